What follows belongs to an exercise in optimizing a design on an open flow for small area; a production flow would make more cautious choices.
At most, simulation tests tie the RTL to the original design; equivalence was not proved.
Runs are listed by start time; runs that overlapped did not see each other's results, and the first one shown may already differ from the original design.
Some runs may be left out. An edit can pass the tests and still lose a function that they never use.
Function not checked in run 1: the RTL went through the layout flow alone.

## design.v

```verilog
`default_nettype none
package dct_types_pkg;
	typedef logic signed [22-1:0] sample_t;
	typedef logic signed [23-1:0] pair_t;
	typedef logic signed [24-1:0] prod_t;
	typedef logic signed [22-1:0] coef_t;
endpackage
`default_nettype wire
`default_nettype none
package dct_ctrl_pkg;
	typedef logic [$clog2(8)-1:0] sample_idx_t;
	typedef logic [1:0] step_t;
endpackage
`default_nettype wire
`default_nettype none
module dct_butterfly (
	input  logic    clk,
	input  logic    rst,
	input  logic    in_valid,
	input  dct_types_pkg::sample_t in_sample,
	output logic    pair_valid,
	output dct_ctrl_pkg::step_t pair_step,
	output dct_types_pkg::pair_t pair_sum,
	output dct_types_pkg::pair_t pair_diff
);
	dct_ctrl_pkg::sample_idx_t idx;
	logic                   late;      
	dct_types_pkg::sample_t r0, r1, r2, r3;
	dct_types_pkg::sample_t p, q;
	logic                   load;
	dct_ctrl_pkg::step_t    step;
	always_comb begin
		p = r1;
		q = r3;
		load = late;
		step = 2'd3;
		if (in_valid) begin
			case (idx)
				3'd4: begin p = r3; q = in_sample; load = 1'b1; step = 2'd0; end
				3'd5: begin p = r2; q = in_sample; load = 1'b1; step = 2'd1; end
				3'd7: begin p = r0; q = in_sample; load = 1'b1; step = 2'd2; end
				default: ;
			endcase
		end
	end
	always_ff @(posedge clk or negedge rst) begin
		if (!rst) begin
			idx <= '0;
			late <= 1'b0;
			pair_valid <= 1'b0;
		end else begin
			late <= in_valid && idx == 3'd7;
			pair_valid <= load;
			if (in_valid)
				idx <= idx + 1'b1;
		end
	end
	always_ff @(posedge clk) begin
		if (in_valid && idx == 3'd0)
			r0 <= in_sample;
		if (in_valid && idx == 3'd1)
			r1 <= in_sample;
		if (in_valid && idx == 3'd2)
			r2 <= in_sample;
		if (in_valid && (idx == 3'd3 || idx == 3'd6))
			r3 <= in_sample;
		pair_sum <= dct_types_pkg::pair_t'(p) + dct_types_pkg::pair_t'(q);
		pair_diff <= dct_types_pkg::pair_t'(p) - dct_types_pkg::pair_t'(q);
		pair_step <= step;
	end
endmodule
`default_nettype wire
`default_nettype none
module dct_pair_buffer (
	input  logic  clk,
	input  logic  rst,
	input  logic  done,
	input  logic [8*(24+2)-1:0] acc,
	input  logic [8*(24+2)-1:0] acc_next,
	output logic       out_valid,
	output dct_ctrl_pkg::sample_idx_t out_index,
	output dct_types_pkg::coef_t      out_coef
);
	localparam int SW = 24 + 2;
	logic [22+1:0] hold [4];
	logic [22+1:0] sel;
	always_ff @(posedge clk) begin
		if (done) begin
			for (int k = 0; k < 4; k++)
				hold[k] <= acc_next[(k + 4)*SW + 2 +: 22 + 2];
		end
	end
	always_ff @(posedge clk or negedge rst) begin
		if (!rst) begin
			out_valid <= 1'b0;
			out_index <= '0;
		end else begin
			if (done) begin
				out_valid <= 1'b1;
				out_index <= '0;
			end else if (out_valid) begin
				out_index <= out_index + 1'b1;
				if (out_index == dct_ctrl_pkg::sample_idx_t'(8 - 1))
					out_valid <= 1'b0;
			end
		end
	end
	always_comb begin
		case (out_index)
			3'd0: sel = acc[0*SW + 2 +: 22 + 2];
			3'd1: sel = acc[1*SW + 2 +: 22 + 2];
			3'd2: sel = acc[2*SW + 2 +: 22 + 2];
			3'd3: sel = acc[3*SW + 2 +: 22 + 2];
			3'd4: sel = hold[0];
			3'd5: sel = hold[1];
			3'd6: sel = hold[2];
			default: sel = hold[3];
		endcase
	end
	assign out_coef = sel[22-1:0]
		+ {7'd0, sel[22+1], 7'd0, sel[22], 6'd0};
endmodule
`default_nettype wire
`default_nettype none
module dct_even_odd_mac (
	input  logic  clk,
	input  logic  pair_valid,
	input  dct_ctrl_pkg::step_t pair_step,
	input  dct_types_pkg::pair_t pair_sum,
	input  dct_types_pkg::pair_t pair_diff,
	output logic [8*(24+2)-1:0] acc,
	output logic [8*(24+2)-1:0] acc_next
);
	logic [23:0] s_x0, s_x4, s_c2, s_c6, s_o1, s_o3, s_o5, s_o7;
	logic [23:0] n_x0, n_x4, n_c2, n_c6, n_o1, n_o3, n_o5, n_o7;
	logic [1:0] k_x0, k_x4, k_c2, k_c6, k_o1, k_o3, k_o5, k_o7;
	logic [1:0] nk_x0, nk_x4, nk_c2, nk_c6, nk_o1, nk_o3, nk_o5, nk_o7;
	logic  first, keep;
	logic  neg1, neg5, neg7;
	logic [22:0] d1, d5, d7;
	assign first = pair_step == 2'd0;
	assign keep = ~first;
	assign neg1 = pair_step != 2'd2;
	assign neg5 = pair_step == 2'd0 || pair_step == 2'd3;
	assign neg7 = pair_step == 2'd3;
	assign d1 = pair_diff ^ {23{neg1}};
	assign d5 = pair_diff ^ {23{neg5}};
	assign d7 = pair_diff ^ {23{neg7}};
	wire t_c4_s1, t_c4_c2;
	assign t_c4_s1 = pair_sum[2] ^ pair_sum[4] ^ pair_sum[5];
	assign t_c4_c2 = (pair_sum[2] & pair_sum[4]) | (pair_sum[2] & pair_sum[5]) | (pair_sum[4] & pair_sum[5]);
	wire t_c4_s3, t_c4_c4;
	assign t_c4_s3 = pair_sum[3] ^ pair_sum[5] ^ pair_sum[6];
	assign t_c4_c4 = (pair_sum[3] & pair_sum[5]) | (pair_sum[3] & pair_sum[6]) | (pair_sum[5] & pair_sum[6]);
	wire t_c4_s5, t_c4_c6;
	assign t_c4_s5 = pair_sum[4] ^ pair_sum[6] ^ pair_sum[7];
	assign t_c4_c6 = (pair_sum[4] & pair_sum[6]) | (pair_sum[4] & pair_sum[7]) | (pair_sum[6] & pair_sum[7]);
	wire t_c4_s7, t_c4_c8;
	assign t_c4_s7 = pair_sum[5] ^ pair_sum[7] ^ pair_sum[8];
	assign t_c4_c8 = (pair_sum[5] & pair_sum[7]) | (pair_sum[5] & pair_sum[8]) | (pair_sum[7] & pair_sum[8]);
	wire t_c4_s9, t_c4_c10;
	assign t_c4_s9 = pair_sum[6] ^ pair_sum[8] ^ pair_sum[9];
	assign t_c4_c10 = (pair_sum[6] & pair_sum[8]) | (pair_sum[6] & pair_sum[9]) | (pair_sum[8] & pair_sum[9]);
	wire t_c4_s11, t_c4_c12;
	assign t_c4_s11 = pair_sum[7] ^ pair_sum[9] ^ pair_sum[10];
	assign t_c4_c12 = (pair_sum[7] & pair_sum[9]) | (pair_sum[7] & pair_sum[10]) | (pair_sum[9] & pair_sum[10]);
	wire t_c4_s13, t_c4_c14;
	assign t_c4_s13 = pair_sum[8] ^ pair_sum[10] ^ pair_sum[11];
	assign t_c4_c14 = (pair_sum[8] & pair_sum[10]) | (pair_sum[8] & pair_sum[11]) | (pair_sum[10] & pair_sum[11]);
	wire t_c4_s15, t_c4_c16;
	assign t_c4_s15 = pair_sum[9] ^ pair_sum[11] ^ pair_sum[12];
	assign t_c4_c16 = (pair_sum[9] & pair_sum[11]) | (pair_sum[9] & pair_sum[12]) | (pair_sum[11] & pair_sum[12]);
	wire t_c4_s17, t_c4_c18;
	assign t_c4_s17 = pair_sum[10] ^ pair_sum[12] ^ pair_sum[13];
	assign t_c4_c18 = (pair_sum[10] & pair_sum[12]) | (pair_sum[10] & pair_sum[13]) | (pair_sum[12] & pair_sum[13]);
	wire t_c4_s19, t_c4_c20;
	assign t_c4_s19 = pair_sum[11] ^ pair_sum[13] ^ pair_sum[14];
	assign t_c4_c20 = (pair_sum[11] & pair_sum[13]) | (pair_sum[11] & pair_sum[14]) | (pair_sum[13] & pair_sum[14]);
	wire t_c4_s21, t_c4_c22;
	assign t_c4_s21 = pair_sum[12] ^ pair_sum[14] ^ pair_sum[15];
	assign t_c4_c22 = (pair_sum[12] & pair_sum[14]) | (pair_sum[12] & pair_sum[15]) | (pair_sum[14] & pair_sum[15]);
	wire t_c4_s23, t_c4_c24;
	assign t_c4_s23 = pair_sum[13] ^ pair_sum[15] ^ pair_sum[16];
	assign t_c4_c24 = (pair_sum[13] & pair_sum[15]) | (pair_sum[13] & pair_sum[16]) | (pair_sum[15] & pair_sum[16]);
	wire t_c4_s25, t_c4_c26;
	assign t_c4_s25 = pair_sum[14] ^ pair_sum[16] ^ pair_sum[17];
	assign t_c4_c26 = (pair_sum[14] & pair_sum[16]) | (pair_sum[14] & pair_sum[17]) | (pair_sum[16] & pair_sum[17]);
	wire t_c4_s27, t_c4_c28;
	assign t_c4_s27 = pair_sum[15] ^ pair_sum[17] ^ pair_sum[18];
	assign t_c4_c28 = (pair_sum[15] & pair_sum[17]) | (pair_sum[15] & pair_sum[18]) | (pair_sum[17] & pair_sum[18]);
	wire t_c4_s29, t_c4_c30;
	assign t_c4_s29 = ~pair_sum[20] ^ pair_sum[22] ^ 1'b0;
	assign t_c4_c30 = (~pair_sum[20] & pair_sum[22]) | (~pair_sum[20] & 1'b0) | (pair_sum[22] & 1'b0);
	wire t_c4_s31, t_c4_c32;
	assign t_c4_s31 = pair_sum[16] ^ pair_sum[18] ^ pair_sum[19];
	assign t_c4_c32 = (pair_sum[16] & pair_sum[18]) | (pair_sum[16] & pair_sum[19]) | (pair_sum[18] & pair_sum[19]);
	wire t_c4_s33, t_c4_c34;
	assign t_c4_s33 = pair_sum[17] ^ pair_sum[19] ^ pair_sum[20];
	assign t_c4_c34 = (pair_sum[17] & pair_sum[19]) | (pair_sum[17] & pair_sum[20]) | (pair_sum[19] & pair_sum[20]);
	wire t_c4_s35, t_c4_c36;
	assign t_c4_s35 = pair_sum[18] ^ pair_sum[20] ^ pair_sum[21];
	assign t_c4_c36 = (pair_sum[18] & pair_sum[20]) | (pair_sum[18] & pair_sum[21]) | (pair_sum[20] & pair_sum[21]);
	wire t_c4_s37, t_c4_c38;
	assign t_c4_s37 = pair_sum[19] ^ pair_sum[21] ^ ~pair_sum[22];
	assign t_c4_c38 = (pair_sum[19] & pair_sum[21]) | (pair_sum[19] & ~pair_sum[22]) | (pair_sum[21] & ~pair_sum[22]);
	wire t_c4_s39, t_c4_c40;
	assign t_c4_s39 = t_c4_s1 ^ pair_sum[7] ^ pair_sum[9];
	assign t_c4_c40 = (t_c4_s1 & pair_sum[7]) | (t_c4_s1 & pair_sum[9]) | (pair_sum[7] & pair_sum[9]);
	wire t_c4_s41, t_c4_c42;
	assign t_c4_s41 = t_c4_c2 ^ t_c4_s3 ^ pair_sum[8];
	assign t_c4_c42 = (t_c4_c2 & t_c4_s3) | (t_c4_c2 & pair_sum[8]) | (t_c4_s3 & pair_sum[8]);
	wire t_c4_s43, t_c4_c44;
	assign t_c4_s43 = t_c4_c4 ^ t_c4_s5 ^ pair_sum[9];
	assign t_c4_c44 = (t_c4_c4 & t_c4_s5) | (t_c4_c4 & pair_sum[9]) | (t_c4_s5 & pair_sum[9]);
	wire t_c4_s45, t_c4_c46;
	assign t_c4_s45 = t_c4_c6 ^ t_c4_s7 ^ pair_sum[10];
	assign t_c4_c46 = (t_c4_c6 & t_c4_s7) | (t_c4_c6 & pair_sum[10]) | (t_c4_s7 & pair_sum[10]);
	wire t_c4_s47, t_c4_c48;
	assign t_c4_s47 = t_c4_c8 ^ t_c4_s9 ^ pair_sum[11];
	assign t_c4_c48 = (t_c4_c8 & t_c4_s9) | (t_c4_c8 & pair_sum[11]) | (t_c4_s9 & pair_sum[11]);
	wire t_c4_s49, t_c4_c50;
	assign t_c4_s49 = t_c4_c10 ^ t_c4_s11 ^ pair_sum[12];
	assign t_c4_c50 = (t_c4_c10 & t_c4_s11) | (t_c4_c10 & pair_sum[12]) | (t_c4_s11 & pair_sum[12]);
	wire t_c4_s51, t_c4_c52;
	assign t_c4_s51 = t_c4_c12 ^ t_c4_s13 ^ pair_sum[13];
	assign t_c4_c52 = (t_c4_c12 & t_c4_s13) | (t_c4_c12 & pair_sum[13]) | (t_c4_s13 & pair_sum[13]);
	wire t_c4_s53, t_c4_c54;
	assign t_c4_s53 = t_c4_c14 ^ t_c4_s15 ^ pair_sum[14];
	assign t_c4_c54 = (t_c4_c14 & t_c4_s15) | (t_c4_c14 & pair_sum[14]) | (t_c4_s15 & pair_sum[14]);
	wire t_c4_s55, t_c4_c56;
	assign t_c4_s55 = t_c4_c16 ^ t_c4_s17 ^ pair_sum[15];
	assign t_c4_c56 = (t_c4_c16 & t_c4_s17) | (t_c4_c16 & pair_sum[15]) | (t_c4_s17 & pair_sum[15]);
	wire t_c4_s57, t_c4_c58;
	assign t_c4_s57 = t_c4_c18 ^ t_c4_s19 ^ pair_sum[16];
	assign t_c4_c58 = (t_c4_c18 & t_c4_s19) | (t_c4_c18 & pair_sum[16]) | (t_c4_s19 & pair_sum[16]);
	wire t_c4_s59, t_c4_c60;
	assign t_c4_s59 = t_c4_c20 ^ t_c4_s21 ^ pair_sum[17];
	assign t_c4_c60 = (t_c4_c20 & t_c4_s21) | (t_c4_c20 & pair_sum[17]) | (t_c4_s21 & pair_sum[17]);
	wire t_c4_s61, t_c4_c62;
	assign t_c4_s61 = t_c4_c22 ^ t_c4_s23 ^ pair_sum[18];
	assign t_c4_c62 = (t_c4_c22 & t_c4_s23) | (t_c4_c22 & pair_sum[18]) | (t_c4_s23 & pair_sum[18]);
	wire t_c4_s63, t_c4_c64;
	assign t_c4_s63 = t_c4_c24 ^ t_c4_s25 ^ pair_sum[19];
	assign t_c4_c64 = (t_c4_c24 & t_c4_s25) | (t_c4_c24 & pair_sum[19]) | (t_c4_s25 & pair_sum[19]);
	wire t_c4_s65, t_c4_c66;
	assign t_c4_s65 = t_c4_c26 ^ t_c4_s27 ^ ~t_c4_s29;
	assign t_c4_c66 = (t_c4_c26 & t_c4_s27) | (t_c4_c26 & ~t_c4_s29) | (t_c4_s27 & ~t_c4_s29);
	wire t_c4_s67, t_c4_c68;
	assign t_c4_s67 = t_c4_c28 ^ ~t_c4_c30 ^ t_c4_s31;
	assign t_c4_c68 = (t_c4_c28 & ~t_c4_c30) | (t_c4_c28 & t_c4_s31) | (~t_c4_c30 & t_c4_s31);
	wire t_c4_s69, t_c4_c70;
	assign t_c4_s69 = t_c4_c32 ^ t_c4_s33 ^ ~pair_sum[22];
	assign t_c4_c70 = (t_c4_c32 & t_c4_s33) | (t_c4_c32 & ~pair_sum[22]) | (t_c4_s33 & ~pair_sum[22]);
	wire t_c4_s71, t_c4_c72;
	assign t_c4_s71 = t_c4_c34 ^ t_c4_s35 ^ ~1'b0;
	assign t_c4_c72 = (t_c4_c34 & t_c4_s35) | (t_c4_c34 & ~1'b0) | (t_c4_s35 & ~1'b0);
	wire t_c4_s73, t_c4_c74;
	assign t_c4_s73 = t_c4_c38 ^ pair_sum[20] ^ ~pair_sum[22];
	assign t_c4_c74 = (t_c4_c38 & pair_sum[20]) | (t_c4_c38 & ~pair_sum[22]) | (pair_sum[20] & ~pair_sum[22]);
	wire t_c4_s75, t_c4_c76;
	assign t_c4_s75 = t_c4_c40 ^ t_c4_s41 ^ pair_sum[10];
	assign t_c4_c76 = (t_c4_c40 & t_c4_s41) | (t_c4_c40 & pair_sum[10]) | (t_c4_s41 & pair_sum[10]);
	wire t_c4_s77, t_c4_c78;
	assign t_c4_s77 = t_c4_c42 ^ t_c4_s43 ^ pair_sum[11];
	assign t_c4_c78 = (t_c4_c42 & t_c4_s43) | (t_c4_c42 & pair_sum[11]) | (t_c4_s43 & pair_sum[11]);
	wire t_c4_s79, t_c4_c80;
	assign t_c4_s79 = t_c4_c44 ^ t_c4_s45 ^ pair_sum[12];
	assign t_c4_c80 = (t_c4_c44 & t_c4_s45) | (t_c4_c44 & pair_sum[12]) | (t_c4_s45 & pair_sum[12]);
	wire t_c4_s81, t_c4_c82;
	assign t_c4_s81 = t_c4_c46 ^ t_c4_s47 ^ pair_sum[13];
	assign t_c4_c82 = (t_c4_c46 & t_c4_s47) | (t_c4_c46 & pair_sum[13]) | (t_c4_s47 & pair_sum[13]);
	wire t_c4_s83, t_c4_c84;
	assign t_c4_s83 = t_c4_c48 ^ t_c4_s49 ^ pair_sum[14];
	assign t_c4_c84 = (t_c4_c48 & t_c4_s49) | (t_c4_c48 & pair_sum[14]) | (t_c4_s49 & pair_sum[14]);
	wire t_c4_s85, t_c4_c86;
	assign t_c4_s85 = t_c4_c50 ^ t_c4_s51 ^ pair_sum[15];
	assign t_c4_c86 = (t_c4_c50 & t_c4_s51) | (t_c4_c50 & pair_sum[15]) | (t_c4_s51 & pair_sum[15]);
	wire t_c4_s87, t_c4_c88;
	assign t_c4_s87 = t_c4_c52 ^ t_c4_s53 ^ pair_sum[16];
	assign t_c4_c88 = (t_c4_c52 & t_c4_s53) | (t_c4_c52 & pair_sum[16]) | (t_c4_s53 & pair_sum[16]);
	wire t_c4_s89, t_c4_c90;
	assign t_c4_s89 = t_c4_c54 ^ t_c4_s55 ^ pair_sum[17];
	assign t_c4_c90 = (t_c4_c54 & t_c4_s55) | (t_c4_c54 & pair_sum[17]) | (t_c4_s55 & pair_sum[17]);
	wire t_c4_s91, t_c4_c92;
	assign t_c4_s91 = t_c4_c56 ^ t_c4_s57 ^ pair_sum[18];
	assign t_c4_c92 = (t_c4_c56 & t_c4_s57) | (t_c4_c56 & pair_sum[18]) | (t_c4_s57 & pair_sum[18]);
	wire t_c4_s93, t_c4_c94;
	assign t_c4_s93 = t_c4_c58 ^ t_c4_s59 ^ pair_sum[19];
	assign t_c4_c94 = (t_c4_c58 & t_c4_s59) | (t_c4_c58 & pair_sum[19]) | (t_c4_s59 & pair_sum[19]);
	wire t_c4_s95, t_c4_c96;
	assign t_c4_s95 = t_c4_c60 ^ t_c4_s61 ^ pair_sum[20];
	assign t_c4_c96 = (t_c4_c60 & t_c4_s61) | (t_c4_c60 & pair_sum[20]) | (t_c4_s61 & pair_sum[20]);
	wire t_c4_s97, t_c4_c98;
	assign t_c4_s97 = t_c4_c62 ^ t_c4_s63 ^ pair_sum[21];
	assign t_c4_c98 = (t_c4_c62 & t_c4_s63) | (t_c4_c62 & pair_sum[21]) | (t_c4_s63 & pair_sum[21]);
	wire t_c4_s99, t_c4_c100;
	assign t_c4_s99 = t_c4_c66 ^ t_c4_s67 ^ pair_sum[21];
	assign t_c4_c100 = (t_c4_c66 & t_c4_s67) | (t_c4_c66 & pair_sum[21]) | (t_c4_s67 & pair_sum[21]);
	wire t_c4_s101, t_c4_c102;
	assign t_c4_s101 = t_c4_c72 ^ t_c4_c36 ^ t_c4_s37;
	assign t_c4_c102 = (t_c4_c72 & t_c4_c36) | (t_c4_c72 & t_c4_s37) | (t_c4_c36 & t_c4_s37);
	wire t_c4_s103, t_c4_c104;
	assign t_c4_s103 = t_c4_c74 ^ pair_sum[21] ^ ~1'b0;
	assign t_c4_c104 = (t_c4_c74 & pair_sum[21]) | (t_c4_c74 & ~1'b0) | (pair_sum[21] & ~1'b0);
	wire t_c4_s105, t_c4_c106;
	assign t_c4_s105 = t_c4_c98 ^ t_c4_c64 ^ t_c4_s65;
	assign t_c4_c106 = (t_c4_c98 & t_c4_c64) | (t_c4_c98 & t_c4_s65) | (t_c4_c64 & t_c4_s65);
	wire t_c4_s107, t_c4_c108;
	assign t_c4_s107 = t_c4_c100 ^ t_c4_c68 ^ t_c4_s69;
	assign t_c4_c108 = (t_c4_c100 & t_c4_c68) | (t_c4_c100 & t_c4_s69) | (t_c4_c68 & t_c4_s69);
	wire t_c4_s109, t_c4_c110;
	assign t_c4_s109 = t_c4_c106 ^ t_c4_s99 ^ ~1'b0;
	assign t_c4_c110 = (t_c4_c106 & t_c4_s99) | (t_c4_c106 & ~1'b0) | (t_c4_s99 & ~1'b0);
	wire t_c4_s111, t_c4_c112;
	assign t_c4_s111 = t_c4_c108 ^ t_c4_c70 ^ t_c4_s71;
	assign t_c4_c112 = (t_c4_c108 & t_c4_c70) | (t_c4_c108 & t_c4_s71) | (t_c4_c70 & t_c4_s71);
	logic [23:0] c4u, c4w;
	assign c4u[0] = t_c4_s39;
	assign c4w[0] = 1'b0;
	assign c4u[1] = t_c4_s75;
	assign c4w[1] = 1'b0;
	assign c4u[2] = t_c4_c76;
	assign c4w[2] = t_c4_s77;
	assign c4u[3] = t_c4_c78;
	assign c4w[3] = t_c4_s79;
	assign c4u[4] = t_c4_c80;
	assign c4w[4] = t_c4_s81;
	assign c4u[5] = t_c4_c82;
	assign c4w[5] = t_c4_s83;
	assign c4u[6] = t_c4_c84;
	assign c4w[6] = t_c4_s85;
	assign c4u[7] = t_c4_c86;
	assign c4w[7] = t_c4_s87;
	assign c4u[8] = t_c4_c88;
	assign c4w[8] = t_c4_s89;
	assign c4u[9] = t_c4_c90;
	assign c4w[9] = t_c4_s91;
	assign c4u[10] = t_c4_c92;
	assign c4w[10] = t_c4_s93;
	assign c4u[11] = t_c4_c94;
	assign c4w[11] = t_c4_s95;
	assign c4u[12] = t_c4_c96;
	assign c4w[12] = t_c4_s97;
	assign c4u[13] = t_c4_s105;
	assign c4w[13] = 1'b0;
	assign c4u[14] = t_c4_s109;
	assign c4w[14] = 1'b0;
	assign c4u[15] = t_c4_c110;
	assign c4w[15] = t_c4_s107;
	assign c4u[16] = t_c4_s111;
	assign c4w[16] = 1'b0;
	assign c4u[17] = t_c4_c112;
	assign c4w[17] = t_c4_s101;
	assign c4u[18] = t_c4_c102;
	assign c4w[18] = t_c4_s73;
	assign c4u[19] = t_c4_s103;
	assign c4w[19] = 1'b0;
	assign c4u[20] = t_c4_c104;
	assign c4w[20] = ~pair_sum[22];
	assign c4u[21] = ~1'b0;
	assign c4w[21] = 1'b0;
	assign c4u[22] = ~1'b0;
	assign c4w[22] = 1'b0;
	assign c4u[23] = ~1'b0;
	assign c4w[23] = 1'b0;
	wire t_x0_s113, t_x0_c114;
	assign t_x0_s113 = (s_x0[0] & keep) ^ c4u[0] ^ c4w[0];
	assign t_x0_c114 = ((s_x0[0] & keep) & c4u[0]) | ((s_x0[0] & keep) & c4w[0]) | (c4u[0] & c4w[0]);
	wire t_x0_s115, t_x0_c116;
	assign t_x0_s115 = (s_x0[1] & keep) ^ c4u[1] ^ c4w[1];
	assign t_x0_c116 = ((s_x0[1] & keep) & c4u[1]) | ((s_x0[1] & keep) & c4w[1]) | (c4u[1] & c4w[1]);
	wire t_x0_s117, t_x0_c118;
	assign t_x0_s117 = (s_x0[2] & keep) ^ c4u[2] ^ c4w[2];
	assign t_x0_c118 = ((s_x0[2] & keep) & c4u[2]) | ((s_x0[2] & keep) & c4w[2]) | (c4u[2] & c4w[2]);
	wire t_x0_s119, t_x0_c120;
	assign t_x0_s119 = (s_x0[3] & keep) ^ c4u[3] ^ c4w[3];
	assign t_x0_c120 = ((s_x0[3] & keep) & c4u[3]) | ((s_x0[3] & keep) & c4w[3]) | (c4u[3] & c4w[3]);
	wire t_x0_s121, t_x0_c122;
	assign t_x0_s121 = (s_x0[4] & keep) ^ c4u[4] ^ c4w[4];
	assign t_x0_c122 = ((s_x0[4] & keep) & c4u[4]) | ((s_x0[4] & keep) & c4w[4]) | (c4u[4] & c4w[4]);
	wire t_x0_s123, t_x0_c124;
	assign t_x0_s123 = (s_x0[5] & keep) ^ c4u[5] ^ c4w[5];
	assign t_x0_c124 = ((s_x0[5] & keep) & c4u[5]) | ((s_x0[5] & keep) & c4w[5]) | (c4u[5] & c4w[5]);
	wire t_x0_s125, t_x0_c126;
	assign t_x0_s125 = (s_x0[6] & keep) ^ c4u[6] ^ c4w[6];
	assign t_x0_c126 = ((s_x0[6] & keep) & c4u[6]) | ((s_x0[6] & keep) & c4w[6]) | (c4u[6] & c4w[6]);
	wire t_x0_s127, t_x0_c128;
	assign t_x0_s127 = (s_x0[7] & keep) ^ c4u[7] ^ c4w[7];
	assign t_x0_c128 = ((s_x0[7] & keep) & c4u[7]) | ((s_x0[7] & keep) & c4w[7]) | (c4u[7] & c4w[7]);
	wire t_x0_s129, t_x0_c130;
	assign t_x0_s129 = (s_x0[8] & keep) ^ (k_x0[0] & keep) ^ c4u[8];
	assign t_x0_c130 = ((s_x0[8] & keep) & (k_x0[0] & keep)) | ((s_x0[8] & keep) & c4u[8]) | ((k_x0[0] & keep) & c4u[8]);
	wire t_x0_s131, t_x0_c132;
	assign t_x0_s131 = (s_x0[9] & keep) ^ c4u[9] ^ c4w[9];
	assign t_x0_c132 = ((s_x0[9] & keep) & c4u[9]) | ((s_x0[9] & keep) & c4w[9]) | (c4u[9] & c4w[9]);
	wire t_x0_s133, t_x0_c134;
	assign t_x0_s133 = (s_x0[10] & keep) ^ c4u[10] ^ c4w[10];
	assign t_x0_c134 = ((s_x0[10] & keep) & c4u[10]) | ((s_x0[10] & keep) & c4w[10]) | (c4u[10] & c4w[10]);
	wire t_x0_s135, t_x0_c136;
	assign t_x0_s135 = (s_x0[11] & keep) ^ c4u[11] ^ c4w[11];
	assign t_x0_c136 = ((s_x0[11] & keep) & c4u[11]) | ((s_x0[11] & keep) & c4w[11]) | (c4u[11] & c4w[11]);
	wire t_x0_s137, t_x0_c138;
	assign t_x0_s137 = (s_x0[12] & keep) ^ c4u[12] ^ c4w[12];
	assign t_x0_c138 = ((s_x0[12] & keep) & c4u[12]) | ((s_x0[12] & keep) & c4w[12]) | (c4u[12] & c4w[12]);
	wire t_x0_s139, t_x0_c140;
	assign t_x0_s139 = (s_x0[13] & keep) ^ c4u[13] ^ c4w[13];
	assign t_x0_c140 = ((s_x0[13] & keep) & c4u[13]) | ((s_x0[13] & keep) & c4w[13]) | (c4u[13] & c4w[13]);
	wire t_x0_s141, t_x0_c142;
	assign t_x0_s141 = (s_x0[14] & keep) ^ c4u[14] ^ c4w[14];
	assign t_x0_c142 = ((s_x0[14] & keep) & c4u[14]) | ((s_x0[14] & keep) & c4w[14]) | (c4u[14] & c4w[14]);
	wire t_x0_s143, t_x0_c144;
	assign t_x0_s143 = (s_x0[15] & keep) ^ c4u[15] ^ c4w[15];
	assign t_x0_c144 = ((s_x0[15] & keep) & c4u[15]) | ((s_x0[15] & keep) & c4w[15]) | (c4u[15] & c4w[15]);
	wire t_x0_s145, t_x0_c146;
	assign t_x0_s145 = (s_x0[16] & keep) ^ (k_x0[1] & keep) ^ c4u[16];
	assign t_x0_c146 = ((s_x0[16] & keep) & (k_x0[1] & keep)) | ((s_x0[16] & keep) & c4u[16]) | ((k_x0[1] & keep) & c4u[16]);
	wire t_x0_s147, t_x0_c148;
	assign t_x0_s147 = (s_x0[17] & keep) ^ c4u[17] ^ c4w[17];
	assign t_x0_c148 = ((s_x0[17] & keep) & c4u[17]) | ((s_x0[17] & keep) & c4w[17]) | (c4u[17] & c4w[17]);
	wire t_x0_s149, t_x0_c150;
	assign t_x0_s149 = (s_x0[18] & keep) ^ c4u[18] ^ c4w[18];
	assign t_x0_c150 = ((s_x0[18] & keep) & c4u[18]) | ((s_x0[18] & keep) & c4w[18]) | (c4u[18] & c4w[18]);
	wire t_x0_s151, t_x0_c152;
	assign t_x0_s151 = (s_x0[19] & keep) ^ c4u[19] ^ c4w[19];
	assign t_x0_c152 = ((s_x0[19] & keep) & c4u[19]) | ((s_x0[19] & keep) & c4w[19]) | (c4u[19] & c4w[19]);
	wire t_x0_s153, t_x0_c154;
	assign t_x0_s153 = (s_x0[20] & keep) ^ c4u[20] ^ c4w[20];
	assign t_x0_c154 = ((s_x0[20] & keep) & c4u[20]) | ((s_x0[20] & keep) & c4w[20]) | (c4u[20] & c4w[20]);
	wire t_x0_s155, t_x0_c156;
	assign t_x0_s155 = (s_x0[21] & keep) ^ c4u[21] ^ c4w[21];
	assign t_x0_c156 = ((s_x0[21] & keep) & c4u[21]) | ((s_x0[21] & keep) & c4w[21]) | (c4u[21] & c4w[21]);
	wire t_x0_s157, t_x0_c158;
	assign t_x0_s157 = (s_x0[22] & keep) ^ c4u[22] ^ c4w[22];
	assign t_x0_c158 = ((s_x0[22] & keep) & c4u[22]) | ((s_x0[22] & keep) & c4w[22]) | (c4u[22] & c4w[22]);
	wire t_x0_s159, t_x0_c160;
	assign t_x0_s159 = (s_x0[23] & keep) ^ c4u[23] ^ c4w[23];
	assign t_x0_c160 = ((s_x0[23] & keep) & c4u[23]) | ((s_x0[23] & keep) & c4w[23]) | (c4u[23] & c4w[23]);
	wire t_x0_s161, t_x0_c162;
	assign t_x0_s161 = t_x0_c128 ^ t_x0_s129 ^ c4w[8];
	assign t_x0_c162 = (t_x0_c128 & t_x0_s129) | (t_x0_c128 & c4w[8]) | (t_x0_s129 & c4w[8]);
	wire t_x0_s163, t_x0_c164;
	assign t_x0_s163 = t_x0_c144 ^ t_x0_s145 ^ c4w[16];
	assign t_x0_c164 = (t_x0_c144 & t_x0_s145) | (t_x0_c144 & c4w[16]) | (t_x0_s145 & c4w[16]);
	wire t_x0_s165, t_x0_c166;
	assign t_x0_s165 = t_x0_c162 ^ t_x0_c130 ^ t_x0_s131;
	assign t_x0_c166 = (t_x0_c162 & t_x0_c130) | (t_x0_c162 & t_x0_s131) | (t_x0_c130 & t_x0_s131);
	wire t_x0_s167, t_x0_c168;
	assign t_x0_s167 = t_x0_c164 ^ t_x0_c146 ^ t_x0_s147;
	assign t_x0_c168 = (t_x0_c164 & t_x0_c146) | (t_x0_c164 & t_x0_s147) | (t_x0_c146 & t_x0_s147);
	wire t_x0_s169, t_x0_c170;
	assign t_x0_s169 = t_x0_c166 ^ t_x0_c132 ^ t_x0_s133;
	assign t_x0_c170 = (t_x0_c166 & t_x0_c132) | (t_x0_c166 & t_x0_s133) | (t_x0_c132 & t_x0_s133);
	wire t_x0_s171, t_x0_c172;
	assign t_x0_s171 = t_x0_c168 ^ t_x0_c148 ^ t_x0_s149;
	assign t_x0_c172 = (t_x0_c168 & t_x0_c148) | (t_x0_c168 & t_x0_s149) | (t_x0_c148 & t_x0_s149);
	wire t_x0_s173, t_x0_c174;
	assign t_x0_s173 = t_x0_c170 ^ t_x0_c134 ^ t_x0_s135;
	assign t_x0_c174 = (t_x0_c170 & t_x0_c134) | (t_x0_c170 & t_x0_s135) | (t_x0_c134 & t_x0_s135);
	wire t_x0_s175, t_x0_c176;
	assign t_x0_s175 = t_x0_c172 ^ t_x0_c150 ^ t_x0_s151;
	assign t_x0_c176 = (t_x0_c172 & t_x0_c150) | (t_x0_c172 & t_x0_s151) | (t_x0_c150 & t_x0_s151);
	wire t_x0_s177, t_x0_c178;
	assign t_x0_s177 = t_x0_c174 ^ t_x0_c136 ^ t_x0_s137;
	assign t_x0_c178 = (t_x0_c174 & t_x0_c136) | (t_x0_c174 & t_x0_s137) | (t_x0_c136 & t_x0_s137);
	wire t_x0_s179, t_x0_c180;
	assign t_x0_s179 = t_x0_c176 ^ t_x0_c152 ^ t_x0_s153;
	assign t_x0_c180 = (t_x0_c176 & t_x0_c152) | (t_x0_c176 & t_x0_s153) | (t_x0_c152 & t_x0_s153);
	wire t_x0_s181, t_x0_c182;
	assign t_x0_s181 = t_x0_c178 ^ t_x0_c138 ^ t_x0_s139;
	assign t_x0_c182 = (t_x0_c178 & t_x0_c138) | (t_x0_c178 & t_x0_s139) | (t_x0_c138 & t_x0_s139);
	wire t_x0_s183, t_x0_c184;
	assign t_x0_s183 = t_x0_c180 ^ t_x0_c154 ^ t_x0_s155;
	assign t_x0_c184 = (t_x0_c180 & t_x0_c154) | (t_x0_c180 & t_x0_s155) | (t_x0_c154 & t_x0_s155);
	wire t_x0_s185, t_x0_c186;
	assign t_x0_s185 = t_x0_c182 ^ t_x0_c140 ^ t_x0_s141;
	assign t_x0_c186 = (t_x0_c182 & t_x0_c140) | (t_x0_c182 & t_x0_s141) | (t_x0_c140 & t_x0_s141);
	wire t_x0_s187, t_x0_c188;
	assign t_x0_s187 = t_x0_c184 ^ t_x0_c156 ^ t_x0_s157;
	assign t_x0_c188 = (t_x0_c184 & t_x0_c156) | (t_x0_c184 & t_x0_s157) | (t_x0_c156 & t_x0_s157);
	wire t_x0_s189, t_x0_c190;
	assign t_x0_s189 = t_x0_c186 ^ t_x0_c142 ^ t_x0_s143;
	assign t_x0_c190 = (t_x0_c186 & t_x0_c142) | (t_x0_c186 & t_x0_s143) | (t_x0_c142 & t_x0_s143);
	wire t_x0_s191, t_x0_c192;
	assign t_x0_s191 = t_x0_c188 ^ t_x0_c158 ^ t_x0_s159;
	assign t_x0_c192 = (t_x0_c188 & t_x0_c158) | (t_x0_c188 & t_x0_s159) | (t_x0_c158 & t_x0_s159);
	assign n_x0[0] = t_x0_s113;
	wire r_x0_c193;
	assign n_x0[1] = t_x0_c114 ^ t_x0_s115;
	assign r_x0_c193 = t_x0_c114 & t_x0_s115;
	wire r_x0_c194;
	assign n_x0[2] = t_x0_c116 ^ t_x0_s117 ^ r_x0_c193;
	assign r_x0_c194 = (t_x0_c116 & t_x0_s117) | (t_x0_c116 & r_x0_c193) | (t_x0_s117 & r_x0_c193);
	wire r_x0_c195;
	assign n_x0[3] = t_x0_c118 ^ t_x0_s119 ^ r_x0_c194;
	assign r_x0_c195 = (t_x0_c118 & t_x0_s119) | (t_x0_c118 & r_x0_c194) | (t_x0_s119 & r_x0_c194);
	wire r_x0_c196;
	assign n_x0[4] = t_x0_c120 ^ t_x0_s121 ^ r_x0_c195;
	assign r_x0_c196 = (t_x0_c120 & t_x0_s121) | (t_x0_c120 & r_x0_c195) | (t_x0_s121 & r_x0_c195);
	wire r_x0_c197;
	assign n_x0[5] = t_x0_c122 ^ t_x0_s123 ^ r_x0_c196;
	assign r_x0_c197 = (t_x0_c122 & t_x0_s123) | (t_x0_c122 & r_x0_c196) | (t_x0_s123 & r_x0_c196);
	wire r_x0_c198;
	assign n_x0[6] = t_x0_c124 ^ t_x0_s125 ^ r_x0_c197;
	assign r_x0_c198 = (t_x0_c124 & t_x0_s125) | (t_x0_c124 & r_x0_c197) | (t_x0_s125 & r_x0_c197);
	wire r_x0_c199;
	assign n_x0[7] = t_x0_c126 ^ t_x0_s127 ^ r_x0_c198;
	assign r_x0_c199 = (t_x0_c126 & t_x0_s127) | (t_x0_c126 & r_x0_c198) | (t_x0_s127 & r_x0_c198);
	assign nk_x0[0] = r_x0_c199;
	assign n_x0[8] = t_x0_s161;
	assign n_x0[9] = t_x0_s165;
	assign n_x0[10] = t_x0_s169;
	assign n_x0[11] = t_x0_s173;
	assign n_x0[12] = t_x0_s177;
	assign n_x0[13] = t_x0_s181;
	assign n_x0[14] = t_x0_s185;
	assign n_x0[15] = t_x0_s189;
	assign nk_x0[1] = 1'b0;
	wire r_x0_c200;
	assign n_x0[16] = t_x0_c190 ^ t_x0_s163;
	assign r_x0_c200 = t_x0_c190 & t_x0_s163;
	wire r_x0_c201;
	assign n_x0[17] = t_x0_s167 ^ r_x0_c200;
	assign r_x0_c201 = t_x0_s167 & r_x0_c200;
	wire r_x0_c202;
	assign n_x0[18] = t_x0_s171 ^ r_x0_c201;
	assign r_x0_c202 = t_x0_s171 & r_x0_c201;
	wire r_x0_c203;
	assign n_x0[19] = t_x0_s175 ^ r_x0_c202;
	assign r_x0_c203 = t_x0_s175 & r_x0_c202;
	wire r_x0_c204;
	assign n_x0[20] = t_x0_s179 ^ r_x0_c203;
	assign r_x0_c204 = t_x0_s179 & r_x0_c203;
	wire r_x0_c205;
	assign n_x0[21] = t_x0_s183 ^ r_x0_c204;
	assign r_x0_c205 = t_x0_s183 & r_x0_c204;
	wire r_x0_c206;
	assign n_x0[22] = t_x0_s187 ^ r_x0_c205;
	assign r_x0_c206 = t_x0_s187 & r_x0_c205;
	wire r_x0_c207;
	assign n_x0[23] = t_x0_s191 ^ r_x0_c206;
	assign r_x0_c207 = t_x0_s191 & r_x0_c206;
	wire t_x4_s208, t_x4_c209;
	assign t_x4_s208 = (s_x4[0] | first) ^ ~keep ^ c4u[0];
	assign t_x4_c209 = ((s_x4[0] | first) & ~keep) | ((s_x4[0] | first) & c4u[0]) | (~keep & c4u[0]);
	wire t_x4_s210, t_x4_c211;
	assign t_x4_s210 = (s_x4[1] | first) ^ c4u[1] ^ c4w[1];
	assign t_x4_c211 = ((s_x4[1] | first) & c4u[1]) | ((s_x4[1] | first) & c4w[1]) | (c4u[1] & c4w[1]);
	wire t_x4_s212, t_x4_c213;
	assign t_x4_s212 = (s_x4[2] | first) ^ c4u[2] ^ c4w[2];
	assign t_x4_c213 = ((s_x4[2] | first) & c4u[2]) | ((s_x4[2] | first) & c4w[2]) | (c4u[2] & c4w[2]);
	wire t_x4_s214, t_x4_c215;
	assign t_x4_s214 = (s_x4[3] | first) ^ c4u[3] ^ c4w[3];
	assign t_x4_c215 = ((s_x4[3] | first) & c4u[3]) | ((s_x4[3] | first) & c4w[3]) | (c4u[3] & c4w[3]);
	wire t_x4_s216, t_x4_c217;
	assign t_x4_s216 = (s_x4[4] | first) ^ c4u[4] ^ c4w[4];
	assign t_x4_c217 = ((s_x4[4] | first) & c4u[4]) | ((s_x4[4] | first) & c4w[4]) | (c4u[4] & c4w[4]);
	wire t_x4_s218, t_x4_c219;
	assign t_x4_s218 = (s_x4[5] | first) ^ c4u[5] ^ c4w[5];
	assign t_x4_c219 = ((s_x4[5] | first) & c4u[5]) | ((s_x4[5] | first) & c4w[5]) | (c4u[5] & c4w[5]);
	wire t_x4_s220, t_x4_c221;
	assign t_x4_s220 = (s_x4[6] | first) ^ c4u[6] ^ c4w[6];
	assign t_x4_c221 = ((s_x4[6] | first) & c4u[6]) | ((s_x4[6] | first) & c4w[6]) | (c4u[6] & c4w[6]);
	wire t_x4_s222, t_x4_c223;
	assign t_x4_s222 = (s_x4[7] | first) ^ c4u[7] ^ c4w[7];
	assign t_x4_c223 = ((s_x4[7] | first) & c4u[7]) | ((s_x4[7] | first) & c4w[7]) | (c4u[7] & c4w[7]);
	wire t_x4_s224, t_x4_c225;
	assign t_x4_s224 = (s_x4[8] | first) ^ (k_x4[0] | first) ^ ~first;
	assign t_x4_c225 = ((s_x4[8] | first) & (k_x4[0] | first)) | ((s_x4[8] | first) & ~first) | ((k_x4[0] | first) & ~first);
	wire t_x4_s226, t_x4_c227;
	assign t_x4_s226 = c4u[8] ^ c4w[8] ^ 1'b0;
	assign t_x4_c227 = (c4u[8] & c4w[8]) | (c4u[8] & 1'b0) | (c4w[8] & 1'b0);
	wire t_x4_s228, t_x4_c229;
	assign t_x4_s228 = (s_x4[9] | first) ^ c4u[9] ^ c4w[9];
	assign t_x4_c229 = ((s_x4[9] | first) & c4u[9]) | ((s_x4[9] | first) & c4w[9]) | (c4u[9] & c4w[9]);
	wire t_x4_s230, t_x4_c231;
	assign t_x4_s230 = (s_x4[10] | first) ^ c4u[10] ^ c4w[10];
	assign t_x4_c231 = ((s_x4[10] | first) & c4u[10]) | ((s_x4[10] | first) & c4w[10]) | (c4u[10] & c4w[10]);
	wire t_x4_s232, t_x4_c233;
	assign t_x4_s232 = (s_x4[11] | first) ^ c4u[11] ^ c4w[11];
	assign t_x4_c233 = ((s_x4[11] | first) & c4u[11]) | ((s_x4[11] | first) & c4w[11]) | (c4u[11] & c4w[11]);
	wire t_x4_s234, t_x4_c235;
	assign t_x4_s234 = (s_x4[12] | first) ^ c4u[12] ^ c4w[12];
	assign t_x4_c235 = ((s_x4[12] | first) & c4u[12]) | ((s_x4[12] | first) & c4w[12]) | (c4u[12] & c4w[12]);
	wire t_x4_s236, t_x4_c237;
	assign t_x4_s236 = (s_x4[13] | first) ^ c4u[13] ^ c4w[13];
	assign t_x4_c237 = ((s_x4[13] | first) & c4u[13]) | ((s_x4[13] | first) & c4w[13]) | (c4u[13] & c4w[13]);
	wire t_x4_s238, t_x4_c239;
	assign t_x4_s238 = (s_x4[14] | first) ^ c4u[14] ^ c4w[14];
	assign t_x4_c239 = ((s_x4[14] | first) & c4u[14]) | ((s_x4[14] | first) & c4w[14]) | (c4u[14] & c4w[14]);
	wire t_x4_s240, t_x4_c241;
	assign t_x4_s240 = (s_x4[15] | first) ^ c4u[15] ^ c4w[15];
	assign t_x4_c241 = ((s_x4[15] | first) & c4u[15]) | ((s_x4[15] | first) & c4w[15]) | (c4u[15] & c4w[15]);
	wire t_x4_s242, t_x4_c243;
	assign t_x4_s242 = (s_x4[16] | first) ^ (k_x4[1] | first) ^ ~first;
	assign t_x4_c243 = ((s_x4[16] | first) & (k_x4[1] | first)) | ((s_x4[16] | first) & ~first) | ((k_x4[1] | first) & ~first);
	wire t_x4_s244, t_x4_c245;
	assign t_x4_s244 = (s_x4[17] | first) ^ c4u[17] ^ c4w[17];
	assign t_x4_c245 = ((s_x4[17] | first) & c4u[17]) | ((s_x4[17] | first) & c4w[17]) | (c4u[17] & c4w[17]);
	wire t_x4_s246, t_x4_c247;
	assign t_x4_s246 = (s_x4[18] | first) ^ c4u[18] ^ c4w[18];
	assign t_x4_c247 = ((s_x4[18] | first) & c4u[18]) | ((s_x4[18] | first) & c4w[18]) | (c4u[18] & c4w[18]);
	wire t_x4_s248, t_x4_c249;
	assign t_x4_s248 = (s_x4[19] | first) ^ c4u[19] ^ c4w[19];
	assign t_x4_c249 = ((s_x4[19] | first) & c4u[19]) | ((s_x4[19] | first) & c4w[19]) | (c4u[19] & c4w[19]);
	wire t_x4_s250, t_x4_c251;
	assign t_x4_s250 = (s_x4[20] | first) ^ c4u[20] ^ c4w[20];
	assign t_x4_c251 = ((s_x4[20] | first) & c4u[20]) | ((s_x4[20] | first) & c4w[20]) | (c4u[20] & c4w[20]);
	wire t_x4_s252, t_x4_c253;
	assign t_x4_s252 = (s_x4[21] | first) ^ c4u[21] ^ c4w[21];
	assign t_x4_c253 = ((s_x4[21] | first) & c4u[21]) | ((s_x4[21] | first) & c4w[21]) | (c4u[21] & c4w[21]);
	wire t_x4_s254, t_x4_c255;
	assign t_x4_s254 = (s_x4[22] | first) ^ c4u[22] ^ c4w[22];
	assign t_x4_c255 = ((s_x4[22] | first) & c4u[22]) | ((s_x4[22] | first) & c4w[22]) | (c4u[22] & c4w[22]);
	wire t_x4_s256, t_x4_c257;
	assign t_x4_s256 = (s_x4[23] | first) ^ c4u[23] ^ c4w[23];
	assign t_x4_c257 = ((s_x4[23] | first) & c4u[23]) | ((s_x4[23] | first) & c4w[23]) | (c4u[23] & c4w[23]);
	wire t_x4_s258, t_x4_c259;
	assign t_x4_s258 = t_x4_c209 ^ t_x4_s210 ^ 1'b0;
	assign t_x4_c259 = (t_x4_c209 & t_x4_s210) | (t_x4_c209 & 1'b0) | (t_x4_s210 & 1'b0);
	wire t_x4_s260, t_x4_c261;
	assign t_x4_s260 = t_x4_c223 ^ t_x4_s224 ^ t_x4_s226;
	assign t_x4_c261 = (t_x4_c223 & t_x4_s224) | (t_x4_c223 & t_x4_s226) | (t_x4_s224 & t_x4_s226);
	wire t_x4_s262, t_x4_c263;
	assign t_x4_s262 = t_x4_c225 ^ t_x4_c227 ^ t_x4_s228;
	assign t_x4_c263 = (t_x4_c225 & t_x4_c227) | (t_x4_c225 & t_x4_s228) | (t_x4_c227 & t_x4_s228);
	wire t_x4_s264, t_x4_c265;
	assign t_x4_s264 = t_x4_c229 ^ t_x4_s230 ^ 1'b0;
	assign t_x4_c265 = (t_x4_c229 & t_x4_s230) | (t_x4_c229 & 1'b0) | (t_x4_s230 & 1'b0);
	wire t_x4_s266, t_x4_c267;
	assign t_x4_s266 = t_x4_c231 ^ t_x4_s232 ^ 1'b0;
	assign t_x4_c267 = (t_x4_c231 & t_x4_s232) | (t_x4_c231 & 1'b0) | (t_x4_s232 & 1'b0);
	wire t_x4_s268, t_x4_c269;
	assign t_x4_s268 = t_x4_c233 ^ t_x4_s234 ^ 1'b0;
	assign t_x4_c269 = (t_x4_c233 & t_x4_s234) | (t_x4_c233 & 1'b0) | (t_x4_s234 & 1'b0);
	wire t_x4_s270, t_x4_c271;
	assign t_x4_s270 = t_x4_c235 ^ t_x4_s236 ^ 1'b0;
	assign t_x4_c271 = (t_x4_c235 & t_x4_s236) | (t_x4_c235 & 1'b0) | (t_x4_s236 & 1'b0);
	wire t_x4_s272, t_x4_c273;
	assign t_x4_s272 = t_x4_c237 ^ t_x4_s238 ^ 1'b0;
	assign t_x4_c273 = (t_x4_c237 & t_x4_s238) | (t_x4_c237 & 1'b0) | (t_x4_s238 & 1'b0);
	wire t_x4_s274, t_x4_c275;
	assign t_x4_s274 = t_x4_c239 ^ t_x4_s240 ^ 1'b0;
	assign t_x4_c275 = (t_x4_c239 & t_x4_s240) | (t_x4_c239 & 1'b0) | (t_x4_s240 & 1'b0);
	wire t_x4_s276, t_x4_c277;
	assign t_x4_s276 = t_x4_c241 ^ t_x4_s242 ^ c4u[16];
	assign t_x4_c277 = (t_x4_c241 & t_x4_s242) | (t_x4_c241 & c4u[16]) | (t_x4_s242 & c4u[16]);
	wire t_x4_s278, t_x4_c279;
	assign t_x4_s278 = t_x4_c243 ^ t_x4_s244 ^ 1'b0;
	assign t_x4_c279 = (t_x4_c243 & t_x4_s244) | (t_x4_c243 & 1'b0) | (t_x4_s244 & 1'b0);
	wire t_x4_s280, t_x4_c281;
	assign t_x4_s280 = t_x4_c245 ^ t_x4_s246 ^ 1'b0;
	assign t_x4_c281 = (t_x4_c245 & t_x4_s246) | (t_x4_c245 & 1'b0) | (t_x4_s246 & 1'b0);
	wire t_x4_s282, t_x4_c283;
	assign t_x4_s282 = t_x4_c247 ^ t_x4_s248 ^ 1'b0;
	assign t_x4_c283 = (t_x4_c247 & t_x4_s248) | (t_x4_c247 & 1'b0) | (t_x4_s248 & 1'b0);
	wire t_x4_s284, t_x4_c285;
	assign t_x4_s284 = t_x4_c249 ^ t_x4_s250 ^ 1'b0;
	assign t_x4_c285 = (t_x4_c249 & t_x4_s250) | (t_x4_c249 & 1'b0) | (t_x4_s250 & 1'b0);
	wire t_x4_s286, t_x4_c287;
	assign t_x4_s286 = t_x4_c251 ^ t_x4_s252 ^ 1'b0;
	assign t_x4_c287 = (t_x4_c251 & t_x4_s252) | (t_x4_c251 & 1'b0) | (t_x4_s252 & 1'b0);
	wire t_x4_s288, t_x4_c289;
	assign t_x4_s288 = t_x4_c253 ^ t_x4_s254 ^ 1'b0;
	assign t_x4_c289 = (t_x4_c253 & t_x4_s254) | (t_x4_c253 & 1'b0) | (t_x4_s254 & 1'b0);
	wire t_x4_s290, t_x4_c291;
	assign t_x4_s290 = t_x4_c255 ^ t_x4_s256 ^ 1'b0;
	assign t_x4_c291 = (t_x4_c255 & t_x4_s256) | (t_x4_c255 & 1'b0) | (t_x4_s256 & 1'b0);
	wire t_x4_s292, t_x4_c293;
	assign t_x4_s292 = t_x4_c259 ^ t_x4_c211 ^ t_x4_s212;
	assign t_x4_c293 = (t_x4_c259 & t_x4_c211) | (t_x4_c259 & t_x4_s212) | (t_x4_c211 & t_x4_s212);
	wire t_x4_s294, t_x4_c295;
	assign t_x4_s294 = t_x4_c261 ^ t_x4_s262 ^ 1'b0;
	assign t_x4_c295 = (t_x4_c261 & t_x4_s262) | (t_x4_c261 & 1'b0) | (t_x4_s262 & 1'b0);
	wire t_x4_s296, t_x4_c297;
	assign t_x4_s296 = t_x4_c275 ^ t_x4_s276 ^ c4w[16];
	assign t_x4_c297 = (t_x4_c275 & t_x4_s276) | (t_x4_c275 & c4w[16]) | (t_x4_s276 & c4w[16]);
	wire t_x4_s298, t_x4_c299;
	assign t_x4_s298 = t_x4_c293 ^ t_x4_c213 ^ t_x4_s214;
	assign t_x4_c299 = (t_x4_c293 & t_x4_c213) | (t_x4_c293 & t_x4_s214) | (t_x4_c213 & t_x4_s214);
	wire t_x4_s300, t_x4_c301;
	assign t_x4_s300 = t_x4_c295 ^ t_x4_c263 ^ t_x4_s264;
	assign t_x4_c301 = (t_x4_c295 & t_x4_c263) | (t_x4_c295 & t_x4_s264) | (t_x4_c263 & t_x4_s264);
	wire t_x4_s302, t_x4_c303;
	assign t_x4_s302 = t_x4_c297 ^ t_x4_c277 ^ t_x4_s278;
	assign t_x4_c303 = (t_x4_c297 & t_x4_c277) | (t_x4_c297 & t_x4_s278) | (t_x4_c277 & t_x4_s278);
	wire t_x4_s304, t_x4_c305;
	assign t_x4_s304 = t_x4_c299 ^ t_x4_c215 ^ t_x4_s216;
	assign t_x4_c305 = (t_x4_c299 & t_x4_c215) | (t_x4_c299 & t_x4_s216) | (t_x4_c215 & t_x4_s216);
	wire t_x4_s306, t_x4_c307;
	assign t_x4_s306 = t_x4_c301 ^ t_x4_c265 ^ t_x4_s266;
	assign t_x4_c307 = (t_x4_c301 & t_x4_c265) | (t_x4_c301 & t_x4_s266) | (t_x4_c265 & t_x4_s266);
	wire t_x4_s308, t_x4_c309;
	assign t_x4_s308 = t_x4_c303 ^ t_x4_c279 ^ t_x4_s280;
	assign t_x4_c309 = (t_x4_c303 & t_x4_c279) | (t_x4_c303 & t_x4_s280) | (t_x4_c279 & t_x4_s280);
	wire t_x4_s310, t_x4_c311;
	assign t_x4_s310 = t_x4_c305 ^ t_x4_c217 ^ t_x4_s218;
	assign t_x4_c311 = (t_x4_c305 & t_x4_c217) | (t_x4_c305 & t_x4_s218) | (t_x4_c217 & t_x4_s218);
	wire t_x4_s312, t_x4_c313;
	assign t_x4_s312 = t_x4_c307 ^ t_x4_c267 ^ t_x4_s268;
	assign t_x4_c313 = (t_x4_c307 & t_x4_c267) | (t_x4_c307 & t_x4_s268) | (t_x4_c267 & t_x4_s268);
	wire t_x4_s314, t_x4_c315;
	assign t_x4_s314 = t_x4_c309 ^ t_x4_c281 ^ t_x4_s282;
	assign t_x4_c315 = (t_x4_c309 & t_x4_c281) | (t_x4_c309 & t_x4_s282) | (t_x4_c281 & t_x4_s282);
	wire t_x4_s316, t_x4_c317;
	assign t_x4_s316 = t_x4_c311 ^ t_x4_c219 ^ t_x4_s220;
	assign t_x4_c317 = (t_x4_c311 & t_x4_c219) | (t_x4_c311 & t_x4_s220) | (t_x4_c219 & t_x4_s220);
	wire t_x4_s318, t_x4_c319;
	assign t_x4_s318 = t_x4_c313 ^ t_x4_c269 ^ t_x4_s270;
	assign t_x4_c319 = (t_x4_c313 & t_x4_c269) | (t_x4_c313 & t_x4_s270) | (t_x4_c269 & t_x4_s270);
	wire t_x4_s320, t_x4_c321;
	assign t_x4_s320 = t_x4_c315 ^ t_x4_c283 ^ t_x4_s284;
	assign t_x4_c321 = (t_x4_c315 & t_x4_c283) | (t_x4_c315 & t_x4_s284) | (t_x4_c283 & t_x4_s284);
	wire t_x4_s322, t_x4_c323;
	assign t_x4_s322 = t_x4_c317 ^ t_x4_c221 ^ t_x4_s222;
	assign t_x4_c323 = (t_x4_c317 & t_x4_c221) | (t_x4_c317 & t_x4_s222) | (t_x4_c221 & t_x4_s222);
	wire t_x4_s324, t_x4_c325;
	assign t_x4_s324 = t_x4_c319 ^ t_x4_c271 ^ t_x4_s272;
	assign t_x4_c325 = (t_x4_c319 & t_x4_c271) | (t_x4_c319 & t_x4_s272) | (t_x4_c271 & t_x4_s272);
	wire t_x4_s326, t_x4_c327;
	assign t_x4_s326 = t_x4_c321 ^ t_x4_c285 ^ t_x4_s286;
	assign t_x4_c327 = (t_x4_c321 & t_x4_c285) | (t_x4_c321 & t_x4_s286) | (t_x4_c285 & t_x4_s286);
	wire t_x4_s328, t_x4_c329;
	assign t_x4_s328 = t_x4_c325 ^ t_x4_c273 ^ t_x4_s274;
	assign t_x4_c329 = (t_x4_c325 & t_x4_c273) | (t_x4_c325 & t_x4_s274) | (t_x4_c273 & t_x4_s274);
	wire t_x4_s330, t_x4_c331;
	assign t_x4_s330 = t_x4_c327 ^ t_x4_c287 ^ t_x4_s288;
	assign t_x4_c331 = (t_x4_c327 & t_x4_c287) | (t_x4_c327 & t_x4_s288) | (t_x4_c287 & t_x4_s288);
	wire t_x4_s332, t_x4_c333;
	assign t_x4_s332 = t_x4_c331 ^ t_x4_c289 ^ t_x4_s290;
	assign t_x4_c333 = (t_x4_c331 & t_x4_c289) | (t_x4_c331 & t_x4_s290) | (t_x4_c289 & t_x4_s290);
	wire r_x4_c334;
	assign n_x4[0] = ~t_x4_s208 ^ ~c4w[0];
	assign r_x4_c334 = ~t_x4_s208 & ~c4w[0];
	wire r_x4_c335;
	assign n_x4[1] = ~t_x4_s258 ^ r_x4_c334;
	assign r_x4_c335 = ~t_x4_s258 & r_x4_c334;
	wire r_x4_c336;
	assign n_x4[2] = ~t_x4_s292 ^ r_x4_c335;
	assign r_x4_c336 = ~t_x4_s292 & r_x4_c335;
	wire r_x4_c337;
	assign n_x4[3] = ~t_x4_s298 ^ r_x4_c336;
	assign r_x4_c337 = ~t_x4_s298 & r_x4_c336;
	wire r_x4_c338;
	assign n_x4[4] = ~t_x4_s304 ^ r_x4_c337;
	assign r_x4_c338 = ~t_x4_s304 & r_x4_c337;
	wire r_x4_c339;
	assign n_x4[5] = ~t_x4_s310 ^ r_x4_c338;
	assign r_x4_c339 = ~t_x4_s310 & r_x4_c338;
	wire r_x4_c340;
	assign n_x4[6] = ~t_x4_s316 ^ r_x4_c339;
	assign r_x4_c340 = ~t_x4_s316 & r_x4_c339;
	wire r_x4_c341;
	assign n_x4[7] = ~t_x4_s322 ^ r_x4_c340;
	assign r_x4_c341 = ~t_x4_s322 & r_x4_c340;
	assign nk_x4[0] = r_x4_c341;
	wire r_x4_c342;
	assign n_x4[8] = ~t_x4_c323 ^ ~t_x4_s260;
	assign r_x4_c342 = ~t_x4_c323 & ~t_x4_s260;
	wire r_x4_c343;
	assign n_x4[9] = ~t_x4_s294 ^ r_x4_c342;
	assign r_x4_c343 = ~t_x4_s294 & r_x4_c342;
	wire r_x4_c344;
	assign n_x4[10] = ~t_x4_s300 ^ r_x4_c343;
	assign r_x4_c344 = ~t_x4_s300 & r_x4_c343;
	wire r_x4_c345;
	assign n_x4[11] = ~t_x4_s306 ^ r_x4_c344;
	assign r_x4_c345 = ~t_x4_s306 & r_x4_c344;
	wire r_x4_c346;
	assign n_x4[12] = ~t_x4_s312 ^ r_x4_c345;
	assign r_x4_c346 = ~t_x4_s312 & r_x4_c345;
	wire r_x4_c347;
	assign n_x4[13] = ~t_x4_s318 ^ r_x4_c346;
	assign r_x4_c347 = ~t_x4_s318 & r_x4_c346;
	wire r_x4_c348;
	assign n_x4[14] = ~t_x4_s324 ^ r_x4_c347;
	assign r_x4_c348 = ~t_x4_s324 & r_x4_c347;
	wire r_x4_c349;
	assign n_x4[15] = ~t_x4_s328 ^ r_x4_c348;
	assign r_x4_c349 = ~t_x4_s328 & r_x4_c348;
	assign nk_x4[1] = r_x4_c349;
	wire r_x4_c350;
	assign n_x4[16] = ~t_x4_c329 ^ ~t_x4_s296;
	assign r_x4_c350 = ~t_x4_c329 & ~t_x4_s296;
	wire r_x4_c351;
	assign n_x4[17] = ~t_x4_s302 ^ r_x4_c350;
	assign r_x4_c351 = ~t_x4_s302 & r_x4_c350;
	wire r_x4_c352;
	assign n_x4[18] = ~t_x4_s308 ^ r_x4_c351;
	assign r_x4_c352 = ~t_x4_s308 & r_x4_c351;
	wire r_x4_c353;
	assign n_x4[19] = ~t_x4_s314 ^ r_x4_c352;
	assign r_x4_c353 = ~t_x4_s314 & r_x4_c352;
	wire r_x4_c354;
	assign n_x4[20] = ~t_x4_s320 ^ r_x4_c353;
	assign r_x4_c354 = ~t_x4_s320 & r_x4_c353;
	wire r_x4_c355;
	assign n_x4[21] = ~t_x4_s326 ^ r_x4_c354;
	assign r_x4_c355 = ~t_x4_s326 & r_x4_c354;
	wire r_x4_c356;
	assign n_x4[22] = ~t_x4_s330 ^ r_x4_c355;
	assign r_x4_c356 = ~t_x4_s330 & r_x4_c355;
	wire r_x4_c357;
	assign n_x4[23] = ~t_x4_s332 ^ r_x4_c356;
	assign r_x4_c357 = ~t_x4_s332 & r_x4_c356;
	wire t_c2_s358, t_c2_c359;
	assign t_c2_s358 = (s_c6[0] & keep) ^ ~pair_sum[1] ^ pair_sum[5];
	assign t_c2_c359 = ((s_c6[0] & keep) & ~pair_sum[1]) | ((s_c6[0] & keep) & pair_sum[5]) | (~pair_sum[1] & pair_sum[5]);
	wire t_c2_s360, t_c2_c361;
	assign t_c2_s360 = (s_c6[1] & keep) ^ ~pair_sum[2] ^ pair_sum[6];
	assign t_c2_c361 = ((s_c6[1] & keep) & ~pair_sum[2]) | ((s_c6[1] & keep) & pair_sum[6]) | (~pair_sum[2] & pair_sum[6]);
	wire t_c2_s362, t_c2_c363;
	assign t_c2_s362 = ~pair_sum[8] ^ pair_sum[11] ^ 1'b0;
	assign t_c2_c363 = (~pair_sum[8] & pair_sum[11]) | (~pair_sum[8] & 1'b0) | (pair_sum[11] & 1'b0);
	wire t_c2_s364, t_c2_c365;
	assign t_c2_s364 = (s_c6[2] & keep) ^ ~pair_sum[3] ^ pair_sum[7];
	assign t_c2_c365 = ((s_c6[2] & keep) & ~pair_sum[3]) | ((s_c6[2] & keep) & pair_sum[7]) | (~pair_sum[3] & pair_sum[7]);
	wire t_c2_s366, t_c2_c367;
	assign t_c2_s366 = (s_c6[3] & keep) ^ ~pair_sum[4] ^ pair_sum[8];
	assign t_c2_c367 = ((s_c6[3] & keep) & ~pair_sum[4]) | ((s_c6[3] & keep) & pair_sum[8]) | (~pair_sum[4] & pair_sum[8]);
	wire t_c2_s368, t_c2_c369;
	assign t_c2_s368 = (s_c6[4] & keep) ^ ~pair_sum[5] ^ pair_sum[9];
	assign t_c2_c369 = ((s_c6[4] & keep) & ~pair_sum[5]) | ((s_c6[4] & keep) & pair_sum[9]) | (~pair_sum[5] & pair_sum[9]);
	wire t_c2_s370, t_c2_c371;
	assign t_c2_s370 = (s_c6[5] & keep) ^ ~pair_sum[6] ^ pair_sum[10];
	assign t_c2_c371 = ((s_c6[5] & keep) & ~pair_sum[6]) | ((s_c6[5] & keep) & pair_sum[10]) | (~pair_sum[6] & pair_sum[10]);
	wire t_c2_s372, t_c2_c373;
	assign t_c2_s372 = (s_c6[6] & keep) ^ ~pair_sum[7] ^ pair_sum[11];
	assign t_c2_c373 = ((s_c6[6] & keep) & ~pair_sum[7]) | ((s_c6[6] & keep) & pair_sum[11]) | (~pair_sum[7] & pair_sum[11]);
	wire t_c2_s374, t_c2_c375;
	assign t_c2_s374 = (s_c6[7] & keep) ^ ~pair_sum[8] ^ pair_sum[12];
	assign t_c2_c375 = ((s_c6[7] & keep) & ~pair_sum[8]) | ((s_c6[7] & keep) & pair_sum[12]) | (~pair_sum[8] & pair_sum[12]);
	wire t_c2_s376, t_c2_c377;
	assign t_c2_s376 = (s_c6[8] & keep) ^ (k_c6[0] & keep) ^ ~pair_sum[9];
	assign t_c2_c377 = ((s_c6[8] & keep) & (k_c6[0] & keep)) | ((s_c6[8] & keep) & ~pair_sum[9]) | ((k_c6[0] & keep) & ~pair_sum[9]);
	wire t_c2_s378, t_c2_c379;
	assign t_c2_s378 = pair_sum[13] ^ pair_sum[15] ^ ~pair_sum[18];
	assign t_c2_c379 = (pair_sum[13] & pair_sum[15]) | (pair_sum[13] & ~pair_sum[18]) | (pair_sum[15] & ~pair_sum[18]);
	wire t_c2_s380, t_c2_c381;
	assign t_c2_s380 = (s_c6[9] & keep) ^ ~pair_sum[10] ^ pair_sum[14];
	assign t_c2_c381 = ((s_c6[9] & keep) & ~pair_sum[10]) | ((s_c6[9] & keep) & pair_sum[14]) | (~pair_sum[10] & pair_sum[14]);
	wire t_c2_s382, t_c2_c383;
	assign t_c2_s382 = (s_c6[10] & keep) ^ ~pair_sum[11] ^ pair_sum[15];
	assign t_c2_c383 = ((s_c6[10] & keep) & ~pair_sum[11]) | ((s_c6[10] & keep) & pair_sum[15]) | (~pair_sum[11] & pair_sum[15]);
	wire t_c2_s384, t_c2_c385;
	assign t_c2_s384 = (s_c6[11] & keep) ^ ~pair_sum[12] ^ pair_sum[16];
	assign t_c2_c385 = ((s_c6[11] & keep) & ~pair_sum[12]) | ((s_c6[11] & keep) & pair_sum[16]) | (~pair_sum[12] & pair_sum[16]);
	wire t_c2_s386, t_c2_c387;
	assign t_c2_s386 = (s_c6[12] & keep) ^ ~pair_sum[13] ^ pair_sum[17];
	assign t_c2_c387 = ((s_c6[12] & keep) & ~pair_sum[13]) | ((s_c6[12] & keep) & pair_sum[17]) | (~pair_sum[13] & pair_sum[17]);
	wire t_c2_s388, t_c2_c389;
	assign t_c2_s388 = pair_sum[19] ^ pair_sum[22] ^ ~1'b0;
	assign t_c2_c389 = (pair_sum[19] & pair_sum[22]) | (pair_sum[19] & ~1'b0) | (pair_sum[22] & ~1'b0);
	wire t_c2_s390, t_c2_c391;
	assign t_c2_s390 = (s_c6[13] & keep) ^ ~pair_sum[14] ^ pair_sum[18];
	assign t_c2_c391 = ((s_c6[13] & keep) & ~pair_sum[14]) | ((s_c6[13] & keep) & pair_sum[18]) | (~pair_sum[14] & pair_sum[18]);
	wire t_c2_s392, t_c2_c393;
	assign t_c2_s392 = (s_c6[14] & keep) ^ ~pair_sum[15] ^ pair_sum[19];
	assign t_c2_c393 = ((s_c6[14] & keep) & ~pair_sum[15]) | ((s_c6[14] & keep) & pair_sum[19]) | (~pair_sum[15] & pair_sum[19]);
	wire t_c2_s394, t_c2_c395;
	assign t_c2_s394 = (s_c6[15] & keep) ^ ~pair_sum[16] ^ pair_sum[20];
	assign t_c2_c395 = ((s_c6[15] & keep) & ~pair_sum[16]) | ((s_c6[15] & keep) & pair_sum[20]) | (~pair_sum[16] & pair_sum[20]);
	wire t_c2_s396, t_c2_c397;
	assign t_c2_s396 = (s_c6[16] & keep) ^ (k_c6[1] & keep) ^ ~pair_sum[17];
	assign t_c2_c397 = ((s_c6[16] & keep) & (k_c6[1] & keep)) | ((s_c6[16] & keep) & ~pair_sum[17]) | ((k_c6[1] & keep) & ~pair_sum[17]);
	wire t_c2_s398, t_c2_c399;
	assign t_c2_s398 = ~(s_c6[17] & keep) ^ pair_sum[18] ^ pair_sum[22];
	assign t_c2_c399 = (~(s_c6[17] & keep) & pair_sum[18]) | (~(s_c6[17] & keep) & pair_sum[22]) | (pair_sum[18] & pair_sum[22]);
	wire t_c2_s400, t_c2_c401;
	assign t_c2_s400 = ~(s_c6[18] & keep) ^ pair_sum[19] ^ 1'b0;
	assign t_c2_c401 = (~(s_c6[18] & keep) & pair_sum[19]) | (~(s_c6[18] & keep) & 1'b0) | (pair_sum[19] & 1'b0);
	wire t_c2_s402, t_c2_c403;
	assign t_c2_s402 = ~(s_c6[19] & keep) ^ pair_sum[20] ^ 1'b0;
	assign t_c2_c403 = (~(s_c6[19] & keep) & pair_sum[20]) | (~(s_c6[19] & keep) & 1'b0) | (pair_sum[20] & 1'b0);
	wire t_c2_s404, t_c2_c405;
	assign t_c2_s404 = ~(s_c6[20] & keep) ^ pair_sum[21] ^ 1'b0;
	assign t_c2_c405 = (~(s_c6[20] & keep) & pair_sum[21]) | (~(s_c6[20] & keep) & 1'b0) | (pair_sum[21] & 1'b0);
	wire t_c2_s406, t_c2_c407;
	assign t_c2_s406 = t_c2_s358 ^ pair_sum[7] ^ ~pair_sum[10];
	assign t_c2_c407 = (t_c2_s358 & pair_sum[7]) | (t_c2_s358 & ~pair_sum[10]) | (pair_sum[7] & ~pair_sum[10]);
	wire t_c2_s408, t_c2_c409;
	assign t_c2_s408 = t_c2_c359 ^ t_c2_s360 ^ ~t_c2_s362;
	assign t_c2_c409 = (t_c2_c359 & t_c2_s360) | (t_c2_c359 & ~t_c2_s362) | (t_c2_s360 & ~t_c2_s362);
	wire t_c2_s410, t_c2_c411;
	assign t_c2_s410 = t_c2_c361 ^ ~t_c2_c363 ^ t_c2_s364;
	assign t_c2_c411 = (t_c2_c361 & ~t_c2_c363) | (t_c2_c361 & t_c2_s364) | (~t_c2_c363 & t_c2_s364);
	wire t_c2_s412, t_c2_c413;
	assign t_c2_s412 = t_c2_c365 ^ t_c2_s366 ^ pair_sum[10];
	assign t_c2_c413 = (t_c2_c365 & t_c2_s366) | (t_c2_c365 & pair_sum[10]) | (t_c2_s366 & pair_sum[10]);
	wire t_c2_s414, t_c2_c415;
	assign t_c2_s414 = t_c2_c367 ^ t_c2_s368 ^ pair_sum[11];
	assign t_c2_c415 = (t_c2_c367 & t_c2_s368) | (t_c2_c367 & pair_sum[11]) | (t_c2_s368 & pair_sum[11]);
	wire t_c2_s416, t_c2_c417;
	assign t_c2_s416 = t_c2_c369 ^ t_c2_s370 ^ pair_sum[12];
	assign t_c2_c417 = (t_c2_c369 & t_c2_s370) | (t_c2_c369 & pair_sum[12]) | (t_c2_s370 & pair_sum[12]);
	wire t_c2_s418, t_c2_c419;
	assign t_c2_s418 = t_c2_c371 ^ t_c2_s372 ^ pair_sum[13];
	assign t_c2_c419 = (t_c2_c371 & t_c2_s372) | (t_c2_c371 & pair_sum[13]) | (t_c2_s372 & pair_sum[13]);
	wire t_c2_s420, t_c2_c421;
	assign t_c2_s420 = t_c2_c373 ^ t_c2_s374 ^ pair_sum[14];
	assign t_c2_c421 = (t_c2_c373 & t_c2_s374) | (t_c2_c373 & pair_sum[14]) | (t_c2_s374 & pair_sum[14]);
	wire t_c2_s422, t_c2_c423;
	assign t_c2_s422 = t_c2_c375 ^ t_c2_s376 ^ t_c2_s378;
	assign t_c2_c423 = (t_c2_c375 & t_c2_s376) | (t_c2_c375 & t_c2_s378) | (t_c2_s376 & t_c2_s378);
	wire t_c2_s424, t_c2_c425;
	assign t_c2_s424 = t_c2_c377 ^ t_c2_c379 ^ t_c2_s380;
	assign t_c2_c425 = (t_c2_c377 & t_c2_c379) | (t_c2_c377 & t_c2_s380) | (t_c2_c379 & t_c2_s380);
	wire t_c2_s426, t_c2_c427;
	assign t_c2_s426 = t_c2_c381 ^ t_c2_s382 ^ pair_sum[17];
	assign t_c2_c427 = (t_c2_c381 & t_c2_s382) | (t_c2_c381 & pair_sum[17]) | (t_c2_s382 & pair_sum[17]);
	wire t_c2_s428, t_c2_c429;
	assign t_c2_s428 = t_c2_c383 ^ t_c2_s384 ^ pair_sum[18];
	assign t_c2_c429 = (t_c2_c383 & t_c2_s384) | (t_c2_c383 & pair_sum[18]) | (t_c2_s384 & pair_sum[18]);
	wire t_c2_s430, t_c2_c431;
	assign t_c2_s430 = t_c2_c385 ^ t_c2_s386 ^ t_c2_s388;
	assign t_c2_c431 = (t_c2_c385 & t_c2_s386) | (t_c2_c385 & t_c2_s388) | (t_c2_s386 & t_c2_s388);
	wire t_c2_s432, t_c2_c433;
	assign t_c2_s432 = t_c2_c387 ^ t_c2_c389 ^ t_c2_s390;
	assign t_c2_c433 = (t_c2_c387 & t_c2_c389) | (t_c2_c387 & t_c2_s390) | (t_c2_c389 & t_c2_s390);
	wire t_c2_s434, t_c2_c435;
	assign t_c2_s434 = t_c2_c391 ^ t_c2_s392 ^ pair_sum[21];
	assign t_c2_c435 = (t_c2_c391 & t_c2_s392) | (t_c2_c391 & pair_sum[21]) | (t_c2_s392 & pair_sum[21]);
	wire t_c2_s436, t_c2_c437;
	assign t_c2_s436 = t_c2_c393 ^ t_c2_s394 ^ ~pair_sum[22];
	assign t_c2_c437 = (t_c2_c393 & t_c2_s394) | (t_c2_c393 & ~pair_sum[22]) | (t_c2_s394 & ~pair_sum[22]);
	wire t_c2_s438, t_c2_c439;
	assign t_c2_s438 = t_c2_c395 ^ t_c2_s396 ^ pair_sum[21];
	assign t_c2_c439 = (t_c2_c395 & t_c2_s396) | (t_c2_c395 & pair_sum[21]) | (t_c2_s396 & pair_sum[21]);
	wire t_c2_s440, t_c2_c441;
	assign t_c2_s440 = ~t_c2_c405 ^ (s_c6[21] & keep) ^ pair_sum[22];
	assign t_c2_c441 = (~t_c2_c405 & (s_c6[21] & keep)) | (~t_c2_c405 & pair_sum[22]) | ((s_c6[21] & keep) & pair_sum[22]);
	wire t_c2_s442, t_c2_c443;
	assign t_c2_s442 = t_c2_c409 ^ t_c2_s410 ^ pair_sum[9];
	assign t_c2_c443 = (t_c2_c409 & t_c2_s410) | (t_c2_c409 & pair_sum[9]) | (t_c2_s410 & pair_sum[9]);
	wire t_c2_s444, t_c2_c445;
	assign t_c2_s444 = t_c2_c411 ^ t_c2_s412 ^ ~pair_sum[13];
	assign t_c2_c445 = (t_c2_c411 & t_c2_s412) | (t_c2_c411 & ~pair_sum[13]) | (t_c2_s412 & ~pair_sum[13]);
	wire t_c2_s446, t_c2_c447;
	assign t_c2_s446 = t_c2_c413 ^ t_c2_s414 ^ ~pair_sum[14];
	assign t_c2_c447 = (t_c2_c413 & t_c2_s414) | (t_c2_c413 & ~pair_sum[14]) | (t_c2_s414 & ~pair_sum[14]);
	wire t_c2_s448, t_c2_c449;
	assign t_c2_s448 = t_c2_c415 ^ t_c2_s416 ^ ~pair_sum[15];
	assign t_c2_c449 = (t_c2_c415 & t_c2_s416) | (t_c2_c415 & ~pair_sum[15]) | (t_c2_s416 & ~pair_sum[15]);
	wire t_c2_s450, t_c2_c451;
	assign t_c2_s450 = t_c2_c417 ^ t_c2_s418 ^ ~pair_sum[16];
	assign t_c2_c451 = (t_c2_c417 & t_c2_s418) | (t_c2_c417 & ~pair_sum[16]) | (t_c2_s418 & ~pair_sum[16]);
	wire t_c2_s452, t_c2_c453;
	assign t_c2_s452 = t_c2_c419 ^ t_c2_s420 ^ ~pair_sum[17];
	assign t_c2_c453 = (t_c2_c419 & t_c2_s420) | (t_c2_c419 & ~pair_sum[17]) | (t_c2_s420 & ~pair_sum[17]);
	wire t_c2_s454, t_c2_c455;
	assign t_c2_s454 = t_c2_c423 ^ t_c2_s424 ^ pair_sum[16];
	assign t_c2_c455 = (t_c2_c423 & t_c2_s424) | (t_c2_c423 & pair_sum[16]) | (t_c2_s424 & pair_sum[16]);
	wire t_c2_s456, t_c2_c457;
	assign t_c2_s456 = t_c2_c425 ^ t_c2_s426 ^ ~pair_sum[20];
	assign t_c2_c457 = (t_c2_c425 & t_c2_s426) | (t_c2_c425 & ~pair_sum[20]) | (t_c2_s426 & ~pair_sum[20]);
	wire t_c2_s458, t_c2_c459;
	assign t_c2_s458 = t_c2_c427 ^ t_c2_s428 ^ ~pair_sum[21];
	assign t_c2_c459 = (t_c2_c427 & t_c2_s428) | (t_c2_c427 & ~pair_sum[21]) | (t_c2_s428 & ~pair_sum[21]);
	wire t_c2_s460, t_c2_c461;
	assign t_c2_s460 = t_c2_c431 ^ t_c2_s432 ^ pair_sum[20];
	assign t_c2_c461 = (t_c2_c431 & t_c2_s432) | (t_c2_c431 & pair_sum[20]) | (t_c2_s432 & pair_sum[20]);
	wire t_c2_s462, t_c2_c463;
	assign t_c2_s462 = t_c2_c433 ^ t_c2_s434 ^ ~1'b0;
	assign t_c2_c463 = (t_c2_c433 & t_c2_s434) | (t_c2_c433 & ~1'b0) | (t_c2_s434 & ~1'b0);
	wire t_c2_s464, t_c2_c465;
	assign t_c2_s464 = t_c2_c437 ^ t_c2_s438 ^ ~1'b0;
	assign t_c2_c465 = (t_c2_c437 & t_c2_s438) | (t_c2_c437 & ~1'b0) | (t_c2_s438 & ~1'b0);
	wire t_c2_s466, t_c2_c467;
	assign t_c2_s466 = t_c2_c439 ^ t_c2_c397 ^ ~t_c2_s398;
	assign t_c2_c467 = (t_c2_c439 & t_c2_c397) | (t_c2_c439 & ~t_c2_s398) | (t_c2_c397 & ~t_c2_s398);
	wire t_c2_s468, t_c2_c469;
	assign t_c2_s468 = t_c2_c441 ^ (s_c6[22] & keep) ^ ~1'b0;
	assign t_c2_c469 = (t_c2_c441 & (s_c6[22] & keep)) | (t_c2_c441 & ~1'b0) | ((s_c6[22] & keep) & ~1'b0);
	wire t_c2_s470, t_c2_c471;
	assign t_c2_s470 = t_c2_c453 ^ t_c2_c421 ^ t_c2_s422;
	assign t_c2_c471 = (t_c2_c453 & t_c2_c421) | (t_c2_c453 & t_c2_s422) | (t_c2_c421 & t_c2_s422);
	wire t_c2_s472, t_c2_c473;
	assign t_c2_s472 = t_c2_c459 ^ t_c2_c429 ^ t_c2_s430;
	assign t_c2_c473 = (t_c2_c459 & t_c2_c429) | (t_c2_c459 & t_c2_s430) | (t_c2_c429 & t_c2_s430);
	wire t_c2_s474, t_c2_c475;
	assign t_c2_s474 = t_c2_c463 ^ t_c2_c435 ^ t_c2_s436;
	assign t_c2_c475 = (t_c2_c463 & t_c2_c435) | (t_c2_c463 & t_c2_s436) | (t_c2_c435 & t_c2_s436);
	wire t_c2_s476, t_c2_c477;
	assign t_c2_s476 = ~t_c2_c467 ^ t_c2_c399 ^ t_c2_s400;
	assign t_c2_c477 = (~t_c2_c467 & t_c2_c399) | (~t_c2_c467 & t_c2_s400) | (t_c2_c399 & t_c2_s400);
	wire t_c2_s478, t_c2_c479;
	assign t_c2_s478 = t_c2_c469 ^ (s_c6[23] & keep) ^ ~1'b0;
	assign t_c2_c479 = (t_c2_c469 & (s_c6[23] & keep)) | (t_c2_c469 & ~1'b0) | ((s_c6[23] & keep) & ~1'b0);
	wire t_c2_s480, t_c2_c481;
	assign t_c2_s480 = t_c2_c471 ^ t_c2_s454 ^ ~pair_sum[19];
	assign t_c2_c481 = (t_c2_c471 & t_c2_s454) | (t_c2_c471 & ~pair_sum[19]) | (t_c2_s454 & ~pair_sum[19]);
	wire t_c2_s482, t_c2_c483;
	assign t_c2_s482 = t_c2_c473 ^ t_c2_s460 ^ ~1'b0;
	assign t_c2_c483 = (t_c2_c473 & t_c2_s460) | (t_c2_c473 & ~1'b0) | (t_c2_s460 & ~1'b0);
	wire t_c2_s484, t_c2_c485;
	assign t_c2_s484 = t_c2_c477 ^ t_c2_c401 ^ t_c2_s402;
	assign t_c2_c485 = (t_c2_c477 & t_c2_c401) | (t_c2_c477 & t_c2_s402) | (t_c2_c401 & t_c2_s402);
	wire t_c2_s486, t_c2_c487;
	assign t_c2_s486 = t_c2_c481 ^ t_c2_c455 ^ t_c2_s456;
	assign t_c2_c487 = (t_c2_c481 & t_c2_c455) | (t_c2_c481 & t_c2_s456) | (t_c2_c455 & t_c2_s456);
	wire t_c2_s488, t_c2_c489;
	assign t_c2_s488 = t_c2_c483 ^ t_c2_c461 ^ t_c2_s462;
	assign t_c2_c489 = (t_c2_c483 & t_c2_c461) | (t_c2_c483 & t_c2_s462) | (t_c2_c461 & t_c2_s462);
	wire t_c2_s490, t_c2_c491;
	assign t_c2_s490 = t_c2_c485 ^ t_c2_c403 ^ t_c2_s404;
	assign t_c2_c491 = (t_c2_c485 & t_c2_c403) | (t_c2_c485 & t_c2_s404) | (t_c2_c403 & t_c2_s404);
	wire t_c2_s492, t_c2_c493;
	assign t_c2_s492 = t_c2_c487 ^ t_c2_c457 ^ t_c2_s458;
	assign t_c2_c493 = (t_c2_c487 & t_c2_c457) | (t_c2_c487 & t_c2_s458) | (t_c2_c457 & t_c2_s458);
	assign n_c2[0] = t_c2_s406;
	wire r_c2_c494;
	assign n_c2[1] = t_c2_c407 ^ t_c2_s408;
	assign r_c2_c494 = t_c2_c407 & t_c2_s408;
	wire r_c2_c495;
	assign n_c2[2] = t_c2_s442 ^ ~pair_sum[12] ^ r_c2_c494;
	assign r_c2_c495 = (t_c2_s442 & ~pair_sum[12]) | (t_c2_s442 & r_c2_c494) | (~pair_sum[12] & r_c2_c494);
	wire r_c2_c496;
	assign n_c2[3] = t_c2_c443 ^ t_c2_s444 ^ r_c2_c495;
	assign r_c2_c496 = (t_c2_c443 & t_c2_s444) | (t_c2_c443 & r_c2_c495) | (t_c2_s444 & r_c2_c495);
	wire r_c2_c497;
	assign n_c2[4] = t_c2_c445 ^ t_c2_s446 ^ r_c2_c496;
	assign r_c2_c497 = (t_c2_c445 & t_c2_s446) | (t_c2_c445 & r_c2_c496) | (t_c2_s446 & r_c2_c496);
	wire r_c2_c498;
	assign n_c2[5] = t_c2_c447 ^ t_c2_s448 ^ r_c2_c497;
	assign r_c2_c498 = (t_c2_c447 & t_c2_s448) | (t_c2_c447 & r_c2_c497) | (t_c2_s448 & r_c2_c497);
	wire r_c2_c499;
	assign n_c2[6] = t_c2_c449 ^ t_c2_s450 ^ r_c2_c498;
	assign r_c2_c499 = (t_c2_c449 & t_c2_s450) | (t_c2_c449 & r_c2_c498) | (t_c2_s450 & r_c2_c498);
	wire r_c2_c500;
	assign n_c2[7] = t_c2_c451 ^ t_c2_s452 ^ r_c2_c499;
	assign r_c2_c500 = (t_c2_c451 & t_c2_s452) | (t_c2_c451 & r_c2_c499) | (t_c2_s452 & r_c2_c499);
	assign nk_c2[0] = r_c2_c500;
	assign n_c2[8] = t_c2_s470;
	assign n_c2[9] = t_c2_s480;
	assign n_c2[10] = t_c2_s486;
	assign n_c2[11] = t_c2_s492;
	wire r_c2_c501;
	assign n_c2[12] = t_c2_c493 ^ t_c2_s472;
	assign r_c2_c501 = t_c2_c493 & t_c2_s472;
	wire r_c2_c502;
	assign n_c2[13] = t_c2_s482 ^ r_c2_c501;
	assign r_c2_c502 = t_c2_s482 & r_c2_c501;
	wire r_c2_c503;
	assign n_c2[14] = t_c2_s488 ^ r_c2_c502;
	assign r_c2_c503 = t_c2_s488 & r_c2_c502;
	wire r_c2_c504;
	assign n_c2[15] = t_c2_c489 ^ t_c2_s474 ^ r_c2_c503;
	assign r_c2_c504 = (t_c2_c489 & t_c2_s474) | (t_c2_c489 & r_c2_c503) | (t_c2_s474 & r_c2_c503);
	assign nk_c2[1] = r_c2_c504;
	wire r_c2_c505;
	assign n_c2[16] = t_c2_c475 ^ t_c2_s464;
	assign r_c2_c505 = t_c2_c475 & t_c2_s464;
	wire r_c2_c506;
	assign n_c2[17] = t_c2_c465 ^ t_c2_s466 ^ r_c2_c505;
	assign r_c2_c506 = (t_c2_c465 & t_c2_s466) | (t_c2_c465 & r_c2_c505) | (t_c2_s466 & r_c2_c505);
	wire r_c2_c507;
	assign n_c2[18] = ~t_c2_s476 ^ r_c2_c506;
	assign r_c2_c507 = ~t_c2_s476 & r_c2_c506;
	wire r_c2_c508;
	assign n_c2[19] = ~t_c2_s484 ^ r_c2_c507;
	assign r_c2_c508 = ~t_c2_s484 & r_c2_c507;
	wire r_c2_c509;
	assign n_c2[20] = ~t_c2_s490 ^ r_c2_c508;
	assign r_c2_c509 = ~t_c2_s490 & r_c2_c508;
	wire r_c2_c510;
	assign n_c2[21] = ~t_c2_c491 ^ t_c2_s440 ^ r_c2_c509;
	assign r_c2_c510 = (~t_c2_c491 & t_c2_s440) | (~t_c2_c491 & r_c2_c509) | (t_c2_s440 & r_c2_c509);
	wire r_c2_c511;
	assign n_c2[22] = t_c2_s468 ^ r_c2_c510;
	assign r_c2_c511 = t_c2_s468 & r_c2_c510;
	wire r_c2_c512;
	assign n_c2[23] = t_c2_s478 ^ r_c2_c511;
	assign r_c2_c512 = t_c2_s478 & r_c2_c511;
	wire t_c6_s513, t_c6_c514;
	assign t_c6_s513 = ~(s_c2[0] | first) ^ keep ^ pair_sum[3];
	assign t_c6_c514 = (~(s_c2[0] | first) & keep) | (~(s_c2[0] | first) & pair_sum[3]) | (keep & pair_sum[3]);
	wire t_c6_s515, t_c6_c516;
	assign t_c6_s515 = pair_sum[4] ^ pair_sum[8] ^ ~pair_sum[14];
	assign t_c6_c516 = (pair_sum[4] & pair_sum[8]) | (pair_sum[4] & ~pair_sum[14]) | (pair_sum[8] & ~pair_sum[14]);
	wire t_c6_s517, t_c6_c518;
	assign t_c6_s517 = ~(s_c2[1] | first) ^ pair_sum[4] ^ pair_sum[5];
	assign t_c6_c518 = (~(s_c2[1] | first) & pair_sum[4]) | (~(s_c2[1] | first) & pair_sum[5]) | (pair_sum[4] & pair_sum[5]);
	wire t_c6_s519, t_c6_c520;
	assign t_c6_s519 = ~(s_c2[2] | first) ^ pair_sum[5] ^ pair_sum[6];
	assign t_c6_c520 = (~(s_c2[2] | first) & pair_sum[5]) | (~(s_c2[2] | first) & pair_sum[6]) | (pair_sum[5] & pair_sum[6]);
	wire t_c6_s521, t_c6_c522;
	assign t_c6_s521 = ~(s_c2[3] | first) ^ pair_sum[6] ^ pair_sum[7];
	assign t_c6_c522 = (~(s_c2[3] | first) & pair_sum[6]) | (~(s_c2[3] | first) & pair_sum[7]) | (pair_sum[6] & pair_sum[7]);
	wire t_c6_s523, t_c6_c524;
	assign t_c6_s523 = ~(s_c2[4] | first) ^ pair_sum[7] ^ pair_sum[8];
	assign t_c6_c524 = (~(s_c2[4] | first) & pair_sum[7]) | (~(s_c2[4] | first) & pair_sum[8]) | (pair_sum[7] & pair_sum[8]);
	wire t_c6_s525, t_c6_c526;
	assign t_c6_s525 = ~(s_c2[5] | first) ^ pair_sum[8] ^ pair_sum[9];
	assign t_c6_c526 = (~(s_c2[5] | first) & pair_sum[8]) | (~(s_c2[5] | first) & pair_sum[9]) | (pair_sum[8] & pair_sum[9]);
	wire t_c6_s527, t_c6_c528;
	assign t_c6_s527 = ~(s_c2[6] | first) ^ pair_sum[9] ^ pair_sum[10];
	assign t_c6_c528 = (~(s_c2[6] | first) & pair_sum[9]) | (~(s_c2[6] | first) & pair_sum[10]) | (pair_sum[9] & pair_sum[10]);
	wire t_c6_s529, t_c6_c530;
	assign t_c6_s529 = ~(s_c2[7] | first) ^ pair_sum[10] ^ pair_sum[11];
	assign t_c6_c530 = (~(s_c2[7] | first) & pair_sum[10]) | (~(s_c2[7] | first) & pair_sum[11]) | (pair_sum[10] & pair_sum[11]);
	wire t_c6_s531, t_c6_c532;
	assign t_c6_s531 = (s_c2[8] | first) ^ (k_c2[0] | first) ^ ~first;
	assign t_c6_c532 = ((s_c2[8] | first) & (k_c2[0] | first)) | ((s_c2[8] | first) & ~first) | ((k_c2[0] | first) & ~first);
	wire t_c6_s533, t_c6_c534;
	assign t_c6_s533 = pair_sum[11] ^ pair_sum[12] ^ pair_sum[16];
	assign t_c6_c534 = (pair_sum[11] & pair_sum[12]) | (pair_sum[11] & pair_sum[16]) | (pair_sum[12] & pair_sum[16]);
	wire t_c6_s535, t_c6_c536;
	assign t_c6_s535 = ~(s_c2[9] | first) ^ pair_sum[12] ^ pair_sum[13];
	assign t_c6_c536 = (~(s_c2[9] | first) & pair_sum[12]) | (~(s_c2[9] | first) & pair_sum[13]) | (pair_sum[12] & pair_sum[13]);
	wire t_c6_s537, t_c6_c538;
	assign t_c6_s537 = ~(s_c2[10] | first) ^ pair_sum[13] ^ pair_sum[14];
	assign t_c6_c538 = (~(s_c2[10] | first) & pair_sum[13]) | (~(s_c2[10] | first) & pair_sum[14]) | (pair_sum[13] & pair_sum[14]);
	wire t_c6_s539, t_c6_c540;
	assign t_c6_s539 = ~(s_c2[11] | first) ^ pair_sum[14] ^ pair_sum[15];
	assign t_c6_c540 = (~(s_c2[11] | first) & pair_sum[14]) | (~(s_c2[11] | first) & pair_sum[15]) | (pair_sum[14] & pair_sum[15]);
	wire t_c6_s541, t_c6_c542;
	assign t_c6_s541 = ~(s_c2[12] | first) ^ pair_sum[15] ^ pair_sum[16];
	assign t_c6_c542 = (~(s_c2[12] | first) & pair_sum[15]) | (~(s_c2[12] | first) & pair_sum[16]) | (pair_sum[15] & pair_sum[16]);
	wire t_c6_s543, t_c6_c544;
	assign t_c6_s543 = ~(s_c2[13] | first) ^ pair_sum[16] ^ pair_sum[17];
	assign t_c6_c544 = (~(s_c2[13] | first) & pair_sum[16]) | (~(s_c2[13] | first) & pair_sum[17]) | (pair_sum[16] & pair_sum[17]);
	wire t_c6_s545, t_c6_c546;
	assign t_c6_s545 = ~(s_c2[14] | first) ^ pair_sum[17] ^ pair_sum[18];
	assign t_c6_c546 = (~(s_c2[14] | first) & pair_sum[17]) | (~(s_c2[14] | first) & pair_sum[18]) | (pair_sum[17] & pair_sum[18]);
	wire t_c6_s547, t_c6_c548;
	assign t_c6_s547 = ~(s_c2[15] | first) ^ pair_sum[18] ^ pair_sum[19];
	assign t_c6_c548 = (~(s_c2[15] | first) & pair_sum[18]) | (~(s_c2[15] | first) & pair_sum[19]) | (pair_sum[18] & pair_sum[19]);
	wire t_c6_s549, t_c6_c550;
	assign t_c6_s549 = (s_c2[16] | first) ^ (k_c2[1] | first) ^ ~first;
	assign t_c6_c550 = ((s_c2[16] | first) & (k_c2[1] | first)) | ((s_c2[16] | first) & ~first) | ((k_c2[1] | first) & ~first);
	wire t_c6_s551, t_c6_c552;
	assign t_c6_s551 = ~(s_c2[17] | first) ^ pair_sum[20] ^ pair_sum[21];
	assign t_c6_c552 = (~(s_c2[17] | first) & pair_sum[20]) | (~(s_c2[17] | first) & pair_sum[21]) | (pair_sum[20] & pair_sum[21]);
	wire t_c6_s553, t_c6_c554;
	assign t_c6_s553 = (s_c2[18] | first) ^ ~pair_sum[21] ^ pair_sum[22];
	assign t_c6_c554 = ((s_c2[18] | first) & ~pair_sum[21]) | ((s_c2[18] | first) & pair_sum[22]) | (~pair_sum[21] & pair_sum[22]);
	wire t_c6_s555, t_c6_c556;
	assign t_c6_s555 = t_c6_s513 ^ t_c6_s515 ^ ~1'b0;
	assign t_c6_c556 = (t_c6_s513 & t_c6_s515) | (t_c6_s513 & ~1'b0) | (t_c6_s515 & ~1'b0);
	wire t_c6_s557, t_c6_c558;
	assign t_c6_s557 = t_c6_c514 ^ t_c6_c516 ^ t_c6_s517;
	assign t_c6_c558 = (t_c6_c514 & t_c6_c516) | (t_c6_c514 & t_c6_s517) | (t_c6_c516 & t_c6_s517);
	wire t_c6_s559, t_c6_c560;
	assign t_c6_s559 = t_c6_c518 ^ t_c6_s519 ^ pair_sum[10];
	assign t_c6_c560 = (t_c6_c518 & t_c6_s519) | (t_c6_c518 & pair_sum[10]) | (t_c6_s519 & pair_sum[10]);
	wire t_c6_s561, t_c6_c562;
	assign t_c6_s561 = t_c6_c520 ^ t_c6_s521 ^ pair_sum[11];
	assign t_c6_c562 = (t_c6_c520 & t_c6_s521) | (t_c6_c520 & pair_sum[11]) | (t_c6_s521 & pair_sum[11]);
	wire t_c6_s563, t_c6_c564;
	assign t_c6_s563 = t_c6_c522 ^ t_c6_s523 ^ pair_sum[12];
	assign t_c6_c564 = (t_c6_c522 & t_c6_s523) | (t_c6_c522 & pair_sum[12]) | (t_c6_s523 & pair_sum[12]);
	wire t_c6_s565, t_c6_c566;
	assign t_c6_s565 = t_c6_c524 ^ t_c6_s525 ^ pair_sum[13];
	assign t_c6_c566 = (t_c6_c524 & t_c6_s525) | (t_c6_c524 & pair_sum[13]) | (t_c6_s525 & pair_sum[13]);
	wire t_c6_s567, t_c6_c568;
	assign t_c6_s567 = t_c6_c526 ^ t_c6_s527 ^ pair_sum[14];
	assign t_c6_c568 = (t_c6_c526 & t_c6_s527) | (t_c6_c526 & pair_sum[14]) | (t_c6_s527 & pair_sum[14]);
	wire t_c6_s569, t_c6_c570;
	assign t_c6_s569 = t_c6_c528 ^ t_c6_s529 ^ pair_sum[15];
	assign t_c6_c570 = (t_c6_c528 & t_c6_s529) | (t_c6_c528 & pair_sum[15]) | (t_c6_s529 & pair_sum[15]);
	wire t_c6_s571, t_c6_c572;
	assign t_c6_s571 = t_c6_c530 ^ ~t_c6_s531 ^ t_c6_s533;
	assign t_c6_c572 = (t_c6_c530 & ~t_c6_s531) | (t_c6_c530 & t_c6_s533) | (~t_c6_s531 & t_c6_s533);
	wire t_c6_s573, t_c6_c574;
	assign t_c6_s573 = ~t_c6_c532 ^ t_c6_c534 ^ t_c6_s535;
	assign t_c6_c574 = (~t_c6_c532 & t_c6_c534) | (~t_c6_c532 & t_c6_s535) | (t_c6_c534 & t_c6_s535);
	wire t_c6_s575, t_c6_c576;
	assign t_c6_s575 = t_c6_c536 ^ t_c6_s537 ^ pair_sum[18];
	assign t_c6_c576 = (t_c6_c536 & t_c6_s537) | (t_c6_c536 & pair_sum[18]) | (t_c6_s537 & pair_sum[18]);
	wire t_c6_s577, t_c6_c578;
	assign t_c6_s577 = t_c6_c538 ^ t_c6_s539 ^ pair_sum[19];
	assign t_c6_c578 = (t_c6_c538 & t_c6_s539) | (t_c6_c538 & pair_sum[19]) | (t_c6_s539 & pair_sum[19]);
	wire t_c6_s579, t_c6_c580;
	assign t_c6_s579 = t_c6_c540 ^ t_c6_s541 ^ pair_sum[20];
	assign t_c6_c580 = (t_c6_c540 & t_c6_s541) | (t_c6_c540 & pair_sum[20]) | (t_c6_s541 & pair_sum[20]);
	wire t_c6_s581, t_c6_c582;
	assign t_c6_s581 = t_c6_c542 ^ t_c6_s543 ^ pair_sum[21];
	assign t_c6_c582 = (t_c6_c542 & t_c6_s543) | (t_c6_c542 & pair_sum[21]) | (t_c6_s543 & pair_sum[21]);
	wire t_c6_s583, t_c6_c584;
	assign t_c6_s583 = t_c6_c544 ^ t_c6_s545 ^ ~pair_sum[22];
	assign t_c6_c584 = (t_c6_c544 & t_c6_s545) | (t_c6_c544 & ~pair_sum[22]) | (t_c6_s545 & ~pair_sum[22]);
	wire t_c6_s585, t_c6_c586;
	assign t_c6_s585 = t_c6_c546 ^ t_c6_s547 ^ ~1'b0;
	assign t_c6_c586 = (t_c6_c546 & t_c6_s547) | (t_c6_c546 & ~1'b0) | (t_c6_s547 & ~1'b0);
	wire t_c6_s587, t_c6_c588;
	assign t_c6_s587 = t_c6_c548 ^ ~t_c6_s549 ^ pair_sum[19];
	assign t_c6_c588 = (t_c6_c548 & ~t_c6_s549) | (t_c6_c548 & pair_sum[19]) | (~t_c6_s549 & pair_sum[19]);
	wire t_c6_s589, t_c6_c590;
	assign t_c6_s589 = t_c6_c550 ^ ~t_c6_s551 ^ 1'b0;
	assign t_c6_c590 = (t_c6_c550 & ~t_c6_s551) | (t_c6_c550 & 1'b0) | (~t_c6_s551 & 1'b0);
	wire t_c6_s591, t_c6_c592;
	assign t_c6_s591 = t_c6_c554 ^ (s_c2[19] | first) ^ pair_sum[22];
	assign t_c6_c592 = (t_c6_c554 & (s_c2[19] | first)) | (t_c6_c554 & pair_sum[22]) | ((s_c2[19] | first) & pair_sum[22]);
	wire t_c6_s593, t_c6_c594;
	assign t_c6_s593 = t_c6_c556 ^ t_c6_s557 ^ pair_sum[9];
	assign t_c6_c594 = (t_c6_c556 & t_c6_s557) | (t_c6_c556 & pair_sum[9]) | (t_c6_s557 & pair_sum[9]);
	wire t_c6_s595, t_c6_c596;
	assign t_c6_s595 = t_c6_c558 ^ t_c6_s559 ^ ~pair_sum[16];
	assign t_c6_c596 = (t_c6_c558 & t_c6_s559) | (t_c6_c558 & ~pair_sum[16]) | (t_c6_s559 & ~pair_sum[16]);
	wire t_c6_s597, t_c6_c598;
	assign t_c6_s597 = t_c6_c560 ^ t_c6_s561 ^ ~pair_sum[17];
	assign t_c6_c598 = (t_c6_c560 & t_c6_s561) | (t_c6_c560 & ~pair_sum[17]) | (t_c6_s561 & ~pair_sum[17]);
	wire t_c6_s599, t_c6_c600;
	assign t_c6_s599 = t_c6_c562 ^ t_c6_s563 ^ ~pair_sum[18];
	assign t_c6_c600 = (t_c6_c562 & t_c6_s563) | (t_c6_c562 & ~pair_sum[18]) | (t_c6_s563 & ~pair_sum[18]);
	wire t_c6_s601, t_c6_c602;
	assign t_c6_s601 = t_c6_c564 ^ t_c6_s565 ^ ~pair_sum[19];
	assign t_c6_c602 = (t_c6_c564 & t_c6_s565) | (t_c6_c564 & ~pair_sum[19]) | (t_c6_s565 & ~pair_sum[19]);
	wire t_c6_s603, t_c6_c604;
	assign t_c6_s603 = t_c6_c566 ^ t_c6_s567 ^ ~pair_sum[20];
	assign t_c6_c604 = (t_c6_c566 & t_c6_s567) | (t_c6_c566 & ~pair_sum[20]) | (t_c6_s567 & ~pair_sum[20]);
	wire t_c6_s605, t_c6_c606;
	assign t_c6_s605 = t_c6_c568 ^ t_c6_s569 ^ ~pair_sum[21];
	assign t_c6_c606 = (t_c6_c568 & t_c6_s569) | (t_c6_c568 & ~pair_sum[21]) | (t_c6_s569 & ~pair_sum[21]);
	wire t_c6_s607, t_c6_c608;
	assign t_c6_s607 = t_c6_c570 ^ t_c6_s571 ^ pair_sum[22];
	assign t_c6_c608 = (t_c6_c570 & t_c6_s571) | (t_c6_c570 & pair_sum[22]) | (t_c6_s571 & pair_sum[22]);
	wire t_c6_s609, t_c6_c610;
	assign t_c6_s609 = t_c6_c572 ^ t_c6_s573 ^ pair_sum[17];
	assign t_c6_c610 = (t_c6_c572 & t_c6_s573) | (t_c6_c572 & pair_sum[17]) | (t_c6_s573 & pair_sum[17]);
	wire t_c6_s611, t_c6_c612;
	assign t_c6_s611 = t_c6_c574 ^ t_c6_s575 ^ ~1'b0;
	assign t_c6_c612 = (t_c6_c574 & t_c6_s575) | (t_c6_c574 & ~1'b0) | (t_c6_s575 & ~1'b0);
	wire t_c6_s613, t_c6_c614;
	assign t_c6_s613 = t_c6_c576 ^ t_c6_s577 ^ ~1'b0;
	assign t_c6_c614 = (t_c6_c576 & t_c6_s577) | (t_c6_c576 & ~1'b0) | (t_c6_s577 & ~1'b0);
	wire t_c6_s615, t_c6_c616;
	assign t_c6_s615 = t_c6_c578 ^ t_c6_s579 ^ ~1'b0;
	assign t_c6_c616 = (t_c6_c578 & t_c6_s579) | (t_c6_c578 & ~1'b0) | (t_c6_s579 & ~1'b0);
	wire t_c6_s617, t_c6_c618;
	assign t_c6_s617 = t_c6_c580 ^ t_c6_s581 ^ ~1'b0;
	assign t_c6_c618 = (t_c6_c580 & t_c6_s581) | (t_c6_c580 & ~1'b0) | (t_c6_s581 & ~1'b0);
	wire t_c6_s619, t_c6_c620;
	assign t_c6_s619 = t_c6_c586 ^ t_c6_s587 ^ pair_sum[20];
	assign t_c6_c620 = (t_c6_c586 & t_c6_s587) | (t_c6_c586 & pair_sum[20]) | (t_c6_s587 & pair_sum[20]);
	wire t_c6_s621, t_c6_c622;
	assign t_c6_s621 = t_c6_c590 ^ ~t_c6_c552 ^ t_c6_s553;
	assign t_c6_c622 = (t_c6_c590 & ~t_c6_c552) | (t_c6_c590 & t_c6_s553) | (~t_c6_c552 & t_c6_s553);
	wire t_c6_s623, t_c6_c624;
	assign t_c6_s623 = t_c6_c592 ^ (s_c2[20] | first) ^ 1'b0;
	assign t_c6_c624 = (t_c6_c592 & (s_c2[20] | first)) | (t_c6_c592 & 1'b0) | ((s_c2[20] | first) & 1'b0);
	wire t_c6_s625, t_c6_c626;
	assign t_c6_s625 = t_c6_c608 ^ t_c6_s609 ^ ~1'b0;
	assign t_c6_c626 = (t_c6_c608 & t_c6_s609) | (t_c6_c608 & ~1'b0) | (t_c6_s609 & ~1'b0);
	wire t_c6_s627, t_c6_c628;
	assign t_c6_s627 = t_c6_c618 ^ t_c6_c582 ^ t_c6_s583;
	assign t_c6_c628 = (t_c6_c618 & t_c6_c582) | (t_c6_c618 & t_c6_s583) | (t_c6_c582 & t_c6_s583);
	wire t_c6_s629, t_c6_c630;
	assign t_c6_s629 = t_c6_c620 ^ t_c6_c588 ^ ~t_c6_s589;
	assign t_c6_c630 = (t_c6_c620 & t_c6_c588) | (t_c6_c620 & ~t_c6_s589) | (t_c6_c588 & ~t_c6_s589);
	wire t_c6_s631, t_c6_c632;
	assign t_c6_s631 = t_c6_c624 ^ (s_c2[21] | first) ^ 1'b0;
	assign t_c6_c632 = (t_c6_c624 & (s_c2[21] | first)) | (t_c6_c624 & 1'b0) | ((s_c2[21] | first) & 1'b0);
	wire t_c6_s633, t_c6_c634;
	assign t_c6_s633 = t_c6_c626 ^ t_c6_c610 ^ t_c6_s611;
	assign t_c6_c634 = (t_c6_c626 & t_c6_c610) | (t_c6_c626 & t_c6_s611) | (t_c6_c610 & t_c6_s611);
	wire t_c6_s635, t_c6_c636;
	assign t_c6_s635 = t_c6_c628 ^ t_c6_c584 ^ t_c6_s585;
	assign t_c6_c636 = (t_c6_c628 & t_c6_c584) | (t_c6_c628 & t_c6_s585) | (t_c6_c584 & t_c6_s585);
	wire t_c6_s637, t_c6_c638;
	assign t_c6_s637 = t_c6_c632 ^ (s_c2[22] | first) ^ 1'b0;
	assign t_c6_c638 = (t_c6_c632 & (s_c2[22] | first)) | (t_c6_c632 & 1'b0) | ((s_c2[22] | first) & 1'b0);
	wire t_c6_s639, t_c6_c640;
	assign t_c6_s639 = t_c6_c634 ^ t_c6_c612 ^ t_c6_s613;
	assign t_c6_c640 = (t_c6_c634 & t_c6_c612) | (t_c6_c634 & t_c6_s613) | (t_c6_c612 & t_c6_s613);
	wire t_c6_s641, t_c6_c642;
	assign t_c6_s641 = t_c6_c638 ^ (s_c2[23] | first) ^ 1'b0;
	assign t_c6_c642 = (t_c6_c638 & (s_c2[23] | first)) | (t_c6_c638 & 1'b0) | ((s_c2[23] | first) & 1'b0);
	wire t_c6_s643, t_c6_c644;
	assign t_c6_s643 = t_c6_c640 ^ t_c6_c614 ^ t_c6_s615;
	assign t_c6_c644 = (t_c6_c640 & t_c6_c614) | (t_c6_c640 & t_c6_s615) | (t_c6_c614 & t_c6_s615);
	wire t_c6_s645, t_c6_c646;
	assign t_c6_s645 = t_c6_c644 ^ t_c6_c616 ^ t_c6_s617;
	assign t_c6_c646 = (t_c6_c644 & t_c6_c616) | (t_c6_c644 & t_c6_s617) | (t_c6_c616 & t_c6_s617);
	assign n_c6[0] = t_c6_s555;
	wire r_c6_c647;
	assign n_c6[1] = t_c6_s593 ^ ~pair_sum[15];
	assign r_c6_c647 = t_c6_s593 & ~pair_sum[15];
	wire r_c6_c648;
	assign n_c6[2] = t_c6_c594 ^ t_c6_s595 ^ r_c6_c647;
	assign r_c6_c648 = (t_c6_c594 & t_c6_s595) | (t_c6_c594 & r_c6_c647) | (t_c6_s595 & r_c6_c647);
	wire r_c6_c649;
	assign n_c6[3] = t_c6_c596 ^ t_c6_s597 ^ r_c6_c648;
	assign r_c6_c649 = (t_c6_c596 & t_c6_s597) | (t_c6_c596 & r_c6_c648) | (t_c6_s597 & r_c6_c648);
	wire r_c6_c650;
	assign n_c6[4] = t_c6_c598 ^ t_c6_s599 ^ r_c6_c649;
	assign r_c6_c650 = (t_c6_c598 & t_c6_s599) | (t_c6_c598 & r_c6_c649) | (t_c6_s599 & r_c6_c649);
	wire r_c6_c651;
	assign n_c6[5] = t_c6_c600 ^ t_c6_s601 ^ r_c6_c650;
	assign r_c6_c651 = (t_c6_c600 & t_c6_s601) | (t_c6_c600 & r_c6_c650) | (t_c6_s601 & r_c6_c650);
	wire r_c6_c652;
	assign n_c6[6] = t_c6_c602 ^ t_c6_s603 ^ r_c6_c651;
	assign r_c6_c652 = (t_c6_c602 & t_c6_s603) | (t_c6_c602 & r_c6_c651) | (t_c6_s603 & r_c6_c651);
	wire r_c6_c653;
	assign n_c6[7] = t_c6_c604 ^ t_c6_s605 ^ r_c6_c652;
	assign r_c6_c653 = (t_c6_c604 & t_c6_s605) | (t_c6_c604 & r_c6_c652) | (t_c6_s605 & r_c6_c652);
	assign nk_c6[0] = r_c6_c653;
	wire r_c6_c654;
	assign n_c6[8] = t_c6_c606 ^ t_c6_s607;
	assign r_c6_c654 = t_c6_c606 & t_c6_s607;
	wire r_c6_c655;
	assign n_c6[9] = t_c6_s625 ^ r_c6_c654;
	assign r_c6_c655 = t_c6_s625 & r_c6_c654;
	wire r_c6_c656;
	assign n_c6[10] = t_c6_s633 ^ r_c6_c655;
	assign r_c6_c656 = t_c6_s633 & r_c6_c655;
	wire r_c6_c657;
	assign n_c6[11] = t_c6_s639 ^ r_c6_c656;
	assign r_c6_c657 = t_c6_s639 & r_c6_c656;
	wire r_c6_c658;
	assign n_c6[12] = t_c6_s643 ^ r_c6_c657;
	assign r_c6_c658 = t_c6_s643 & r_c6_c657;
	wire r_c6_c659;
	assign n_c6[13] = t_c6_s645 ^ r_c6_c658;
	assign r_c6_c659 = t_c6_s645 & r_c6_c658;
	wire r_c6_c660;
	assign n_c6[14] = t_c6_c646 ^ t_c6_s627 ^ r_c6_c659;
	assign r_c6_c660 = (t_c6_c646 & t_c6_s627) | (t_c6_c646 & r_c6_c659) | (t_c6_s627 & r_c6_c659);
	wire r_c6_c661;
	assign n_c6[15] = t_c6_s635 ^ r_c6_c660;
	assign r_c6_c661 = t_c6_s635 & r_c6_c660;
	assign nk_c6[1] = r_c6_c661;
	wire r_c6_c662;
	assign n_c6[16] = t_c6_c636 ^ t_c6_s619;
	assign r_c6_c662 = t_c6_c636 & t_c6_s619;
	wire r_c6_c663;
	assign n_c6[17] = t_c6_s629 ^ r_c6_c662;
	assign r_c6_c663 = t_c6_s629 & r_c6_c662;
	wire r_c6_c664;
	assign n_c6[18] = t_c6_c630 ^ ~t_c6_s621 ^ r_c6_c663;
	assign r_c6_c664 = (t_c6_c630 & ~t_c6_s621) | (t_c6_c630 & r_c6_c663) | (~t_c6_s621 & r_c6_c663);
	wire r_c6_c665;
	assign n_c6[19] = ~t_c6_c622 ^ ~t_c6_s591 ^ r_c6_c664;
	assign r_c6_c665 = (~t_c6_c622 & ~t_c6_s591) | (~t_c6_c622 & r_c6_c664) | (~t_c6_s591 & r_c6_c664);
	wire r_c6_c666;
	assign n_c6[20] = ~t_c6_s623 ^ r_c6_c665;
	assign r_c6_c666 = ~t_c6_s623 & r_c6_c665;
	wire r_c6_c667;
	assign n_c6[21] = ~t_c6_s631 ^ r_c6_c666;
	assign r_c6_c667 = ~t_c6_s631 & r_c6_c666;
	wire r_c6_c668;
	assign n_c6[22] = ~t_c6_s637 ^ r_c6_c667;
	assign r_c6_c668 = ~t_c6_s637 & r_c6_c667;
	wire r_c6_c669;
	assign n_c6[23] = ~t_c6_s641 ^ r_c6_c668;
	assign r_c6_c669 = ~t_c6_s641 & r_c6_c668;
	wire t_o1_s670, t_o1_c671;
	assign t_o1_s670 = (s_o5[0] & keep) ^ d1[1] ^ ~d1[7];
	assign t_o1_c671 = ((s_o5[0] & keep) & d1[1]) | ((s_o5[0] & keep) & ~d1[7]) | (d1[1] & ~d1[7]);
	wire t_o1_s672, t_o1_c673;
	assign t_o1_s672 = (s_o5[1] & keep) ^ d1[2] ^ ~d1[8];
	assign t_o1_c673 = ((s_o5[1] & keep) & d1[2]) | ((s_o5[1] & keep) & ~d1[8]) | (d1[2] & ~d1[8]);
	wire t_o1_s674, t_o1_c675;
	assign t_o1_s674 = d1[10] ^ ~d1[14] ^ 1'b0;
	assign t_o1_c675 = (d1[10] & ~d1[14]) | (d1[10] & 1'b0) | (~d1[14] & 1'b0);
	wire t_o1_s676, t_o1_c677;
	assign t_o1_s676 = (s_o5[2] & keep) ^ d1[3] ^ ~d1[9];
	assign t_o1_c677 = ((s_o5[2] & keep) & d1[3]) | ((s_o5[2] & keep) & ~d1[9]) | (d1[3] & ~d1[9]);
	wire t_o1_s678, t_o1_c679;
	assign t_o1_s678 = (s_o5[3] & keep) ^ d1[4] ^ ~d1[10];
	assign t_o1_c679 = ((s_o5[3] & keep) & d1[4]) | ((s_o5[3] & keep) & ~d1[10]) | (d1[4] & ~d1[10]);
	wire t_o1_s680, t_o1_c681;
	assign t_o1_s680 = (s_o5[4] & keep) ^ d1[5] ^ ~d1[11];
	assign t_o1_c681 = ((s_o5[4] & keep) & d1[5]) | ((s_o5[4] & keep) & ~d1[11]) | (d1[5] & ~d1[11]);
	wire t_o1_s682, t_o1_c683;
	assign t_o1_s682 = (s_o5[5] & keep) ^ d1[6] ^ ~d1[12];
	assign t_o1_c683 = ((s_o5[5] & keep) & d1[6]) | ((s_o5[5] & keep) & ~d1[12]) | (d1[6] & ~d1[12]);
	wire t_o1_s684, t_o1_c685;
	assign t_o1_s684 = (s_o5[6] & keep) ^ d1[7] ^ ~d1[13];
	assign t_o1_c685 = ((s_o5[6] & keep) & d1[7]) | ((s_o5[6] & keep) & ~d1[13]) | (d1[7] & ~d1[13]);
	wire t_o1_s686, t_o1_c687;
	assign t_o1_s686 = (s_o5[7] & keep) ^ d1[8] ^ ~d1[14];
	assign t_o1_c687 = ((s_o5[7] & keep) & d1[8]) | ((s_o5[7] & keep) & ~d1[14]) | (d1[8] & ~d1[14]);
	wire t_o1_s688, t_o1_c689;
	assign t_o1_s688 = (s_o5[8] & keep) ^ (k_o5[0] & keep) ^ d1[9];
	assign t_o1_c689 = ((s_o5[8] & keep) & (k_o5[0] & keep)) | ((s_o5[8] & keep) & d1[9]) | ((k_o5[0] & keep) & d1[9]);
	wire t_o1_s690, t_o1_c691;
	assign t_o1_s690 = d1[15] ^ d1[17] ^ ~d1[21];
	assign t_o1_c691 = (d1[15] & d1[17]) | (d1[15] & ~d1[21]) | (d1[17] & ~d1[21]);
	wire t_o1_s692, t_o1_c693;
	assign t_o1_s692 = (s_o5[9] & keep) ^ d1[10] ^ ~d1[16];
	assign t_o1_c693 = ((s_o5[9] & keep) & d1[10]) | ((s_o5[9] & keep) & ~d1[16]) | (d1[10] & ~d1[16]);
	wire t_o1_s694, t_o1_c695;
	assign t_o1_s694 = d1[18] ^ d1[22] ^ 1'b0;
	assign t_o1_c695 = (d1[18] & d1[22]) | (d1[18] & 1'b0) | (d1[22] & 1'b0);
	wire t_o1_s696, t_o1_c697;
	assign t_o1_s696 = (s_o5[10] & keep) ^ d1[11] ^ ~d1[17];
	assign t_o1_c697 = ((s_o5[10] & keep) & d1[11]) | ((s_o5[10] & keep) & ~d1[17]) | (d1[11] & ~d1[17]);
	wire t_o1_s698, t_o1_c699;
	assign t_o1_s698 = (s_o5[11] & keep) ^ d1[12] ^ ~d1[18];
	assign t_o1_c699 = ((s_o5[11] & keep) & d1[12]) | ((s_o5[11] & keep) & ~d1[18]) | (d1[12] & ~d1[18]);
	wire t_o1_s700, t_o1_c701;
	assign t_o1_s700 = (s_o5[12] & keep) ^ d1[13] ^ ~d1[19];
	assign t_o1_c701 = ((s_o5[12] & keep) & d1[13]) | ((s_o5[12] & keep) & ~d1[19]) | (d1[13] & ~d1[19]);
	wire t_o1_s702, t_o1_c703;
	assign t_o1_s702 = (s_o5[13] & keep) ^ d1[14] ^ ~d1[20];
	assign t_o1_c703 = ((s_o5[13] & keep) & d1[14]) | ((s_o5[13] & keep) & ~d1[20]) | (d1[14] & ~d1[20]);
	wire t_o1_s704, t_o1_c705;
	assign t_o1_s704 = (s_o5[14] & keep) ^ d1[15] ^ ~d1[21];
	assign t_o1_c705 = ((s_o5[14] & keep) & d1[15]) | ((s_o5[14] & keep) & ~d1[21]) | (d1[15] & ~d1[21]);
	wire t_o1_s706, t_o1_c707;
	assign t_o1_s706 = (s_o5[15] & keep) ^ d1[16] ^ d1[22];
	assign t_o1_c707 = ((s_o5[15] & keep) & d1[16]) | ((s_o5[15] & keep) & d1[22]) | (d1[16] & d1[22]);
	wire t_o1_s708, t_o1_c709;
	assign t_o1_s708 = (s_o5[16] & keep) ^ (k_o5[1] & keep) ^ d1[17];
	assign t_o1_c709 = ((s_o5[16] & keep) & (k_o5[1] & keep)) | ((s_o5[16] & keep) & d1[17]) | ((k_o5[1] & keep) & d1[17]);
	wire t_o1_s710, t_o1_c711;
	assign t_o1_s710 = (s_o5[17] & keep) ^ d1[18] ^ ~1'b0;
	assign t_o1_c711 = ((s_o5[17] & keep) & d1[18]) | ((s_o5[17] & keep) & ~1'b0) | (d1[18] & ~1'b0);
	wire t_o1_s712, t_o1_c713;
	assign t_o1_s712 = (s_o5[18] & keep) ^ d1[19] ^ ~1'b0;
	assign t_o1_c713 = ((s_o5[18] & keep) & d1[19]) | ((s_o5[18] & keep) & ~1'b0) | (d1[19] & ~1'b0);
	wire t_o1_s714, t_o1_c715;
	assign t_o1_s714 = (s_o5[19] & keep) ^ d1[20] ^ ~1'b0;
	assign t_o1_c715 = ((s_o5[19] & keep) & d1[20]) | ((s_o5[19] & keep) & ~1'b0) | (d1[20] & ~1'b0);
	wire t_o1_s716, t_o1_c717;
	assign t_o1_s716 = (s_o5[20] & keep) ^ d1[21] ^ ~1'b0;
	assign t_o1_c717 = ((s_o5[20] & keep) & d1[21]) | ((s_o5[20] & keep) & ~1'b0) | (d1[21] & ~1'b0);
	wire t_o1_s718, t_o1_c719;
	assign t_o1_s718 = t_o1_s670 ^ ~d1[9] ^ d1[13];
	assign t_o1_c719 = (t_o1_s670 & ~d1[9]) | (t_o1_s670 & d1[13]) | (~d1[9] & d1[13]);
	wire t_o1_s720, t_o1_c721;
	assign t_o1_s720 = t_o1_c671 ^ t_o1_s672 ^ ~t_o1_s674;
	assign t_o1_c721 = (t_o1_c671 & t_o1_s672) | (t_o1_c671 & ~t_o1_s674) | (t_o1_s672 & ~t_o1_s674);
	wire t_o1_s722, t_o1_c723;
	assign t_o1_s722 = t_o1_c673 ^ ~t_o1_c675 ^ t_o1_s676;
	assign t_o1_c723 = (t_o1_c673 & ~t_o1_c675) | (t_o1_c673 & t_o1_s676) | (~t_o1_c675 & t_o1_s676);
	wire t_o1_s724, t_o1_c725;
	assign t_o1_s724 = t_o1_c677 ^ t_o1_s678 ^ ~d1[12];
	assign t_o1_c725 = (t_o1_c677 & t_o1_s678) | (t_o1_c677 & ~d1[12]) | (t_o1_s678 & ~d1[12]);
	wire t_o1_s726, t_o1_c727;
	assign t_o1_s726 = t_o1_c679 ^ t_o1_s680 ^ ~d1[13];
	assign t_o1_c727 = (t_o1_c679 & t_o1_s680) | (t_o1_c679 & ~d1[13]) | (t_o1_s680 & ~d1[13]);
	wire t_o1_s728, t_o1_c729;
	assign t_o1_s728 = t_o1_c681 ^ t_o1_s682 ^ ~d1[14];
	assign t_o1_c729 = (t_o1_c681 & t_o1_s682) | (t_o1_c681 & ~d1[14]) | (t_o1_s682 & ~d1[14]);
	wire t_o1_s730, t_o1_c731;
	assign t_o1_s730 = t_o1_c683 ^ t_o1_s684 ^ ~d1[15];
	assign t_o1_c731 = (t_o1_c683 & t_o1_s684) | (t_o1_c683 & ~d1[15]) | (t_o1_s684 & ~d1[15]);
	wire t_o1_s732, t_o1_c733;
	assign t_o1_s732 = t_o1_c685 ^ t_o1_s686 ^ ~d1[16];
	assign t_o1_c733 = (t_o1_c685 & t_o1_s686) | (t_o1_c685 & ~d1[16]) | (t_o1_s686 & ~d1[16]);
	wire t_o1_s734, t_o1_c735;
	assign t_o1_s734 = t_o1_c687 ^ t_o1_s688 ^ ~t_o1_s690;
	assign t_o1_c735 = (t_o1_c687 & t_o1_s688) | (t_o1_c687 & ~t_o1_s690) | (t_o1_s688 & ~t_o1_s690);
	wire t_o1_s736, t_o1_c737;
	assign t_o1_s736 = t_o1_c689 ^ ~t_o1_c691 ^ t_o1_s692;
	assign t_o1_c737 = (t_o1_c689 & ~t_o1_c691) | (t_o1_c689 & t_o1_s692) | (~t_o1_c691 & t_o1_s692);
	wire t_o1_s738, t_o1_c739;
	assign t_o1_s738 = t_o1_c693 ^ ~t_o1_c695 ^ t_o1_s696;
	assign t_o1_c739 = (t_o1_c693 & ~t_o1_c695) | (t_o1_c693 & t_o1_s696) | (~t_o1_c695 & t_o1_s696);
	wire t_o1_s740, t_o1_c741;
	assign t_o1_s740 = t_o1_c697 ^ t_o1_s698 ^ ~d1[20];
	assign t_o1_c741 = (t_o1_c697 & t_o1_s698) | (t_o1_c697 & ~d1[20]) | (t_o1_s698 & ~d1[20]);
	wire t_o1_s742, t_o1_c743;
	assign t_o1_s742 = t_o1_c699 ^ t_o1_s700 ^ ~d1[21];
	assign t_o1_c743 = (t_o1_c699 & t_o1_s700) | (t_o1_c699 & ~d1[21]) | (t_o1_s700 & ~d1[21]);
	wire t_o1_s744, t_o1_c745;
	assign t_o1_s744 = t_o1_c701 ^ t_o1_s702 ^ d1[22];
	assign t_o1_c745 = (t_o1_c701 & t_o1_s702) | (t_o1_c701 & d1[22]) | (t_o1_s702 & d1[22]);
	wire t_o1_s746, t_o1_c747;
	assign t_o1_s746 = t_o1_c703 ^ t_o1_s704 ^ ~1'b0;
	assign t_o1_c747 = (t_o1_c703 & t_o1_s704) | (t_o1_c703 & ~1'b0) | (t_o1_s704 & ~1'b0);
	wire t_o1_s748, t_o1_c749;
	assign t_o1_s748 = t_o1_c707 ^ t_o1_s708 ^ ~1'b0;
	assign t_o1_c749 = (t_o1_c707 & t_o1_s708) | (t_o1_c707 & ~1'b0) | (t_o1_s708 & ~1'b0);
	wire t_o1_s750, t_o1_c751;
	assign t_o1_s750 = t_o1_c717 ^ (s_o5[21] & keep) ^ ~d1[22];
	assign t_o1_c751 = (t_o1_c717 & (s_o5[21] & keep)) | (t_o1_c717 & ~d1[22]) | ((s_o5[21] & keep) & ~d1[22]);
	wire t_o1_s752, t_o1_c753;
	assign t_o1_s752 = t_o1_c721 ^ t_o1_s722 ^ ~d1[11];
	assign t_o1_c753 = (t_o1_c721 & t_o1_s722) | (t_o1_c721 & ~d1[11]) | (t_o1_s722 & ~d1[11]);
	wire t_o1_s754, t_o1_c755;
	assign t_o1_s754 = t_o1_c723 ^ t_o1_s724 ^ d1[16];
	assign t_o1_c755 = (t_o1_c723 & t_o1_s724) | (t_o1_c723 & d1[16]) | (t_o1_s724 & d1[16]);
	wire t_o1_s756, t_o1_c757;
	assign t_o1_s756 = t_o1_c725 ^ t_o1_s726 ^ d1[17];
	assign t_o1_c757 = (t_o1_c725 & t_o1_s726) | (t_o1_c725 & d1[17]) | (t_o1_s726 & d1[17]);
	wire t_o1_s758, t_o1_c759;
	assign t_o1_s758 = t_o1_c727 ^ t_o1_s728 ^ d1[18];
	assign t_o1_c759 = (t_o1_c727 & t_o1_s728) | (t_o1_c727 & d1[18]) | (t_o1_s728 & d1[18]);
	wire t_o1_s760, t_o1_c761;
	assign t_o1_s760 = t_o1_c729 ^ t_o1_s730 ^ d1[19];
	assign t_o1_c761 = (t_o1_c729 & t_o1_s730) | (t_o1_c729 & d1[19]) | (t_o1_s730 & d1[19]);
	wire t_o1_s762, t_o1_c763;
	assign t_o1_s762 = t_o1_c731 ^ t_o1_s732 ^ d1[20];
	assign t_o1_c763 = (t_o1_c731 & t_o1_s732) | (t_o1_c731 & d1[20]) | (t_o1_s732 & d1[20]);
	wire t_o1_s764, t_o1_c765;
	assign t_o1_s764 = t_o1_c735 ^ t_o1_s736 ^ ~t_o1_s694;
	assign t_o1_c765 = (t_o1_c735 & t_o1_s736) | (t_o1_c735 & ~t_o1_s694) | (t_o1_s736 & ~t_o1_s694);
	wire t_o1_s766, t_o1_c767;
	assign t_o1_s766 = t_o1_c737 ^ t_o1_s738 ^ ~d1[19];
	assign t_o1_c767 = (t_o1_c737 & t_o1_s738) | (t_o1_c737 & ~d1[19]) | (t_o1_s738 & ~d1[19]);
	wire t_o1_s768, t_o1_c769;
	assign t_o1_s768 = t_o1_c739 ^ t_o1_s740 ^ ~1'b0;
	assign t_o1_c769 = (t_o1_c739 & t_o1_s740) | (t_o1_c739 & ~1'b0) | (t_o1_s740 & ~1'b0);
	wire t_o1_s770, t_o1_c771;
	assign t_o1_s770 = t_o1_c741 ^ t_o1_s742 ^ ~1'b0;
	assign t_o1_c771 = (t_o1_c741 & t_o1_s742) | (t_o1_c741 & ~1'b0) | (t_o1_s742 & ~1'b0);
	wire t_o1_s772, t_o1_c773;
	assign t_o1_s772 = t_o1_c747 ^ t_o1_c705 ^ t_o1_s706;
	assign t_o1_c773 = (t_o1_c747 & t_o1_c705) | (t_o1_c747 & t_o1_s706) | (t_o1_c705 & t_o1_s706);
	wire t_o1_s774, t_o1_c775;
	assign t_o1_s774 = t_o1_c749 ^ t_o1_c709 ^ t_o1_s710;
	assign t_o1_c775 = (t_o1_c749 & t_o1_c709) | (t_o1_c749 & t_o1_s710) | (t_o1_c709 & t_o1_s710);
	wire t_o1_s776, t_o1_c777;
	assign t_o1_s776 = t_o1_c751 ^ (s_o5[22] & keep) ^ ~1'b0;
	assign t_o1_c777 = (t_o1_c751 & (s_o5[22] & keep)) | (t_o1_c751 & ~1'b0) | ((s_o5[22] & keep) & ~1'b0);
	wire t_o1_s778, t_o1_c779;
	assign t_o1_s778 = t_o1_c763 ^ t_o1_c733 ^ t_o1_s734;
	assign t_o1_c779 = (t_o1_c763 & t_o1_c733) | (t_o1_c763 & t_o1_s734) | (t_o1_c733 & t_o1_s734);
	wire t_o1_s780, t_o1_c781;
	assign t_o1_s780 = t_o1_c765 ^ t_o1_s766 ^ ~1'b0;
	assign t_o1_c781 = (t_o1_c765 & t_o1_s766) | (t_o1_c765 & ~1'b0) | (t_o1_s766 & ~1'b0);
	wire t_o1_s782, t_o1_c783;
	assign t_o1_s782 = t_o1_c771 ^ t_o1_c743 ^ t_o1_s744;
	assign t_o1_c783 = (t_o1_c771 & t_o1_c743) | (t_o1_c771 & t_o1_s744) | (t_o1_c743 & t_o1_s744);
	wire t_o1_s784, t_o1_c785;
	assign t_o1_s784 = t_o1_c775 ^ t_o1_c711 ^ t_o1_s712;
	assign t_o1_c785 = (t_o1_c775 & t_o1_c711) | (t_o1_c775 & t_o1_s712) | (t_o1_c711 & t_o1_s712);
	wire t_o1_s786, t_o1_c787;
	assign t_o1_s786 = t_o1_c777 ^ (s_o5[23] & keep) ^ ~1'b0;
	assign t_o1_c787 = (t_o1_c777 & (s_o5[23] & keep)) | (t_o1_c777 & ~1'b0) | ((s_o5[23] & keep) & ~1'b0);
	wire t_o1_s788, t_o1_c789;
	assign t_o1_s788 = t_o1_c781 ^ t_o1_c767 ^ t_o1_s768;
	assign t_o1_c789 = (t_o1_c781 & t_o1_c767) | (t_o1_c781 & t_o1_s768) | (t_o1_c767 & t_o1_s768);
	wire t_o1_s790, t_o1_c791;
	assign t_o1_s790 = t_o1_c783 ^ t_o1_c745 ^ t_o1_s746;
	assign t_o1_c791 = (t_o1_c783 & t_o1_c745) | (t_o1_c783 & t_o1_s746) | (t_o1_c745 & t_o1_s746);
	wire t_o1_s792, t_o1_c793;
	assign t_o1_s792 = t_o1_c785 ^ t_o1_c713 ^ t_o1_s714;
	assign t_o1_c793 = (t_o1_c785 & t_o1_c713) | (t_o1_c785 & t_o1_s714) | (t_o1_c713 & t_o1_s714);
	wire t_o1_s794, t_o1_c795;
	assign t_o1_s794 = t_o1_c789 ^ t_o1_c769 ^ t_o1_s770;
	assign t_o1_c795 = (t_o1_c789 & t_o1_c769) | (t_o1_c789 & t_o1_s770) | (t_o1_c769 & t_o1_s770);
	wire t_o1_s796, t_o1_c797;
	assign t_o1_s796 = t_o1_c793 ^ t_o1_c715 ^ t_o1_s716;
	assign t_o1_c797 = (t_o1_c793 & t_o1_c715) | (t_o1_c793 & t_o1_s716) | (t_o1_c715 & t_o1_s716);
	assign n_o1[0] = t_o1_s718;
	wire r_o1_c798;
	assign n_o1[1] = t_o1_c719 ^ t_o1_s720;
	assign r_o1_c798 = t_o1_c719 & t_o1_s720;
	wire r_o1_c799;
	assign n_o1[2] = t_o1_s752 ^ d1[15] ^ r_o1_c798;
	assign r_o1_c799 = (t_o1_s752 & d1[15]) | (t_o1_s752 & r_o1_c798) | (d1[15] & r_o1_c798);
	wire r_o1_c800;
	assign n_o1[3] = t_o1_c753 ^ t_o1_s754 ^ r_o1_c799;
	assign r_o1_c800 = (t_o1_c753 & t_o1_s754) | (t_o1_c753 & r_o1_c799) | (t_o1_s754 & r_o1_c799);
	wire r_o1_c801;
	assign n_o1[4] = t_o1_c755 ^ t_o1_s756 ^ r_o1_c800;
	assign r_o1_c801 = (t_o1_c755 & t_o1_s756) | (t_o1_c755 & r_o1_c800) | (t_o1_s756 & r_o1_c800);
	wire r_o1_c802;
	assign n_o1[5] = t_o1_c757 ^ t_o1_s758 ^ r_o1_c801;
	assign r_o1_c802 = (t_o1_c757 & t_o1_s758) | (t_o1_c757 & r_o1_c801) | (t_o1_s758 & r_o1_c801);
	wire r_o1_c803;
	assign n_o1[6] = t_o1_c759 ^ t_o1_s760 ^ r_o1_c802;
	assign r_o1_c803 = (t_o1_c759 & t_o1_s760) | (t_o1_c759 & r_o1_c802) | (t_o1_s760 & r_o1_c802);
	wire r_o1_c804;
	assign n_o1[7] = t_o1_c761 ^ t_o1_s762 ^ r_o1_c803;
	assign r_o1_c804 = (t_o1_c761 & t_o1_s762) | (t_o1_c761 & r_o1_c803) | (t_o1_s762 & r_o1_c803);
	assign nk_o1[0] = r_o1_c804;
	assign n_o1[8] = t_o1_s778;
	wire r_o1_c805;
	assign n_o1[9] = t_o1_c779 ^ t_o1_s764;
	assign r_o1_c805 = t_o1_c779 & t_o1_s764;
	wire r_o1_c806;
	assign n_o1[10] = t_o1_s780 ^ r_o1_c805;
	assign r_o1_c806 = t_o1_s780 & r_o1_c805;
	wire r_o1_c807;
	assign n_o1[11] = t_o1_s788 ^ r_o1_c806;
	assign r_o1_c807 = t_o1_s788 & r_o1_c806;
	wire r_o1_c808;
	assign n_o1[12] = t_o1_s794 ^ r_o1_c807;
	assign r_o1_c808 = t_o1_s794 & r_o1_c807;
	wire r_o1_c809;
	assign n_o1[13] = t_o1_c795 ^ t_o1_s782 ^ r_o1_c808;
	assign r_o1_c809 = (t_o1_c795 & t_o1_s782) | (t_o1_c795 & r_o1_c808) | (t_o1_s782 & r_o1_c808);
	wire r_o1_c810;
	assign n_o1[14] = t_o1_s790 ^ r_o1_c809;
	assign r_o1_c810 = t_o1_s790 & r_o1_c809;
	wire r_o1_c811;
	assign n_o1[15] = t_o1_c791 ^ t_o1_s772 ^ r_o1_c810;
	assign r_o1_c811 = (t_o1_c791 & t_o1_s772) | (t_o1_c791 & r_o1_c810) | (t_o1_s772 & r_o1_c810);
	assign nk_o1[1] = r_o1_c811;
	wire r_o1_c812;
	assign n_o1[16] = t_o1_c773 ^ t_o1_s748;
	assign r_o1_c812 = t_o1_c773 & t_o1_s748;
	wire r_o1_c813;
	assign n_o1[17] = t_o1_s774 ^ r_o1_c812;
	assign r_o1_c813 = t_o1_s774 & r_o1_c812;
	wire r_o1_c814;
	assign n_o1[18] = t_o1_s784 ^ r_o1_c813;
	assign r_o1_c814 = t_o1_s784 & r_o1_c813;
	wire r_o1_c815;
	assign n_o1[19] = t_o1_s792 ^ r_o1_c814;
	assign r_o1_c815 = t_o1_s792 & r_o1_c814;
	wire r_o1_c816;
	assign n_o1[20] = t_o1_s796 ^ r_o1_c815;
	assign r_o1_c816 = t_o1_s796 & r_o1_c815;
	wire r_o1_c817;
	assign n_o1[21] = t_o1_c797 ^ t_o1_s750 ^ r_o1_c816;
	assign r_o1_c817 = (t_o1_c797 & t_o1_s750) | (t_o1_c797 & r_o1_c816) | (t_o1_s750 & r_o1_c816);
	wire r_o1_c818;
	assign n_o1[22] = t_o1_s776 ^ r_o1_c817;
	assign r_o1_c818 = t_o1_s776 & r_o1_c817;
	wire r_o1_c819;
	assign n_o1[23] = t_o1_s786 ^ r_o1_c818;
	assign r_o1_c819 = t_o1_s786 & r_o1_c818;
	wire t_o3_s820, t_o3_c821;
	assign t_o3_s820 = (s_o1[0] & keep) ^ pair_diff[2] ^ pair_diff[3];
	assign t_o3_c821 = ((s_o1[0] & keep) & pair_diff[2]) | ((s_o1[0] & keep) & pair_diff[3]) | (pair_diff[2] & pair_diff[3]);
	wire t_o3_s822, t_o3_c823;
	assign t_o3_s822 = pair_diff[5] ^ pair_diff[7] ^ pair_diff[9];
	assign t_o3_c823 = (pair_diff[5] & pair_diff[7]) | (pair_diff[5] & pair_diff[9]) | (pair_diff[7] & pair_diff[9]);
	wire t_o3_s824, t_o3_c825;
	assign t_o3_s824 = (s_o1[1] & keep) ^ pair_diff[3] ^ pair_diff[4];
	assign t_o3_c825 = ((s_o1[1] & keep) & pair_diff[3]) | ((s_o1[1] & keep) & pair_diff[4]) | (pair_diff[3] & pair_diff[4]);
	wire t_o3_s826, t_o3_c827;
	assign t_o3_s826 = pair_diff[6] ^ pair_diff[8] ^ pair_diff[10];
	assign t_o3_c827 = (pair_diff[6] & pair_diff[8]) | (pair_diff[6] & pair_diff[10]) | (pair_diff[8] & pair_diff[10]);
	wire t_o3_s828, t_o3_c829;
	assign t_o3_s828 = (s_o1[2] & keep) ^ pair_diff[4] ^ pair_diff[5];
	assign t_o3_c829 = ((s_o1[2] & keep) & pair_diff[4]) | ((s_o1[2] & keep) & pair_diff[5]) | (pair_diff[4] & pair_diff[5]);
	wire t_o3_s830, t_o3_c831;
	assign t_o3_s830 = pair_diff[7] ^ pair_diff[9] ^ pair_diff[11];
	assign t_o3_c831 = (pair_diff[7] & pair_diff[9]) | (pair_diff[7] & pair_diff[11]) | (pair_diff[9] & pair_diff[11]);
	wire t_o3_s832, t_o3_c833;
	assign t_o3_s832 = (s_o1[3] & keep) ^ pair_diff[5] ^ pair_diff[6];
	assign t_o3_c833 = ((s_o1[3] & keep) & pair_diff[5]) | ((s_o1[3] & keep) & pair_diff[6]) | (pair_diff[5] & pair_diff[6]);
	wire t_o3_s834, t_o3_c835;
	assign t_o3_s834 = pair_diff[8] ^ pair_diff[10] ^ pair_diff[12];
	assign t_o3_c835 = (pair_diff[8] & pair_diff[10]) | (pair_diff[8] & pair_diff[12]) | (pair_diff[10] & pair_diff[12]);
	wire t_o3_s836, t_o3_c837;
	assign t_o3_s836 = (s_o1[4] & keep) ^ pair_diff[6] ^ pair_diff[7];
	assign t_o3_c837 = ((s_o1[4] & keep) & pair_diff[6]) | ((s_o1[4] & keep) & pair_diff[7]) | (pair_diff[6] & pair_diff[7]);
	wire t_o3_s838, t_o3_c839;
	assign t_o3_s838 = pair_diff[9] ^ pair_diff[11] ^ pair_diff[13];
	assign t_o3_c839 = (pair_diff[9] & pair_diff[11]) | (pair_diff[9] & pair_diff[13]) | (pair_diff[11] & pair_diff[13]);
	wire t_o3_s840, t_o3_c841;
	assign t_o3_s840 = (s_o1[5] & keep) ^ pair_diff[7] ^ pair_diff[8];
	assign t_o3_c841 = ((s_o1[5] & keep) & pair_diff[7]) | ((s_o1[5] & keep) & pair_diff[8]) | (pair_diff[7] & pair_diff[8]);
	wire t_o3_s842, t_o3_c843;
	assign t_o3_s842 = pair_diff[10] ^ pair_diff[12] ^ pair_diff[14];
	assign t_o3_c843 = (pair_diff[10] & pair_diff[12]) | (pair_diff[10] & pair_diff[14]) | (pair_diff[12] & pair_diff[14]);
	wire t_o3_s844, t_o3_c845;
	assign t_o3_s844 = (s_o1[6] & keep) ^ pair_diff[8] ^ pair_diff[9];
	assign t_o3_c845 = ((s_o1[6] & keep) & pair_diff[8]) | ((s_o1[6] & keep) & pair_diff[9]) | (pair_diff[8] & pair_diff[9]);
	wire t_o3_s846, t_o3_c847;
	assign t_o3_s846 = pair_diff[11] ^ pair_diff[13] ^ pair_diff[15];
	assign t_o3_c847 = (pair_diff[11] & pair_diff[13]) | (pair_diff[11] & pair_diff[15]) | (pair_diff[13] & pair_diff[15]);
	wire t_o3_s848, t_o3_c849;
	assign t_o3_s848 = (s_o1[7] & keep) ^ pair_diff[9] ^ pair_diff[10];
	assign t_o3_c849 = ((s_o1[7] & keep) & pair_diff[9]) | ((s_o1[7] & keep) & pair_diff[10]) | (pair_diff[9] & pair_diff[10]);
	wire t_o3_s850, t_o3_c851;
	assign t_o3_s850 = pair_diff[12] ^ pair_diff[14] ^ pair_diff[16];
	assign t_o3_c851 = (pair_diff[12] & pair_diff[14]) | (pair_diff[12] & pair_diff[16]) | (pair_diff[14] & pair_diff[16]);
	wire t_o3_s852, t_o3_c853;
	assign t_o3_s852 = (s_o1[8] & keep) ^ (k_o1[0] & keep) ^ pair_diff[10];
	assign t_o3_c853 = ((s_o1[8] & keep) & (k_o1[0] & keep)) | ((s_o1[8] & keep) & pair_diff[10]) | ((k_o1[0] & keep) & pair_diff[10]);
	wire t_o3_s854, t_o3_c855;
	assign t_o3_s854 = pair_diff[11] ^ pair_diff[13] ^ pair_diff[15];
	assign t_o3_c855 = (pair_diff[11] & pair_diff[13]) | (pair_diff[11] & pair_diff[15]) | (pair_diff[13] & pair_diff[15]);
	wire t_o3_s856, t_o3_c857;
	assign t_o3_s856 = (s_o1[9] & keep) ^ pair_diff[11] ^ pair_diff[12];
	assign t_o3_c857 = ((s_o1[9] & keep) & pair_diff[11]) | ((s_o1[9] & keep) & pair_diff[12]) | (pair_diff[11] & pair_diff[12]);
	wire t_o3_s858, t_o3_c859;
	assign t_o3_s858 = pair_diff[14] ^ pair_diff[16] ^ pair_diff[18];
	assign t_o3_c859 = (pair_diff[14] & pair_diff[16]) | (pair_diff[14] & pair_diff[18]) | (pair_diff[16] & pair_diff[18]);
	wire t_o3_s860, t_o3_c861;
	assign t_o3_s860 = (s_o1[10] & keep) ^ pair_diff[12] ^ pair_diff[13];
	assign t_o3_c861 = ((s_o1[10] & keep) & pair_diff[12]) | ((s_o1[10] & keep) & pair_diff[13]) | (pair_diff[12] & pair_diff[13]);
	wire t_o3_s862, t_o3_c863;
	assign t_o3_s862 = pair_diff[15] ^ pair_diff[17] ^ pair_diff[19];
	assign t_o3_c863 = (pair_diff[15] & pair_diff[17]) | (pair_diff[15] & pair_diff[19]) | (pair_diff[17] & pair_diff[19]);
	wire t_o3_s864, t_o3_c865;
	assign t_o3_s864 = (s_o1[11] & keep) ^ pair_diff[13] ^ pair_diff[14];
	assign t_o3_c865 = ((s_o1[11] & keep) & pair_diff[13]) | ((s_o1[11] & keep) & pair_diff[14]) | (pair_diff[13] & pair_diff[14]);
	wire t_o3_s866, t_o3_c867;
	assign t_o3_s866 = pair_diff[16] ^ pair_diff[18] ^ pair_diff[20];
	assign t_o3_c867 = (pair_diff[16] & pair_diff[18]) | (pair_diff[16] & pair_diff[20]) | (pair_diff[18] & pair_diff[20]);
	wire t_o3_s868, t_o3_c869;
	assign t_o3_s868 = (s_o1[12] & keep) ^ pair_diff[14] ^ pair_diff[15];
	assign t_o3_c869 = ((s_o1[12] & keep) & pair_diff[14]) | ((s_o1[12] & keep) & pair_diff[15]) | (pair_diff[14] & pair_diff[15]);
	wire t_o3_s870, t_o3_c871;
	assign t_o3_s870 = pair_diff[17] ^ pair_diff[19] ^ pair_diff[21];
	assign t_o3_c871 = (pair_diff[17] & pair_diff[19]) | (pair_diff[17] & pair_diff[21]) | (pair_diff[19] & pair_diff[21]);
	wire t_o3_s872, t_o3_c873;
	assign t_o3_s872 = (s_o1[13] & keep) ^ pair_diff[15] ^ pair_diff[16];
	assign t_o3_c873 = ((s_o1[13] & keep) & pair_diff[15]) | ((s_o1[13] & keep) & pair_diff[16]) | (pair_diff[15] & pair_diff[16]);
	wire t_o3_s874, t_o3_c875;
	assign t_o3_s874 = pair_diff[18] ^ pair_diff[20] ^ ~pair_diff[22];
	assign t_o3_c875 = (pair_diff[18] & pair_diff[20]) | (pair_diff[18] & ~pair_diff[22]) | (pair_diff[20] & ~pair_diff[22]);
	wire t_o3_s876, t_o3_c877;
	assign t_o3_s876 = (s_o1[14] & keep) ^ pair_diff[16] ^ pair_diff[17];
	assign t_o3_c877 = ((s_o1[14] & keep) & pair_diff[16]) | ((s_o1[14] & keep) & pair_diff[17]) | (pair_diff[16] & pair_diff[17]);
	wire t_o3_s878, t_o3_c879;
	assign t_o3_s878 = pair_diff[19] ^ pair_diff[21] ^ ~1'b0;
	assign t_o3_c879 = (pair_diff[19] & pair_diff[21]) | (pair_diff[19] & ~1'b0) | (pair_diff[21] & ~1'b0);
	wire t_o3_s880, t_o3_c881;
	assign t_o3_s880 = (s_o1[15] & keep) ^ pair_diff[17] ^ pair_diff[18];
	assign t_o3_c881 = ((s_o1[15] & keep) & pair_diff[17]) | ((s_o1[15] & keep) & pair_diff[18]) | (pair_diff[17] & pair_diff[18]);
	wire t_o3_s882, t_o3_c883;
	assign t_o3_s882 = (s_o1[16] & keep) ^ (k_o1[1] & keep) ^ pair_diff[18];
	assign t_o3_c883 = ((s_o1[16] & keep) & (k_o1[1] & keep)) | ((s_o1[16] & keep) & pair_diff[18]) | ((k_o1[1] & keep) & pair_diff[18]);
	wire t_o3_s884, t_o3_c885;
	assign t_o3_s884 = pair_diff[19] ^ pair_diff[21] ^ ~1'b0;
	assign t_o3_c885 = (pair_diff[19] & pair_diff[21]) | (pair_diff[19] & ~1'b0) | (pair_diff[21] & ~1'b0);
	wire t_o3_s886, t_o3_c887;
	assign t_o3_s886 = (s_o1[17] & keep) ^ pair_diff[19] ^ pair_diff[20];
	assign t_o3_c887 = ((s_o1[17] & keep) & pair_diff[19]) | ((s_o1[17] & keep) & pair_diff[20]) | (pair_diff[19] & pair_diff[20]);
	wire t_o3_s888, t_o3_c889;
	assign t_o3_s888 = (s_o1[18] & keep) ^ pair_diff[20] ^ pair_diff[21];
	assign t_o3_c889 = ((s_o1[18] & keep) & pair_diff[20]) | ((s_o1[18] & keep) & pair_diff[21]) | (pair_diff[20] & pair_diff[21]);
	wire t_o3_s890, t_o3_c891;
	assign t_o3_s890 = (s_o1[19] & keep) ^ pair_diff[21] ^ ~pair_diff[22];
	assign t_o3_c891 = ((s_o1[19] & keep) & pair_diff[21]) | ((s_o1[19] & keep) & ~pair_diff[22]) | (pair_diff[21] & ~pair_diff[22]);
	wire t_o3_s892, t_o3_c893;
	assign t_o3_s892 = t_o3_s820 ^ t_o3_s822 ^ ~pair_diff[12];
	assign t_o3_c893 = (t_o3_s820 & t_o3_s822) | (t_o3_s820 & ~pair_diff[12]) | (t_o3_s822 & ~pair_diff[12]);
	wire t_o3_s894, t_o3_c895;
	assign t_o3_s894 = t_o3_c821 ^ t_o3_c823 ^ t_o3_s824;
	assign t_o3_c895 = (t_o3_c821 & t_o3_c823) | (t_o3_c821 & t_o3_s824) | (t_o3_c823 & t_o3_s824);
	wire t_o3_s896, t_o3_c897;
	assign t_o3_s896 = t_o3_c825 ^ t_o3_c827 ^ t_o3_s828;
	assign t_o3_c897 = (t_o3_c825 & t_o3_c827) | (t_o3_c825 & t_o3_s828) | (t_o3_c827 & t_o3_s828);
	wire t_o3_s898, t_o3_c899;
	assign t_o3_s898 = t_o3_c829 ^ t_o3_c831 ^ t_o3_s832;
	assign t_o3_c899 = (t_o3_c829 & t_o3_c831) | (t_o3_c829 & t_o3_s832) | (t_o3_c831 & t_o3_s832);
	wire t_o3_s900, t_o3_c901;
	assign t_o3_s900 = t_o3_c833 ^ t_o3_c835 ^ t_o3_s836;
	assign t_o3_c901 = (t_o3_c833 & t_o3_c835) | (t_o3_c833 & t_o3_s836) | (t_o3_c835 & t_o3_s836);
	wire t_o3_s902, t_o3_c903;
	assign t_o3_s902 = t_o3_c837 ^ t_o3_c839 ^ t_o3_s840;
	assign t_o3_c903 = (t_o3_c837 & t_o3_c839) | (t_o3_c837 & t_o3_s840) | (t_o3_c839 & t_o3_s840);
	wire t_o3_s904, t_o3_c905;
	assign t_o3_s904 = t_o3_c841 ^ t_o3_c843 ^ t_o3_s844;
	assign t_o3_c905 = (t_o3_c841 & t_o3_c843) | (t_o3_c841 & t_o3_s844) | (t_o3_c843 & t_o3_s844);
	wire t_o3_s906, t_o3_c907;
	assign t_o3_s906 = t_o3_c845 ^ t_o3_c847 ^ t_o3_s848;
	assign t_o3_c907 = (t_o3_c845 & t_o3_c847) | (t_o3_c845 & t_o3_s848) | (t_o3_c847 & t_o3_s848);
	wire t_o3_s908, t_o3_c909;
	assign t_o3_s908 = t_o3_c849 ^ t_o3_c851 ^ t_o3_s852;
	assign t_o3_c909 = (t_o3_c849 & t_o3_c851) | (t_o3_c849 & t_o3_s852) | (t_o3_c851 & t_o3_s852);
	wire t_o3_s910, t_o3_c911;
	assign t_o3_s910 = t_o3_s854 ^ pair_diff[17] ^ ~pair_diff[20];
	assign t_o3_c911 = (t_o3_s854 & pair_diff[17]) | (t_o3_s854 & ~pair_diff[20]) | (pair_diff[17] & ~pair_diff[20]);
	wire t_o3_s912, t_o3_c913;
	assign t_o3_s912 = t_o3_c853 ^ t_o3_c855 ^ t_o3_s856;
	assign t_o3_c913 = (t_o3_c853 & t_o3_c855) | (t_o3_c853 & t_o3_s856) | (t_o3_c855 & t_o3_s856);
	wire t_o3_s914, t_o3_c915;
	assign t_o3_s914 = t_o3_c857 ^ t_o3_c859 ^ t_o3_s860;
	assign t_o3_c915 = (t_o3_c857 & t_o3_c859) | (t_o3_c857 & t_o3_s860) | (t_o3_c859 & t_o3_s860);
	wire t_o3_s916, t_o3_c917;
	assign t_o3_s916 = t_o3_s862 ^ pair_diff[22] ^ ~1'b0;
	assign t_o3_c917 = (t_o3_s862 & pair_diff[22]) | (t_o3_s862 & ~1'b0) | (pair_diff[22] & ~1'b0);
	wire t_o3_s918, t_o3_c919;
	assign t_o3_s918 = t_o3_c861 ^ t_o3_c863 ^ t_o3_s864;
	assign t_o3_c919 = (t_o3_c861 & t_o3_c863) | (t_o3_c861 & t_o3_s864) | (t_o3_c863 & t_o3_s864);
	wire t_o3_s920, t_o3_c921;
	assign t_o3_s920 = t_o3_c865 ^ t_o3_c867 ^ t_o3_s868;
	assign t_o3_c921 = (t_o3_c865 & t_o3_c867) | (t_o3_c865 & t_o3_s868) | (t_o3_c867 & t_o3_s868);
	wire t_o3_s922, t_o3_c923;
	assign t_o3_s922 = t_o3_c869 ^ t_o3_c871 ^ t_o3_s872;
	assign t_o3_c923 = (t_o3_c869 & t_o3_c871) | (t_o3_c869 & t_o3_s872) | (t_o3_c871 & t_o3_s872);
	wire t_o3_s924, t_o3_c925;
	assign t_o3_s924 = t_o3_c873 ^ t_o3_c875 ^ t_o3_s876;
	assign t_o3_c925 = (t_o3_c873 & t_o3_c875) | (t_o3_c873 & t_o3_s876) | (t_o3_c875 & t_o3_s876);
	wire t_o3_s926, t_o3_c927;
	assign t_o3_s926 = t_o3_c877 ^ t_o3_c879 ^ t_o3_s880;
	assign t_o3_c927 = (t_o3_c877 & t_o3_c879) | (t_o3_c877 & t_o3_s880) | (t_o3_c879 & t_o3_s880);
	wire t_o3_s928, t_o3_c929;
	assign t_o3_s928 = t_o3_c881 ^ t_o3_s882 ^ t_o3_s884;
	assign t_o3_c929 = (t_o3_c881 & t_o3_s882) | (t_o3_c881 & t_o3_s884) | (t_o3_s882 & t_o3_s884);
	wire t_o3_s930, t_o3_c931;
	assign t_o3_s930 = t_o3_c883 ^ t_o3_c885 ^ t_o3_s886;
	assign t_o3_c931 = (t_o3_c883 & t_o3_c885) | (t_o3_c883 & t_o3_s886) | (t_o3_c885 & t_o3_s886);
	wire t_o3_s932, t_o3_c933;
	assign t_o3_s932 = t_o3_c887 ^ t_o3_s888 ^ ~1'b0;
	assign t_o3_c933 = (t_o3_c887 & t_o3_s888) | (t_o3_c887 & ~1'b0) | (t_o3_s888 & ~1'b0);
	wire t_o3_s934, t_o3_c935;
	assign t_o3_s934 = t_o3_c891 ^ (s_o1[20] & keep) ^ ~pair_diff[22];
	assign t_o3_c935 = (t_o3_c891 & (s_o1[20] & keep)) | (t_o3_c891 & ~pair_diff[22]) | ((s_o1[20] & keep) & ~pair_diff[22]);
	wire t_o3_s936, t_o3_c937;
	assign t_o3_s936 = t_o3_c893 ^ t_o3_s894 ^ t_o3_s826;
	assign t_o3_c937 = (t_o3_c893 & t_o3_s894) | (t_o3_c893 & t_o3_s826) | (t_o3_s894 & t_o3_s826);
	wire t_o3_s938, t_o3_c939;
	assign t_o3_s938 = t_o3_c895 ^ t_o3_s896 ^ t_o3_s830;
	assign t_o3_c939 = (t_o3_c895 & t_o3_s896) | (t_o3_c895 & t_o3_s830) | (t_o3_s896 & t_o3_s830);
	wire t_o3_s940, t_o3_c941;
	assign t_o3_s940 = t_o3_c897 ^ t_o3_s898 ^ t_o3_s834;
	assign t_o3_c941 = (t_o3_c897 & t_o3_s898) | (t_o3_c897 & t_o3_s834) | (t_o3_s898 & t_o3_s834);
	wire t_o3_s942, t_o3_c943;
	assign t_o3_s942 = t_o3_c899 ^ t_o3_s900 ^ t_o3_s838;
	assign t_o3_c943 = (t_o3_c899 & t_o3_s900) | (t_o3_c899 & t_o3_s838) | (t_o3_s900 & t_o3_s838);
	wire t_o3_s944, t_o3_c945;
	assign t_o3_s944 = t_o3_c901 ^ t_o3_s902 ^ t_o3_s842;
	assign t_o3_c945 = (t_o3_c901 & t_o3_s902) | (t_o3_c901 & t_o3_s842) | (t_o3_s902 & t_o3_s842);
	wire t_o3_s946, t_o3_c947;
	assign t_o3_s946 = t_o3_c903 ^ t_o3_s904 ^ t_o3_s846;
	assign t_o3_c947 = (t_o3_c903 & t_o3_s904) | (t_o3_c903 & t_o3_s846) | (t_o3_s904 & t_o3_s846);
	wire t_o3_s948, t_o3_c949;
	assign t_o3_s948 = t_o3_c905 ^ t_o3_s906 ^ t_o3_s850;
	assign t_o3_c949 = (t_o3_c905 & t_o3_s906) | (t_o3_c905 & t_o3_s850) | (t_o3_s906 & t_o3_s850);
	wire t_o3_s950, t_o3_c951;
	assign t_o3_s950 = t_o3_c907 ^ t_o3_s908 ^ t_o3_s910;
	assign t_o3_c951 = (t_o3_c907 & t_o3_s908) | (t_o3_c907 & t_o3_s910) | (t_o3_s908 & t_o3_s910);
	wire t_o3_s952, t_o3_c953;
	assign t_o3_s952 = t_o3_c909 ^ t_o3_c911 ^ t_o3_s912;
	assign t_o3_c953 = (t_o3_c909 & t_o3_c911) | (t_o3_c909 & t_o3_s912) | (t_o3_c911 & t_o3_s912);
	wire t_o3_s954, t_o3_c955;
	assign t_o3_s954 = t_o3_c913 ^ t_o3_s914 ^ t_o3_s916;
	assign t_o3_c955 = (t_o3_c913 & t_o3_s914) | (t_o3_c913 & t_o3_s916) | (t_o3_s914 & t_o3_s916);
	wire t_o3_s956, t_o3_c957;
	assign t_o3_s956 = t_o3_c915 ^ t_o3_c917 ^ t_o3_s918;
	assign t_o3_c957 = (t_o3_c915 & t_o3_c917) | (t_o3_c915 & t_o3_s918) | (t_o3_c917 & t_o3_s918);
	wire t_o3_s958, t_o3_c959;
	assign t_o3_s958 = t_o3_c919 ^ t_o3_s920 ^ t_o3_s870;
	assign t_o3_c959 = (t_o3_c919 & t_o3_s920) | (t_o3_c919 & t_o3_s870) | (t_o3_s920 & t_o3_s870);
	wire t_o3_s960, t_o3_c961;
	assign t_o3_s960 = t_o3_c921 ^ t_o3_s922 ^ t_o3_s874;
	assign t_o3_c961 = (t_o3_c921 & t_o3_s922) | (t_o3_c921 & t_o3_s874) | (t_o3_s922 & t_o3_s874);
	wire t_o3_s962, t_o3_c963;
	assign t_o3_s962 = t_o3_c923 ^ t_o3_s924 ^ t_o3_s878;
	assign t_o3_c963 = (t_o3_c923 & t_o3_s924) | (t_o3_c923 & t_o3_s878) | (t_o3_s924 & t_o3_s878);
	wire t_o3_s964, t_o3_c965;
	assign t_o3_s964 = t_o3_c925 ^ t_o3_s926 ^ pair_diff[20];
	assign t_o3_c965 = (t_o3_c925 & t_o3_s926) | (t_o3_c925 & pair_diff[20]) | (t_o3_s926 & pair_diff[20]);
	wire t_o3_s966, t_o3_c967;
	assign t_o3_s966 = t_o3_c929 ^ t_o3_s930 ^ ~pair_diff[22];
	assign t_o3_c967 = (t_o3_c929 & t_o3_s930) | (t_o3_c929 & ~pair_diff[22]) | (t_o3_s930 & ~pair_diff[22]);
	wire t_o3_s968, t_o3_c969;
	assign t_o3_s968 = t_o3_c933 ^ t_o3_c889 ^ t_o3_s890;
	assign t_o3_c969 = (t_o3_c933 & t_o3_c889) | (t_o3_c933 & t_o3_s890) | (t_o3_c889 & t_o3_s890);
	wire t_o3_s970, t_o3_c971;
	assign t_o3_s970 = t_o3_c935 ^ (s_o1[21] & keep) ^ ~1'b0;
	assign t_o3_c971 = (t_o3_c935 & (s_o1[21] & keep)) | (t_o3_c935 & ~1'b0) | ((s_o1[21] & keep) & ~1'b0);
	wire t_o3_s972, t_o3_c973;
	assign t_o3_s972 = t_o3_c937 ^ t_o3_s938 ^ ~pair_diff[14];
	assign t_o3_c973 = (t_o3_c937 & t_o3_s938) | (t_o3_c937 & ~pair_diff[14]) | (t_o3_s938 & ~pair_diff[14]);
	wire t_o3_s974, t_o3_c975;
	assign t_o3_s974 = t_o3_c939 ^ t_o3_s940 ^ ~pair_diff[15];
	assign t_o3_c975 = (t_o3_c939 & t_o3_s940) | (t_o3_c939 & ~pair_diff[15]) | (t_o3_s940 & ~pair_diff[15]);
	wire t_o3_s976, t_o3_c977;
	assign t_o3_s976 = t_o3_c941 ^ t_o3_s942 ^ ~pair_diff[16];
	assign t_o3_c977 = (t_o3_c941 & t_o3_s942) | (t_o3_c941 & ~pair_diff[16]) | (t_o3_s942 & ~pair_diff[16]);
	wire t_o3_s978, t_o3_c979;
	assign t_o3_s978 = t_o3_c943 ^ t_o3_s944 ^ ~pair_diff[17];
	assign t_o3_c979 = (t_o3_c943 & t_o3_s944) | (t_o3_c943 & ~pair_diff[17]) | (t_o3_s944 & ~pair_diff[17]);
	wire t_o3_s980, t_o3_c981;
	assign t_o3_s980 = t_o3_c945 ^ t_o3_s946 ^ ~pair_diff[18];
	assign t_o3_c981 = (t_o3_c945 & t_o3_s946) | (t_o3_c945 & ~pair_diff[18]) | (t_o3_s946 & ~pair_diff[18]);
	wire t_o3_s982, t_o3_c983;
	assign t_o3_s982 = t_o3_c947 ^ t_o3_s948 ^ ~pair_diff[19];
	assign t_o3_c983 = (t_o3_c947 & t_o3_s948) | (t_o3_c947 & ~pair_diff[19]) | (t_o3_s948 & ~pair_diff[19]);
	wire t_o3_s984, t_o3_c985;
	assign t_o3_s984 = t_o3_c951 ^ t_o3_s952 ^ t_o3_s858;
	assign t_o3_c985 = (t_o3_c951 & t_o3_s952) | (t_o3_c951 & t_o3_s858) | (t_o3_s952 & t_o3_s858);
	wire t_o3_s986, t_o3_c987;
	assign t_o3_s986 = t_o3_c955 ^ t_o3_s956 ^ t_o3_s866;
	assign t_o3_c987 = (t_o3_c955 & t_o3_s956) | (t_o3_c955 & t_o3_s866) | (t_o3_s956 & t_o3_s866);
	wire t_o3_s988, t_o3_c989;
	assign t_o3_s988 = t_o3_c957 ^ t_o3_s958 ^ ~1'b0;
	assign t_o3_c989 = (t_o3_c957 & t_o3_s958) | (t_o3_c957 & ~1'b0) | (t_o3_s958 & ~1'b0);
	wire t_o3_s990, t_o3_c991;
	assign t_o3_s990 = t_o3_c963 ^ t_o3_s964 ^ ~pair_diff[22];
	assign t_o3_c991 = (t_o3_c963 & t_o3_s964) | (t_o3_c963 & ~pair_diff[22]) | (t_o3_s964 & ~pair_diff[22]);
	wire t_o3_s992, t_o3_c993;
	assign t_o3_s992 = t_o3_c965 ^ t_o3_c927 ^ t_o3_s928;
	assign t_o3_c993 = (t_o3_c965 & t_o3_c927) | (t_o3_c965 & t_o3_s928) | (t_o3_c927 & t_o3_s928);
	wire t_o3_s994, t_o3_c995;
	assign t_o3_s994 = t_o3_c967 ^ t_o3_c931 ^ t_o3_s932;
	assign t_o3_c995 = (t_o3_c967 & t_o3_c931) | (t_o3_c967 & t_o3_s932) | (t_o3_c931 & t_o3_s932);
	wire t_o3_s996, t_o3_c997;
	assign t_o3_s996 = t_o3_c971 ^ (s_o1[22] & keep) ^ ~1'b0;
	assign t_o3_c997 = (t_o3_c971 & (s_o1[22] & keep)) | (t_o3_c971 & ~1'b0) | ((s_o1[22] & keep) & ~1'b0);
	wire t_o3_s998, t_o3_c999;
	assign t_o3_s998 = t_o3_c983 ^ t_o3_c949 ^ t_o3_s950;
	assign t_o3_c999 = (t_o3_c983 & t_o3_c949) | (t_o3_c983 & t_o3_s950) | (t_o3_c949 & t_o3_s950);
	wire t_o3_s1000, t_o3_c1001;
	assign t_o3_s1000 = t_o3_c985 ^ t_o3_c953 ^ t_o3_s954;
	assign t_o3_c1001 = (t_o3_c985 & t_o3_c953) | (t_o3_c985 & t_o3_s954) | (t_o3_c953 & t_o3_s954);
	wire t_o3_s1002, t_o3_c1003;
	assign t_o3_s1002 = t_o3_c989 ^ t_o3_c959 ^ t_o3_s960;
	assign t_o3_c1003 = (t_o3_c989 & t_o3_c959) | (t_o3_c989 & t_o3_s960) | (t_o3_c959 & t_o3_s960);
	wire t_o3_s1004, t_o3_c1005;
	assign t_o3_s1004 = t_o3_c997 ^ (s_o1[23] & keep) ^ ~1'b0;
	assign t_o3_c1005 = (t_o3_c997 & (s_o1[23] & keep)) | (t_o3_c997 & ~1'b0) | ((s_o1[23] & keep) & ~1'b0);
	wire t_o3_s1006, t_o3_c1007;
	assign t_o3_s1006 = t_o3_c999 ^ t_o3_s984 ^ ~pair_diff[21];
	assign t_o3_c1007 = (t_o3_c999 & t_o3_s984) | (t_o3_c999 & ~pair_diff[21]) | (t_o3_s984 & ~pair_diff[21]);
	wire t_o3_s1008, t_o3_c1009;
	assign t_o3_s1008 = t_o3_c1001 ^ t_o3_s986 ^ ~1'b0;
	assign t_o3_c1009 = (t_o3_c1001 & t_o3_s986) | (t_o3_c1001 & ~1'b0) | (t_o3_s986 & ~1'b0);
	wire t_o3_s1010, t_o3_c1011;
	assign t_o3_s1010 = t_o3_c1003 ^ t_o3_c961 ^ t_o3_s962;
	assign t_o3_c1011 = (t_o3_c1003 & t_o3_c961) | (t_o3_c1003 & t_o3_s962) | (t_o3_c961 & t_o3_s962);
	wire t_o3_s1012, t_o3_c1013;
	assign t_o3_s1012 = t_o3_c1009 ^ t_o3_c987 ^ t_o3_s988;
	assign t_o3_c1013 = (t_o3_c1009 & t_o3_c987) | (t_o3_c1009 & t_o3_s988) | (t_o3_c987 & t_o3_s988);
	wire r_o3_c1014;
	assign n_o3[0] = t_o3_s892 ^ ~1'b0;
	assign r_o3_c1014 = t_o3_s892 & ~1'b0;
	wire r_o3_c1015;
	assign n_o3[1] = t_o3_s936 ^ ~pair_diff[13] ^ r_o3_c1014;
	assign r_o3_c1015 = (t_o3_s936 & ~pair_diff[13]) | (t_o3_s936 & r_o3_c1014) | (~pair_diff[13] & r_o3_c1014);
	wire r_o3_c1016;
	assign n_o3[2] = t_o3_s972 ^ r_o3_c1015;
	assign r_o3_c1016 = t_o3_s972 & r_o3_c1015;
	wire r_o3_c1017;
	assign n_o3[3] = t_o3_c973 ^ t_o3_s974 ^ r_o3_c1016;
	assign r_o3_c1017 = (t_o3_c973 & t_o3_s974) | (t_o3_c973 & r_o3_c1016) | (t_o3_s974 & r_o3_c1016);
	wire r_o3_c1018;
	assign n_o3[4] = t_o3_c975 ^ t_o3_s976 ^ r_o3_c1017;
	assign r_o3_c1018 = (t_o3_c975 & t_o3_s976) | (t_o3_c975 & r_o3_c1017) | (t_o3_s976 & r_o3_c1017);
	wire r_o3_c1019;
	assign n_o3[5] = t_o3_c977 ^ t_o3_s978 ^ r_o3_c1018;
	assign r_o3_c1019 = (t_o3_c977 & t_o3_s978) | (t_o3_c977 & r_o3_c1018) | (t_o3_s978 & r_o3_c1018);
	wire r_o3_c1020;
	assign n_o3[6] = t_o3_c979 ^ t_o3_s980 ^ r_o3_c1019;
	assign r_o3_c1020 = (t_o3_c979 & t_o3_s980) | (t_o3_c979 & r_o3_c1019) | (t_o3_s980 & r_o3_c1019);
	wire r_o3_c1021;
	assign n_o3[7] = t_o3_c981 ^ t_o3_s982 ^ r_o3_c1020;
	assign r_o3_c1021 = (t_o3_c981 & t_o3_s982) | (t_o3_c981 & r_o3_c1020) | (t_o3_s982 & r_o3_c1020);
	assign nk_o3[0] = r_o3_c1021;
	assign n_o3[8] = t_o3_s998;
	assign n_o3[9] = t_o3_s1006;
	wire r_o3_c1022;
	assign n_o3[10] = t_o3_c1007 ^ t_o3_s1000;
	assign r_o3_c1022 = t_o3_c1007 & t_o3_s1000;
	wire r_o3_c1023;
	assign n_o3[11] = t_o3_s1008 ^ r_o3_c1022;
	assign r_o3_c1023 = t_o3_s1008 & r_o3_c1022;
	wire r_o3_c1024;
	assign n_o3[12] = t_o3_s1012 ^ r_o3_c1023;
	assign r_o3_c1024 = t_o3_s1012 & r_o3_c1023;
	wire r_o3_c1025;
	assign n_o3[13] = t_o3_c1013 ^ t_o3_s1002 ^ r_o3_c1024;
	assign r_o3_c1025 = (t_o3_c1013 & t_o3_s1002) | (t_o3_c1013 & r_o3_c1024) | (t_o3_s1002 & r_o3_c1024);
	wire r_o3_c1026;
	assign n_o3[14] = t_o3_s1010 ^ r_o3_c1025;
	assign r_o3_c1026 = t_o3_s1010 & r_o3_c1025;
	wire r_o3_c1027;
	assign n_o3[15] = t_o3_c1011 ^ t_o3_s990 ^ r_o3_c1026;
	assign r_o3_c1027 = (t_o3_c1011 & t_o3_s990) | (t_o3_c1011 & r_o3_c1026) | (t_o3_s990 & r_o3_c1026);
	assign nk_o3[1] = r_o3_c1027;
	wire r_o3_c1028;
	assign n_o3[16] = t_o3_c991 ^ t_o3_s992;
	assign r_o3_c1028 = t_o3_c991 & t_o3_s992;
	wire r_o3_c1029;
	assign n_o3[17] = t_o3_c993 ^ t_o3_s966 ^ r_o3_c1028;
	assign r_o3_c1029 = (t_o3_c993 & t_o3_s966) | (t_o3_c993 & r_o3_c1028) | (t_o3_s966 & r_o3_c1028);
	wire r_o3_c1030;
	assign n_o3[18] = t_o3_s994 ^ r_o3_c1029;
	assign r_o3_c1030 = t_o3_s994 & r_o3_c1029;
	wire r_o3_c1031;
	assign n_o3[19] = t_o3_c995 ^ t_o3_s968 ^ r_o3_c1030;
	assign r_o3_c1031 = (t_o3_c995 & t_o3_s968) | (t_o3_c995 & r_o3_c1030) | (t_o3_s968 & r_o3_c1030);
	wire r_o3_c1032;
	assign n_o3[20] = t_o3_c969 ^ t_o3_s934 ^ r_o3_c1031;
	assign r_o3_c1032 = (t_o3_c969 & t_o3_s934) | (t_o3_c969 & r_o3_c1031) | (t_o3_s934 & r_o3_c1031);
	wire r_o3_c1033;
	assign n_o3[21] = t_o3_s970 ^ r_o3_c1032;
	assign r_o3_c1033 = t_o3_s970 & r_o3_c1032;
	wire r_o3_c1034;
	assign n_o3[22] = t_o3_s996 ^ r_o3_c1033;
	assign r_o3_c1034 = t_o3_s996 & r_o3_c1033;
	wire r_o3_c1035;
	assign n_o3[23] = t_o3_s1004 ^ r_o3_c1034;
	assign r_o3_c1035 = t_o3_s1004 & r_o3_c1034;
	wire t_o5_s1036, t_o5_c1037;
	assign t_o5_s1036 = (s_o7[0] & keep) ^ d5[2] ^ d5[5];
	assign t_o5_c1037 = ((s_o7[0] & keep) & d5[2]) | ((s_o7[0] & keep) & d5[5]) | (d5[2] & d5[5]);
	wire t_o5_s1038, t_o5_c1039;
	assign t_o5_s1038 = d5[8] ^ ~d5[11] ^ 1'b0;
	assign t_o5_c1039 = (d5[8] & ~d5[11]) | (d5[8] & 1'b0) | (~d5[11] & 1'b0);
	wire t_o5_s1040, t_o5_c1041;
	assign t_o5_s1040 = (s_o7[1] & keep) ^ d5[3] ^ d5[6];
	assign t_o5_c1041 = ((s_o7[1] & keep) & d5[3]) | ((s_o7[1] & keep) & d5[6]) | (d5[3] & d5[6]);
	wire t_o5_s1042, t_o5_c1043;
	assign t_o5_s1042 = ~d5[9] ^ d5[12] ^ neg5;
	assign t_o5_c1043 = (~d5[9] & d5[12]) | (~d5[9] & neg5) | (d5[12] & neg5);
	wire t_o5_s1044, t_o5_c1045;
	assign t_o5_s1044 = (s_o7[2] & keep) ^ d5[4] ^ d5[7];
	assign t_o5_c1045 = ((s_o7[2] & keep) & d5[4]) | ((s_o7[2] & keep) & d5[7]) | (d5[4] & d5[7]);
	wire t_o5_s1046, t_o5_c1047;
	assign t_o5_s1046 = (s_o7[3] & keep) ^ d5[5] ^ d5[8];
	assign t_o5_c1047 = ((s_o7[3] & keep) & d5[5]) | ((s_o7[3] & keep) & d5[8]) | (d5[5] & d5[8]);
	wire t_o5_s1048, t_o5_c1049;
	assign t_o5_s1048 = (s_o7[4] & keep) ^ d5[6] ^ d5[9];
	assign t_o5_c1049 = ((s_o7[4] & keep) & d5[6]) | ((s_o7[4] & keep) & d5[9]) | (d5[6] & d5[9]);
	wire t_o5_s1050, t_o5_c1051;
	assign t_o5_s1050 = (s_o7[5] & keep) ^ d5[7] ^ d5[10];
	assign t_o5_c1051 = ((s_o7[5] & keep) & d5[7]) | ((s_o7[5] & keep) & d5[10]) | (d5[7] & d5[10]);
	wire t_o5_s1052, t_o5_c1053;
	assign t_o5_s1052 = (s_o7[6] & keep) ^ d5[8] ^ d5[11];
	assign t_o5_c1053 = ((s_o7[6] & keep) & d5[8]) | ((s_o7[6] & keep) & d5[11]) | (d5[8] & d5[11]);
	wire t_o5_s1054, t_o5_c1055;
	assign t_o5_s1054 = (s_o7[7] & keep) ^ d5[9] ^ d5[12];
	assign t_o5_c1055 = ((s_o7[7] & keep) & d5[9]) | ((s_o7[7] & keep) & d5[12]) | (d5[9] & d5[12]);
	wire t_o5_s1056, t_o5_c1057;
	assign t_o5_s1056 = (s_o7[8] & keep) ^ (k_o7[0] & keep) ^ d5[10];
	assign t_o5_c1057 = ((s_o7[8] & keep) & (k_o7[0] & keep)) | ((s_o7[8] & keep) & d5[10]) | ((k_o7[0] & keep) & d5[10]);
	wire t_o5_s1058, t_o5_c1059;
	assign t_o5_s1058 = d5[13] ^ ~d5[16] ^ d5[19];
	assign t_o5_c1059 = (d5[13] & ~d5[16]) | (d5[13] & d5[19]) | (~d5[16] & d5[19]);
	wire t_o5_s1060, t_o5_c1061;
	assign t_o5_s1060 = (s_o7[9] & keep) ^ d5[11] ^ d5[14];
	assign t_o5_c1061 = ((s_o7[9] & keep) & d5[11]) | ((s_o7[9] & keep) & d5[14]) | (d5[11] & d5[14]);
	wire t_o5_s1062, t_o5_c1063;
	assign t_o5_s1062 = (s_o7[10] & keep) ^ d5[12] ^ d5[15];
	assign t_o5_c1063 = ((s_o7[10] & keep) & d5[12]) | ((s_o7[10] & keep) & d5[15]) | (d5[12] & d5[15]);
	wire t_o5_s1064, t_o5_c1065;
	assign t_o5_s1064 = (s_o7[11] & keep) ^ d5[13] ^ d5[16];
	assign t_o5_c1065 = ((s_o7[11] & keep) & d5[13]) | ((s_o7[11] & keep) & d5[16]) | (d5[13] & d5[16]);
	wire t_o5_s1066, t_o5_c1067;
	assign t_o5_s1066 = d5[19] ^ d5[22] ^ 1'b0;
	assign t_o5_c1067 = (d5[19] & d5[22]) | (d5[19] & 1'b0) | (d5[22] & 1'b0);
	wire t_o5_s1068, t_o5_c1069;
	assign t_o5_s1068 = (s_o7[12] & keep) ^ d5[14] ^ d5[17];
	assign t_o5_c1069 = ((s_o7[12] & keep) & d5[14]) | ((s_o7[12] & keep) & d5[17]) | (d5[14] & d5[17]);
	wire t_o5_s1070, t_o5_c1071;
	assign t_o5_s1070 = (s_o7[13] & keep) ^ d5[15] ^ d5[18];
	assign t_o5_c1071 = ((s_o7[13] & keep) & d5[15]) | ((s_o7[13] & keep) & d5[18]) | (d5[15] & d5[18]);
	wire t_o5_s1072, t_o5_c1073;
	assign t_o5_s1072 = (s_o7[14] & keep) ^ d5[16] ^ d5[19];
	assign t_o5_c1073 = ((s_o7[14] & keep) & d5[16]) | ((s_o7[14] & keep) & d5[19]) | (d5[16] & d5[19]);
	wire t_o5_s1074, t_o5_c1075;
	assign t_o5_s1074 = (s_o7[15] & keep) ^ d5[17] ^ d5[20];
	assign t_o5_c1075 = ((s_o7[15] & keep) & d5[17]) | ((s_o7[15] & keep) & d5[20]) | (d5[17] & d5[20]);
	wire t_o5_s1076, t_o5_c1077;
	assign t_o5_s1076 = (s_o7[16] & keep) ^ (k_o7[1] & keep) ^ d5[18];
	assign t_o5_c1077 = ((s_o7[16] & keep) & (k_o7[1] & keep)) | ((s_o7[16] & keep) & d5[18]) | ((k_o7[1] & keep) & d5[18]);
	wire t_o5_s1078, t_o5_c1079;
	assign t_o5_s1078 = (s_o7[17] & keep) ^ d5[19] ^ ~d5[22];
	assign t_o5_c1079 = ((s_o7[17] & keep) & d5[19]) | ((s_o7[17] & keep) & ~d5[22]) | (d5[19] & ~d5[22]);
	wire t_o5_s1080, t_o5_c1081;
	assign t_o5_s1080 = (s_o7[18] & keep) ^ d5[20] ^ ~1'b0;
	assign t_o5_c1081 = ((s_o7[18] & keep) & d5[20]) | ((s_o7[18] & keep) & ~1'b0) | (d5[20] & ~1'b0);
	wire t_o5_s1082, t_o5_c1083;
	assign t_o5_s1082 = (s_o7[19] & keep) ^ d5[21] ^ ~1'b0;
	assign t_o5_c1083 = ((s_o7[19] & keep) & d5[21]) | ((s_o7[19] & keep) & ~1'b0) | (d5[21] & ~1'b0);
	wire t_o5_s1084, t_o5_c1085;
	assign t_o5_s1084 = t_o5_c1037 ^ ~t_o5_c1039 ^ t_o5_s1040;
	assign t_o5_c1085 = (t_o5_c1037 & ~t_o5_c1039) | (t_o5_c1037 & t_o5_s1040) | (~t_o5_c1039 & t_o5_s1040);
	wire t_o5_s1086, t_o5_c1087;
	assign t_o5_s1086 = t_o5_c1041 ^ t_o5_c1043 ^ t_o5_s1044;
	assign t_o5_c1087 = (t_o5_c1041 & t_o5_c1043) | (t_o5_c1041 & t_o5_s1044) | (t_o5_c1043 & t_o5_s1044);
	wire t_o5_s1088, t_o5_c1089;
	assign t_o5_s1088 = t_o5_c1045 ^ t_o5_s1046 ^ ~d5[11];
	assign t_o5_c1089 = (t_o5_c1045 & t_o5_s1046) | (t_o5_c1045 & ~d5[11]) | (t_o5_s1046 & ~d5[11]);
	wire t_o5_s1090, t_o5_c1091;
	assign t_o5_s1090 = t_o5_c1047 ^ t_o5_s1048 ^ ~d5[12];
	assign t_o5_c1091 = (t_o5_c1047 & t_o5_s1048) | (t_o5_c1047 & ~d5[12]) | (t_o5_s1048 & ~d5[12]);
	wire t_o5_s1092, t_o5_c1093;
	assign t_o5_s1092 = t_o5_c1049 ^ t_o5_s1050 ^ ~d5[13];
	assign t_o5_c1093 = (t_o5_c1049 & t_o5_s1050) | (t_o5_c1049 & ~d5[13]) | (t_o5_s1050 & ~d5[13]);
	wire t_o5_s1094, t_o5_c1095;
	assign t_o5_s1094 = t_o5_c1051 ^ t_o5_s1052 ^ ~d5[14];
	assign t_o5_c1095 = (t_o5_c1051 & t_o5_s1052) | (t_o5_c1051 & ~d5[14]) | (t_o5_s1052 & ~d5[14]);
	wire t_o5_s1096, t_o5_c1097;
	assign t_o5_s1096 = t_o5_c1053 ^ t_o5_s1054 ^ ~d5[15];
	assign t_o5_c1097 = (t_o5_c1053 & t_o5_s1054) | (t_o5_c1053 & ~d5[15]) | (t_o5_s1054 & ~d5[15]);
	wire t_o5_s1098, t_o5_c1099;
	assign t_o5_s1098 = t_o5_c1055 ^ t_o5_s1056 ^ t_o5_s1058;
	assign t_o5_c1099 = (t_o5_c1055 & t_o5_s1056) | (t_o5_c1055 & t_o5_s1058) | (t_o5_s1056 & t_o5_s1058);
	wire t_o5_s1100, t_o5_c1101;
	assign t_o5_s1100 = t_o5_c1057 ^ t_o5_c1059 ^ t_o5_s1060;
	assign t_o5_c1101 = (t_o5_c1057 & t_o5_c1059) | (t_o5_c1057 & t_o5_s1060) | (t_o5_c1059 & t_o5_s1060);
	wire t_o5_s1102, t_o5_c1103;
	assign t_o5_s1102 = t_o5_c1061 ^ t_o5_s1062 ^ ~d5[18];
	assign t_o5_c1103 = (t_o5_c1061 & t_o5_s1062) | (t_o5_c1061 & ~d5[18]) | (t_o5_s1062 & ~d5[18]);
	wire t_o5_s1104, t_o5_c1105;
	assign t_o5_s1104 = t_o5_c1063 ^ t_o5_s1064 ^ ~t_o5_s1066;
	assign t_o5_c1105 = (t_o5_c1063 & t_o5_s1064) | (t_o5_c1063 & ~t_o5_s1066) | (t_o5_s1064 & ~t_o5_s1066);
	wire t_o5_s1106, t_o5_c1107;
	assign t_o5_s1106 = t_o5_c1065 ^ ~t_o5_c1067 ^ t_o5_s1068;
	assign t_o5_c1107 = (t_o5_c1065 & ~t_o5_c1067) | (t_o5_c1065 & t_o5_s1068) | (~t_o5_c1067 & t_o5_s1068);
	wire t_o5_s1108, t_o5_c1109;
	assign t_o5_s1108 = t_o5_c1069 ^ t_o5_s1070 ^ ~d5[21];
	assign t_o5_c1109 = (t_o5_c1069 & t_o5_s1070) | (t_o5_c1069 & ~d5[21]) | (t_o5_s1070 & ~d5[21]);
	wire t_o5_s1110, t_o5_c1111;
	assign t_o5_s1110 = t_o5_c1071 ^ t_o5_s1072 ^ d5[22];
	assign t_o5_c1111 = (t_o5_c1071 & t_o5_s1072) | (t_o5_c1071 & d5[22]) | (t_o5_s1072 & d5[22]);
	wire t_o5_s1112, t_o5_c1113;
	assign t_o5_s1112 = t_o5_c1073 ^ t_o5_s1074 ^ ~1'b0;
	assign t_o5_c1113 = (t_o5_c1073 & t_o5_s1074) | (t_o5_c1073 & ~1'b0) | (t_o5_s1074 & ~1'b0);
	wire t_o5_s1114, t_o5_c1115;
	assign t_o5_s1114 = t_o5_c1075 ^ t_o5_s1076 ^ d5[21];
	assign t_o5_c1115 = (t_o5_c1075 & t_o5_s1076) | (t_o5_c1075 & d5[21]) | (t_o5_s1076 & d5[21]);
	wire t_o5_s1116, t_o5_c1117;
	assign t_o5_s1116 = t_o5_c1083 ^ (s_o7[20] & keep) ^ ~d5[22];
	assign t_o5_c1117 = (t_o5_c1083 & (s_o7[20] & keep)) | (t_o5_c1083 & ~d5[22]) | ((s_o7[20] & keep) & ~d5[22]);
	wire t_o5_s1118, t_o5_c1119;
	assign t_o5_s1118 = t_o5_c1085 ^ t_o5_s1086 ^ ~d5[10];
	assign t_o5_c1119 = (t_o5_c1085 & t_o5_s1086) | (t_o5_c1085 & ~d5[10]) | (t_o5_s1086 & ~d5[10]);
	wire t_o5_s1120, t_o5_c1121;
	assign t_o5_s1120 = t_o5_c1087 ^ t_o5_s1088 ^ d5[14];
	assign t_o5_c1121 = (t_o5_c1087 & t_o5_s1088) | (t_o5_c1087 & d5[14]) | (t_o5_s1088 & d5[14]);
	wire t_o5_s1122, t_o5_c1123;
	assign t_o5_s1122 = t_o5_c1089 ^ t_o5_s1090 ^ d5[15];
	assign t_o5_c1123 = (t_o5_c1089 & t_o5_s1090) | (t_o5_c1089 & d5[15]) | (t_o5_s1090 & d5[15]);
	wire t_o5_s1124, t_o5_c1125;
	assign t_o5_s1124 = t_o5_c1091 ^ t_o5_s1092 ^ d5[16];
	assign t_o5_c1125 = (t_o5_c1091 & t_o5_s1092) | (t_o5_c1091 & d5[16]) | (t_o5_s1092 & d5[16]);
	wire t_o5_s1126, t_o5_c1127;
	assign t_o5_s1126 = t_o5_c1093 ^ t_o5_s1094 ^ d5[17];
	assign t_o5_c1127 = (t_o5_c1093 & t_o5_s1094) | (t_o5_c1093 & d5[17]) | (t_o5_s1094 & d5[17]);
	wire t_o5_s1128, t_o5_c1129;
	assign t_o5_s1128 = t_o5_c1095 ^ t_o5_s1096 ^ d5[18];
	assign t_o5_c1129 = (t_o5_c1095 & t_o5_s1096) | (t_o5_c1095 & d5[18]) | (t_o5_s1096 & d5[18]);
	wire t_o5_s1130, t_o5_c1131;
	assign t_o5_s1130 = t_o5_c1099 ^ t_o5_s1100 ^ ~d5[17];
	assign t_o5_c1131 = (t_o5_c1099 & t_o5_s1100) | (t_o5_c1099 & ~d5[17]) | (t_o5_s1100 & ~d5[17]);
	wire t_o5_s1132, t_o5_c1133;
	assign t_o5_s1132 = t_o5_c1101 ^ t_o5_s1102 ^ d5[21];
	assign t_o5_c1133 = (t_o5_c1101 & t_o5_s1102) | (t_o5_c1101 & d5[21]) | (t_o5_s1102 & d5[21]);
	wire t_o5_s1134, t_o5_c1135;
	assign t_o5_s1134 = t_o5_c1105 ^ t_o5_s1106 ^ ~d5[20];
	assign t_o5_c1135 = (t_o5_c1105 & t_o5_s1106) | (t_o5_c1105 & ~d5[20]) | (t_o5_s1106 & ~d5[20]);
	wire t_o5_s1136, t_o5_c1137;
	assign t_o5_s1136 = t_o5_c1107 ^ t_o5_s1108 ^ ~1'b0;
	assign t_o5_c1137 = (t_o5_c1107 & t_o5_s1108) | (t_o5_c1107 & ~1'b0) | (t_o5_s1108 & ~1'b0);
	wire t_o5_s1138, t_o5_c1139;
	assign t_o5_s1138 = t_o5_c1113 ^ t_o5_s1114 ^ ~1'b0;
	assign t_o5_c1139 = (t_o5_c1113 & t_o5_s1114) | (t_o5_c1113 & ~1'b0) | (t_o5_s1114 & ~1'b0);
	wire t_o5_s1140, t_o5_c1141;
	assign t_o5_s1140 = t_o5_c1115 ^ t_o5_c1077 ^ t_o5_s1078;
	assign t_o5_c1141 = (t_o5_c1115 & t_o5_c1077) | (t_o5_c1115 & t_o5_s1078) | (t_o5_c1077 & t_o5_s1078);
	wire t_o5_s1142, t_o5_c1143;
	assign t_o5_s1142 = t_o5_c1117 ^ (s_o7[21] & keep) ^ ~1'b0;
	assign t_o5_c1143 = (t_o5_c1117 & (s_o7[21] & keep)) | (t_o5_c1117 & ~1'b0) | ((s_o7[21] & keep) & ~1'b0);
	wire t_o5_s1144, t_o5_c1145;
	assign t_o5_s1144 = t_o5_c1129 ^ t_o5_c1097 ^ t_o5_s1098;
	assign t_o5_c1145 = (t_o5_c1129 & t_o5_c1097) | (t_o5_c1129 & t_o5_s1098) | (t_o5_c1097 & t_o5_s1098);
	wire t_o5_s1146, t_o5_c1147;
	assign t_o5_s1146 = t_o5_c1133 ^ t_o5_c1103 ^ t_o5_s1104;
	assign t_o5_c1147 = (t_o5_c1133 & t_o5_c1103) | (t_o5_c1133 & t_o5_s1104) | (t_o5_c1103 & t_o5_s1104);
	wire t_o5_s1148, t_o5_c1149;
	assign t_o5_s1148 = t_o5_c1137 ^ t_o5_c1109 ^ t_o5_s1110;
	assign t_o5_c1149 = (t_o5_c1137 & t_o5_c1109) | (t_o5_c1137 & t_o5_s1110) | (t_o5_c1109 & t_o5_s1110);
	wire t_o5_s1150, t_o5_c1151;
	assign t_o5_s1150 = t_o5_c1141 ^ t_o5_c1079 ^ t_o5_s1080;
	assign t_o5_c1151 = (t_o5_c1141 & t_o5_c1079) | (t_o5_c1141 & t_o5_s1080) | (t_o5_c1079 & t_o5_s1080);
	wire t_o5_s1152, t_o5_c1153;
	assign t_o5_s1152 = t_o5_c1143 ^ (s_o7[22] & keep) ^ ~1'b0;
	assign t_o5_c1153 = (t_o5_c1143 & (s_o7[22] & keep)) | (t_o5_c1143 & ~1'b0) | ((s_o7[22] & keep) & ~1'b0);
	wire t_o5_s1154, t_o5_c1155;
	assign t_o5_s1154 = t_o5_c1145 ^ t_o5_s1130 ^ d5[20];
	assign t_o5_c1155 = (t_o5_c1145 & t_o5_s1130) | (t_o5_c1145 & d5[20]) | (t_o5_s1130 & d5[20]);
	wire t_o5_s1156, t_o5_c1157;
	assign t_o5_s1156 = t_o5_c1147 ^ t_o5_s1134 ^ ~1'b0;
	assign t_o5_c1157 = (t_o5_c1147 & t_o5_s1134) | (t_o5_c1147 & ~1'b0) | (t_o5_s1134 & ~1'b0);
	wire t_o5_s1158, t_o5_c1159;
	assign t_o5_s1158 = t_o5_c1149 ^ t_o5_c1111 ^ t_o5_s1112;
	assign t_o5_c1159 = (t_o5_c1149 & t_o5_c1111) | (t_o5_c1149 & t_o5_s1112) | (t_o5_c1111 & t_o5_s1112);
	wire t_o5_s1160, t_o5_c1161;
	assign t_o5_s1160 = t_o5_c1151 ^ t_o5_c1081 ^ t_o5_s1082;
	assign t_o5_c1161 = (t_o5_c1151 & t_o5_c1081) | (t_o5_c1151 & t_o5_s1082) | (t_o5_c1081 & t_o5_s1082);
	wire t_o5_s1162, t_o5_c1163;
	assign t_o5_s1162 = t_o5_c1153 ^ (s_o7[23] & keep) ^ ~1'b0;
	assign t_o5_c1163 = (t_o5_c1153 & (s_o7[23] & keep)) | (t_o5_c1153 & ~1'b0) | ((s_o7[23] & keep) & ~1'b0);
	wire t_o5_s1164, t_o5_c1165;
	assign t_o5_s1164 = t_o5_c1155 ^ t_o5_c1131 ^ t_o5_s1132;
	assign t_o5_c1165 = (t_o5_c1155 & t_o5_c1131) | (t_o5_c1155 & t_o5_s1132) | (t_o5_c1131 & t_o5_s1132);
	wire t_o5_s1166, t_o5_c1167;
	assign t_o5_s1166 = t_o5_c1157 ^ t_o5_c1135 ^ t_o5_s1136;
	assign t_o5_c1167 = (t_o5_c1157 & t_o5_c1135) | (t_o5_c1157 & t_o5_s1136) | (t_o5_c1135 & t_o5_s1136);
	wire r_o5_c1168;
	assign n_o5[0] = t_o5_s1036 ^ ~t_o5_s1038;
	assign r_o5_c1168 = t_o5_s1036 & ~t_o5_s1038;
	wire r_o5_c1169;
	assign n_o5[1] = t_o5_s1084 ^ t_o5_s1042 ^ r_o5_c1168;
	assign r_o5_c1169 = (t_o5_s1084 & t_o5_s1042) | (t_o5_s1084 & r_o5_c1168) | (t_o5_s1042 & r_o5_c1168);
	wire r_o5_c1170;
	assign n_o5[2] = t_o5_s1118 ^ d5[13] ^ r_o5_c1169;
	assign r_o5_c1170 = (t_o5_s1118 & d5[13]) | (t_o5_s1118 & r_o5_c1169) | (d5[13] & r_o5_c1169);
	wire r_o5_c1171;
	assign n_o5[3] = t_o5_c1119 ^ t_o5_s1120 ^ r_o5_c1170;
	assign r_o5_c1171 = (t_o5_c1119 & t_o5_s1120) | (t_o5_c1119 & r_o5_c1170) | (t_o5_s1120 & r_o5_c1170);
	wire r_o5_c1172;
	assign n_o5[4] = t_o5_c1121 ^ t_o5_s1122 ^ r_o5_c1171;
	assign r_o5_c1172 = (t_o5_c1121 & t_o5_s1122) | (t_o5_c1121 & r_o5_c1171) | (t_o5_s1122 & r_o5_c1171);
	wire r_o5_c1173;
	assign n_o5[5] = t_o5_c1123 ^ t_o5_s1124 ^ r_o5_c1172;
	assign r_o5_c1173 = (t_o5_c1123 & t_o5_s1124) | (t_o5_c1123 & r_o5_c1172) | (t_o5_s1124 & r_o5_c1172);
	wire r_o5_c1174;
	assign n_o5[6] = t_o5_c1125 ^ t_o5_s1126 ^ r_o5_c1173;
	assign r_o5_c1174 = (t_o5_c1125 & t_o5_s1126) | (t_o5_c1125 & r_o5_c1173) | (t_o5_s1126 & r_o5_c1173);
	wire r_o5_c1175;
	assign n_o5[7] = t_o5_c1127 ^ t_o5_s1128 ^ r_o5_c1174;
	assign r_o5_c1175 = (t_o5_c1127 & t_o5_s1128) | (t_o5_c1127 & r_o5_c1174) | (t_o5_s1128 & r_o5_c1174);
	assign nk_o5[0] = r_o5_c1175;
	assign n_o5[8] = t_o5_s1144;
	assign n_o5[9] = t_o5_s1154;
	assign n_o5[10] = t_o5_s1164;
	wire r_o5_c1176;
	assign n_o5[11] = t_o5_c1165 ^ t_o5_s1146;
	assign r_o5_c1176 = t_o5_c1165 & t_o5_s1146;
	wire r_o5_c1177;
	assign n_o5[12] = t_o5_s1156 ^ r_o5_c1176;
	assign r_o5_c1177 = t_o5_s1156 & r_o5_c1176;
	wire r_o5_c1178;
	assign n_o5[13] = t_o5_s1166 ^ r_o5_c1177;
	assign r_o5_c1178 = t_o5_s1166 & r_o5_c1177;
	wire r_o5_c1179;
	assign n_o5[14] = t_o5_c1167 ^ t_o5_s1148 ^ r_o5_c1178;
	assign r_o5_c1179 = (t_o5_c1167 & t_o5_s1148) | (t_o5_c1167 & r_o5_c1178) | (t_o5_s1148 & r_o5_c1178);
	wire r_o5_c1180;
	assign n_o5[15] = t_o5_s1158 ^ r_o5_c1179;
	assign r_o5_c1180 = t_o5_s1158 & r_o5_c1179;
	assign nk_o5[1] = r_o5_c1180;
	wire r_o5_c1181;
	assign n_o5[16] = t_o5_c1159 ^ t_o5_s1138;
	assign r_o5_c1181 = t_o5_c1159 & t_o5_s1138;
	wire r_o5_c1182;
	assign n_o5[17] = t_o5_c1139 ^ t_o5_s1140 ^ r_o5_c1181;
	assign r_o5_c1182 = (t_o5_c1139 & t_o5_s1140) | (t_o5_c1139 & r_o5_c1181) | (t_o5_s1140 & r_o5_c1181);
	wire r_o5_c1183;
	assign n_o5[18] = t_o5_s1150 ^ r_o5_c1182;
	assign r_o5_c1183 = t_o5_s1150 & r_o5_c1182;
	wire r_o5_c1184;
	assign n_o5[19] = t_o5_s1160 ^ r_o5_c1183;
	assign r_o5_c1184 = t_o5_s1160 & r_o5_c1183;
	wire r_o5_c1185;
	assign n_o5[20] = t_o5_c1161 ^ t_o5_s1116 ^ r_o5_c1184;
	assign r_o5_c1185 = (t_o5_c1161 & t_o5_s1116) | (t_o5_c1161 & r_o5_c1184) | (t_o5_s1116 & r_o5_c1184);
	wire r_o5_c1186;
	assign n_o5[21] = t_o5_s1142 ^ r_o5_c1185;
	assign r_o5_c1186 = t_o5_s1142 & r_o5_c1185;
	wire r_o5_c1187;
	assign n_o5[22] = t_o5_s1152 ^ r_o5_c1186;
	assign r_o5_c1187 = t_o5_s1152 & r_o5_c1186;
	wire r_o5_c1188;
	assign n_o5[23] = t_o5_s1162 ^ r_o5_c1187;
	assign r_o5_c1188 = t_o5_s1162 & r_o5_c1187;
	wire t_o7_s1189, t_o7_c1190;
	assign t_o7_s1189 = (s_o3[0] & keep) ^ d7[4] ^ d7[5];
	assign t_o7_c1190 = ((s_o3[0] & keep) & d7[4]) | ((s_o3[0] & keep) & d7[5]) | (d7[4] & d7[5]);
	wire t_o7_s1191, t_o7_c1192;
	assign t_o7_s1191 = ~d7[8] ^ d7[13] ^ 1'b0;
	assign t_o7_c1192 = (~d7[8] & d7[13]) | (~d7[8] & 1'b0) | (d7[13] & 1'b0);
	wire t_o7_s1193, t_o7_c1194;
	assign t_o7_s1193 = (s_o3[1] & keep) ^ d7[5] ^ d7[6];
	assign t_o7_c1194 = ((s_o3[1] & keep) & d7[5]) | ((s_o3[1] & keep) & d7[6]) | (d7[5] & d7[6]);
	wire t_o7_s1195, t_o7_c1196;
	assign t_o7_s1195 = d7[9] ^ ~d7[14] ^ neg7;
	assign t_o7_c1196 = (d7[9] & ~d7[14]) | (d7[9] & neg7) | (~d7[14] & neg7);
	wire t_o7_s1197, t_o7_c1198;
	assign t_o7_s1197 = (s_o3[2] & keep) ^ d7[6] ^ d7[7];
	assign t_o7_c1198 = ((s_o3[2] & keep) & d7[6]) | ((s_o3[2] & keep) & d7[7]) | (d7[6] & d7[7]);
	wire t_o7_s1199, t_o7_c1200;
	assign t_o7_s1199 = (s_o3[3] & keep) ^ d7[7] ^ d7[8];
	assign t_o7_c1200 = ((s_o3[3] & keep) & d7[7]) | ((s_o3[3] & keep) & d7[8]) | (d7[7] & d7[8]);
	wire t_o7_s1201, t_o7_c1202;
	assign t_o7_s1201 = (s_o3[4] & keep) ^ d7[8] ^ d7[9];
	assign t_o7_c1202 = ((s_o3[4] & keep) & d7[8]) | ((s_o3[4] & keep) & d7[9]) | (d7[8] & d7[9]);
	wire t_o7_s1203, t_o7_c1204;
	assign t_o7_s1203 = (s_o3[5] & keep) ^ d7[9] ^ d7[10];
	assign t_o7_c1204 = ((s_o3[5] & keep) & d7[9]) | ((s_o3[5] & keep) & d7[10]) | (d7[9] & d7[10]);
	wire t_o7_s1205, t_o7_c1206;
	assign t_o7_s1205 = (s_o3[6] & keep) ^ d7[10] ^ d7[11];
	assign t_o7_c1206 = ((s_o3[6] & keep) & d7[10]) | ((s_o3[6] & keep) & d7[11]) | (d7[10] & d7[11]);
	wire t_o7_s1207, t_o7_c1208;
	assign t_o7_s1207 = (s_o3[7] & keep) ^ d7[11] ^ d7[12];
	assign t_o7_c1208 = ((s_o3[7] & keep) & d7[11]) | ((s_o3[7] & keep) & d7[12]) | (d7[11] & d7[12]);
	wire t_o7_s1209, t_o7_c1210;
	assign t_o7_s1209 = (s_o3[8] & keep) ^ (k_o3[0] & keep) ^ d7[12];
	assign t_o7_c1210 = ((s_o3[8] & keep) & (k_o3[0] & keep)) | ((s_o3[8] & keep) & d7[12]) | ((k_o3[0] & keep) & d7[12]);
	wire t_o7_s1211, t_o7_c1212;
	assign t_o7_s1211 = d7[13] ^ d7[16] ^ ~d7[21];
	assign t_o7_c1212 = (d7[13] & d7[16]) | (d7[13] & ~d7[21]) | (d7[16] & ~d7[21]);
	wire t_o7_s1213, t_o7_c1214;
	assign t_o7_s1213 = (s_o3[9] & keep) ^ d7[13] ^ d7[14];
	assign t_o7_c1214 = ((s_o3[9] & keep) & d7[13]) | ((s_o3[9] & keep) & d7[14]) | (d7[13] & d7[14]);
	wire t_o7_s1215, t_o7_c1216;
	assign t_o7_s1215 = d7[17] ^ d7[22] ^ ~1'b0;
	assign t_o7_c1216 = (d7[17] & d7[22]) | (d7[17] & ~1'b0) | (d7[22] & ~1'b0);
	wire t_o7_s1217, t_o7_c1218;
	assign t_o7_s1217 = (s_o3[10] & keep) ^ d7[14] ^ d7[15];
	assign t_o7_c1218 = ((s_o3[10] & keep) & d7[14]) | ((s_o3[10] & keep) & d7[15]) | (d7[14] & d7[15]);
	wire t_o7_s1219, t_o7_c1220;
	assign t_o7_s1219 = (s_o3[11] & keep) ^ d7[15] ^ d7[16];
	assign t_o7_c1220 = ((s_o3[11] & keep) & d7[15]) | ((s_o3[11] & keep) & d7[16]) | (d7[15] & d7[16]);
	wire t_o7_s1221, t_o7_c1222;
	assign t_o7_s1221 = (s_o3[12] & keep) ^ d7[16] ^ d7[17];
	assign t_o7_c1222 = ((s_o3[12] & keep) & d7[16]) | ((s_o3[12] & keep) & d7[17]) | (d7[16] & d7[17]);
	wire t_o7_s1223, t_o7_c1224;
	assign t_o7_s1223 = (s_o3[13] & keep) ^ d7[17] ^ d7[18];
	assign t_o7_c1224 = ((s_o3[13] & keep) & d7[17]) | ((s_o3[13] & keep) & d7[18]) | (d7[17] & d7[18]);
	wire t_o7_s1225, t_o7_c1226;
	assign t_o7_s1225 = (s_o3[14] & keep) ^ d7[18] ^ d7[19];
	assign t_o7_c1226 = ((s_o3[14] & keep) & d7[18]) | ((s_o3[14] & keep) & d7[19]) | (d7[18] & d7[19]);
	wire t_o7_s1227, t_o7_c1228;
	assign t_o7_s1227 = (s_o3[15] & keep) ^ d7[19] ^ d7[20];
	assign t_o7_c1228 = ((s_o3[15] & keep) & d7[19]) | ((s_o3[15] & keep) & d7[20]) | (d7[19] & d7[20]);
	wire t_o7_s1229, t_o7_c1230;
	assign t_o7_s1229 = (s_o3[16] & keep) ^ (k_o3[1] & keep) ^ d7[20];
	assign t_o7_c1230 = ((s_o3[16] & keep) & (k_o3[1] & keep)) | ((s_o3[16] & keep) & d7[20]) | ((k_o3[1] & keep) & d7[20]);
	wire t_o7_s1231, t_o7_c1232;
	assign t_o7_s1231 = (s_o3[17] & keep) ^ d7[21] ^ ~d7[22];
	assign t_o7_c1232 = ((s_o3[17] & keep) & d7[21]) | ((s_o3[17] & keep) & ~d7[22]) | (d7[21] & ~d7[22]);
	wire t_o7_s1233, t_o7_c1234;
	assign t_o7_s1233 = t_o7_c1190 ^ ~t_o7_c1192 ^ t_o7_s1193;
	assign t_o7_c1234 = (t_o7_c1190 & ~t_o7_c1192) | (t_o7_c1190 & t_o7_s1193) | (~t_o7_c1192 & t_o7_s1193);
	wire t_o7_s1235, t_o7_c1236;
	assign t_o7_s1235 = t_o7_c1194 ^ t_o7_c1196 ^ t_o7_s1197;
	assign t_o7_c1236 = (t_o7_c1194 & t_o7_c1196) | (t_o7_c1194 & t_o7_s1197) | (t_o7_c1196 & t_o7_s1197);
	wire t_o7_s1237, t_o7_c1238;
	assign t_o7_s1237 = t_o7_c1198 ^ t_o7_s1199 ^ d7[11];
	assign t_o7_c1238 = (t_o7_c1198 & t_o7_s1199) | (t_o7_c1198 & d7[11]) | (t_o7_s1199 & d7[11]);
	wire t_o7_s1239, t_o7_c1240;
	assign t_o7_s1239 = t_o7_c1200 ^ t_o7_s1201 ^ d7[12];
	assign t_o7_c1240 = (t_o7_c1200 & t_o7_s1201) | (t_o7_c1200 & d7[12]) | (t_o7_s1201 & d7[12]);
	wire t_o7_s1241, t_o7_c1242;
	assign t_o7_s1241 = t_o7_c1202 ^ t_o7_s1203 ^ d7[13];
	assign t_o7_c1242 = (t_o7_c1202 & t_o7_s1203) | (t_o7_c1202 & d7[13]) | (t_o7_s1203 & d7[13]);
	wire t_o7_s1243, t_o7_c1244;
	assign t_o7_s1243 = t_o7_c1204 ^ t_o7_s1205 ^ d7[14];
	assign t_o7_c1244 = (t_o7_c1204 & t_o7_s1205) | (t_o7_c1204 & d7[14]) | (t_o7_s1205 & d7[14]);
	wire t_o7_s1245, t_o7_c1246;
	assign t_o7_s1245 = t_o7_c1206 ^ t_o7_s1207 ^ d7[15];
	assign t_o7_c1246 = (t_o7_c1206 & t_o7_s1207) | (t_o7_c1206 & d7[15]) | (t_o7_s1207 & d7[15]);
	wire t_o7_s1247, t_o7_c1248;
	assign t_o7_s1247 = t_o7_c1208 ^ t_o7_s1209 ^ t_o7_s1211;
	assign t_o7_c1248 = (t_o7_c1208 & t_o7_s1209) | (t_o7_c1208 & t_o7_s1211) | (t_o7_s1209 & t_o7_s1211);
	wire t_o7_s1249, t_o7_c1250;
	assign t_o7_s1249 = t_o7_c1210 ^ t_o7_c1212 ^ t_o7_s1213;
	assign t_o7_c1250 = (t_o7_c1210 & t_o7_c1212) | (t_o7_c1210 & t_o7_s1213) | (t_o7_c1212 & t_o7_s1213);
	wire t_o7_s1251, t_o7_c1252;
	assign t_o7_s1251 = t_o7_c1214 ^ t_o7_c1216 ^ t_o7_s1217;
	assign t_o7_c1252 = (t_o7_c1214 & t_o7_c1216) | (t_o7_c1214 & t_o7_s1217) | (t_o7_c1216 & t_o7_s1217);
	wire t_o7_s1253, t_o7_c1254;
	assign t_o7_s1253 = t_o7_c1218 ^ t_o7_s1219 ^ d7[19];
	assign t_o7_c1254 = (t_o7_c1218 & t_o7_s1219) | (t_o7_c1218 & d7[19]) | (t_o7_s1219 & d7[19]);
	wire t_o7_s1255, t_o7_c1256;
	assign t_o7_s1255 = t_o7_c1220 ^ t_o7_s1221 ^ d7[20];
	assign t_o7_c1256 = (t_o7_c1220 & t_o7_s1221) | (t_o7_c1220 & d7[20]) | (t_o7_s1221 & d7[20]);
	wire t_o7_s1257, t_o7_c1258;
	assign t_o7_s1257 = t_o7_c1222 ^ t_o7_s1223 ^ d7[21];
	assign t_o7_c1258 = (t_o7_c1222 & t_o7_s1223) | (t_o7_c1222 & d7[21]) | (t_o7_s1223 & d7[21]);
	wire t_o7_s1259, t_o7_c1260;
	assign t_o7_s1259 = t_o7_c1224 ^ t_o7_s1225 ^ ~d7[22];
	assign t_o7_c1260 = (t_o7_c1224 & t_o7_s1225) | (t_o7_c1224 & ~d7[22]) | (t_o7_s1225 & ~d7[22]);
	wire t_o7_s1261, t_o7_c1262;
	assign t_o7_s1261 = t_o7_c1226 ^ t_o7_s1227 ^ ~1'b0;
	assign t_o7_c1262 = (t_o7_c1226 & t_o7_s1227) | (t_o7_c1226 & ~1'b0) | (t_o7_s1227 & ~1'b0);
	wire t_o7_s1263, t_o7_c1264;
	assign t_o7_s1263 = t_o7_c1228 ^ t_o7_s1229 ^ d7[21];
	assign t_o7_c1264 = (t_o7_c1228 & t_o7_s1229) | (t_o7_c1228 & d7[21]) | (t_o7_s1229 & d7[21]);
	wire t_o7_s1265, t_o7_c1266;
	assign t_o7_s1265 = t_o7_c1232 ^ (s_o3[18] & keep) ^ ~d7[22];
	assign t_o7_c1266 = (t_o7_c1232 & (s_o3[18] & keep)) | (t_o7_c1232 & ~d7[22]) | ((s_o3[18] & keep) & ~d7[22]);
	wire t_o7_s1267, t_o7_c1268;
	assign t_o7_s1267 = t_o7_c1234 ^ t_o7_s1235 ^ d7[10];
	assign t_o7_c1268 = (t_o7_c1234 & t_o7_s1235) | (t_o7_c1234 & d7[10]) | (t_o7_s1235 & d7[10]);
	wire t_o7_s1269, t_o7_c1270;
	assign t_o7_s1269 = t_o7_c1236 ^ t_o7_s1237 ^ ~d7[16];
	assign t_o7_c1270 = (t_o7_c1236 & t_o7_s1237) | (t_o7_c1236 & ~d7[16]) | (t_o7_s1237 & ~d7[16]);
	wire t_o7_s1271, t_o7_c1272;
	assign t_o7_s1271 = t_o7_c1238 ^ t_o7_s1239 ^ ~d7[17];
	assign t_o7_c1272 = (t_o7_c1238 & t_o7_s1239) | (t_o7_c1238 & ~d7[17]) | (t_o7_s1239 & ~d7[17]);
	wire t_o7_s1273, t_o7_c1274;
	assign t_o7_s1273 = t_o7_c1240 ^ t_o7_s1241 ^ ~d7[18];
	assign t_o7_c1274 = (t_o7_c1240 & t_o7_s1241) | (t_o7_c1240 & ~d7[18]) | (t_o7_s1241 & ~d7[18]);
	wire t_o7_s1275, t_o7_c1276;
	assign t_o7_s1275 = t_o7_c1242 ^ t_o7_s1243 ^ ~d7[19];
	assign t_o7_c1276 = (t_o7_c1242 & t_o7_s1243) | (t_o7_c1242 & ~d7[19]) | (t_o7_s1243 & ~d7[19]);
	wire t_o7_s1277, t_o7_c1278;
	assign t_o7_s1277 = t_o7_c1244 ^ t_o7_s1245 ^ ~d7[20];
	assign t_o7_c1278 = (t_o7_c1244 & t_o7_s1245) | (t_o7_c1244 & ~d7[20]) | (t_o7_s1245 & ~d7[20]);
	wire t_o7_s1279, t_o7_c1280;
	assign t_o7_s1279 = t_o7_c1248 ^ t_o7_s1249 ^ t_o7_s1215;
	assign t_o7_c1280 = (t_o7_c1248 & t_o7_s1249) | (t_o7_c1248 & t_o7_s1215) | (t_o7_s1249 & t_o7_s1215);
	wire t_o7_s1281, t_o7_c1282;
	assign t_o7_s1281 = t_o7_c1250 ^ t_o7_s1251 ^ d7[18];
	assign t_o7_c1282 = (t_o7_c1250 & t_o7_s1251) | (t_o7_c1250 & d7[18]) | (t_o7_s1251 & d7[18]);
	wire t_o7_s1283, t_o7_c1284;
	assign t_o7_s1283 = t_o7_c1252 ^ t_o7_s1253 ^ ~1'b0;
	assign t_o7_c1284 = (t_o7_c1252 & t_o7_s1253) | (t_o7_c1252 & ~1'b0) | (t_o7_s1253 & ~1'b0);
	wire t_o7_s1285, t_o7_c1286;
	assign t_o7_s1285 = t_o7_c1254 ^ t_o7_s1255 ^ ~1'b0;
	assign t_o7_c1286 = (t_o7_c1254 & t_o7_s1255) | (t_o7_c1254 & ~1'b0) | (t_o7_s1255 & ~1'b0);
	wire t_o7_s1287, t_o7_c1288;
	assign t_o7_s1287 = t_o7_c1256 ^ t_o7_s1257 ^ ~1'b0;
	assign t_o7_c1288 = (t_o7_c1256 & t_o7_s1257) | (t_o7_c1256 & ~1'b0) | (t_o7_s1257 & ~1'b0);
	wire t_o7_s1289, t_o7_c1290;
	assign t_o7_s1289 = t_o7_c1262 ^ t_o7_s1263 ^ ~1'b0;
	assign t_o7_c1290 = (t_o7_c1262 & t_o7_s1263) | (t_o7_c1262 & ~1'b0) | (t_o7_s1263 & ~1'b0);
	wire t_o7_s1291, t_o7_c1292;
	assign t_o7_s1291 = t_o7_c1264 ^ t_o7_c1230 ^ t_o7_s1231;
	assign t_o7_c1292 = (t_o7_c1264 & t_o7_c1230) | (t_o7_c1264 & t_o7_s1231) | (t_o7_c1230 & t_o7_s1231);
	wire t_o7_s1293, t_o7_c1294;
	assign t_o7_s1293 = t_o7_c1266 ^ (s_o3[19] & keep) ^ ~1'b0;
	assign t_o7_c1294 = (t_o7_c1266 & (s_o3[19] & keep)) | (t_o7_c1266 & ~1'b0) | ((s_o3[19] & keep) & ~1'b0);
	wire t_o7_s1295, t_o7_c1296;
	assign t_o7_s1295 = t_o7_c1278 ^ t_o7_c1246 ^ t_o7_s1247;
	assign t_o7_c1296 = (t_o7_c1278 & t_o7_c1246) | (t_o7_c1278 & t_o7_s1247) | (t_o7_c1246 & t_o7_s1247);
	wire t_o7_s1297, t_o7_c1298;
	assign t_o7_s1297 = t_o7_c1280 ^ t_o7_s1281 ^ ~1'b0;
	assign t_o7_c1298 = (t_o7_c1280 & t_o7_s1281) | (t_o7_c1280 & ~1'b0) | (t_o7_s1281 & ~1'b0);
	wire t_o7_s1299, t_o7_c1300;
	assign t_o7_s1299 = t_o7_c1288 ^ t_o7_c1258 ^ t_o7_s1259;
	assign t_o7_c1300 = (t_o7_c1288 & t_o7_c1258) | (t_o7_c1288 & t_o7_s1259) | (t_o7_c1258 & t_o7_s1259);
	wire t_o7_s1301, t_o7_c1302;
	assign t_o7_s1301 = t_o7_c1294 ^ (s_o3[20] & keep) ^ ~1'b0;
	assign t_o7_c1302 = (t_o7_c1294 & (s_o3[20] & keep)) | (t_o7_c1294 & ~1'b0) | ((s_o3[20] & keep) & ~1'b0);
	wire t_o7_s1303, t_o7_c1304;
	assign t_o7_s1303 = t_o7_c1298 ^ t_o7_c1282 ^ t_o7_s1283;
	assign t_o7_c1304 = (t_o7_c1298 & t_o7_c1282) | (t_o7_c1298 & t_o7_s1283) | (t_o7_c1282 & t_o7_s1283);
	wire t_o7_s1305, t_o7_c1306;
	assign t_o7_s1305 = t_o7_c1300 ^ t_o7_c1260 ^ t_o7_s1261;
	assign t_o7_c1306 = (t_o7_c1300 & t_o7_c1260) | (t_o7_c1300 & t_o7_s1261) | (t_o7_c1260 & t_o7_s1261);
	wire t_o7_s1307, t_o7_c1308;
	assign t_o7_s1307 = t_o7_c1302 ^ (s_o3[21] & keep) ^ ~1'b0;
	assign t_o7_c1308 = (t_o7_c1302 & (s_o3[21] & keep)) | (t_o7_c1302 & ~1'b0) | ((s_o3[21] & keep) & ~1'b0);
	wire t_o7_s1309, t_o7_c1310;
	assign t_o7_s1309 = t_o7_c1304 ^ t_o7_c1284 ^ t_o7_s1285;
	assign t_o7_c1310 = (t_o7_c1304 & t_o7_c1284) | (t_o7_c1304 & t_o7_s1285) | (t_o7_c1284 & t_o7_s1285);
	wire t_o7_s1311, t_o7_c1312;
	assign t_o7_s1311 = t_o7_c1308 ^ (s_o3[22] & keep) ^ ~1'b0;
	assign t_o7_c1312 = (t_o7_c1308 & (s_o3[22] & keep)) | (t_o7_c1308 & ~1'b0) | ((s_o3[22] & keep) & ~1'b0);
	wire t_o7_s1313, t_o7_c1314;
	assign t_o7_s1313 = t_o7_c1310 ^ t_o7_c1286 ^ t_o7_s1287;
	assign t_o7_c1314 = (t_o7_c1310 & t_o7_c1286) | (t_o7_c1310 & t_o7_s1287) | (t_o7_c1286 & t_o7_s1287);
	wire t_o7_s1315, t_o7_c1316;
	assign t_o7_s1315 = t_o7_c1312 ^ (s_o3[23] & keep) ^ ~1'b0;
	assign t_o7_c1316 = (t_o7_c1312 & (s_o3[23] & keep)) | (t_o7_c1312 & ~1'b0) | ((s_o3[23] & keep) & ~1'b0);
	wire r_o7_c1317;
	assign n_o7[0] = t_o7_s1189 ^ ~t_o7_s1191;
	assign r_o7_c1317 = t_o7_s1189 & ~t_o7_s1191;
	wire r_o7_c1318;
	assign n_o7[1] = t_o7_s1233 ^ t_o7_s1195 ^ r_o7_c1317;
	assign r_o7_c1318 = (t_o7_s1233 & t_o7_s1195) | (t_o7_s1233 & r_o7_c1317) | (t_o7_s1195 & r_o7_c1317);
	wire r_o7_c1319;
	assign n_o7[2] = t_o7_s1267 ^ ~d7[15] ^ r_o7_c1318;
	assign r_o7_c1319 = (t_o7_s1267 & ~d7[15]) | (t_o7_s1267 & r_o7_c1318) | (~d7[15] & r_o7_c1318);
	wire r_o7_c1320;
	assign n_o7[3] = t_o7_c1268 ^ t_o7_s1269 ^ r_o7_c1319;
	assign r_o7_c1320 = (t_o7_c1268 & t_o7_s1269) | (t_o7_c1268 & r_o7_c1319) | (t_o7_s1269 & r_o7_c1319);
	wire r_o7_c1321;
	assign n_o7[4] = t_o7_c1270 ^ t_o7_s1271 ^ r_o7_c1320;
	assign r_o7_c1321 = (t_o7_c1270 & t_o7_s1271) | (t_o7_c1270 & r_o7_c1320) | (t_o7_s1271 & r_o7_c1320);
	wire r_o7_c1322;
	assign n_o7[5] = t_o7_c1272 ^ t_o7_s1273 ^ r_o7_c1321;
	assign r_o7_c1322 = (t_o7_c1272 & t_o7_s1273) | (t_o7_c1272 & r_o7_c1321) | (t_o7_s1273 & r_o7_c1321);
	wire r_o7_c1323;
	assign n_o7[6] = t_o7_c1274 ^ t_o7_s1275 ^ r_o7_c1322;
	assign r_o7_c1323 = (t_o7_c1274 & t_o7_s1275) | (t_o7_c1274 & r_o7_c1322) | (t_o7_s1275 & r_o7_c1322);
	wire r_o7_c1324;
	assign n_o7[7] = t_o7_c1276 ^ t_o7_s1277 ^ r_o7_c1323;
	assign r_o7_c1324 = (t_o7_c1276 & t_o7_s1277) | (t_o7_c1276 & r_o7_c1323) | (t_o7_s1277 & r_o7_c1323);
	assign nk_o7[0] = r_o7_c1324;
	assign n_o7[8] = t_o7_s1295;
	wire r_o7_c1325;
	assign n_o7[9] = t_o7_c1296 ^ t_o7_s1279;
	assign r_o7_c1325 = t_o7_c1296 & t_o7_s1279;
	wire r_o7_c1326;
	assign n_o7[10] = t_o7_s1297 ^ r_o7_c1325;
	assign r_o7_c1326 = t_o7_s1297 & r_o7_c1325;
	wire r_o7_c1327;
	assign n_o7[11] = t_o7_s1303 ^ r_o7_c1326;
	assign r_o7_c1327 = t_o7_s1303 & r_o7_c1326;
	wire r_o7_c1328;
	assign n_o7[12] = t_o7_s1309 ^ r_o7_c1327;
	assign r_o7_c1328 = t_o7_s1309 & r_o7_c1327;
	wire r_o7_c1329;
	assign n_o7[13] = t_o7_s1313 ^ r_o7_c1328;
	assign r_o7_c1329 = t_o7_s1313 & r_o7_c1328;
	wire r_o7_c1330;
	assign n_o7[14] = t_o7_c1314 ^ t_o7_s1299 ^ r_o7_c1329;
	assign r_o7_c1330 = (t_o7_c1314 & t_o7_s1299) | (t_o7_c1314 & r_o7_c1329) | (t_o7_s1299 & r_o7_c1329);
	wire r_o7_c1331;
	assign n_o7[15] = t_o7_s1305 ^ r_o7_c1330;
	assign r_o7_c1331 = t_o7_s1305 & r_o7_c1330;
	assign nk_o7[1] = r_o7_c1331;
	wire r_o7_c1332;
	assign n_o7[16] = t_o7_c1306 ^ t_o7_s1289;
	assign r_o7_c1332 = t_o7_c1306 & t_o7_s1289;
	wire r_o7_c1333;
	assign n_o7[17] = t_o7_c1290 ^ t_o7_s1291 ^ r_o7_c1332;
	assign r_o7_c1333 = (t_o7_c1290 & t_o7_s1291) | (t_o7_c1290 & r_o7_c1332) | (t_o7_s1291 & r_o7_c1332);
	wire r_o7_c1334;
	assign n_o7[18] = t_o7_c1292 ^ t_o7_s1265 ^ r_o7_c1333;
	assign r_o7_c1334 = (t_o7_c1292 & t_o7_s1265) | (t_o7_c1292 & r_o7_c1333) | (t_o7_s1265 & r_o7_c1333);
	wire r_o7_c1335;
	assign n_o7[19] = t_o7_s1293 ^ r_o7_c1334;
	assign r_o7_c1335 = t_o7_s1293 & r_o7_c1334;
	wire r_o7_c1336;
	assign n_o7[20] = t_o7_s1301 ^ r_o7_c1335;
	assign r_o7_c1336 = t_o7_s1301 & r_o7_c1335;
	wire r_o7_c1337;
	assign n_o7[21] = t_o7_s1307 ^ r_o7_c1336;
	assign r_o7_c1337 = t_o7_s1307 & r_o7_c1336;
	wire r_o7_c1338;
	assign n_o7[22] = t_o7_s1311 ^ r_o7_c1337;
	assign r_o7_c1338 = t_o7_s1311 & r_o7_c1337;
	wire r_o7_c1339;
	assign n_o7[23] = t_o7_s1315 ^ r_o7_c1338;
	assign r_o7_c1339 = t_o7_s1315 & r_o7_c1338;
	always_ff @(posedge clk) begin
		if (pair_valid) begin
			s_x0 <= n_x0;
			k_x0 <= nk_x0;
			s_x4 <= n_x4;
			k_x4 <= nk_x4;
			s_c2 <= n_c2;
			k_c2 <= nk_c2;
			s_c6 <= n_c6;
			k_c6 <= nk_c6;
			s_o1 <= n_o1;
			k_o1 <= nk_o1;
			s_o3 <= n_o3;
			k_o3 <= nk_o3;
			s_o5 <= n_o5;
			k_o5 <= nk_o5;
			s_o7 <= n_o7;
			k_o7 <= nk_o7;
		end
	end
	assign acc[0*(24+2) +: 24+2] = {k_x0, s_x0};
	assign acc[1*(24+2) +: 24+2] = {k_o3, s_o3};
	assign acc[2*(24+2) +: 24+2] = {k_c6, s_c6};
	assign acc[3*(24+2) +: 24+2] = {k_o7, s_o7};
	assign acc[4*(24+2) +: 24+2] = {k_x4, s_x4};
	assign acc[5*(24+2) +: 24+2] = {k_o1, s_o1};
	assign acc[6*(24+2) +: 24+2] = {k_c2, s_c2};
	assign acc[7*(24+2) +: 24+2] = {k_o5, s_o5};
	assign acc_next[0*(24+2) +: 24+2] = {nk_x0, n_x0};
	assign acc_next[1*(24+2) +: 24+2] = {nk_o3, n_o3};
	assign acc_next[2*(24+2) +: 24+2] = {nk_c6, n_c6};
	assign acc_next[3*(24+2) +: 24+2] = {nk_o7, n_o7};
	assign acc_next[4*(24+2) +: 24+2] = {nk_x4, n_x4};
	assign acc_next[5*(24+2) +: 24+2] = {nk_o1, n_o1};
	assign acc_next[6*(24+2) +: 24+2] = {nk_c2, n_c2};
	assign acc_next[7*(24+2) +: 24+2] = {nk_o5, n_o5};
endmodule
`default_nettype wire
`default_nettype none
module dct_1d_top (
	input  logic    clk,
	input  logic    rst,
	input  logic    in_valid,
	input  dct_types_pkg::sample_t in_sample,
	output logic         out_valid,
	output dct_ctrl_pkg::sample_idx_t  out_index,
	output dct_types_pkg::coef_t        out_coef
);
	logic  pair_valid;
	dct_ctrl_pkg::step_t pair_step;
	dct_types_pkg::pair_t pair_sum;
	dct_types_pkg::pair_t pair_diff;
	logic [8*(24+2)-1:0] acc;
	logic [8*(24+2)-1:0] acc_next;
	dct_butterfly i_butterfly (
		.clk        (clk),
		.rst        (rst),
		.in_valid   (in_valid),
		.in_sample  (in_sample),
		.pair_valid (pair_valid),
		.pair_step  (pair_step),
		.pair_sum   (pair_sum),
		.pair_diff  (pair_diff)
	);
	dct_even_odd_mac i_mac (
		.clk        (clk),
		.pair_valid (pair_valid),
		.pair_step  (pair_step),
		.pair_sum   (pair_sum),
		.pair_diff  (pair_diff),
		.acc        (acc),
		.acc_next   (acc_next)
	);
	dct_pair_buffer i_out (
		.clk        (clk),
		.rst        (rst),
		.done       (pair_valid && pair_step == 2'd3),
		.acc        (acc),
		.acc_next   (acc_next),
		.out_valid  (out_valid),
		.out_index  (out_index),
		.out_coef   (out_coef)
	);
endmodule
`default_nettype wire
```

## run.sh

```bash
#!/bin/bash
# synth_recipe.tcl (not shown) runs the flow's synth.tcl, then flattens the netlist and writes it again
# the make line also repeats each setting of config.mk as NAME=value (left out here)
make -C /OpenROAD-flow-scripts/flow DESIGN_CONFIG=/design/flow/config.mk WORK_HOME=/design/flow/orfs CLKGATE_MAP_FILE= SYNTH_SCRIPT=/design/flow/synth_recipe.tcl finish
```

## config.mk

```make
export PLATFORM = sky130hd
export DESIGN_NAME = dct_1d_top
export DESIGN_NICKNAME = dct_1d_top
export VERILOG_FILES = /design/flow/design.v
export SDC_FILE = /design/flow/constraint.sdc
export NUM_CORES = 4
export LEC_CHECK = 0
export CAP_MARGIN = 20
export CORE_MARGIN = 2
export CORE_UTILIZATION = 40
export SLEW_MARGIN = 20
```

## constraint.sdc

```tcl
create_clock -name core_clock -period 8.0 [get_ports {clk}]
set_input_delay 1.6000 -clock core_clock [delete_from_list [all_inputs] [get_ports {clk}]]
set_output_delay 1.6000 -clock core_clock [all_outputs]
set_load 0.01 [all_outputs]
```

==> run notes, run 1 <==
clock skew=28.4 ps; mux share of post-synthesis cell area=1.41%; Setup crit end kind=flip-flop; clock buffer depth=3; count of cell types in the netlist=64; XOR/XNOR share of the synthesized area=3.67%; CTS sink count=446; die height=301 um; Syn. warnings=4; Detail Route Antenna Nets=0; CTS clock-pin slew for the worst setup and hold paths=60 ps; Critical Path AT=7930 ps; # rows=109; ranking of synthesized cells by area=edfxtp_1 (33%), fa_1 (30%), ha_1 (8.6%), inv_1 (7.2%), dfxtp_1 (2.6%); Hold Crit Class=flip-flop to flip-flop; Initial DRT Pass Iterations=8; Final Wtd Congestion=0.916; initial antenna violation count=4; Skew-Pair Late Insertion Delay=around 620 ps; final worst path period share=about 95%; Max Slew Vio Count=0; share of synthesized registers carrying an async set or reset=2.02%; post-synthesis adder-cell area fraction=38.8%; post-DP HPWL=66,800 um; Post-synth EDFFs=391; final instance area=0.0392 sq mm; post-synthesis sequential area ratio=36.4%; hold_buf cts=0; main combinational cell family by area after synthesis=adder cells; post-cts sizing count=0; Area Overhead vs Synth=10.8%; commonest non-fill, non-tap cell in the layout=inv_1; post-synth top area share=33.2%; TritonCTS clock tree=built; max cap viols=0; Mean Syn Cell Area=12.4 sq um; Fin. Hold Viols=0; relative max-transition margin=39.3%; Inst Count DP=4,024; Finished Layout Cells=4,127; Core Region=0.0880 sq mm; Setup violations, final=0; die area=0.0908 sq mm; Least-Margin Pin Slew=about 910 ps; Fmax=132 MHz; Via Count=about 20,000; input/output buffers=50; CP Launch Type=flip-flop; Layout Nets=3,717; DRC=0; DR iter-0 viols=~1,700; area fraction in compound gates after synthesis=5.24%; number of global-route vias before repair=roughly 22,000; Initial Util=40.2%; worst hold margin=between 400 and 500 ps; Syn Inst Count=approximately 2,900; die width=about 300 um; Synth Cell Area=roughly 0.035 sq mm; unrepaired setup endpoints after global routing=false; most frequent cells in the layout=inv_1 (678), fa_1 (533), edfxtp_1 (391); final setup TNS=0 ps; worst path required time=8340 ps; I/O pin cnt=51; Inserted Clock Buffers=54; vias per cell=between 4 and 5; CTS HTree Levels=2; first-pass GRT wire length=133,000 um; post-CTS setup buffers=0; Synth Flop Type=edfxtp_1; clk root buf=clkbuf_16; FF+latch count, synth=~450; CP Class=flip-flop to flip-flop; GRT Util Overall=about a fifth; largest net degree at the start of global routing=around 110; simple-gate share of the synthesized area=6.11%; gr ovfl total=0; final WL=85,700 um; Tmin final=7590 ps; Synth area leader=edfxtp_1; WL/cell=20.8 um; run status=no timing/DRC/antenna violations; cell area after placement=0.0374 sq mm; worst-path maximum fanout=6; fraction of layout cells with a size suffix above 1=~7%
==> Yosys cell counts (8+ instances only) <==
library cell and number:
nor3_1 15, xor2_1 43, nor4_1 8, ha_1 243, fa_1 533, nand2b_1 92, o21ai_0 51, dfrtp_1 9
mux2i_1 16, a31oi_1 8, edfxtp_1 391, nand3_1 8, nand2_1 50, or2_2 23, buf_1 14, clkbuf_1 78
dfxtp_1 46, a21oi_1 64, xnor2_1 105, nor2_1 86, nor2b_1 82, and2_1 9, mux2_2 30, inv_1 679
a221oi_1 13, a222oi_1 55
==> cells by family (layout without fill, tap and decap cells) <==
kind of cell	Yosys count	in the layout
adder cells (fa/ha/maj)	777	777
AO/OA/AOI/OAI	259	259
flip-flops	446	446
multiplexers	46	46
AND/OR/NAND/NOR	399	399
other	0	1
XOR/XNOR	148	148
buffers and inverters	779	886
==> path summary, 6_finish.rpt <==
path	from	endpoint	slack (ps)	cells after the start
max reg2reg	i_butterfly.pair_sum[16]$_DFF_P_	i_out.hold[0][21]$_DFFE_PP_	410	22
max	i_butterfly.pair_sum[16]$_DFF_P_	i_out.hold[0][21]$_DFFE_PP_	410	22
max in group asynchronous	rst	i_butterfly.pair_valid$_DFF_PN0_	5900	1
min in group asynchronous	rst	i_butterfly.idx[1]$_DFFE_PN0P_	1470	1
min	i_butterfly.late$_DFF_PN0_	i_butterfly.pair_valid$_DFF_PN0_	430	1
min reg2reg	i_butterfly.late$_DFF_PN0_	i_butterfly.pair_valid$_DFF_PN0_	430	1
==> sequential cells by signal, summed over array words and instances (netlist names), 24 cells and up <==
name        flops
i_mac.s_o7     24
i_mac.s_x0     24
i_mac.s_x4     24
i_mac.s_o3     24
i_mac.s_c2     24
i_out.hold     96
i_mac.s_c6     24
i_mac.s_o1     24
i_mac.s_o5     24
==> per-stage QoR <==
stage                     setup slack [ps]  util (%)
after CTS                              331      44.5
after detailed placement               379      42.5
after global placement                 411      42.5
after global routing                  65.6      44.5
after floorplan                        581         -
final                                  405      44.5
==> metal layers <==
metal / part of all wire (%) / GRT usage, %
met3: 6.4 / 3.89
met5: 0.014 / 0
met4: 3.2 / 5.93
met1: 44 / 27.1
met2: 46 / 31.4
==> area by class of cell <==
class / instances / area, sq um
Fill cell: 8063 / 48800
Antenna cell: 1 / 2.50
Tap cell: 1165 / 1460
Clock inverter: 38 / 359
Multi-Input combinational cell: 1629 / 19600
Inverter: 680 / 2550
Clock buffer: 63 / 1430
Timing Repair Buffer: 105 / 923
Sequential cell: 446 / 12900
==> critical path, stage by stage, from the launching register on <==
cell and delay (ps):
dfxtp_1 540, inv_1 250, fa_1 490, fa_1 470
fa_1 470, fa_1 470, fa_1 540, fa_1 550
inv_1 40, ha_1 160, inv_1 70, fa_1 170
inv_1 60, fa_1 450, fa_1 470, fa_1 470
fa_1 460, fa_1 540, inv_1 40, ha_1 190
xor2_1 150, xnor2_1 180, xnor2_1 110
Power of run 1 is not shown: default switching activity piles up to over one toggle a cycle in this logic, so the estimate is an artifact.
==> run 2: changes to the inputs <==
--- a/design.v
+++ b/design.v
@@ -76,7 +76,6 @@
 	input  logic  rst,
 	input  logic  done,
 	input  logic [8*(24+2)-1:0] acc,
-	input  logic [8*(24+2)-1:0] acc_next,
 	output logic       out_valid,
 	output dct_ctrl_pkg::sample_idx_t out_index,
 	output dct_types_pkg::coef_t      out_coef
@@ -85,9 +84,9 @@
 	logic [22+1:0] hold [4];
 	logic [22+1:0] sel;
 	always_ff @(posedge clk) begin
-		if (done) begin
+		if (out_valid && out_index == 3'd0) begin
 			for (int k = 0; k < 4; k++)
-				hold[k] <= acc_next[(k + 4)*SW + 2 +: 22 + 2];
+				hold[k] <= acc[(k + 4)*SW + 2 +: 22 + 2];
 		end
 	end
 	always_ff @(posedge clk or negedge rst) begin
@@ -128,8 +127,7 @@
 	input  dct_ctrl_pkg::step_t pair_step,
 	input  dct_types_pkg::pair_t pair_sum,
 	input  dct_types_pkg::pair_t pair_diff,
-	output logic [8*(24+2)-1:0] acc,
-	output logic [8*(24+2)-1:0] acc_next
+	output logic [8*(24+2)-1:0] acc
 );
 	logic [23:0] s_x0, s_x4, s_c2, s_c6, s_o1, s_o3, s_o5, s_o7;
 	logic [23:0] n_x0, n_x4, n_c2, n_c6, n_o1, n_o3, n_o5, n_o7;
@@ -2524,14 +2522,6 @@
 	assign acc[5*(24+2) +: 24+2] = {k_o1, s_o1};
 	assign acc[6*(24+2) +: 24+2] = {k_c2, s_c2};
 	assign acc[7*(24+2) +: 24+2] = {k_o5, s_o5};
-	assign acc_next[0*(24+2) +: 24+2] = {nk_x0, n_x0};
-	assign acc_next[1*(24+2) +: 24+2] = {nk_o3, n_o3};
-	assign acc_next[2*(24+2) +: 24+2] = {nk_c6, n_c6};
-	assign acc_next[3*(24+2) +: 24+2] = {nk_o7, n_o7};
-	assign acc_next[4*(24+2) +: 24+2] = {nk_x4, n_x4};
-	assign acc_next[5*(24+2) +: 24+2] = {nk_o1, n_o1};
-	assign acc_next[6*(24+2) +: 24+2] = {nk_c2, n_c2};
-	assign acc_next[7*(24+2) +: 24+2] = {nk_o5, n_o5};
 endmodule
 `default_nettype wire
 `default_nettype none
@@ -2549,7 +2539,6 @@
 	dct_types_pkg::pair_t pair_sum;
 	dct_types_pkg::pair_t pair_diff;
 	logic [8*(24+2)-1:0] acc;
-	logic [8*(24+2)-1:0] acc_next;
 	dct_butterfly i_butterfly (
 		.clk        (clk),
 		.rst        (rst),
@@ -2566,15 +2555,13 @@
 		.pair_step  (pair_step),
 		.pair_sum   (pair_sum),
 		.pair_diff  (pair_diff),
-		.acc        (acc),
-		.acc_next   (acc_next)
+		.acc        (acc)
 	);
 	dct_pair_buffer i_out (
 		.clk        (clk),
 		.rst        (rst),
 		.done       (pair_valid && pair_step == 2'd3),
 		.acc        (acc),
-		.acc_next   (acc_next),
 		.out_valid  (out_valid),
 		.out_index  (out_index),
 		.out_coef   (out_coef)
==> run notes, run 2 <==
DRC=0 (unchanged); Top Layer Used=met4 (was met5); max incr delay on CP=550 ps (about the same); share of synthesized registers carrying an async set or reset=2.02% (unchanged); metal3 WL=4650 um (was 5500 um); Hold Crit Class=flip-flop to flip-flop (unchanged); wl on met1=38,600 um (was 37,700 um); CP endpoint=i_mac.s_x4[23]$_DFFE_PP_ (was i_out.hold[0][21]$_DFFE_PP_); vias per cell=4.89 (about the same); RR Startpoint=i_butterfly.pair_sum[17]$_DFF_P_ (was i_butterfly.pair_sum[16]$_DFF_P_); TritonCTS clock tree=built (unchanged); CTS clock-pin slew for the worst setup and hold paths=60 ps (about the same); die width=303 um (was 301 um); Core Region=0.0885 sq mm (was 0.0880 sq mm); Tmin final=7570 ps (was 7590 ps); # rows=109 (unchanged); number of global-route vias before repair=21,822 (was 21,785); Least-Margin Pin Slew=1070 ps (was 910 ps); hold_buf cts=0 (unchanged); clk root buf=clkbuf_16 (unchanged); DR iter-0 viols=1,418 (was 1,683); Synth top cells by count=inv_1 (676), fa_1 (533), edfxtp_1 (391) (was inv_1 (679), fa_1 (533), edfxtp_1 (391)); first-pass GRT wire length=133,000 um (about the same); Setup violations, final=0 (unchanged); FF+latch count, synth=446 (unchanged); Top reg by flops=i_out.hold (unchanged); Syn Inst Count=2,887 (was 2,854); die height=303 um (was 301 um); Synth area leader=edfxtp_1 (unchanged); Crit-path slowest cell=fa_1 (unchanged); Inserted Clock Buffers=52 (was 54); CP Launch Type=flip-flop (unchanged); crit-path leading delay family=adder cells (unchanged); met2 WL post-DR=39,900 um (was 39,700 um); worst path required time=8360 ps (was 8340 ps); initial antenna violation count=4 (unchanged); Post-synth EDFFs=391 (unchanged); relative max-transition margin=29.0% (was 39.3%); cells on worst reg2reg path=22 (unchanged); post-synthesis sequential area ratio=36.0% (was 36.4%); post-cts sizing count=0 (unchanged); most frequent cells in the layout=inv_1 (676), fa_1 (533), edfxtp_1 (391) (was inv_1 (678), fa_1 (533), edfxtp_1 (391)); commonest non-fill, non-tap cell in the layout=inv_1 (unchanged); Final Wtd Congestion=0.924 (was 0.916); cell with the most instances after synthesis=inv_1 (unchanged); CP Launch Point=i_butterfly.pair_sum[17]$_DFF_P_ (was i_butterfly.pair_sum[16]$_DFF_P_); Syn. warnings=4 (unchanged); Synth Flop Type=edfxtp_1 (unchanged); clock skew=35.9 ps (was 28.4 ps); gr ovfl total=0 (unchanged); Largest register FFs=96 (unchanged); clock buffer depth=3 (unchanged); die area=0.0918 sq mm (was 0.0908 sq mm); max cap viols=0 (unchanged); CP Class=flip-flop to flip-flop (unchanged); fraction of layout cells with a size suffix above 1=8.31% (was 7.13%); Initial Util=40.4% (was 40.2%); Area Overhead vs Synth=10.6% (was 10.8%); ANT cells=0 (was 1); ranking of synthesized cells by area=edfxtp_1 (33%), fa_1 (30%), ha_1 (8.5%), inv_1 (7.1%), dfxtp_1 (2.6%) (was edfxtp_1 (33%), fa_1 (30%), ha_1 (8.6%), inv_1 (7.2%), dfxtp_1 (2.6%)); Skew-Pair Late Insertion Delay=610 ps (was 620 ps); final setup TNS=0 ps (unchanged); post-DP HPWL=66,000 um (was 66,800 um); Critical path buffers and inverters=5 (unchanged); Max Slew Vio Count=0 (unchanged); post-CTS setup buffers=0 (unchanged); Via Count=20,291 (was 20,175); post-synth top area share=32.8% (was 33.2%); run status=no timing/DRC/antenna violations (unchanged); Synth Cell Area=0.0358 sq mm (was 0.0354 sq mm); Fmax=132 MHz (about the same); final WL=85,100 um (was 85,700 um); WL/cell=20.5 um (was 20.8 um); Top cell by count, worst path=fa_1 (unchanged); I/O pin cnt=51 (unchanged); critical path depth in cells=22 (unchanged); Setup crit end kind=flip-flop (unchanged); Critical Path AT=7930 ps (about the same); Detail Route Antenna Nets=0 (unchanged); RR Endpoint=i_mac.s_x4[23]$_DFFE_PP_ (was i_out.hold[0][21]$_DFFE_PP_); unrepaired setup endpoints after global routing=false (unchanged); Fin. Hold Viols=0 (unchanged); count of cell types in the netlist=74 (was 64); CTS sink count=446 (unchanged); worst-path maximum fanout=6 (unchanged); final worst path period share=94.6% (was 94.9%); largest net degree at the start of global routing=83 (was 106); Layout Nets=3,744 (was 3,717); Initial DRT Pass Iterations=20 (was 8); CTS HTree Levels=2 (unchanged); Mean Syn Cell Area=12.4 sq um (about the same); GRT Util Overall=19.3% (was 19.6%); worst path cell trace=inv_1 -> fa_1 -> fa_1 -> fa_1 -> fa_1 -> fa_1 -> fa_1 -> inv_1 -> ha_1 -> inv_1 -> fa_1 -> inv_1 -> fa_1 -> fa_1 -> fa_1 -> fa_1 -> fa_1 -> inv_1 -> ha_1 -> xor2_1 -> xnor2_1 -> xnor2_1 (unchanged); input/output buffers=50 (unchanged); R2R Setup Slk=430 ps (was 410 ps)
==> run 2: cell count changes in the layout (fill, tap and decap cells not counted), sizes merged, moves of 11 or more <==
cell,delta
a222oi,-31
a22oi,+31
a31oi,+11
a21oi,-15
mux2,+47
mux2i,-12
==> run 2: layout make-up <==
cell class | count | area, sq um
repair buffers | 99 | 901
multi-input cells | 1666 | 19900
well taps | 1165 | 1460
clock buffers | 62 | 1400
fillers | 8145 | 49000
clock inverters | 34 | 408
inverters | 678 | 2540
flip-flops and latches | 446 | 12900
==> run 2: metrics by stage <==
stage | area [sq um] | instances | setup slack, ps | utilization [%] | hold slack [ps]
after global placement | 37700 | 4052 | 494 | 42.6 | 421
after floorplan | 35800 | 2887 | 596 | - | 408
after global routing | 39600 | 4150 | 147 | 44.7 | 453
after detailed placement | 37700 | 4052 | 452 | 42.6 | 430
after CTS | 39500 | 4148 | 386 | 44.6 | 447
final | 39600 | 4150 | 431 | 44.7 | 445
==> run 2: worst min path at each step <==
stage | from | to | slack, ps | cells past startpoint
after floorplan | i_butterfly.late$_DFF_PN0_ | i_butterfly.pair_valid$_DFF_PN0_ | 410 | 1
after global placement | i_mac.k_o5[1]$_DFFE_PP_ | i_out.hold[3][23]$_DFFE_PP_ | 420 | 0
after detailed placement | i_mac.k_o5[1]$_DFFE_PP_ | i_out.hold[3][23]$_DFFE_PP_ | 430 | 0
after CTS | i_mac.s_o1[16]$_DFFE_PP_ | i_out.hold[1][14]$_DFFE_PP_ | 450 | 0
after global routing | i_mac.s_o1[16]$_DFFE_PP_ | i_out.hold[1][14]$_DFFE_PP_ | 450 | 0
final | i_mac.s_x4[6]$_DFFE_PP_ | i_out.hold[0][4]$_DFFE_PP_ | 440 | 0
==> run 2: kinds of logic (layout without fill, tap and decap cells) <==
| group | after synthesis | after routing | share of synthesized area (%) |
|---|---|---|---|
| muxes | 81 | 81 | 2.54 |
| DFF | 446 | 446 | 36.0 |
| buffers and inverters | 775 | 873 | 8.25 |
| and+or+nand+nor | 402 | 402 | 6.03 |
| xor gates and xnor gates | 151 | 151 | 3.70 |
| AOI/OAI and AO/OA | 255 | 255 | 5.06 |
| adders and majority gates | 777 | 777 | 38.4 |
==> run 2: metal layers <==
metal	up-vias	GRT usage (%)
met1	10378	27.3
met2	491	31.3
met3	97	3.01
met5	-	0
met4	0	4.54
li1	9325	-
Power of run 2 is left out for the same reason.
==> run 3: changes to the inputs <==
--- a/config.mk
+++ b/config.mk
@@ -7,5 +7,6 @@
 export LEC_CHECK = 0
 export CAP_MARGIN = 20
 export CORE_MARGIN = 2
-export CORE_UTILIZATION = 40
+export CORE_UTILIZATION = 65
+export CTS_BUF_LIST = sky130_fd_sc_hd__clkbuf_4 sky130_fd_sc_hd__clkbuf_8
 export SLEW_MARGIN = 20
==> run notes, run 3 <==
Setup crit end kind=flip-flop (unchanged); Fin. Hold Viols=0 (unchanged); worst hold endpoint=i_out.hold[0][1]$_DFFE_PP_ (was i_out.hold[0][4]$_DFFE_PP_); final worst path period share=94.9% (was 94.6%); clk root buf=clkbuf_8 (was clkbuf_16); GRT Util Overall=32.6% (was 19.3%); final instance area=0.0388 sq mm (was 0.0396 sq mm); hold_buf cts=0 (unchanged); final setup TNS=0 ps (unchanged); cell area after placement=0.0371 sq mm (was 0.0377 sq mm); run status=no timing/DRC/antenna violations (unchanged); Critical Path AT=8010 ps (was 7930 ps); Mean Syn Cell Area=12.4 sq um (unchanged); clock skew=36.9 ps (was 35.9 ps); Syn. warnings=4 (unchanged); Syn Inst Count=2,887 (unchanged); CTS HTree Levels=3 (was 2); Skew-Pair Late Insertion Delay=680 ps (was 610 ps); vias per cell=5.71 (was 4.89); relative max-transition margin=28.1% (was 29.0%); Synth area leader=edfxtp_1 (unchanged); RR Endpoint=i_mac.s_x4[23]$_DFFE_PP_ (unchanged); # rows=85 (was 109); post-synth top area share=32.8% (unchanged); post-DP HPWL=68,300 um (was 66,000 um); DRC=0 (unchanged); Tmin final=7590 ps (was 7570 ps); Initial DRT Pass Iterations=6 (was 20); Synth top cells by count=inv_1 (676), fa_1 (533), edfxtp_1 (391) (unchanged); Hold Path Depth=0 (unchanged); gr ovfl total=0 (unchanged); Detail Route Antenna Nets=0 (unchanged); TritonCTS clock tree=built (unchanged); RR Startpoint=i_butterfly.pair_sum[16]$_DFF_P_ (was i_butterfly.pair_sum[17]$_DFF_P_); CTS clock-pin slew for the worst setup and hold paths=70 ps (was 60 ps); cell with the most instances after synthesis=inv_1 (unchanged); DR iter-0 viols=1,769 (was 1,418); post-cts sizing count=0 (unchanged); Via Count=21,200 (was 20,291); Top reg by flops=i_out.hold (unchanged); final WL=88,100 um (was 85,100 um); Fmax=132 MHz (about the same); FF+latch count, synth=446 (unchanged); input/output buffers=50 (unchanged); Post-synth EDFFs=391 (unchanged); share of synthesized registers carrying an async set or reset=2.02% (unchanged); worst path required time=8420 ps (was 8360 ps); CTS sink count=446 (unchanged); number of global-route vias before repair=23,130 (was 21,822); cells on worst reg2reg path=22 (unchanged); die area=0.0569 sq mm (was 0.0918 sq mm); I/O pin cnt=51 (unchanged); HP Start=i_mac.s_x4[3]$_DFFE_PP_ (was i_mac.s_x4[6]$_DFFE_PP_); Least-Margin Pin Slew=1070 ps (about the same); first-pass GRT wire length=135,000 um (was 133,000 um); Setup violations, final=0 (unchanged); die height=239 um (was 303 um); Max Slew Vio Count=0 (unchanged); most frequent cells in the layout=inv_1 (676), fa_1 (533), edfxtp_1 (391) (unchanged); CP Class=flip-flop to flip-flop (unchanged); count of cell types in the netlist=74 (unchanged); commonest non-fill, non-tap cell in the layout=inv_1 (unchanged); clock buffer depth=3 (unchanged); Initial Util=66.0% (was 40.4%); Area Overhead vs Synth=8.41% (was 10.6%); fraction of layout cells with a size suffix above 1=9.44% (was 8.31%); Largest register FFs=96 (unchanged); post-synthesis sequential area ratio=36.0% (unchanged); Core Region=0.0541 sq mm (was 0.0885 sq mm); Inserted Clock Buffers=79 (was 52); WL/cell=23.7 um (was 20.5 um); Synth Cell Area=0.0358 sq mm (unchanged); Hold Crit Class=flip-flop to flip-flop (unchanged); Fillers=3,756 (was 8,145); worst-path maximum fanout=6 (unchanged); initial antenna violation count=6 (was 4); largest net degree at the start of global routing=150 (was 83); max cap viols=0 (unchanged); R2R Setup Slk=410 ps (was 430 ps); Layout Nets=3,759 (was 3,744); ranking of synthesized cells by area=edfxtp_1 (33%), fa_1 (30%), ha_1 (8.5%), inv_1 (7.1%), dfxtp_1 (2.6%) (unchanged); CP Launch Type=flip-flop (unchanged); unrepaired setup endpoints after global routing=false (unchanged); Final Wtd Congestion=0.994 (was 0.924); Finished Layout Cells=3,715 (was 4,150); Synth Flop Type=edfxtp_1 (unchanged); post-CTS setup buffers=0 (unchanged); Inst Count DP=3,573 (was 4,052); die width=239 um (was 303 um)
-- run 3: cell counts after synthesis --
No cell type changed its count.
-- run 3: worst max-delay path by stage --
stage / startpoint / end
4_1_cts: i_butterfly.pair_sum[12]$_DFF_P_ / i_mac.s_x4[23]$_DFFE_PP_
2_1_floorplan: i_butterfly.pair_sum[14]$_DFF_P_ / i_mac.s_x4[23]$_DFFE_PP_
5_1_grt: i_butterfly.pair_sum[12]$_DFF_P_ / i_mac.s_x4[23]$_DFFE_PP_
6_report: i_butterfly.pair_sum[16]$_DFF_P_ / i_mac.s_x4[23]$_DFFE_PP_
3_3_place_gp: i_butterfly.pair_sum[16]$_DFF_P_ / i_mac.s_x4[23]$_DFFE_PP_
3_5_place_dp: i_butterfly.pair_sum[12]$_DFF_P_ / i_mac.s_x4[23]$_DFFE_PP_
-- run 3: logic make-up after synthesis --
| family | after synthesis | share of synthesized area [%] |
|---|---|---|
| adders and majority gates | 777 | 38.4 |
| buffers and inverters | 775 | 8.25 |
| DFF | 446 | 36.0 |
| and+or+nand+nor | 402 | 6.03 |
| AOI/OAI and AO/OA | 255 | 5.06 |
| xor gates and xnor gates | 151 | 3.70 |
| muxes | 81 | 2.54 |
-- run 3: layout make-up --
type                    instances  area (sq um)  area share (%)
well taps                     696           871            2.25
inverters                     678          2540            6.57
repair buffers                 87           803            2.07
diodes                          1          2.50         0.00646
multi-input cells            1666         19900            51.4
flip-flops and latches        446         12900            33.3
clock buffers                 111          1410            3.63
clock inverters                30           297           0.765
-- run 3: stage by stage --
step	utilization, %	hold slack, ps	setup slack, ps
floorplan	-	408	596
global route	71.6	453	32.7
CTS	71.6	438	329
detailed placement	68.5	426	389
finish	71.6	433	408
global placement	68.4	421	469
-- run 3: critical path: stages (launching register included) --
cell and delay (ps):
dfxtp_1 520, inv_1 240, fa_1 480, fa_1 470
fa_1 470, fa_1 470, fa_1 540, fa_1 550
inv_1 40, ha_1 160, inv_1 70, fa_1 170
inv_1 60, fa_1 470, fa_1 480, fa_1 470
fa_1 470, fa_1 540, inv_1 40, ha_1 200
xor2_1 150, xnor2_1 140, xnor2_1 120
-- run 3: layer usage --
metal	vias up	part of all wire [%]	global-route usage, %
met1	10729	39	42.9
met2	929	48	52.5
met4	0	4.6	13.9
met5	-	0	0
li1	9343	-	-
met3	199	8.2	7.71
Power of run 3 is left out for the same reason.
==> run 4: changes to the inputs <==
--- a/config.mk
+++ b/config.mk
@@ -7,6 +7,7 @@
 export LEC_CHECK = 0
 export CAP_MARGIN = 20
 export CORE_MARGIN = 2
-export CORE_UTILIZATION = 65
-export CTS_BUF_LIST = sky130_fd_sc_hd__clkbuf_4 sky130_fd_sc_hd__clkbuf_8
+export CORE_UTILIZATION = 40
+export CTS_CLUSTER_DIAMETER = 80
+export CTS_CLUSTER_SIZE = 30
 export SLEW_MARGIN = 20
==> run notes, run 4 <==
Detail Route Antenna Nets=0 (unchanged); Layout Nets=3,723 (was 3,759); Largest register FFs=96 (unchanged); commonest non-fill, non-tap cell in the layout=inv_1 (unchanged); CTS clock-pin slew for the worst setup and hold paths=100 ps (was 70 ps); die width=303 um (was 239 um); cells on worst reg2reg path=22 (unchanged); DRC=0 (unchanged); Fillers=8,165 (was 3,756); Hold Path Depth=0 (unchanged); ranking of synthesized cells by area=edfxtp_1 (33%), fa_1 (30%), ha_1 (8.5%), inv_1 (7.1%), dfxtp_1 (2.6%) (unchanged); most frequent cells in the layout=inv_1 (676), fa_1 (533), edfxtp_1 (391) (unchanged); input/output buffers=50 (unchanged); Fmax=132 MHz (about the same); post-synth top area share=32.8% (unchanged); cell with the most instances after synthesis=inv_1 (unchanged); vias per cell=4.89 (was 5.71); post-CTS setup buffers=0 (unchanged); Synth top cells by count=inv_1 (676), fa_1 (533), edfxtp_1 (391) (unchanged); Final WS setup=431 ps (was 408 ps); Via Count=20,108 (was 21,200); first-pass GRT wire length=131,000 um (was 135,000 um); Least-Margin Pin Slew=1090 ps (was 1070 ps); gr ovfl total=0 (unchanged); Finished Layout Cells=4,114 (was 3,715); CTS HTree Levels=1 (was 3); Core Region=0.0885 sq mm (was 0.0541 sq mm); fraction of layout cells with a size suffix above 1=7.50% (was 9.44%); run status=no timing/DRC/antenna violations (unchanged); Fin. Hold Viols=0 (unchanged); die height=303 um (was 239 um); pre-CTS setup slack=452 ps (was 389 ps); final instance area=0.0390 sq mm (was 0.0388 sq mm); Post-synth EDFFs=391 (unchanged); clock buffer depth=3 (unchanged); Inst Count DP=4,052 (was 3,573); Initial Util=40.4% (was 66.0%); I/O pin cnt=51 (unchanged); relative max-transition margin=27.3% (was 28.1%); RR Endpoint=i_mac.s_x4[23]$_DFFE_PP_ (unchanged); Syn. warnings=4 (unchanged); post-cts sizing count=0 (unchanged); share of synthesized registers carrying an async set or reset=2.02% (unchanged); GRT Util Overall=19.0% (was 32.6%); Syn Inst Count=2,887 (unchanged); worst-path maximum fanout=6 (unchanged); Area Overhead vs Synth=9.03% (was 8.41%); max cap viols=0 (unchanged); Synth Cell Area=0.0358 sq mm (unchanged); Setup violations, final=0 (unchanged); worst path required time=8410 ps (was 8420 ps); die area=0.0918 sq mm (was 0.0569 sq mm); DR iter-0 viols=1,317 (was 1,769); initial antenna violation count=6 (unchanged); CP Class=flip-flop to flip-flop (unchanged); Hold Crit Class=flip-flop to flip-flop (unchanged); largest net degree at the start of global routing=83 (was 150); Max Slew Vio Count=0 (unchanged); number of global-route vias before repair=21,595 (was 23,130); Skew-Pair Late Insertion Delay=650 ps (was 680 ps); FF+latch count, synth=446 (unchanged); CTS sink count=446 (unchanged); R2R Setup Slk=430 ps (was 410 ps); # rows=109 (was 85); Setup crit end kind=flip-flop (unchanged); Critical Path AT=7980 ps (was 8010 ps); Inserted Clock Buffers=31 (was 79); Synth Flop Type=edfxtp_1 (unchanged); Final Wtd Congestion=0.924 (was 0.994); TritonCTS clock tree=built (unchanged); RR Startpoint=i_butterfly.pair_sum[17]$_DFF_P_ (was i_butterfly.pair_sum[16]$_DFF_P_); final WL=84,200 um (was 88,100 um); count of cell types in the netlist=74 (unchanged); post-DP HPWL=66,000 um (was 68,300 um); Synth area leader=edfxtp_1 (unchanged); Mean Syn Cell Area=12.4 sq um (unchanged); Initial DRT Pass Iterations=22 (was 6); WL/cell=20.5 um (was 23.7 um); Tmin final=7570 ps (was 7590 ps); clock skew=31.6 ps (was 36.9 ps); worst hold endpoint=i_out.hold[0][5]$_DFFE_PP_ (was i_out.hold[0][1]$_DFFE_PP_); Top reg by flops=i_out.hold (unchanged); clk root buf=clkbuf_16 (was clkbuf_8); unrepaired setup endpoints after global routing=false (unchanged); final worst path period share=94.6% (was 94.9%); hold_buf cts=0 (unchanged); CP Launch Type=flip-flop (unchanged); cell area after placement=0.0377 sq mm (was 0.0371 sq mm); final setup TNS=0 ps (unchanged); HP Start=i_mac.s_x4[7]$_DFFE_PP_ (was i_mac.s_x4[3]$_DFFE_PP_); post-synthesis sequential area ratio=36.0% (unchanged)
==> run 4: cell counts after synthesis <==
Identical to the previous run, type by type.
==> run 4: cell families after synthesis <==
family / after synthesis / synth area share, %
flops: 446 / 36.0
simple gates: 402 / 6.03
mux: 81 / 2.54
buf+inv: 775 / 8.25
xor+xnor: 151 / 3.70
fa+ha+maj: 777 / 38.4
compound gates: 255 / 5.06
==> run 4: worst max path at each step <==
stage,startpoint,to,depth (start not counted)
4_1_cts,i_butterfly.pair_sum[17]$_DFF_P_,i_mac.s_x4[23]$_DFFE_PP_,22
6_report,i_butterfly.pair_sum[17]$_DFF_P_,i_mac.s_x4[23]$_DFFE_PP_,22
2_1_floorplan,i_butterfly.pair_sum[14]$_DFF_P_,i_mac.s_x4[23]$_DFFE_PP_,22
3_3_place_gp,i_butterfly.pair_sum[17]$_DFF_P_,i_mac.s_x4[23]$_DFFE_PP_,22
5_1_grt,i_butterfly.pair_sum[17]$_DFF_P_,i_mac.s_x4[23]$_DFFE_PP_,22
3_5_place_dp,i_butterfly.pair_sum[17]$_DFF_P_,i_mac.s_x4[23]$_DFFE_PP_,22
==> run 4: area by class of cell <==
type	instances	area, sq um	area share (%)
Clock inverter	27	460	1.18
Antenna cell	2	5.00	0.0128
Timing Repair Buffer	99	901	2.31
Inverter	678	2540	6.53
Tap cell	1165	1460	3.74
Sequential cell	446	12900	33.1
Clock buffer	31	776	1.99
Multi-Input combinational cell	1666	19900	51.2
==> run 4: critical path: stages (launching register included) <==
cell     delay [ps]
dfxtp_1         540
inv_1           240
fa_1            470
fa_1            480
fa_1            480
fa_1            470
fa_1            550
fa_1            550
inv_1            40
ha_1            160
inv_1            70
fa_1            180
inv_1            60
fa_1            450
fa_1            460
fa_1            470
fa_1            470
fa_1            550
inv_1            40
ha_1            190
xor2_1          150
xnor2_1         130
xnor2_1         120
==> run 4: routing by layer <==
metal  vias up  share of wire (%)  global-route usage [%]
met3        77                6.4                    3.86
met5         -                  0                       0
met4         0                2.4                    4.25
met2       521                 47                    30.9
li1       9257                  -                       -
met1     10253                 44                    26.3
==> run 4: through the flow <==
stage               util, %  hold WS [ps]
floorplan                 -           408
global placement       42.6           421
detailed placement     42.6           430
CTS                    44.0           450
global route           44.0           462
finish                 44.0           447
Power of run 4 is left out for the same reason.
## Run 5: large edit since run 4, in outline
design.v: 2570 -> 2529 lines; modules unchanged: 0
  dct_butterfly: edited, 56 -> 79 lines
  dct_pair_buffer: edited, 48 -> 49 lines
  dct_even_odd_mac: edited, 2402 -> 2333 lines, shown in part
  dct_1d_top: edited, 42 -> 46 lines
==> module dct_butterfly, changes in run 5 <==
@@ -14,6 +14,29 @@
 	dct_types_pkg::sample_t p, q;
 	logic                   load;
 	dct_ctrl_pkg::step_t    step;
+	function automatic logic [23-1:0] bk_add(logic [23-1:0] a,
+			logic [23-1:0] b, logic cin);
+		logic [23-1:0] g, t, gg, pp, c;
+		g = a & b;
+		t = a ^ b;
+		gg = g;
+		pp = t;
+		gg[0] = g[0] | (t[0] & cin);
+		for (int d = 1; d < 23; d = d * 2) begin
+			for (int i = 2 * d - 1; i < 23; i = i + 2 * d) begin
+				gg[i] = gg[i] | (pp[i] & gg[i - d]);
+				pp[i] = pp[i] & pp[i - d];
+			end
+		end
+		for (int d = 8; d >= 1; d = d / 2) begin
+			for (int i = 3 * d - 1; i < 23; i = i + 2 * d) begin
+				gg[i] = gg[i] | (pp[i] & gg[i - d]);
+				pp[i] = pp[i] & pp[i - d];
+			end
+		end
+		c = {gg[23-2:0], cin};
+		bk_add = t ^ c;
+	endfunction
 	always_comb begin
 		p = r1;
 		q = r3;
@@ -49,8 +72,8 @@
 			r2 <= in_sample;
 		if (in_valid && (idx == 3'd3 || idx == 3'd6))
 			r3 <= in_sample;
-		pair_sum <= dct_types_pkg::pair_t'(p) + dct_types_pkg::pair_t'(q);
-		pair_diff <= dct_types_pkg::pair_t'(p) - dct_types_pkg::pair_t'(q);
+		pair_sum <= bk_add(dct_types_pkg::pair_t'(p), dct_types_pkg::pair_t'(q), 1'b0);
+		pair_diff <= bk_add(dct_types_pkg::pair_t'(p), ~dct_types_pkg::pair_t'(q), 1'b1);
 		pair_step <= step;
 	end
 endmodule
==> module dct_pair_buffer as of run 5 <==
module dct_pair_buffer (
	input  logic  clk,
	input  logic  rst,
	input  logic  done,
	input  logic [8*(24+2)-1:0] acc,
	input  dct_types_pkg::coef_t corr,
	output logic       out_valid,
	output dct_ctrl_pkg::sample_idx_t out_index,
	output dct_types_pkg::coef_t      out_coef
);
	localparam int SW = 24 + 2;
	logic [22+1:0] hold [3];
	logic [22+1:0] sel;
	always_ff @(posedge clk) begin
		if (out_valid && out_index == 3'd0) begin
			for (int k = 0; k < 3; k++)
				hold[k] <= acc[(k + 5)*SW + 2 +: 22 + 2];
		end
	end
	always_ff @(posedge clk or negedge rst) begin
		if (!rst) begin
			out_valid <= 1'b0;
			out_index <= '0;
		end else begin
			if (done) begin
				out_valid <= 1'b1;
				out_index <= '0;
			end else if (out_valid) begin
				out_index <= out_index + 1'b1;
				if (out_index == dct_ctrl_pkg::sample_idx_t'(8 - 1))
					out_valid <= 1'b0;
			end
		end
	end
	always_comb begin
		case (out_index)
			3'd0: sel = acc[0*SW + 2 +: 22 + 2];
			3'd1: sel = acc[1*SW + 2 +: 22 + 2];
			3'd2: sel = acc[2*SW + 2 +: 22 + 2];
			3'd3: sel = acc[3*SW + 2 +: 22 + 2];
			3'd4: sel = acc[4*SW + 2 +: 22 + 2];
			3'd5: sel = hold[0];
			3'd6: sel = hold[1];
			default: sel = hold[2];
		endcase
	end
	assign out_coef = sel[22-1:0] + corr
		+ {7'd0, sel[22+1], 7'd0, sel[22], 6'd0};
endmodule
==> module dct_even_odd_mac, changes in run 5, first 34 of 4346 lines <==
@@ -4,16 +4,19 @@
 	input  dct_ctrl_pkg::step_t pair_step,
 	input  dct_types_pkg::pair_t pair_sum,
 	input  dct_types_pkg::pair_t pair_diff,
-	output logic [8*(24+2)-1:0] acc
+	output logic [8*(24+2)-1:0] acc,
+	input  dct_ctrl_pkg::sample_idx_t corr_index,
+	output dct_types_pkg::coef_t corr
 );
 	logic [23:0] s_x0, s_x4, s_c2, s_c6, s_o1, s_o3, s_o5, s_o7;
 	logic [23:0] n_x0, n_x4, n_c2, n_c6, n_o1, n_o3, n_o5, n_o7;
 	logic [1:0] k_x0, k_x4, k_c2, k_c6, k_o1, k_o3, k_o5, k_o7;
 	logic [1:0] nk_x0, nk_x4, nk_c2, nk_c6, nk_o1, nk_o3, nk_o5, nk_o7;
-	logic  first, keep;
+	logic  first, second, keep;
 	logic  neg1, neg5, neg7;
 	logic [22:0] d1, d5, d7;
 	assign first = pair_step == 2'd0;
+	assign second = pair_step == 2'd1;
 	assign keep = ~first;
 	assign neg1 = pair_step != 2'd2;
 	assign neg5 = pair_step == 2'd0 || pair_step == 2'd3;
@@ -64,950 +67,921 @@
 	assign t_c4_s27 = pair_sum[15] ^ pair_sum[17] ^ pair_sum[18];
 	assign t_c4_c28 = (pair_sum[15] & pair_sum[17]) | (pair_sum[15] & pair_sum[18]) | (pair_sum[17] & pair_sum[18]);
 	wire t_c4_s29, t_c4_c30;
-	assign t_c4_s29 = ~pair_sum[20] ^ pair_sum[22] ^ 1'b0;
-	assign t_c4_c30 = (~pair_sum[20] & pair_sum[22]) | (~pair_sum[20] & 1'b0) | (pair_sum[22] & 1'b0);
+	assign t_c4_s29 = pair_sum[16] ^ pair_sum[18] ^ pair_sum[19];
+	assign t_c4_c30 = (pair_sum[16] & pair_sum[18]) | (pair_sum[16] & pair_sum[19]) | (pair_sum[18] & pair_sum[19]);
 	wire t_c4_s31, t_c4_c32;
-	assign t_c4_s31 = pair_sum[16] ^ pair_sum[18] ^ pair_sum[19];
-	assign t_c4_c32 = (pair_sum[16] & pair_sum[18]) | (pair_sum[16] & pair_sum[19]) | (pair_sum[18] & pair_sum[19]);
+	assign t_c4_s31 = pair_sum[17] ^ pair_sum[19] ^ pair_sum[20];
==> module dct_1d_top, changes in run 5 <==
@@ -12,6 +12,7 @@
 	dct_types_pkg::pair_t pair_sum;
 	dct_types_pkg::pair_t pair_diff;
 	logic [8*(24+2)-1:0] acc;
+	dct_types_pkg::coef_t corr;
 	dct_butterfly i_butterfly (
 		.clk        (clk),
 		.rst        (rst),
@@ -28,13 +29,16 @@
 		.pair_step  (pair_step),
 		.pair_sum   (pair_sum),
 		.pair_diff  (pair_diff),
-		.acc        (acc)
+		.acc        (acc),
+		.corr_index (out_index),
+		.corr       (corr)
 	);
 	dct_pair_buffer i_out (
 		.clk        (clk),
 		.rst        (rst),
 		.done       (pair_valid && pair_step == 2'd3),
 		.acc        (acc),
+		.corr       (corr),
 		.out_valid  (out_valid),
 		.out_index  (out_index),
 		.out_coef   (out_coef)
==> run notes, run 5 <==
run status=no timing/DRC/antenna violations (unchanged); CP Launch Type=flip-flop (unchanged); Synth top cells by count=inv_1 (609), fa_1 (559), edfxtp_1 (367) (was inv_1 (676), fa_1 (533), edfxtp_1 (391)); Inserted Clock Buffers=30 (was 31); die height=294 um (was 303 um); CP Class=flip-flop to output pin (was flip-flop to flip-flop); Final Wtd Congestion=0.933 (was 0.924); post-synth top area share=33.3% (was 32.8%); share of synthesized registers carrying an async set or reset=2.13% (was 2.02%); final worst path period share=95.1% (was 94.6%); DRC=0 (unchanged); largest net degree at the start of global routing=73 (was 83); Synth area leader=fa_1 (was edfxtp_1); ranking of synthesized cells by area=fa_1 (33%), edfxtp_1 (33%), ha_1 (7.1%), inv_1 (6.8%), dfxtp_1 (2.7%) (was edfxtp_1 (33%), fa_1 (30%), ha_1 (8.5%), inv_1 (7.1%), dfxtp_1 (2.6%)); CTS clock-pin slew for the worst setup and hold paths=100 ps (about the same); Least-Margin Pin Slew=1140 ps (was 1090 ps); final setup TNS=0 ps (unchanged); Fin. Hold Viols=0 (unchanged); number of global-route vias before repair=21,244 (was 21,595); Initial Util=40.3% (was 40.4%); Multi-input gate area=0.0188 sq mm (was 0.0199 sq mm); Initial DRT Pass Iterations=7 (was 22); die width=294 um (was 303 um); worst-path maximum fanout=37 (was 6); Setup violations, final=0 (unchanged); register area=0.0122 sq mm (was 0.0129 sq mm); post-cts sizing count=0 (unchanged); Layout Nets=3,487 (was 3,723); Detail Route Antenna Nets=0 (unchanged); Area Overhead vs Synth=9.54% (was 9.03%); Largest register FFs=72 (was 96); first-pass GRT wire length=131,000 um (about the same); post-DP HPWL=66,800 um (was 66,000 um); gr ovfl total=0 (unchanged); Critical Path AT=6010 ps (was 7980 ps); commonest non-fill, non-tap cell in the layout=inv_1 (unchanged); Fmax=131 MHz (was 132 MHz); Hold Crit Class=flip-flop to flip-flop (unchanged); most frequent cells in the layout=inv_1 (609), fa_1 (559), edfxtp_1 (367) (was inv_1 (676), fa_1 (533), edfxtp_1 (391)); Via Count=19,386 (was 20,108); I/O pin cnt=51 (unchanged); die area=0.0863 sq mm (was 0.0918 sq mm); Skew-Pair Late Insertion Delay=660 ps (was 650 ps); initial antenna violation count=1 (was 6); Max Slew Vio Count=0 (unchanged); max cap viols=0 (unchanged); # rows=106 (was 109); Setup crit end kind=output pin (was flip-flop); Core Region=0.0834 sq mm (was 0.0885 sq mm); clock buffer depth=3 (unchanged); count of cell types in the netlist=64 (was 74); DR iter-0 viols=1,604 (was 1,317); TritonCTS clock tree=built (unchanged); CTS sink count=422 (was 446); ANT cells=0 (was 2); hold_buf cts=0 (unchanged); vias per cell=5.08 (was 4.89); clk root buf=clkbuf_16 (unchanged); Tmin final=7610 ps (was 7570 ps); FF+latch count, synth=422 (was 446); final WL=84,800 um (was 84,200 um); worst path required time=6400 ps (was 8410 ps); Mean Syn Cell Area=12.6 sq um (was 12.4 sq um); Hold Path Depth=1 (was 0); Top reg by flops=i_out.hold (unchanged); CTS HTree Levels=1 (unchanged); cells on worst reg2reg path=26 (was 22); relative max-transition margin=24.1% (was 27.3%); post-synthesis sequential area ratio=36.2% (was 36.0%); WL/cell=22.2 um (was 20.5 um); input/output buffers=50 (unchanged); fraction of layout cells with a size suffix above 1=6.91% (was 7.50%); post-CTS setup buffers=0 (unchanged); Post-synth EDFFs=367 (was 391); unrepaired setup endpoints after global routing=false (unchanged); Synth Cell Area=0.0336 sq mm (was 0.0358 sq mm); Synth Flop Type=edfxtp_1 (unchanged); Syn. warnings=4 (unchanged); Syn Inst Count=2,665 (was 2,887); Fillers=7,503 (was 8,165); GRT Util Overall=20.2% (was 19.0%); cell with the most instances after synthesis=inv_1 (unchanged); clock skew=42.8 ps (was 31.6 ps)
==> run 5: final timing paths <==
path	endpoint	start	slack, ps
max reg2reg	i_mac.s_x4[23]$_DFFE_PP_	i_butterfly.pair_sum[10]$_DFF_P_	440
min reg2reg	i_butterfly.pair_valid$_DFF_PN0_	i_butterfly.late$_DFF_PN0_	440
min in group asynchronous	i_butterfly.late$_DFF_PN0_	rst	1410
max in group asynchronous	i_butterfly.pair_valid$_DFF_PN0_	rst	6010
max	out_coef[19]	i_out.out_index[0]$_DFFE_PN0P_	390
min	i_butterfly.pair_valid$_DFF_PN0_	i_butterfly.late$_DFF_PN0_	440
==> run 5: worst max-delay path: stages (launching register included) <==
cell and delay (ps):
dfrtp_1 440, inv_1 90, ha_1 490, a2111o_2 620, buf_12 230, o21ai_0 450, fa_1 280, inv_1 60
ha_1 210, fa_1 410, a21o_1 200, a221oi_2 390, a221oi_2 140, nor2b_2 200, or4b_1 450, o311ai_1 100
clkdlybuf4s50_1 590
==> run 5: final cells by class <==
cell class	instances	area share (%)
clock inverters	26	1.27
clock buffers	30	2.04
multi-input cells	1539	51.1
well taps	1080	3.67
inverters	611	6.23
repair buffers	109	2.63
flip-flops and latches	422	33.1
==> run 5: cell families after synthesis <==
group,after synthesis,synth area share (%)
adders and majority gates,750,40.4
and+or+nand+nor,347,5.08
DFF,422,36.2
buffers and inverters,704,7.93
xor gates and xnor gates,126,3.28
muxes,49,1.59
AOI/OAI and AO/OA,267,5.50
==> run 5: metal layers <==
metal / global-route usage [%] / vias to the layer above / routed length [um]
met3: 3.19 / 105 / 5090
met1: 27.2 / 10127 / 35900
li1: - / 8565 / -
met4: 5.80 / 0 / 2720
met5: 0 / - / 0
met2: 33.8 / 589 / 41100
==> run 5: stage by stage <==
step	setup slack (ps)	utilization (%)	hold slack, ps	instances	instance area [sq um]
3_5_place_dp	397	42.7	421	3761	35600
6_report	393	44.1	441	3817	36800
2_1_floorplan	673	-	408	2665	33600
5_1_grt	57.1	44.1	459	3817	36800
3_3_place_gp	421	42.7	417	3761	35600
4_1_cts	308	44.1	445	3817	36800
Power of run 5 is left out for the same reason.
--- run 6: outline of the changes from run 5 ---
design.v: 2529 -> 2425 lines; modules unchanged: 1
  dct_pair_buffer: edited, 49 -> 48 lines
  dct_even_odd_mac: edited, 2333 -> 2234 lines, shown in part
  dct_1d_top: edited, 46 -> 42 lines
==> module dct_pair_buffer, changes in run 6 <==
@@ -3,7 +3,6 @@
 	input  logic  rst,
 	input  logic  done,
 	input  logic [8*(24+2)-1:0] acc,
-	input  dct_types_pkg::coef_t corr,
 	output logic       out_valid,
 	output dct_ctrl_pkg::sample_idx_t out_index,
 	output dct_types_pkg::coef_t      out_coef
@@ -44,6 +43,6 @@
 			default: sel = hold[2];
 		endcase
 	end
-	assign out_coef = sel[22-1:0] + corr
+	assign out_coef = sel[22-1:0]
 		+ {7'd0, sel[22+1], 7'd0, sel[22], 6'd0};
 endmodule
==> module dct_even_odd_mac as of run 6, first 38 of 2234 lines <==
module dct_even_odd_mac (
	input  logic  clk,
	input  logic  pair_valid,
	input  dct_ctrl_pkg::step_t pair_step,
	input  dct_types_pkg::pair_t pair_sum,
	input  dct_types_pkg::pair_t pair_diff,
	output logic [8*(24+2)-1:0] acc
);
	logic [23:0] s_x0, s_x4, s_c2, s_c6, s_o1, s_o3, s_o5, s_o7;
	logic [23:0] n_x0, n_x4, n_c2, n_c6, n_o1, n_o3, n_o5, n_o7;
	logic [1:0] k_x0, k_x4, k_c2, k_c6, k_o1, k_o3, k_o5, k_o7;
	logic [1:0] nk_x0, nk_x4, nk_c2, nk_c6, nk_o1, nk_o3, nk_o5, nk_o7;
	logic  first, second, keep;
	logic  neg1, neg5, neg7;
	logic [22:0] d1, d5, d7;
	assign first = pair_step == 2'd0;
	assign second = pair_step == 2'd1;
	assign keep = ~first;
	assign neg1 = pair_step != 2'd2;
	assign neg5 = pair_step == 2'd0 || pair_step == 2'd3;
	assign neg7 = pair_step == 2'd3;
	assign d1 = pair_diff ^ {23{neg1}};
	assign d5 = pair_diff ^ {23{neg5}};
	assign d7 = pair_diff ^ {23{neg7}};
	wire t_c4_s1, t_c4_c2;
	assign t_c4_s1 = pair_sum[2] ^ pair_sum[4] ^ pair_sum[5];
	assign t_c4_c2 = (pair_sum[2] & pair_sum[4]) | (pair_sum[2] & pair_sum[5]) | (pair_sum[4] & pair_sum[5]);
	wire t_c4_s3, t_c4_c4;
	assign t_c4_s3 = pair_sum[3] ^ pair_sum[5] ^ pair_sum[6];
	assign t_c4_c4 = (pair_sum[3] & pair_sum[5]) | (pair_sum[3] & pair_sum[6]) | (pair_sum[5] & pair_sum[6]);
	wire t_c4_s5, t_c4_c6;
	assign t_c4_s5 = pair_sum[4] ^ pair_sum[6] ^ pair_sum[7];
	assign t_c4_c6 = (pair_sum[4] & pair_sum[6]) | (pair_sum[4] & pair_sum[7]) | (pair_sum[6] & pair_sum[7]);
	wire t_c4_s7, t_c4_c8;
	assign t_c4_s7 = pair_sum[5] ^ pair_sum[7] ^ pair_sum[8];
	assign t_c4_c8 = (pair_sum[5] & pair_sum[7]) | (pair_sum[5] & pair_sum[8]) | (pair_sum[7] & pair_sum[8]);
	wire t_c4_s9, t_c4_c10;
	assign t_c4_s9 = pair_sum[6] ^ pair_sum[8] ^ pair_sum[9];
==> module dct_1d_top, changes in run 6 <==
@@ -12,7 +12,6 @@
 	dct_types_pkg::pair_t pair_sum;
 	dct_types_pkg::pair_t pair_diff;
 	logic [8*(24+2)-1:0] acc;
-	dct_types_pkg::coef_t corr;
 	dct_butterfly i_butterfly (
 		.clk        (clk),
 		.rst        (rst),
@@ -29,16 +28,13 @@
 		.pair_step  (pair_step),
 		.pair_sum   (pair_sum),
 		.pair_diff  (pair_diff),
-		.acc        (acc),
-		.corr_index (out_index),
-		.corr       (corr)
+		.acc        (acc)
 	);
 	dct_pair_buffer i_out (
 		.clk        (clk),
 		.rst        (rst),
 		.done       (pair_valid && pair_step == 2'd3),
 		.acc        (acc),
-		.corr       (corr),
 		.out_valid  (out_valid),
 		.out_index  (out_index),
 		.out_coef   (out_coef)
==> run notes, run 6 <==
Skew-Pair Late Insertion Delay=640 ps (was 660 ps); I/O pin cnt=51 (unchanged); Tmin final=7490 ps (was 7610 ps); final setup TNS=0 ps (unchanged); wl on met1=34,700 um (was 35,900 um); Synth Cell Area=0.0330 sq mm (was 0.0336 sq mm); Fmax=134 MHz (was 131 MHz); RR Startpoint=i_butterfly.pair_sum[7]$_DFF_P_ (was i_butterfly.pair_sum[10]$_DFF_P_); die area=0.0848 sq mm (was 0.0863 sq mm); met2 WL post-DR=39,500 um (was 41,100 um); FF+latch count, synth=423 (was 422); Inst Count DP=3,645 (was 3,761); Synth Flop Type=edfxtp_1 (unchanged); CTS HTree Levels=1 (unchanged); Setup violations, final=0 (unchanged); Top Layer Used=met4 (unchanged); most frequent cells in the layout=inv_1 (604), fa_1 (559), edfxtp_1 (368) (was inv_1 (609), fa_1 (559), edfxtp_1 (367)); Initial DRT Pass Iterations=8 (was 7); Mean Syn Cell Area=12.8 sq um (was 12.6 sq um); Largest register FFs=72 (unchanged); hold_buf cts=0 (unchanged); Core Region=0.0818 sq mm (was 0.0834 sq mm); first-pass GRT wire length=126,000 um (was 131,000 um); initial antenna violation count=0 (was 1); unrepaired setup endpoints after global routing=false (unchanged); Critical Path AT=7860 ps (was 6010 ps); post-CTS setup buffers=0 (unchanged); Finished Layout Cells=3,701 (was 3,817); cells on worst reg2reg path=23 (was 26); WL/cell=22.1 um (was 22.2 um); Syn. warnings=4 (unchanged); max cap viols=0 (unchanged); GRT Util Overall=19.7% (was 20.2%); Detail Route Antenna Nets=0 (unchanged); vias per cell=5.03 (was 5.08); CP Launch Type=flip-flop (unchanged); Synth area leader=fa_1 (unchanged); Via Count=18,628 (was 19,386); clock buffer depth=3 (unchanged); R2R Setup Slk=510 ps (was 440 ps); Area Overhead vs Synth=9.13% (was 9.54%); Hold Crit Class=flip-flop to flip-flop (unchanged); count of cell types in the netlist=57 (was 64); cell with the most instances after synthesis=inv_1 (unchanged); RR Endpoint=i_mac.s_x4[15]$_DFFE_PP_ (was i_mac.s_x4[23]$_DFFE_PP_); CTS sink count=423 (was 422); ranking of synthesized cells by area=fa_1 (34%), edfxtp_1 (33%), inv_1 (6.9%), ha_1 (6.0%), dfxtp_1 (2.8%) (was fa_1 (33%), edfxtp_1 (33%), ha_1 (7.1%), inv_1 (6.8%), dfxtp_1 (2.7%)); post-DP HPWL=63,300 um (was 66,800 um); post-synth top area share=33.9% (was 33.3%); CP Class=flip-flop to flip-flop (was flip-flop to output pin); post-synthesis sequential area ratio=36.9% (was 36.2%); Max Slew Vio Count=0 (unchanged); TritonCTS clock tree=built (unchanged); CTS clock-pin slew for the worst setup and hold paths=110 ps (was 100 ps); ANT cells=0 (unchanged); die height=291 um (was 294 um); share of synthesized registers carrying an async set or reset=2.13% (about the same); final WL=81,900 um (was 84,800 um); metal3 WL=4550 um (was 5090 um); Layout Nets=3,348 (was 3,487); Syn Inst Count=2,580 (was 2,665); cell area after placement=0.0348 sq mm (was 0.0356 sq mm); Post-synth EDFFs=368 (was 367); worst path required time=8370 ps (was 6400 ps); Synth top cells by count=inv_1 (605), fa_1 (559), edfxtp_1 (368) (was inv_1 (609), fa_1 (559), edfxtp_1 (367)); worst hold endpoint=i_out.hold[1][18]$_DFFE_PP_ (was i_butterfly.pair_valid$_DFF_PN0_); Inserted Clock Buffers=30 (unchanged); Least-Margin Pin Slew=1140 ps (about the same); Fin. Hold Viols=0 (unchanged); Final Wtd Congestion=0.962 (was 0.933); pre-CTS setup slack=564 ps (was 397 ps); final worst path period share=93.6% (was 95.1%); worst-path maximum fanout=5 (was 37); run status=no timing/DRC/antenna violations (unchanged); Top reg by flops=i_out.hold (unchanged); number of global-route vias before repair=20,984 (was 21,244); clock skew=29.0 ps (was 42.8 ps); post-cts sizing count=0 (unchanged); gr ovfl total=0 (unchanged); commonest non-fill, non-tap cell in the layout=inv_1 (unchanged); # rows=105 (was 106); Hold Path Depth=0 (was 1); Fillers=7,397 (was 7,503); DRC=0 (unchanged); DR iter-0 viols=1,477 (was 1,604); Setup crit end kind=flip-flop (was output pin); largest net degree at the start of global routing=66 (was 73); input/output buffers=50 (unchanged); final instance area=0.0360 sq mm (was 0.0368 sq mm); relative max-transition margin=23.9% (was 24.1%); Initial Util=40.3% (about the same); fraction of layout cells with a size suffix above 1=6.65% (was 6.91%); clk root buf=clkbuf_16 (unchanged); Final WS setup=510 ps (was 393 ps); HP Start=i_mac.s_c2[20]$_DFFE_PP_ (was i_butterfly.late$_DFF_PN0_); die width=291 um (was 294 um)
==> run 6: cells by family (layout without fill, tap and decap cells) <==
kind of cell / Yosys count / in the layout / share of synthesized area (%)
adder cells (fa/ha/maj): 718 / 718 / 39.9
buffers and inverters: 698 / 749 / 8.05
flip-flops: 423 / 423 / 36.9
AND/OR/NAND/NOR: 342 / 342 / 5.14
AO/OA/AOI/OAI: 213 / 213 / 4.61
XOR/XNOR: 123 / 123 / 3.26
multiplexers: 63 / 63 / 2.07
==> run 6: critical path: stages (launching register included) <==
cell and delay [ps]:
dfxtp_1 530, inv_1 250, fa_1 570, fa_1 460, fa_1 560, xor2_1 290, xnor2_1 110, ha_1 220
fa_1 460, fa_1 490, fa_1 480, fa_1 470, fa_1 430, inv_1 70, ha_1 150, ha_1 140
ha_1 150, ha_1 170, ha_1 160, inv_1 50, fa_1 360, inv_1 60, ha_1 150, fa_1 420
==> run 6: how the worst max path moves through the flow <==
stage,from,to,slack (ps)
CTS,i_butterfly.pair_sum[7]$_DFF_P_,i_mac.s_x4[15]$_DFFE_PP_,500
finish,i_butterfly.pair_sum[7]$_DFF_P_,i_mac.s_x4[15]$_DFFE_PP_,510
global route,i_butterfly.pair_sum[7]$_DFF_P_,i_mac.s_x4[15]$_DFFE_PP_,100
global placement,i_butterfly.pair_sum[7]$_DFF_P_,i_mac.s_x4[15]$_DFFE_PP_,690
floorplan,i_butterfly.pair_sum[7]$_DFF_P_,i_mac.s_x4[15]$_DFFE_PP_,1110
detailed placement,i_butterfly.pair_sum[7]$_DFF_P_,i_mac.s_x4[15]$_DFFE_PP_,560
==> run 6: area by class of cell <==
cell class                 instances  area [sq um]  area share, %
clock buffer                      31           776           2.15
clock inverter                    25           435           1.21
inverter                         605          2270           6.30
multi-input combinational       1459         18200           50.5
sequential                       423         12200           33.9
tap                             1070          1340           3.72
timing repair buffer              88           798           2.22
==> run 6: metrics by stage <==
| step | utilization (%) | hold WS (ps) |
|---|---|---|
| 2_1_floorplan | - | 413 |
| 4_1_cts | 44.0 | 459 |
| 5_1_grt | 44.0 | 466 |
| 3_5_place_dp | 42.5 | 434 |
| 6_report | 44.0 | 457 |
| 3_3_place_gp | 42.5 | 419 |
==> run 6: per-layer routing <==
metal	GRT usage [%]	vias to the layer above
met5	0	-
met4	6.48	0
met3	2.93	111
met2	33.0	548
met1	26.4	9764
li1	-	8205
Power of run 6 is left out for the same reason.
==> run 7: too many edits to list; what changed since run 6 <==
design.v: 2425 -> 1866 lines; modules unchanged: 3
  dct_even_odd_mac: edited, 2234 -> 1665 lines, shown in part
  dct_fa: new, 10 lines
==> module dct_even_odd_mac, changes in run 7, first 26 of 2529 lines <==
@@ -23,279 +23,192 @@
 	assign d5 = pair_diff ^ {23{neg5}};
 	assign d7 = pair_diff ^ {23{neg7}};
 	wire t_c4_s1, t_c4_c2;
-	assign t_c4_s1 = pair_sum[2] ^ pair_sum[4] ^ pair_sum[5];
-	assign t_c4_c2 = (pair_sum[2] & pair_sum[4]) | (pair_sum[2] & pair_sum[5]) | (pair_sum[4] & pair_sum[5]);
+	dct_fa u_t_c4_s1 (.a(pair_sum[2]), .b(pair_sum[4]), .c(pair_sum[5]), .s(t_c4_s1), .co(t_c4_c2));
 	wire t_c4_s3, t_c4_c4;
-	assign t_c4_s3 = pair_sum[3] ^ pair_sum[5] ^ pair_sum[6];
-	assign t_c4_c4 = (pair_sum[3] & pair_sum[5]) | (pair_sum[3] & pair_sum[6]) | (pair_sum[5] & pair_sum[6]);
+	dct_fa u_t_c4_s3 (.a(pair_sum[3]), .b(pair_sum[5]), .c(pair_sum[6]), .s(t_c4_s3), .co(t_c4_c4));
 	wire t_c4_s5, t_c4_c6;
-	assign t_c4_s5 = pair_sum[4] ^ pair_sum[6] ^ pair_sum[7];
-	assign t_c4_c6 = (pair_sum[4] & pair_sum[6]) | (pair_sum[4] & pair_sum[7]) | (pair_sum[6] & pair_sum[7]);
+	dct_fa u_t_c4_s5 (.a(pair_sum[4]), .b(pair_sum[6]), .c(pair_sum[7]), .s(t_c4_s5), .co(t_c4_c6));
 	wire t_c4_s7, t_c4_c8;
-	assign t_c4_s7 = pair_sum[5] ^ pair_sum[7] ^ pair_sum[8];
-	assign t_c4_c8 = (pair_sum[5] & pair_sum[7]) | (pair_sum[5] & pair_sum[8]) | (pair_sum[7] & pair_sum[8]);
+	dct_fa u_t_c4_s7 (.a(pair_sum[5]), .b(pair_sum[7]), .c(pair_sum[8]), .s(t_c4_s7), .co(t_c4_c8));
 	wire t_c4_s9, t_c4_c10;
-	assign t_c4_s9 = pair_sum[6] ^ pair_sum[8] ^ pair_sum[9];
-	assign t_c4_c10 = (pair_sum[6] & pair_sum[8]) | (pair_sum[6] & pair_sum[9]) | (pair_sum[8] & pair_sum[9]);
+	dct_fa u_t_c4_s9 (.a(pair_sum[6]), .b(pair_sum[8]), .c(pair_sum[9]), .s(t_c4_s9), .co(t_c4_c10));
 	wire t_c4_s11, t_c4_c12;
-	assign t_c4_s11 = pair_sum[7] ^ pair_sum[9] ^ pair_sum[10];
-	assign t_c4_c12 = (pair_sum[7] & pair_sum[9]) | (pair_sum[7] & pair_sum[10]) | (pair_sum[9] & pair_sum[10]);
==> module dct_fa as of run 7 <==
module dct_fa (
	input  logic a,
	input  logic b,
	input  logic c,
	output logic s,
	output logic co
);
	assign s = a ^ b ^ c;
	assign co = (a & b) | (a & c) | (b & c);
endmodule
--- a/config.mk
+++ b/config.mk
@@ -11,3 +11,4 @@
 export CTS_CLUSTER_DIAMETER = 80
 export CTS_CLUSTER_SIZE = 30
 export SLEW_MARGIN = 20
+export SYNTH_HIERARCHICAL = 1
==> run notes, run 7 <==
first-pass GRT wire length=121,000 um (was 126,000 um); Hold Crit Class=flip-flop to flip-flop (unchanged); final worst path period share=95.0% (was 93.6%); Area Overhead vs Synth=9.13% (about the same); Skew-Pair Late Insertion Delay=640 ps (about the same); Fillers=7,119 (was 7,397); post-DP HPWL=60,600 um (was 63,300 um); final WL=78,300 um (was 81,900 um); DR iter-0 viols=1,271 (was 1,477); TritonCTS clock tree=built (unchanged); unrepaired setup endpoints after global routing=false (unchanged); clk root buf=clkbuf_16 (unchanged); Max Slew Vio Count=0 (unchanged); Core Region=0.0793 sq mm (was 0.0818 sq mm); Top reg by flops=i_out.hold (unchanged); max cap viols=0 (unchanged); CTS clock-pin slew for the worst setup and hold paths=110 ps (about the same); I/O pin cnt=51 (unchanged); WL/cell=23.7 um (was 22.1 um); Fin. Hold Viols=0 (unchanged); relative max-transition margin=23.2% (was 23.9%); Critical Path AT=7960 ps (was 7860 ps); Synth Cell Area=0.0321 sq mm (was 0.0330 sq mm); Initial Util=40.5% (was 40.3%); die area=0.0826 sq mm (was 0.0848 sq mm); CP Launch Type=flip-flop (unchanged); Initial DRT Pass Iterations=8 (unchanged); GRT Util Overall=19.6% (was 19.7%); Inst Count DP=3,239 (was 3,645); Largest register FFs=72 (unchanged); Final WS setup=400 ps (was 510 ps); die width=287 um (was 291 um); final setup TNS=0 ps (unchanged); gr ovfl total=0 (unchanged); pre-CTS setup slack=312 ps (was 564 ps); initial antenna violation count=5 (was 0); Tmin final=7600 ps (was 7490 ps); clock buffer depth=3 (unchanged); clock skew=50.7 ps (was 29.0 ps); # rows=103 (was 105); input/output buffers=50 (unchanged); Setup violations, final=0 (unchanged); Via Count=17,087 (was 18,628); CP Class=flip-flop to flip-flop (unchanged); Setup crit end kind=flip-flop (unchanged); die height=287 um (was 291 um); largest net degree at the start of global routing=71 (was 66); worst-path maximum fanout=5 (unchanged); Mean Syn Cell Area=14.9 sq um (was 12.8 sq um); CTS sink count=423 (unchanged); Inserted Clock Buffers=29 (was 30); number of global-route vias before repair=19,653 (was 20,984); Least-Margin Pin Slew=1150 ps (was 1140 ps); Syn. warnings=10 (was 4); most frequent cells in the layout=fa_1 (591), edfxtp_1 (368), inv_1 (186) (was inv_1 (604), fa_1 (559), edfxtp_1 (368)); vias per cell=5.19 (was 5.03); Final Wtd Congestion=0.916 (was 0.962); CTS HTree Levels=1 (unchanged); run status=no timing/DRC/antenna violations (unchanged); worst path required time=8360 ps (was 8370 ps); Fmax=132 MHz (was 134 MHz); hold_buf cts=0 (unchanged); fraction of layout cells with a size suffix above 1=7.62% (was 6.65%); DRC=0 (unchanged); Finished Layout Cells=3,295 (was 3,701); fin util=44.2% (was 44.0%); Syn Inst Count=2,155 (was 2,580); commonest non-fill, non-tap cell in the layout=fa_1 (was inv_1); Layout Nets=2,976 (was 3,348); Detail Route Antenna Nets=0 (unchanged); post-CTS setup buffers=0 (unchanged)
## run 7: area by class of cell
| cell class | count | area, sq um | area share, % |
|---|---|---|---|
| Sequential cell | 423 | 12200 | 34.8 |
| Antenna cell | 2 | 5.00 | 0.0143 |
| Clock buffer | 29 | 726 | 2.07 |
| Tap cell | 1050 | 1310 | 3.75 |
| Multi-Input combinational cell | 1481 | 18800 | 53.8 |
| Inverter | 188 | 706 | 2.01 |
| Timing Repair Buffer | 97 | 853 | 2.43 |
| Clock inverter | 25 | 404 | 1.15 |
## run 7: final timing paths
kind	from	to	slack, ps	cells past startpoint
worst max-delay path	i_butterfly.pair_sum[4]$_DFF_P_	i_mac.s_x4[15]$_DFFE_PP_	400	19
worst min-delay path	i_mac.s_c2[4]$_DFFE_PP_	i_out.hold[1][2]$_DFFE_PP_	440	0
worst max register to register	i_butterfly.pair_sum[4]$_DFF_P_	i_mac.s_x4[15]$_DFFE_PP_	400	19
worst min register to register	i_mac.s_c2[4]$_DFFE_PP_	i_out.hold[1][2]$_DFFE_PP_	440	0
max in group asynchronous	rst	i_butterfly.pair_valid$_DFF_PN0_	5750	1
min in group asynchronous	rst	i_butterfly.idx[1]$_DFFE_PN0P_	1510	1
## run 7: routing by layer
metal  routed length [um]  track usage, %  vias to the layer above
met5                   27               0                        -
met4                 2500            5.57                        4
met3                 5140            4.22                      102
met1                33200            26.2                     9081
met2                37400            32.3                      515
li1                     -               -                     7385
## run 7: critical path, stage by stage (launching register included)
cell	delay (ps)
dfxtp_1	510
fa_1	500
fa_1	480
fa_1	600
inv_1	60
fa_1	400
fa_1	470
fa_1	470
fa_1	460
fa_1	470
fa_1	460
fa_1	470
ha_1	210
ha_1	180
ha_1	190
ha_1	180
ha_1	190
fa_1	390
ha_1	210
fa_1	420
## run 7: per-stage QoR
stage	cell area, sq um	hold WS (ps)
3_5_place_dp	33900	425
4_1_cts	35100	445
6_report	35100	444
5_1_grt	35100	463
3_3_place_gp	33900	426
2_1_floorplan	32200	408
## run 7: repair_timing
item | in CTS | in global routing
gates resized for setup | 0 | 1
endpoints found under the hold margin | 0 | 0
endpoints found under the setup margin | 0 | 1
Power of run 7 is left out for the same reason.
==> run 8: changes to the inputs <==
--- a/config.mk
+++ b/config.mk
@@ -8,7 +8,7 @@
 export CAP_MARGIN = 20
 export CORE_MARGIN = 2
 export CORE_UTILIZATION = 40
-export CTS_CLUSTER_DIAMETER = 80
-export CTS_CLUSTER_SIZE = 30
+export CTS_CLUSTER_DIAMETER = 70
+export CTS_CLUSTER_SIZE = 25
 export SLEW_MARGIN = 20
 export SYNTH_HIERARCHICAL = 1
==> run notes, run 8 <==
fraction of layout cells with a size suffix above 1=7.82% (was 7.62%); Via Count=17,236 (was 17,087); Detail Route Antenna Nets=0 (unchanged); CP Launch Type=flip-flop (unchanged); Initial DRT Pass Iterations=9 (was 8); die area=0.0826 sq mm (unchanged); Initial Util=40.5% (unchanged); Layout Nets=2,981 (was 2,976); CTS clock-pin slew for the worst setup and hold paths=80 ps (was 110 ps); TritonCTS clock tree=built (unchanged); commonest non-fill, non-tap cell in the layout=fa_1 (unchanged); Fmax=132 MHz (about the same); RR Startpoint=i_butterfly.pair_sum[4]$_DFF_P_ (unchanged); Area Overhead vs Synth=9.50% (was 9.13%); worst hold margin=447 ps (was 444 ps); die width=287 um (unchanged); gr ovfl total=0 (unchanged); CP Class=flip-flop to flip-flop (unchanged); initial antenna violation count=1 (was 5); worst path required time=8310 ps (was 8360 ps); input/output buffers=50 (unchanged); clock skew=28.0 ps (was 50.7 ps); hold_buf cts=0 (unchanged); post-DP HPWL=60,600 um (unchanged); RR Endpoint=i_mac.s_x4[15]$_DFFE_PP_ (unchanged); clk root buf=clkbuf_16 (unchanged); Critical Path AT=7900 ps (was 7960 ps); worst-path maximum fanout=5 (unchanged); Setup crit end kind=flip-flop (unchanged); post-cts sizing count=0 (unchanged); register area=0.0122 sq mm (unchanged); CTS sink count=423 (unchanged); largest net degree at the start of global routing=71 (unchanged); final WL=78,500 um (was 78,300 um); Hold Crit Class=flip-flop to flip-flop (unchanged); Tmin final=7580 ps (was 7600 ps); final worst path period share=94.8% (was 95.0%); Mean Syn Cell Area=14.9 sq um (unchanged); # rows=103 (unchanged); Skew-Pair Late Insertion Delay=580 ps (was 640 ps); number of global-route vias before repair=19,675 (was 19,653); relative max-transition margin=23.4% (was 23.2%); clock buffer depth=3 (unchanged); Multi-input gate area=0.0188 sq mm (unchanged); Core Region=0.0793 sq mm (unchanged); Fin. Hold Viols=0 (unchanged); CP Launch Point=i_butterfly.pair_sum[4]$_DFF_P_ (unchanged); max cap viols=0 (unchanged); Least-Margin Pin Slew=1150 ps (about the same); Largest register FFs=72 (unchanged); vias per cell=5.22 (was 5.19); Max Slew Vio Count=0 (unchanged); DR iter-0 viols=1,241 (was 1,271); CTS HTree Levels=2 (was 1); WL/cell=23.8 um (was 23.7 um); Syn. warnings=10 (unchanged); unrepaired setup endpoints after global routing=false (unchanged); DRC=0 (unchanged); Final Wtd Congestion=0.916 (unchanged); Setup violations, final=0 (unchanged); final setup TNS=0 ps (unchanged); Top reg by flops=i_out.hold (unchanged); GRT Util Overall=19.8% (was 19.6%); cells on worst reg2reg path=19 (unchanged); Syn Inst Count=2,155 (unchanged); die height=287 um (unchanged); R2R Setup Slk=420 ps (was 400 ps); most frequent cells in the layout=fa_1 (591), edfxtp_1 (368), inv_1 (186) (unchanged); run status=no timing/DRC/antenna violations (unchanged); I/O pin cnt=51 (unchanged); Inserted Clock Buffers=34 (was 29); Final WS setup=417 ps (was 400 ps); first-pass GRT wire length=122,000 um (was 121,000 um); Synth Cell Area=0.0321 sq mm (unchanged); Fillers=7,113 (was 7,119); pre-CTS setup slack=312 ps (unchanged); CP endpoint=i_mac.s_x4[15]$_DFFE_PP_ (unchanged); post-CTS setup buffers=0 (unchanged)
[run 8: cell types whose count changed in the layout (fill, tap and decap cells not counted), moves of 2 or more]
cell       delta
inv_8         -3
clkinv_16     -2
clkinv_1      +2
clkinv_4      +2
inv_16        -2
clkinv_8      +2
clkbuf_16     +8
inv_12        -3
[run 8: how the worst min path moves through the flow]
| stage | depth (start not counted) | slack [ps] | start | endpoint |
|---|---|---|---|---|
| global route | 0 | 460 | i_mac.s_c2[22]$_DFFE_PP_ | i_out.hold[1][20]$_DFFE_PP_ |
| detailed placement | 1 | 420 | i_butterfly.late$_DFF_PN0_ | i_butterfly.pair_valid$_DFF_PN0_ |
| finish | 1 | 450 | i_butterfly.late$_DFF_PN0_ | i_butterfly.pair_valid$_DFF_PN0_ |
| CTS | 0 | 450 | i_mac.s_c2[20]$_DFFE_PP_ | i_out.hold[1][18]$_DFFE_PP_ |
| floorplan | 1 | 410 | i_butterfly.late$_DFF_PN0_ | i_butterfly.pair_valid$_DFF_PN0_ |
| global placement | 1 | 430 | i_butterfly.late$_DFF_PN0_ | i_butterfly.pair_valid$_DFF_PN0_ |
[run 8: layout make-up]
| cell class | instances | area share (%) |
|---|---|---|
| clock inverter | 24 | 0.925 |
| clock buffer | 37 | 2.63 |
| inverter | 188 | 2.01 |
| antenna | 1 | 0.00711 |
| tap | 1050 | 3.73 |
| sequential | 423 | 34.7 |
| multi-input combinational | 1481 | 53.6 |
| timing repair buffer | 97 | 2.43 |
[run 8: per-layer routing]
layer,wire (um),GRT usage [%],up-vias
li1,-,-,7398
met1,34400,27.1,9313
met2,38100,32.9,452
met3,4170,3.24,73
met4,1720,4.88,0
met5,0,0,-
[run 8: critical path: stages, from the launching register on]
cell and delay, ps:
dfxtp_1 500, fa_1 500, fa_1 470, fa_1 600, inv_1 60, fa_1 400, fa_1 480, fa_1 480
fa_1 460, fa_1 470, fa_1 470, fa_1 470, ha_1 210, ha_1 180, ha_1 190, ha_1 180
ha_1 190, fa_1 390, ha_1 210, fa_1 420
[run 8: through the flow]
stage / utilization [%] / area, sq um / cells
6_report: 44.4 / 35200 / 3301
5_1_grt: 44.4 / 35200 / 3301
4_1_cts: 44.4 / 35200 / 3300
3_5_place_dp: 42.8 / 33900 / 3239
3_3_place_gp: 42.8 / 33900 / 3239
2_1_floorplan: - / 32200 / 2176
Power of run 8 is left out for the same reason.
==> run 9: changes to the inputs <==
--- a/config.mk
+++ b/config.mk
@@ -8,7 +8,7 @@
 export CAP_MARGIN = 20
 export CORE_MARGIN = 2
 export CORE_UTILIZATION = 40
-export CTS_CLUSTER_DIAMETER = 70
-export CTS_CLUSTER_SIZE = 25
+export CTS_CLUSTER_DIAMETER = 60
+export CTS_CLUSTER_SIZE = 30
 export SLEW_MARGIN = 20
 export SYNTH_HIERARCHICAL = 1
==> run notes, run 9 <==
worst hold margin=439 ps (was 447 ps); vias per cell=5.18 (was 5.22); Syn. warnings=10 (unchanged); Final WS setup=422 ps (was 417 ps); hold_buf cts=0 (unchanged); Top cell by count, worst path=fa_1 (unchanged); Layout Nets=2,988 (was 2,981); CTS clock-pin slew for the worst setup and hold paths=80 ps (about the same); Via Count=17,189 (was 17,236); GRT Util Overall=19.8% (about the same); CTS HTree Levels=2 (unchanged); Core Region=0.0793 sq mm (unchanged); post-CTS setup buffers=0 (unchanged); clock buffer depth=3 (unchanged); Inserted Clock Buffers=41 (was 34); # rows=103 (unchanged); relative max-transition margin=24.8% (was 23.4%); Top reg by flops=i_out.hold (unchanged); commonest non-fill, non-tap cell in the layout=fa_1 (unchanged); Crit-path slowest cell=fa_1 (unchanged); HP Start=i_butterfly.late$_DFF_PN0_ (unchanged); RR Startpoint=i_butterfly.pair_sum[4]$_DFF_P_ (unchanged); cell area after placement=0.0339 sq mm (unchanged); Fin. Hold Viols=0 (unchanged); cells on worst reg2reg path=19 (unchanged); die area=0.0826 sq mm (unchanged); run status=no timing/DRC/antenna violations (unchanged); TritonCTS clock tree=built (unchanged); largest net degree at the start of global routing=71 (unchanged); Skew-Pair Late Insertion Delay=600 ps (was 580 ps); clk root buf=clkbuf_16 (unchanged); unrepaired setup endpoints after global routing=false (unchanged); worst path cell trace=fa_1 -> fa_1 -> fa_1 -> inv_1 -> fa_1 -> fa_1 -> fa_1 -> fa_1 -> fa_1 -> fa_1 -> fa_1 -> ha_1 -> ha_1 -> ha_1 -> ha_1 -> ha_1 -> fa_1 -> ha_1 -> fa_1 (unchanged); Detail Route Antenna Nets=0 (unchanged); Syn Inst Count=2,155 (unchanged); Synth Cell Area=0.0321 sq mm (unchanged); first-pass GRT wire length=122,000 um (about the same); Largest register FFs=72 (unchanged); Mean Syn Cell Area=14.9 sq um (unchanged); post-DP HPWL=60,600 um (unchanged); worst path required time=8330 ps (was 8310 ps); clock skew=34.2 ps (was 28.0 ps); Critical path buffers and inverters=1 (unchanged); Initial Util=40.5% (unchanged); register area=0.0122 sq mm (unchanged); Fillers=7,103 (was 7,113); DR iter-0 viols=1,267 (was 1,241); max incr delay on CP=600 ps (about the same); Max Slew Vio Count=0 (unchanged); R2R Setup Slk=420 ps (about the same); worst hold endpoint=i_butterfly.pair_valid$_DFF_PN0_ (unchanged); Hold Crit Class=flip-flop to flip-flop (unchanged); Setup crit end kind=flip-flop (unchanged); worst-path maximum fanout=5 (unchanged); most frequent cells in the layout=fa_1 (591), edfxtp_1 (368), inv_1 (186) (unchanged); final worst path period share=94.7% (was 94.8%); final instance area=0.0354 sq mm (was 0.0352 sq mm); input/output buffers=50 (unchanged); Least-Margin Pin Slew=1130 ps (was 1150 ps); CP Launch Type=flip-flop (unchanged); DRC=0 (unchanged); Setup violations, final=0 (unchanged); gr ovfl total=0 (unchanged); number of global-route vias before repair=19,849 (was 19,675); pre-CTS setup slack=312 ps (unchanged); CP Class=flip-flop to flip-flop (unchanged); Area Overhead vs Synth=10.3% (was 9.50%); final setup TNS=0 ps (unchanged); die height=287 um (unchanged); fraction of layout cells with a size suffix above 1=8.48% (was 7.82%); WL/cell=23.7 um (was 23.8 um); Fmax=132 MHz (about the same); max cap viols=0 (unchanged); Initial DRT Pass Iterations=8 (was 9); crit-path leading delay family=adder cells (unchanged); RR Endpoint=i_mac.s_x4[15]$_DFFE_PP_ (unchanged); Tmin final=7580 ps (about the same); initial antenna violation count=6 (was 1); CTS sink count=423 (unchanged); die width=287 um (unchanged); Hold Path Depth=1 (unchanged); Multi-input gate area=0.0188 sq mm (unchanged); Critical Path AT=7910 ps (was 7900 ps); I/O pin cnt=51 (unchanged); Final Wtd Congestion=0.916 (unchanged); final WL=78,600 um (was 78,500 um)
## run 9: layer usage
metal	vias up	wire (um)	GRT usage, %
li1	7430	-	-
met1	9091	33100	26.4
met2	554	37400	32.1
met3	110	5490	4.57
met4	4	2590	6.48
met5	-	27	0
## run 9: stage by stage
step	utilization (%)	std cells
after global routing	44.7	3316
after detailed placement	42.8	3239
final	44.7	3316
after CTS	44.7	3315
after floorplan	-	2176
after global placement	42.8	3239
## run 9: how the worst max path moves through the flow
| stage | cells after the start | start | to |
|---|---|---|---|
| 2_1_floorplan | 19 | i_butterfly.pair_sum[7]$_DFF_P_ | i_mac.s_x4[15]$_DFFE_PP_ |
| 3_3_place_gp | 19 | i_butterfly.pair_sum[5]$_DFF_P_ | i_mac.s_x4[15]$_DFFE_PP_ |
| 3_5_place_dp | 19 | i_butterfly.pair_sum[5]$_DFF_P_ | i_mac.s_x4[15]$_DFFE_PP_ |
| 4_1_cts | 19 | i_butterfly.pair_sum[5]$_DFF_P_ | i_mac.s_x4[15]$_DFFE_PP_ |
| 5_1_grt | 19 | i_butterfly.pair_sum[4]$_DFF_P_ | i_mac.s_x4[15]$_DFFE_PP_ |
| 6_report | 19 | i_butterfly.pair_sum[4]$_DFF_P_ | i_mac.s_x4[15]$_DFFE_PP_ |
## run 9: timing repair
item,in CTS,in global routing
endpoints found under the setup margin,0,1
endpoints found under the hold margin,0,0
resized for setup,0,1
## run 9: layout make-up
class | count | share of cell area (%)
Multi-Input combinational cell | 1481 | 53.2
Sequential cell | 423 | 34.4
Tap cell | 1050 | 3.71
Clock buffer | 44 | 3.05
Timing Repair Buffer | 97 | 2.41
Inverter | 188 | 1.99
Clock inverter | 32 | 1.23
Antenna cell | 1 | 0.00706
Power of run 9 is left out for the same reason.
==> run 10: changes to the inputs <==
--- a/config.mk
+++ b/config.mk
@@ -7,8 +7,8 @@
 export LEC_CHECK = 0
 export CAP_MARGIN = 20
 export CORE_MARGIN = 2
-export CORE_UTILIZATION = 40
-export CTS_CLUSTER_DIAMETER = 60
+export CORE_UTILIZATION = 60
+export CTS_CLUSTER_DIAMETER = 80
 export CTS_CLUSTER_SIZE = 30
 export SLEW_MARGIN = 20
 export SYNTH_HIERARCHICAL = 1
==> run notes, run 10 <==
run status=no timing/DRC/antenna violations (unchanged); post-DP HPWL=60,300 um (was 60,600 um); die width=235 um (was 287 um); Max Slew Vio Count=0 (unchanged); Fmax=130 MHz (was 132 MHz); Multi-input gate area=0.0188 sq mm (unchanged); Synth Cell Area=0.0321 sq mm (unchanged); RR Endpoint=i_mac.s_x4[15]$_DFFE_PP_ (unchanged); DR iter-0 viols=1,438 (was 1,267); ANT cells=0 (was 1); Inst Count DP=2,874 (was 3,239); Critical Path AT=8050 ps (was 7910 ps); R2R Setup Slk=310 ps (was 420 ps); cells on worst reg2reg path=19 (unchanged); number of global-route vias before repair=19,448 (was 19,849); Fin. Hold Viols=0 (unchanged); TritonCTS clock tree=built (unchanged); Syn. warnings=10 (unchanged); post-cts sizing count=0 (unchanged); Top reg by flops=i_out.hold (unchanged); CP Class=flip-flop to flip-flop (unchanged); GRT Util Overall=29.4% (was 19.8%); largest net degree at the start of global routing=137 (was 71); Final Wtd Congestion=0.992 (was 0.916); register area=0.0122 sq mm (about the same); commonest non-fill, non-tap cell in the layout=fa_1 (unchanged); CTS clock-pin slew for the worst setup and hold paths=100 ps (was 80 ps); most frequent cells in the layout=fa_1 (591), edfxtp_1 (368), inv_1 (186) (unchanged); gr ovfl total=0 (unchanged); DRC=0 (unchanged); worst-path maximum fanout=7 (was 5); worst path required time=8360 ps (was 8330 ps); Inserted Clock Buffers=31 (was 41); relative max-transition margin=33.2% (was 24.8%); hold_buf cts=0 (unchanged); Setup crit end kind=flip-flop (unchanged); Initial DRT Pass Iterations=7 (was 8); Core Region=0.0528 sq mm (was 0.0793 sq mm); CTS HTree Levels=1 (was 2); worst hold endpoint=i_out.hold[2][3]$_DFFE_PP_ (was i_butterfly.pair_valid$_DFF_PN0_); post-CTS setup buffers=0 (unchanged); I/O pin cnt=51 (unchanged); CP Launch Type=flip-flop (unchanged); vias per cell=5.89 (was 5.18); Hold Crit Class=flip-flop to flip-flop (unchanged); die area=0.0554 sq mm (was 0.0826 sq mm); Largest register FFs=72 (unchanged); Syn Inst Count=2,155 (unchanged); worst hold margin=453 ps (was 439 ps); Via Count=17,270 (was 17,189); fin util=65.7% (was 44.7%); Hold Path Depth=0 (was 1); Skew-Pair Late Insertion Delay=640 ps (was 600 ps); # rows=84 (was 103); initial antenna violation count=1 (was 6); Layout Nets=2,975 (was 2,988); Least-Margin Pin Slew=1000 ps (was 1130 ps); die height=235 um (was 287 um); Setup violations, final=0 (unchanged); Detail Route Antenna Nets=0 (unchanged); max cap viols=0 (unchanged); clock buffer depth=3 (unchanged); CTS sink count=423 (unchanged); Tmin final=7690 ps (was 7580 ps); Finished Layout Cells=2,932 (was 3,316); clock skew=33.8 ps (was 34.2 ps); RR Startpoint=i_butterfly.pair_sum[5]$_DFF_P_ (was i_butterfly.pair_sum[4]$_DFF_P_); unrepaired setup endpoints after global routing=false (unchanged); fraction of layout cells with a size suffix above 1=7.62% (was 8.48%); Mean Syn Cell Area=14.9 sq um (unchanged); final setup TNS=0 ps (unchanged); HP Start=i_mac.s_o5[5]$_DFFE_PP_ (was i_butterfly.late$_DFF_PN0_); Fillers=3,857 (was 7,103); Area Overhead vs Synth=7.92% (was 10.3%); final WL=78,000 um (was 78,600 um); WL/cell=26.6 um (was 23.7 um); final worst path period share=96.1% (was 94.7%); clk root buf=clkbuf_16 (unchanged); first-pass GRT wire length=120,000 um (was 122,000 um); Initial Util=60.9% (was 40.5%); input/output buffers=50 (unchanged)
## run 10: worst max-delay path by stage
| stage | from | to | slack (ps) | cells past startpoint |
|---|---|---|---|---|
| 2_1_floorplan | i_butterfly.pair_sum[7]$_DFF_P_ | i_mac.s_x4[15]$_DFFE_PP_ | 590 | 19 |
| 3_3_place_gp | i_butterfly.pair_sum[5]$_DFF_P_ | i_mac.s_x4[15]$_DFFE_PP_ | 420 | 19 |
| 3_5_place_dp | i_butterfly.pair_sum[5]$_DFF_P_ | i_mac.s_x4[15]$_DFFE_PP_ | 300 | 19 |
| 4_1_cts | i_butterfly.pair_sum[5]$_DFF_P_ | i_mac.s_x4[15]$_DFFE_PP_ | 260 | 19 |
| 5_1_grt | i_butterfly.pair_sum[5]$_DFF_P_ | i_mac.s_x4[15]$_DFFE_PP_ | 40 | 19 |
| 6_report | i_butterfly.pair_sum[5]$_DFF_P_ | i_mac.s_x4[15]$_DFFE_PP_ | 310 | 19 |
## run 10: final cells by class
cell class / instances / share of cell area (%)
clock inverters: 27 / 1.26
multi-input cells: 1481 / 54.4
flip-flops and latches: 423 / 35.2
inverters: 188 / 2.04
repair buffers: 94 / 2.43
clock buffers: 31 / 2.24
well taps: 688 / 2.48
## run 10: critical path, cell delays in order, from the launching register on
cell and delay [ps]:
dfxtp_1 600, fa_1 530, fa_1 510, fa_1 580
inv_1 70, fa_1 400, fa_1 460, fa_1 460
fa_1 470, fa_1 470, fa_1 470, fa_1 480
ha_1 210, ha_1 180, ha_1 180, ha_1 180
ha_1 190, fa_1 380, ha_1 200, fa_1 430
## run 10: through the flow
step / instance area [sq um] / setup WS [ps]
4_1_cts: 34700 / 255
5_1_grt: 34700 / 44.9
6_report: 34700 / 310
2_1_floorplan: 32200 / 588
3_3_place_gp: 33500 / 415
3_5_place_dp: 33500 / 303
## run 10: routing by layer
| layer | vias to the layer above | GRT usage [%] | share of wire (%) |
|---|---|---|---|
| met2 | 595 | 49.2 | 50 |
| met4 | 0 | 8.63 | 3.4 |
| met5 | - | 0 | 0 |
| li1 | 7383 | - | - |
| met3 | 117 | 5.44 | 6.5 |
| met1 | 9175 | 39.7 | 40 |
Power of run 10 is left out for the same reason.

[what the ideal ports hide]
The flow's constraints put no driver on any port. The routed layouts listed below were extracted and timed again, unchanged, in two steps.
Step 1, drivers: a clkbuf_16 drives clk and a buf_2 each remaining input, both assumed.
Step 2, shift: input delay + t, output delay - t, t = (earliest + latest rising clock arrival at the registers) / 2. This alone moves slack from input paths to output paths.
Three values: ideal, step 1, step 2; two values: the first two.
run	t, ns	setup WS [ns]	worst register clock-pin slew, ns
run 1	0.669	0.405 / 0.405 / 0.405	0.07 / 0.07
run 2	0.657	0.431 / 0.431 / 0.431	0.07 / 0.07
run 3	0.726	0.408 / 0.408 / 0.408	0.07 / 0.07
run 4	0.697	0.431 / 0.431 / 0.431	0.11 / 0.11
run 5	0.702	0.393 / 0.329 / 0.435	0.11 / 0.11
run 6	0.682	0.510 / 0.510 / 0.510	0.11 / 0.11
run 7	0.678	0.400 / 0.400 / 0.400	0.11 / 0.11
run 8	0.633	0.417 / 0.417 / 0.417	0.09 / 0.09
run 9	0.646	0.422 / 0.422 / 0.422	0.09 / 0.09
run 10	0.685	0.310 / 0.310 / 0.310	0.11 / 0.11
After both steps every run listed still meets setup and hold.
